Source: an optimization exercise on an open RTL-to-GDS flow (aim: small area and few clock cycles per item). Production flows keep margins and buffers that such runs may drop.
Where RTL was checked, it was by simulation tests only, not by an equivalence proof against the original.
The runs stand in the order in which they began. Some may have run side by side, so a run need not build on the results above it, and the first need not be the original design.
Some runs may be left out. An edit can pass the tests and still lose a function that they never use.
Only the layout flow was run in runs 2, 5, 7, 8, 10, 18, 21 to 40, 43 to 45 and 47 to 49; the RTL was not checked for function there.

File: design/flow/design.v
module fp_mult_pipe #(
    parameter int EXP_W = 8,
    parameter int MAN_W = 23
) (
    input  logic                   clk,
    input  logic                   rst_n,
    input  logic                   in_valid,
    output logic                   in_ready,
    input  logic [EXP_W+MAN_W:0]   a,
    input  logic [EXP_W+MAN_W:0]   b,
    output logic                   out_valid,
    input  logic                   out_ready,
    output logic [EXP_W+MAN_W:0]   product,
    output logic [4:0]             flags
);
    logic        a_zero_s, b_zero_s, a_max_s, b_max_s, a_mz_s, b_mz_s;
    logic        a_inf_s, b_inf_s, a_nan_s, b_nan_s;
    logic        nan_s, inv_s, inf_s, zero_s, sign_s;
    logic [47:0] tx_s, ty_s, prod_s;
    logic        v_r;
    logic [47:22] p_r;
    logic        st_r;
    logic [8:0]  e_r;
    logic        s_r;
    logic        f_r;     
    logic        m1_r;    
    logic        m2_r;    
    logic        hi_s, guard_s, sticky_s, round_up_s;
    logic [23:0] mant_s;
    logic [24:0] rounded_s;
    logic [9:0]  e1_s;
    logic        ovf_s, unf_s;
    assign in_ready  = ~(v_r & ~out_ready);
    assign out_valid = v_r;
    assign a_zero_s = (a[30:23] == 8'h00);
    assign b_zero_s = (b[30:23] == 8'h00);
    assign a_max_s  = (a[30:23] == 8'hFF);
    assign b_max_s  = (b[30:23] == 8'hFF);
    assign a_mz_s   = (a[22:0] == 23'd0);
    assign b_mz_s   = (b[22:0] == 23'd0);
    assign a_inf_s  = a_max_s & a_mz_s;
    assign b_inf_s  = b_max_s & b_mz_s;
    assign a_nan_s  = a_max_s & ~a_mz_s;
    assign b_nan_s  = b_max_s & ~b_mz_s;
    assign nan_s    = a_nan_s | b_nan_s;
    assign inv_s    = ~nan_s & ((a_inf_s & b_zero_s) | (b_inf_s & a_zero_s));
    assign inf_s    = a_inf_s | b_inf_s;
    assign zero_s   = a_zero_s | b_zero_s;
    assign sign_s   = a[31] ^ b[31];
    logic p1, p10, p100, p101, p102, p103, p104, p105, p106, p107, p108, p109, p11, p110, p111, p112, p113, p114, p115, p116, p117, p118, p119, p12, p120, p121, p122, p123, p124, p125, p126, p127, p128, p129, p13, p130, p131, p132, p133, p134, p135, p136, p137, p138, p139, p14, p140, p141, p142, p143, p144, p145, p146, p147, p148, p149, p15, p150, p151, p152, p153, p154, p155, p156, p157, p158, p159, p16, p160, p161, p162, p163, p164, p165, p166, p167, p168, p169, p17, p170, p171, p172, p173, p174, p175, p176, p177, p178, p179, p18, p180, p181, p182, p183, p184, p185, p186, p187, p188, p189, p19, p190, p191, p192, p193, p194, p195, p196, p197, p198, p199, p2, p20, p200, p201, p202, p203, p204, p205, p206, p207, p208, p209, p21, p210, p211, p212, p213, p214, p215, p216, p217, p218, p219, p22, p220, p221, p222, p223, p224, p225, p226, p227, p228, p229, p23, p230, p231, p232, p233, p234, p235, p236, p237, p238, p239, p24, p240, p241, p242, p243, p244, p245, p246, p247, p248, p249, p25, p250, p251, p252, p253, p254, p255, p256, p257, p258, p259, p26, p260, p261, p262, p263, p264, p265, p266, p267, p268, p269, p27, p270, p271, p272, p273, p274, p275, p276, p277, p278, p279, p28, p280, p281, p282, p283, p284, p285, p286, p287, p288, p289, p29, p290, p291, p292, p293, p294, p295, p296, p297, p298, p299, p3, p30, p300, p301, p302, p303, p304, p305, p306, p307, p308, p309, p31, p310, p311, p312, p313, p314, p315, p316, p317, p318, p319, p32, p320, p321, p322, p323, p324, p325, p326, p327, p328, p329, p33, p330, p331, p332, p333, p334, p335, p336, p337, p338, p339, p34, p340, p341, p342, p343, p344, p345, p346, p347, p348, p349, p35, p350, p351, p352, p353, p354, p355, p356, p357, p358, p359, p36, p360, p361, p362, p363, p364, p365, p366, p367, p368, p369, p37, p370, p371, p372, p373, p374, p375, p376, p377, p378, p379, p38, p380, p381, p382, p383, p384, p385, p386, p387, p388, p389, p39, p390, p391, p392, p393, p394, p395, p396, p397, p398, p399, p4, p40, p400, p401, p402, p403, p404, p405, p406, p407, p408, p409, p41, p410, p411, p412, p413, p414, p415, p416, p417, p418, p419, p42, p420, p421, p422, p423, p424, p425, p426, p427, p428, p429, p43, p430, p431, p432, p433, p434, p435, p436, p437, p438, p439, p44, p440, p441, p442, p443, p444, p445, p446, p447, p448, p449, p45, p450, p451, p452, p453, p454, p455, p456, p457, p458, p459, p46, p460, p461, p462, p463, p464, p465, p466, p467, p468, p469, p47, p470, p471, p472, p473, p474, p475, p476, p477, p478, p479, p48, p480, p481, p482, p483, p484, p485, p486, p487, p488, p489, p49, p490, p491, p492, p493, p494, p495, p496, p497, p498, p499, p5, p50, p500, p501, p502, p503, p504, p505, p506, p507, p508, p509, p51, p510, p511, p512, p513, p514, p515, p516, p517, p518, p519, p52, p520, p521, p522, p523, p524, p525, p526, p527, p528, p529, p53, p530, p531, p532, p533, p534, p535, p536, p537, p538, p539, p54, p540, p541, p542, p543, p544, p545, p546, p547, p548, p549, p55, p550, p551, p552, p553, p554, p555, p556, p557, p558, p559, p56, p560, p561, p562, p563, p564, p565, p566, p567, p568, p569, p57, p570, p571, p572, p573, p574, p575, p58, p59, p6, p60, p61, p62, p63, p64, p65, p66, p67, p68, p69, p7, p70, p71, p72, p73, p74, p75, p76, p77, p78, p79, p8, p80, p81, p82, p83, p84, p85, p86, p87, p88, p89, p9, p90, p91, p92, p93, p94, p95, p96, p97, p98, p99;
    assign p1 = ~(a[0] & b[0]);
    assign p2 = ~(a[0] & b[1]);
    assign p3 = ~(a[0] & b[2]);
    assign p4 = ~(a[0] & b[3]);
    assign p5 = ~(a[0] & b[4]);
    assign p6 = ~(a[0] & b[5]);
    assign p7 = ~(a[0] & b[6]);
    assign p8 = ~(a[0] & b[7]);
    assign p9 = ~(a[0] & b[8]);
    assign p10 = ~(a[0] & b[9]);
    assign p11 = ~(a[0] & b[10]);
    assign p12 = ~(a[0] & b[11]);
    assign p13 = ~(a[0] & b[12]);
    assign p14 = ~(a[0] & b[13]);
    assign p15 = ~(a[0] & b[14]);
    assign p16 = ~(a[0] & b[15]);
    assign p17 = ~(a[0] & b[16]);
    assign p18 = ~(a[0] & b[17]);
    assign p19 = ~(a[0] & b[18]);
    assign p20 = ~(a[0] & b[19]);
    assign p21 = ~(a[0] & b[20]);
    assign p22 = ~(a[0] & b[21]);
    assign p23 = ~(a[0] & b[22]);
    assign p24 = ~(a[0]);
    assign p25 = ~(a[1] & b[0]);
    assign p26 = ~(a[1] & b[1]);
    assign p27 = ~(a[1] & b[2]);
    assign p28 = ~(a[1] & b[3]);
    assign p29 = ~(a[1] & b[4]);
    assign p30 = ~(a[1] & b[5]);
    assign p31 = ~(a[1] & b[6]);
    assign p32 = ~(a[1] & b[7]);
    assign p33 = ~(a[1] & b[8]);
    assign p34 = ~(a[1] & b[9]);
    assign p35 = ~(a[1] & b[10]);
    assign p36 = ~(a[1] & b[11]);
    assign p37 = ~(a[1] & b[12]);
    assign p38 = ~(a[1] & b[13]);
    assign p39 = ~(a[1] & b[14]);
    assign p40 = ~(a[1] & b[15]);
    assign p41 = ~(a[1] & b[16]);
    assign p42 = ~(a[1] & b[17]);
    assign p43 = ~(a[1] & b[18]);
    assign p44 = ~(a[1] & b[19]);
    assign p45 = ~(a[1] & b[20]);
    assign p46 = ~(a[1] & b[21]);
    assign p47 = ~(a[1] & b[22]);
    assign p48 = ~(a[1]);
    assign p49 = ~(a[2] & b[0]);
    assign p50 = ~(a[2] & b[1]);
    assign p51 = ~(a[2] & b[2]);
    assign p52 = ~(a[2] & b[3]);
    assign p53 = ~(a[2] & b[4]);
    assign p54 = ~(a[2] & b[5]);
    assign p55 = ~(a[2] & b[6]);
    assign p56 = ~(a[2] & b[7]);
    assign p57 = ~(a[2] & b[8]);
    assign p58 = ~(a[2] & b[9]);
    assign p59 = ~(a[2] & b[10]);
    assign p60 = ~(a[2] & b[11]);
    assign p61 = ~(a[2] & b[12]);
    assign p62 = ~(a[2] & b[13]);
    assign p63 = ~(a[2] & b[14]);
    assign p64 = ~(a[2] & b[15]);
    assign p65 = ~(a[2] & b[16]);
    assign p66 = ~(a[2] & b[17]);
    assign p67 = ~(a[2] & b[18]);
    assign p68 = ~(a[2] & b[19]);
    assign p69 = ~(a[2] & b[20]);
    assign p70 = ~(a[2] & b[21]);
    assign p71 = ~(a[2] & b[22]);
    assign p72 = ~(a[2]);
    assign p73 = ~(a[3] & b[0]);
    assign p74 = ~(a[3] & b[1]);
    assign p75 = ~(a[3] & b[2]);
    assign p76 = ~(a[3] & b[3]);
    assign p77 = ~(a[3] & b[4]);
    assign p78 = ~(a[3] & b[5]);
    assign p79 = ~(a[3] & b[6]);
    assign p80 = ~(a[3] & b[7]);
    assign p81 = ~(a[3] & b[8]);
    assign p82 = ~(a[3] & b[9]);
    assign p83 = ~(a[3] & b[10]);
    assign p84 = ~(a[3] & b[11]);
    assign p85 = ~(a[3] & b[12]);
    assign p86 = ~(a[3] & b[13]);
    assign p87 = ~(a[3] & b[14]);
    assign p88 = ~(a[3] & b[15]);
    assign p89 = ~(a[3] & b[16]);
    assign p90 = ~(a[3] & b[17]);
    assign p91 = ~(a[3] & b[18]);
    assign p92 = ~(a[3] & b[19]);
    assign p93 = ~(a[3] & b[20]);
    assign p94 = ~(a[3] & b[21]);
    assign p95 = ~(a[3] & b[22]);
    assign p96 = ~(a[3]);
    assign p97 = ~(a[4] & b[0]);
    assign p98 = ~(a[4] & b[1]);
    assign p99 = ~(a[4] & b[2]);
    assign p100 = ~(a[4] & b[3]);
    assign p101 = ~(a[4] & b[4]);
    assign p102 = ~(a[4] & b[5]);
    assign p103 = ~(a[4] & b[6]);
    assign p104 = ~(a[4] & b[7]);
    assign p105 = ~(a[4] & b[8]);
    assign p106 = ~(a[4] & b[9]);
    assign p107 = ~(a[4] & b[10]);
    assign p108 = ~(a[4] & b[11]);
    assign p109 = ~(a[4] & b[12]);
    assign p110 = ~(a[4] & b[13]);
    assign p111 = ~(a[4] & b[14]);
    assign p112 = ~(a[4] & b[15]);
    assign p113 = ~(a[4] & b[16]);
    assign p114 = ~(a[4] & b[17]);
    assign p115 = ~(a[4] & b[18]);
    assign p116 = ~(a[4] & b[19]);
    assign p117 = ~(a[4] & b[20]);
    assign p118 = ~(a[4] & b[21]);
    assign p119 = ~(a[4] & b[22]);
    assign p120 = ~(a[4]);
    assign p121 = ~(a[5] & b[0]);
    assign p122 = ~(a[5] & b[1]);
    assign p123 = ~(a[5] & b[2]);
    assign p124 = ~(a[5] & b[3]);
    assign p125 = ~(a[5] & b[4]);
    assign p126 = ~(a[5] & b[5]);
    assign p127 = ~(a[5] & b[6]);
    assign p128 = ~(a[5] & b[7]);
    assign p129 = ~(a[5] & b[8]);
    assign p130 = ~(a[5] & b[9]);
    assign p131 = ~(a[5] & b[10]);
    assign p132 = ~(a[5] & b[11]);
    assign p133 = ~(a[5] & b[12]);
    assign p134 = ~(a[5] & b[13]);
    assign p135 = ~(a[5] & b[14]);
    assign p136 = ~(a[5] & b[15]);
    assign p137 = ~(a[5] & b[16]);
    assign p138 = ~(a[5] & b[17]);
    assign p139 = ~(a[5] & b[18]);
    assign p140 = ~(a[5] & b[19]);
    assign p141 = ~(a[5] & b[20]);
    assign p142 = ~(a[5] & b[21]);
    assign p143 = ~(a[5] & b[22]);
    assign p144 = ~(a[5]);
    assign p145 = ~(a[6] & b[0]);
    assign p146 = ~(a[6] & b[1]);
    assign p147 = ~(a[6] & b[2]);
    assign p148 = ~(a[6] & b[3]);
    assign p149 = ~(a[6] & b[4]);
    assign p150 = ~(a[6] & b[5]);
    assign p151 = ~(a[6] & b[6]);
    assign p152 = ~(a[6] & b[7]);
    assign p153 = ~(a[6] & b[8]);
    assign p154 = ~(a[6] & b[9]);
    assign p155 = ~(a[6] & b[10]);
    assign p156 = ~(a[6] & b[11]);
    assign p157 = ~(a[6] & b[12]);
    assign p158 = ~(a[6] & b[13]);
    assign p159 = ~(a[6] & b[14]);
    assign p160 = ~(a[6] & b[15]);
    assign p161 = ~(a[6] & b[16]);
    assign p162 = ~(a[6] & b[17]);
    assign p163 = ~(a[6] & b[18]);
    assign p164 = ~(a[6] & b[19]);
    assign p165 = ~(a[6] & b[20]);
    assign p166 = ~(a[6] & b[21]);
    assign p167 = ~(a[6] & b[22]);
    assign p168 = ~(a[6]);
    assign p169 = ~(a[7] & b[0]);
    assign p170 = ~(a[7] & b[1]);
    assign p171 = ~(a[7] & b[2]);
    assign p172 = ~(a[7] & b[3]);
    assign p173 = ~(a[7] & b[4]);
    assign p174 = ~(a[7] & b[5]);
    assign p175 = ~(a[7] & b[6]);
    assign p176 = ~(a[7] & b[7]);
    assign p177 = ~(a[7] & b[8]);
    assign p178 = ~(a[7] & b[9]);
    assign p179 = ~(a[7] & b[10]);
    assign p180 = ~(a[7] & b[11]);
    assign p181 = ~(a[7] & b[12]);
    assign p182 = ~(a[7] & b[13]);
    assign p183 = ~(a[7] & b[14]);
    assign p184 = ~(a[7] & b[15]);
    assign p185 = ~(a[7] & b[16]);
    assign p186 = ~(a[7] & b[17]);
    assign p187 = ~(a[7] & b[18]);
    assign p188 = ~(a[7] & b[19]);
    assign p189 = ~(a[7] & b[20]);
    assign p190 = ~(a[7] & b[21]);
    assign p191 = ~(a[7] & b[22]);
    assign p192 = ~(a[7]);
    assign p193 = ~(a[8] & b[0]);
    assign p194 = ~(a[8] & b[1]);
    assign p195 = ~(a[8] & b[2]);
    assign p196 = ~(a[8] & b[3]);
    assign p197 = ~(a[8] & b[4]);
    assign p198 = ~(a[8] & b[5]);
    assign p199 = ~(a[8] & b[6]);
    assign p200 = ~(a[8] & b[7]);
    assign p201 = ~(a[8] & b[8]);
    assign p202 = ~(a[8] & b[9]);
    assign p203 = ~(a[8] & b[10]);
    assign p204 = ~(a[8] & b[11]);
    assign p205 = ~(a[8] & b[12]);
    assign p206 = ~(a[8] & b[13]);
    assign p207 = ~(a[8] & b[14]);
    assign p208 = ~(a[8] & b[15]);
    assign p209 = ~(a[8] & b[16]);
    assign p210 = ~(a[8] & b[17]);
    assign p211 = ~(a[8] & b[18]);
    assign p212 = ~(a[8] & b[19]);
    assign p213 = ~(a[8] & b[20]);
    assign p214 = ~(a[8] & b[21]);
    assign p215 = ~(a[8] & b[22]);
    assign p216 = ~(a[8]);
    assign p217 = ~(a[9] & b[0]);
    assign p218 = ~(a[9] & b[1]);
    assign p219 = ~(a[9] & b[2]);
    assign p220 = ~(a[9] & b[3]);
    assign p221 = ~(a[9] & b[4]);
    assign p222 = ~(a[9] & b[5]);
    assign p223 = ~(a[9] & b[6]);
    assign p224 = ~(a[9] & b[7]);
    assign p225 = ~(a[9] & b[8]);
    assign p226 = ~(a[9] & b[9]);
    assign p227 = ~(a[9] & b[10]);
    assign p228 = ~(a[9] & b[11]);
    assign p229 = ~(a[9] & b[12]);
    assign p230 = ~(a[9] & b[13]);
    assign p231 = ~(a[9] & b[14]);
    assign p232 = ~(a[9] & b[15]);
    assign p233 = ~(a[9] & b[16]);
    assign p234 = ~(a[9] & b[17]);
    assign p235 = ~(a[9] & b[18]);
    assign p236 = ~(a[9] & b[19]);
    assign p237 = ~(a[9] & b[20]);
    assign p238 = ~(a[9] & b[21]);
    assign p239 = ~(a[9] & b[22]);
    assign p240 = ~(a[9]);
    assign p241 = ~(a[10] & b[0]);
    assign p242 = ~(a[10] & b[1]);
    assign p243 = ~(a[10] & b[2]);
    assign p244 = ~(a[10] & b[3]);
    assign p245 = ~(a[10] & b[4]);
    assign p246 = ~(a[10] & b[5]);
    assign p247 = ~(a[10] & b[6]);
    assign p248 = ~(a[10] & b[7]);
    assign p249 = ~(a[10] & b[8]);
    assign p250 = ~(a[10] & b[9]);
    assign p251 = ~(a[10] & b[10]);
    assign p252 = ~(a[10] & b[11]);
    assign p253 = ~(a[10] & b[12]);
    assign p254 = ~(a[10] & b[13]);
    assign p255 = ~(a[10] & b[14]);
    assign p256 = ~(a[10] & b[15]);
    assign p257 = ~(a[10] & b[16]);
    assign p258 = ~(a[10] & b[17]);
    assign p259 = ~(a[10] & b[18]);
    assign p260 = ~(a[10] & b[19]);
    assign p261 = ~(a[10] & b[20]);
    assign p262 = ~(a[10] & b[21]);
    assign p263 = ~(a[10] & b[22]);
    assign p264 = ~(a[10]);
    assign p265 = ~(a[11] & b[0]);
    assign p266 = ~(a[11] & b[1]);
    assign p267 = ~(a[11] & b[2]);
    assign p268 = ~(a[11] & b[3]);
    assign p269 = ~(a[11] & b[4]);
    assign p270 = ~(a[11] & b[5]);
    assign p271 = ~(a[11] & b[6]);
    assign p272 = ~(a[11] & b[7]);
    assign p273 = ~(a[11] & b[8]);
    assign p274 = ~(a[11] & b[9]);
    assign p275 = ~(a[11] & b[10]);
    assign p276 = ~(a[11] & b[11]);
    assign p277 = ~(a[11] & b[12]);
    assign p278 = ~(a[11] & b[13]);
    assign p279 = ~(a[11] & b[14]);
    assign p280 = ~(a[11] & b[15]);
    assign p281 = ~(a[11] & b[16]);
    assign p282 = ~(a[11] & b[17]);
    assign p283 = ~(a[11] & b[18]);
    assign p284 = ~(a[11] & b[19]);
    assign p285 = ~(a[11] & b[20]);
    assign p286 = ~(a[11] & b[21]);
    assign p287 = ~(a[11] & b[22]);
    assign p288 = ~(a[11]);
    assign p289 = ~(a[12] & b[0]);
    assign p290 = ~(a[12] & b[1]);
    assign p291 = ~(a[12] & b[2]);
    assign p292 = ~(a[12] & b[3]);
    assign p293 = ~(a[12] & b[4]);
    assign p294 = ~(a[12] & b[5]);
    assign p295 = ~(a[12] & b[6]);
    assign p296 = ~(a[12] & b[7]);
    assign p297 = ~(a[12] & b[8]);
    assign p298 = ~(a[12] & b[9]);
    assign p299 = ~(a[12] & b[10]);
    assign p300 = ~(a[12] & b[11]);
    assign p301 = ~(a[12] & b[12]);
    assign p302 = ~(a[12] & b[13]);
    assign p303 = ~(a[12] & b[14]);
    assign p304 = ~(a[12] & b[15]);
    assign p305 = ~(a[12] & b[16]);
    assign p306 = ~(a[12] & b[17]);
    assign p307 = ~(a[12] & b[18]);
    assign p308 = ~(a[12] & b[19]);
    assign p309 = ~(a[12] & b[20]);
    assign p310 = ~(a[12] & b[21]);
    assign p311 = ~(a[12] & b[22]);
    assign p312 = ~(a[12]);
    assign p313 = ~(a[13] & b[0]);
    assign p314 = ~(a[13] & b[1]);
    assign p315 = ~(a[13] & b[2]);
    assign p316 = ~(a[13] & b[3]);
    assign p317 = ~(a[13] & b[4]);
    assign p318 = ~(a[13] & b[5]);
    assign p319 = ~(a[13] & b[6]);
    assign p320 = ~(a[13] & b[7]);
    assign p321 = ~(a[13] & b[8]);
    assign p322 = ~(a[13] & b[9]);
    assign p323 = ~(a[13] & b[10]);
    assign p324 = ~(a[13] & b[11]);
    assign p325 = ~(a[13] & b[12]);
    assign p326 = ~(a[13] & b[13]);
    assign p327 = ~(a[13] & b[14]);
    assign p328 = ~(a[13] & b[15]);
    assign p329 = ~(a[13] & b[16]);
    assign p330 = ~(a[13] & b[17]);
    assign p331 = ~(a[13] & b[18]);
    assign p332 = ~(a[13] & b[19]);
    assign p333 = ~(a[13] & b[20]);
    assign p334 = ~(a[13] & b[21]);
    assign p335 = ~(a[13] & b[22]);
    assign p336 = ~(a[13]);
    assign p337 = ~(a[14] & b[0]);
    assign p338 = ~(a[14] & b[1]);
    assign p339 = ~(a[14] & b[2]);
    assign p340 = ~(a[14] & b[3]);
    assign p341 = ~(a[14] & b[4]);
    assign p342 = ~(a[14] & b[5]);
    assign p343 = ~(a[14] & b[6]);
    assign p344 = ~(a[14] & b[7]);
    assign p345 = ~(a[14] & b[8]);
    assign p346 = ~(a[14] & b[9]);
    assign p347 = ~(a[14] & b[10]);
    assign p348 = ~(a[14] & b[11]);
    assign p349 = ~(a[14] & b[12]);
    assign p350 = ~(a[14] & b[13]);
    assign p351 = ~(a[14] & b[14]);
    assign p352 = ~(a[14] & b[15]);
    assign p353 = ~(a[14] & b[16]);
    assign p354 = ~(a[14] & b[17]);
    assign p355 = ~(a[14] & b[18]);
    assign p356 = ~(a[14] & b[19]);
    assign p357 = ~(a[14] & b[20]);
    assign p358 = ~(a[14] & b[21]);
    assign p359 = ~(a[14] & b[22]);
    assign p360 = ~(a[14]);
    assign p361 = ~(a[15] & b[0]);
    assign p362 = ~(a[15] & b[1]);
    assign p363 = ~(a[15] & b[2]);
    assign p364 = ~(a[15] & b[3]);
    assign p365 = ~(a[15] & b[4]);
    assign p366 = ~(a[15] & b[5]);
    assign p367 = ~(a[15] & b[6]);
    assign p368 = ~(a[15] & b[7]);
    assign p369 = ~(a[15] & b[8]);
    assign p370 = ~(a[15] & b[9]);
    assign p371 = ~(a[15] & b[10]);
    assign p372 = ~(a[15] & b[11]);
    assign p373 = ~(a[15] & b[12]);
    assign p374 = ~(a[15] & b[13]);
    assign p375 = ~(a[15] & b[14]);
    assign p376 = ~(a[15] & b[15]);
    assign p377 = ~(a[15] & b[16]);
    assign p378 = ~(a[15] & b[17]);
    assign p379 = ~(a[15] & b[18]);
    assign p380 = ~(a[15] & b[19]);
    assign p381 = ~(a[15] & b[20]);
    assign p382 = ~(a[15] & b[21]);
    assign p383 = ~(a[15] & b[22]);
    assign p384 = ~(a[15]);
    assign p385 = ~(a[16] & b[0]);
    assign p386 = ~(a[16] & b[1]);
    assign p387 = ~(a[16] & b[2]);
    assign p388 = ~(a[16] & b[3]);
    assign p389 = ~(a[16] & b[4]);
    assign p390 = ~(a[16] & b[5]);
    assign p391 = ~(a[16] & b[6]);
    assign p392 = ~(a[16] & b[7]);
    assign p393 = ~(a[16] & b[8]);
    assign p394 = ~(a[16] & b[9]);
    assign p395 = ~(a[16] & b[10]);
    assign p396 = ~(a[16] & b[11]);
    assign p397 = ~(a[16] & b[12]);
    assign p398 = ~(a[16] & b[13]);
    assign p399 = ~(a[16] & b[14]);
    assign p400 = ~(a[16] & b[15]);
    assign p401 = ~(a[16] & b[16]);
    assign p402 = ~(a[16] & b[17]);
    assign p403 = ~(a[16] & b[18]);
    assign p404 = ~(a[16] & b[19]);
    assign p405 = ~(a[16] & b[20]);
    assign p406 = ~(a[16] & b[21]);
    assign p407 = ~(a[16] & b[22]);
    assign p408 = ~(a[16]);
    assign p409 = ~(a[17] & b[0]);
    assign p410 = ~(a[17] & b[1]);
    assign p411 = ~(a[17] & b[2]);
    assign p412 = ~(a[17] & b[3]);
    assign p413 = ~(a[17] & b[4]);
    assign p414 = ~(a[17] & b[5]);
    assign p415 = ~(a[17] & b[6]);
    assign p416 = ~(a[17] & b[7]);
    assign p417 = ~(a[17] & b[8]);
    assign p418 = ~(a[17] & b[9]);
    assign p419 = ~(a[17] & b[10]);
    assign p420 = ~(a[17] & b[11]);
    assign p421 = ~(a[17] & b[12]);
    assign p422 = ~(a[17] & b[13]);
    assign p423 = ~(a[17] & b[14]);
    assign p424 = ~(a[17] & b[15]);
    assign p425 = ~(a[17] & b[16]);
    assign p426 = ~(a[17] & b[17]);
    assign p427 = ~(a[17] & b[18]);
    assign p428 = ~(a[17] & b[19]);
    assign p429 = ~(a[17] & b[20]);
    assign p430 = ~(a[17] & b[21]);
    assign p431 = ~(a[17] & b[22]);
    assign p432 = ~(a[17]);
    assign p433 = ~(a[18] & b[0]);
    assign p434 = ~(a[18] & b[1]);
    assign p435 = ~(a[18] & b[2]);
    assign p436 = ~(a[18] & b[3]);
    assign p437 = ~(a[18] & b[4]);
    assign p438 = ~(a[18] & b[5]);
    assign p439 = ~(a[18] & b[6]);
    assign p440 = ~(a[18] & b[7]);
    assign p441 = ~(a[18] & b[8]);
    assign p442 = ~(a[18] & b[9]);
    assign p443 = ~(a[18] & b[10]);
    assign p444 = ~(a[18] & b[11]);
    assign p445 = ~(a[18] & b[12]);
    assign p446 = ~(a[18] & b[13]);
    assign p447 = ~(a[18] & b[14]);
    assign p448 = ~(a[18] & b[15]);
    assign p449 = ~(a[18] & b[16]);
    assign p450 = ~(a[18] & b[17]);
    assign p451 = ~(a[18] & b[18]);
    assign p452 = ~(a[18] & b[19]);
    assign p453 = ~(a[18] & b[20]);
    assign p454 = ~(a[18] & b[21]);
    assign p455 = ~(a[18] & b[22]);
    assign p456 = ~(a[18]);
    assign p457 = ~(a[19] & b[0]);
    assign p458 = ~(a[19] & b[1]);
    assign p459 = ~(a[19] & b[2]);
    assign p460 = ~(a[19] & b[3]);
    assign p461 = ~(a[19] & b[4]);
    assign p462 = ~(a[19] & b[5]);
    assign p463 = ~(a[19] & b[6]);
    assign p464 = ~(a[19] & b[7]);
    assign p465 = ~(a[19] & b[8]);
    assign p466 = ~(a[19] & b[9]);
    assign p467 = ~(a[19] & b[10]);
    assign p468 = ~(a[19] & b[11]);
    assign p469 = ~(a[19] & b[12]);
    assign p470 = ~(a[19] & b[13]);
    assign p471 = ~(a[19] & b[14]);
    assign p472 = ~(a[19] & b[15]);
    assign p473 = ~(a[19] & b[16]);
    assign p474 = ~(a[19] & b[17]);
    assign p475 = ~(a[19] & b[18]);
    assign p476 = ~(a[19] & b[19]);
    assign p477 = ~(a[19] & b[20]);
    assign p478 = ~(a[19] & b[21]);
    assign p479 = ~(a[19] & b[22]);
    assign p480 = ~(a[19]);
    assign p481 = ~(a[20] & b[0]);
    assign p482 = ~(a[20] & b[1]);
    assign p483 = ~(a[20] & b[2]);
    assign p484 = ~(a[20] & b[3]);
    assign p485 = ~(a[20] & b[4]);
    assign p486 = ~(a[20] & b[5]);
    assign p487 = ~(a[20] & b[6]);
    assign p488 = ~(a[20] & b[7]);
    assign p489 = ~(a[20] & b[8]);
    assign p490 = ~(a[20] & b[9]);
    assign p491 = ~(a[20] & b[10]);
    assign p492 = ~(a[20] & b[11]);
    assign p493 = ~(a[20] & b[12]);
    assign p494 = ~(a[20] & b[13]);
    assign p495 = ~(a[20] & b[14]);
    assign p496 = ~(a[20] & b[15]);
    assign p497 = ~(a[20] & b[16]);
    assign p498 = ~(a[20] & b[17]);
    assign p499 = ~(a[20] & b[18]);
    assign p500 = ~(a[20] & b[19]);
    assign p501 = ~(a[20] & b[20]);
    assign p502 = ~(a[20] & b[21]);
    assign p503 = ~(a[20] & b[22]);
    assign p504 = ~(a[20]);
    assign p505 = ~(a[21] & b[0]);
    assign p506 = ~(a[21] & b[1]);
    assign p507 = ~(a[21] & b[2]);
    assign p508 = ~(a[21] & b[3]);
    assign p509 = ~(a[21] & b[4]);
    assign p510 = ~(a[21] & b[5]);
    assign p511 = ~(a[21] & b[6]);
    assign p512 = ~(a[21] & b[7]);
    assign p513 = ~(a[21] & b[8]);
    assign p514 = ~(a[21] & b[9]);
    assign p515 = ~(a[21] & b[10]);
    assign p516 = ~(a[21] & b[11]);
    assign p517 = ~(a[21] & b[12]);
    assign p518 = ~(a[21] & b[13]);
    assign p519 = ~(a[21] & b[14]);
    assign p520 = ~(a[21] & b[15]);
    assign p521 = ~(a[21] & b[16]);
    assign p522 = ~(a[21] & b[17]);
    assign p523 = ~(a[21] & b[18]);
    assign p524 = ~(a[21] & b[19]);
    assign p525 = ~(a[21] & b[20]);
    assign p526 = ~(a[21] & b[21]);
    assign p527 = ~(a[21] & b[22]);
    assign p528 = ~(a[21]);
    assign p529 = ~(a[22] & b[0]);
    assign p530 = ~(a[22] & b[1]);
    assign p531 = ~(a[22] & b[2]);
    assign p532 = ~(a[22] & b[3]);
    assign p533 = ~(a[22] & b[4]);
    assign p534 = ~(a[22] & b[5]);
    assign p535 = ~(a[22] & b[6]);
    assign p536 = ~(a[22] & b[7]);
    assign p537 = ~(a[22] & b[8]);
    assign p538 = ~(a[22] & b[9]);
    assign p539 = ~(a[22] & b[10]);
    assign p540 = ~(a[22] & b[11]);
    assign p541 = ~(a[22] & b[12]);
    assign p542 = ~(a[22] & b[13]);
    assign p543 = ~(a[22] & b[14]);
    assign p544 = ~(a[22] & b[15]);
    assign p545 = ~(a[22] & b[16]);
    assign p546 = ~(a[22] & b[17]);
    assign p547 = ~(a[22] & b[18]);
    assign p548 = ~(a[22] & b[19]);
    assign p549 = ~(a[22] & b[20]);
    assign p550 = ~(a[22] & b[21]);
    assign p551 = ~(a[22] & b[22]);
    assign p552 = ~(a[22]);
    assign p553 = ~(b[0]);
    assign p554 = ~(b[1]);
    assign p555 = ~(b[2]);
    assign p556 = ~(b[3]);
    assign p557 = ~(b[4]);
    assign p558 = ~(b[5]);
    assign p559 = ~(b[6]);
    assign p560 = ~(b[7]);
    assign p561 = ~(b[8]);
    assign p562 = ~(b[9]);
    assign p563 = ~(b[10]);
    assign p564 = ~(b[11]);
    assign p565 = ~(b[12]);
    assign p566 = ~(b[13]);
    assign p567 = ~(b[14]);
    assign p568 = ~(b[15]);
    assign p569 = ~(b[16]);
    assign p570 = ~(b[17]);
    assign p571 = ~(b[18]);
    assign p572 = ~(b[19]);
    assign p573 = ~(b[20]);
    assign p574 = ~(b[21]);
    assign p575 = ~(b[22]);
    wire s576, c577;
    fp_mult_fa u_s576 (.x(p112), .y(p135), .z(1'b1), .s(s576), .c(c577));
    wire s578, c579;
    fp_mult_fa u_s578 (.x(p113), .y(p136), .z(p159), .s(s578), .c(c579));
    wire s580, c581;
    fp_mult_fa u_s580 (.x(p182), .y(p205), .z(1'b1), .s(s580), .c(c581));
    wire s582, c583;
    fp_mult_fa u_s582 (.x(p114), .y(p137), .z(p160), .s(s582), .c(c583));
    wire s584, c585;
    fp_mult_fa u_s584 (.x(p183), .y(p206), .z(p22), .s(s584), .c(c585));
    wire s586, c587;
    fp_mult_fa u_s586 (.x(p229), .y(p252), .z(1'b1), .s(s586), .c(c587));
    wire s588, c589;
    fp_mult_fa u_s588 (.x(p115), .y(p138), .z(p161), .s(s588), .c(c589));
    wire s590, c591;
    fp_mult_fa u_s590 (.x(p184), .y(p207), .z(p23), .s(s590), .c(c591));
    wire s592, c593;
    fp_mult_fa u_s592 (.x(p230), .y(p253), .z(p276), .s(s592), .c(c593));
    wire s594, c595;
    fp_mult_fa u_s594 (.x(p299), .y(p322), .z(1'b1), .s(s594), .c(c595));
    wire s596, c597;
    fp_mult_fa u_s596 (.x(p116), .y(p139), .z(p162), .s(s596), .c(c597));
    wire s598, c599;
    fp_mult_fa u_s598 (.x(p185), .y(p208), .z(p231), .s(s598), .c(c599));
    wire s600, c601;
    fp_mult_fa u_s600 (.x(p24), .y(p254), .z(p277), .s(s600), .c(c601));
    wire s602, c603;
    fp_mult_fa u_s602 (.x(p300), .y(p323), .z(p346), .s(s602), .c(c603));
    wire s604, c605;
    fp_mult_fa u_s604 (.x(p369), .y(p392), .z(1'b1), .s(s604), .c(c605));
    wire s606, c607;
    fp_mult_fa u_s606 (.x(p117), .y(p140), .z(p163), .s(s606), .c(c607));
    wire s608, c609;
    fp_mult_fa u_s608 (.x(p186), .y(p209), .z(p232), .s(s608), .c(c609));
    wire s610, c611;
    fp_mult_fa u_s610 (.x(p255), .y(p278), .z(p301), .s(s610), .c(c611));
    wire s612, c613;
    fp_mult_fa u_s612 (.x(p324), .y(p347), .z(p370), .s(s612), .c(c613));
    wire s614, c615;
    fp_mult_fa u_s614 (.x(p393), .y(p416), .z(1'b1), .s(s614), .c(c615));
    wire s616, c617;
    fp_mult_fa u_s616 (.x(p118), .y(p141), .z(p164), .s(s616), .c(c617));
    wire s618, c619;
    fp_mult_fa u_s618 (.x(p187), .y(p210), .z(p233), .s(s618), .c(c619));
    wire s620, c621;
    fp_mult_fa u_s620 (.x(p256), .y(p279), .z(p302), .s(s620), .c(c621));
    wire s622, c623;
    fp_mult_fa u_s622 (.x(p325), .y(p348), .z(p371), .s(s622), .c(c623));
    wire s624, c625;
    fp_mult_fa u_s624 (.x(p119), .y(p142), .z(p165), .s(s624), .c(c625));
    wire s626, c627;
    fp_mult_fa u_s626 (.x(p188), .y(p211), .z(p234), .s(s626), .c(c627));
    wire s628, c629;
    fp_mult_fa u_s628 (.x(p257), .y(p280), .z(p303), .s(s628), .c(c629));
    wire s630, c631;
    fp_mult_fa u_s630 (.x(p120), .y(p143), .z(p166), .s(s630), .c(c631));
    wire s632, c633;
    fp_mult_fa u_s632 (.x(p189), .y(p212), .z(p235), .s(s632), .c(c633));
    wire s634, c635;
    fp_mult_fa u_s634 (.x(p144), .y(p167), .z(p190), .s(s634), .c(c635));
    wire s636, c637;
    fp_mult_fa u_s636 (.x(p106), .y(p129), .z(1'b1), .s(s636), .c(c637));
    wire s638, c639;
    fp_mult_fa u_s638 (.x(p107), .y(p130), .z(p15), .s(s638), .c(c639));
    wire s640, c641;
    fp_mult_fa u_s640 (.x(p153), .y(p176), .z(1'b1), .s(s640), .c(c641));
    wire s642, c643;
    fp_mult_fa u_s642 (.x(p108), .y(p131), .z(p154), .s(s642), .c(c643));
    wire s644, c645;
    fp_mult_fa u_s644 (.x(p16), .y(p177), .z(p200), .s(s644), .c(c645));
    wire s646, c647;
    fp_mult_fa u_s646 (.x(p223), .y(p246), .z(1'b1), .s(s646), .c(c647));
    wire s648, c649;
    fp_mult_fa u_s648 (.x(p109), .y(p132), .z(p155), .s(s648), .c(c649));
    wire s650, c651;
    fp_mult_fa u_s650 (.x(p17), .y(p178), .z(p201), .s(s650), .c(c651));
    wire s652, c653;
    fp_mult_fa u_s652 (.x(p224), .y(p247), .z(p270), .s(s652), .c(c653));
    wire s654, c655;
    fp_mult_fa u_s654 (.x(p293), .y(p316), .z(1'b1), .s(s654), .c(c655));
    wire s656, c657;
    fp_mult_fa u_s656 (.x(p110), .y(p133), .z(p156), .s(s656), .c(c657));
    wire s658, c659;
    fp_mult_fa u_s658 (.x(p179), .y(p18), .z(p202), .s(s658), .c(c659));
    wire s660, c661;
    fp_mult_fa u_s660 (.x(p225), .y(p248), .z(p271), .s(s660), .c(c661));
    wire s662, c663;
    fp_mult_fa u_s662 (.x(p294), .y(p317), .z(p340), .s(s662), .c(c663));
    wire s664, c665;
    fp_mult_fa u_s664 (.x(p363), .y(p386), .z(1'b1), .s(s664), .c(c665));
    wire s666, c667;
    fp_mult_fa u_s666 (.x(p111), .y(p134), .z(p157), .s(s666), .c(c667));
    wire s668, c669;
    fp_mult_fa u_s668 (.x(p180), .y(p19), .z(p203), .s(s668), .c(c669));
    wire s670, c671;
    fp_mult_fa u_s670 (.x(p226), .y(p249), .z(p272), .s(s670), .c(c671));
    wire s672, c673;
    fp_mult_fa u_s672 (.x(p295), .y(p318), .z(p341), .s(s672), .c(c673));
    wire s674, c675;
    fp_mult_fa u_s674 (.x(p364), .y(p387), .z(p410), .s(s674), .c(c675));
    wire s676, c677;
    fp_mult_fa u_s676 (.x(p42), .y(p433), .z(1'b1), .s(s676), .c(c677));
    wire s678, c679;
    fp_mult_fa u_s678 (.x(p158), .y(p181), .z(p20), .s(s678), .c(c679));
    wire s680, c681;
    fp_mult_fa u_s680 (.x(p204), .y(p227), .z(p250), .s(s680), .c(c681));
    wire s682, c683;
    fp_mult_fa u_s682 (.x(p273), .y(p296), .z(p319), .s(s682), .c(c683));
    wire s684, c685;
    fp_mult_fa u_s684 (.x(p342), .y(p365), .z(p388), .s(s684), .c(c685));
    wire s686, c687;
    fp_mult_fa u_s686 (.x(p411), .y(p43), .z(p434), .s(s686), .c(c687));
    wire s688, c689;
    fp_mult_fa u_s688 (.x(p457), .y(p66), .z(p89), .s(s688), .c(c689));
    wire s690, c691;
    fp_mult_fa u_s690 (.x(p21), .y(p228), .z(p251), .s(s690), .c(c691));
    wire s692, c693;
    fp_mult_fa u_s692 (.x(p274), .y(p297), .z(p320), .s(s692), .c(c693));
    wire s694, c695;
    fp_mult_fa u_s694 (.x(p343), .y(p366), .z(p389), .s(s694), .c(c695));
    wire s696, c697;
    fp_mult_fa u_s696 (.x(p412), .y(p435), .z(p44), .s(s696), .c(c697));
    wire s698, c699;
    fp_mult_fa u_s698 (.x(p458), .y(p481), .z(p67), .s(s698), .c(c699));
    wire s700, c701;
    fp_mult_fa u_s700 (.x(p90), .y(c577), .z(s580), .s(s700), .c(c701));
    wire s702, c703;
    fp_mult_fa u_s702 (.x(p275), .y(p298), .z(p321), .s(s702), .c(c703));
    wire s704, c705;
    fp_mult_fa u_s704 (.x(p344), .y(p367), .z(p390), .s(s704), .c(c705));
    wire s706, c707;
    fp_mult_fa u_s706 (.x(p413), .y(p436), .z(p45), .s(s706), .c(c707));
    wire s708, c709;
    fp_mult_fa u_s708 (.x(p459), .y(p482), .z(p505), .s(s708), .c(c709));
    wire s710, c711;
    fp_mult_fa u_s710 (.x(p68), .y(p91), .z(c581), .s(s710), .c(c711));
    wire s712, c713;
    fp_mult_fa u_s712 (.x(s586), .y(c579), .z(s582), .s(s712), .c(c713));
    wire s714, c715;
    fp_mult_fa u_s714 (.x(p345), .y(p368), .z(p391), .s(s714), .c(c715));
    wire s716, c717;
    fp_mult_fa u_s716 (.x(p414), .y(p437), .z(p46), .s(s716), .c(c717));
    wire s718, c719;
    fp_mult_fa u_s718 (.x(p460), .y(p483), .z(p506), .s(s718), .c(c719));
    wire s720, c721;
    fp_mult_fa u_s720 (.x(p529), .y(p69), .z(p92), .s(s720), .c(c721));
    wire s722, c723;
    fp_mult_fa u_s722 (.x(c587), .y(s594), .z(c583), .s(s722), .c(c723));
    wire s724, c725;
    fp_mult_fa u_s724 (.x(c585), .y(s588), .z(s590), .s(s724), .c(c725));
    wire s726, c727;
    fp_mult_fa u_s726 (.x(p415), .y(p438), .z(p461), .s(s726), .c(c727));
    wire s728, c729;
    fp_mult_fa u_s728 (.x(p47), .y(p484), .z(p507), .s(s728), .c(c729));
    wire s730, c731;
    fp_mult_fa u_s730 (.x(p530), .y(p553), .z(p70), .s(s730), .c(c731));
    wire s732, c733;
    fp_mult_fa u_s732 (.x(p93), .y(c595), .z(s604), .s(s732), .c(c733));
    wire s734, c735;
    fp_mult_fa u_s734 (.x(c589), .y(c591), .z(c593), .s(s734), .c(c735));
    wire s736, c737;
    fp_mult_fa u_s736 (.x(s596), .y(s598), .z(s600), .s(s736), .c(c737));
    wire s738, c739;
    fp_mult_fa u_s738 (.x(p439), .y(p462), .z(p48), .s(s738), .c(c739));
    wire s740, c741;
    fp_mult_fa u_s740 (.x(p485), .y(p508), .z(p531), .s(s740), .c(c741));
    wire s742, c743;
    fp_mult_fa u_s742 (.x(p554), .y(p71), .z(p94), .s(s742), .c(c743));
    wire s744, c745;
    fp_mult_fa u_s744 (.x(c605), .y(s614), .z(c597), .s(s744), .c(c745));
    wire s746, c747;
    fp_mult_fa u_s746 (.x(c599), .y(c601), .z(c603), .s(s746), .c(c747));
    wire s748, c749;
    fp_mult_fa u_s748 (.x(s606), .y(s608), .z(s610), .s(s748), .c(c749));
    wire s750, c751;
    fp_mult_fa u_s750 (.x(p394), .y(p417), .z(p440), .s(s750), .c(c751));
    wire s752, c753;
    fp_mult_fa u_s752 (.x(p463), .y(p486), .z(p509), .s(s752), .c(c753));
    wire s754, c755;
    fp_mult_fa u_s754 (.x(p532), .y(p555), .z(p72), .s(s754), .c(c755));
    wire s756, c757;
    fp_mult_fa u_s756 (.x(p95), .y(c615), .z(c607), .s(s756), .c(c757));
    wire s758, c759;
    fp_mult_fa u_s758 (.x(c609), .y(c611), .z(c613), .s(s758), .c(c759));
    wire s760, c761;
    fp_mult_fa u_s760 (.x(s616), .y(s618), .z(s620), .s(s760), .c(c761));
    wire s762, c763;
    fp_mult_fa u_s762 (.x(p326), .y(p349), .z(p372), .s(s762), .c(c763));
    wire s764, c765;
    fp_mult_fa u_s764 (.x(p395), .y(p418), .z(p441), .s(s764), .c(c765));
    wire s766, c767;
    fp_mult_fa u_s766 (.x(p464), .y(p487), .z(p510), .s(s766), .c(c767));
    wire s768, c769;
    fp_mult_fa u_s768 (.x(p533), .y(p556), .z(p96), .s(s768), .c(c769));
    wire s770, c771;
    fp_mult_fa u_s770 (.x(c617), .y(c619), .z(c621), .s(s770), .c(c771));
    wire s772, c773;
    fp_mult_fa u_s772 (.x(c623), .y(s624), .z(s626), .s(s772), .c(c773));
    wire s774, c775;
    fp_mult_fa u_s774 (.x(p258), .y(p281), .z(p304), .s(s774), .c(c775));
    wire s776, c777;
    fp_mult_fa u_s776 (.x(p327), .y(p350), .z(p373), .s(s776), .c(c777));
    wire s778, c779;
    fp_mult_fa u_s778 (.x(p396), .y(p419), .z(p442), .s(s778), .c(c779));
    wire s780, c781;
    fp_mult_fa u_s780 (.x(p465), .y(p488), .z(p511), .s(s780), .c(c781));
    wire s782, c783;
    fp_mult_fa u_s782 (.x(p534), .y(p557), .z(c625), .s(s782), .c(c783));
    wire s784, c785;
    fp_mult_fa u_s784 (.x(c627), .y(c629), .z(s630), .s(s784), .c(c785));
    wire s786, c787;
    fp_mult_fa u_s786 (.x(p213), .y(p236), .z(p259), .s(s786), .c(c787));
    wire s788, c789;
    fp_mult_fa u_s788 (.x(p282), .y(p305), .z(p328), .s(s788), .c(c789));
    wire s790, c791;
    fp_mult_fa u_s790 (.x(p351), .y(p374), .z(p397), .s(s790), .c(c791));
    wire s792, c793;
    fp_mult_fa u_s792 (.x(p420), .y(p443), .z(p466), .s(s792), .c(c793));
    wire s794, c795;
    fp_mult_fa u_s794 (.x(p489), .y(p512), .z(p535), .s(s794), .c(c795));
    wire s796, c797;
    fp_mult_fa u_s796 (.x(p558), .y(c631), .z(c633), .s(s796), .c(c797));
    wire s798, c799;
    fp_mult_fa u_s798 (.x(p168), .y(p191), .z(p214), .s(s798), .c(c799));
    wire s800, c801;
    fp_mult_fa u_s800 (.x(p237), .y(p260), .z(p283), .s(s800), .c(c801));
    wire s802, c803;
    fp_mult_fa u_s802 (.x(p306), .y(p329), .z(p352), .s(s802), .c(c803));
    wire s804, c805;
    fp_mult_fa u_s804 (.x(p375), .y(p398), .z(p421), .s(s804), .c(c805));
    wire s806, c807;
    fp_mult_fa u_s806 (.x(p444), .y(p467), .z(p490), .s(s806), .c(c807));
    wire s808, c809;
    fp_mult_fa u_s808 (.x(p513), .y(p536), .z(p559), .s(s808), .c(c809));
    wire s810, c811;
    fp_mult_fa u_s810 (.x(p192), .y(p215), .z(p238), .s(s810), .c(c811));
    wire s812, c813;
    fp_mult_fa u_s812 (.x(p261), .y(p284), .z(p307), .s(s812), .c(c813));
    wire s814, c815;
    fp_mult_fa u_s814 (.x(p330), .y(p353), .z(p376), .s(s814), .c(c815));
    wire s816, c817;
    fp_mult_fa u_s816 (.x(p399), .y(p422), .z(p445), .s(s816), .c(c817));
    wire s818, c819;
    fp_mult_fa u_s818 (.x(p468), .y(p491), .z(p514), .s(s818), .c(c819));
    wire s820, c821;
    fp_mult_fa u_s820 (.x(p216), .y(p239), .z(p262), .s(s820), .c(c821));
    wire s822, c823;
    fp_mult_fa u_s822 (.x(p285), .y(p308), .z(p331), .s(s822), .c(c823));
    wire s824, c825;
    fp_mult_fa u_s824 (.x(p354), .y(p377), .z(p400), .s(s824), .c(c825));
    wire s826, c827;
    fp_mult_fa u_s826 (.x(p423), .y(p446), .z(p469), .s(s826), .c(c827));
    wire s828, c829;
    fp_mult_fa u_s828 (.x(p240), .y(p263), .z(p286), .s(s828), .c(c829));
    wire s830, c831;
    fp_mult_fa u_s830 (.x(p309), .y(p332), .z(p355), .s(s830), .c(c831));
    wire s832, c833;
    fp_mult_fa u_s832 (.x(p378), .y(p401), .z(p424), .s(s832), .c(c833));
    wire s834, c835;
    fp_mult_fa u_s834 (.x(p264), .y(p287), .z(p310), .s(s834), .c(c835));
    wire s836, c837;
    fp_mult_fa u_s836 (.x(p333), .y(p356), .z(p379), .s(s836), .c(c837));
    wire s838, c839;
    fp_mult_fa u_s838 (.x(p288), .y(p311), .z(p334), .s(s838), .c(c839));
    wire s840, c841;
    fp_mult_fa u_s840 (.x(p10), .y(p102), .z(1'b1), .s(s840), .c(c841));
    wire s842, c843;
    fp_mult_fa u_s842 (.x(p103), .y(p11), .z(p126), .s(s842), .c(c843));
    wire s844, c845;
    fp_mult_fa u_s844 (.x(p149), .y(p172), .z(1'b1), .s(s844), .c(c845));
    wire s846, c847;
    fp_mult_fa u_s846 (.x(p104), .y(p12), .z(p127), .s(s846), .c(c847));
    wire s848, c849;
    fp_mult_fa u_s848 (.x(p150), .y(p173), .z(p196), .s(s848), .c(c849));
    wire s850, c851;
    fp_mult_fa u_s850 (.x(p219), .y(p242), .z(1'b1), .s(s850), .c(c851));
    wire s852, c853;
    fp_mult_fa u_s852 (.x(p105), .y(p128), .z(p13), .s(s852), .c(c853));
    wire s854, c855;
    fp_mult_fa u_s854 (.x(p151), .y(p174), .z(p197), .s(s854), .c(c855));
    wire s856, c857;
    fp_mult_fa u_s856 (.x(p220), .y(p243), .z(p266), .s(s856), .c(c857));
    wire s858, c859;
    fp_mult_fa u_s858 (.x(p289), .y(p36), .z(1'b1), .s(s858), .c(c859));
    wire s860, c861;
    fp_mult_fa u_s860 (.x(p14), .y(p152), .z(p175), .s(s860), .c(c861));
    wire s862, c863;
    fp_mult_fa u_s862 (.x(p198), .y(p221), .z(p244), .s(s862), .c(c863));
    wire s864, c865;
    fp_mult_fa u_s864 (.x(p267), .y(p290), .z(p313), .s(s864), .c(c865));
    wire s866, c867;
    fp_mult_fa u_s866 (.x(p37), .y(p60), .z(p83), .s(s866), .c(c867));
    wire s868, c869;
    fp_mult_fa u_s868 (.x(p199), .y(p222), .z(p245), .s(s868), .c(c869));
    wire s870, c871;
    fp_mult_fa u_s870 (.x(p268), .y(p291), .z(p314), .s(s870), .c(c871));
    wire s872, c873;
    fp_mult_fa u_s872 (.x(p337), .y(p38), .z(p61), .s(s872), .c(c873));
    wire s874, c875;
    fp_mult_fa u_s874 (.x(p84), .y(c637), .z(s640), .s(s874), .c(c875));
    wire s876, c877;
    fp_mult_fa u_s876 (.x(p269), .y(p292), .z(p315), .s(s876), .c(c877));
    wire s878, c879;
    fp_mult_fa u_s878 (.x(p338), .y(p361), .z(p39), .s(s878), .c(c879));
    wire s880, c881;
    fp_mult_fa u_s880 (.x(p62), .y(p85), .z(c641), .s(s880), .c(c881));
    wire s882, c883;
    fp_mult_fa u_s882 (.x(s646), .y(c639), .z(s642), .s(s882), .c(c883));
    wire s884, c885;
    fp_mult_fa u_s884 (.x(p339), .y(p362), .z(p385), .s(s884), .c(c885));
    wire s886, c887;
    fp_mult_fa u_s886 (.x(p40), .y(p63), .z(p86), .s(s886), .c(c887));
    wire s888, c889;
    fp_mult_fa u_s888 (.x(c647), .y(s654), .z(c643), .s(s888), .c(c889));
    wire s890, c891;
    fp_mult_fa u_s890 (.x(c645), .y(s648), .z(s650), .s(s890), .c(c891));
    wire s892, c893;
    fp_mult_fa u_s892 (.x(p409), .y(p41), .z(p64), .s(s892), .c(c893));
    wire s894, c895;
    fp_mult_fa u_s894 (.x(p87), .y(c655), .z(s664), .s(s894), .c(c895));
    wire s896, c897;
    fp_mult_fa u_s896 (.x(c649), .y(c651), .z(c653), .s(s896), .c(c897));
    wire s898, c899;
    fp_mult_fa u_s898 (.x(s656), .y(s658), .z(s660), .s(s898), .c(c899));
    wire s900, c901;
    fp_mult_fa u_s900 (.x(p65), .y(p88), .z(c665), .s(s900), .c(c901));
    wire s902, c903;
    fp_mult_fa u_s902 (.x(s676), .y(c657), .z(c659), .s(s902), .c(c903));
    wire s904, c905;
    fp_mult_fa u_s904 (.x(c661), .y(c663), .z(s666), .s(s904), .c(c905));
    wire s906, c907;
    fp_mult_fa u_s906 (.x(s668), .y(s670), .z(s672), .s(s906), .c(c907));
    wire s908, c909;
    fp_mult_fa u_s908 (.x(c677), .y(s576), .z(c667), .s(s908), .c(c909));
    wire s910, c911;
    fp_mult_fa u_s910 (.x(c669), .y(c671), .z(c673), .s(s910), .c(c911));
    wire s912, c913;
    fp_mult_fa u_s912 (.x(c675), .y(s678), .z(s680), .s(s912), .c(c913));
    wire s914, c915;
    fp_mult_fa u_s914 (.x(s682), .y(s684), .z(s686), .s(s914), .c(c915));
    wire s916, c917;
    fp_mult_fa u_s916 (.x(c679), .y(c681), .z(c683), .s(s916), .c(c917));
    wire s918, c919;
    fp_mult_fa u_s918 (.x(c685), .y(c687), .z(c689), .s(s918), .c(c919));
    wire s920, c921;
    fp_mult_fa u_s920 (.x(s578), .y(s690), .z(s692), .s(s920), .c(c921));
    wire s922, c923;
    fp_mult_fa u_s922 (.x(s694), .y(s696), .z(s698), .s(s922), .c(c923));
    wire s924, c925;
    fp_mult_fa u_s924 (.x(c691), .y(c693), .z(c695), .s(s924), .c(c925));
    wire s926, c927;
    fp_mult_fa u_s926 (.x(c697), .y(c699), .z(s584), .s(s926), .c(c927));
    wire s928, c929;
    fp_mult_fa u_s928 (.x(s702), .y(s704), .z(s706), .s(s928), .c(c929));
    wire s930, c931;
    fp_mult_fa u_s930 (.x(s708), .y(c701), .z(s710), .s(s930), .c(c931));
    wire s932, c933;
    fp_mult_fa u_s932 (.x(c703), .y(c705), .z(c707), .s(s932), .c(c933));
    wire s934, c935;
    fp_mult_fa u_s934 (.x(c709), .y(s592), .z(s714), .s(s934), .c(c935));
    wire s936, c937;
    fp_mult_fa u_s936 (.x(s716), .y(s718), .z(s720), .s(s936), .c(c937));
    wire s938, c939;
    fp_mult_fa u_s938 (.x(c711), .y(c713), .z(s722), .s(s938), .c(c939));
    wire s940, c941;
    fp_mult_fa u_s940 (.x(c715), .y(c717), .z(c719), .s(s940), .c(c941));
    wire s942, c943;
    fp_mult_fa u_s942 (.x(c721), .y(s602), .z(s726), .s(s942), .c(c943));
    wire s944, c945;
    fp_mult_fa u_s944 (.x(s728), .y(s730), .z(s732), .s(s944), .c(c945));
    wire s946, c947;
    fp_mult_fa u_s946 (.x(c723), .y(c725), .z(s734), .s(s946), .c(c947));
    wire s948, c949;
    fp_mult_fa u_s948 (.x(c727), .y(c729), .z(c731), .s(s948), .c(c949));
    wire s950, c951;
    fp_mult_fa u_s950 (.x(s612), .y(s738), .z(s740), .s(s950), .c(c951));
    wire s952, c953;
    fp_mult_fa u_s952 (.x(s742), .y(c733), .z(c735), .s(s952), .c(c953));
    wire s954, c955;
    fp_mult_fa u_s954 (.x(c737), .y(s744), .z(s746), .s(s954), .c(c955));
    wire s956, c957;
    fp_mult_fa u_s956 (.x(c739), .y(c741), .z(c743), .s(s956), .c(c957));
    wire s958, c959;
    fp_mult_fa u_s958 (.x(s622), .y(s750), .z(s752), .s(s958), .c(c959));
    wire s960, c961;
    fp_mult_fa u_s960 (.x(s754), .y(c745), .z(c747), .s(s960), .c(c961));
    wire s962, c963;
    fp_mult_fa u_s962 (.x(c749), .y(s756), .z(s758), .s(s962), .c(c963));
    wire s964, c965;
    fp_mult_fa u_s964 (.x(c751), .y(c753), .z(c755), .s(s964), .c(c965));
    wire s966, c967;
    fp_mult_fa u_s966 (.x(s628), .y(s762), .z(s764), .s(s966), .c(c967));
    wire s968, c969;
    fp_mult_fa u_s968 (.x(s766), .y(s768), .z(c757), .s(s968), .c(c969));
    wire s970, c971;
    fp_mult_fa u_s970 (.x(c759), .y(c761), .z(s770), .s(s970), .c(c971));
    wire s972, c973;
    fp_mult_fa u_s972 (.x(c763), .y(c765), .z(c767), .s(s972), .c(c973));
    wire s974, c975;
    fp_mult_fa u_s974 (.x(c769), .y(s632), .z(s774), .s(s974), .c(c975));
    wire s976, c977;
    fp_mult_fa u_s976 (.x(s776), .y(s778), .z(s780), .s(s976), .c(c977));
    wire s978, c979;
    fp_mult_fa u_s978 (.x(c771), .y(c773), .z(s782), .s(s978), .c(c979));
    wire s980, c981;
    fp_mult_fa u_s980 (.x(c775), .y(c777), .z(c779), .s(s980), .c(c981));
    wire s982, c983;
    fp_mult_fa u_s982 (.x(c781), .y(s634), .z(s786), .s(s982), .c(c983));
    wire s984, c985;
    fp_mult_fa u_s984 (.x(s788), .y(s790), .z(s792), .s(s984), .c(c985));
    wire s986, c987;
    fp_mult_fa u_s986 (.x(s794), .y(c783), .z(c785), .s(s986), .c(c987));
    wire s988, c989;
    fp_mult_fa u_s988 (.x(c635), .y(c787), .z(c789), .s(s988), .c(c989));
    wire s990, c991;
    fp_mult_fa u_s990 (.x(c791), .y(c793), .z(c795), .s(s990), .c(c991));
    wire s992, c993;
    fp_mult_fa u_s992 (.x(s798), .y(s800), .z(s802), .s(s992), .c(c993));
    wire s994, c995;
    fp_mult_fa u_s994 (.x(s804), .y(s806), .z(s808), .s(s994), .c(c995));
    wire s996, c997;
    fp_mult_fa u_s996 (.x(p537), .y(p560), .z(c799), .s(s996), .c(c997));
    wire s998, c999;
    fp_mult_fa u_s998 (.x(c801), .y(c803), .z(c805), .s(s998), .c(c999));
    wire s1000, c1001;
    fp_mult_fa u_s1000 (.x(c807), .y(c809), .z(s810), .s(s1000), .c(c1001));
    wire s1002, c1003;
    fp_mult_fa u_s1002 (.x(s812), .y(s814), .z(s816), .s(s1002), .c(c1003));
    wire s1004, c1005;
    fp_mult_fa u_s1004 (.x(p492), .y(p515), .z(p538), .s(s1004), .c(c1005));
    wire s1006, c1007;
    fp_mult_fa u_s1006 (.x(p561), .y(c811), .z(c813), .s(s1006), .c(c1007));
    wire s1008, c1009;
    fp_mult_fa u_s1008 (.x(c815), .y(c817), .z(c819), .s(s1008), .c(c1009));
    wire s1010, c1011;
    fp_mult_fa u_s1010 (.x(s820), .y(s822), .z(s824), .s(s1010), .c(c1011));
    wire s1012, c1013;
    fp_mult_fa u_s1012 (.x(p447), .y(p470), .z(p493), .s(s1012), .c(c1013));
    wire s1014, c1015;
    fp_mult_fa u_s1014 (.x(p516), .y(p539), .z(p562), .s(s1014), .c(c1015));
    wire s1016, c1017;
    fp_mult_fa u_s1016 (.x(c821), .y(c823), .z(c825), .s(s1016), .c(c1017));
    wire s1018, c1019;
    fp_mult_fa u_s1018 (.x(c827), .y(s828), .z(s830), .s(s1018), .c(c1019));
    wire s1020, c1021;
    fp_mult_fa u_s1020 (.x(p402), .y(p425), .z(p448), .s(s1020), .c(c1021));
    wire s1022, c1023;
    fp_mult_fa u_s1022 (.x(p471), .y(p494), .z(p517), .s(s1022), .c(c1023));
    wire s1024, c1025;
    fp_mult_fa u_s1024 (.x(p540), .y(p563), .z(c829), .s(s1024), .c(c1025));
    wire s1026, c1027;
    fp_mult_fa u_s1026 (.x(c831), .y(c833), .z(s834), .s(s1026), .c(c1027));
    wire s1028, c1029;
    fp_mult_fa u_s1028 (.x(p357), .y(p380), .z(p403), .s(s1028), .c(c1029));
    wire s1030, c1031;
    fp_mult_fa u_s1030 (.x(p426), .y(p449), .z(p472), .s(s1030), .c(c1031));
    wire s1032, c1033;
    fp_mult_fa u_s1032 (.x(p495), .y(p518), .z(p541), .s(s1032), .c(c1033));
    wire s1034, c1035;
    fp_mult_fa u_s1034 (.x(p564), .y(c835), .z(c837), .s(s1034), .c(c1035));
    wire s1036, c1037;
    fp_mult_fa u_s1036 (.x(p312), .y(p335), .z(p358), .s(s1036), .c(c1037));
    wire s1038, c1039;
    fp_mult_fa u_s1038 (.x(p381), .y(p404), .z(p427), .s(s1038), .c(c1039));
    wire s1040, c1041;
    fp_mult_fa u_s1040 (.x(p450), .y(p473), .z(p496), .s(s1040), .c(c1041));
    wire s1042, c1043;
    fp_mult_fa u_s1042 (.x(p519), .y(p542), .z(p565), .s(s1042), .c(c1043));
    wire s1044, c1045;
    fp_mult_fa u_s1044 (.x(p336), .y(p359), .z(p382), .s(s1044), .c(c1045));
    wire s1046, c1047;
    fp_mult_fa u_s1046 (.x(p405), .y(p428), .z(p451), .s(s1046), .c(c1047));
    wire s1048, c1049;
    fp_mult_fa u_s1048 (.x(p474), .y(p497), .z(p520), .s(s1048), .c(c1049));
    wire s1050, c1051;
    fp_mult_fa u_s1050 (.x(p360), .y(p383), .z(p406), .s(s1050), .c(c1051));
    wire s1052, c1053;
    fp_mult_fa u_s1052 (.x(p429), .y(p452), .z(p475), .s(s1052), .c(c1053));
    wire s1054, c1055;
    fp_mult_fa u_s1054 (.x(p384), .y(p407), .z(p430), .s(s1054), .c(c1055));
    wire s1056, c1057;
    fp_mult_fa u_s1056 (.x(p122), .y(p145), .z(1'b1), .s(s1056), .c(c1057));
    wire s1058, c1059;
    fp_mult_fa u_s1058 (.x(p100), .y(p123), .z(p146), .s(s1058), .c(c1059));
    wire s1060, c1061;
    fp_mult_fa u_s1060 (.x(p169), .y(p31), .z(1'b1), .s(s1060), .c(c1061));
    wire s1062, c1063;
    fp_mult_fa u_s1062 (.x(p101), .y(p124), .z(p147), .s(s1062), .c(c1063));
    wire s1064, c1065;
    fp_mult_fa u_s1064 (.x(p170), .y(p193), .z(p32), .s(s1064), .c(c1065));
    wire s1066, c1067;
    fp_mult_fa u_s1066 (.x(p55), .y(p78), .z(1'b1), .s(s1066), .c(c1067));
    wire s1068, c1069;
    fp_mult_fa u_s1068 (.x(p125), .y(p148), .z(p171), .s(s1068), .c(c1069));
    wire s1070, c1071;
    fp_mult_fa u_s1070 (.x(p194), .y(p217), .z(p33), .s(s1070), .c(c1071));
    wire s1072, c1073;
    fp_mult_fa u_s1072 (.x(p56), .y(p79), .z(s840), .s(s1072), .c(c1073));
    wire s1074, c1075;
    fp_mult_fa u_s1074 (.x(p195), .y(p218), .z(p241), .s(s1074), .c(c1075));
    wire s1076, c1077;
    fp_mult_fa u_s1076 (.x(p34), .y(p57), .z(p80), .s(s1076), .c(c1077));
    wire s1078, c1079;
    fp_mult_fa u_s1078 (.x(c841), .y(s844), .z(s842), .s(s1078), .c(c1079));
    wire s1080, c1081;
    fp_mult_fa u_s1080 (.x(p265), .y(p35), .z(p58), .s(s1080), .c(c1081));
    wire s1082, c1083;
    fp_mult_fa u_s1082 (.x(p81), .y(c845), .z(s850), .s(s1082), .c(c1083));
    wire s1084, c1085;
    fp_mult_fa u_s1084 (.x(c843), .y(s846), .z(s848), .s(s1084), .c(c1085));
    wire s1086, c1087;
    fp_mult_fa u_s1086 (.x(p59), .y(p82), .z(c851), .s(s1086), .c(c1087));
    wire s1088, c1089;
    fp_mult_fa u_s1088 (.x(s858), .y(c847), .z(c849), .s(s1088), .c(c1089));
    wire s1090, c1091;
    fp_mult_fa u_s1090 (.x(s852), .y(s854), .z(s856), .s(s1090), .c(c1091));
    wire s1092, c1093;
    fp_mult_fa u_s1092 (.x(c859), .y(s636), .z(c853), .s(s1092), .c(c1093));
    wire s1094, c1095;
    fp_mult_fa u_s1094 (.x(c855), .y(c857), .z(s860), .s(s1094), .c(c1095));
    wire s1096, c1097;
    fp_mult_fa u_s1096 (.x(s862), .y(s864), .z(s866), .s(s1096), .c(c1097));
    wire s1098, c1099;
    fp_mult_fa u_s1098 (.x(c861), .y(c863), .z(c865), .s(s1098), .c(c1099));
    wire s1100, c1101;
    fp_mult_fa u_s1100 (.x(c867), .y(s638), .z(s868), .s(s1100), .c(c1101));
    wire s1102, c1103;
    fp_mult_fa u_s1102 (.x(s870), .y(s872), .z(s874), .s(s1102), .c(c1103));
    wire s1104, c1105;
    fp_mult_fa u_s1104 (.x(c869), .y(c871), .z(c873), .s(s1104), .c(c1105));
    wire s1106, c1107;
    fp_mult_fa u_s1106 (.x(s644), .y(s876), .z(s878), .s(s1106), .c(c1107));
    wire s1108, c1109;
    fp_mult_fa u_s1108 (.x(c875), .y(s880), .z(s882), .s(s1108), .c(c1109));
    wire s1110, c1111;
    fp_mult_fa u_s1110 (.x(c877), .y(c879), .z(s652), .s(s1110), .c(c1111));
    wire s1112, c1113;
    fp_mult_fa u_s1112 (.x(s884), .y(s886), .z(c881), .s(s1112), .c(c1113));
    wire s1114, c1115;
    fp_mult_fa u_s1114 (.x(c883), .y(s888), .z(s890), .s(s1114), .c(c1115));
    wire s1116, c1117;
    fp_mult_fa u_s1116 (.x(c885), .y(c887), .z(s662), .s(s1116), .c(c1117));
    wire s1118, c1119;
    fp_mult_fa u_s1118 (.x(s892), .y(s894), .z(c889), .s(s1118), .c(c1119));
    wire s1120, c1121;
    fp_mult_fa u_s1120 (.x(c891), .y(s896), .z(s898), .s(s1120), .c(c1121));
    wire s1122, c1123;
    fp_mult_fa u_s1122 (.x(c893), .y(s674), .z(c895), .s(s1122), .c(c1123));
    wire s1124, c1125;
    fp_mult_fa u_s1124 (.x(s900), .y(c897), .z(c899), .s(s1124), .c(c1125));
    wire s1126, c1127;
    fp_mult_fa u_s1126 (.x(s902), .y(s904), .z(s906), .s(s1126), .c(c1127));
    wire s1128, c1129;
    fp_mult_fa u_s1128 (.x(s688), .y(c901), .z(c903), .s(s1128), .c(c1129));
    wire s1130, c1131;
    fp_mult_fa u_s1130 (.x(c905), .y(c907), .z(s908), .s(s1130), .c(c1131));
    wire s1132, c1133;
    fp_mult_fa u_s1132 (.x(s910), .y(s912), .z(s914), .s(s1132), .c(c1133));
    wire s1134, c1135;
    fp_mult_fa u_s1134 (.x(s700), .y(c909), .z(c911), .s(s1134), .c(c1135));
    wire s1136, c1137;
    fp_mult_fa u_s1136 (.x(c913), .y(c915), .z(s916), .s(s1136), .c(c1137));
    wire s1138, c1139;
    fp_mult_fa u_s1138 (.x(s918), .y(s920), .z(s922), .s(s1138), .c(c1139));
    wire s1140, c1141;
    fp_mult_fa u_s1140 (.x(c917), .y(c919), .z(c921), .s(s1140), .c(c1141));
    wire s1142, c1143;
    fp_mult_fa u_s1142 (.x(c923), .y(s924), .z(s712), .s(s1142), .c(c1143));
    wire s1144, c1145;
    fp_mult_fa u_s1144 (.x(s926), .y(s928), .z(s930), .s(s1144), .c(c1145));
    wire s1146, c1147;
    fp_mult_fa u_s1146 (.x(c925), .y(c927), .z(c929), .s(s1146), .c(c1147));
    wire s1148, c1149;
    fp_mult_fa u_s1148 (.x(s932), .y(s724), .z(s934), .s(s1148), .c(c1149));
    wire s1150, c1151;
    fp_mult_fa u_s1150 (.x(s936), .y(c931), .z(s938), .s(s1150), .c(c1151));
    wire s1152, c1153;
    fp_mult_fa u_s1152 (.x(c933), .y(c935), .z(c937), .s(s1152), .c(c1153));
    wire s1154, c1155;
    fp_mult_fa u_s1154 (.x(s940), .y(s736), .z(s942), .s(s1154), .c(c1155));
    wire s1156, c1157;
    fp_mult_fa u_s1156 (.x(s944), .y(c939), .z(s946), .s(s1156), .c(c1157));
    wire s1158, c1159;
    fp_mult_fa u_s1158 (.x(c941), .y(c943), .z(s948), .s(s1158), .c(c1159));
    wire s1160, c1161;
    fp_mult_fa u_s1160 (.x(s748), .y(s950), .z(c945), .s(s1160), .c(c1161));
    wire s1162, c1163;
    fp_mult_fa u_s1162 (.x(c947), .y(s952), .z(s954), .s(s1162), .c(c1163));
    wire s1164, c1165;
    fp_mult_fa u_s1164 (.x(c949), .y(c951), .z(s956), .s(s1164), .c(c1165));
    wire s1166, c1167;
    fp_mult_fa u_s1166 (.x(s760), .y(s958), .z(c953), .s(s1166), .c(c1167));
    wire s1168, c1169;
    fp_mult_fa u_s1168 (.x(c955), .y(s960), .z(s962), .s(s1168), .c(c1169));
    wire s1170, c1171;
    fp_mult_fa u_s1170 (.x(c957), .y(c959), .z(s964), .s(s1170), .c(c1171));
    wire s1172, c1173;
    fp_mult_fa u_s1172 (.x(s772), .y(s966), .z(c961), .s(s1172), .c(c1173));
    wire s1174, c1175;
    fp_mult_fa u_s1174 (.x(c963), .y(s968), .z(s970), .s(s1174), .c(c1175));
    wire s1176, c1177;
    fp_mult_fa u_s1176 (.x(c965), .y(c967), .z(s972), .s(s1176), .c(c1177));
    wire s1178, c1179;
    fp_mult_fa u_s1178 (.x(s784), .y(s974), .z(s976), .s(s1178), .c(c1179));
    wire s1180, c1181;
    fp_mult_fa u_s1180 (.x(c969), .y(c971), .z(s978), .s(s1180), .c(c1181));
    wire s1182, c1183;
    fp_mult_fa u_s1182 (.x(c973), .y(c975), .z(c977), .s(s1182), .c(c1183));
    wire s1184, c1185;
    fp_mult_fa u_s1184 (.x(s796), .y(s980), .z(s982), .s(s1184), .c(c1185));
    wire s1186, c1187;
    fp_mult_fa u_s1186 (.x(s984), .y(c979), .z(s986), .s(s1186), .c(c1187));
    wire s1188, c1189;
    fp_mult_fa u_s1188 (.x(c797), .y(c981), .z(c983), .s(s1188), .c(c1189));
    wire s1190, c1191;
    fp_mult_fa u_s1190 (.x(c985), .y(s988), .z(s990), .s(s1190), .c(c1191));
    wire s1192, c1193;
    fp_mult_fa u_s1192 (.x(s992), .y(s994), .z(c987), .s(s1192), .c(c1193));
    wire s1194, c1195;
    fp_mult_fa u_s1194 (.x(s818), .y(c989), .z(c991), .s(s1194), .c(c1195));
    wire s1196, c1197;
    fp_mult_fa u_s1196 (.x(c993), .y(c995), .z(s996), .s(s1196), .c(c1197));
    wire s1198, c1199;
    fp_mult_fa u_s1198 (.x(s998), .y(s1000), .z(s1002), .s(s1198), .c(c1199));
    wire s1200, c1201;
    fp_mult_fa u_s1200 (.x(s1004), .y(s826), .z(c997), .s(s1200), .c(c1201));
    wire s1202, c1203;
    fp_mult_fa u_s1202 (.x(c999), .y(c1001), .z(c1003), .s(s1202), .c(c1203));
    wire s1204, c1205;
    fp_mult_fa u_s1204 (.x(s1006), .y(s1008), .z(s1010), .s(s1204), .c(c1205));
    wire s1206, c1207;
    fp_mult_fa u_s1206 (.x(c1005), .y(s1012), .z(s1014), .s(s1206), .c(c1207));
    wire s1208, c1209;
    fp_mult_fa u_s1208 (.x(s832), .y(c1007), .z(c1009), .s(s1208), .c(c1209));
    wire s1210, c1211;
    fp_mult_fa u_s1210 (.x(c1011), .y(s1016), .z(s1018), .s(s1210), .c(c1211));
    wire s1212, c1213;
    fp_mult_fa u_s1212 (.x(c1013), .y(c1015), .z(s1020), .s(s1212), .c(c1213));
    wire s1214, c1215;
    fp_mult_fa u_s1214 (.x(s1022), .y(s836), .z(c1017), .s(s1214), .c(c1215));
    wire s1216, c1217;
    fp_mult_fa u_s1216 (.x(c1019), .y(s1024), .z(s1026), .s(s1216), .c(c1217));
    wire s1218, c1219;
    fp_mult_fa u_s1218 (.x(c1021), .y(c1023), .z(s1028), .s(s1218), .c(c1219));
    wire s1220, c1221;
    fp_mult_fa u_s1220 (.x(s1030), .y(s1032), .z(s838), .s(s1220), .c(c1221));
    wire s1222, c1223;
    fp_mult_fa u_s1222 (.x(c1025), .y(c1027), .z(s1034), .s(s1222), .c(c1223));
    wire s1224, c1225;
    fp_mult_fa u_s1224 (.x(c1029), .y(c1031), .z(c1033), .s(s1224), .c(c1225));
    wire s1226, c1227;
    fp_mult_fa u_s1226 (.x(c839), .y(s1036), .z(s1038), .s(s1226), .c(c1227));
    wire s1228, c1229;
    fp_mult_fa u_s1228 (.x(s1040), .y(s1042), .z(c1035), .s(s1228), .c(c1229));
    wire s1230, c1231;
    fp_mult_fa u_s1230 (.x(p543), .y(p566), .z(c1037), .s(s1230), .c(c1231));
    wire s1232, c1233;
    fp_mult_fa u_s1232 (.x(c1039), .y(c1041), .z(c1043), .s(s1232), .c(c1233));
    wire s1234, c1235;
    fp_mult_fa u_s1234 (.x(s1044), .y(s1046), .z(s1048), .s(s1234), .c(c1235));
    wire s1236, c1237;
    fp_mult_fa u_s1236 (.x(p498), .y(p521), .z(p544), .s(s1236), .c(c1237));
    wire s1238, c1239;
    fp_mult_fa u_s1238 (.x(p567), .y(c1045), .z(c1047), .s(s1238), .c(c1239));
    wire s1240, c1241;
    fp_mult_fa u_s1240 (.x(c1049), .y(s1050), .z(s1052), .s(s1240), .c(c1241));
    wire s1242, c1243;
    fp_mult_fa u_s1242 (.x(p453), .y(p476), .z(p499), .s(s1242), .c(c1243));
    wire s1244, c1245;
    fp_mult_fa u_s1244 (.x(p522), .y(p545), .z(p568), .s(s1244), .c(c1245));
    wire s1246, c1247;
    fp_mult_fa u_s1246 (.x(c1051), .y(c1053), .z(s1054), .s(s1246), .c(c1247));
    wire s1248, c1249;
    fp_mult_fa u_s1248 (.x(p408), .y(p431), .z(p454), .s(s1248), .c(c1249));
    wire s1250, c1251;
    fp_mult_fa u_s1250 (.x(p477), .y(p500), .z(p523), .s(s1250), .c(c1251));
    wire s1252, c1253;
    fp_mult_fa u_s1252 (.x(p546), .y(p569), .z(c1055), .s(s1252), .c(c1253));
    wire s1254, c1255;
    fp_mult_fa u_s1254 (.x(p432), .y(p455), .z(p478), .s(s1254), .c(c1255));
    wire s1256, c1257;
    fp_mult_fa u_s1256 (.x(p501), .y(p524), .z(p547), .s(s1256), .c(c1257));
    wire s1258, c1259;
    fp_mult_fa u_s1258 (.x(p456), .y(p479), .z(p502), .s(s1258), .c(c1259));
    wire s1260, c1261;
    fp_mult_fa u_s1260 (.x(p28), .y(p5), .z(1'b1), .s(s1260), .c(c1261));
    wire s1262, c1263;
    fp_mult_fa u_s1262 (.x(p121), .y(p29), .z(p52), .s(s1262), .c(c1263));
    wire s1264, c1265;
    fp_mult_fa u_s1264 (.x(p6), .y(p75), .z(1'b1), .s(s1264), .c(c1265));
    wire s1266, c1267;
    fp_mult_fa u_s1266 (.x(p30), .y(p53), .z(p7), .s(s1266), .c(c1267));
    wire s1268, c1269;
    fp_mult_fa u_s1268 (.x(p76), .y(p99), .z(s1056), .s(s1268), .c(c1269));
    wire s1270, c1271;
    fp_mult_fa u_s1270 (.x(p54), .y(p77), .z(p8), .s(s1270), .c(c1271));
    wire s1272, c1273;
    fp_mult_fa u_s1272 (.x(c1057), .y(s1060), .z(s1058), .s(s1272), .c(c1273));
    wire s1274, c1275;
    fp_mult_fa u_s1274 (.x(p9), .y(c1061), .z(s1066), .s(s1274), .c(c1275));
    wire s1276, c1277;
    fp_mult_fa u_s1276 (.x(c1059), .y(s1062), .z(s1064), .s(s1276), .c(c1277));
    wire s1278, c1279;
    fp_mult_fa u_s1278 (.x(c1067), .y(c1063), .z(c1065), .s(s1278), .c(c1279));
    wire s1280, c1281;
    fp_mult_fa u_s1280 (.x(s1068), .y(s1070), .z(s1072), .s(s1280), .c(c1281));
    wire s1282, c1283;
    fp_mult_fa u_s1282 (.x(c1069), .y(c1071), .z(s1074), .s(s1282), .c(c1283));
    wire s1284, c1285;
    fp_mult_fa u_s1284 (.x(s1076), .y(c1073), .z(s1078), .s(s1284), .c(c1285));
    wire s1286, c1287;
    fp_mult_fa u_s1286 (.x(c1075), .y(c1077), .z(s1080), .s(s1286), .c(c1287));
    wire s1288, c1289;
    fp_mult_fa u_s1288 (.x(s1082), .y(c1079), .z(s1084), .s(s1288), .c(c1289));
    wire s1290, c1291;
    fp_mult_fa u_s1290 (.x(c1081), .y(c1083), .z(s1086), .s(s1290), .c(c1291));
    wire s1292, c1293;
    fp_mult_fa u_s1292 (.x(c1085), .y(s1088), .z(s1090), .s(s1292), .c(c1293));
    wire s1294, c1295;
    fp_mult_fa u_s1294 (.x(c1087), .y(c1089), .z(c1091), .s(s1294), .c(c1295));
    wire s1296, c1297;
    fp_mult_fa u_s1296 (.x(s1092), .y(s1094), .z(s1096), .s(s1296), .c(c1297));
    wire s1298, c1299;
    fp_mult_fa u_s1298 (.x(c1093), .y(c1095), .z(c1097), .s(s1298), .c(c1299));
    wire s1300, c1301;
    fp_mult_fa u_s1300 (.x(s1098), .y(s1100), .z(s1102), .s(s1300), .c(c1301));
    wire s1302, c1303;
    fp_mult_fa u_s1302 (.x(c1099), .y(c1101), .z(s1104), .s(s1302), .c(c1303));
    wire s1304, c1305;
    fp_mult_fa u_s1304 (.x(s1106), .y(c1103), .z(s1108), .s(s1304), .c(c1305));
    wire s1306, c1307;
    fp_mult_fa u_s1306 (.x(c1105), .y(c1107), .z(s1110), .s(s1306), .c(c1307));
    wire s1308, c1309;
    fp_mult_fa u_s1308 (.x(s1112), .y(c1109), .z(s1114), .s(s1308), .c(c1309));
    wire s1310, c1311;
    fp_mult_fa u_s1310 (.x(c1111), .y(s1116), .z(c1113), .s(s1310), .c(c1311));
    wire s1312, c1313;
    fp_mult_fa u_s1312 (.x(s1118), .y(c1115), .z(s1120), .s(s1312), .c(c1313));
    wire s1314, c1315;
    fp_mult_fa u_s1314 (.x(c1117), .y(c1119), .z(s1122), .s(s1314), .c(c1315));
    wire s1316, c1317;
    fp_mult_fa u_s1316 (.x(c1121), .y(s1124), .z(s1126), .s(s1316), .c(c1317));
    wire s1318, c1319;
    fp_mult_fa u_s1318 (.x(c1123), .y(c1125), .z(s1128), .s(s1318), .c(c1319));
    wire s1320, c1321;
    fp_mult_fa u_s1320 (.x(c1127), .y(s1130), .z(s1132), .s(s1320), .c(c1321));
    wire s1322, c1323;
    fp_mult_fa u_s1322 (.x(c1129), .y(c1131), .z(s1134), .s(s1322), .c(c1323));
    wire s1324, c1325;
    fp_mult_fa u_s1324 (.x(c1133), .y(s1136), .z(s1138), .s(s1324), .c(c1325));
    wire s1326, c1327;
    fp_mult_fa u_s1326 (.x(c1135), .y(c1137), .z(c1139), .s(s1326), .c(c1327));
    wire s1328, c1329;
    fp_mult_fa u_s1328 (.x(s1140), .y(s1142), .z(s1144), .s(s1328), .c(c1329));
    wire s1330, c1331;
    fp_mult_fa u_s1330 (.x(c1141), .y(c1143), .z(s1146), .s(s1330), .c(c1331));
    wire s1332, c1333;
    fp_mult_fa u_s1332 (.x(s1148), .y(c1145), .z(s1150), .s(s1332), .c(c1333));
    wire s1334, c1335;
    fp_mult_fa u_s1334 (.x(c1147), .y(c1149), .z(s1152), .s(s1334), .c(c1335));
    wire s1336, c1337;
    fp_mult_fa u_s1336 (.x(s1154), .y(c1151), .z(s1156), .s(s1336), .c(c1337));
    wire s1338, c1339;
    fp_mult_fa u_s1338 (.x(c1153), .y(c1155), .z(s1158), .s(s1338), .c(c1339));
    wire s1340, c1341;
    fp_mult_fa u_s1340 (.x(s1160), .y(c1157), .z(s1162), .s(s1340), .c(c1341));
    wire s1342, c1343;
    fp_mult_fa u_s1342 (.x(c1159), .y(s1164), .z(c1161), .s(s1342), .c(c1343));
    wire s1344, c1345;
    fp_mult_fa u_s1344 (.x(s1166), .y(c1163), .z(s1168), .s(s1344), .c(c1345));
    wire s1346, c1347;
    fp_mult_fa u_s1346 (.x(c1165), .y(s1170), .z(c1167), .s(s1346), .c(c1347));
    wire s1348, c1349;
    fp_mult_fa u_s1348 (.x(s1172), .y(c1169), .z(s1174), .s(s1348), .c(c1349));
    wire s1350, c1351;
    fp_mult_fa u_s1350 (.x(c1171), .y(s1176), .z(s1178), .s(s1350), .c(c1351));
    wire s1352, c1353;
    fp_mult_fa u_s1352 (.x(c1173), .y(c1175), .z(s1180), .s(s1352), .c(c1353));
    wire s1354, c1355;
    fp_mult_fa u_s1354 (.x(c1177), .y(c1179), .z(s1182), .s(s1354), .c(c1355));
    wire s1356, c1357;
    fp_mult_fa u_s1356 (.x(s1184), .y(c1181), .z(s1186), .s(s1356), .c(c1357));
    wire s1358, c1359;
    fp_mult_fa u_s1358 (.x(c1183), .y(c1185), .z(s1188), .s(s1358), .c(c1359));
    wire s1360, c1361;
    fp_mult_fa u_s1360 (.x(s1190), .y(c1187), .z(s1192), .s(s1360), .c(c1361));
    wire s1362, c1363;
    fp_mult_fa u_s1362 (.x(c1189), .y(c1191), .z(s1194), .s(s1362), .c(c1363));
    wire s1364, c1365;
    fp_mult_fa u_s1364 (.x(s1196), .y(s1198), .z(c1193), .s(s1364), .c(c1365));
    wire s1366, c1367;
    fp_mult_fa u_s1366 (.x(c1195), .y(c1197), .z(s1200), .s(s1366), .c(c1367));
    wire s1368, c1369;
    fp_mult_fa u_s1368 (.x(c1199), .y(s1202), .z(s1204), .s(s1368), .c(c1369));
    wire s1370, c1371;
    fp_mult_fa u_s1370 (.x(s1206), .y(c1201), .z(c1203), .s(s1370), .c(c1371));
    wire s1372, c1373;
    fp_mult_fa u_s1372 (.x(s1208), .y(c1205), .z(s1210), .s(s1372), .c(c1373));
    wire s1374, c1375;
    fp_mult_fa u_s1374 (.x(c1207), .y(s1212), .z(c1209), .s(s1374), .c(c1375));
    wire s1376, c1377;
    fp_mult_fa u_s1376 (.x(s1214), .y(c1211), .z(s1216), .s(s1376), .c(c1377));
    wire s1378, c1379;
    fp_mult_fa u_s1378 (.x(c1213), .y(s1218), .z(s1220), .s(s1378), .c(c1379));
    wire s1380, c1381;
    fp_mult_fa u_s1380 (.x(c1215), .y(c1217), .z(s1222), .s(s1380), .c(c1381));
    wire s1382, c1383;
    fp_mult_fa u_s1382 (.x(c1219), .y(c1221), .z(s1224), .s(s1382), .c(c1383));
    wire s1384, c1385;
    fp_mult_fa u_s1384 (.x(s1226), .y(c1223), .z(s1228), .s(s1384), .c(c1385));
    wire s1386, c1387;
    fp_mult_fa u_s1386 (.x(c1225), .y(c1227), .z(s1230), .s(s1386), .c(c1387));
    wire s1388, c1389;
    fp_mult_fa u_s1388 (.x(s1232), .y(s1234), .z(c1229), .s(s1388), .c(c1389));
    wire s1390, c1391;
    fp_mult_fa u_s1390 (.x(s1236), .y(c1231), .z(c1233), .s(s1390), .c(c1391));
    wire s1392, c1393;
    fp_mult_fa u_s1392 (.x(c1235), .y(s1238), .z(s1240), .s(s1392), .c(c1393));
    wire s1394, c1395;
    fp_mult_fa u_s1394 (.x(c1237), .y(s1242), .z(s1244), .s(s1394), .c(c1395));
    wire s1396, c1397;
    fp_mult_fa u_s1396 (.x(c1239), .y(c1241), .z(s1246), .s(s1396), .c(c1397));
    wire s1398, c1399;
    fp_mult_fa u_s1398 (.x(c1243), .y(c1245), .z(s1248), .s(s1398), .c(c1399));
    wire s1400, c1401;
    fp_mult_fa u_s1400 (.x(s1250), .y(c1247), .z(s1252), .s(s1400), .c(c1401));
    wire s1402, c1403;
    fp_mult_fa u_s1402 (.x(p570), .y(c1249), .z(c1251), .s(s1402), .c(c1403));
    wire s1404, c1405;
    fp_mult_fa u_s1404 (.x(s1254), .y(s1256), .z(c1253), .s(s1404), .c(c1405));
    wire s1406, c1407;
    fp_mult_fa u_s1406 (.x(p525), .y(p548), .z(p571), .s(s1406), .c(c1407));
    wire s1408, c1409;
    fp_mult_fa u_s1408 (.x(c1255), .y(c1257), .z(s1258), .s(s1408), .c(c1409));
    wire s1410, c1411;
    fp_mult_fa u_s1410 (.x(p480), .y(p503), .z(p526), .s(s1410), .c(c1411));
    wire s1412, c1413;
    fp_mult_fa u_s1412 (.x(p549), .y(p572), .z(c1259), .s(s1412), .c(c1413));
    wire s1414, c1415;
    fp_mult_fa u_s1414 (.x(p504), .y(p527), .z(p550), .s(s1414), .c(c1415));
    wire s1416, c1417;
    fp_mult_fa u_s1416 (.x(p27), .y(p4), .z(1'b1), .s(s1416), .c(c1417));
    wire s1418, c1419;
    fp_mult_fa u_s1418 (.x(p51), .y(p74), .z(p97), .s(s1418), .c(c1419));
    wire s1420, c1421;
    fp_mult_fa u_s1420 (.x(p98), .y(c1261), .z(s1264), .s(s1420), .c(c1421));
    wire s1422, c1423;
    fp_mult_fa u_s1422 (.x(c1265), .y(c1263), .z(s1266), .s(s1422), .c(c1423));
    wire s1424, c1425;
    fp_mult_fa u_s1424 (.x(c1267), .y(s1270), .z(c1269), .s(s1424), .c(c1425));
    wire s1426, c1427;
    fp_mult_fa u_s1426 (.x(c1271), .y(s1274), .z(c1273), .s(s1426), .c(c1427));
    wire s1428, c1429;
    fp_mult_fa u_s1428 (.x(c1275), .y(c1277), .z(s1278), .s(s1428), .c(c1429));
    wire s1430, c1431;
    fp_mult_fa u_s1430 (.x(c1279), .y(s1282), .z(c1281), .s(s1430), .c(c1431));
    wire s1432, c1433;
    fp_mult_fa u_s1432 (.x(c1283), .y(s1286), .z(c1285), .s(s1432), .c(c1433));
    wire s1434, c1435;
    fp_mult_fa u_s1434 (.x(c1287), .y(s1290), .z(c1289), .s(s1434), .c(c1435));
    wire s1436, c1437;
    fp_mult_fa u_s1436 (.x(c1291), .y(c1293), .z(s1294), .s(s1436), .c(c1437));
    wire s1438, c1439;
    fp_mult_fa u_s1438 (.x(c1295), .y(c1297), .z(s1298), .s(s1438), .c(c1439));
    wire s1440, c1441;
    fp_mult_fa u_s1440 (.x(c1299), .y(s1302), .z(c1301), .s(s1440), .c(c1441));
    wire s1442, c1443;
    fp_mult_fa u_s1442 (.x(c1303), .y(s1306), .z(c1305), .s(s1442), .c(c1443));
    wire s1444, c1445;
    fp_mult_fa u_s1444 (.x(c1307), .y(s1310), .z(c1309), .s(s1444), .c(c1445));
    wire s1446, c1447;
    fp_mult_fa u_s1446 (.x(c1311), .y(s1314), .z(c1313), .s(s1446), .c(c1447));
    wire s1448, c1449;
    fp_mult_fa u_s1448 (.x(c1315), .y(s1318), .z(c1317), .s(s1448), .c(c1449));
    wire s1450, c1451;
    fp_mult_fa u_s1450 (.x(c1319), .y(s1322), .z(c1321), .s(s1450), .c(c1451));
    wire s1452, c1453;
    fp_mult_fa u_s1452 (.x(c1323), .y(c1325), .z(s1326), .s(s1452), .c(c1453));
    wire s1454, c1455;
    fp_mult_fa u_s1454 (.x(c1327), .y(s1330), .z(c1329), .s(s1454), .c(c1455));
    wire s1456, c1457;
    fp_mult_fa u_s1456 (.x(c1331), .y(s1334), .z(c1333), .s(s1456), .c(c1457));
    wire s1458, c1459;
    fp_mult_fa u_s1458 (.x(c1335), .y(s1338), .z(c1337), .s(s1458), .c(c1459));
    wire s1460, c1461;
    fp_mult_fa u_s1460 (.x(c1339), .y(s1342), .z(c1341), .s(s1460), .c(c1461));
    wire s1462, c1463;
    fp_mult_fa u_s1462 (.x(c1343), .y(s1346), .z(c1345), .s(s1462), .c(c1463));
    wire s1464, c1465;
    fp_mult_fa u_s1464 (.x(c1347), .y(s1350), .z(c1349), .s(s1464), .c(c1465));
    wire s1466, c1467;
    fp_mult_fa u_s1466 (.x(c1351), .y(s1354), .z(c1353), .s(s1466), .c(c1467));
    wire s1468, c1469;
    fp_mult_fa u_s1468 (.x(c1355), .y(s1358), .z(c1357), .s(s1468), .c(c1469));
    wire s1470, c1471;
    fp_mult_fa u_s1470 (.x(c1359), .y(s1362), .z(c1361), .s(s1470), .c(c1471));
    wire s1472, c1473;
    fp_mult_fa u_s1472 (.x(c1363), .y(s1366), .z(s1368), .s(s1472), .c(c1473));
    wire s1474, c1475;
    fp_mult_fa u_s1474 (.x(c1367), .y(s1370), .z(c1369), .s(s1474), .c(c1475));
    wire s1476, c1477;
    fp_mult_fa u_s1476 (.x(c1371), .y(s1374), .z(c1373), .s(s1476), .c(c1477));
    wire s1478, c1479;
    fp_mult_fa u_s1478 (.x(s1378), .y(c1375), .z(c1377), .s(s1478), .c(c1479));
    wire s1480, c1481;
    fp_mult_fa u_s1480 (.x(c1379), .y(s1382), .z(c1381), .s(s1480), .c(c1481));
    wire s1482, c1483;
    fp_mult_fa u_s1482 (.x(c1383), .y(s1386), .z(c1385), .s(s1482), .c(c1483));
    wire s1484, c1485;
    fp_mult_fa u_s1484 (.x(c1387), .y(s1390), .z(s1392), .s(s1484), .c(c1485));
    wire s1486, c1487;
    fp_mult_fa u_s1486 (.x(s1394), .y(c1391), .z(c1393), .s(s1486), .c(c1487));
    wire s1488, c1489;
    fp_mult_fa u_s1488 (.x(c1395), .y(s1398), .z(c1397), .s(s1488), .c(c1489));
    wire s1490, c1491;
    fp_mult_fa u_s1490 (.x(c1399), .y(s1402), .z(c1401), .s(s1490), .c(c1491));
    wire s1492, c1493;
    fp_mult_fa u_s1492 (.x(s1406), .y(c1403), .z(s1408), .s(s1492), .c(c1493));
    wire s1494, c1495;
    fp_mult_fa u_s1494 (.x(c1407), .y(s1410), .z(c1409), .s(s1494), .c(c1495));
    wire s1496, c1497;
    fp_mult_fa u_s1496 (.x(p573), .y(c1411), .z(s1414), .s(s1496), .c(c1497));
    wire s1498, c1499;
    fp_mult_fa u_s1498 (.x(p528), .y(p551), .z(p574), .s(s1498), .c(c1499));
    wire s1500, c1501;
    fp_mult_fa u_s1500 (.x(p26), .y(p3), .z(1'b1), .s(s1500), .c(c1501));
    wire s1502, c1503;
    fp_mult_fa u_s1502 (.x(p50), .y(p73), .z(s1416), .s(s1502), .c(c1503));
    wire s1504, c1505;
    fp_mult_fa u_s1504 (.x(c1417), .y(s1260), .z(s1418), .s(s1504), .c(c1505));
    wire s1506, c1507;
    fp_mult_fa u_s1506 (.x(c1419), .y(s1262), .z(s1420), .s(s1506), .c(c1507));
    wire s1508, c1509;
    fp_mult_fa u_s1508 (.x(c1421), .y(s1268), .z(s1422), .s(s1508), .c(c1509));
    wire s1510, c1511;
    fp_mult_fa u_s1510 (.x(c1423), .y(s1272), .z(s1424), .s(s1510), .c(c1511));
    wire s1512, c1513;
    fp_mult_fa u_s1512 (.x(s1276), .y(c1425), .z(s1426), .s(s1512), .c(c1513));
    wire s1514, c1515;
    fp_mult_fa u_s1514 (.x(s1280), .y(c1427), .z(s1428), .s(s1514), .c(c1515));
    wire s1516, c1517;
    fp_mult_fa u_s1516 (.x(c1429), .y(s1284), .z(s1430), .s(s1516), .c(c1517));
    wire s1518, c1519;
    fp_mult_fa u_s1518 (.x(s1288), .y(c1431), .z(s1432), .s(s1518), .c(c1519));
    wire s1520, c1521;
    fp_mult_fa u_s1520 (.x(s1292), .y(c1433), .z(s1434), .s(s1520), .c(c1521));
    wire s1522, c1523;
    fp_mult_fa u_s1522 (.x(s1296), .y(c1435), .z(s1436), .s(s1522), .c(c1523));
    wire s1524, c1525;
    fp_mult_fa u_s1524 (.x(s1300), .y(c1437), .z(s1438), .s(s1524), .c(c1525));
    wire s1526, c1527;
    fp_mult_fa u_s1526 (.x(c1439), .y(s1304), .z(s1440), .s(s1526), .c(c1527));
    wire s1528, c1529;
    fp_mult_fa u_s1528 (.x(s1308), .y(c1441), .z(s1442), .s(s1528), .c(c1529));
    wire s1530, c1531;
    fp_mult_fa u_s1530 (.x(s1312), .y(c1443), .z(s1444), .s(s1530), .c(c1531));
    wire s1532, c1533;
    fp_mult_fa u_s1532 (.x(s1316), .y(c1445), .z(s1446), .s(s1532), .c(c1533));
    wire s1534, c1535;
    fp_mult_fa u_s1534 (.x(s1320), .y(c1447), .z(s1448), .s(s1534), .c(c1535));
    wire s1536, c1537;
    fp_mult_fa u_s1536 (.x(s1324), .y(c1449), .z(s1450), .s(s1536), .c(c1537));
    wire s1538, c1539;
    fp_mult_fa u_s1538 (.x(s1328), .y(c1451), .z(s1452), .s(s1538), .c(c1539));
    wire s1540, c1541;
    fp_mult_fa u_s1540 (.x(c1453), .y(s1332), .z(s1454), .s(s1540), .c(c1541));
    wire s1542, c1543;
    fp_mult_fa u_s1542 (.x(s1336), .y(c1455), .z(s1456), .s(s1542), .c(c1543));
    wire s1544, c1545;
    fp_mult_fa u_s1544 (.x(s1340), .y(c1457), .z(s1458), .s(s1544), .c(c1545));
    wire s1546, c1547;
    fp_mult_fa u_s1546 (.x(s1344), .y(c1459), .z(s1460), .s(s1546), .c(c1547));
    wire s1548, c1549;
    fp_mult_fa u_s1548 (.x(s1348), .y(c1461), .z(s1462), .s(s1548), .c(c1549));
    wire s1550, c1551;
    fp_mult_fa u_s1550 (.x(s1352), .y(c1463), .z(s1464), .s(s1550), .c(c1551));
    wire s1552, c1553;
    fp_mult_fa u_s1552 (.x(s1356), .y(c1465), .z(s1466), .s(s1552), .c(c1553));
    wire s1554, c1555;
    fp_mult_fa u_s1554 (.x(s1360), .y(c1467), .z(s1468), .s(s1554), .c(c1555));
    wire s1556, c1557;
    fp_mult_fa u_s1556 (.x(s1364), .y(c1469), .z(s1470), .s(s1556), .c(c1557));
    wire s1558, c1559;
    fp_mult_fa u_s1558 (.x(c1365), .y(s1472), .z(c1471), .s(s1558), .c(c1559));
    wire s1560, c1561;
    fp_mult_fa u_s1560 (.x(s1372), .y(c1473), .z(s1474), .s(s1560), .c(c1561));
    wire s1562, c1563;
    fp_mult_fa u_s1562 (.x(s1376), .y(c1475), .z(s1476), .s(s1562), .c(c1563));
    wire s1564, c1565;
    fp_mult_fa u_s1564 (.x(s1380), .y(c1477), .z(s1478), .s(s1564), .c(c1565));
    wire s1566, c1567;
    fp_mult_fa u_s1566 (.x(s1384), .y(c1479), .z(s1480), .s(s1566), .c(c1567));
    wire s1568, c1569;
    fp_mult_fa u_s1568 (.x(s1388), .y(c1481), .z(s1482), .s(s1568), .c(c1569));
    wire s1570, c1571;
    fp_mult_fa u_s1570 (.x(c1389), .y(s1484), .z(c1483), .s(s1570), .c(c1571));
    wire s1572, c1573;
    fp_mult_fa u_s1572 (.x(s1396), .y(c1485), .z(s1486), .s(s1572), .c(c1573));
    wire s1574, c1575;
    fp_mult_fa u_s1574 (.x(s1400), .y(c1487), .z(s1488), .s(s1574), .c(c1575));
    wire s1576, c1577;
    fp_mult_fa u_s1576 (.x(s1404), .y(c1489), .z(s1490), .s(s1576), .c(c1577));
    wire s1578, c1579;
    fp_mult_fa u_s1578 (.x(c1405), .y(s1492), .z(c1491), .s(s1578), .c(c1579));
    wire s1580, c1581;
    fp_mult_fa u_s1580 (.x(s1412), .y(c1493), .z(s1494), .s(s1580), .c(c1581));
    wire s1582, c1583;
    fp_mult_fa u_s1582 (.x(c1413), .y(s1496), .z(c1495), .s(s1582), .c(c1583));
    wire s1584, c1585;
    fp_mult_fa u_s1584 (.x(c1415), .y(s1498), .z(c1497), .s(s1584), .c(c1585));
    wire s1586, c1587;
    fp_mult_fa u_s1586 (.x(p552), .y(p575), .z(c1499), .s(s1586), .c(c1587));
    assign tx_s = {1'b1, c1587, c1585, c1583, c1581, c1579, c1577, c1575, c1573, c1571, c1569, c1567, c1565, c1563, c1561, c1559, c1557, c1555, c1553, c1551, c1549, c1547, c1545, c1543, c1541, c1539, c1537, c1535, c1533, c1531, c1529, c1527, c1525, c1523, c1521, c1519, c1517, c1515, c1513, c1511, c1509, c1507, c1505, c1503, c1501, s1500, p2, p1};
    assign ty_s = {1'b1, 1'b0, s1586, s1584, s1582, s1580, s1578, s1576, s1574, s1572, s1570, s1568, s1566, s1564, s1562, s1560, s1558, s1556, s1554, s1552, s1550, s1548, s1546, s1544, s1542, s1540, s1538, s1536, s1534, s1532, s1530, s1528, s1526, s1524, s1522, s1520, s1518, s1516, s1514, s1512, s1510, s1508, s1506, s1504, s1502, p49, p25, 1'b1};
    assign prod_s = ~(tx_s + ty_s + 48'd1);
    always_ff @(posedge clk or negedge rst_n) begin
        if (!rst_n) v_r <= 1'b0;
        else if (in_ready) v_r <= in_valid;
    end
    always_ff @(posedge clk) begin
        if (in_ready) begin
            p_r  <= prod_s[47:22];
            st_r <= |prod_s[21:0];
            e_r  <= {1'b0, a[30:23]} + {1'b0, b[30:23]};
            s_r  <= sign_s & ~(nan_s | inv_s);
            f_r  <= nan_s | inf_s;
            m1_r <= (nan_s | inv_s) | (~inf_s & zero_s);
            m2_r <= inv_s;
        end
    end
    assign hi_s       = p_r[47];
    assign mant_s     = hi_s ? p_r[47:24] : p_r[46:23];
    assign guard_s    = hi_s ? p_r[23] : p_r[22];
    assign sticky_s   = st_r | (hi_s & p_r[22]);
    assign round_up_s = guard_s & (sticky_s | mant_s[0]);
    assign rounded_s  = {1'b0, mant_s} + {24'd0, round_up_s};
    assign e1_s       = {1'b0, e_r} + {9'd0, hi_s} + {9'd0, rounded_s[24]};
    assign ovf_s      = (e1_s >= 10'd382);
    assign unf_s      = (e1_s <= 10'd127);
    always_comb begin
        if (f_r) begin
            product = {s_r, 8'hFF, m1_r, 22'd0};
            flags   = {m2_r, 4'b0001};
        end else if (m1_r) begin
            product = {s_r, 31'd0};
            flags   = 5'b00000;
        end else if (ovf_s) begin
            product = {s_r, 8'hFF, 23'd0};
            flags   = 5'b01010;
        end else if (unf_s) begin
            product = {s_r, 31'd0};
            flags   = 5'b00110;
        end else begin
            product = {s_r, e1_s[7:0] + 8'd129, rounded_s[22:0]};
            flags   = {3'b000, guard_s | sticky_s, 1'b0};
        end
    end
endmodule
module fp_mult_fa (
    input  logic x,
    input  logic y,
    input  logic z,
    output logic s,
    output logic c
);
    assign s = x ^ y ^ z;
    assign c = (x & y) | (x & z) | (y & z);
endmodule
module fp_mult_ha (
    input  logic x,
    input  logic y,
    output logic s,
    output logic c
);
    assign s = x ^ y;
    assign c = x & y;
endmodule
module fp_mult_han (
    input  logic x,
    input  logic y,
    output logic s,
    output logic c
);
    assign s = ~(x ^ y);
    assign c = x | y;
endmodule
File: design/flow/run.sh
#!/bin/bash
# synth_recipe.tcl (not shown) runs the flow's synth.tcl, then flattens the netlist and writes it again
# the make line also repeats each setting of config.mk as NAME=value (left out here)
make -C /OpenROAD-flow-scripts/flow DESIGN_CONFIG=/design/flow/config.mk WORK_HOME=/design/flow/orfs CLKGATE_MAP_FILE= SYNTH_SCRIPT=/design/flow/synth_recipe.tcl finish
File: design/flow/config.mk
export PLATFORM = sky130hd
export DESIGN_NAME = fp_mult_pipe
export DESIGN_NICKNAME = fp_mult_pipe
export VERILOG_FILES = /design/flow/design.v
export SDC_FILE = /design/flow/constraint.sdc
export NUM_CORES = 4
export LEC_CHECK = 0
export CAP_MARGIN = 20
export CORE_MARGIN = 2
export CORE_UTILIZATION = 40
export SLEW_MARGIN = 20
export SYNTH_HIERARCHICAL = 1
File: design/flow/constraint.sdc
create_clock -name core_clock -period 7.5 [get_ports {clk}]
set_input_delay 1.5000 -clock core_clock [delete_from_list [all_inputs] [get_ports {clk}]]
set_output_delay 1.5000 -clock core_clock [all_outputs]
set_load 0.01 [all_outputs]
==> metrics.cfg, run 1 <==
[outcome]
status=complete, no violations

[final_layout]
final_area_sq_um=23200
area_delta_synth_final_pct=24.3
nets=2832
drive_above_1_share_pct=19.0
multi_input_area_sq_um=17100
antenna_cells=0
seq_area_sq_um=1230
layout_commonest_cell=nand2_1
stdcell_count=2806
mostFrequentLayoutCells=nand2_1 (576), fa_1 (454), buf_4 (218)
fill_cells=4255

[route]
drc=0
drt_pass1_iterations=5
ant_nets=0
route.met3.wl_mm=4.60
via_per_inst=5.51
wl_per_cell_um=21.1
vias=15475
wl_met1_mm=23.8
drtIter0Drc=1053
dr_wl_met2_mm=28.7
wl_mm=59.1
top_layer_used=met4

[worst_setup_path]
worstPathBufferInverterCount=3
ff2ff_path_depth=2
reg2reg_from=v_r
critical_path_arrival_ns=7.36
path_class=in2reg
slowest_delay_ns=0.58
path_cells=clkdlybuf4s50_1, buf_6, buf_6, nand2_1, fa_1, fa_1, fa_1, fa_1, fa_1, fa_1, ha_1, a21oi_2, o21ai_0, a31oi_2, o21ai_1, a41o_1, a41o_4, a2111oi_4, nor2_1, xnor2_1
worst_path_max_delay_cell=fa_1
start_kind=input port
crit_required_ns=7.54
rr_endpoint=p_r[26]
endpoint_kind=flop
r2r_slack_ns=6.19
critPathMaxFanout=12
crit_top_cell=fa_1
cp_top_family=adder cells

[clock_tree]
clkTransAtPathRegs_ns=0.07
cts_tree=done
cts.root.buffer_cell=clkbuf_16
cts_max_level=2
insertion_delay_ns=0.29
cts_sinks=41
cts_made_buffers=5
clockBufferDepth=2

[sta]
timing.final.crit_period_ns=7.32
max_freq_ghz=0.137
tightestPinTransition_ns=0.609
tns_ns=0
worst_clock_skew_ns=0.0154
relSlewSlack_pct=59.2
setup_violations=0
fin_crit_sh_pct=97.5
finalHoldViolCount=0
finalMaxSlewViolations=0

[global_routing]
antenna_found_initial=0
grt_pass1_wl_mm=94.4
grt_overflow=0
groute.usage.overall_pct=25.3
grt_max_degree=48
grt_pass1_vias=17286

[place]
portBuffers=106
dp_hpwl_mm=48.6
routabilityCongestion=0.940
dp.cells=2787
placed_area_sq_um=22200

[hold_path]
hold_depth=3
min_to=v_r
holdCritPathClass=reg2reg
hp-start=v_r

[floorplan]
rows=79
fp.dieW_um=220
die_area_sq_um=48400
die_h_um=220
coreArea_sq_um=46300
pin_count=107
initial_core_util_pct=40.3

[synthesis]
synthAdderAreaFrac_pct=58.5
synth_comb_area_leader=adder cells
synthXorXnorAreaFrac_pct=4.09
ys_types=69
netlist_area_sq_um=18700
ys_seq_elements=41
synth-edff-count=40
yosysSeqAreaShare_pct=6.57
synth_compound_area_share_pct=7.44
syn_area_per_cell_sq_um=9.60
synthSimpleGateAreaFrac_pct=17.5
muxShareOfSynthArea_pct=1.16
syn_inst=1942
async_flop_share_pct=2.44
yosys_warnings=7
ys.flop_type=edfxtp_1

[job]
max-cap-violations=0

per-module statistics from Yosys, one instance, submodules excluded:
module	cell area, sq um	cells inside	flip-flops and latches
fp_mult_fa	20.0	1	0
fp_mult_pipe	8520	1436	41
worst reg2reg max path, cell delays in order (launching register included):
cell and delay [ns]:
dfrtp_1 0.39, nand2b_2 0.06, buf_4 0.44
synth_stat cells (all sizes together) (5+ instances only):
master	count	share of area, %
nor3	16	0.43
or2	5	0.17
a2111oi	5	0.37
fa	509	55
and3	10	0.34
a21oi	54	1.5
ha	57	3.8
inv	72	1.4
mux2	5	0.30
nand2b	17	0.57
o31ai	5	0.20
nor4	16	0.57
o21ai	44	1.2
nand3	22	0.59
nor2b	11	0.37
o21bai	12	0.48
and2	6	0.20
nand4	23	0.77
xnor2	57	2.7
nor2	66	1.3
a21o	27	1.1
a211oi	16	0.70
edfxtp	40	6.4
nand2	585	12
a31oi	9	0.30
xor2	30	1.4
clkbuf	155	3.1
mux2i	16	0.86
buf	5	0.17
layout make-up:
type                       instances  area share, %
multi-input combinational       1691           73.9
timing repair buffer             387           15.8
sequential                        41           5.29
tap                              607           3.28
inverter                          72           1.17
clock buffer                       5          0.540
clock inverter                     3         0.0756
sequential cells by signal (all words and copies together), names as in the netlist:
| signal | cells |
|---|---|
| m2_r | 1 |
| s_r | 1 |
| v_r | 1 |
| m1_r | 1 |
| st_r | 1 |
| f_r | 1 |
| e_r | 9 |
| p_r | 26 |
timing repair:
action | in CTS | in global routing
pin swaps | 19 | 93
endpoints found under the setup margin | 36 | 49
hold buffers | 0 | 0
setup buffers | 1 | 10
gates cloned | 0 | 1
gates resized for setup | 55 | 162
logic make-up (layout without fill, tap and decap cells):
family / after synthesis / after routing
flip-flops: 41 / 41
multiplexers: 21 / 21
AND/OR/NAND/NOR: 786 / 786
adder cells (fa/ha/maj): 566 / 566
AO/OA/AOI/OAI: 208 / 208
XOR/XNOR: 87 / 87
other: 1 / 23
buffers and inverters: 232 / 467
per-stage QoR:
stage          util, %  hold WS (ns)  worst slack (ns)
6_report          50.1         0.860             0.184
2_1_floorplan        -          1.20          -0.00325
3_5_place_dp      47.9         0.899            -0.750
3_3_place_gp      47.9         0.866            -0.779
4_1_cts           48.7         0.915          0.000208
5_1_grt           50.1         0.931           -0.0567
per-layer routing:
layer / vias to the layer above / GRT usage (%)
met5: - / 0
met4: 0 / 7.47
met3: 148 / 3.77
met2: 708 / 43.8
met1: 7953 / 32.9
li1: 6666 / -
worst max-delay path by stage:
stage,cells after the start,to,slack (ns),from
detailed placement,20,p_r[47],-0.75,b[12]
global placement,20,p_r[47],-0.78,b[12]
CTS,22,p_r[47],0.0002,a[7]
floorplan,21,p_r[43],-0.003,b[13]
finish,20,p_r[46],0.18,a[11]
global route,20,p_r[41],-0.06,a[11]
Testbench counts, summed over its fixed seeds: cycles 8,008, items 8,000.
Power of run 1 is left out: the tool's default activity adds up to more than one toggle a clock period on the data nets, which glitch-free logic cannot reach.
--- run 2: outline of the changes from run 1 ---
design/flow/design.v: 1711 -> 1364 lines; modules unchanged: 2
  fp_mult_pipe: edited, 1683 -> 1335 lines, shown in part
  fp_mult_bsel: new, 10 lines
  removed: fp_mult_han
==> module fp_mult_pipe as of run 2, first 38 of 1335 lines <==
module fp_mult_pipe #(
    parameter int EXP_W = 8,
    parameter int MAN_W = 23
) (
    input  logic                   clk,
    input  logic                   rst_n,
    input  logic                   in_valid,
    output logic                   in_ready,
    input  logic [EXP_W+MAN_W:0]   a,
    input  logic [EXP_W+MAN_W:0]   b,
    output logic                   out_valid,
    input  logic                   out_ready,
    output logic [EXP_W+MAN_W:0]   product,
    output logic [4:0]             flags
);
    logic        a_zero_s, b_zero_s, a_max_s, b_max_s, a_mz_s, b_mz_s;
    logic        a_inf_s, b_inf_s, a_nan_s, b_nan_s;
    logic        nan_s, inv_s, inf_s, zero_s, sign_s;
    logic [47:0] tx_s, ty_s, prod_s;
    logic        v_r;
    logic [47:22] p_r;
    logic        st_r;
    logic [8:0]  e_r;
    logic        s_r;
    logic        f_r;     
    logic        m1_r;    
    logic        m2_r;    
    logic        hi_s, guard_s, sticky_s, round_up_s;
    logic [23:0] mant_s;
    logic [24:0] rounded_s;
    logic [9:0]  e1_s;
    logic        ovf_s, unf_s;
    assign in_ready  = ~(v_r & ~out_ready);
    assign out_valid = v_r;
    assign a_zero_s = (a[30:23] == 8'h00);
    assign b_zero_s = (b[30:23] == 8'h00);
    assign a_max_s  = (a[30:23] == 8'hFF);
    assign b_max_s  = (b[30:23] == 8'hFF);
==> module fp_mult_bsel as of run 2 <==
module fp_mult_bsel (
    input  logic one,
    input  logic two,
    input  logic neg,
    input  logic a0,
    input  logic a1,
    output logic p
);
    assign p = ((one & a0) | (two & a1)) ^ neg;
endmodule
==> metrics.cfg, run 2 <==
[sta]
relSlewSlack_pct=50.1  ; -9.2 points
finalHoldViolCount=0  ; unchanged
setup_violations=0  ; unchanged
fin_ws_ns=0.0702  ; -0.114 ns
rsz0062_at_grt=yes
fin_crit_sh_pct=99.1  ; +1.5 points
timing.final.crit_period_ns=7.43  ; +0.114 ns
finalMaxSlewViolations=0  ; unchanged
max_freq_ghz=0.135  ; -1.5%
worst_clock_skew_ns=0.00379  ; -0.0116 ns
tightestPinTransition_ns=0.746  ; +0.137 ns

[floorplan]
taps=600  ; -1.2%
pin_count=107  ; unchanged
die_h_um=217  ; -1.1%
die_area_sq_um=47300  ; -2.2%
rows=78  ; -1.3%
fp.dieW_um=217  ; -1.1%
coreArea_sq_um=45200  ; -2.3%
initial_core_util_pct=40.3  ; about the same

[clock_tree]
cts_made_buffers=5  ; unchanged
clockBufferDepth=2  ; unchanged
clkTransAtPathRegs_ns=0.06  ; about the same
cts_sinks=41  ; unchanged
cts.root.buffer_cell=clkbuf_16
cts_tree=done
insertion_delay_ns=0.28  ; about the same
cts_max_level=2  ; unchanged

[synthesis]
yosys.area.top_type=fa_1
yosys_warnings=7  ; unchanged
synth-edff-count=40  ; unchanged
async_flop_share_pct=2.44  ; unchanged
yosysSeqAreaShare_pct=6.73  ; +0.15 points
ys_types=72  ; +4.3%
synth_area_leaders=fa_1 (29%), a22oi_2 (18%), xnor2_1 (16%), edfxtp_1 (6.6%), ha_1 (5.7%)
yosys.area.top_type_share_pct=29.1  ; -26 points
netlist_top_cells_count=xnor2_1 (328), fa_1 (265), a22oi_2 (264), nand2_1 (89), ha_1 (83)
syn_area_per_cell_sq_um=10.3  ; +6.7%
ys.flop_type=edfxtp_1
post-synth-top-count-cell=xnor2_1
syn_inst=1778  ; -8.4%
ys_seq_elements=41  ; unchanged
netlist_area_sq_um=18200  ; -2.3%

[route]
drt_pass1_iterations=5  ; unchanged
vias=16000  ; +3.4%
ant_nets=0  ; unchanged
wl_mm=61.2  ; +3.5%
drtIter0Drc=1302  ; +24%
wl_per_cell_um=21.6  ; +2.5%
drc=0  ; unchanged
via_per_inst=5.65  ; +2.4%

[final_layout]
largest_reg_flops=26  ; unchanged
nets=2648  ; -6.5%
layout_commonest_cell=buf_4
antenna_cells=0  ; unchanged
multi_input_area_sq_um=17200  ; +0.49%
area_delta_synth_final_pct=31.4
multi_input_cells=1649  ; -2.5%
seq_cells=41  ; unchanged
clkCellAreaFrac_pct=0.575  ; -0.041 points
seq_area_sq_um=1230  ; unchanged
buffers_excl_clock=481  ; +24%
multi_input_area_share_pct=71.8  ; -2.0 points
inv_count=54  ; -25%
top_register=p_r
largestClassByArea=multi-input gates
nClkBuffers=5  ; unchanged
stdcell_count=2833  ; +0.96%
fill_cells=4029  ; -5.3%
reg_top3=p_r: 26 flops, e_r: 9 flops
mostFrequentLayoutCells=buf_4 (324), xnor2_1 (318), a22oi_2 (264)
bufAreaShareNonClock_pct=18.5  ; +2.7 points
drive_above_1_share_pct=33.0  ; +14 points
seq-cell-share_pct=5.12  ; -0.17 points

[outcome]
status=complete, no violations

[worst_setup_path]
ff2ff_path_depth=2  ; unchanged
reg2reg_from=v_r
start_kind=input port
rr_endpoint=e_r[7]
endpoint_kind=flop
path_class=in2reg
critPathMaxFanout=4  ; -8
crit_required_ns=7.52  ; -0.02 ns
r2r_slack_ns=6.22  ; +0.03 ns
critical_path_arrival_ns=7.45  ; +0.09 ns

[hold_path]
min_to=v_r
holdCritPathClass=reg2reg
hold_depth=3  ; unchanged
hp-start=v_r

[place]
dp.cells=2813  ; +0.93%
dp_hpwl_mm=51.1  ; +5.0%
routabilityCongestion=0.922  ; -2.0%
dp_slack_ns=-0.614  ; +0.136 ns
portBuffers=106  ; unchanged

[global_routing]
grt_pass1_vias=16652  ; -3.7%
antenna_found_initial=0  ; unchanged
grt_max_degree=43  ; -10%
groute.usage.overall_pct=26.0  ; +0.69 points
grt_pass1_wl_mm=95.7  ; +1.4%
grt_overflow=0  ; unchanged

[job]
max-cap-violations=0  ; unchanged

## run 2: worst max-delay path: stages
cell,delay [ns]
dlygate4sd2_1,0.24
buf_6,0.13
nand2b_4,0.15
o21ai_4,0.22
buf_12,0.15
a22oi_2,0.05
xnor2_1,0.20
fa_1,0.48
fa_1,0.54
fa_1,0.43
fa_1,0.49
ha_4,0.32
inv_4,0.04
a2111oi_4,0.32
o311ai_1,0.14
or4_1,0.54
or3_1,0.30
or4_1,0.41
a2111o_1,0.31
or4_4,0.48
## run 2: how the worst max path moves through the flow
stage | startpoint | endpoint | cells after the start | slack [ns]
after global placement | b[8] | st_r | 19 | -0.50
after detailed placement | b[8] | p_r[46] | 21 | -0.61
after CTS | b[2] | st_r | 18 | 0.001
final | b[12] | st_r | 20 | 0.07
after floorplan | b[8] | st_r | 19 | -0.11
after global routing | b[12] | st_r | 20 | -0.08
## run 2: cell families after synthesis
kind of cell | share of synthesized area [%]
AOI/OAI and AO/OA | 27.9
xor gates and xnor gates | 17.7
adders and majority gates | 35.2
buffers and inverters | 2.33
DFF | 6.73
muxes | 1.27
other | 0.0206
and+or+nand+nor | 8.90
## run 2: layer usage
metal  GRT usage [%]  routed length [um]  vias to the layer above
li1                -                   -                     7370
met1            36.0               27300                     7988
met2            42.6               28300                      570
met3            3.84                4090                       72
met4            6.44                1420                        0
met5               0                   0                        -
## run 2: repair_timing
item	in CTS	in global routing
hold buffers	0	0
setup buffers	8	4
gates cloned	1	0
endpoints found under the setup margin	16	37
resized for setup	31	31
pin swaps	17	11
## run 2: per-stage QoR
stage                     instance area (sq um)  utilization, %  hold WS (ns)  setup TNS, ns
final                                     24000            53.0         0.867              0
after global routing                      24000            53.0         0.961        -0.0899
after detailed placement                  23400            51.9         0.883          -7.54
after global placement                    23400            51.9         0.870          -5.74
after floorplan                           18700               -          1.20         -0.112
after CTS                                 23800            52.6         0.896              0
## run 2: per-module statistics from Yosys (local to each module, per instance)
module	cell area, sq um	cells	times used
fp_mult_ha	12.5	1	23
fp_mult_pipe	7060	964	1
fp_mult_bsel	21.3	2	264
fp_mult_fa	20.0	1	263
Power of run 2 is left out for the same reason.
==> inputs of run 3 (changes only) <==
==> design/flow/design.v: back to that of run 1 <==
--- a/design/flow/config.mk
+++ b/design/flow/config.mk
@@ -10,2 +10,4 @@
 export CORE_UTILIZATION = 40
+export GPL_TIMING_DRIVEN = 0
+export SETUP_SLACK_MARGIN = 0.05
 export SLEW_MARGIN = 20
==> metrics.cfg, run 3 <==
[global_routing]
grt_max_degree=33  ; -23%
grt_pass1_wl_mm=97.7  ; +2.0%
grtUsageMet2_pct=44.4  ; +1.8 points
grt_pass1_vias=16568  ; -0.50%
grtUsageMet1_pct=35.3  ; -0.68 points
use_met3_pct=3.92  ; +0.085 points
antenna_found_initial=0  ; unchanged
gr-max-usage-layer=met2
grt_overflow=0  ; unchanged
groute.usage.overall_pct=27.0  ; +1.0 points

[sta]
timing.final.crit_period_ns=7.34  ; -0.0917 ns
tightestPinTransition_ns=0.647  ; -0.0998 ns
setup_violations=0  ; unchanged
finalHoldViolCount=0  ; unchanged
finalMaxSlewViolations=0  ; unchanged
worst_clock_skew_ns=0.00857  ; +0.00478 ns
rsz0062_at_grt=yes
hold_slack_ns=0.716  ; -0.151 ns
fin_crit_sh_pct=97.8  ; -1.2 points
fin_ws_ns=0.162  ; +0.0917 ns
max_freq_ghz=0.136  ; +1.2%
relSlewSlack_pct=56.9  ; +6.8 points
tns_ns=0  ; unchanged

[floorplan]
die_h_um=220  ; +1.1%
pin_count=107  ; unchanged
coreArea_sq_um=46300  ; +2.4%
rows=79  ; +1.3%
initial_core_util_pct=40.3  ; about the same
die_area_sq_um=48400  ; +2.3%
fp.dieW_um=220  ; +1.1%

[worst_setup_path]
rr_endpoint=m1_r
crit_required_ns=7.54  ; +0.02 ns
reg2reg_from=v_r
startpoint=b[18]
critPathMaxFanout=10  ; +6
endpoint_kind=flop
ff2ff_path_depth=2  ; unchanged
critical_path_arrival_ns=7.37  ; -0.08 ns
r2r_slack_ns=6.30  ; +0.08 ns
start_kind=input port
path_class=in2reg
cp-endpoint=p_r[45]

[hold_path]
holdCritPathClass=reg2reg

[route]
dr_wl_met2_mm=30.1  ; +6.2%
ant_nets=0  ; unchanged
drc=0  ; unchanged
wl_mm=63.8  ; +4.4%
wl_met1_mm=25.1  ; -8.3%
wl_per_cell_um=24.1  ; +12%
via_per_inst=5.77  ; +2.1%
route.met3.wl_mm=5.26  ; +28%
drtIter0Drc=1472  ; +13%
vias=15285  ; -4.5%
drt_pass1_iterations=8  ; +3
top_layer_used=met4

[synthesis]
post-synth-top-count-cell=nand2_1
yosys.area.top_type=fa_1
synth_area_leaders=fa_1 (55%), nand2_1 (12%), edfxtp_1 (6.4%), ha_1 (3.8%), clkbuf_1 (3.1%)
muxShareOfSynthArea_pct=1.16  ; -0.11 points
ys.flop_type=edfxtp_1
synth-edff-count=40  ; unchanged
synth_comb_area_leader=adder cells
yosys_warnings=7  ; unchanged
async_flop_share_pct=2.44  ; unchanged
ys_seq_elements=41  ; unchanged
yosysSeqAreaShare_pct=6.57  ; -0.15 points
ys_types=69  ; -4.2%
syn_area_per_cell_sq_um=9.60  ; -6.3%
synthSimpleGateAreaFrac_pct=17.5  ; +8.6 points
syn_inst=1942  ; +9.2%
synthXorXnorAreaFrac_pct=4.09  ; -14 points
netlist_area_sq_um=18700  ; +2.3%
synthAdderAreaFrac_pct=58.5  ; +23 points
synth_compound_area_share_pct=7.44  ; -20 points
netlist_top_cells_count=nand2_1 (585), fa_1 (509), clkbuf_1 (154), inv_1 (72), nor2_1 (66)
yosys.area.top_type_share_pct=54.6  ; +26 points

[clock_tree]
cts.root.buffer_cell=clkbuf_16
insertion_delay_ns=0.29  ; about the same
cts_max_level=2  ; unchanged
cts_tree=done
clkTransAtPathRegs_ns=0.06  ; about the same
cts_sinks=41  ; unchanged
clockBufferDepth=2  ; unchanged
cts_made_buffers=5  ; unchanged

[final_layout]
drive_above_1_share_pct=12.5  ; -21 points
reg_top3=p_r: 26 flops, e_r: 9 flops
layout_commonest_cell=nand2_1
final_area_sq_um=21700  ; -9.6%
area_delta_synth_final_pct=16.1
stdcell_count=2651  ; -6.4%
utilization_pct=46.8  ; -6.2 points
largest_reg_flops=26  ; unchanged
top_register=p_r
nets=2677  ; +1.1%
mostFrequentLayoutCells=nand2_1 (585), fa_1 (493), inv_1 (72)
antenna_cells=0  ; unchanged

[place]
dp_hpwl_mm=51.6  ; +1.0%
dp_slack_ns=-1.41  ; -0.793 ns
portBuffers=64  ; -40%
placed_area_sq_um=20300  ; -13%
dp.cells=2636  ; -6.3%
routabilityCongestion=0.954  ; +3.5%

[outcome]
status=complete, no violations

[job]
max-cap-violations=0  ; unchanged

[run 3: cell types whose count changed after synthesis, moves of 8 or more]
cell,change
fa_1,+244
o21ai_1,+8
xnor2_1,-271
ha_1,-26
inv_1,+19
xor2_1,-10
nand3_1,-25
a21oi_1,-24
o21ai_0,-43
nor2_1,-9
o21bai_1,-8
a22oi_2,-264
clkbuf_1,+101
nand2_1,+496
[run 3: worst min-delay path by stage]
stage / from / endpoint / slack (ns) / depth (start not counted)
2_1_floorplan: rst_n / v_r / 1.20 / 0
3_3_place_gp: rst_n / v_r / 1.65 / 1
3_5_place_dp: v_r / v_r / 0.72 / 2
4_1_cts: v_r / v_r / 0.73 / 2
5_1_grt: v_r / v_r / 0.78 / 2
6_report: v_r / v_r / 0.72 / 2
[run 3: timing repair]
action,4_1_cts,5_1_grt
endpoints found under the setup margin,61,48
hold buffers,0,0
gates resized for setup,261,180
pin swaps,6,35
setup buffers,4,8
[run 3: layout make-up]
| type | instances | area [sq um] |
|---|---|---|
| Clock inverter | 3 | 68.8 |
| Clock buffer | 5 | 125 |
| Tap cell | 607 | 759 |
| Inverter | 72 | 270 |
| Timing Repair Buffer | 77 | 736 |
| Buffer | 155 | 1510 |
| Multi-Input combinational cell | 1691 | 17000 |
| Fill cell | 4376 | 24600 |
| Sequential cell | 41 | 1230 |
[run 3: critical path, cell delays in order]
cell,delay (ns)
clkbuf_4,0.22
buf_8,0.19
nand2_1,0.09
fa_1,0.42
fa_1,0.52
fa_1,0.60
fa_1,0.46
fa_1,0.42
fa_1,0.49
fa_2,0.65
ha_4,0.24
o21ai_0,0.07
nand2b_1,0.07
a31o_2,0.26
a21oi_4,0.15
nand4b_1,0.21
a41oi_2,0.31
buf_4,0.16
o31ai_1,0.06
a21oi_1,0.16
xor2_1,0.10
[run 3: cells by family after synthesis]
kind of cell,after synthesis
buffers and inverters,232
DFF,41
and+or+nand+nor,786
adders and majority gates,566
other,1
AOI/OAI and AO/OA,208
xor gates and xnor gates,87
muxes,21
Testbench counts for the RTL of run 3, summed over its fixed seeds: cycles 8,008, items 8,000.
Power of run 3 is left out for the same reason.
==> inputs of run 4 (changes only) <==
==> design/flow/flow/run.sh (new file) <==
#!/bin/bash
# Standard layout; port buffers use buf_2 and non-critical gates are downsized after routing repair.
export BUFFER_PORTS_ARGS="-buffer_cell sky130_fd_sc_hd__buf_2"
export RECOVER_POWER=100
bash standard.sh > standard.log 2>&1
==> design/flow/standard.sh (new file) <==
#!/bin/bash
# synth_recipe.tcl (not shown) runs the flow's synth.tcl, then flattens the netlist and writes it again
# the make line also repeats each setting of config.mk as NAME=value (left out here)
make -C /OpenROAD-flow-scripts/flow DESIGN_CONFIG=/design/flow/config.mk WORK_HOME=/design/flow/orfs CLKGATE_MAP_FILE= SYNTH_SCRIPT=/design/flow/synth_recipe.tcl "${@:-finish}"
removed: design/flow/run.sh
==> metrics.cfg, run 4 <==
[final_layout]
drive_above_1_share_pct=13.8  ; +1.3 points
mostFrequentLayoutCells=nand2_1 (585), fa_1 (485), inv_1 (72)
utilization_pct=46.0  ; -0.85 points
area_delta_synth_final_pct=14.0
layout_commonest_cell=nand2_1
final_area_sq_um=21300  ; -1.8%
antenna_cells=0  ; unchanged
reg_top3=p_r: 26 flops, e_r: 9 flops
top_register=p_r
largest_reg_flops=26  ; unchanged
stdcell_count=2652  ; +0.038%
nets=2678  ; +0.037%

[place]
dp_slack_ns=-1.22  ; +0.186 ns
portBuffers=64  ; unchanged
dp_hpwl_mm=51.2  ; -0.71%
placed_area_sq_um=20000  ; -1.6%
routabilityCongestion=0.967  ; +1.4%
dp.cells=2636  ; unchanged

[floorplan]
die_area_sq_um=48400  ; unchanged
die_h_um=220  ; unchanged
fp.dieW_um=220  ; unchanged
pin_count=107  ; unchanged
coreArea_sq_um=46300  ; unchanged
rows=79  ; unchanged
initial_core_util_pct=40.3  ; unchanged

[sta]
tightestPinTransition_ns=1.66  ; +1.01 ns
hold_slack_ns=0.838  ; +0.122 ns
fin_ws_ns=0.196  ; +0.0346 ns
finalMaxSlewViolations=33  ; +33
fin_crit_sh_pct=97.4  ; -0.46 points
finalHoldViolCount=0  ; unchanged
timing.final.crit_period_ns=7.30  ; -0.0346 ns
rsz0062_at_grt=yes
worst_clock_skew_ns=0.00793  ; -0.000644 ns
max_freq_ghz=0.137  ; +0.47%
relSlewSlack_pct=-10.5  ; -67 points
setup_violations=0  ; unchanged
tns_ns=0  ; unchanged

[worst_setup_path]
cp_top_family=adder cells
crit_top_cell=fa_1
worstPathBufferInverterCount=2  ; -1
endpoint_kind=flop
path_cells=clkbuf_8, clkbuf_16, nand2_1, fa_1, fa_1, fa_1, fa_1, fa_2, fa_1, fa_2, ha_4, o21ai_1, nand2b_1, a31o_2, a21oi_4, nand4b_1, a41oi_2, o21ai_2, a31oi_1, xor2_1
crit_cells=20  ; -4.8%
critPathMaxFanout=8  ; -2
crit_required_ns=7.54  ; about the same
slowest_delay_ns=0.65  ; about the same
critical_path_arrival_ns=7.34  ; -0.03 ns
worst_path_max_delay_cell=fa_2
path_class=in2reg
ff2ff_path_depth=2  ; unchanged
start_kind=input port

[global_routing]
antenna_found_initial=1  ; +1
grt_pass1_wl_mm=96.3  ; -1.4%
groute.usage.overall_pct=26.6  ; -0.43 points
grt_overflow=0  ; unchanged
grt_pass1_vias=16399  ; -1.0%
grt_max_degree=33  ; unchanged

[synthesis]
netlist_area_sq_um=18700  ; unchanged
ys_seq_elements=41  ; unchanged
syn_area_per_cell_sq_um=9.60  ; unchanged
syn_inst=1942  ; unchanged
yosysSeqAreaShare_pct=6.57  ; unchanged
yosys.area.top_type=fa_1
yosys_warnings=7  ; unchanged
synth_area_leaders=fa_1 (55%), nand2_1 (12%), edfxtp_1 (6.4%), ha_1 (3.8%), clkbuf_1 (3.1%)
post-synth-top-count-cell=nand2_1
synth-edff-count=40  ; unchanged
ys_types=69  ; unchanged
ys.flop_type=edfxtp_1
netlist_top_cells_count=nand2_1 (585), fa_1 (509), clkbuf_1 (154), inv_1 (72), nor2_1 (66)
yosys.area.top_type_share_pct=54.6  ; unchanged
async_flop_share_pct=2.44  ; unchanged

[route]
vias=15208  ; -0.50%
drtIter0Drc=1380  ; -6.3%
ant_nets=0  ; unchanged
wl_mm=63.0  ; -1.2%
drc=0  ; unchanged
via_per_inst=5.73  ; -0.54%
drt_pass1_iterations=5  ; -3
wl_per_cell_um=23.8  ; -1.3%

[clock_tree]
cts_tree=done
cts_made_buffers=5  ; unchanged
cts_max_level=2  ; unchanged
hold_buffers=0  ; unchanged
clockBufferDepth=2  ; unchanged
cts.root.buffer_cell=clkbuf_16
cts_sinks=41  ; unchanged
clkTransAtPathRegs_ns=0.06  ; about the same
insertion_delay_ns=0.29  ; about the same

[outcome]
status=finished with violations
check.faults=max-capacitance violations, max-slew violations

[hold_path]
holdCritPathClass=reg2reg
hold_depth=2  ; unchanged

[job]
max-cap-violations=1  ; +1

[run 4: changes by cell type in the layout (fill, tap and decap cells not counted), sizes merged]
cell / change
clkdlybuf4s50: -38
buf: +56
inv: -1
clkbuf: -1
dlymetal6s2s: -13
clkinvlp: +1
bufinv: -1
clkinv: +1
clkdlybuf4s15: -3
[run 4: per-layer routing]
layer  global-route usage, %  part of all wire (%)  wire length [um]
met5                       0                     0                 0
met4                    12.1                   5.0              3130
met3                    4.11                   8.1              5110
met2                    43.8                    47             29900
met1                    34.6                    39             24900
[run 4: modules after synthesis (local to each module, per instance)]
module | times used | flip-flops and latches | cells inside
fp_mult_fa | 506 | 0 | 1
fp_mult_pipe | 1 | 41 | 1436
[run 4: repair_timing]
| action | 4_1_cts | 5_1_grt |
|---|---|---|
| endpoints found under the hold margin | 0 | 0 |
| setup buffers | 1 | 12 |
| pin swaps | 6 | 31 |
| gates resized for setup | 205 | 206 |
| cloned | 0 | 1 |
| endpoints found under the setup margin | 57 | 47 |
[run 4: kinds of logic (layout without fill, tap and decap cells)]
| family | after synthesis | after routing | share of synthesized area, % |
|---|---|---|---|
| flip-flops | 41 | 41 | 6.57 |
| multiplexers | 21 | 21 | 1.16 |
| adder cells (fa/ha/maj) | 566 | 566 | 58.5 |
| XOR/XNOR | 87 | 87 | 4.09 |
| other | 1 | 23 | 0.0201 |
| AND/OR/NAND/NOR | 786 | 786 | 17.5 |
| buffers and inverters | 232 | 313 | 4.74 |
| AO/OA/AOI/OAI | 208 | 208 | 7.44 |
[run 4: final cells by class]
class / count / area [sq um]
fill: 4437 / 25000
multi-input combinational: 1691 / 16900
buffer: 154 / 1510
sequential: 41 / 1230
tap: 607 / 759
timing repair buffer: 79 / 415
inverter: 72 / 270
clock buffer: 5 / 125
clock inverter: 3 / 46.3
[run 4: final timing paths]
check                      startpoint       to  slack [ns]
setup / recovery                a[17]  p_r[41]        0.20
hold / removal                    v_r      v_r        0.84
setup reg to reg                  v_r     st_r        5.06
hold reg to reg                   v_r      v_r        0.84
max in group asynchronous       rst_n      v_r        6.45
min in group asynchronous       rst_n      v_r        0.97
Power of run 4 is left out for the same reason.
==> inputs of run 5 (changes only) <==
--- a/design/flow/design.v
+++ b/design/flow/design.v
@@ -27,6 +27,6 @@
     logic        m2_r;    
-    logic        hi_s, guard_s, sticky_s, round_up_s;
-    logic [23:0] mant_s;
-    logic [24:0] rounded_s;
-    logic [9:0]  e1_s;
+    logic        hi_s, ru_hi_s, ru_lo_s, ru_s, ao_mid_s, rc_s, inexact_s;
+    logic [22:0] mant_s, man_out_s;
+    logic [1:0]  inc_s;
+    logic [7:0]  ex0_s, ex_s;
     logic        ovf_s, unf_s;
@@ -1655,11 +1655,21 @@
     end
-    assign hi_s       = p_r[47];
-    assign mant_s     = hi_s ? p_r[47:24] : p_r[46:23];
-    assign guard_s    = hi_s ? p_r[23] : p_r[22];
-    assign sticky_s   = st_r | (hi_s & p_r[22]);
-    assign round_up_s = guard_s & (sticky_s | mant_s[0]);
-    assign rounded_s  = {1'b0, mant_s} + {24'd0, round_up_s};
-    assign e1_s       = {1'b0, e_r} + {9'd0, hi_s} + {9'd0, rounded_s[24]};
-    assign ovf_s      = (e1_s >= 10'd382);
-    assign unf_s      = (e1_s <= 10'd127);
+    assign hi_s      = p_r[47];
+    assign ru_hi_s   = p_r[23] & (st_r | p_r[22] | p_r[24]);
+    assign ru_lo_s   = p_r[22] & (st_r | p_r[23]);
+    assign ru_s      = hi_s ? ru_hi_s : ru_lo_s;
+    assign ao_mid_s  = &p_r[45:24];
+    assign rc_s      = hi_s ? (ru_hi_s & ao_mid_s & p_r[46]) : (ru_lo_s & ao_mid_s & p_r[23]);
+    assign mant_s    = hi_s ? p_r[46:24] : p_r[45:23];
+    assign man_out_s = mant_s + {22'd0, ru_s};
+    assign inexact_s = st_r | p_r[22] | (hi_s & p_r[23]);
+    assign inc_s     = {1'b0, hi_s} + {1'b0, rc_s};
+    assign ex0_s     = e_r[7:0] + 8'd129;
+    assign ex_s      = ex0_s + {6'd0, inc_s};
+    always_comb begin
+        case (inc_s)
+            2'd0:    begin ovf_s = (e_r >= 9'd382); unf_s = (e_r <= 9'd127); end
+            2'd1:    begin ovf_s = (e_r >= 9'd381); unf_s = (e_r <= 9'd126); end
+            default: begin ovf_s = (e_r >= 9'd380); unf_s = (e_r <= 9'd125); end
+        endcase
+    end
     always_comb begin
@@ -1678,4 +1688,4 @@
         end else begin
-            product = {s_r, e1_s[7:0] + 8'd129, rounded_s[22:0]};
-            flags   = {3'b000, guard_s | sticky_s, 1'b0};
+            product = {s_r, ex_s, man_out_s};
+            flags   = {3'b000, inexact_s, 1'b0};
         end
==> design/flow/flow/run.sh (replaced) <==
#!/bin/bash
# Standard layout, with the port buffers taken from the smallest buffer cell.
export BUFFER_PORTS_ARGS="-buffer_cell sky130_fd_sc_hd__buf_2"
bash standard.sh > standard.log 2>&1
==> metrics.cfg, run 5 <==
[clock_tree]
cts_sinks=41  ; unchanged
insertion_delay_ns=0.28  ; about the same
cts.root.buffer_cell=clkbuf_16
cts_tree=done
cts_max_level=2  ; unchanged
cts_made_buffers=5  ; unchanged

[synthesis]
synthXorXnorAreaFrac_pct=2.59  ; -1.5 points
muxShareOfSynthArea_pct=1.26  ; +0.095 points
post-synth-top-count-cell=nand2_1
synth_comb_area_leader=adder cells
yosysSeqAreaShare_pct=6.48  ; -0.098 points
synth_area_leaders=fa_1 (54%), nand2_1 (12%), edfxtp_1 (6.3%), ha_1 (4.0%), clkbuf_1 (2.9%)
netlist_area_sq_um=18900  ; +1.5%
synth-edff-count=40  ; unchanged
yosys.area.top_type=fa_1
yosys.area.top_type_share_pct=53.8  ; -0.81 points
synth_compound_area_share_pct=8.54  ; +1.1 points
netlist_top_cells_count=nand2_1 (604), fa_1 (509), clkbuf_1 (145), inv_1 (78), a21oi_1 (72)
async_flop_share_pct=2.44  ; unchanged
yosys_warnings=7  ; unchanged
syn_inst=1989  ; +2.4%
syn_area_per_cell_sq_um=9.52  ; -0.89%
synthSimpleGateAreaFrac_pct=18.4  ; +0.86 points

[floorplan]
coreArea_sq_um=46700  ; +0.85%
die_area_sq_um=49100  ; +1.5%
die_h_um=222  ; +0.74%
pin_count=107  ; unchanged
initial_core_util_pct=40.6  ; +0.26 points
rows=79  ; unchanged

[global_routing]
grt_pass1_wl_mm=99.2  ; +3.0%
antenna_found_initial=0  ; -1
groute.usage.overall_pct=26.6  ; +0.034 points
grt_max_degree=34  ; +3.0%
grt_overflow=0  ; unchanged
grt_pass1_vias=16608  ; +1.3%

[final_layout]
top_register=p_r
multi_input_area_sq_um=17200  ; +1.7%
fill_cells=4405  ; -0.72%
reg_top3=p_r: 26 flops, e_r: 9 flops
antenna_cells=0  ; unchanged
drive_above_1_share_pct=16.0  ; +2.3 points

[route]
wl_per_cell_um=24.0  ; +0.81%
drtIter0Drc=1244  ; -9.9%
wl_mm=65.0  ; +3.1%
wl_met1_mm=26.4  ; +6.4%
drc=0  ; unchanged
dr_wl_met2_mm=30.4  ; +1.7%
via_per_inst=5.75  ; +0.30%
vias=15605  ; +2.6%

[outcome]
status=complete, no violations

[sta]
max_freq_ghz=0.137  ; about the same
fin_crit_sh_pct=97.4  ; about the same
rsz0062_at_grt=no
finalMaxSlewViolations=0  ; -100%
worst_clock_skew_ns=0.00519  ; -0.00274 ns

[worst_setup_path]
cp_top_family=adder cells
worstPathBufferInverterCount=2  ; unchanged
path_class=in2reg
reg2reg_from=v_r
ff2ff_path_depth=2  ; unchanged
r2r_slack_ns=6.32  ; +1.26 ns
critical_path_arrival_ns=7.34  ; about the same
slowest_delay_ns=0.60  ; -0.05 ns
endpoint_kind=flop
worst_path_max_delay_cell=fa_1
crit_required_ns=7.53  ; about the same
crit_cells=19  ; -5.0%
startpoint=b[8]

[place]
portBuffers=64  ; unchanged
dp_hpwl_mm=53.0  ; +3.5%

[job]
max-cap-violations=0  ; -1

==> run 5: how the worst min path moves through the flow <==
stage | from | to | slack (ns) | cells after the start
after floorplan | rst_n | v_r | 1.20 | 0
after global placement | rst_n | v_r | 1.27 | 1
after detailed placement | v_r | v_r | 0.72 | 2
after CTS | v_r | v_r | 0.72 | 2
after global routing | v_r | v_r | 0.77 | 2
final | v_r | v_r | 0.70 | 2
==> run 5: worst min-delay path, stage by stage, from the launching register on <==
cell and delay [ns]:
dfrtp_1 0.35, nand2b_2 0.19, nand2b_1 0.12
==> run 5: layout make-up <==
| cell class | instances | area share [%] |
|---|---|---|
| flip-flops and latches | 41 | 5.58 |
| clock buffers | 5 | 0.570 |
| inverters | 79 | 1.35 |
| clock inverters | 3 | 0.0570 |
| plain buffers | 160 | 8.24 |
| multi-input cells | 1728 | 78.3 |
| repair buffers | 90 | 2.44 |
| well taps | 607 | 3.46 |
==> run 5: repair_timing <==
item                       CTS  global route
pin swaps                   19            51
setup buffers                5            20
hold buffers                 0             0
resized for setup          340           146
setup endpoints to repair   27            16
==> run 5: logic make-up after synthesis <==
kind of cell             Yosys count
AO/OA/AOI/OAI                    231
XOR/XNOR                          56
adder cells (fa/ha/maj)          569
buffers and inverters            242
flip-flops                        41
multiplexers                      23
other                              1
AND/OR/NAND/NOR                  826
==> run 5: metrics by stage <==
step	area (sq um)	util, %	worst slack, ns	std cells	hold WS (ns)
finish	22000	47.1	0.196	2713	0.697
global route	22000	47.1	0.0425	2713	0.770
floorplan	19000	-	0.0572	2011	1.20
CTS	21500	46.2	0.0148	2693	0.723
detailed placement	20100	43.2	-1.73	2683	0.717
global placement	20100	43.1	-1.73	2682	1.27
==> run 5: modules after synthesis (local to each module, per instance) <==
module / cells / flops+latches / times used
fp_mult_pipe: 1483 / 41 / 1
fp_mult_fa: 1 / 0 / 506
==> run 5: metal layers <==
layer	vias to the layer above	track usage (%)
met3	129	4.39
met2	848	43.3
met4	0	9.68
met5	-	0
met1	8023	36.1
li1	6605	-
Power of run 5 is left out for the same reason.
--- run 6: outline of the changes from run 5 ---
design/flow/design.v: 1721 -> 1366 lines; modules unchanged: 2
  fp_mult_pipe: edited, 1693 -> 1337 lines, shown in part
  fp_mult_bsel: new, 10 lines
  removed: fp_mult_han
==> module fp_mult_pipe, changes in run 6, first 13 of 2888 lines <==
@@ -27,6 +27,6 @@
     logic        m2_r;    
-    logic        hi_s, ru_hi_s, ru_lo_s, ru_s, ao_mid_s, rc_s, inexact_s;
-    logic [22:0] mant_s, man_out_s;
-    logic [1:0]  inc_s;
-    logic [7:0]  ex0_s, ex_s;
+    logic        hi_s, guard_s, sticky_s, round_up_s;
+    logic [23:0] mant_s;
+    logic [24:0] rounded_s;
+    logic [9:0]  e1_s;
     logic        ovf_s, unf_s;
@@ -49,1593 +49,1247 @@
     assign sign_s   = a[31] ^ b[31];
==> module fp_mult_bsel as of run 6 <==
module fp_mult_bsel (
    input  logic one_n,
    input  logic two_n,
    input  logic neg,
    input  logic a0_n,
    input  logic a1_n,
    output logic p
);
    assign p = ~((one_n | a0_n) & (two_n | a1_n)) ^ neg;
endmodule
==> metrics.cfg, run 6 <==
[outcome]
status=complete, no violations

[synthesis]
post-synth-top-count-cell=xor2_1
yosys_warnings=7  ; unchanged
syn_area_per_cell_sq_um=10.4  ; +9.1%
async_flop_share_pct=2.44  ; unchanged
ys_types=78
netlist_top_cells_count=xor2_1 (304), fa_1 (265), o22ai_2 (264), nor2_1 (93), ha_1 (83)
yosys.area.top_type_share_pct=29.3  ; -25 points
syn_inst=1744  ; -12%
synth-edff-count=40  ; unchanged
yosys.area.top_type=fa_1
ys.flop_type=edfxtp_1
netlist_area_sq_um=18100  ; -4.3%
ys_seq_elements=41
synth_area_leaders=fa_1 (29%), o22ai_2 (18%), xor2_1 (15%), edfxtp_1 (6.6%), ha_1 (5.7%)
yosysSeqAreaShare_pct=6.77  ; +0.29 points

[clock_tree]
clkTransAtPathRegs_ns=0.06
clockBufferDepth=2
post_cts_buffers=52  ; +47
ctsResizeCount=137  ; -60%
cts_max_level=2  ; unchanged
cts_made_buffers=5  ; unchanged
cts_sinks=41  ; unchanged
insertion_delay_ns=0.28  ; about the same
cts.root.buffer_cell=clkbuf_16
hold_buffers=0  ; unchanged
cts_tree=done

[route]
vias=15884  ; +1.8%
wl_per_cell_um=25.8  ; +7.6%
via_per_inst=6.11  ; +6.2%
wl_mm=67.0  ; +3.1%
drtIter0Drc=1657  ; +33%
drt_pass1_iterations=5
ant_nets=0
drc=0  ; unchanged

[sta]
max_freq_ghz=0.136  ; -0.60%
finalMaxSlewViolations=0  ; unchanged
rsz0062_at_grt=yes
fin_crit_sh_pct=98.0  ; +0.59 points
setup_violations=0
tns_ns=0
worst_clock_skew_ns=0.00813  ; +0.00294 ns
tightestPinTransition_ns=1.09
timing.final.crit_period_ns=7.35
fin_ws_ns=0.151  ; -0.0443 ns
relSlewSlack_pct=27.2
hold_slack_ns=0.770  ; +0.0734 ns
finalHoldViolCount=0

[final_layout]
mostFrequentLayoutCells=xor2_1 (300), o22ai_2 (264), fa_1 (253)
top_register=p_r
largest_reg_flops=26
nets=2422
layout_commonest_cell=xor2_1
reg_top3=p_r: 26 flops, e_r: 9 flops
drive_above_1_share_pct=33.9  ; +18 points
utilization_pct=50.7  ; +3.6 points
area_delta_synth_final_pct=24.3

[worst_setup_path]
worst_path_max_delay_cell=fa_2
slowest_delay_ns=0.64  ; +0.04 ns
start_kind=input port
crit_top_cell=fa_1
cp_top_family=adder cells
critPathMaxFanout=27
crit_required_ns=7.54  ; about the same
endpoint_kind=flop
worstPathBufferInverterCount=2  ; unchanged
path_cells=buf_12, xnor2_4, buf_16, o22ai_2, xor2_1, ha_1, fa_1, fa_1, fa_1, fa_2, ha_4, a21o_1, a21o_1, a21oi_2, o2111a_1, a21oi_4, a41o_2, o22a_2, a41oi_2, xnor2_1
critical_path_arrival_ns=7.39  ; +0.05 ns
path_class=in2reg

[hold_path]
holdCritPathClass=reg2reg

[job]
max-cap-violations=0  ; unchanged

[floorplan]
coreArea_sq_um=44400  ; -4.8%
rows=77  ; -2.5%
fp.dieW_um=217
initial_core_util_pct=40.8  ; +0.21 points
pin_count=107  ; unchanged
die_h_um=217  ; -2.1%
die_area_sq_um=47000  ; -4.2%

[place]
portBuffers=106  ; +66%
dp_hpwl_mm=45.7  ; -14%
routabilityCongestion=0.887
dp_slack_ns=-1.79  ; -0.0638 ns

[global_routing]
grt_pass1_wl_mm=98.9  ; -0.26%
antenna_found_initial=1  ; +1
grt_overflow=0  ; unchanged
grt_pass1_vias=16191  ; -2.5%
grt_max_degree=34  ; unchanged
groute.usage.overall_pct=27.5  ; +0.90 points

==> run 6: cell count changes after synthesis, sizes merged, moves of 13 or more <==
cell    delta
fa       -244
xor2     +282
nand2b    +13
clkbuf   -118
nor2      +25
xnor2     +36
nand2    -532
a211oi    +14
o22ai    +263
inv       -13
o21ai     +44
ha        +23
==> run 6: Yosys stat by module (local to each module, per instance) <==
module        flip-flops and latches  cell area, sq um
fp_mult_pipe                      41              6950
fp_mult_ha                         0              12.5
fp_mult_fa                         0              20.0
fp_mult_bsel                       0              21.3
==> run 6: final cells by class <==
| type | instances | area, sq um |
|---|---|---|
| Inverter | 66 | 289 |
| Tap cell | 592 | 741 |
| Fill cell | 3924 | 21900 |
| Buffer | 36 | 354 |
| Timing Repair Buffer | 225 | 2350 |
| Clock inverter | 1 | 5.00 |
| Clock buffer | 7 | 153 |
| Multi-Input combinational cell | 1629 | 17400 |
| Sequential cell | 41 | 1230 |
| Antenna cell | 1 | 2.50 |
| Timing Repair inverter | 2 | 13.8 |
==> run 6: logic make-up after synthesis <==
group / synth area share [%]
other: 0.0207
DFF: 6.77
buffers and inverters: 2.49
and+or+nand+nor: 8.54
muxes: 0.677
xor gates and xnor gates: 18.1
adders and majority gates: 35.4
AOI/OAI and AO/OA: 28.0
==> run 6: per-stage QoR <==
stage                     cells  instance area, sq um
after floorplan            1767                 18400
after global placement     2465                 19700
after detailed placement   2487                 20300
after CTS                  2559                 21800
after global routing       2600                 22500
final                      2600                 22500
==> run 6: final timing paths <==
kind                       cells after the start   from  slack (ns)       to
max in group asynchronous                      1  rst_n        6.44      v_r
max                                           20   b[3]        0.15  p_r[44]
max reg2reg                                    2    v_r        6.26     m2_r
min in group asynchronous                      1  rst_n        0.97      v_r
min                                            2    v_r        0.77      v_r
min reg2reg                                    2    v_r        0.77      v_r
==> run 6: layer usage <==
layer	vias up	share of wire [%]	wire length [um]	GRT usage, %
li1	6846	-	-	-
met1	7966	41	27600	36.8
met2	892	44	29600	43.1
met3	180	10	6800	6.36
met4	0	4.5	3010	11.0
met5	-	0	0	0
Testbench counts for the RTL of run 6, summed over its fixed seeds: cycles 8,008, items 8,000.
Power of run 6 is left out for the same reason.
--- run 7: outline of the changes from run 6 ---
design/flow/design.v: 1366 -> 2016 lines; modules unchanged: 2
  fp_mult_pipe: edited, 1337 -> 1695 lines, shown in part
  fp_mult_han: new, 9 lines
  fp_mult_add: new, 293 lines, not shown
  removed: fp_mult_bsel
==> module fp_mult_pipe, changes in run 7, first 35 of 2900 lines <==
@@ -19,2 +19,4 @@
     logic [47:0] tx_s, ty_s, prod_s;
+    logic [47:22] phi_s;
+    logic        st_s;
     logic        v_r;
@@ -27,6 +29,6 @@
     logic        m2_r;    
-    logic        hi_s, guard_s, sticky_s, round_up_s;
-    logic [23:0] mant_s;
-    logic [24:0] rounded_s;
-    logic [9:0]  e1_s;
+    logic        hi_s, ru_hi_s, ru_lo_s, ru_s, ao_mid_s, rc_s, inexact_s;
+    logic [22:0] mant_s, man_out_s;
+    logic [1:0]  inc_s;
+    logic [7:0]  ex0_s, ex_s;
     logic        ovf_s, unf_s;
@@ -49,1247 +51,1593 @@
     assign sign_s   = a[31] ^ b[31];
-    logic [22:0] an_s;
-    assign an_s = ~a[22:0];
-    logic bo0, bt0, bn0;
-    assign bo0 = b[0] ^ 1'b0;
-    assign bt0 = (b[1] & ~b[0] & ~1'b0) | (~b[1] & b[0] & 1'b0);
-    assign bn0 = b[1];
-    logic p1;
-    assign p1 = ((bo0 & a[0])) ^ bn0;
-    logic p2;
-    fp_mult_bsel u_p2 (.one_n(~bo0), .two_n(~bt0), .neg(bn0), .a0_n(an_s[1]), .a1_n(an_s[0]), .p(p2));
-    logic p3;
-    fp_mult_bsel u_p3 (.one_n(~bo0), .two_n(~bt0), .neg(bn0), .a0_n(an_s[2]), .a1_n(an_s[1]), .p(p3));
-    logic p4;
-    fp_mult_bsel u_p4 (.one_n(~bo0), .two_n(~bt0), .neg(bn0), .a0_n(an_s[3]), .a1_n(an_s[2]), .p(p4));
-    logic p5;
-    fp_mult_bsel u_p5 (.one_n(~bo0), .two_n(~bt0), .neg(bn0), .a0_n(an_s[4]), .a1_n(an_s[3]), .p(p5));
-    logic p6;
==> module fp_mult_han as of run 7 <==
module fp_mult_han (
    input  logic x,
    input  logic y,
    output logic s,
    output logic c
);
    assign s = ~(x ^ y);
    assign c = x | y;
endmodule
==> metrics.cfg, run 7 <==
[outcome]
status=complete, no violations

[clock_tree]
cts_sinks=41  ; unchanged
cts.root.buffer_cell=clkbuf_16
insertion_delay_ns=0.28  ; about the same
clkTransAtPathRegs_ns=0.06  ; about the same
cts_max_level=2  ; unchanged

[worst_setup_path]
start_kind=input port
crit_top_cell=fa_2
worst_path_max_delay_cell=fa_2
endpoint_kind=flop
crit_required_ns=7.52  ; -0.02 ns
ff2ff_path_depth=2  ; unchanged
slowest_delay_ns=0.61  ; -0.03 ns
r2r_slack_ns=6.25  ; about the same
critPathMaxFanout=8  ; -70%
path_class=in2reg
critical_path_arrival_ns=7.42  ; +0.03 ns

[sta]
worst_clock_skew_ns=0.00557  ; -0.00256 ns
max_freq_ghz=0.135  ; -0.73%
setup_violations=0  ; unchanged
tightestPinTransition_ns=0.641  ; -0.446 ns
timing.final.crit_period_ns=7.40  ; +0.0539 ns
relSlewSlack_pct=56.2  ; +29 points
finalHoldViolCount=0  ; unchanged
rsz0062_at_grt=yes
fin_crit_sh_pct=98.7  ; +0.72 points

[final_layout]
area_delta_synth_final_pct=17.2
top_register=p_r
multi_input_area_sq_um=16600  ; -4.4%
seq_area_sq_um=1230  ; unchanged
nets=2683  ; +11%
final_area_sq_um=21800  ; -3.3%

[synthesis]
syn_inst=1926  ; +10%
netlist_area_sq_um=18600  ; +2.6%
yosys_warnings=7  ; unchanged
ys.flop_type=edfxtp_1
async_flop_share_pct=2.44  ; unchanged
ys_types=79  ; +1.3%
syn_area_per_cell_sq_um=9.65  ; -7.1%
ys_seq_elements=41  ; unchanged
yosysSeqAreaShare_pct=6.60  ; -0.17 points
post-synth-top-count-cell=nand2_1
yosys.area.top_type_share_pct=55.4  ; +26 points

[route]
wl_mm=59.3  ; -12%
wl_met1_mm=23.2  ; -16%
dr_wl_met2_mm=28.2  ; -4.7%
ant_nets=0  ; unchanged
wl_per_cell_um=22.4  ; -13%
drt_pass1_iterations=6  ; +1
drc=0  ; unchanged
via_per_inst=5.48  ; -10%
route.met3.wl_mm=5.18  ; -24%
top_layer_used=met5
drtIter0Drc=1073  ; -35%

[global_routing]
grtUsageMet2_pct=41.7  ; -1.4 points
groute.usage.overall_pct=25.5  ; -2.1 points
grtUsageMet1_pct=32.2  ; -4.6 points
grt_pass1_vias=16208  ; +0.10%
grt_overflow=0  ; unchanged
grt_max_degree=31  ; -8.8%
gr-max-usage-layer=met2

[floorplan]
pin_count=107  ; unchanged
die_h_um=220  ; +1.3%
coreArea_sq_um=45600  ; +2.6%
rows=78  ; +1.3%

[place]
routabilityCongestion=0.974  ; +9.8%
placed_area_sq_um=19800  ; -2.6%
dp_slack_ns=-1.46  ; +0.335 ns
dp.cells=2612  ; +5.0%

[hold_path]
holdCritPathClass=reg2reg
min_to=v_r

[run 7: cell count changes after synthesis, sizes merged, moves of 22 or more]
| cell | change |
|---|---|
| nand2 | +506 |
| xor2 | -282 |
| o22ai | -265 |
| fa | +249 |
| clkbuf | +121 |
| inv | +106 |
| o21ai | -51 |
| nor2 | -46 |
| xnor2 | -33 |
| a21oi | -32 |
| ha | -22 |
[run 7: how the worst max path moves through the flow]
stage	cells after the start	start	slack [ns]	endpoint
global route	21	a[3]	-0.03	st_r
floorplan	21	b[7]	0.05	p_r[38]
detailed placement	21	b[13]	-1.46	p_r[42]
finish	21	b[12]	0.1	p_r[35]
CTS	20	a[21]	-0.005	p_r[42]
global placement	21	b[11]	-1.40	p_r[42]
[run 7: metrics by stage]
stage,hold slack (ns),utilization [%]
3_3_place_gp,1.28,43.4
2_1_floorplan,1.20,-
4_1_cts,0.791,46.4
3_5_place_dp,0.778,43.4
5_1_grt,0.848,47.8
6_report,0.763,47.8
[run 7: kinds of logic after synthesis]
family | synth area share, %
multiplexers | 1.00
AND/OR/NAND/NOR | 17.0
other | 0.0404
adder cells (fa/ha/maj) | 59.5
flip-flops | 6.60
buffers and inverters | 6.91
XOR/XNOR | 2.78
AO/OA/AOI/OAI | 6.23
[run 7: what timing repair did]
action                     in CTS  in global routing
setup buffers                   5                 16
setup endpoints to repair      27                 23
pin swaps                      15                 45
gates resized for setup       326                205
cloned                          0                  0
hold buffers                    0                  0
[run 7: area by class of cell]
cell class	instances	area share [%]
sequential	41	5.63
buffer	160	8.72
tap	600	3.45
timing repair buffer	82	2.31
inverter	171	2.95
multi-input combinational	1579	76.3
clock inverter	2	0.0690
antenna	1	0.0115
clock buffer	6	0.592
[run 7: per-module statistics from Yosys (local to each module, per instance)]
| module | flip-flops and latches | cell area [sq um] | cells inside |
|---|---|---|---|
| fp_mult_pipe | 41 | 6110 | 1090 |
| fp_mult_fa | 0 | 20.0 | 1 |
| fp_mult_add | 0 | 2350 | 330 |
[run 7: tightest hold or removal path: cells and delay by family, from the launching register on]
family / cells / cell delay (ns)
flops: 1 / 0.35
simple gates: 2 / 0.37
Power of run 7 is left out for the same reason.
==> inputs of run 8 (changes only) <==
--- a/design/flow/design.v
+++ b/design/flow/design.v
@@ -29,6 +29,6 @@
     logic        m2_r;    
-    logic        hi_s, ru_hi_s, ru_lo_s, ru_s, ao_mid_s, rc_s, inexact_s;
-    logic [22:0] mant_s, man_out_s;
-    logic [1:0]  inc_s;
-    logic [7:0]  ex0_s, ex_s;
+    logic        hi_s, guard_s, sticky_s, round_up_s;
+    logic [23:0] mant_s;
+    logic [24:0] rounded_s;
+    logic [9:0]  e1_s;
     logic        ovf_s, unf_s;
@@ -1657,21 +1657,11 @@
     end
-    assign hi_s      = p_r[47];
-    assign ru_hi_s   = p_r[23] & (st_r | p_r[22] | p_r[24]);
-    assign ru_lo_s   = p_r[22] & (st_r | p_r[23]);
-    assign ru_s      = hi_s ? ru_hi_s : ru_lo_s;
-    assign ao_mid_s  = &p_r[45:24];
-    assign rc_s      = hi_s ? (ru_hi_s & ao_mid_s & p_r[46]) : (ru_lo_s & ao_mid_s & p_r[23]);
-    assign mant_s    = hi_s ? p_r[46:24] : p_r[45:23];
-    assign man_out_s = mant_s + {22'd0, ru_s};
-    assign inexact_s = st_r | p_r[22] | (hi_s & p_r[23]);
-    assign inc_s     = {1'b0, hi_s} + {1'b0, rc_s};
-    assign ex0_s     = e_r[7:0] + 8'd129;
-    assign ex_s      = ex0_s + {6'd0, inc_s};
-    always_comb begin
-        case (inc_s)
-            2'd0:    begin ovf_s = (e_r >= 9'd382); unf_s = (e_r <= 9'd127); end
-            2'd1:    begin ovf_s = (e_r >= 9'd381); unf_s = (e_r <= 9'd126); end
-            default: begin ovf_s = (e_r >= 9'd380); unf_s = (e_r <= 9'd125); end
-        endcase
-    end
+    assign hi_s       = p_r[47];
+    assign mant_s     = hi_s ? p_r[47:24] : p_r[46:23];
+    assign guard_s    = hi_s ? p_r[23] : p_r[22];
+    assign sticky_s   = st_r | (hi_s & p_r[22]);
+    assign round_up_s = guard_s & (sticky_s | mant_s[0]);
+    assign rounded_s  = {1'b0, mant_s} + {24'd0, round_up_s};
+    assign e1_s       = {1'b0, e_r} + {9'd0, hi_s} + {9'd0, rounded_s[24]};
+    assign ovf_s      = (e1_s >= 10'd382);
+    assign unf_s      = (e1_s <= 10'd127);
     always_comb begin
@@ -1690,4 +1680,4 @@
         end else begin
-            product = {s_r, ex_s, man_out_s};
-            flags   = {3'b000, inexact_s, 1'b0};
+            product = {s_r, e1_s[7:0] + 8'd129, rounded_s[22:0]};
+            flags   = {3'b000, guard_s | sticky_s, 1'b0};
         end
==> metrics.cfg, run 8 <==
[route]
wl_mm=59.1  ; -0.29%
vias=14583
via_per_inst=5.50  ; +0.35%
wl_per_cell_um=22.3  ; -0.67%
ant_nets=0  ; unchanged
drc=0  ; unchanged
drtIter0Drc=1125  ; +4.8%
drt_pass1_iterations=7  ; +1

[outcome]
status=complete, no violations

[sta]
tightestPinTransition_ns=0.724  ; +0.0831 ns
fin_crit_sh_pct=97.6  ; -1.1 points
relSlewSlack_pct=51.7  ; -4.4 points
rsz0062_at_grt=yes
finalHoldViolCount=0  ; unchanged
setup_violations=0  ; unchanged
worst_clock_skew_ns=0.00743  ; +0.00186 ns
max_freq_ghz=0.137  ; +1.2%
timing.final.crit_period_ns=7.32  ; -0.0845 ns
finalMaxSlewViolations=0

[synthesis]
muxShareOfSynthArea_pct=0.970  ; -0.034 points
synth_compound_area_share_pct=6.09  ; -0.14 points
synthAdderAreaFrac_pct=58.9  ; -0.60 points
post-synth-top-count-cell=nand2_1
netlist_top_cells_count=nand2_1 (576), fa_1 (514), inv_1 (162), clkbuf_1 (144), nor2_1 (59)
yosys.area.top_type_share_pct=55.0  ; -0.37 points
synth_area_leaders=fa_1 (55%), nand2_1 (12%), edfxtp_1 (6.4%), ha_1 (3.9%), inv_1 (3.2%)
netlist_area_sq_um=18700  ; +0.68%
synthXorXnorAreaFrac_pct=3.93  ; +1.1 points
yosys_warnings=7  ; unchanged
synth-edff-count=40
ys.flop_type=edfxtp_1
syn_area_per_cell_sq_um=9.65  ; about the same
ys_seq_elements=41  ; unchanged
ys_types=82  ; +3.8%
yosys.area.top_type=fa_1
async_flop_share_pct=2.44  ; unchanged
synth_comb_area_leader=adder cells
yosysSeqAreaShare_pct=6.55  ; -0.045 points
synthSimpleGateAreaFrac_pct=17.0  ; +0.046 points
syn_inst=1939  ; +0.67%

[final_layout]
drive_above_1_share_pct=16.4
stdcell_count=2652
layout_commonest_cell=nand2_1
mostFrequentLayoutCells=nand2_1 (574), fa_1 (483), inv_1 (161)
reg_top3=p_r: 26 flops, e_r: 9 flops
area_delta_synth_final_pct=15.6
top_register=p_r
nets=2684  ; +0.037%
antenna_cells=0  ; -1
largest_reg_flops=26

[global_routing]
grt_max_degree=26  ; -16%
grt_pass1_wl_mm=90.9
groute.usage.overall_pct=24.9  ; -0.60 points
grt_pass1_vias=15704  ; -3.1%
grt_overflow=0  ; unchanged
antenna_found_initial=1

[clock_tree]
cts.root.buffer_cell=clkbuf_16
insertion_delay_ns=0.28  ; about the same
cts_sinks=41  ; unchanged
cts_max_level=2  ; unchanged
post_cts_buffers=6  ; +1
cts_tree=done
hold_buffers=0  ; unchanged
clkTransAtPathRegs_ns=0.06  ; about the same
ctsResizeCount=315  ; -3.4%
clockBufferDepth=2
cts_made_buffers=5

[floorplan]
pin_count=107  ; unchanged
fp.dieW_um=220
coreArea_sq_um=46400  ; +1.7%
initial_core_util_pct=40.4
rows=79  ; +1.3%
die_h_um=220  ; +0.33%
die_area_sq_um=48500

[worst_setup_path]
crit_required_ns=7.53  ; about the same
path_class=in2reg
critical_path_arrival_ns=7.35  ; -0.07 ns
startpoint=b[8]
reg2reg_from=v_r
ff2ff_path_depth=2  ; unchanged
critPathMaxFanout=10  ; +2
start_kind=input port
endpoint_kind=flop

[hold_path]
hold_depth=2
hp-start=v_r
holdCritPathClass=reg2reg

[place]
dp_hpwl_mm=48.0
portBuffers=60
dp.cells=2632  ; +0.77%
routabilityCongestion=0.954  ; -2.0%

[job]
max-cap-violations=0

run 8: cell types whose count changed in the layout (fill, tap and decap cells not counted), sizes merged, moves of 8 or more:
cell / previous run / this run
buf: 154 / 134
inv: 171 / 163
nand3: 12 / 21
nor2: 49 / 59
nor3: 22 / 8
xnor2: 37 / 58
run 8: worst max-delay path, stage by stage:
cell and delay, ns:
clkbuf_4 0.18, clkbuf_16 0.19, nand2_1 0.08, fa_1 0.53, fa_2 0.47, fa_2 0.60
fa_2 0.45, fa_2 0.37, fa_2 0.55, fa_1 0.47, inv_2 0.10, ha_4 0.22
a211oi_2 0.25, o21ai_2 0.11, a41oi_2 0.28, o21ai_2 0.12, a31oi_4 0.29, o31a_4 0.24
o21ai_4 0.07, a21oi_2 0.16, xnor2_1 0.08
run 8: worst paths after layout:
check | end | slack, ns
max in group asynchronous | v_r | 6.44
min reg2reg | v_r | 0.86
min | v_r | 0.86
max reg2reg | e_r[3] | 6.18
min in group asynchronous | v_r | 0.97
max | p_r[47] | 0.18
run 8: metrics by stage:
step	TNS (ns)	hold WS (ns)	cell area, sq um	setup slack, ns	utilization (%)
2_1_floorplan	0	1.20	18800	0.0538	-
3_3_place_gp	-27.33	1.27	19900	-1.37	42.9
3_5_place_dp	-26.78	0.884	19900	-1.34	42.9
4_1_cts	0	0.897	21200	0.0511	45.7
5_1_grt	0	0.957	21600	0.00169	46.7
6_report	0	0.863	21600	0.182	46.7
run 8: layer usage:
metal	vias up	wire length (um)	GRT usage (%)	share of wire, %
met2	746	27500	40.3	47
met3	117	5240	4.14	8.9
li1	6178	-	-	-
met5	-	18	0	0.030
met4	2	2160	7.87	3.6
met1	7540	24200	34.3	41
run 8: final cells by class:
| type | count | area [sq um] |
|---|---|---|
| Fill cell | 4332 | 24700 |
| Inverter | 163 | 612 |
| Clock inverter | 3 | 46.3 |
| Multi-Input combinational cell | 1606 | 16700 |
| Timing Repair Buffer | 73 | 418 |
| Sequential cell | 41 | 1230 |
| Tap cell | 607 | 759 |
| Buffer | 154 | 1750 |
| Clock buffer | 5 | 125 |
Power of run 8 is left out for the same reason.
==> inputs of run 9 (changes only) <==
==> design/flow/design.v: back to that of run 1 <==
==> design/flow/flow/run.sh (replaced) <==
#!/bin/bash
# Standard layout with two changes: the port buffers are buf_2 cells, and right
# after synthesis every combinational cell is set to its smallest drive strength
# (the standard repair steps then size up what timing and slew need).
set -euo pipefail
export BUFFER_PORTS_ARGS="-buffer_cell sky130_fd_sc_hd__buf_2"
bash standard.sh synth > synth.log 2>&1
DS_ODB="$PWD/orfs/results/$FLOW_PLATFORM/fp_mult_pipe/base/1_synth.odb" \
DS_LIB="$FLOW_HOME/platforms/$FLOW_PLATFORM/lib/sky130_fd_sc_hd__tt_025C_1v80.lib" \
DS_MAP="$PWD/flow/downsize_map.txt" \
  openroad -no_init -exit flow/downsize.tcl > downsize.log 2>&1
bash standard.sh > standard.log 2>&1
==> design/flow/flow/downsize.tcl (new file) <==
# Replace every combinational cell by the smallest cell of the same function
# (same name but drive strength); the resizer later sizes up what timing needs.
set odb $::env(DS_ODB)
read_liberty $::env(DS_LIB)
read_db $odb
set map [dict create]
set f [open $::env(DS_MAP)]
while {[gets $f line] >= 0} {
  if {[llength $line] == 2} { dict set map [lindex $line 0] [lindex $line 1] }
}
close $f
set n 0
foreach inst [get_cells *] {
  set ref [get_property $inst ref_name]
  if {[dict exists $map $ref]} {
    replace_cell $inst [dict get $map $ref]
    incr n
  }
}
puts "downsize: replaced $n instances"
write_db $odb
==> design/flow/flow/downsize_map.txt (new file) <==
sky130_fd_sc_hd__a2111o_2 sky130_fd_sc_hd__a2111o_1
sky130_fd_sc_hd__a2111o_4 sky130_fd_sc_hd__a2111o_1
sky130_fd_sc_hd__a2111oi_1 sky130_fd_sc_hd__a2111oi_0
sky130_fd_sc_hd__a2111oi_2 sky130_fd_sc_hd__a2111oi_0
sky130_fd_sc_hd__a2111oi_4 sky130_fd_sc_hd__a2111oi_0
sky130_fd_sc_hd__a211o_2 sky130_fd_sc_hd__a211o_1
sky130_fd_sc_hd__a211o_4 sky130_fd_sc_hd__a211o_1
sky130_fd_sc_hd__a211oi_2 sky130_fd_sc_hd__a211oi_1
sky130_fd_sc_hd__a211oi_4 sky130_fd_sc_hd__a211oi_1
sky130_fd_sc_hd__a21bo_4 sky130_fd_sc_hd__a21bo_1
sky130_fd_sc_hd__a21boi_2 sky130_fd_sc_hd__a21boi_0
sky130_fd_sc_hd__a21boi_4 sky130_fd_sc_hd__a21boi_0
sky130_fd_sc_hd__a21o_2 sky130_fd_sc_hd__a21o_1
sky130_fd_sc_hd__a21o_4 sky130_fd_sc_hd__a21o_1
sky130_fd_sc_hd__a21oi_2 sky130_fd_sc_hd__a21oi_1
sky130_fd_sc_hd__a21oi_4 sky130_fd_sc_hd__a21oi_1
sky130_fd_sc_hd__a221o_2 sky130_fd_sc_hd__a221o_1
sky130_fd_sc_hd__a221o_4 sky130_fd_sc_hd__a221o_1
sky130_fd_sc_hd__a221oi_2 sky130_fd_sc_hd__a221oi_1
sky130_fd_sc_hd__a221oi_4 sky130_fd_sc_hd__a221oi_1
sky130_fd_sc_hd__a22o_2 sky130_fd_sc_hd__a22o_1
sky130_fd_sc_hd__a22o_4 sky130_fd_sc_hd__a22o_1
sky130_fd_sc_hd__a22oi_2 sky130_fd_sc_hd__a22oi_1
sky130_fd_sc_hd__a22oi_4 sky130_fd_sc_hd__a22oi_1
sky130_fd_sc_hd__a2bb2o_2 sky130_fd_sc_hd__a2bb2o_1
sky130_fd_sc_hd__a2bb2o_4 sky130_fd_sc_hd__a2bb2o_1
sky130_fd_sc_hd__a2bb2oi_2 sky130_fd_sc_hd__a2bb2oi_1
sky130_fd_sc_hd__a2bb2oi_4 sky130_fd_sc_hd__a2bb2oi_1
sky130_fd_sc_hd__a311o_2 sky130_fd_sc_hd__a311o_1
sky130_fd_sc_hd__a311o_4 sky130_fd_sc_hd__a311o_1
sky130_fd_sc_hd__a311oi_2 sky130_fd_sc_hd__a311oi_1
sky130_fd_sc_hd__a311oi_4 sky130_fd_sc_hd__a311oi_1
sky130_fd_sc_hd__a31o_4 sky130_fd_sc_hd__a31o_1
sky130_fd_sc_hd__a31oi_2 sky130_fd_sc_hd__a31oi_1
sky130_fd_sc_hd__a31oi_4 sky130_fd_sc_hd__a31oi_1
sky130_fd_sc_hd__a32o_2 sky130_fd_sc_hd__a32o_1
sky130_fd_sc_hd__a32o_4 sky130_fd_sc_hd__a32o_1
sky130_fd_sc_hd__a32oi_2 sky130_fd_sc_hd__a32oi_1
sky130_fd_sc_hd__a32oi_4 sky130_fd_sc_hd__a32oi_1
sky130_fd_sc_hd__a41o_2 sky130_fd_sc_hd__a41o_1
sky130_fd_sc_hd__a41o_4 sky130_fd_sc_hd__a41o_1
sky130_fd_sc_hd__a41oi_2 sky130_fd_sc_hd__a41oi_1
sky130_fd_sc_hd__a41oi_4 sky130_fd_sc_hd__a41oi_1
sky130_fd_sc_hd__and2_2 sky130_fd_sc_hd__and2_0
sky130_fd_sc_hd__and2_4 sky130_fd_sc_hd__and2_0
sky130_fd_sc_hd__and2b_2 sky130_fd_sc_hd__and2b_1
sky130_fd_sc_hd__and2b_4 sky130_fd_sc_hd__and2b_1
sky130_fd_sc_hd__and3_2 sky130_fd_sc_hd__and3_1
sky130_fd_sc_hd__and3_4 sky130_fd_sc_hd__and3_1
sky130_fd_sc_hd__and3b_2 sky130_fd_sc_hd__and3b_1
sky130_fd_sc_hd__and3b_4 sky130_fd_sc_hd__and3b_1
sky130_fd_sc_hd__and4_2 sky130_fd_sc_hd__and4_1
sky130_fd_sc_hd__and4_4 sky130_fd_sc_hd__and4_1
sky130_fd_sc_hd__and4b_2 sky130_fd_sc_hd__and4b_1
sky130_fd_sc_hd__and4b_4 sky130_fd_sc_hd__and4b_1
sky130_fd_sc_hd__and4bb_4 sky130_fd_sc_hd__and4bb_1
sky130_fd_sc_hd__maj3_2 sky130_fd_sc_hd__maj3_1
sky130_fd_sc_hd__maj3_4 sky130_fd_sc_hd__maj3_1
sky130_fd_sc_hd__mux2_4 sky130_fd_sc_hd__mux2_1
sky130_fd_sc_hd__mux2_8 sky130_fd_sc_hd__mux2_1
sky130_fd_sc_hd__mux2i_2 sky130_fd_sc_hd__mux2i_1
sky130_fd_sc_hd__mux2i_4 sky130_fd_sc_hd__mux2i_1
sky130_fd_sc_hd__mux4_1 sky130_fd_sc_hd__mux4_2
sky130_fd_sc_hd__mux4_4 sky130_fd_sc_hd__mux4_2
sky130_fd_sc_hd__nand2_2 sky130_fd_sc_hd__nand2_1
sky130_fd_sc_hd__nand2_4 sky130_fd_sc_hd__nand2_1
sky130_fd_sc_hd__nand2_8 sky130_fd_sc_hd__nand2_1
sky130_fd_sc_hd__nand2b_2 sky130_fd_sc_hd__nand2b_1
sky130_fd_sc_hd__nand2b_4 sky130_fd_sc_hd__nand2b_1
sky130_fd_sc_hd__nand3_2 sky130_fd_sc_hd__nand3_1
sky130_fd_sc_hd__nand3_4 sky130_fd_sc_hd__nand3_1
sky130_fd_sc_hd__nand3b_2 sky130_fd_sc_hd__nand3b_1
sky130_fd_sc_hd__nand3b_4 sky130_fd_sc_hd__nand3b_1
sky130_fd_sc_hd__nand4_2 sky130_fd_sc_hd__nand4_1
sky130_fd_sc_hd__nand4_4 sky130_fd_sc_hd__nand4_1
sky130_fd_sc_hd__nand4b_2 sky130_fd_sc_hd__nand4b_1
sky130_fd_sc_hd__nand4b_4 sky130_fd_sc_hd__nand4b_1
sky130_fd_sc_hd__nand4bb_2 sky130_fd_sc_hd__nand4bb_1
sky130_fd_sc_hd__nand4bb_4 sky130_fd_sc_hd__nand4bb_1
sky130_fd_sc_hd__nor2_2 sky130_fd_sc_hd__nor2_1
sky130_fd_sc_hd__nor2_4 sky130_fd_sc_hd__nor2_1
sky130_fd_sc_hd__nor2_8 sky130_fd_sc_hd__nor2_1
sky130_fd_sc_hd__nor2b_2 sky130_fd_sc_hd__nor2b_1
sky130_fd_sc_hd__nor2b_4 sky130_fd_sc_hd__nor2b_1
sky130_fd_sc_hd__nor3_2 sky130_fd_sc_hd__nor3_1
sky130_fd_sc_hd__nor3_4 sky130_fd_sc_hd__nor3_1
sky130_fd_sc_hd__nor3b_2 sky130_fd_sc_hd__nor3b_1
sky130_fd_sc_hd__nor3b_4 sky130_fd_sc_hd__nor3b_1
sky130_fd_sc_hd__nor4_2 sky130_fd_sc_hd__nor4_1
sky130_fd_sc_hd__nor4_4 sky130_fd_sc_hd__nor4_1
sky130_fd_sc_hd__nor4b_2 sky130_fd_sc_hd__nor4b_1
sky130_fd_sc_hd__nor4b_4 sky130_fd_sc_hd__nor4b_1
sky130_fd_sc_hd__nor4bb_2 sky130_fd_sc_hd__nor4bb_1
sky130_fd_sc_hd__nor4bb_4 sky130_fd_sc_hd__nor4bb_1
sky130_fd_sc_hd__o2111a_2 sky130_fd_sc_hd__o2111a_1
sky130_fd_sc_hd__o2111a_4 sky130_fd_sc_hd__o2111a_1
sky130_fd_sc_hd__o2111ai_2 sky130_fd_sc_hd__o2111ai_1
sky130_fd_sc_hd__o2111ai_4 sky130_fd_sc_hd__o2111ai_1
sky130_fd_sc_hd__o211a_4 sky130_fd_sc_hd__o211a_1
sky130_fd_sc_hd__o211ai_2 sky130_fd_sc_hd__o211ai_1
sky130_fd_sc_hd__o211ai_4 sky130_fd_sc_hd__o211ai_1
sky130_fd_sc_hd__o21a_2 sky130_fd_sc_hd__o21a_1
sky130_fd_sc_hd__o21a_4 sky130_fd_sc_hd__o21a_1
sky130_fd_sc_hd__o21ai_2 sky130_fd_sc_hd__o21ai_0
sky130_fd_sc_hd__o21ai_4 sky130_fd_sc_hd__o21ai_0
sky130_fd_sc_hd__o21ba_4 sky130_fd_sc_hd__o21ba_1
sky130_fd_sc_hd__o21bai_2 sky130_fd_sc_hd__o21bai_1
sky130_fd_sc_hd__o21bai_4 sky130_fd_sc_hd__o21bai_1
sky130_fd_sc_hd__o221a_4 sky130_fd_sc_hd__o221a_1
sky130_fd_sc_hd__o221ai_2 sky130_fd_sc_hd__o221ai_1
sky130_fd_sc_hd__o221ai_4 sky130_fd_sc_hd__o221ai_1
sky130_fd_sc_hd__o22a_2 sky130_fd_sc_hd__o22a_1
sky130_fd_sc_hd__o22a_4 sky130_fd_sc_hd__o22a_1
sky130_fd_sc_hd__o22ai_2 sky130_fd_sc_hd__o22ai_1
sky130_fd_sc_hd__o22ai_4 sky130_fd_sc_hd__o22ai_1
sky130_fd_sc_hd__o2bb2a_2 sky130_fd_sc_hd__o2bb2a_1
sky130_fd_sc_hd__o2bb2a_4 sky130_fd_sc_hd__o2bb2a_1
sky130_fd_sc_hd__o2bb2ai_2 sky130_fd_sc_hd__o2bb2ai_1
sky130_fd_sc_hd__o2bb2ai_4 sky130_fd_sc_hd__o2bb2ai_1
sky130_fd_sc_hd__o311a_2 sky130_fd_sc_hd__o311a_1
sky130_fd_sc_hd__o311a_4 sky130_fd_sc_hd__o311a_1
sky130_fd_sc_hd__o311ai_2 sky130_fd_sc_hd__o311ai_0
sky130_fd_sc_hd__o311ai_4 sky130_fd_sc_hd__o311ai_0
sky130_fd_sc_hd__o31a_2 sky130_fd_sc_hd__o31a_1
sky130_fd_sc_hd__o31a_4 sky130_fd_sc_hd__o31a_1
sky130_fd_sc_hd__o31ai_2 sky130_fd_sc_hd__o31ai_1
sky130_fd_sc_hd__o31ai_4 sky130_fd_sc_hd__o31ai_1
sky130_fd_sc_hd__o32a_2 sky130_fd_sc_hd__o32a_1
sky130_fd_sc_hd__o32a_4 sky130_fd_sc_hd__o32a_1
sky130_fd_sc_hd__o32ai_2 sky130_fd_sc_hd__o32ai_1
sky130_fd_sc_hd__o32ai_4 sky130_fd_sc_hd__o32ai_1
sky130_fd_sc_hd__o41a_2 sky130_fd_sc_hd__o41a_1
sky130_fd_sc_hd__o41a_4 sky130_fd_sc_hd__o41a_1
sky130_fd_sc_hd__o41ai_2 sky130_fd_sc_hd__o41ai_1
sky130_fd_sc_hd__o41ai_4 sky130_fd_sc_hd__o41ai_1
sky130_fd_sc_hd__or2_4 sky130_fd_sc_hd__or2_0
sky130_fd_sc_hd__or2b_2 sky130_fd_sc_hd__or2b_1
sky130_fd_sc_hd__or2b_4 sky130_fd_sc_hd__or2b_1
sky130_fd_sc_hd__or3_2 sky130_fd_sc_hd__or3_1
sky130_fd_sc_hd__or3_4 sky130_fd_sc_hd__or3_1
sky130_fd_sc_hd__or3b_4 sky130_fd_sc_hd__or3b_1
sky130_fd_sc_hd__or4_2 sky130_fd_sc_hd__or4_1
sky130_fd_sc_hd__or4_4 sky130_fd_sc_hd__or4_1
sky130_fd_sc_hd__or4b_4 sky130_fd_sc_hd__or4b_1
sky130_fd_sc_hd__or4bb_2 sky130_fd_sc_hd__or4bb_1
sky130_fd_sc_hd__or4bb_4 sky130_fd_sc_hd__or4bb_1
sky130_fd_sc_hd__sdlclkp_2 sky130_fd_sc_hd__sdlclkp_1
sky130_fd_sc_hd__sdlclkp_4 sky130_fd_sc_hd__sdlclkp_1
sky130_fd_sc_hd__xnor2_2 sky130_fd_sc_hd__xnor2_1
sky130_fd_sc_hd__xnor2_4 sky130_fd_sc_hd__xnor2_1
sky130_fd_sc_hd__xnor3_2 sky130_fd_sc_hd__xnor3_1
sky130_fd_sc_hd__xnor3_4 sky130_fd_sc_hd__xnor3_1
sky130_fd_sc_hd__xor2_2 sky130_fd_sc_hd__xor2_1
sky130_fd_sc_hd__xor2_4 sky130_fd_sc_hd__xor2_1
sky130_fd_sc_hd__xor3_2 sky130_fd_sc_hd__xor3_1
sky130_fd_sc_hd__xor3_4 sky130_fd_sc_hd__xor3_1
==> metrics.cfg, run 9 <==
[synthesis]
ys.flop_type=edfxtp_1
synth_area_leaders=fa_1 (55%), nand2_1 (12%), edfxtp_1 (6.4%), ha_1 (3.8%), clkbuf_1 (3.1%)
netlist_area_sq_um=18600  ; -0.59%
yosysSeqAreaShare_pct=6.57  ; +0.020 points
syn_area_per_cell_sq_um=9.58  ; -0.74%
ys_seq_elements=41  ; unchanged
yosys_area_sq_um=18700
syn_inst=1942  ; +0.15%
post-synth-top-count-cell=nand2_1
netlist_top_cells_count=nand2_1 (585), fa_1 (509), clkbuf_1 (154), inv_1 (72), nor2_1 (66)
ys_types=69  ; -16%
yosys.area.top_type=fa_1
yosys.area.top_type_share_pct=54.6  ; -0.37 points
synth-edff-count=40  ; unchanged
async_flop_share_pct=2.44  ; unchanged
yosys_warnings=7  ; unchanged

[floorplan]
fp.dieW_um=220  ; -0.29%
coreArea_sq_um=46300  ; -0.21%
initial_core_util_pct=40.2  ; -0.15 points
pin_count=107  ; unchanged
die_h_um=220  ; -0.29%
die_area_sq_um=48200  ; -0.58%
rows=79  ; unchanged

[worst_setup_path]
critPathMaxFanout=10  ; unchanged
critical_path_arrival_ns=7.35  ; about the same
path_cells=clkbuf_2, clkbuf_4, nand2_1, fa_1, fa_1, fa_1, fa_1, fa_1, fa_1, ha_1, a21oi_1, o21ai_0, a31oi_1, o21ai_0, a41o_1, a41o_4, a2111oi_4, nor2_1, xnor2_1
endpoint_kind=flop
worstPathBufferInverterCount=2  ; -1
slowest_delay_ns=0.60  ; about the same
start_kind=input port
cp_top_family=adder cells
crit_top_cell=fa_1
crit_required_ns=7.54  ; about the same
worst_path_max_delay_cell=fa_1
path_class=in2reg

[hold_path]
holdCritPathClass=reg2reg

[clock_tree]
cts_max_level=2  ; unchanged
hold_buffers=0  ; unchanged
ctsResizeCount=208  ; -34%
clkTransAtPathRegs_ns=0.06  ; about the same
post_cts_buffers=2  ; -4
cts_sinks=41  ; unchanged
cts.root.buffer_cell=clkbuf_16
insertion_delay_ns=0.29  ; about the same
clockBufferDepth=2  ; unchanged
cts_tree=done
cts_made_buffers=5  ; unchanged

[global_routing]
grt_pass1_wl_mm=96.8  ; +6.5%
groute.usage.overall_pct=26.9  ; +2.0 points
grt_max_degree=26  ; unchanged
antenna_found_initial=0  ; -1
grt_overflow=0  ; unchanged
grt_pass1_vias=16329  ; +4.0%

[place]
dp_hpwl_mm=51.5  ; +7.2%
portBuffers=64  ; +6.7%
dp.cells=2636  ; +0.15%
routabilityCongestion=0.965  ; +1.2%

[sta]
tightestPinTransition_ns=0.622  ; -0.102 ns
worst_clock_skew_ns=0.00919  ; +0.00176 ns
finalMaxSlewViolations=0  ; unchanged
max_freq_ghz=0.137  ; +0.16%
rsz0062_at_grt=yes
relSlewSlack_pct=58.1  ; +6.4 points
hold_slack_ns=0.884  ; +0.0205 ns
finalHoldViolCount=0  ; unchanged
tns_ns=0  ; unchanged
setup_violations=0  ; unchanged
fin_crit_sh_pct=97.4  ; -0.16 points
timing.final.crit_period_ns=7.31  ; -0.0120 ns

[final_layout]
layout_commonest_cell=nand2_1
antenna_cells=0  ; unchanged
fill_cells=4327  ; -0.12%
stdcell_count=2647  ; -0.19%
top_register=p_r
drive_above_1_share_pct=13.9  ; -2.5 points
mostFrequentLayoutCells=nand2_1 (585), fa_1 (489), inv_1 (72)
reg_top3=p_r: 26 flops, e_r: 9 flops
nets=2673  ; -0.41%
largest_reg_flops=26  ; unchanged
area_delta_synth_final_pct=13.9
utilization_pct=45.8  ; -0.84 points

[route]
vias=15049  ; +3.2%
wl_per_cell_um=24.0  ; +7.5%
ant_nets=0  ; unchanged
drc=0  ; unchanged
drt_pass1_iterations=8  ; +1
via_per_inst=5.69  ; +3.4%
drtIter0Drc=1363  ; +21%
wl_mm=63.4  ; +7.3%

[job]
max-cap-violations=0  ; unchanged

[outcome]
status=complete, no violations

[run 9: cell count changes in the layout (fill, tap and decap cells not counted), sizes merged, moves of 5 or more]
cell    delta
a21o       +7
a21oi     +10
and3       +5
fa         -5
inv       -91
nand2      +8
nor2       +7
nor2b      +5
nor3       +8
o21ai     +17
o21bai     +6
xor2       +5
[run 9: stage by stage]
| stage | setup WS (ns) | cell area (sq um) |
|---|---|---|
| floorplan | 0.0514 | 18800 |
| global placement | -1.22 | 19900 |
| detailed placement | -1.18 | 20000 |
| CTS | 0.0199 | 20800 |
| global route | 0.0230 | 21200 |
| finish | 0.194 | 21200 |
[run 9: cell families (layout without fill, tap and decap cells)]
logic type | Yosys count | count (layout) | synth area share [%]
AND/OR/NAND/NOR | 786 | 786 | 17.5
adder cells (fa/ha/maj) | 566 | 566 | 58.5
buffers and inverters | 232 | 308 | 4.74
AO/OA/AOI/OAI | 208 | 208 | 7.44
XOR/XNOR | 87 | 87 | 4.09
flip-flops | 41 | 41 | 6.57
multiplexers | 21 | 21 | 1.16
other | 1 | 23 | 0.0201
[run 9: layer usage]
metal	vias up	part of all wire (%)	GRT usage, %
met4	0	5.1	11.2
met2	731	47	45.0
met5	-	0	0
met1	7789	40	34.7
met3	172	8.1	4.51
li1	6357	-	-
[run 9: path summary, 6_finish.rpt]
check                            from  endpoint  slack, ns  cells past startpoint
max in group asynchronous       rst_n       v_r       6.45                      1
min in group asynchronous       rst_n       v_r       0.97                      1
worst max register to register    v_r   p_r[25]       6.15                      2
worst min register to register    v_r       v_r       0.88                      2
worst min-delay path              v_r       v_r       0.88                      2
worst max-delay path             b[5]   p_r[46]       0.19                     19
[run 9: layout make-up]
type | count | area (sq um) | share of cell area, %
Sequential cell | 41 | 1230 | 5.79
Tap cell | 607 | 759 | 3.58
Multi-Input combinational cell | 1691 | 16900 | 79.5
Clock inverter | 3 | 46.3 | 0.218
Inverter | 72 | 270 | 1.28
Timing Repair Buffer | 74 | 419 | 1.98
Buffer | 154 | 1490 | 7.03
Clock buffer | 5 | 125 | 0.590
Testbench counts for the RTL of run 9, summed over its fixed seeds: cycles 8,008, items 8,000.
Power of run 9 is left out for the same reason.
==> run 10: too many edits to list; what changed since run 9 <==
design/flow/design.v: 1711 -> 1661 lines; modules unchanged: 2
  fp_mult_pipe: edited, 1683 -> 1339 lines, shown in part
  fp_mult_bsel: new, 10 lines
  fp_mult_add: new, 293 lines, not shown
  removed: fp_mult_han
==> module fp_mult_pipe as of run 10, first 38 of 1339 lines <==
module fp_mult_pipe #(
    parameter int EXP_W = 8,
    parameter int MAN_W = 23
) (
    input  logic                   clk,
    input  logic                   rst_n,
    input  logic                   in_valid,
    output logic                   in_ready,
    input  logic [EXP_W+MAN_W:0]   a,
    input  logic [EXP_W+MAN_W:0]   b,
    output logic                   out_valid,
    input  logic                   out_ready,
    output logic [EXP_W+MAN_W:0]   product,
    output logic [4:0]             flags
);
    logic        a_zero_s, b_zero_s, a_max_s, b_max_s, a_mz_s, b_mz_s;
    logic        a_inf_s, b_inf_s, a_nan_s, b_nan_s;
    logic        nan_s, inv_s, inf_s, zero_s, sign_s;
    logic [47:0] tx_s, ty_s, prod_s;
    logic [47:22] phi_s;
    logic        st_s;
    logic        v_r;
    logic [47:22] p_r;
    logic        st_r;
    logic [8:0]  e_r;
    logic        s_r;
    logic        f_r;     
    logic        m1_r;    
    logic        m2_r;    
    logic        hi_s, guard_s, sticky_s, round_up_s;
    logic [23:0] mant_s;
    logic [24:0] rounded_s;
    logic [9:0]  e1_s;
    logic        ovf_s, unf_s;
    assign in_ready  = ~(v_r & ~out_ready);
    assign out_valid = v_r;
    assign a_zero_s = (a[30:23] == 8'h00);
    assign b_zero_s = (b[30:23] == 8'h00);
==> module fp_mult_bsel as of run 10 <==
module fp_mult_bsel (
    input  logic one_n,
    input  logic two_n,
    input  logic neg,
    input  logic a0_n,
    input  logic a1_n,
    output logic p
);
    assign p = ~((one_n | a0_n) & (two_n | a1_n)) ^ neg;
endmodule
==> metrics.cfg, run 10 <==
[route]
drt_pass1_iterations=9  ; +1
wl_per_cell_um=26.8  ; +12%
vias=16540  ; +9.9%
drtIter0Drc=2183  ; +60%
wl_mm=67.6  ; +6.6%
via_per_inst=6.55  ; +15%
drc=0  ; unchanged
ant_nets=0  ; unchanged

[sta]
setup_violations=4  ; +4
finalMaxSlewViolations=0  ; unchanged
fin_ws_ns=-0.0412  ; -0.235 ns
tightestPinTransition_ns=1.16  ; +0.539 ns
fin_crit_sh_pct=101  ; +3.1 points
hold_slack_ns=0.726  ; -0.158 ns
relSlewSlack_pct=22.5  ; -36 points
rsz0062_at_grt=yes
finalHoldViolCount=0  ; unchanged
worst_clock_skew_ns=0.00508  ; -0.00411 ns
max_freq_ghz=0.133  ; -3.1%
timing.final.crit_period_ns=7.54  ; +0.235 ns

[place]
routabilityCongestion=0.908  ; -5.9%
portBuffers=106  ; +66%
dp_hpwl_mm=40.8  ; -21%

[floorplan]
initial_core_util_pct=40.7  ; +0.47 points
fp.dieW_um=205  ; -6.4%
coreArea_sq_um=39900  ; -14%
die_h_um=205  ; -6.4%
die_area_sq_um=42200  ; -12%
pin_count=107  ; unchanged
rows=73  ; -7.6%

[synthesis]
syn_inst=1697  ; -13%
netlist_area_sq_um=16200  ; -13%
yosys_warnings=7  ; unchanged
syn_area_per_cell_sq_um=9.57  ; about the same

[worst_setup_path]
start_kind=input port
path_class=in2reg
slowest_delay_ns=0.60  ; about the same
crit_required_ns=7.51  ; -0.03 ns
critPathMaxFanout=11  ; +1
path_cells=buf_16, buf_12, xnor2_4, o22ai_1, xor2_1, fa_1, fa_2, fa_1, fa_1, ha_4, a21o_1, a21oi_1, inv_1, o21ai_2, nand2b_1, inv_1, fa_2, nand4_1, nor3b_2, nand3_1, nor4_2, o2111ai_2, a211o_1
critical_path_arrival_ns=7.56  ; +0.21 ns
ff2ff_path_depth=2  ; unchanged
endpoint_kind=flop
worst_path_max_delay_cell=fa_2
crit_top_cell=fa_1

[final_layout]
nets=2421  ; -9.4%
layout_commonest_cell=xor2_1
drive_above_1_share_pct=21.6  ; +7.7 points
mostFrequentLayoutCells=xor2_1 (291), fa_1 (262), o22ai_1 (256)
top_register=p_r
reg_top3=p_r: 26 flops, e_r: 9 flops
largest_reg_flops=26  ; unchanged
utilization_pct=51.7  ; +5.9 points
area_delta_synth_final_pct=27.1
fill_cells=3560  ; -18%

[clock_tree]
cts.root.buffer_cell=clkbuf_16
insertion_delay_ns=0.29  ; about the same
cts_sinks=41  ; unchanged
clockBufferDepth=2  ; unchanged
cts_max_level=2  ; unchanged
cts_tree=done
clkTransAtPathRegs_ns=0.06  ; about the same
cts_made_buffers=5  ; unchanged

[global_routing]
antenna_found_initial=3  ; +3
grt_pass1_vias=15988  ; -2.1%
grt_overflow=0  ; unchanged
grt_max_degree=32  ; +23%
grt_pass1_wl_mm=95.0  ; -1.8%
groute.usage.overall_pct=29.6  ; +2.7 points

[hold_path]
holdCritPathClass=reg2reg
hold_depth=2  ; unchanged

[outcome]
status=finished with violations
check.faults=negative setup slack

[job]
max-cap-violations=0  ; unchanged

-- run 10: final timing paths --
kind	slack, ns	from	end
max	-0.04	b[9]	st_r
min	0.73	v_r	v_r
max reg2reg	6.29	v_r	e_r[4]
min reg2reg	0.73	v_r	v_r
max in group asynchronous	6.45	rst_n	v_r
min in group asynchronous	0.97	rst_n	v_r
-- run 10: final cells by class --
cell class / count / area (sq um) / share of cell area (%)
Antenna cell: 1 / 2.50 / 0.0121
Buffer: 31 / 288 / 1.39
Clock buffer: 7 / 143 / 0.691
Clock inverter: 1 / 30.0 / 0.145
Inverter: 81 / 383 / 1.85
Multi-Input combinational cell: 1578 / 15700 / 75.9
Sequential cell: 41 / 1230 / 5.94
Tap cell: 525 / 657 / 3.18
Timing Repair Buffer: 247 / 2160 / 10.5
Timing Repair inverter: 15 / 90.1 / 0.436
-- run 10: per-stage QoR --
stage          setup WS [ns]  instances  TNS, ns  cell area, sq um
2_1_floorplan          0.109       1720        0             16400
6_report             -0.0412       2527  -0.0909             20600
4_1_cts               0.0270       2434        0             19400
5_1_grt               -0.165       2527   -0.723             20600
3_3_place_gp           -2.72       2351   -88.77             17600
3_5_place_dp           -2.18       2364   -61.11             18000
-- run 10: critical path: cells and delay by family --
family	cells	cell delay, ns
AND/OR/NAND/NOR	5	0.87
buffers and inverters	4	0.41
adder cells (fa/ha/maj)	6	2.88
XOR/XNOR	2	0.73
AO/OA/AOI/OAI	6	1.15
-- run 10: timing repair --
action                     CTS  global route
pin swaps                   24            56
setup buffers               45            78
resized for setup          156            88
hold buffers                 0             0
gates cloned                18            15
setup endpoints to repair   60            54
-- run 10: routing by layer --
layer  share of wire, %  wire length [um]  vias up  track usage [%]
met4                6.7              4500        4             14.0
met2                 43             28900     1332             46.1
met3                 14              9430      354             8.46
li1                   -                 -     6835                -
met1                 37             24700     8015             37.9
met5              0.065                44        -                0
Power of run 10 is left out for the same reason.
==> inputs of run 11 (changes only) <==
==> design/flow/design.v: back to that of run 6 <==
==> metrics.cfg, run 11 <==
[global_routing]
antenna_found_initial=0  ; -3
grt_overflow=0  ; unchanged
grt_pass1_wl_mm=94.1  ; -1.0%
groute.usage.overall_pct=29.2  ; -0.42 points
grt_pass1_vias=15807  ; -1.1%
grt_max_degree=31  ; -3.1%

[floorplan]
initial_core_util_pct=40.3  ; -0.43 points
rows=74  ; +1.4%
die_h_um=206  ; +0.37%
fp.dieW_um=206  ; +0.37%
pin_count=107  ; unchanged
coreArea_sq_um=40600  ; +1.8%
die_area_sq_um=42500  ; +0.74%

[route]
drc=0  ; unchanged
drt_pass1_iterations=5  ; -4
via_per_inst=6.43  ; -1.8%
vias=16230  ; -1.9%
wl_mm=66.7  ; -1.4%
drtIter0Drc=1960  ; -10%
ant_nets=0  ; unchanged
wl_per_cell_um=26.4  ; -1.2%

[synthesis]
netlist_area_sq_um=16400  ; +0.76%
yosys_warnings=7  ; unchanged
syn_inst=1744  ; +2.8%
syn_area_per_cell_sq_um=9.38  ; -2.0%

[outcome]
status=complete, no violations

[clock_tree]
cts_max_level=2  ; unchanged
cts_sinks=41  ; unchanged
clkTransAtPathRegs_ns=0.06  ; about the same
cts_made_buffers=5  ; unchanged
insertion_delay_ns=0.28  ; about the same
cts_tree=done
hold_buffers=0  ; unchanged
cts.root.buffer_cell=clkbuf_16
clockBufferDepth=2  ; unchanged

[worst_setup_path]
crit_top_cell=fa_1
path_cells=clkbuf_4, xnor2_4, o22ai_1, xor2_1, fa_1, fa_1, fa_1, fa_1, fa_1, ha_2, a21o_1, a21o_1, a21oi_2, o2111a_1, a21oi_4, a41o_1, o22a_1, a41oi_2, xnor2_1
critPathMaxFanout=12  ; +1
cp_top_family=adder cells
start_kind=input port
endpoint_kind=flop
worst_path_max_delay_cell=xnor2_4
worstPathBufferInverterCount=1  ; -3
slowest_delay_ns=0.67  ; +0.07 ns
path_class=in2reg
crit_required_ns=7.53  ; +0.02 ns
critical_path_arrival_ns=7.40  ; -0.16 ns

[final_layout]
layout_commonest_cell=xor2_1
mostFrequentLayoutCells=xor2_1 (304), o22ai_1 (264), fa_1 (260)
drive_above_1_share_pct=19.0  ; -2.6 points
largest_reg_flops=26  ; unchanged
reg_top3=p_r: 26 flops, e_r: 9 flops
utilization_pct=49.8  ; -1.9 points
top_register=p_r
area_delta_synth_final_pct=23.7
nets=2406  ; -0.62%

[place]
routabilityCongestion=0.897  ; -1.1%
portBuffers=106  ; unchanged
dp_hpwl_mm=41.5  ; +1.5%

[sta]
finalMaxSlewViolations=0  ; unchanged
tightestPinTransition_ns=1.01  ; -0.151 ns
relSlewSlack_pct=32.4  ; +9.8 points
timing.final.crit_period_ns=7.37  ; -0.168 ns
rsz0062_at_grt=no
worst_clock_skew_ns=0.00585  ; +0.000769 ns
max_freq_ghz=0.136  ; +2.3%
setup_violations=0  ; -4
finalHoldViolCount=0  ; unchanged
fin_crit_sh_pct=98.3  ; -2.2 points

[job]
max-cap-violations=0  ; unchanged

[hold_path]
holdCritPathClass=reg2reg

-- run 11: final timing paths --
check / from / depth (start not counted) / slack [ns] / endpoint
max in group asynchronous: rst_n / 1 / 6.44 / v_r
max reg2reg: v_r / 2 / 6.16 / f_r
min in group asynchronous: rst_n / 1 / 0.98 / v_r
min: v_r / 2 / 0.89 / v_r
min reg2reg: v_r / 2 / 0.89 / v_r
max: b[12] / 19 / 0.13 / p_r[44]
-- run 11: area by class of cell --
cell class | count | area, sq um
Fill cell | 3722 | 20400
Timing Repair inverter | 16 | 80.1
Antenna cell | 1 | 2.50
Sequential cell | 41 | 1230
Multi-Input combinational cell | 1634 | 15700
Timing Repair Buffer | 190 | 1720
Tap cell | 532 | 666
Clock inverter | 2 | 15.0
Clock buffer | 6 | 129
Inverter | 66 | 343
Buffer | 36 | 342
-- run 11: metal layers --
metal | GRT usage (%) | vias up | wire length [um]
li1 | - | 6848 | -
met1 | 37.7 | 7796 | 24600
met2 | 45.4 | 1248 | 28800
met3 | 6.86 | 338 | 8460
met4 | 15.4 | 0 | 4780
met5 | 0 | - | 0
-- run 11: per-stage QoR --
step	cells	hold WS, ns	setup WS, ns	cell area [sq um]	setup TNS [ns]
after detailed placement	2410	0.911	-1.94	18000	-53.82
after global routing	2523	0.970	0.0248	20200	0
after CTS	2480	0.925	0.0381	19500	0
final	2524	0.887	0.127	20200	0
after floorplan	1767	1.20	0.0693	16600	0
after global placement	2405	1.27	-2.40	17800	-68.82
-- run 11: worst reg2reg max path, delay by kind of cell, from the launching register on --
kind	cells	cell delay, ns
buffers and inverters	1	0.24
flip-flops	1	0.38
AND/OR/NAND/NOR	1	0.42
-- run 11: repair_timing --
| item | in CTS | in global routing |
|---|---|---|
| endpoints found under the hold margin | 0 | 0 |
| gates resized for setup | 165 | 53 |
| gates cloned | 20 | 18 |
| pin swaps | 15 | 26 |
| endpoints found under the setup margin | 60 | 36 |
| setup buffers | 45 | 29 |
Testbench counts for the RTL of run 11, summed over its fixed seeds: cycles 8,008, items 8,000.
Power of run 11 is left out for the same reason.
==> inputs of run 12 (changes only) <==
--- a/design/flow/config.mk
+++ b/design/flow/config.mk
@@ -11,2 +11,3 @@
 export GPL_TIMING_DRIVEN = 0
+export PLACE_DENSITY = 0.75
 export SETUP_SLACK_MARGIN = 0.05
==> metrics.cfg, run 12 <==
[final_layout]
top_register=p_r
layout_commonest_cell=xor2_1
multi_input_area_sq_um=15800  ; +0.32%
reg_top3=p_r: 26 flops, e_r: 9 flops
stdcell_count=2522  ; -0.079%
area_delta_synth_final_pct=23.0
seq_area_sq_um=1230  ; unchanged
nets=2404  ; -0.083%
drive_above_1_share_pct=19.5  ; +0.42 points
fill_cells=3534  ; -5.1%
largest_reg_flops=26  ; unchanged
mostFrequentLayoutCells=xor2_1 (303), o22ai_1 (262), fa_1 (256)

[sta]
fin_crit_sh_pct=101  ; +2.8 points
fin_ws_ns=-0.0861  ; -0.213 ns
tightestPinTransition_ns=1.09  ; +0.0771 ns
setup_violations=1  ; +1
timing.final.crit_period_ns=7.59  ; +0.213 ns
relSlewSlack_pct=27.2  ; -5.2 points
finalHoldViolCount=0  ; unchanged
worst_clock_skew_ns=0.00865  ; +0.00280 ns
max_freq_ghz=0.132  ; -2.8%
finalMaxSlewViolations=0  ; unchanged

[place]
dp_hpwl_mm=40.2  ; -3.0%
portBuffers=106  ; unchanged
dp.cells=2408  ; -0.083%
routabilityCongestion=0.979  ; +9.0%

[floorplan]
fp.dieW_um=206  ; unchanged
initial_core_util_pct=40.3  ; unchanged
pin_count=107  ; unchanged
die_area_sq_um=42500  ; unchanged
rows=74  ; unchanged
coreArea_sq_um=40600  ; unchanged
die_h_um=206  ; unchanged

[worst_setup_path]
critical_path_arrival_ns=7.69  ; +0.29 ns
start_kind=input port
crit_required_ns=7.60  ; +0.07 ns
ff2ff_path_depth=2  ; unchanged
r2r_slack_ns=6.13  ; -0.03 ns
critPathMaxFanout=25  ; +13
endpoint_kind=flop
path_class=in2reg

[route]
drc=0  ; unchanged
drtIter0Drc=2647  ; +35%
vias=16936  ; +4.3%
wl_mm=67.2  ; +0.70%
drt_pass1_iterations=14  ; +9
ant_nets=0  ; unchanged
via_per_inst=6.72  ; +4.4%
wl_per_cell_um=26.6  ; +0.78%

[hold_path]
holdCritPathClass=reg2reg
hold_depth=2  ; unchanged

[clock_tree]
cts_made_buffers=5  ; unchanged
cts_tree=done
cts_sinks=41  ; unchanged
clkTransAtPathRegs_ns=0.07  ; about the same
cts_max_level=2  ; unchanged
hold_buffers=0  ; unchanged
clockBufferDepth=2  ; unchanged
cts.root.buffer_cell=clkbuf_16
insertion_delay_ns=0.29  ; about the same

[global_routing]
grt_pass1_vias=16513  ; +4.5%
groute.usage.overall_pct=27.9  ; -1.3 points
antenna_found_initial=0  ; unchanged
grt_max_degree=31  ; unchanged
grt_overflow=0  ; unchanged
grt_pass1_wl_mm=91.5  ; -2.8%

[outcome]
status=finished with violations
check.faults=negative setup slack

[synthesis]
yosys_warnings=7  ; unchanged
syn_area_per_cell_sq_um=9.38  ; unchanged
syn_inst=1744  ; unchanged
netlist_area_sq_um=16400  ; unchanged

[job]
max-cap-violations=0  ; unchanged

-- run 12: repair_timing --
item | CTS | global route
setup endpoints to repair | 60 | 36
pin swaps | 18 | 38
resized for setup | 161 | 84
setup buffers | 35 | 34
gates cloned | 17 | 23
-- run 12: metal layers --
metal | GRT usage [%] | vias to the layer above | routed length, um
li1 | - | 6853 | -
met1 | 33.9 | 7935 | 22600
met3 | 9.52 | 511 | 10800
met2 | 43.8 | 1635 | 28000
met5 | 0 | - | 37
met4 | 14.8 | 2 | 5690
-- run 12: layout make-up --
type	instances	share of cell area, %
tap	532	3.31
clock inverter	2	0.0746
clock buffer	6	0.641
timing repair buffer	183	7.62
buffer	39	1.74
inverter	66	1.70
antenna	1	0.0124
sequential	41	6.09
multi-input combinational	1637	78.4
timing repair inverter	15	0.423
-- run 12: critical path: stages --
cell and delay [ns]:
buf_2 0.15, clkinvlp_4 0.53, o22ai_1 0.45, xor2_1 0.38
fa_1 0.52, fa_1 0.55, fa_1 0.46, fa_1 0.59
fa_1 0.44, ha_1 0.46, nand2_1 0.08, nor2_1 0.13
a211oi_2 0.07, a31o_2 0.25, a21oi_4 0.20, a41o_1 0.27
o22a_2 0.22, a41oi_2 0.13, xnor2_1 0.27
-- run 12: final timing paths --
path,to,from
min in group asynchronous,v_r,rst_n
max,p_r[44],a[12]
max in group asynchronous,v_r,rst_n
min,v_r,v_r
min reg2reg,v_r,v_r
max reg2reg,p_r[26],v_r
-- run 12: per-stage QoR --
step | setup slack [ns] | cell area, sq um | TNS (ns) | hold slack, ns | utilization [%]
2_1_floorplan | 0.0693 | 16600 | 0 | 1.20 | -
3_3_place_gp | -2.11 | 17800 | -53.34 | 1.27 | 43.7
3_5_place_dp | -1.86 | 17900 | -50.91 | 0.940 | 44.1
4_1_cts | 0.0274 | 19200 | 0 | 0.961 | 47.2
5_1_grt | -0.0511 | 20100 | -0.147 | 0.961 | 49.5
6_report | -0.0861 | 20100 | -0.0861 | 0.920 | 49.5
Power of run 12 is left out for the same reason.
==> inputs of run 13 (changes only) <==
--- a/design/flow/design.v
+++ b/design/flow/design.v
@@ -19,2 +19,4 @@
     logic [47:0] tx_s, ty_s, prod_s;
+    logic [47:22] phi_s;
+    logic        st_s;
     logic        v_r;
@@ -645,116 +647,117 @@
     assign p275 = (bt10) ^ bn10;
-    logic bo11, bt11, bn11;
+    logic bo11, bt11;
     assign bo11 = b[22] ^ b[21];
-    assign bt11 = (1'b1 & ~b[22] & ~b[21]) | (~1'b1 & b[22] & b[21]);
-    assign bn11 = 1'b1;
+    assign bt11 = ~b[22] & ~b[21];
     logic p276;
-    assign p276 = ((bo11 & a[0])) ^ bn11;
+    assign p276 = ~((bo11 & a[0]));
     logic p277;
-    fp_mult_bsel u_p277 (.one_n(~bo11), .two_n(~bt11), .neg(bn11), .a0_n(an_s[1]), .a1_n(an_s[0]), .p(p277));
+    assign p277 = ~((bo11 & a[1]) | (bt11 & a[0]));
     logic p278;
-    fp_mult_bsel u_p278 (.one_n(~bo11), .two_n(~bt11), .neg(bn11), .a0_n(an_s[2]), .a1_n(an_s[1]), .p(p278));
+    assign p278 = ~((bo11 & a[2]) | (bt11 & a[1]));
     logic p279;
-    fp_mult_bsel u_p279 (.one_n(~bo11), .two_n(~bt11), .neg(bn11), .a0_n(an_s[3]), .a1_n(an_s[2]), .p(p279));
+    assign p279 = ~((bo11 & a[3]) | (bt11 & a[2]));
     logic p280;
-    fp_mult_bsel u_p280 (.one_n(~bo11), .two_n(~bt11), .neg(bn11), .a0_n(an_s[4]), .a1_n(an_s[3]), .p(p280));
+    assign p280 = ~((bo11 & a[4]) | (bt11 & a[3]));
     logic p281;
-    fp_mult_bsel u_p281 (.one_n(~bo11), .two_n(~bt11), .neg(bn11), .a0_n(an_s[5]), .a1_n(an_s[4]), .p(p281));
+    assign p281 = ~((bo11 & a[5]) | (bt11 & a[4]));
     logic p282;
-    fp_mult_bsel u_p282 (.one_n(~bo11), .two_n(~bt11), .neg(bn11), .a0_n(an_s[6]), .a1_n(an_s[5]), .p(p282));
+    assign p282 = ~((bo11 & a[6]) | (bt11 & a[5]));
     logic p283;
-    fp_mult_bsel u_p283 (.one_n(~bo11), .two_n(~bt11), .neg(bn11), .a0_n(an_s[7]), .a1_n(an_s[6]), .p(p283));
+    assign p283 = ~((bo11 & a[7]) | (bt11 & a[6]));
     logic p284;
-    fp_mult_bsel u_p284 (.one_n(~bo11), .two_n(~bt11), .neg(bn11), .a0_n(an_s[8]), .a1_n(an_s[7]), .p(p284));
+    assign p284 = ~((bo11 & a[8]) | (bt11 & a[7]));
     logic p285;
-    fp_mult_bsel u_p285 (.one_n(~bo11), .two_n(~bt11), .neg(bn11), .a0_n(an_s[9]), .a1_n(an_s[8]), .p(p285));
+    assign p285 = ~((bo11 & a[9]) | (bt11 & a[8]));
     logic p286;
-    fp_mult_bsel u_p286 (.one_n(~bo11), .two_n(~bt11), .neg(bn11), .a0_n(an_s[10]), .a1_n(an_s[9]), .p(p286));
+    assign p286 = ~((bo11 & a[10]) | (bt11 & a[9]));
     logic p287;
-    fp_mult_bsel u_p287 (.one_n(~bo11), .two_n(~bt11), .neg(bn11), .a0_n(an_s[11]), .a1_n(an_s[10]), .p(p287));
+    assign p287 = ~((bo11 & a[11]) | (bt11 & a[10]));
     logic p288;
-    fp_mult_bsel u_p288 (.one_n(~bo11), .two_n(~bt11), .neg(bn11), .a0_n(an_s[12]), .a1_n(an_s[11]), .p(p288));
+    assign p288 = ~((bo11 & a[12]) | (bt11 & a[11]));
     logic p289;
-    fp_mult_bsel u_p289 (.one_n(~bo11), .two_n(~bt11), .neg(bn11), .a0_n(an_s[13]), .a1_n(an_s[12]), .p(p289));
+    assign p289 = ~((bo11 & a[13]) | (bt11 & a[12]));
     logic p290;
-    fp_mult_bsel u_p290 (.one_n(~bo11), .two_n(~bt11), .neg(bn11), .a0_n(an_s[14]), .a1_n(an_s[13]), .p(p290));
+    assign p290 = ~((bo11 & a[14]) | (bt11 & a[13]));
     logic p291;
-    fp_mult_bsel u_p291 (.one_n(~bo11), .two_n(~bt11), .neg(bn11), .a0_n(an_s[15]), .a1_n(an_s[14]), .p(p291));
+    assign p291 = ~((bo11 & a[15]) | (bt11 & a[14]));
     logic p292;
-    fp_mult_bsel u_p292 (.one_n(~bo11), .two_n(~bt11), .neg(bn11), .a0_n(an_s[16]), .a1_n(an_s[15]), .p(p292));
+    assign p292 = ~((bo11 & a[16]) | (bt11 & a[15]));
     logic p293;
-    fp_mult_bsel u_p293 (.one_n(~bo11), .two_n(~bt11), .neg(bn11), .a0_n(an_s[17]), .a1_n(an_s[16]), .p(p293));
+    assign p293 = ~((bo11 & a[17]) | (bt11 & a[16]));
     logic p294;
-    fp_mult_bsel u_p294 (.one_n(~bo11), .two_n(~bt11), .neg(bn11), .a0_n(an_s[18]), .a1_n(an_s[17]), .p(p294));
+    assign p294 = ~((bo11 & a[18]) | (bt11 & a[17]));
     logic p295;
-    fp_mult_bsel u_p295 (.one_n(~bo11), .two_n(~bt11), .neg(bn11), .a0_n(an_s[19]), .a1_n(an_s[18]), .p(p295));
+    assign p295 = ~((bo11 & a[19]) | (bt11 & a[18]));
     logic p296;
-    fp_mult_bsel u_p296 (.one_n(~bo11), .two_n(~bt11), .neg(bn11), .a0_n(an_s[20]), .a1_n(an_s[19]), .p(p296));
+    assign p296 = ~((bo11 & a[20]) | (bt11 & a[19]));
     logic p297;
-    fp_mult_bsel u_p297 (.one_n(~bo11), .two_n(~bt11), .neg(bn11), .a0_n(an_s[21]), .a1_n(an_s[20]), .p(p297));
+    assign p297 = ~((bo11 & a[21]) | (bt11 & a[20]));
     logic p298;
-    fp_mult_bsel u_p298 (.one_n(~bo11), .two_n(~bt11), .neg(bn11), .a0_n(an_s[22]), .a1_n(an_s[21]), .p(p298));
+    assign p298 = ~((bo11 & a[22]) | (bt11 & a[21]));
     logic p299;
-    assign p299 = (bo11 | (bt11 & a[22])) ^ bn11;
+    assign p299 = ~(bo11 | (bt11 & a[22]));
     logic p300;
-    assign p300 = (bt11) ^ bn11;
+    assign p300 = ~(bt11);
     logic q301;
-    assign q301 = ~a[4];
+    assign q301 = ~p115;
     logic q302;
-    assign q302 = ~a[6];
+    assign q302 = ~a[4];
     logic q303;
-    assign q303 = ~a[8];
+    assign q303 = ~a[6];
     logic q304;
-    assign q304 = ~a[10];
+    assign q304 = ~a[8];
     logic q305;
-    assign q305 = ~a[12];
+    assign q305 = ~a[10];
     logic q306;
-    assign q306 = ~a[14];
+    assign q306 = ~a[12];
     logic q307;
-    assign q307 = ~a[16];
+    assign q307 = ~a[14];
     logic q308;
-    assign q308 = ~a[18];
+    assign q308 = ~a[16];
     logic q309;
-    assign q309 = ~a[20];
+    assign q309 = ~a[18];
     logic q310;
-    assign q310 = ~a[22];
-    logic s311, c312;
-    fp_mult_ha u_s311 (.x(bn8), .y(p109), .s(s311), .c(c312));
+    assign q310 = ~a[20];
+    logic q311;
+    assign q311 = ~a[22];
+    logic q312;
+    assign q312 = ~a[22];
     logic s313, c314;
-    fp_mult_ha u_s313 (.x(p110), .y(p133), .s(s313), .c(c314));
+    fp_mult_ha u_s313 (.x(bn8), .y(p109), .s(s313), .c(c314));
     logic s315, c316;
-    fp_mult_fa u_s315 (.x(bn9), .y(p111), .z(p134), .s(s315), .c(c316));
+    fp_mult_ha u_s315 (.x(p110), .y(p133), .s(s315), .c(c316));
     logic s317, c318;
-    fp_mult_ha u_s317 (.x(p157), .y(p180), .s(s317), .c(c318));
+    fp_mult_fa u_s317 (.x(bn9), .y(p111), .z(p134), .s(s317), .c(c318));
     logic s319, c320;
-    fp_mult_fa u_s319 (.x(p112), .y(p135), .z(p158), .s(s319), .c(c320));
+    fp_mult_ha u_s319 (.x(p157), .y(p180), .s(s319), .c(c320));
     logic s321, c322;
-    fp_mult_ha u_s321 (.x(p181), .y(p20), .s(s321), .c(c322));
+    fp_mult_fa u_s321 (.x(p112), .y(p135), .z(p158), .s(s321), .c(c322));
     logic s323, c324;
-    fp_mult_fa u_s323 (.x(bn10), .y(p113), .z(p136), .s(s323), .c(c324));
+    fp_mult_ha u_s323 (.x(p181), .y(p20), .s(s323), .c(c324));
     logic s325, c326;
-    fp_mult_fa u_s325 (.x(p159), .y(p182), .z(p205), .s(s325), .c(c326));
+    fp_mult_fa u_s325 (.x(bn10), .y(p113), .z(p136), .s(s325), .c(c326));
     logic s327, c328;
-    fp_mult_ha u_s327 (.x(p21), .y(p228), .s(s327), .c(c328));
+    fp_mult_fa u_s327 (.x(p159), .y(p182), .z(p205), .s(s327), .c(c328));
     logic s329, c330;
-    fp_mult_fa u_s329 (.x(p114), .y(p137), .z(p160), .s(s329), .c(c330));
+    fp_mult_ha u_s329 (.x(p21), .y(p228), .s(s329), .c(c330));
     logic s331, c332;
-    fp_mult_fa u_s331 (.x(p183), .y(p206), .z(p22), .s(s331), .c(c332));
+    fp_mult_fa u_s331 (.x(p114), .y(p137), .z(p160), .s(s331), .c(c332));
     logic s333, c334;
-    fp_mult_ha u_s333 (.x(p229), .y(p252), .s(s333), .c(c334));
+    fp_mult_fa u_s333 (.x(p183), .y(p206), .z(p22), .s(s333), .c(c334));
     logic s335, c336;
-    fp_mult_fa u_s335 (.x(bn11), .y(p115), .z(p138), .s(s335), .c(c336));
+    fp_mult_ha u_s335 (.x(p229), .y(p252), .s(s335), .c(c336));
     logic s337, c338;
-    fp_mult_fa u_s337 (.x(p161), .y(p184), .z(p207), .s(s337), .c(c338));
+    fp_mult_fa u_s337 (.x(p138), .y(p161), .z(p184), .s(s337), .c(c338));
     logic s339, c340;
-    fp_mult_fa u_s339 (.x(p23), .y(p230), .z(p253), .s(s339), .c(c340));
+    fp_mult_fa u_s339 (.x(p207), .y(p23), .z(p230), .s(s339), .c(c340));
     logic s341, c342;
-    fp_mult_ha u_s341 (.x(p276), .y(p46), .s(s341), .c(c342));
+    fp_mult_fa u_s341 (.x(p253), .y(p276), .z(p46), .s(s341), .c(c342));
     logic s343, c344;
-    fp_mult_fa u_s343 (.x(p116), .y(p139), .z(p162), .s(s343), .c(c344));
+    fp_mult_fa u_s343 (.x(p115), .y(p116), .z(p139), .s(s343), .c(c344));
     logic s345, c346;
-    fp_mult_fa u_s345 (.x(p185), .y(p208), .z(p231), .s(s345), .c(c346));
+    fp_mult_fa u_s345 (.x(p162), .y(p185), .z(p208), .s(s345), .c(c346));
     logic s347, c348;
-    fp_mult_fa u_s347 (.x(p24), .y(p254), .z(p277), .s(s347), .c(c348));
+    fp_mult_fa u_s347 (.x(p231), .y(p24), .z(p254), .s(s347), .c(c348));
     logic s349, c350;
-    fp_mult_ha u_s349 (.x(p47), .y(p70), .s(s349), .c(c350));
+    fp_mult_ha u_s349 (.x(p277), .y(p47), .s(s349), .c(c350));
     logic s351, c352;
@@ -792,3 +795,3 @@
     logic s383, c384;
-    fp_mult_fa u_s383 (.x(q301), .y(p121), .z(p144), .s(s383), .c(c384));
+    fp_mult_fa u_s383 (.x(q302), .y(p121), .z(p144), .s(s383), .c(c384));
     logic s385, c386;
@@ -804,3 +807,3 @@
     logic s395, c396;
-    fp_mult_fa u_s395 (.x(q302), .y(p100), .z(p123), .s(s395), .c(c396));
+    fp_mult_fa u_s395 (.x(q303), .y(p100), .z(p123), .s(s395), .c(c396));
     logic s397, c398;
@@ -812,3 +815,3 @@
     logic s403, c404;
-    fp_mult_fa u_s403 (.x(q303), .y(p125), .z(p148), .s(s403), .c(c404));
+    fp_mult_fa u_s403 (.x(q304), .y(p125), .z(p148), .s(s403), .c(c404));
     logic s405, c406;
@@ -844,3 +847,3 @@
     logic s435, c436;
-    fp_mult_fa u_s435 (.x(p63), .y(p86), .z(s311), .s(s435), .c(c436));
+    fp_mult_fa u_s435 (.x(p63), .y(p86), .z(s313), .s(s435), .c(c436));
     logic s437, c438;
@@ -850,3 +853,3 @@
     logic s441, c442;
-    fp_mult_fa u_s441 (.x(p87), .y(c312), .z(s313), .s(s441), .c(c442));
+    fp_mult_fa u_s441 (.x(p87), .y(c314), .z(s315), .s(s441), .c(c442));
     logic s443, c444;
@@ -856,3 +859,3 @@
     logic s447, c448;
-    fp_mult_fa u_s447 (.x(c314), .y(s317), .z(s315), .s(s447), .c(c448));
+    fp_mult_fa u_s447 (.x(c316), .y(s319), .z(s317), .s(s447), .c(c448));
     logic s449, c450;
@@ -860,5 +863,5 @@
     logic s451, c452;
-    fp_mult_fa u_s451 (.x(p66), .y(p89), .z(c318), .s(s451), .c(c452));
+    fp_mult_fa u_s451 (.x(p66), .y(p89), .z(c320), .s(s451), .c(c452));
     logic s453, c454;
-    fp_mult_fa u_s453 (.x(s321), .y(c316), .z(s319), .s(s453), .c(c454));
+    fp_mult_fa u_s453 (.x(s323), .y(c318), .z(s321), .s(s453), .c(c454));
     logic s455, c456;
@@ -866,5 +869,5 @@
     logic s457, c458;
-    fp_mult_fa u_s457 (.x(p90), .y(c322), .z(s327), .s(s457), .c(c458));
+    fp_mult_fa u_s457 (.x(p90), .y(c324), .z(s329), .s(s457), .c(c458));
     logic s459, c460;
-    fp_mult_fa u_s459 (.x(c320), .y(s323), .z(s325), .s(s459), .c(c460));
+    fp_mult_fa u_s459 (.x(c322), .y(s325), .z(s327), .s(s459), .c(c460));
     logic s461, c462;
@@ -872,15 +875,15 @@
     logic s463, c464;
-    fp_mult_fa u_s463 (.x(c328), .y(s333), .z(c324), .s(s463), .c(c464));
+    fp_mult_fa u_s463 (.x(c330), .y(s335), .z(c326), .s(s463), .c(c464));
     logic s465, c466;
-    fp_mult_fa u_s465 (.x(c326), .y(s329), .z(s331), .s(s465), .c(c466));
+    fp_mult_fa u_s465 (.x(c328), .y(s331), .z(s333), .s(s465), .c(c466));
     logic s467, c468;
-    fp_mult_fa u_s467 (.x(p69), .y(p92), .z(c334), .s(s467), .c(c468));
+    fp_mult_fa u_s467 (.x(p69), .y(p92), .z(q301), .s(s467), .c(c468));
     logic s469, c470;
-    fp_mult_fa u_s469 (.x(s341), .y(c330), .z(c332), .s(s469), .c(c470));
+    fp_mult_fa u_s469 (.x(c336), .y(c332), .z(c334), .s(s469), .c(c470));
     logic s471, c472;
-    fp_mult_fa u_s471 (.x(s335), .y(s337), .z(s339), .s(s471), .c(c472));
+    fp_mult_fa u_s471 (.x(s337), .y(s339), .z(s341), .s(s471), .c(c472));
     logic s473, c474;
-    fp_mult_fa u_s473 (.x(p93), .y(c342), .z(s349), .s(s473), .c(c474));
+    fp_mult_fa u_s473 (.x(p70), .y(p93), .z(s349), .s(s473), .c(c474));
     logic s475, c476;
-    fp_mult_fa u_s475 (.x(c336), .y(c338), .z(c340), .s(s475), .c(c476));
+    fp_mult_fa u_s475 (.x(c338), .y(c340), .z(c342), .s(s475), .c(c476));
     logic s477, c478;
@@ -948,3 +951,3 @@
     logic s539, c540;
-    fp_mult_fa u_s539 (.x(q304), .y(p150), .z(p173), .s(s539), .c(c540));
+    fp_mult_fa u_s539 (.x(q305), .y(p150), .z(p173), .s(s539), .c(c540));
     logic s541, c542;
@@ -960,3 +963,3 @@
     logic s551, c552;
-    fp_mult_fa u_s551 (.x(q305), .y(p175), .z(p198), .s(s551), .c(c552));
+    fp_mult_fa u_s551 (.x(q306), .y(p175), .z(p198), .s(s551), .c(c552));
     logic s553, c554;
@@ -968,3 +971,3 @@
     logic s559, c560;
-    fp_mult_fa u_s559 (.x(q306), .y(p200), .z(p223), .s(s559), .c(c560));
+    fp_mult_fa u_s559 (.x(q307), .y(p200), .z(p223), .s(s559), .c(c560));
     logic s561, c562;
@@ -1104,3 +1107,3 @@
     logic s695, c696;
-    fp_mult_fa u_s695 (.x(q307), .y(p225), .z(p248), .s(s695), .c(c696));
+    fp_mult_fa u_s695 (.x(q308), .y(p225), .z(p248), .s(s695), .c(c696));
     logic s697, c698;
@@ -1112,3 +1115,3 @@
     logic s703, c704;
-    fp_mult_fa u_s703 (.x(q308), .y(p250), .z(p273), .s(s703), .c(c704));
+    fp_mult_fa u_s703 (.x(q309), .y(p250), .z(p273), .s(s703), .c(c704));
     logic s705, c706;
@@ -1196,3 +1199,3 @@
     logic s787, c788;
-    fp_mult_fa u_s787 (.x(q309), .y(p275), .z(p298), .s(s787), .c(c788));
+    fp_mult_fa u_s787 (.x(q310), .y(p275), .z(p298), .s(s787), .c(c788));
     logic s789, c790;
@@ -1288,8 +1291,8 @@
     logic s879, c880;
-    fp_mult_fa u_s879 (.x(q310), .y(p300), .z(c790), .s(s879), .c(c880));
-    logic s881, c882;
-    fp_mult_ha u_s881 (.x(a[22]), .y(bn11), .s(s881), .c(c882));
+    fp_mult_fa u_s879 (.x(q311), .y(p300), .z(c790), .s(s879), .c(c880));
     assign tx_s = {c880, c878, c876, c874, c872, c870, c868, c866, c864, c862, c860, c858, c856, c854, c852, c850, c848, c846, c844, c842, c840, c838, c836, c834, c832, c830, c828, c826, c824, c822, c820, c818, c816, c814, c812, c810, c808, c806, c804, c802, c800, c798, c796, c794, c792, s791, p2, bn0};
-    assign ty_s = {s881, s879, s877, s875, s873, s871, s869, s867, s865, s863, s861, s859, s857, s855, s853, s851, s849, s847, s845, s843, s841, s839, s837, s835, s833, s831, s829, s827, s825, s823, s821, s819, s817, s815, s813, s811, s809, s807, s805, s803, s801, s799, s797, s795, s793, p3, 1'b0, p1};
+    assign ty_s = {q312, s879, s877, s875, s873, s871, s869, s867, s865, s863, s861, s859, s857, s855, s853, s851, s849, s847, s845, s843, s841, s839, s837, s835, s833, s831, s829, s827, s825, s823, s821, s819, s817, s815, s813, s811, s809, s807, s805, s803, s801, s799, s797, s795, s793, p3, 1'b0, p1};
     assign prod_s = tx_s + ty_s;
+    assign phi_s = prod_s[47:22];
+    assign st_s = |prod_s[21:0];
     always_ff @(posedge clk or negedge rst_n) begin
@@ -1300,4 +1303,4 @@
         if (in_ready) begin
-            p_r  <= prod_s[47:22];
-            st_r <= |prod_s[21:0];
+            p_r  <= phi_s;
+            st_r <= st_s;
             e_r  <= {1'b0, a[30:23]} + {1'b0, b[30:23]};
--- a/design/flow/config.mk
+++ b/design/flow/config.mk
@@ -11,3 +11,2 @@
 export GPL_TIMING_DRIVEN = 0
-export PLACE_DENSITY = 0.75
 export SETUP_SLACK_MARGIN = 0.05
==> metrics.cfg, run 13 <==
[place]
portBuffers=106  ; unchanged
routabilityCongestion=0.909  ; -7.1%
dp_hpwl_mm=42.2  ; +5.0%
dp_slack_ns=-2.16  ; -0.298 ns

[worst_setup_path]
slowest_delay_ns=0.74  ; +0.15 ns
critical_path_arrival_ns=7.31  ; -0.38 ns
crit_required_ns=7.51  ; -0.09 ns
ff2ff_path_depth=2  ; unchanged
rr_endpoint=e_r[6]
path_cells=buf_16, xnor2_4, o22ai_1, xor2_1, fa_1, fa_1, fa_1, fa_1, fa_1, ha_1, buf_2, a21o_1, a21o_1, a21o_1, a221o_1, a221oi_4, and4b_1, a311oi_2
endpoint_kind=flop
path_class=in2reg
worst_path_max_delay_cell=xnor2_4
start_kind=input port
reg2reg_from=v_r
r2r_slack_ns=6.31  ; +0.18 ns
critPathMaxFanout=27  ; +8.0%
crit_top_cell=fa_1

[clock_tree]
insertion_delay_ns=0.29  ; about the same
cts_sinks=41  ; unchanged
cts_tree=done
cts_max_level=2  ; unchanged
clkTransAtPathRegs_ns=0.05  ; -0.02 ns
cts.root.buffer_cell=clkbuf_16
clockBufferDepth=2  ; unchanged
cts_made_buffers=5  ; unchanged

[final_layout]
nets=2346  ; -2.4%
largest_reg_flops=26  ; unchanged
drive_above_1_share_pct=15.9  ; -3.5 points
top_register=p_r
layout_commonest_cell=xor2_1
fill_cells=3796  ; +7.4%
mostFrequentLayoutCells=xor2_1 (271), fa_1 (264), o22ai_1 (243)
area_delta_synth_final_pct=18.6
utilization_pct=47.9  ; -1.6 points
reg_top3=p_r: 26 flops, e_r: 9 flops

[floorplan]
die_h_um=207  ; +0.17%
rows=74  ; unchanged
fp.dieW_um=207  ; +0.17%
coreArea_sq_um=40600  ; unchanged
pin_count=107  ; unchanged
die_area_sq_um=42700  ; +0.34%
initial_core_util_pct=40.4  ; +0.14 points

[route]
drtIter0Drc=2004  ; -24%
drt_pass1_iterations=5  ; -9
vias=16088  ; -5.0%
via_per_inst=6.52  ; -2.8%
drc=0  ; unchanged
wl_mm=63.8  ; -5.0%
wl_per_cell_um=25.9  ; -2.9%
ant_nets=0  ; unchanged

[synthesis]
yosys_warnings=7  ; unchanged
syn_area_per_cell_sq_um=9.33  ; -0.50%
syn_inst=1759  ; +0.86%
netlist_area_sq_um=16400  ; +0.35%

[global_routing]
grt_overflow=0  ; unchanged
antenna_found_initial=0  ; unchanged
grt_pass1_vias=15849  ; -4.0%
grt_max_degree=32  ; +3.2%
groute.usage.overall_pct=28.1  ; +0.24 points
grt_pass1_wl_mm=92.1  ; +0.66%

[sta]
fin_ws_ns=0.197  ; +0.283 ns
relSlewSlack_pct=34.3  ; +7.1 points
timing.final.crit_period_ns=7.30  ; -0.283 ns
rsz0062_at_grt=yes
finalHoldViolCount=0  ; unchanged
worst_clock_skew_ns=0.00279  ; -0.00586 ns
finalMaxSlewViolations=0  ; unchanged
max_freq_ghz=0.137  ; +3.9%
setup_violations=0  ; -1
tightestPinTransition_ns=0.985  ; -0.102 ns
fin_crit_sh_pct=97.4  ; -3.8 points

[hold_path]
hp-start=v_r
holdCritPathClass=reg2reg
min_to=v_r
hold_depth=2  ; unchanged

[job]
max-cap-violations=0  ; unchanged

[outcome]
status=complete, no violations

## run 13: final cells by class
cell class              count  area [sq um]  share of cell area [%]
inverters                  62           308                    1.58
diodes                      1          2.50                  0.0128
clock inverters             3          17.5                  0.0899
clock buffers               5           125                   0.642
flip-flops and latches     41          1230                    6.30
repair buffers            151          1230                    6.33
plain buffers              42           308                    1.58
repair inverters            6          30.0                   0.154
multi-input cells        1623         15600                    79.9
well taps                 532           666                    3.42
## run 13: per-stage QoR
step                      std cells  TNS (ns)  hold WS (ns)  cell area, sq um
after floorplan                1759         0          1.20             16500
after global routing           2465         0         0.763             19500
final                          2466         0         0.702             19500
after detailed placement       2402    -44.28         0.714             18000
after global placement         2397    -65.94          1.28             17700
after CTS                      2435         0         0.723             18800
## run 13: worst max path at each step
| stage | to | start | cells after the start |
|---|---|---|---|
| finish | p_r[42] | b[15] | 18 |
| global route | p_r[42] | b[9] | 22 |
| floorplan | p_r[43] | b[19] | 20 |
| detailed placement | p_r[43] | b[3] | 21 |
| CTS | p_r[42] | b[19] | 22 |
| global placement | p_r[43] | b[5] | 20 |
## run 13: timing repair
action / in CTS / in global routing
resized for setup: 99 / 87
hold buffers: 0 / 0
setup buffers: 20 / 17
gates cloned: 13 / 13
endpoints found under the setup margin: 60 / 47
pin swaps: 9 / 23
## run 13: worst max-delay path: cells and delay by family
kind,cells,cell delay [ns]
buffers and inverters,2,0.34
AOI/OAI and AO/OA,7,1.55
adders and majority gates,6,2.68
and+or+nand+nor,1,0.25
xor gates and xnor gates,2,0.97
## run 13: per-layer routing
layer | GRT usage [%] | wire length, um
met3 | 6.73 | 7580
met4 | 15.2 | 4010
met1 | 35.8 | 24000
met2 | 44.4 | 28200
met5 | 0 | 0
Testbench counts for the RTL of run 13, summed over its fixed seeds: cycles 8,008, items 8,000.
Power of run 13 is left out for the same reason.
==> inputs of run 14 (changes only) <==
--- a/design/flow/config.mk
+++ b/design/flow/config.mk
@@ -11,3 +11,3 @@
 export GPL_TIMING_DRIVEN = 0
-export SETUP_SLACK_MARGIN = 0.05
+export SETUP_SLACK_MARGIN = 0.0
 export SLEW_MARGIN = 20
==> metrics.cfg, run 14 <==
[clock_tree]
cts.root.buffer_cell=clkbuf_16
cts_tree=done
clkTransAtPathRegs_ns=0.05  ; about the same
cts_made_buffers=5  ; unchanged
insertion_delay_ns=0.30  ; about the same
cts_sinks=41  ; unchanged
clockBufferDepth=2  ; unchanged
cts_max_level=2  ; unchanged
hold_buffers=0  ; unchanged

[global_routing]
grt_pass1_wl_mm=92.2  ; +0.20%
antenna_found_initial=1  ; +1
grt_overflow=0  ; unchanged
grt_max_degree=33  ; +3.1%
grt_pass1_vias=15506  ; -2.2%
groute.usage.overall_pct=28.3  ; +0.17 points

[synthesis]
syn_inst=1759  ; unchanged
yosys_warnings=7  ; unchanged
syn_area_per_cell_sq_um=9.33  ; unchanged
netlist_area_sq_um=16400  ; unchanged

[worst_setup_path]
startpoint=b[15]
cp-endpoint=p_r[42]
critPathMaxFanout=27  ; unchanged
path_class=in2reg
critical_path_arrival_ns=7.40  ; +0.09 ns
ff2ff_path_depth=2  ; unchanged
crit_required_ns=7.51  ; about the same
rr_endpoint=e_r[4]
r2r_slack_ns=6.32  ; about the same
reg2reg_from=v_r
endpoint_kind=flop
start_kind=input port

[final_layout]
multi_input_area_sq_um=15500  ; -0.61%
top_register=p_r
mostFrequentLayoutCells=xor2_1 (271), fa_1 (265), o22ai_1 (245)
seq_area_sq_um=1230  ; unchanged
reg_top3=p_r: 26 flops, e_r: 9 flops
area_delta_synth_final_pct=17.7
antenna_cells=0  ; -1
fill_cells=3775  ; -0.55%
utilization_pct=47.5  ; -0.39 points
layout_commonest_cell=xor2_1
drive_above_1_share_pct=15.1  ; -0.79 points
nets=2341  ; -0.21%
largest_reg_flops=26  ; unchanged

[floorplan]
pin_count=107  ; unchanged
die_area_sq_um=42700  ; unchanged
rows=74  ; unchanged
die_h_um=207  ; unchanged
coreArea_sq_um=40600  ; unchanged
initial_core_util_pct=40.4  ; unchanged
fp.dieW_um=207  ; unchanged

[sta]
hold_slack_ns=0.687  ; -0.0144 ns
finalMaxSlewViolations=0  ; unchanged
fin_crit_sh_pct=98.5  ; +1.1 points
finalHoldViolCount=0  ; unchanged
timing.final.crit_period_ns=7.38  ; +0.0816 ns
tightestPinTransition_ns=1.07  ; +0.0825 ns
worst_clock_skew_ns=0.00972  ; +0.00693 ns
max_freq_ghz=0.135  ; -1.1%
relSlewSlack_pct=28.8  ; -5.5 points
setup_violations=0  ; unchanged

[route]
route.met3.wl_mm=7.32  ; -3.4%
drt_pass1_iterations=6  ; +1
wl_per_cell_um=25.4  ; -1.7%
top_layer_used=met5
dr_wl_met2_mm=28.4  ; +0.98%
drc=0  ; unchanged
via_per_inst=6.43  ; -1.5%
wl_mm=62.5  ; -2.0%
wl_met1_mm=23.5  ; -2.2%
vias=15814  ; -1.7%
ant_nets=0  ; unchanged
drtIter0Drc=2076  ; +3.6%

[job]
max-cap-violations=0  ; unchanged

[place]
portBuffers=106  ; unchanged
routabilityCongestion=0.907  ; -0.23%
dp_hpwl_mm=42.4  ; +0.55%

[outcome]
status=complete, no violations

[hold_path]
holdCritPathClass=reg2reg
hold_depth=2  ; unchanged

[run 14: area by class of cell]
cell class              count  share of cell area (%)
multi-input cells        1618                    80.1
clock buffers               6                   0.719
repair buffers            153                    6.32
well taps                 532                    3.45
repair inverters            4                   0.104
inverters                  62                    1.48
clock inverters             2                  0.0712
plain buffers              42                    1.46
flip-flops and latches     41                    6.35
[run 14: how the worst min path moves through the flow]
| stage | startpoint | endpoint | slack (ns) |
|---|---|---|---|
| detailed placement | v_r | v_r | 0.70 |
| CTS | v_r | v_r | 0.71 |
| global route | v_r | v_r | 0.76 |
| floorplan | rst_n | v_r | 1.20 |
| global placement | rst_n | v_r | 1.27 |
| finish | v_r | v_r | 0.69 |
[run 14: metrics by stage]
stage | std cells | worst slack (ns) | cell area (sq um) | TNS, ns
after floorplan | 1759 | 0.0158 | 16500 | 0
after global placement | 2397 | -2.51 | 17700 | -66.72
after detailed placement | 2408 | -2.13 | 18100 | -44.31
after CTS | 2439 | 0.00898 | 18900 | 0
after global routing | 2460 | -0.00990 | 19300 | -0.00990
final | 2460 | 0.115 | 19300 | 0
[run 14: metal layers]
metal  vias to the layer above  GRT usage, %
li1                       6810             -
met1                      7692          36.0
met2                      1076          45.6
met3                       234          7.17
met4                         2          12.4
met5                         -             0
[run 14: critical path: stages]
cell and delay (ns):
buf_12 0.17, xnor2_4 0.79, o22ai_1 0.18, xor2_1 0.23, fa_1 0.48, fa_1 0.55, fa_1 0.44, fa_1 0.58
fa_1 0.43, ha_1 0.28, buf_2 0.17, a21o_1 0.20, a21o_1 0.17, a21o_1 0.19, a221o_1 0.40, a221oi_4 0.31
and4b_1 0.25, a311oi_2 0.05
[run 14: repair_timing]
item / in CTS / in global routing
cloned: 12 / 5
resized for setup: 100 / 62
setup buffers: 19 / 16
endpoints found under the setup margin: 60 / 37
pin swaps: 6 / 12
Power of run 14 is left out for the same reason.
==> inputs of run 15 (changes only) <==
--- a/design/flow/flow/run.sh
+++ b/design/flow/flow/run.sh
@@ -11,2 +11,3 @@
   openroad -no_init -exit flow/downsize.tcl > downsize.log 2>&1
+export SKIP_GATE_CLONING=1
 bash standard.sh > standard.log 2>&1
--- a/design/flow/config.mk
+++ b/design/flow/config.mk
@@ -11,3 +11,3 @@
 export GPL_TIMING_DRIVEN = 0
-export SETUP_SLACK_MARGIN = 0.0
+export SETUP_SLACK_MARGIN = 0.05
 export SLEW_MARGIN = 20
==> metrics.cfg, run 15 <==
[final_layout]
final_area_sq_um=19200  ; -0.82%
stdcell_count=2455  ; -0.20%
layout_commonest_cell=xor2_1
mostFrequentLayoutCells=xor2_1 (271), fa_1 (264), o22ai_1 (245)
largest_reg_flops=26  ; unchanged
reg_top3=p_r: 26 flops, e_r: 9 flops
fill_cells=3825  ; +1.3%
nets=2335  ; -0.26%
utilization_pct=47.1  ; -0.39 points
drive_above_1_share_pct=14.7  ; -0.42 points
top_register=p_r
area_delta_synth_final_pct=16.7

[clock_tree]
insertion_delay_ns=0.29  ; about the same
cts.root.buffer_cell=clkbuf_16
cts_max_level=2  ; unchanged
hold_buffers=0  ; unchanged
clockBufferDepth=2  ; unchanged
cts_tree=done
cts_made_buffers=5  ; unchanged
cts_sinks=41  ; unchanged
clkTransAtPathRegs_ns=0.05  ; about the same

[outcome]
status=complete, no violations

[worst_setup_path]
start_kind=input port
endpoint_kind=flop
reg2reg_from=v_r
critPathMaxFanout=23  ; -15%
crit_required_ns=7.51  ; about the same
critical_path_arrival_ns=7.32  ; -0.08 ns
path_class=in2reg
startpoint=b[11]

[global_routing]
grt_overflow=0  ; unchanged
grt_max_degree=32  ; -3.0%
groute.usage.overall_pct=27.5  ; -0.83 points
grt_pass1_wl_mm=90.0  ; -2.4%
antenna_found_initial=0  ; -1
grt_pass1_vias=15771  ; +1.7%

[place]
dp_slack_ns=-2.16  ; -0.0306 ns
dp_hpwl_mm=42.2  ; -0.55%
routabilityCongestion=0.909  ; +0.23%
placed_area_sq_um=18000  ; -0.41%
dp.cells=2402  ; -0.25%
portBuffers=106  ; unchanged

[route]
via_per_inst=6.36  ; -1.1%
drc=0  ; unchanged
vias=15609  ; -1.3%
wl_per_cell_um=24.7  ; -3.0%
drtIter0Drc=1645  ; -21%
drt_pass1_iterations=5  ; -1
wl_mm=60.5  ; -3.2%
ant_nets=0  ; unchanged

[floorplan]
die_area_sq_um=42700  ; unchanged
rows=74  ; unchanged
coreArea_sq_um=40600  ; unchanged
pin_count=107  ; unchanged
initial_core_util_pct=40.4  ; unchanged
fp.dieW_um=207  ; unchanged
die_h_um=207  ; unchanged

[sta]
finalMaxSlewViolations=0  ; unchanged
hold_slack_ns=0.701  ; +0.0140 ns
tns_ns=0  ; unchanged
max_freq_ghz=0.137  ; +0.96%
relSlewSlack_pct=36.8  ; +8.0 points
setup_violations=0  ; unchanged
fin_crit_sh_pct=97.5  ; -0.94 points
worst_clock_skew_ns=0.00237  ; -0.00735 ns
rsz0062_at_grt=no
fin_ws_ns=0.186  ; +0.0706 ns
tightestPinTransition_ns=0.947  ; -0.120 ns
timing.final.crit_period_ns=7.31  ; -0.0706 ns
finalHoldViolCount=0  ; unchanged

[synthesis]
syn_area_per_cell_sq_um=9.33  ; unchanged
syn_inst=1759  ; unchanged
netlist_area_sq_um=16400  ; unchanged
yosys_warnings=7  ; unchanged

[job]
max-cap-violations=0  ; unchanged

[hold_path]
holdCritPathClass=reg2reg
hp-start=v_r

==> run 15: cell types whose count changed in the layout (fill, tap and decap cells not counted), moves of 5 or more <==
cell and change:
buf_6 +14, nor2_2 +5, nor2_4 -7, xnor2_2 -5, a21oi_4 -5, nor2b_1 +6
==> run 15: routing by layer <==
layer  vias to the layer above  track usage [%]  wire length (um)  part of all wire [%]
met1                      7706             35.3             23700                    39
met2                       932             44.2             27200                    45
met3                       197             5.82              6420                    11
li1                       6774                -                 -                     -
met5                         -                0                 0                     0
met4                         0             13.1              3260                   5.4
==> run 15: what timing repair did <==
item,4_1_cts,5_1_grt
endpoints found under the hold margin,0,0
pin swaps,7,14
cloned,0,0
setup buffers,40,13
gates resized for setup,71,76
endpoints found under the setup margin,60,47
==> run 15: worst paths after layout <==
kind / end / slack (ns) / cells past startpoint
setup / recovery: p_r[42] / 0.19 / 18
hold / removal: v_r / 0.70 / 2
setup reg to reg: e_r[6] / 6.31 / 2
hold reg to reg: v_r / 0.70 / 2
max in group asynchronous: v_r / 6.44 / 1
min in group asynchronous: v_r / 0.98 / 1
==> run 15: final cells by class <==
cell class	instances	area, sq um	area share, %
flip-flops and latches	41	1230	6.40
plain buffers	41	258	1.35
clock inverters	3	17.5	0.0914
inverters	62	297	1.55
repair buffers	164	1350	7.03
multi-input cells	1606	15200	79.4
well taps	532	666	3.47
clock buffers	5	125	0.653
diodes	1	2.50	0.0131
==> run 15: critical path, stage by stage <==
cell	delay (ns)
buf_16	0.15
xnor2_4	0.74
o22ai_1	0.18
xor2_1	0.19
fa_1	0.58
fa_1	0.47
fa_1	0.44
fa_1	0.58
fa_1	0.43
ha_1	0.28
buf_2	0.17
a21o_1	0.20
a21o_1	0.17
a21o_1	0.19
a221o_1	0.41
a221oi_4	0.31
and4b_1	0.25
a311oi_2	0.05
Power of run 15 is left out for the same reason.
==> inputs of run 16 (changes only) <==
--- a/design/flow/config.mk
+++ b/design/flow/config.mk
@@ -10,3 +10,3 @@
 export CORE_UTILIZATION = 40
-export GPL_TIMING_DRIVEN = 0
+export GPL_TIMING_DRIVEN = 1
 export SETUP_SLACK_MARGIN = 0.05
==> metrics.cfg, run 16 <==
[outcome]
status=complete, no violations

[synthesis]
netlist_area_sq_um=16400  ; unchanged
syn_inst=1759  ; unchanged
syn_area_per_cell_sq_um=9.33  ; unchanged
yosys_warnings=7  ; unchanged

[global_routing]
antenna_found_initial=1  ; +1
grt_max_degree=43  ; +34%
grt_overflow=0  ; unchanged
grt_pass1_vias=14881  ; -5.6%
grt_pass1_wl_mm=88.5  ; -1.7%
groute.usage.overall_pct=27.1  ; -0.40 points

[worst_setup_path]
path_class=in2reg
path_cells=buf_2, buf_4, inv_1, xnor2_1, fa_1, fa_1, fa_1, fa_1, ha_1, a21oi_1, o22ai_1, nor4_1, nand4_1, nor4_1, nand4_1, or4_1
worstPathBufferInverterCount=3  ; +1
crit_top_cell=fa_1
endpoint_kind=flop
critPathMaxFanout=30  ; +30%
worst_path_max_delay_cell=xnor2_1
start_kind=input port
critical_path_arrival_ns=7.23  ; -0.09 ns
crit_required_ns=7.52  ; about the same
cp_top_family=adder cells
slowest_delay_ns=0.56  ; -0.18 ns

[final_layout]
reg_top3=p_r: 26 flops, e_r: 9 flops
layout_commonest_cell=xor2_1
nets=2367  ; +1.4%
final_area_sq_um=18900  ; -1.3%
multi_input_area_sq_um=14900  ; -2.2%
drive_above_1_share_pct=14.5  ; -0.24 points
fill_cells=3936  ; +2.9%
area_delta_synth_final_pct=15.2
seq_area_sq_um=1230  ; unchanged
largest_reg_flops=26  ; unchanged
top_register=p_r
mostFrequentLayoutCells=xor2_1 (271), fa_1 (265), o22ai_1 (245)

[route]
drtIter0Drc=1529  ; -7.1%
ant_nets=0  ; unchanged
drc=0  ; unchanged
wl_mm=58.5  ; -3.4%
via_per_inst=6.16  ; -3.2%
drt_pass1_iterations=6  ; +1
vias=15309  ; -1.9%
wl_per_cell_um=23.5  ; -4.6%

[clock_tree]
cts_made_buffers=5  ; unchanged
insertion_delay_ns=0.29  ; about the same
cts.root.buffer_cell=clkbuf_16
clkTransAtPathRegs_ns=0.06  ; about the same
cts_sinks=41  ; unchanged
clockBufferDepth=2  ; unchanged
cts_tree=done
cts_max_level=2  ; unchanged
hold_buffers=0  ; unchanged

[job]
max-cap-violations=0  ; unchanged

[sta]
worst_clock_skew_ns=0.00498  ; +0.00262 ns
setup_violations=0  ; unchanged
finalHoldViolCount=0  ; unchanged
relSlewSlack_pct=42.7  ; +5.9 points
finalMaxSlewViolations=0  ; unchanged
tightestPinTransition_ns=0.852  ; -0.0949 ns
max_freq_ghz=0.139  ; +1.5%
timing.final.crit_period_ns=7.21  ; -0.106 ns
rsz0062_at_grt=yes
fin_crit_sh_pct=96.1  ; -1.4 points

[place]
portBuffers=106  ; unchanged
dp_hpwl_mm=46.2  ; +9.4%
routabilityCongestion=0.961  ; +5.7%
placed_area_sq_um=18700  ; +3.9%

[floorplan]
coreArea_sq_um=40600  ; unchanged
pin_count=107  ; unchanged
rows=74  ; unchanged
fp.dieW_um=207  ; unchanged
die_h_um=207  ; unchanged
initial_core_util_pct=40.4  ; unchanged
die_area_sq_um=42700  ; unchanged

[hold_path]
holdCritPathClass=reg2reg

## run 16: worst min-delay path: stages (launching register included)
cell and delay [ns]:
dfrtp_1 0.35, nand2b_2 0.05, buf_4 0.28, nand2b_1 0.13
## run 16: final cells by class
type | count | share of cell area (%)
timing repair buffer | 237 | 9.22
inverter | 62 | 1.23
clock buffer | 6 | 0.734
sequential | 41 | 6.48
tap | 532 | 3.52
antenna | 1 | 0.0132
multi-input combinational | 1606 | 78.7
clock inverter | 2 | 0.0728
## run 16: routing by layer
| metal | wire length [um] | global-route usage [%] | vias to the layer above |
|---|---|---|---|
| met4 | 2290 | 10.0 | 0 |
| li1 | - | - | 6831 |
| met5 | 0 | 0 | - |
| met1 | 25600 | 39.0 | 7527 |
| met3 | 5520 | 4.96 | 128 |
| met2 | 25000 | 40.6 | 823 |
## run 16: worst paths after layout
check | endpoint | start | cells after the start | slack [ns]
worst max-delay path | st_r | b[17] | 16 | 0.29
worst min-delay path | v_r | v_r | 3 | 0.85
worst max register to register | e_r[4] | v_r | 2 | 6.21
worst min register to register | v_r | v_r | 3 | 0.85
max in group asynchronous | v_r | rst_n | 1 | 6.44
min in group asynchronous | v_r | rst_n | 1 | 0.98
## run 16: repair_timing
action | 4_1_cts | 5_1_grt
resized for setup | 0 | 2
endpoints found under the setup margin | 0 | 31
setup buffers | 0 | 5
## run 16: metrics by stage
stage                     std cells  TNS (ns)  worst slack [ns]  hold slack, ns  util (%)
after floorplan                1759         0            0.0763            1.20         -
after CTS                      2481         0             0.155           0.887      46.4
after global routing           2487         0            0.0101           0.939      46.5
after global placement         2473     -4.75            -0.451           0.844      46.0
after detailed placement       2473    -0.493            -0.175           0.876      46.0
final                          2487         0             0.292           0.854      46.5
Power of run 16 is left out for the same reason.
==> inputs of run 17 (changes only) <==
--- a/design/flow/config.mk
+++ b/design/flow/config.mk
@@ -7,8 +7,8 @@
 export LEC_CHECK = 0
-export CAP_MARGIN = 20
+export CAP_MARGIN = 0
 export CORE_MARGIN = 2
 export CORE_UTILIZATION = 40
-export GPL_TIMING_DRIVEN = 1
+export GPL_TIMING_DRIVEN = 0
 export SETUP_SLACK_MARGIN = 0.05
-export SLEW_MARGIN = 20
+export SLEW_MARGIN = 0
 export SYNTH_HIERARCHICAL = 1
==> metrics.cfg, run 17 <==
[outcome]
status=complete, no violations

[sta]
timing.final.crit_period_ns=7.29  ; +0.0863 ns
fin_crit_sh_pct=97.3  ; +1.2 points
tightestPinTransition_ns=0.959  ; +0.107 ns
max_freq_ghz=0.137  ; -1.2%
setup_violations=0  ; unchanged
worst_clock_skew_ns=0.00380  ; -0.00118 ns
finalMaxSlewViolations=0  ; unchanged
finalHoldViolCount=0  ; unchanged
rsz0062_at_grt=yes
relSlewSlack_pct=36.0  ; -6.6 points

[route]
drc=0  ; unchanged
via_per_inst=6.37  ; +3.5%
drt_pass1_iterations=8  ; +2
drtIter0Drc=1655  ; +8.2%
vias=15669  ; +2.4%
wl_mm=61.3  ; +4.9%
ant_nets=0  ; unchanged
wl_per_cell_um=24.9  ; +6.1%

[global_routing]
groute.usage.overall_pct=27.6  ; +0.53 points
grt_max_degree=40  ; -7.0%
grt_pass1_vias=15711  ; +5.6%
grt_overflow=0  ; unchanged
antenna_found_initial=0  ; -1
grt_pass1_wl_mm=90.5  ; +2.3%

[synthesis]
syn_inst=1759  ; unchanged
syn_area_per_cell_sq_um=9.33  ; unchanged
yosys_warnings=7  ; unchanged
netlist_area_sq_um=16400  ; unchanged

[worst_setup_path]
reg2reg_from=v_r
worstPathBufferInverterCount=3  ; unchanged
critPathMaxFanout=26  ; -13%
crit_cells=19  ; +3
worst_path_max_delay_cell=fa_1
slowest_delay_ns=0.59  ; +0.03 ns
path_class=in2reg
cp_top_family=adder cells
crit_required_ns=7.50  ; -0.02 ns
endpoint_kind=flop
ff2ff_path_depth=2  ; unchanged
rr_endpoint=m1_r
critical_path_arrival_ns=7.30  ; +0.07 ns
start_kind=input port
r2r_slack_ns=6.42  ; +0.21 ns
crit_top_cell=fa_1
path_cells=buf_6, buf_6, xnor2_4, o22ai_1, xor2_1, fa_1, fa_1, fa_1, fa_1, fa_1, ha_1, buf_2, a21o_1, a21o_1, a21o_1, a221o_1, a221oi_4, and4b_1, a311oi_2
startpoint=b[1]

[clock_tree]
clockBufferDepth=2  ; unchanged
hold_buffers=0  ; unchanged
cts_tree=done
cts.root.buffer_cell=clkbuf_16
clkTransAtPathRegs_ns=0.05  ; about the same
cts_sinks=41  ; unchanged
insertion_delay_ns=0.28  ; about the same
cts_max_level=2  ; unchanged
cts_made_buffers=5  ; unchanged

[job]
max-cap-violations=0  ; unchanged

[floorplan]
rows=74  ; unchanged
initial_core_util_pct=40.4  ; unchanged
die_h_um=207  ; unchanged
die_area_sq_um=42700  ; unchanged
fp.dieW_um=207  ; unchanged
pin_count=107  ; unchanged
coreArea_sq_um=40600  ; unchanged

[final_layout]
fill_cells=3801  ; -3.4%
utilization_pct=47.4  ; +0.83 points
multi_input_area_sq_um=15200  ; +2.2%
top_register=p_r
drive_above_1_share_pct=15.0  ; +0.56 points
mostFrequentLayoutCells=xor2_1 (271), fa_1 (263), o22ai_1 (245)
largest_reg_flops=26  ; unchanged
layout_commonest_cell=xor2_1
antenna_cells=0  ; -1
nets=2341  ; -1.1%
seq_area_sq_um=1230  ; unchanged
area_delta_synth_final_pct=17.2
reg_top3=p_r: 26 flops, e_r: 9 flops

[hold_path]
holdCritPathClass=reg2reg
min_to=v_r
hp-start=v_r
hold_depth=2  ; -1

[place]
portBuffers=106  ; unchanged
routabilityCongestion=0.909  ; -5.4%
dp_hpwl_mm=42.2  ; -8.6%

## run 17: area by class of cell
cell class                 count  share of cell area [%]
buffer                        41                    1.33
sequential                    41                    6.37
clock buffer                   7                   0.741
timing repair buffer         170                    7.35
multi-input combinational   1606                    79.1
clock inverter                 1                   0.156
inverter                      62                    1.54
tap                          532                    3.46
## run 17: what timing repair did
item                                    4_1_cts  5_1_grt
gates resized for setup                      90       80
pin swaps                                     6       11
endpoints found under the setup margin       58       50
setup buffers                                37       22
gates cloned                                  0        0
## run 17: how the worst max path moves through the flow
| stage | endpoint | slack, ns |
|---|---|---|
| 2_1_floorplan | p_r[43] | 0.08 |
| 3_3_place_gp | p_r[43] | -2.44 |
| 3_5_place_dp | p_r[43] | -2.42 |
| 4_1_cts | p_r[42] | 0.06 |
| 5_1_grt | p_r[42] | 0.04 |
| 6_report | p_r[42] | 0.21 |
## run 17: per-layer routing
layer  vias up  routed length, um  share of wire, %  global-route usage, %
met4         0               3510               5.7                   12.7
met3       221               6950                11                   6.23
met1      7621              23400                38                   35.4
met5         -                  0                 0                      0
li1       6795                  -                 -                      -
met2      1032              27500                45                   44.5
## run 17: tightest hold or removal path: cells and delay by family (launching register included)
family | cells | cell delay [ns]
flops | 1 | 0.35
simple gates | 2 | 0.20
## run 17: per-stage QoR
step,hold WS [ns],cells,instance area (sq um),setup slack [ns],setup TNS [ns]
after CTS,0.596,2440,18700,0.0579,0
after floorplan,1.20,1759,16500,0.0763,0
after global placement,1.28,2397,17700,-2.44,-65.94
final,0.581,2460,19200,0.206,0
after detailed placement,0.582,2402,17800,-2.42,-44.12
after global routing,0.609,2460,19200,0.0400,0
Power of run 17 is left out for the same reason.
## Run 18: large edit since run 17, in outline
design/flow/design.v: 1369 -> 1377 lines; modules unchanged: 3
  fp_mult_pipe: edited, 1340 -> 1338 lines, not shown
  fp_mult_bselt: new, 10 lines
==> module fp_mult_bselt as of run 18 <==
module fp_mult_bselt (
    input  logic one,
    input  logic two,
    input  logic neg,
    input  logic a0,
    input  logic a1,
    output logic p
);
    assign p = ((one & a0) | (two & a1)) ^ neg;
endmodule
--- a/design/flow/config.mk
+++ b/design/flow/config.mk
@@ -7,8 +7,8 @@
 export LEC_CHECK = 0
-export CAP_MARGIN = 0
+export CAP_MARGIN = 20
 export CORE_MARGIN = 2
 export CORE_UTILIZATION = 40
-export GPL_TIMING_DRIVEN = 0
+export GPL_TIMING_DRIVEN = 1
 export SETUP_SLACK_MARGIN = 0.05
-export SLEW_MARGIN = 0
+export SLEW_MARGIN = 20
 export SYNTH_HIERARCHICAL = 1
==> metrics.cfg, run 18 <==
[global_routing]
grt_pass1_vias=14872  ; -5.3%
grt_pass1_wl_mm=88.9  ; -1.8%
groute.usage.overall_pct=26.3  ; -1.3 points
grt_overflow=0  ; unchanged
grt_max_degree=46  ; +15%
antenna_found_initial=1  ; +1

[final_layout]
area_delta_synth_final_pct=13.8
largest_reg_flops=26  ; unchanged
antenna_cells=0  ; unchanged
top_register=p_r
nets=2306  ; -1.5%
mostFrequentLayoutCells=xnor2_1 (301), a22oi_1 (267), fa_1 (265)
seq_area_sq_um=1230  ; unchanged
drive_above_1_share_pct=14.2  ; -0.88 points
reg_top3=p_r: 26 flops, e_r: 9 flops
layout_commonest_cell=xnor2_1
multi_input_area_sq_um=15000  ; -1.4%
fill_cells=3929  ; +3.4%

[route]
drt_pass1_iterations=6  ; -2
wl_mm=58.1  ; -5.2%
drc=0  ; unchanged
ant_nets=0  ; unchanged
via_per_inst=6.17  ; -3.1%
drtIter0Drc=1619  ; -2.2%
wl_per_cell_um=24.0  ; -3.9%
vias=14966  ; -4.5%

[job]
max-cap-violations=0  ; unchanged

[clock_tree]
cts_sinks=41  ; unchanged
cts.root.buffer_cell=clkbuf_16
cts_max_level=2  ; unchanged
clkTransAtPathRegs_ns=0.05  ; about the same
cts_tree=done
insertion_delay_ns=0.29  ; about the same
cts_made_buffers=5  ; unchanged
clockBufferDepth=2  ; unchanged

[floorplan]
die_area_sq_um=42900  ; +0.50%
pin_count=107  ; unchanged
die_h_um=207  ; +0.25%
rows=74  ; unchanged
coreArea_sq_um=40700  ; +0.23%
fp.dieW_um=207  ; +0.25%
initial_core_util_pct=40.5  ; +0.11 points

[sta]
rsz0062_at_grt=yes
tns_ns=0  ; unchanged
setup_violations=0  ; unchanged
max_freq_ghz=0.139  ; +1.2%
finalHoldViolCount=0  ; unchanged
worst_clock_skew_ns=0.00489  ; +0.00108 ns
relSlewSlack_pct=41.2  ; +5.2 points
fin_crit_sh_pct=96.1  ; -1.2 points
tightestPinTransition_ns=0.874  ; -0.0844 ns
finalMaxSlewViolations=0  ; unchanged
timing.final.crit_period_ns=7.21  ; -0.0869 ns

[worst_setup_path]
worst_path_max_delay_cell=fa_1
cp_top_family=adder cells
path_class=in2reg
critical_path_arrival_ns=7.22  ; -0.08 ns
critPathMaxFanout=15  ; -42%
endpoint_kind=flop
start_kind=input port
path_cells=buf_2, xor2_2, buf_4, a22oi_1, xnor2_1, fa_1, fa_1, fa_1, fa_1, fa_1, ha_1, nand3_1, o221ai_1, a31o_2, nand3_1, a21oi_1, o2111ai_1, a311oi_1, xnor2_1
crit_required_ns=7.51  ; about the same
slowest_delay_ns=0.56  ; -0.03 ns
worstPathBufferInverterCount=2  ; -1
crit_top_cell=fa_1

[synthesis]
syn_inst=1706  ; -3.0%
yosys_warnings=7  ; unchanged
netlist_area_sq_um=16500  ; +0.51%
syn_area_per_cell_sq_um=9.67  ; +3.6%

[outcome]
status=complete, no violations

[hold_path]
holdCritPathClass=reg2reg

[place]
dp_hpwl_mm=45.1  ; +6.8%
portBuffers=106  ; unchanged
routabilityCongestion=0.947  ; +4.2%

run 18: final cells by class:
| cell class | instances | area share [%] |
|---|---|---|
| Clock buffer | 6 | 0.686 |
| Clock inverter | 2 | 0.187 |
| Inverter | 45 | 0.900 |
| Multi-Input combinational cell | 1570 | 79.9 |
| Sequential cell | 41 | 6.53 |
| Tap cell | 532 | 3.55 |
| Timing Repair Buffer | 229 | 8.21 |
run 18: worst paths after layout:
path | startpoint | endpoint | slack (ns) | cells past startpoint
max | b[17] | p_r[47] | 0.29 | 19
min | v_r | v_r | 0.83 | 3
max reg2reg | v_r | p_r[28] | 6.26 | 2
min reg2reg | v_r | v_r | 0.83 | 3
max in group asynchronous | rst_n | v_r | 6.43 | 1
min in group asynchronous | rst_n | v_r | 0.98 | 1
run 18: layer usage:
metal | up-vias | track usage, % | share of wire, %
li1 | 6647 | - | -
met1 | 7362 | 37.1 | 44
met2 | 854 | 38.3 | 42
met3 | 101 | 9.38 | 12
met4 | 2 | 6.53 | 2.2
met5 | - | 0 | 0.021
run 18: per-stage QoR:
stage	setup WS, ns	hold WS (ns)	cells	utilization (%)	instance area, sq um
detailed placement	0.0160	0.847	2414	45.6	18600
CTS	0.0797	0.859	2422	46.0	18700
global route	0.0207	0.943	2425	46.1	18800
floorplan	0.0550	1.20	1706	-	16600
global placement	0.129	0.839	2414	45.6	18600
finish	0.293	0.835	2425	46.1	18800
run 18: timing repair:
action                     in CTS  in global routing
resized for setup               0                  8
hold buffers                    0                  0
setup endpoints to repair       0                 26
setup buffers                   0                  3
run 18: worst reg2reg max path, delay by kind of cell (launching register included):
| family | cells | cell delay [ns] |
|---|---|---|
| buffers and inverters | 1 | 0.41 |
| flip-flops | 1 | 0.38 |
| AND/OR/NAND/NOR | 1 | 0.06 |
Power of run 18 is left out for the same reason.
==> inputs of run 19 (changes only) <==
==> design/flow/design.v: back to that of run 13 <==
--- a/design/flow/config.mk
+++ b/design/flow/config.mk
@@ -11,3 +11,3 @@
 export GPL_TIMING_DRIVEN = 1
-export SETUP_SLACK_MARGIN = 0.05
+export SETUP_SLACK_MARGIN = 0.0
 export SLEW_MARGIN = 20
==> metrics.cfg, run 19 <==
[worst_setup_path]
r2r_slack_ns=6.22  ; -0.04 ns
path_class=in2reg
startpoint=b[9]
critPathMaxFanout=12  ; -3
endpoint_kind=flop
path_cells=buf_2, nand2b_1, nor2_1, a21oi_4, buf_6, o22ai_1, xor2_1, fa_1, fa_1, fa_1, fa_1, fa_1, ha_1, buf_4, a21o_1, a21o_1, a21oi_1, o211a_1, o31a_1, o21ai_0, a21oi_1, xnor2_1
worst_path_max_delay_cell=fa_1
crit_top_cell=fa_1
slowest_delay_ns=0.59  ; +0.03 ns
start_kind=input port
reg2reg_from=v_r
crit_required_ns=7.53  ; +0.02 ns
ff2ff_path_depth=2  ; unchanged
critical_path_arrival_ns=7.33  ; +0.11 ns

[floorplan]
pin_count=107  ; unchanged
die_h_um=207  ; -0.25%
coreArea_sq_um=40600  ; -0.23%
die_area_sq_um=42700  ; -0.50%
fp.dieW_um=207  ; -0.25%
rows=74  ; unchanged
initial_core_util_pct=40.4  ; -0.11 points

[synthesis]
syn_inst=1759  ; +3.1%
netlist_area_sq_um=16400  ; -0.51%
yosys_warnings=7  ; unchanged
syn_area_per_cell_sq_um=9.33  ; -3.5%

[sta]
relSlewSlack_pct=47.0  ; +5.8 points
max_freq_ghz=0.137  ; -1.3%
worst_clock_skew_ns=0.00817  ; +0.00329 ns
setup_violations=0  ; unchanged
fin_crit_sh_pct=97.4  ; +1.3 points
rsz0062_at_grt=no
finalMaxSlewViolations=0  ; unchanged
timing.final.crit_period_ns=7.30  ; +0.0977 ns
tightestPinTransition_ns=0.788  ; -0.0866 ns
finalHoldViolCount=0  ; unchanged

[hold_path]
hp-start=v_r
holdCritPathClass=reg2reg
hold_depth=3  ; unchanged

[route]
drtIter0Drc=1567  ; -3.2%
vias=15387  ; +2.8%
wl_mm=59.6  ; +2.5%
ant_nets=0  ; unchanged
wl_per_cell_um=23.9  ; -0.17%
drt_pass1_iterations=5  ; -1
drc=0  ; unchanged
via_per_inst=6.18  ; +0.13%

[final_layout]
nets=2369  ; +2.7%
utilization_pct=46.3  ; +0.18 points
top_register=p_r
mostFrequentLayoutCells=xor2_1 (271), fa_1 (265), o22ai_1 (245)
drive_above_1_share_pct=14.5  ; +0.31 points
final_area_sq_um=18800  ; +0.15%
area_delta_synth_final_pct=14.5
reg_top3=p_r: 26 flops, e_r: 9 flops
largest_reg_flops=26  ; unchanged
layout_commonest_cell=xor2_1

[clock_tree]
cts_sinks=41  ; unchanged
cts_max_level=2  ; unchanged
insertion_delay_ns=0.29  ; about the same
cts_tree=done
cts.root.buffer_cell=clkbuf_16
cts_made_buffers=5  ; unchanged
clkTransAtPathRegs_ns=0.05  ; about the same
clockBufferDepth=2  ; unchanged

[global_routing]
grt_pass1_vias=15102  ; +1.5%
antenna_found_initial=1  ; unchanged
groute.usage.overall_pct=27.5  ; +1.2 points
grt_pass1_wl_mm=89.4  ; +0.54%
grt_overflow=0  ; unchanged
grt_max_degree=44  ; -4.3%

[place]
routabilityCongestion=0.979  ; +3.4%
dp_hpwl_mm=46.7  ; +3.5%
placed_area_sq_um=18600  ; +0.24%
portBuffers=106  ; unchanged

[outcome]
status=complete, no violations

[job]
max-cap-violations=0  ; unchanged

run 19: cell types whose count changed in the layout (fill, tap and decap cells not counted), sizes merged, moves of 17 or more:
cell,delta
xor2,+224
inv,+17
o22ai,+242
nor2,+23
a22oi,-240
xnor2,-228
run 19: cell type report:
class | instances | area (sq um)
Multi-Input combinational cell | 1606 | 14900
Fill cell | 3947 | 21800
Tap cell | 532 | 666
Timing Repair Buffer | 239 | 1660
Clock buffer | 5 | 125
Antenna cell | 2 | 5.00
Sequential cell | 41 | 1230
Clock inverter | 3 | 12.5
Inverter | 62 | 233
run 19: critical path, delay by kind of cell:
kind	cells	cell delay, ns
AOI/OAI and AO/OA	9	2.02
xor gates and xnor gates	2	0.30
adders and majority gates	6	2.79
buffers and inverters	3	0.57
and+or+nand+nor	2	0.17
run 19: per-stage QoR:
| stage | worst slack (ns) | setup TNS [ns] | hold slack, ns | instances |
|---|---|---|---|---|
| final | 0.195 | 0 | 0.854 | 2490 |
| after global routing | 0.00322 | 0 | 0.920 | 2489 |
| after CTS | 0.0207 | 0 | 0.881 | 2486 |
| after detailed placement | -0.279 | -2.95 | 0.867 | 2478 |
| after global placement | -0.417 | -3.77 | 0.859 | 2478 |
| after floorplan | 0.0158 | 0 | 1.20 | 1759 |
run 19: metal layers:
layer	part of all wire (%)	track usage (%)	vias up	wire length [um]
met4	4.1	10.2	0	2430
met5	0	0	-	0
met3	10	7.05	145	6040
met1	42	37.1	7580	24800
li1	-	-	6826	-
met2	44	42.6	836	26300
run 19: path summary, 6_finish.rpt:
check / endpoint
setup reg to reg: m1_r
min in group asynchronous: v_r
setup / recovery: p_r[36]
hold / removal: v_r
max in group asynchronous: v_r
hold reg to reg: v_r
run 19: repair_timing:
| item | in CTS | in global routing |
|---|---|---|
| hold endpoints to repair | 0 | 0 |
| setup buffers | 0 | 2 |
| setup endpoints to repair | 0 | 11 |
| resized for setup | 0 | 6 |
| hold buffers | 0 | 0 |
Testbench counts for the RTL of run 19, summed over its fixed seeds: cycles 8,008, items 8,000.
Power of run 19 is left out for the same reason.
--- run 20: outline of the changes from run 19 ---
design/flow/design.v: 1369 -> 1367 lines; modules unchanged: 2
  fp_mult_pipe: edited, 1340 -> 1338 lines, not shown
  fp_mult_bselt: new, 10 lines
  removed: fp_mult_bsel
==> module fp_mult_bselt as of run 20 <==
module fp_mult_bselt (
    input  logic one,
    input  logic two,
    input  logic neg,
    input  logic a0,
    input  logic a1,
    output logic p
);
    assign p = ((one & a0) | (two & a1)) ^ neg;
endmodule
--- a/design/flow/config.mk
+++ b/design/flow/config.mk
@@ -11,3 +11,3 @@
 export GPL_TIMING_DRIVEN = 1
-export SETUP_SLACK_MARGIN = 0.0
+export SETUP_SLACK_MARGIN = 0.05
 export SLEW_MARGIN = 20
==> metrics.cfg, run 20 <==
[job]
max-cap-violations=0  ; unchanged

[worst_setup_path]
crit_required_ns=7.51  ; -0.02 ns
worst_path_max_delay_cell=fa_1
crit_top_cell=fa_1
reg2reg_from=v_r
startpoint=b[17]
r2r_slack_ns=6.26  ; +0.04 ns
start_kind=input port
path_class=in2reg
critical_path_arrival_ns=7.22  ; -0.11 ns
ff2ff_path_depth=2  ; unchanged
critPathMaxFanout=15  ; +3
cp-endpoint=p_r[47]
endpoint_kind=flop
rr_endpoint=p_r[28]
path_cells=buf_2, xor2_2, buf_4, a22oi_1, xnor2_1, fa_1, fa_1, fa_1, fa_1, fa_1, ha_1, nand3_1, o221ai_1, a31o_2, nand3_1, a21oi_1, o2111ai_1, a311oi_1, xnor2_1
slowest_delay_ns=0.56  ; -0.03 ns

[final_layout]
drive_above_1_share_pct=14.2  ; -0.31 points
nets=2306  ; -2.7%
antenna_cells=0  ; -2
area_delta_synth_final_pct=13.8
fill_cells=3929  ; -0.46%
layout_commonest_cell=xnor2_1
top_register=p_r
largest_reg_flops=26  ; unchanged
reg_top3=p_r: 26 flops, e_r: 9 flops
mostFrequentLayoutCells=xnor2_1 (301), a22oi_1 (267), fa_1 (265)

[route]
wl_mm=58.1  ; -2.4%
wl_per_cell_um=24.0  ; +0.17%
drtIter0Drc=1619  ; +3.3%
drc=0  ; unchanged
via_per_inst=6.17  ; -0.13%
vias=14966  ; -2.7%
ant_nets=0  ; unchanged
drt_pass1_iterations=6  ; +1

[clock_tree]
cts_max_level=2  ; unchanged
cts_tree=done
clkTransAtPathRegs_ns=0.05  ; about the same
cts_made_buffers=5  ; unchanged
cts.root.buffer_cell=clkbuf_16
clockBufferDepth=2  ; unchanged
insertion_delay_ns=0.29  ; about the same
cts_sinks=41  ; unchanged

[floorplan]
rows=74  ; unchanged
pin_count=107  ; unchanged
die_area_sq_um=42900  ; +0.50%
fp.dieW_um=207  ; +0.25%
initial_core_util_pct=40.5  ; +0.11 points
die_h_um=207  ; +0.25%
coreArea_sq_um=40700  ; +0.23%

[sta]
rsz0062_at_grt=yes
max_freq_ghz=0.139  ; +1.4%
tightestPinTransition_ns=0.874  ; +0.0866 ns
finalMaxSlewViolations=0  ; unchanged
relSlewSlack_pct=41.2  ; -5.8 points
finalHoldViolCount=0  ; unchanged
hold_slack_ns=0.835  ; -0.0190 ns
worst_clock_skew_ns=0.00489  ; -0.00329 ns
fin_crit_sh_pct=96.1  ; -1.3 points
timing.final.crit_period_ns=7.21  ; -0.0977 ns
tns_ns=0  ; unchanged
setup_violations=0  ; unchanged

[outcome]
status=complete, no violations

[global_routing]
grt_overflow=0  ; unchanged
groute.usage.overall_pct=26.3  ; -1.2 points
grt_pass1_wl_mm=88.9  ; -0.54%
grt_pass1_vias=14872  ; -1.5%
antenna_found_initial=1  ; unchanged
grt_max_degree=46  ; +4.5%

[synthesis]
netlist_area_sq_um=16500  ; +0.51%
syn_inst=1706  ; -3.0%
yosys_warnings=7  ; unchanged
syn_area_per_cell_sq_um=9.67  ; +3.6%

[place]
dp_hpwl_mm=45.1  ; -3.4%
portBuffers=106  ; unchanged
routabilityCongestion=0.947  ; -3.2%

[hold_path]
holdCritPathClass=reg2reg

## run 20: worst max-delay path, delay by kind of cell
| kind | cells | cell delay [ns] |
|---|---|---|
| fa+ha+maj | 6 | 2.83 |
| compound gates | 6 | 1.30 |
| xor+xnor | 3 | 0.85 |
| buf+inv | 2 | 0.54 |
| simple gates | 2 | 0.18 |
## run 20: repair_timing
| action | 4_1_cts | 5_1_grt |
|---|---|---|
| endpoints found under the hold margin | 0 | 0 |
| setup buffers | 0 | 3 |
| endpoints found under the setup margin | 0 | 26 |
| resized for setup | 0 | 8 |
| hold buffers | 0 | 0 |
## run 20: per-stage QoR
| stage | setup slack, ns | std cells | utilization (%) | cell area, sq um |
|---|---|---|---|---|
| global placement | 0.129 | 2414 | 45.6 | 18600 |
| finish | 0.293 | 2425 | 46.1 | 18800 |
| CTS | 0.0797 | 2422 | 46.0 | 18700 |
| detailed placement | 0.0160 | 2414 | 45.6 | 18600 |
| global route | 0.0207 | 2425 | 46.1 | 18800 |
| floorplan | 0.0550 | 1706 | - | 16600 |
## run 20: layer usage
layer | global-route usage, % | part of all wire (%)
met2 | 38.3 | 42
met5 | 0 | 0.021
met3 | 9.38 | 12
met1 | 37.1 | 44
met4 | 6.53 | 2.2
## run 20: how the worst min path moves through the flow
| stage | startpoint | to | cells past startpoint |
|---|---|---|---|
| after floorplan | rst_n | v_r | 0 |
| after global placement | v_r | v_r | 3 |
| after detailed placement | v_r | v_r | 3 |
| after CTS | v_r | v_r | 3 |
| after global routing | v_r | v_r | 3 |
| final | v_r | v_r | 3 |
## run 20: final cells by class
class | instances | area, sq um | area share (%)
clock buffers | 6 | 129 | 0.686
clock inverters | 2 | 35.0 | 0.187
inverters | 45 | 169 | 0.900
multi-input cells | 1570 | 15000 | 79.9
flip-flops and latches | 41 | 1230 | 6.53
well taps | 532 | 666 | 3.55
repair buffers | 229 | 1540 | 8.21
Testbench counts for the RTL of run 20, summed over its fixed seeds: cycles 8,008, items 8,000.
Power of run 20 is left out for the same reason.
==> inputs of run 21 (changes only) <==
--- a/design/flow/design.v
+++ b/design/flow/design.v
@@ -1357,2 +1357,12 @@
 endmodule
+module fp_mult_bsel (
+    input  logic one_n,
+    input  logic two_n,
+    input  logic neg,
+    input  logic a0_n,
+    input  logic a1_n,
+    output logic p
+);
+    assign p = ~((one_n | a0_n) & (two_n | a1_n)) ^ neg;
+endmodule
 module fp_mult_bselt (
--- a/design/flow/flow/run.sh
+++ b/design/flow/flow/run.sh
@@ -12,2 +12,3 @@
 export SKIP_GATE_CLONING=1
+export GPL_KEEP_OVERFLOW=0
 bash standard.sh > standard.log 2>&1
==> metrics.cfg, run 21 <==
[outcome]
status=complete, no violations

[clock_tree]
cts_sinks=41  ; unchanged
insertion_delay_ns=0.29  ; about the same
cts_tree=done
clkTransAtPathRegs_ns=0.06  ; about the same
cts_max_level=2  ; unchanged
cts_made_buffers=5  ; unchanged
clockBufferDepth=2  ; unchanged
cts.root.buffer_cell=clkbuf_16
hold_buffers=0  ; unchanged

[floorplan]
pin_count=107  ; unchanged
fp.dieW_um=207  ; unchanged
die_h_um=207  ; unchanged
die_area_sq_um=42900  ; unchanged
rows=74  ; unchanged
initial_core_util_pct=40.5  ; unchanged
coreArea_sq_um=40700  ; unchanged

[sta]
finalHoldViolCount=0  ; unchanged
fin_crit_sh_pct=97.2  ; +1.1 points
finalMaxSlewViolations=0  ; unchanged
relSlewSlack_pct=37.8  ; -3.3 points
timing.final.crit_period_ns=7.29  ; +0.0809 ns
tightestPinTransition_ns=0.924  ; +0.0496 ns
tns_ns=0  ; unchanged
worst_clock_skew_ns=0.00388  ; -0.00100 ns
setup_violations=0  ; unchanged
max_freq_ghz=0.137  ; -1.1%

[route]
drc=0  ; unchanged
ant_nets=0  ; unchanged
wl_mm=59.1  ; +1.7%
vias=15360  ; +2.6%
drtIter0Drc=1855  ; +15%
wl_per_cell_um=24.8  ; +3.4%
via_per_inst=6.44  ; +4.3%
drt_pass1_iterations=7  ; +1

[synthesis]
netlist_area_sq_um=16500  ; unchanged
syn_inst=1706  ; unchanged
yosys_warnings=7  ; unchanged
syn_area_per_cell_sq_um=9.67  ; unchanged

[global_routing]
antenna_found_initial=1  ; unchanged
grt_overflow=0  ; unchanged
groute.usage.overall_pct=26.5  ; +0.20 points
grt_max_degree=37  ; -20%
grt_pass1_vias=15362  ; +3.3%
grt_pass1_wl_mm=90.4  ; +1.7%

[worst_setup_path]
worst_path_max_delay_cell=fa_1
slowest_delay_ns=0.56  ; about the same
start_kind=input port
path_class=in2reg
path_cells=buf_12, clkinvlp_4, nand3_1, o21ai_4, buf_4, a22oi_1, xnor2_1, fa_1, fa_1, fa_1, fa_1, fa_1, ha_2, and2_1, nand3_1, a211o_1, a21oi_1, o211ai_1, buf_4, o31ai_2, a21oi_1, xnor2_1
worstPathBufferInverterCount=4  ; +2
critPathMaxFanout=36  ; +21
crit_required_ns=7.53  ; +0.02 ns
crit_top_cell=fa_1
endpoint_kind=flop
critical_path_arrival_ns=7.32  ; +0.10 ns
cp_top_family=adder cells

[final_layout]
nets=2267  ; -1.7%
antenna_cells=0  ; unchanged
largest_reg_flops=26  ; unchanged
seq_area_sq_um=1230  ; unchanged
drive_above_1_share_pct=14.2  ; +0.082 points
reg_top3=p_r: 26 flops, e_r: 9 flops
top_register=p_r
fill_cells=3872  ; -1.5%
layout_commonest_cell=xnor2_1
mostFrequentLayoutCells=xnor2_1 (298), a22oi_1 (266), fa_1 (264)
area_delta_synth_final_pct=16.0
multi_input_area_sq_um=15400  ; +2.4%

[job]
max-cap-violations=0  ; unchanged

[place]
routabilityCongestion=0.900  ; -5.0%
portBuffers=106  ; unchanged
dp_hpwl_mm=39.9  ; -12%

[hold_path]
holdCritPathClass=reg2reg

-- run 21: metal layers --
metal  up-vias  wire length [um]  GRT usage (%)
met1      7558             24200           36.8
met5         -                13              0
met2      1064             25600           40.2
met4         2              2200           9.14
met3       162              7160           6.70
li1       6574                 -              -
-- run 21: area by class of cell --
cell class                 count  area share [%]
timing repair buffer         190            8.02
clock inverter                 3           0.216
tap                          532            3.48
clock buffer                   5           0.654
multi-input combinational   1570            80.3
sequential                    41            6.41
inverter                      45           0.941
-- run 21: worst paths after layout --
path	slack [ns]	from	depth (start not counted)	end
max in group asynchronous	6.44	rst_n	1	v_r
min	0.72	v_r	2	v_r
min reg2reg	0.72	v_r	2	v_r
max	0.21	b[13]	22	p_r[40]
min in group asynchronous	0.97	rst_n	1	v_r
max reg2reg	6.29	v_r	2	e_r[5]
-- run 21: metrics by stage --
stage | setup slack [ns] | hold WS [ns] | instances | util, % | area, sq um
2_1_floorplan | 0.0550 | 1.20 | 1706 | - | 16600
3_3_place_gp | -2.10 | 1.28 | 2294 | 43.1 | 17600
3_5_place_dp | -1.50 | 0.728 | 2302 | 43.9 | 17900
4_1_cts | 0.0604 | 0.744 | 2356 | 45.8 | 18700
5_1_grt | -0.00475 | 0.778 | 2386 | 47.0 | 19100
6_report | 0.212 | 0.723 | 2386 | 47.0 | 19100
-- run 21: repair_timing --
item / 4_1_cts / 5_1_grt
setup buffers: 46 / 30
pin swaps: 20 / 15
gates resized for setup: 42 / 50
cloned: 0 / 0
setup endpoints to repair: 61 / 44
-- run 21: worst reg2reg max path, stage by stage, from the launching register on --
cell and delay (ns):
dfrtp_1 0.38, nand2b_2 0.26, buf_12 0.25
Power of run 21 is left out for the same reason.
==> inputs of run 22 (changes only) <==
--- a/design/flow/flow/run.sh
+++ b/design/flow/flow/run.sh
@@ -5,3 +5,3 @@
 set -euo pipefail
-export BUFFER_PORTS_ARGS="-buffer_cell sky130_fd_sc_hd__buf_2"
+export BUFFER_PORTS_ARGS="-buffer_cell sky130_fd_sc_hd__buf_1"
 bash standard.sh synth > synth.log 2>&1
@@ -12,3 +12,2 @@
 export SKIP_GATE_CLONING=1
-export GPL_KEEP_OVERFLOW=0
 bash standard.sh > standard.log 2>&1
==> metrics.cfg, run 22 <==
[clock_tree]
clockBufferDepth=2  ; unchanged
hold_buffers=0  ; unchanged
insertion_delay_ns=0.29  ; about the same
cts_made_buffers=5  ; unchanged
cts.root.buffer_cell=clkbuf_16
cts_sinks=41  ; unchanged
cts_tree=done
clkTransAtPathRegs_ns=0.06  ; about the same
cts_max_level=2  ; unchanged

[final_layout]
largest_reg_flops=26  ; unchanged
area_delta_synth_final_pct=14.2
reg_top3=p_r: 26 flops, e_r: 9 flops
drive_above_1_share_pct=10.4  ; -3.8 points
layout_commonest_cell=xnor2_1
utilization_pct=46.3  ; -0.73 points
fill_cells=3947  ; +1.9%
antenna_cells=0  ; unchanged
mostFrequentLayoutCells=xnor2_1 (300), a22oi_1 (267), fa_1 (265)
nets=2328  ; +2.7%
stdcell_count=2447  ; +2.6%
top_register=p_r

[floorplan]
die_area_sq_um=42900  ; unchanged
rows=74  ; unchanged
fp.dieW_um=207  ; unchanged
coreArea_sq_um=40700  ; unchanged
pin_count=107  ; unchanged
die_h_um=207  ; unchanged
initial_core_util_pct=40.5  ; unchanged

[route]
drtIter0Drc=1593  ; -14%
drt_pass1_iterations=6  ; -1
vias=15004  ; -2.3%
wl_mm=56.0  ; -5.3%
wl_per_cell_um=22.9  ; -7.6%
ant_nets=0  ; unchanged
drc=0  ; unchanged
via_per_inst=6.13  ; -4.8%

[synthesis]
syn_area_per_cell_sq_um=9.67  ; unchanged
netlist_area_sq_um=16500  ; unchanged
syn_inst=1706  ; unchanged
yosys_warnings=7  ; unchanged

[global_routing]
antenna_found_initial=0  ; -1
grt_pass1_vias=14769  ; -3.9%
groute.usage.overall_pct=25.4  ; -1.1 points
grt_max_degree=46  ; +24%
grt_overflow=0  ; unchanged
grt_pass1_wl_mm=86.9  ; -3.9%

[sta]
relSlewSlack_pct=34.9  ; -3.0 points
finalHoldViolCount=0  ; unchanged
hold_slack_ns=0.848  ; +0.125 ns
max_freq_ghz=0.138  ; +0.25%
timing.final.crit_period_ns=7.27  ; -0.0182 ns
finalMaxSlewViolations=0  ; unchanged
fin_ws_ns=0.230  ; +0.0182 ns
setup_violations=0  ; unchanged
tightestPinTransition_ns=0.977  ; +0.0530 ns
fin_crit_sh_pct=96.9  ; -0.24 points
rsz0062_at_grt=yes
worst_clock_skew_ns=0.0105  ; +0.00665 ns

[place]
dp_slack_ns=-0.0853  ; +1.41 ns
portBuffers=106  ; unchanged
dp.cells=2435  ; +5.8%
dp_hpwl_mm=45.0  ; +13%
routabilityCongestion=0.944  ; +4.9%

[worst_setup_path]
worst_path_max_delay_cell=fa_1
path_cells=clkbuf_2, inv_1, nand3_1, o21ai_4, buf_4, a22oi_1, xnor2_1, fa_1, fa_1, fa_1, fa_1, fa_1, ha_1, nand4_1, nor2_1, and4_1, a32oi_2, a21oi_1, o2111ai_1, a311oi_1, xnor2_1
crit_top_cell=fa_1
r2r_slack_ns=6.22  ; -0.07 ns
slowest_delay_ns=0.55  ; about the same
crit_required_ns=7.54  ; about the same
critPathMaxFanout=11  ; -69%
start_kind=input port
path_class=in2reg
critical_path_arrival_ns=7.31  ; about the same
endpoint_kind=flop

[hold_path]
holdCritPathClass=reg2reg

[job]
max-cap-violations=0  ; unchanged

[outcome]
status=complete, no violations

## run 22: routing by layer
layer	vias to the layer above	share of wire (%)	track usage [%]
li1	6692	-	-
met1	7380	44	37.9
met2	864	42	37.3
met3	68	11	5.55
met4	0	2.2	6.13
met5	-	0	0
## run 22: metrics by stage
| step | area [sq um] | TNS (ns) |
|---|---|---|
| 2_1_floorplan | 16600 | 0 |
| 3_3_place_gp | 18600 | 0 |
| 3_5_place_dp | 18600 | -0.132 |
| 4_1_cts | 18800 | 0 |
| 5_1_grt | 18800 | -0.0271 |
| 6_report | 18800 | 0 |
## run 22: cell type report
class / count / area (sq um) / share of cell area (%)
inverter: 45 / 169 / 0.896
clock inverter: 2 / 33.8 / 0.179
clock buffer: 6 / 129 / 0.684
tap: 532 / 666 / 3.53
multi-input combinational: 1570 / 15000 / 79.7
timing repair buffer: 251 / 1600 / 8.50
sequential: 41 / 1230 / 6.51
## run 22: worst max-delay path, delay by kind of cell
| family | cells | cell delay [ns] |
|---|---|---|
| adder cells (fa/ha/maj) | 6 | 2.78 |
| buffers and inverters | 3 | 0.69 |
| AO/OA/AOI/OAI | 6 | 1.33 |
| XOR/XNOR | 2 | 0.32 |
| AND/OR/NAND/NOR | 4 | 0.68 |
## run 22: repair_timing
action	CTS	global route
endpoints found under the setup margin	15	31
hold endpoints to repair	0	0
resized for setup	1	9
gates cloned	0	0
pin swaps	0	1
setup buffers	0	4
## run 22: worst paths after layout
path / end / cells past startpoint / from
max in group asynchronous: v_r / 1 / rst_n
max reg2reg: e_r[0] / 2 / v_r
min reg2reg: v_r / 3 / v_r
min in group asynchronous: v_r / 1 / rst_n
max: p_r[47] / 21 / b[15]
min: v_r / 3 / v_r
Power of run 22 is left out for the same reason.
==> inputs of run 23 (changes only) <==
--- a/design/flow/design.v
+++ b/design/flow/design.v
@@ -1292,5 +1292,3 @@
     assign ty_s = {q312, s879, s877, s875, s873, s871, s869, s867, s865, s863, s861, s859, s857, s855, s853, s851, s849, s847, s845, s843, s841, s839, s837, s835, s833, s831, s829, s827, s825, s823, s821, s819, s817, s815, s813, s811, s809, s807, s805, s803, s801, s799, s797, s795, s793, p3, 1'b0, p1};
-    assign prod_s = tx_s + ty_s;
-    assign phi_s = prod_s[47:22];
-    assign st_s = |prod_s[21:0];
+    fp_mult_add u_add (.x(tx_s), .y(ty_s), .s(phi_s), .st(st_s));
     always_ff @(posedge clk or negedge rst_n) begin
@@ -1357,12 +1355,2 @@
 endmodule
-module fp_mult_bsel (
-    input  logic one_n,
-    input  logic two_n,
-    input  logic neg,
-    input  logic a0_n,
-    input  logic a1_n,
-    output logic p
-);
-    assign p = ~((one_n | a0_n) & (two_n | a1_n)) ^ neg;
-endmodule
 module fp_mult_bselt (
@@ -1377 +1365,294 @@
 endmodule
+module fp_mult_add (
+    input  logic [47:0] x,
+    input  logic [47:0] y,
+    output logic [47:22] s,
+    output logic st
+);
+    logic [47:0] g, p;
+    assign g = x & y;
+    assign p = x ^ y;
+    logic G1; assign G1 = g[1] | (p[1] & g[0]);
+    logic P1; assign P1 = p[1] & p[0];
+    logic G2; assign G2 = g[3] | (p[3] & g[2]);
+    logic P2; assign P2 = p[3] & p[2];
+    logic G3; assign G3 = g[5] | (p[5] & g[4]);
+    logic P3; assign P3 = p[5] & p[4];
+    logic G4; assign G4 = g[7] | (p[7] & g[6]);
+    logic P4; assign P4 = p[7] & p[6];
+    logic G5; assign G5 = g[9] | (p[9] & g[8]);
+    logic P5; assign P5 = p[9] & p[8];
+    logic G6; assign G6 = g[11] | (p[11] & g[10]);
+    logic P6; assign P6 = p[11] & p[10];
+    logic G7; assign G7 = g[13] | (p[13] & g[12]);
+    logic P7; assign P7 = p[13] & p[12];
+    logic G8; assign G8 = g[15] | (p[15] & g[14]);
+    logic P8; assign P8 = p[15] & p[14];
+    logic G9; assign G9 = g[17] | (p[17] & g[16]);
+    logic P9; assign P9 = p[17] & p[16];
+    logic G10; assign G10 = g[19] | (p[19] & g[18]);
+    logic P10; assign P10 = p[19] & p[18];
+    logic G11; assign G11 = g[21] | (p[21] & g[20]);
+    logic P11; assign P11 = p[21] & p[20];
+    logic G12; assign G12 = g[23] | (p[23] & g[22]);
+    logic P12; assign P12 = p[23] & p[22];
+    logic G13; assign G13 = g[25] | (p[25] & g[24]);
+    logic P13; assign P13 = p[25] & p[24];
+    logic G14; assign G14 = g[27] | (p[27] & g[26]);
+    logic P14; assign P14 = p[27] & p[26];
+    logic G15; assign G15 = g[29] | (p[29] & g[28]);
+    logic P15; assign P15 = p[29] & p[28];
+    logic G16; assign G16 = g[31] | (p[31] & g[30]);
+    logic P16; assign P16 = p[31] & p[30];
+    logic G17; assign G17 = g[33] | (p[33] & g[32]);
+    logic P17; assign P17 = p[33] & p[32];
+    logic G18; assign G18 = g[35] | (p[35] & g[34]);
+    logic P18; assign P18 = p[35] & p[34];
+    logic G19; assign G19 = g[37] | (p[37] & g[36]);
+    logic P19; assign P19 = p[37] & p[36];
+    logic G20; assign G20 = g[39] | (p[39] & g[38]);
+    logic P20; assign P20 = p[39] & p[38];
+    logic G21; assign G21 = g[41] | (p[41] & g[40]);
+    logic P21; assign P21 = p[41] & p[40];
+    logic G22; assign G22 = g[43] | (p[43] & g[42]);
+    logic P22; assign P22 = p[43] & p[42];
+    logic G23; assign G23 = g[45] | (p[45] & g[44]);
+    logic P23; assign P23 = p[45] & p[44];
+    logic G24; assign G24 = g[47] | (p[47] & g[46]);
+    logic P24; assign P24 = p[47] & p[46];
+    logic G25; assign G25 = g[2] | (p[2] & G1);
+    logic P25; assign P25 = p[2] & P1;
+    logic G26; assign G26 = G2 | (P2 & G1);
+    logic P26; assign P26 = P2 & P1;
+    logic G27; assign G27 = g[6] | (p[6] & G3);
+    logic P27; assign P27 = p[6] & P3;
+    logic G28; assign G28 = G4 | (P4 & G3);
+    logic P28; assign P28 = P4 & P3;
+    logic G29; assign G29 = g[10] | (p[10] & G5);
+    logic P29; assign P29 = p[10] & P5;
+    logic G30; assign G30 = G6 | (P6 & G5);
+    logic P30; assign P30 = P6 & P5;
+    logic G31; assign G31 = g[14] | (p[14] & G7);
+    logic P31; assign P31 = p[14] & P7;
+    logic G32; assign G32 = G8 | (P8 & G7);
+    logic P32; assign P32 = P8 & P7;
+    logic G33; assign G33 = g[18] | (p[18] & G9);
+    logic P33; assign P33 = p[18] & P9;
+    logic G34; assign G34 = G10 | (P10 & G9);
+    logic P34; assign P34 = P10 & P9;
+    logic G35; assign G35 = g[22] | (p[22] & G11);
+    logic P35; assign P35 = p[22] & P11;
+    logic G36; assign G36 = G12 | (P12 & G11);
+    logic P36; assign P36 = P12 & P11;
+    logic G37; assign G37 = g[26] | (p[26] & G13);
+    logic P37; assign P37 = p[26] & P13;
+    logic G38; assign G38 = G14 | (P14 & G13);
+    logic P38; assign P38 = P14 & P13;
+    logic G39; assign G39 = g[30] | (p[30] & G15);
+    logic P39; assign P39 = p[30] & P15;
+    logic G40; assign G40 = G16 | (P16 & G15);
+    logic P40; assign P40 = P16 & P15;
+    logic G41; assign G41 = g[34] | (p[34] & G17);
+    logic P41; assign P41 = p[34] & P17;
+    logic G42; assign G42 = G18 | (P18 & G17);
+    logic P42; assign P42 = P18 & P17;
+    logic G43; assign G43 = g[38] | (p[38] & G19);
+    logic P43; assign P43 = p[38] & P19;
+    logic G44; assign G44 = G20 | (P20 & G19);
+    logic P44; assign P44 = P20 & P19;
+    logic G45; assign G45 = g[42] | (p[42] & G21);
+    logic P45; assign P45 = p[42] & P21;
+    logic G46; assign G46 = G22 | (P22 & G21);
+    logic P46; assign P46 = P22 & P21;
+    logic G47; assign G47 = g[46] | (p[46] & G23);
+    logic P47; assign P47 = p[46] & P23;
+    logic G48; assign G48 = G24 | (P24 & G23);
+    logic P48; assign P48 = P24 & P23;
+    logic G49; assign G49 = g[4] | (p[4] & G26);
+    logic P49; assign P49 = p[4] & P26;
+    logic G50; assign G50 = G3 | (P3 & G26);
+    logic P50; assign P50 = P3 & P26;
+    logic G51; assign G51 = G27 | (P27 & G26);
+    logic P51; assign P51 = P27 & P26;
+    logic G52; assign G52 = G28 | (P28 & G26);
+    logic P52; assign P52 = P28 & P26;
+    logic G53; assign G53 = g[12] | (p[12] & G30);
+    logic P53; assign P53 = p[12] & P30;
+    logic G54; assign G54 = G7 | (P7 & G30);
+    logic P54; assign P54 = P7 & P30;
+    logic G55; assign G55 = G31 | (P31 & G30);
+    logic P55; assign P55 = P31 & P30;
+    logic G56; assign G56 = G32 | (P32 & G30);
+    logic P56; assign P56 = P32 & P30;
+    logic G57; assign G57 = g[20] | (p[20] & G34);
+    logic P57; assign P57 = p[20] & P34;
+    logic G58; assign G58 = G11 | (P11 & G34);
+    logic P58; assign P58 = P11 & P34;
+    logic G59; assign G59 = G35 | (P35 & G34);
+    logic P59; assign P59 = P35 & P34;
+    logic G60; assign G60 = G36 | (P36 & G34);
+    logic P60; assign P60 = P36 & P34;
+    logic G61; assign G61 = g[28] | (p[28] & G38);
+    logic P61; assign P61 = p[28] & P38;
+    logic G62; assign G62 = G15 | (P15 & G38);
+    logic P62; assign P62 = P15 & P38;
+    logic G63; assign G63 = G39 | (P39 & G38);
+    logic P63; assign P63 = P39 & P38;
+    logic G64; assign G64 = G40 | (P40 & G38);
+    logic P64; assign P64 = P40 & P38;
+    logic G65; assign G65 = g[36] | (p[36] & G42);
+    logic P65; assign P65 = p[36] & P42;
+    logic G66; assign G66 = G19 | (P19 & G42);
+    logic P66; assign P66 = P19 & P42;
+    logic G67; assign G67 = G43 | (P43 & G42);
+    logic P67; assign P67 = P43 & P42;
+    logic G68; assign G68 = G44 | (P44 & G42);
+    logic P68; assign P68 = P44 & P42;
+    logic G69; assign G69 = g[44] | (p[44] & G46);
+    logic P69; assign P69 = p[44] & P46;
+    logic G70; assign G70 = G23 | (P23 & G46);
+    logic P70; assign P70 = P23 & P46;
+    logic G71; assign G71 = G47 | (P47 & G46);
+    logic P71; assign P71 = P47 & P46;
+    logic G72; assign G72 = G48 | (P48 & G46);
+    logic P72; assign P72 = P48 & P46;
+    logic G73; assign G73 = g[8] | (p[8] & G52);
+    logic P73; assign P73 = p[8] & P52;
+    logic G74; assign G74 = G5 | (P5 & G52);
+    logic P74; assign P74 = P5 & P52;
+    logic G75; assign G75 = G29 | (P29 & G52);
+    logic P75; assign P75 = P29 & P52;
+    logic G76; assign G76 = G30 | (P30 & G52);
+    logic P76; assign P76 = P30 & P52;
+    logic G77; assign G77 = G53 | (P53 & G52);
+    logic P77; assign P77 = P53 & P52;
+    logic G78; assign G78 = G54 | (P54 & G52);
+    logic P78; assign P78 = P54 & P52;
+    logic G79; assign G79 = G55 | (P55 & G52);
+    logic P79; assign P79 = P55 & P52;
+    logic G80; assign G80 = G56 | (P56 & G52);
+    logic P80; assign P80 = P56 & P52;
+    logic G81; assign G81 = g[24] | (p[24] & G60);
+    logic P81; assign P81 = p[24] & P60;
+    logic G82; assign G82 = G13 | (P13 & G60);
+    logic P82; assign P82 = P13 & P60;
+    logic G83; assign G83 = G37 | (P37 & G60);
+    logic P83; assign P83 = P37 & P60;
+    logic G84; assign G84 = G38 | (P38 & G60);
+    logic P84; assign P84 = P38 & P60;
+    logic G85; assign G85 = G61 | (P61 & G60);
+    logic P85; assign P85 = P61 & P60;
+    logic G86; assign G86 = G62 | (P62 & G60);
+    logic P86; assign P86 = P62 & P60;
+    logic G87; assign G87 = G63 | (P63 & G60);
+    logic P87; assign P87 = P63 & P60;
+    logic G88; assign G88 = G64 | (P64 & G60);
+    logic P88; assign P88 = P64 & P60;
+    logic G89; assign G89 = g[40] | (p[40] & G68);
+    logic P89; assign P89 = p[40] & P68;
+    logic G90; assign G90 = G21 | (P21 & G68);
+    logic P90; assign P90 = P21 & P68;
+    logic G91; assign G91 = G45 | (P45 & G68);
+    logic P91; assign P91 = P45 & P68;
+    logic G92; assign G92 = G46 | (P46 & G68);
+    logic P92; assign P92 = P46 & P68;
+    logic G93; assign G93 = G69 | (P69 & G68);
+    logic P93; assign P93 = P69 & P68;
+    logic G94; assign G94 = G70 | (P70 & G68);
+    logic P94; assign P94 = P70 & P68;
+    logic G95; assign G95 = G71 | (P71 & G68);
+    logic P95; assign P95 = P71 & P68;
+    logic G96; assign G96 = G72 | (P72 & G68);
+    logic P96; assign P96 = P72 & P68;
+    logic G97; assign G97 = g[16] | (p[16] & G80);
+    logic P97; assign P97 = p[16] & P80;
+    logic G98; assign G98 = G9 | (P9 & G80);
+    logic P98; assign P98 = P9 & P80;
+    logic G99; assign G99 = G33 | (P33 & G80);
+    logic P99; assign P99 = P33 & P80;
+    logic G100; assign G100 = G34 | (P34 & G80);
+    logic P100; assign P100 = P34 & P80;
+    logic G101; assign G101 = G57 | (P57 & G80);
+    logic P101; assign P101 = P57 & P80;
+    logic G102; assign G102 = G58 | (P58 & G80);
+    logic P102; assign P102 = P58 & P80;
+    logic G103; assign G103 = G59 | (P59 & G80);
+    logic P103; assign P103 = P59 & P80;
+    logic G104; assign G104 = G60 | (P60 & G80);
+    logic P104; assign P104 = P60 & P80;
+    logic G105; assign G105 = G81 | (P81 & G80);
+    logic P105; assign P105 = P81 & P80;
+    logic G106; assign G106 = G82 | (P82 & G80);
+    logic P106; assign P106 = P82 & P80;
+    logic G107; assign G107 = G83 | (P83 & G80);
+    logic P107; assign P107 = P83 & P80;
+    logic G108; assign G108 = G84 | (P84 & G80);
+    logic P108; assign P108 = P84 & P80;
+    logic G109; assign G109 = G85 | (P85 & G80);
+    logic P109; assign P109 = P85 & P80;
+    logic G110; assign G110 = G86 | (P86 & G80);
+    logic P110; assign P110 = P86 & P80;
+    logic G111; assign G111 = G87 | (P87 & G80);
+    logic P111; assign P111 = P87 & P80;
+    logic G112; assign G112 = G88 | (P88 & G80);
+    logic P112; assign P112 = P88 & P80;
+    logic G113; assign G113 = g[32] | (p[32] & G112);
+    logic P113; assign P113 = p[32] & P112;
+    logic G114; assign G114 = G17 | (P17 & G112);
+    logic P114; assign P114 = P17 & P112;
+    logic G115; assign G115 = G41 | (P41 & G112);
+    logic P115; assign P115 = P41 & P112;
+    logic G116; assign G116 = G42 | (P42 & G112);
+    logic P116; assign P116 = P42 & P112;
+    logic G117; assign G117 = G65 | (P65 & G112);
+    logic P117; assign P117 = P65 & P112;
+    logic G118; assign G118 = G66 | (P66 & G112);
+    logic P118; assign P118 = P66 & P112;
+    logic G119; assign G119 = G67 | (P67 & G112);
+    logic P119; assign P119 = P67 & P112;
+    logic G120; assign G120 = G68 | (P68 & G112);
+    logic P120; assign P120 = P68 & P112;
+    logic G121; assign G121 = G89 | (P89 & G112);
+    logic P121; assign P121 = P89 & P112;
+    logic G122; assign G122 = G90 | (P90 & G112);
+    logic P122; assign P122 = P90 & P112;
+    logic G123; assign G123 = G91 | (P91 & G112);
+    logic P123; assign P123 = P91 & P112;
+    logic G124; assign G124 = G92 | (P92 & G112);
+    logic P124; assign P124 = P92 & P112;
+    logic G125; assign G125 = G93 | (P93 & G112);
+    logic P125; assign P125 = P93 & P112;
+    logic G126; assign G126 = G94 | (P94 & G112);
+    logic P126; assign P126 = P94 & P112;
+    logic G127; assign G127 = G95 | (P95 & G112);
+    logic P127; assign P127 = P95 & P112;
+    logic G128; assign G128 = G96 | (P96 & G112);
+    logic P128; assign P128 = P96 & P112;
+    assign s[22] = p[22] ^ G102;
+    assign s[23] = p[23] ^ G103;
+    assign s[24] = p[24] ^ G104;
+    assign s[25] = p[25] ^ G105;
+    assign s[26] = p[26] ^ G106;
+    assign s[27] = p[27] ^ G107;
+    assign s[28] = p[28] ^ G108;
+    assign s[29] = p[29] ^ G109;
+    assign s[30] = p[30] ^ G110;
+    assign s[31] = p[31] ^ G111;
+    assign s[32] = p[32] ^ G112;
+    assign s[33] = p[33] ^ G113;
+    assign s[34] = p[34] ^ G114;
+    assign s[35] = p[35] ^ G115;
+    assign s[36] = p[36] ^ G116;
+    assign s[37] = p[37] ^ G117;
+    assign s[38] = p[38] ^ G118;
+    assign s[39] = p[39] ^ G119;
+    assign s[40] = p[40] ^ G120;
+    assign s[41] = p[41] ^ G121;
+    assign s[42] = p[42] ^ G122;
+    assign s[43] = p[43] ^ G123;
+    assign s[44] = p[44] ^ G124;
+    assign s[45] = p[45] ^ G125;
+    assign s[46] = p[46] ^ G126;
+    assign s[47] = p[47] ^ G127;
+    assign st = (p[0]) | (p[1] ^ g[0]) | (p[2] ^ G1) | (p[3] ^ G25) | (p[4] ^ G26) | (p[5] ^ G49) | (p[6] ^ G50) | (p[7] ^ G51) | (p[8] ^ G52) | (p[9] ^ G73) | (p[10] ^ G74) | (p[11] ^ G75) | (p[12] ^ G76) | (p[13] ^ G77) | (p[14] ^ G78) | (p[15] ^ G79) | (p[16] ^ G80) | (p[17] ^ G97) | (p[18] ^ G98) | (p[19] ^ G99) | (p[20] ^ G100) | (p[21] ^ G101);
+endmodule
--- a/design/flow/flow/run.sh
+++ b/design/flow/flow/run.sh
@@ -5,3 +5,3 @@
 set -euo pipefail
-export BUFFER_PORTS_ARGS="-buffer_cell sky130_fd_sc_hd__buf_1"
+export BUFFER_PORTS_ARGS="-buffer_cell sky130_fd_sc_hd__buf_2"
 bash standard.sh synth > synth.log 2>&1
==> metrics.cfg, run 23 <==
[final_layout]
area_delta_synth_final_pct=17.2
fill_cells=3796  ; -3.8%
largest_reg_flops=26  ; unchanged
layout_commonest_cell=xnor2_1
top_register=p_r
drive_above_1_share_pct=16.5  ; +6.1 points
mostFrequentLayoutCells=xnor2_1 (289), fa_1 (271), a22oi_1 (266)
nets=2275  ; -2.3%
reg_top3=p_r: 26 flops, e_r: 9 flops
antenna_cells=0  ; unchanged

[clock_tree]
clockBufferDepth=2  ; unchanged
cts_max_level=2  ; unchanged
cts_sinks=41  ; unchanged
clkTransAtPathRegs_ns=0.06  ; about the same
hold_buffers=0  ; unchanged
insertion_delay_ns=0.29  ; about the same
cts.root.buffer_cell=clkbuf_16
cts_made_buffers=5  ; unchanged
cts_tree=done

[place]
dp_hpwl_mm=44.9  ; -0.15%
routabilityCongestion=0.972  ; +3.0%
portBuffers=106  ; unchanged

[synthesis]
syn_inst=1637  ; -4.0%
syn_area_per_cell_sq_um=9.82  ; +1.6%
yosys_warnings=7  ; unchanged
netlist_area_sq_um=16100  ; -2.5%

[route]
drc=0  ; unchanged
drtIter0Drc=1421  ; -11%
ant_nets=0  ; unchanged
via_per_inst=6.13  ; about the same
wl_per_cell_um=23.9  ; +4.5%
drt_pass1_iterations=6  ; unchanged
vias=14610  ; -2.6%
wl_mm=57.0  ; +1.8%

[global_routing]
groute.usage.overall_pct=27.4  ; +2.0 points
grt_overflow=0  ; unchanged
grt_pass1_vias=14901  ; +0.89%
grt_pass1_wl_mm=88.2  ; +1.5%
antenna_found_initial=0  ; unchanged
grt_max_degree=43  ; -6.5%

[worst_setup_path]
cp-endpoint=p_r[36]
endpoint_kind=flop
rr_endpoint=f_r
path_class=in2reg
startpoint=b[10]
ff2ff_path_depth=1  ; -1
r2r_slack_ns=5.99  ; -0.23 ns
critical_path_arrival_ns=7.26  ; -0.05 ns
crit_required_ns=7.54  ; about the same
start_kind=input port
reg2reg_from=v_r
critPathMaxFanout=8  ; -3

[floorplan]
die_h_um=205  ; -1.3%
pin_count=107  ; unchanged
coreArea_sq_um=39700  ; -2.5%
fp.dieW_um=205  ; -1.3%
die_area_sq_um=41800  ; -2.5%
initial_core_util_pct=40.5  ; about the same
rows=73  ; -1.4%

[sta]
setup_violations=0  ; unchanged
timing.final.crit_period_ns=7.22  ; -0.0455 ns
finalHoldViolCount=0  ; unchanged
fin_crit_sh_pct=96.3  ; -0.61 points
finalMaxSlewViolations=0  ; unchanged
worst_clock_skew_ns=0.00951  ; -0.00103 ns
tightestPinTransition_ns=1.07  ; +0.0917 ns
rsz0062_at_grt=yes
max_freq_ghz=0.138  ; +0.63%
hold_slack_ns=0.971  ; +0.123 ns
relSlewSlack_pct=28.1  ; -6.8 points

[hold_path]
holdCritPathClass=in2async

[outcome]
status=complete, no violations

[job]
max-cap-violations=0  ; unchanged

run 23: worst min path at each step:
stage / depth (start not counted) / start / slack (ns) / endpoint
6_report: 1 / rst_n / 0.97 / v_r
5_1_grt: 1 / rst_n / 0.96 / v_r
4_1_cts: 1 / rst_n / 0.97 / v_r
3_5_place_dp: 2 / v_r / 1.24 / v_r
3_3_place_gp: 2 / v_r / 1.18 / v_r
2_1_floorplan: 0 / rst_n / 1.20 / v_r
run 23: what timing repair did:
item | in CTS | in global routing
gates resized for setup | 0 | 19
setup endpoints to repair | 0 | 19
setup buffers | 0 | 1
run 23: layout make-up:
type,count,area (sq um),area share (%)
clock buffer,6,139,0.737
clock inverter,2,37.5,0.199
inverter,62,233,1.23
multi-input combinational,1491,14700,78.2
sequential,41,1230,6.50
tap,525,657,3.48
timing repair buffer,255,1820,9.63
run 23: per-layer routing:
| metal | routed length [um] | vias to the layer above | global-route usage (%) | share of wire, % |
|---|---|---|---|---|
| met2 | 25700 | 843 | 43.2 | 45 |
| met3 | 5840 | 126 | 5.97 | 10 |
| met1 | 23700 | 7226 | 37.4 | 42 |
| li1 | - | 6415 | - | - |
| met4 | 1840 | 0 | 9.03 | 3.2 |
| met5 | 0 | - | 0 | 0 |
run 23: worst max-delay path, cell delays in order:
cell	delay, ns
buf_2	0.15
nand2b_1	0.21
o21ai_4	0.28
a22oi_1	0.13
xnor2_1	0.19
fa_1	0.61
fa_1	0.49
fa_1	0.47
fa_1	0.55
fa_1	0.43
ha_1	0.36
a21oi_1	0.13
o21ai_1	0.14
a221o_1	0.38
a211o_1	0.37
a221oi_2	0.29
buf_4	0.17
o21ai_1	0.11
a21oi_2	0.19
xnor2_1	0.09
run 23: per-stage QoR:
step           area, sq um  TNS [ns]  setup WS (ns)  util [%]  instances
3_5_place_dp         18600     -1.84         -0.205      46.8       2373
2_1_floorplan        16300         0         0.0668         -       1637
4_1_cts              18800         0         0.0912      47.2       2381
5_1_grt              18900         0         0.0193      47.4       2382
6_report             18900         0          0.276      47.4       2382
3_3_place_gp         18600    -0.187        -0.0663      46.8       2373
Power of run 23 is left out for the same reason.
## Run 24: large edit since run 23, in outline
design/flow/design.v: 1658 -> 1578 lines; modules unchanged: 4
  fp_mult_add: edited, 293 -> 213 lines, shown in part
==> module fp_mult_add as of run 24, first 39 of 213 lines <==
module fp_mult_add (
    input  logic [47:0] x,
    input  logic [47:0] y,
    output logic [47:22] s,
    output logic st
);
    logic [47:0] g, p;
    assign g = x & y;
    assign p = x ^ y;
    logic G1; assign G1 = g[1] | (p[1] & g[0]);
    logic P1; assign P1 = p[1] & p[0];
    logic G2; assign G2 = g[3] | (p[3] & g[2]);
    logic P2; assign P2 = p[3] & p[2];
    logic G3; assign G3 = g[5] | (p[5] & g[4]);
    logic P3; assign P3 = p[5] & p[4];
    logic G4; assign G4 = g[7] | (p[7] & g[6]);
    logic P4; assign P4 = p[7] & p[6];
    logic G5; assign G5 = g[9] | (p[9] & g[8]);
    logic P5; assign P5 = p[9] & p[8];
    logic G6; assign G6 = g[11] | (p[11] & g[10]);
    logic P6; assign P6 = p[11] & p[10];
    logic G7; assign G7 = g[13] | (p[13] & g[12]);
    logic P7; assign P7 = p[13] & p[12];
    logic G8; assign G8 = g[15] | (p[15] & g[14]);
    logic P8; assign P8 = p[15] & p[14];
    logic G9; assign G9 = g[17] | (p[17] & g[16]);
    logic P9; assign P9 = p[17] & p[16];
    logic G10; assign G10 = g[19] | (p[19] & g[18]);
    logic P10; assign P10 = p[19] & p[18];
    logic G11; assign G11 = g[21] | (p[21] & g[20]);
    logic P11; assign P11 = p[21] & p[20];
    logic G12; assign G12 = g[23] | (p[23] & g[22]);
    logic P12; assign P12 = p[23] & p[22];
    logic G13; assign G13 = g[25] | (p[25] & g[24]);
    logic P13; assign P13 = p[25] & p[24];
    logic G14; assign G14 = g[27] | (p[27] & g[26]);
    logic P14; assign P14 = p[27] & p[26];
    logic G15; assign G15 = g[29] | (p[29] & g[28]);
    logic P15; assign P15 = p[29] & p[28];
==> metrics.cfg, run 24 <==
[final_layout]
nets=2337  ; +2.7%
fill_cells=3681  ; -3.0%
drive_above_1_share_pct=22.6  ; +6.1 points
layout_commonest_cell=fa_1
largest_reg_flops=26  ; unchanged
multi_input_area_sq_um=14800  ; +0.40%
mostFrequentLayoutCells=fa_1 (284), xnor2_1 (278), a22oi_1 (261)
reg_top3=p_r: 26 flops, e_r: 9 flops
stdcell_count=2428  ; +1.9%
seq_area_sq_um=1230  ; unchanged
top_register=p_r
antenna_cells=0  ; unchanged
area_delta_synth_final_pct=24.2
final_area_sq_um=19800  ; +5.1%

[sta]
rsz0062_at_grt=no
setup_violations=0  ; unchanged
tightestPinTransition_ns=0.854  ; -0.214 ns
worst_clock_skew_ns=0.0134  ; +0.00393 ns
max_freq_ghz=0.138  ; -0.65%
hold_slack_ns=0.906  ; -0.0655 ns
fin_ws_ns=0.229  ; -0.0469 ns
fin_crit_sh_pct=96.9  ; +0.63 points
finalMaxSlewViolations=0  ; unchanged
finalHoldViolCount=0  ; unchanged
timing.final.crit_period_ns=7.27  ; +0.0469 ns
relSlewSlack_pct=42.6  ; +14 points

[clock_tree]
cts.root.buffer_cell=clkbuf_16
cts_max_level=2  ; unchanged
clkTransAtPathRegs_ns=0.07  ; about the same
cts_sinks=41  ; unchanged
clockBufferDepth=2  ; unchanged
insertion_delay_ns=0.30  ; about the same
cts_tree=done
cts_made_buffers=5  ; unchanged

[worst_setup_path]
path_cells=buf_2, buf_4, xor2_2, buf_12, buf_4, a22oi_1, xnor2_1, fa_1, fa_1, fa_1, fa_1, fa_1, ha_1, nand4_1, nor2_1, a221oi_2, nand3_1, a31oi_4, o21bai_2, a211o_1, fa_1, xor2_1
slowest_delay_ns=0.57  ; -0.04 ns
start_kind=input port
path_class=in2reg
endpoint_kind=flop
crit_top_cell=fa_1
crit_required_ns=7.55  ; about the same
critical_path_arrival_ns=7.32  ; +0.06 ns
critPathMaxFanout=18  ; +10
worst_path_max_delay_cell=fa_1

[route]
drc=0  ; unchanged
via_per_inst=5.94  ; -3.2%
wl_mm=55.3  ; -3.1%
wl_per_cell_um=22.8  ; -4.9%
ant_nets=0  ; unchanged
drtIter0Drc=1388  ; -2.3%
drt_pass1_iterations=6  ; unchanged
vias=14415  ; -1.3%

[job]
max-cap-violations=0  ; unchanged

[place]
placed_area_sq_um=19400  ; +4.5%
dp_slack_ns=-0.206  ; -0.00147 ns
routabilityCongestion=0.917  ; -5.6%
portBuffers=106  ; unchanged
dp_hpwl_mm=44.5  ; -0.82%
dp.cells=2415  ; +1.8%

[floorplan]
coreArea_sq_um=39500  ; -0.46%
pin_count=107  ; unchanged
fp.dieW_um=204  ; -0.39%
die_area_sq_um=41500  ; -0.78%
rows=73  ; unchanged
initial_core_util_pct=40.3  ; -0.14 points
die_h_um=204  ; -0.39%

[global_routing]
grt_pass1_wl_mm=84.3  ; -4.4%
grt_overflow=0  ; unchanged
groute.usage.overall_pct=26.5  ; -0.92 points
grt_pass1_vias=14716  ; -1.2%
grt_max_degree=44  ; +2.3%
antenna_found_initial=2  ; +2

[hold_path]
holdCritPathClass=reg2reg

[synthesis]
syn_area_per_cell_sq_um=10.2  ; +3.6%
netlist_area_sq_um=16000  ; -0.79%
yosys_warnings=7  ; unchanged
syn_inst=1568  ; -4.2%

[outcome]
status=complete, no violations

==> run 24: cell count changes in the layout (fill, tap and decap cells not counted), moves of 9 or more <==
cell      delta
xnor2_1     -11
inv_1        -9
a21oi_1     -13
mux2i_1     +10
buf_12      +13
nand3_1     -13
nand2_1     -14
fa_1        +13
buf_4       +97
o21bai_1     -9
==> run 24: worst paths after layout <==
check                      startpoint  slack [ns]  endpoint  cells after the start
min in group asynchronous       rst_n        0.96       v_r                      1
hold / removal                    v_r        0.91       v_r                      3
setup reg to reg                  v_r        6.19   p_r[24]                      2
hold reg to reg                   v_r        0.91       v_r                      3
setup / recovery                b[11]        0.23   p_r[45]                     22
max in group asynchronous       rst_n        6.45       v_r                      1
==> run 24: area by class of cell <==
type | count | share of cell area (%)
Multi-Input combinational cell | 1439 | 74.7
Timing Repair Buffer | 362 | 14.0
Sequential cell | 41 | 6.19
Tap cell | 525 | 3.32
Inverter | 53 | 1.00
Clock buffer | 5 | 0.632
Clock inverter | 3 | 0.145
==> run 24: layer usage <==
layer / global-route usage (%) / share of wire (%) / vias up
met3: 6.33 / 9.8 / 97
met5: 0 / 0 / -
li1: - / - / 6398
met2: 41.3 / 45 / 716
met1: 36.3 / 42 / 7204
met4: 8.45 / 3.2 / 0
==> run 24: stage by stage <==
stage               setup TNS, ns  util (%)
finish                          0      50.1
global route                    0      50.1
CTS                             0      49.5
detailed placement          -1.15      49.1
global placement           -0.401      49.1
floorplan                       0         -
==> run 24: critical path, delay by kind of cell <==
family | cells | cell delay, ns
AO/OA/AOI/OAI | 5 | 1.10
XOR/XNOR | 3 | 0.51
adder cells (fa/ha/maj) | 7 | 3.18
buffers and inverters | 4 | 0.61
AND/OR/NAND/NOR | 3 | 0.40
==> run 24: repair_timing <==
item / CTS / global route
setup buffers: 0 / 5
resized for setup: 0 / 40
hold buffers: 0 / 0
endpoints found under the hold margin: 0 / 0
endpoints found under the setup margin: 0 / 20
Power of run 24 is left out for the same reason.
==> inputs of run 25 (changes only) <==
==> design/flow/design.v: back to that of run 18 <==
--- a/design/flow/config.mk
+++ b/design/flow/config.mk
@@ -10,2 +10,3 @@
 export CORE_UTILIZATION = 40
+export CTS_BUF_LIST = sky130_fd_sc_hd__clkbuf_4
 export GPL_TIMING_DRIVEN = 1
==> metrics.cfg, run 25 <==
[worst_setup_path]
crit_required_ns=7.59  ; +0.04 ns
path_cells=buf_2, nand2_1, o21ai_2, a22oi_1, xnor2_1, fa_1, fa_1, fa_1, fa_1, fa_1, ha_1, nand2_1, nor2_1, and4_1, a32oi_1, buf_4, a21oi_1, o2111ai_1, a311oi_1, xnor2_1
start_kind=input port
cp_top_family=adder cells
critPathMaxFanout=8  ; -10
worst_path_max_delay_cell=fa_1
worstPathBufferInverterCount=2  ; -2
crit_top_cell=fa_1
critical_path_arrival_ns=7.25  ; -0.07 ns
slowest_delay_ns=0.53  ; -0.04 ns
endpoint_kind=flop
path_class=in2reg

[synthesis]
netlist_area_sq_um=16500  ; +3.4%
yosys_warnings=7  ; unchanged
syn_area_per_cell_sq_um=9.67  ; -4.9%
syn_inst=1706  ; +8.8%

[floorplan]
initial_core_util_pct=40.5  ; +0.17 points
die_area_sq_um=42900  ; +3.4%
die_h_um=207  ; +1.7%
pin_count=107  ; unchanged
coreArea_sq_um=40700  ; +3.0%
rows=74  ; +1.4%
fp.dieW_um=207  ; +1.7%

[outcome]
status=complete, no violations

[route]
wl_mm=58.4  ; +5.6%
drc=0  ; unchanged
via_per_inst=6.17  ; +4.0%
drtIter0Drc=1560  ; +12%
wl_per_cell_um=24.0  ; +5.6%
ant_nets=0  ; unchanged
vias=14991  ; +4.0%
drt_pass1_iterations=6  ; unchanged

[sta]
fin_crit_sh_pct=95.4  ; -1.5 points
fin_ws_ns=0.343  ; +0.114 ns
finalHoldViolCount=0  ; unchanged
relSlewSlack_pct=41.3  ; -1.3 points
tns_ns=0  ; unchanged
hold_slack_ns=0.848  ; -0.0572 ns
tightestPinTransition_ns=0.872  ; +0.0177 ns
timing.final.crit_period_ns=7.16  ; -0.114 ns
finalMaxSlewViolations=0  ; unchanged
worst_clock_skew_ns=0.00996  ; -0.00348 ns
max_freq_ghz=0.140  ; +1.6%
setup_violations=0  ; unchanged

[global_routing]
groute.usage.overall_pct=26.3  ; -0.17 points
grt_pass1_wl_mm=88.9  ; +5.5%
grt_pass1_vias=14875  ; +1.1%
antenna_found_initial=2  ; unchanged
grt_max_degree=46  ; +4.5%
grt_overflow=0  ; unchanged

[final_layout]
nets=2308  ; -1.2%
reg_top3=p_r: 26 flops, e_r: 9 flops
fill_cells=3939  ; +7.0%
layout_commonest_cell=xnor2_1
largest_reg_flops=26  ; unchanged
top_register=p_r
final_area_sq_um=18700  ; -5.5%
drive_above_1_share_pct=14.4  ; -8.2 points
area_delta_synth_final_pct=13.4
stdcell_count=2428  ; unchanged
utilization_pct=45.9  ; -4.2 points
mostFrequentLayoutCells=xnor2_1 (301), a22oi_1 (267), fa_1 (265)

[place]
dp_slack_ns=0.0160  ; +0.222 ns
placed_area_sq_um=18600  ; -4.3%
portBuffers=106  ; unchanged
dp.cells=2414  ; -0.041%
dp_hpwl_mm=45.1  ; +1.2%
routabilityCongestion=0.947  ; +3.3%

[clock_tree]
clockBufferDepth=2  ; unchanged
cts_max_level=2  ; unchanged
hold_buffers=0  ; unchanged
cts_sinks=41  ; unchanged
clkTransAtPathRegs_ns=0.11  ; +0.04 ns
insertion_delay_ns=0.36  ; +0.06 ns
cts_tree=done
cts.root.buffer_cell=clkbuf_4
cts_made_buffers=5  ; unchanged

[hold_path]
holdCritPathClass=reg2reg

[job]
max-cap-violations=0  ; unchanged

[run 25: cell count changes in the layout (fill, tap and decap cells not counted), sizes merged, moves of 10 or more]
cell,delta
buf,-130
mux2i,-11
nand3,+10
o21ai,+20
xnor2,+19
a21oi,+24
a21o,+14
o21bai,+13
inv,-11
fa,-23
nand2,+14
[run 25: path summary, 6_finish.rpt]
path                       startpoint      end  slack, ns  depth (start not counted)
setup reg to reg                  v_r  p_r[28]       6.24                          2
min in group asynchronous       rst_n      v_r       0.89                          1
setup / recovery                b[19]  p_r[47]       0.34                         20
hold / removal                    v_r      v_r       0.85                          3
hold reg to reg                   v_r      v_r       0.85                          3
max in group asynchronous       rst_n      v_r       6.53                          1
[run 25: area by class of cell]
cell class / count / area (sq um) / share of cell area [%]
Clock inverter: 2 / 35.0 / 0.187
Antenna cell: 1 / 2.50 / 0.0134
Clock buffer: 6 / 45.0 / 0.241
Multi-Input combinational cell: 1570 / 15000 / 80.2
Tap cell: 532 / 666 / 3.56
Timing Repair Buffer: 231 / 1570 / 8.38
Inverter: 45 / 169 / 0.903
Sequential cell: 41 / 1230 / 6.55
[run 25: timing repair]
action	in CTS	in global routing
setup buffers	0	5
setup endpoints to repair	5	24
pin swaps	0	1
gates resized for setup	1	5
[run 25: routing by layer]
metal	vias to the layer above	routed length [um]	global-route usage, %
li1	6651	-	-
met1	7358	25500	37.1
met2	882	24200	38.3
met3	98	7350	9.34
met4	2	1330	6.53
met5	-	12	0
[run 25: worst min-delay path, delay by kind of cell, from the launching register on]
kind	cells	cell delay (ns)
flops	1	0.37
simple gates	2	0.18
buf+inv	1	0.27
Power of run 25 is left out for the same reason.
==> inputs of run 26 (changes only) <==
--- a/design/flow/config.mk
+++ b/design/flow/config.mk
@@ -10,5 +10,4 @@
 export CORE_UTILIZATION = 40
-export CTS_BUF_LIST = sky130_fd_sc_hd__clkbuf_4
 export GPL_TIMING_DRIVEN = 1
-export SETUP_SLACK_MARGIN = 0.05
+export SETUP_SLACK_MARGIN = 0.0
 export SLEW_MARGIN = 20
==> metrics.cfg, run 26 <==
[worst_setup_path]
critPathMaxFanout=22  ; +14
cp_top_family=adder cells
crit_top_cell=fa_1
start_kind=input port
critical_path_arrival_ns=7.20  ; -0.05 ns
path_class=in2reg
endpoint_kind=flop
worst_path_max_delay_cell=fa_1
slowest_delay_ns=0.60  ; +0.07 ns
crit_required_ns=7.52  ; -0.07 ns
path_cells=buf_2, nand2b_1, o21ai_2, buf_12, a22oi_1, xnor2_1, fa_1, fa_1, fa_1, fa_1, fa_1, ha_1, buf_4, nand2_1, nor2_1, and4_1, a32oi_2, nand2_1, a21oi_1, mux2i_1, o211ai_1
worstPathBufferInverterCount=3  ; +1
r2r_slack_ns=6.22  ; -0.02 ns

[place]
portBuffers=106  ; unchanged
dp_slack_ns=-0.117  ; -0.133 ns
routabilityCongestion=0.974  ; +2.8%
dp.cells=2409  ; -0.21%
dp_hpwl_mm=44.3  ; -1.7%

[route]
wl_per_cell_um=24.0  ; -0.23%
drtIter0Drc=1681  ; +7.8%
ant_nets=0  ; unchanged
drt_pass1_iterations=6  ; unchanged
drc=0  ; unchanged
via_per_inst=6.23  ; +0.95%
vias=15090  ; +0.66%
wl_mm=58.1  ; -0.52%

[final_layout]
seq_area_sq_um=1230  ; unchanged
stdcell_count=2421  ; -0.29%
antenna_cells=0  ; -1
drive_above_1_share_pct=14.2  ; -0.17 points
multi_input_area_sq_um=15000  ; +0.16%
reg_top3=p_r: 26 flops, e_r: 9 flops
layout_commonest_cell=xnor2_1
top_register=p_r
fill_cells=3909  ; -0.76%
utilization_pct=46.1  ; +0.18 points
mostFrequentLayoutCells=xnor2_1 (301), a22oi_1 (267), fa_1 (265)
largest_reg_flops=26  ; unchanged
area_delta_synth_final_pct=13.8
nets=2302  ; -0.26%

[clock_tree]
cts_tree=done
clkTransAtPathRegs_ns=0.06  ; -0.05 ns
cts_made_buffers=5  ; unchanged
cts_max_level=2  ; unchanged
cts_sinks=41  ; unchanged
clockBufferDepth=2  ; unchanged
insertion_delay_ns=0.29  ; -0.07 ns
cts.root.buffer_cell=clkbuf_16
hold_buffers=0  ; unchanged

[hold_path]
holdCritPathClass=reg2reg

[sta]
tightestPinTransition_ns=0.954  ; +0.0818 ns
hold_slack_ns=0.845  ; -0.00379 ns
setup_violations=0  ; unchanged
rsz0062_at_grt=no
timing.final.crit_period_ns=7.18  ; +0.0264 ns
fin_ws_ns=0.316  ; -0.0264 ns
fin_crit_sh_pct=95.8  ; +0.35 points
relSlewSlack_pct=35.8  ; -5.5 points
max_freq_ghz=0.139  ; -0.37%
finalMaxSlewViolations=0  ; unchanged
finalHoldViolCount=0  ; unchanged
worst_clock_skew_ns=0.00813  ; -0.00182 ns

[synthesis]
syn_inst=1706  ; unchanged
syn_area_per_cell_sq_um=9.67  ; unchanged
yosys_warnings=7  ; unchanged
netlist_area_sq_um=16500  ; unchanged

[global_routing]
grt_pass1_wl_mm=90.4  ; +1.7%
grt_max_degree=46  ; unchanged
antenna_found_initial=1  ; -1
grt_overflow=0  ; unchanged
grt_pass1_vias=15326  ; +3.0%
groute.usage.overall_pct=26.7  ; +0.40 points

[floorplan]
rows=74  ; unchanged
fp.dieW_um=207  ; unchanged
die_area_sq_um=42900  ; unchanged
pin_count=107  ; unchanged
die_h_um=207  ; unchanged
coreArea_sq_um=40700  ; unchanged
initial_core_util_pct=40.5  ; unchanged

[outcome]
status=complete, no violations

[job]
max-cap-violations=0  ; unchanged

==> run 26: final timing paths <==
| kind | start | to | cells past startpoint |
|---|---|---|---|
| setup / recovery | b[13] | p_r[33] | 21 |
| hold / removal | v_r | v_r | 3 |
| setup reg to reg | v_r | e_r[7] | 2 |
| hold reg to reg | v_r | v_r | 3 |
| max in group asynchronous | rst_n | v_r | 1 |
| min in group asynchronous | rst_n | v_r | 1 |
==> run 26: repair_timing <==
item	4_1_cts	5_1_grt
setup buffers	0	4
resized for setup	0	12
setup endpoints to repair	0	32
==> run 26: layout make-up <==
cell class                 instances  share of cell area [%]
timing repair buffer             225                    8.18
inverter                          45                   0.899
clock buffer                       6                   0.686
multi-input combinational       1570                    80.0
clock inverter                     2                   0.180
sequential                        41                    6.53
tap                              532                    3.54
==> run 26: worst register-to-register path: cells and delay by family (launching register included) <==
kind	cells	cell delay (ns)
AND/OR/NAND/NOR	1	0.06
flip-flops	1	0.38
buffers and inverters	1	0.43
==> run 26: per-stage QoR <==
stage               cell area (sq um)  TNS (ns)
floorplan                       16600         0
global placement                18500         0
detailed placement              18500    -0.238
CTS                             18700         0
global route                    18800         0
finish                          18800         0
==> run 26: per-layer routing <==
layer,vias up,routed length (um),global-route usage [%]
met5,-,11,0
met4,2,1360,6.63
met3,110,6380,6.28
met2,866,25100,40.6
met1,7457,25200,38.3
li1,6655,-,-
Power of run 26 is left out for the same reason.
==> inputs of run 27 (changes only) <==
--- a/design/flow/config.mk
+++ b/design/flow/config.mk
@@ -9,5 +9,5 @@
 export CORE_MARGIN = 2
-export CORE_UTILIZATION = 40
+export CORE_UTILIZATION = 50
 export GPL_TIMING_DRIVEN = 1
-export SETUP_SLACK_MARGIN = 0.0
+export SETUP_SLACK_MARGIN = 0.05
 export SLEW_MARGIN = 20
==> metrics.cfg, run 27 <==
[worst_setup_path]
start_kind=input port
slowest_delay_ns=0.55  ; -0.05 ns
startpoint=b[11]
critPathMaxFanout=22  ; unchanged
critical_path_arrival_ns=7.15  ; -0.05 ns
endpoint_kind=flop
cp_top_family=adder cells
worst_path_max_delay_cell=fa_1
reg2reg_from=v_r
path_cells=buf_2, nand2b_1, o21ai_2, buf_12, a22oi_1, xnor2_1, fa_1, fa_1, fa_1, fa_1, fa_1, ha_1, buf_4, nand4_1, nor2_1, and4_1, a32oi_1, buf_4, a21oi_2, o2111ai_1, a311oi_1, xnor2_1
worstPathBufferInverterCount=4  ; +1
crit_required_ns=7.54  ; +0.02 ns
crit_top_cell=fa_1
path_class=in2reg

[floorplan]
coreArea_sq_um=32500  ; -20%
pin_count=107  ; unchanged
initial_core_util_pct=50.7  ; +10 points
die_h_um=186  ; -10%
fp.dieW_um=186  ; -10%
rows=66  ; -11%
die_area_sq_um=34500  ; -20%

[global_routing]
use_met3_pct=9.53  ; +3.3 points
antenna_found_initial=2  ; +1
grtUsageMet2_pct=50.7  ; +10 points
groute.usage.overall_pct=33.5  ; +6.8 points
grt_pass1_wl_mm=87.5  ; -3.3%
grt_overflow=0  ; unchanged
grtUsageMet1_pct=46.9  ; +8.5 points
grt_max_degree=48  ; +4.3%
gr-max-usage-layer=met2
grt_pass1_vias=14901  ; -2.8%

[clock_tree]
hold_buffers=0  ; unchanged
cts_max_level=2  ; unchanged
cts_sinks=41  ; unchanged
cts_made_buffers=5  ; unchanged
insertion_delay_ns=0.29  ; about the same
clockBufferDepth=2  ; unchanged
cts.root.buffer_cell=clkbuf_16
cts_tree=done
clkTransAtPathRegs_ns=0.06  ; about the same

[sta]
setup_violations=0  ; unchanged
relSlewSlack_pct=39.0  ; +3.1 points
tightestPinTransition_ns=0.907  ; -0.0465 ns
rsz0062_at_grt=no
max_freq_ghz=0.141  ; +0.95%
tns_ns=0  ; unchanged
worst_clock_skew_ns=0.00557  ; -0.00256 ns
timing.final.crit_period_ns=7.12  ; -0.0674 ns
finalHoldViolCount=0  ; unchanged
fin_crit_sh_pct=94.9  ; -0.90 points
finalMaxSlewViolations=0  ; unchanged

[route]
ant_nets=0  ; unchanged
vias=14976  ; -0.76%
via_per_inst=6.35  ; +1.8%
drtIter0Drc=1588  ; -5.5%
drc=0  ; unchanged
drt_pass1_iterations=6  ; unchanged
wl_per_cell_um=24.2  ; +0.74%
wl_mm=57.0  ; -1.8%

[hold_path]
hp-start=v_r
holdCritPathClass=reg2reg

[job]
max-cap-violations=0  ; unchanged

[final_layout]
layout_commonest_cell=xnor2_1
reg_top3=p_r: 26 flops, e_r: 9 flops
fill_cells=3001  ; -23%
utilization_pct=58.0  ; +12 points
top_register=p_r
area_delta_synth_final_pct=14.3
drive_above_1_share_pct=15.4  ; +1.1 points
mostFrequentLayoutCells=xnor2_1 (301), a22oi_1 (267), fa_1 (264)
stdcell_count=2360  ; -2.5%
nets=2330  ; +1.2%
largest_reg_flops=26  ; unchanged
final_area_sq_um=18900  ; +0.42%

[place]
portBuffers=106  ; unchanged
dp_hpwl_mm=44.7  ; +0.79%
routabilityCongestion=1.01  ; +4.0%
placed_area_sq_um=18600  ; +0.47%
dp.cells=2349  ; -2.5%

[synthesis]
syn_inst=1706  ; unchanged
yosys_warnings=7  ; unchanged
syn_area_per_cell_sq_um=9.67  ; unchanged
netlist_area_sq_um=16500  ; unchanged

[outcome]
status=complete, no violations

-- run 27: cell types whose count changed in the layout (fill, tap and decap cells not counted), sizes merged --
cell,before,now
buf,225,253
clkbuf,6,5
clkinvlp,0,1
diode,0,1
-- run 27: through the flow --
stage / worst slack [ns] / hold WS, ns
after global routing: 0.0552 / 0.958
after floorplan: 0.0550 / 1.20
after CTS: 0.0978 / 0.963
after detailed placement: 0.0185 / 0.985
after global placement: 0.124 / 0.979
final: 0.384 / 0.950
-- run 27: metal layers --
layer | vias up | part of all wire [%]
li1 | 6696 | -
met1 | 7371 | 43
met2 | 822 | 43
met3 | 85 | 12
met4 | 2 | 2.8
met5 | - | 0.012
-- run 27: cell type report --
cell class | instances | area [sq um] | share of cell area [%]
multi-input combinational | 1570 | 15000 | 79.7
timing repair buffer | 253 | 1710 | 9.06
sequential | 41 | 1230 | 6.50
tap | 442 | 553 | 2.93
inverter | 45 | 169 | 0.895
clock buffer | 5 | 125 | 0.663
clock inverter | 3 | 46.3 | 0.245
antenna | 1 | 2.50 | 0.0133
-- run 27: path summary, 6_finish.rpt --
check	slack [ns]	end	cells after the start
worst max-delay path	0.38	p_r[47]	22
min in group asynchronous	0.97	v_r	1
max in group asynchronous	6.45	v_r	1
worst max register to register	6.12	e_r[4]	2
worst min register to register	0.95	v_r	3
worst min-delay path	0.95	v_r	3
-- run 27: timing repair --
item	in CTS	in global routing
setup buffers	0	2
setup endpoints to repair	0	28
gates resized for setup	0	8
-- run 27: tightest hold or removal path: stages (launching register included) --
cell	delay [ns]
dfrtp_1	0.35
nand2b_2	0.13
buf_4	0.31
nand2b_1	0.13
Power of run 27 is left out for the same reason.
==> inputs of run 28 (changes only) <==
--- a/design/flow/config.mk
+++ b/design/flow/config.mk
@@ -9,3 +9,3 @@
 export CORE_MARGIN = 2
-export CORE_UTILIZATION = 50
+export CORE_UTILIZATION = 30
 export GPL_TIMING_DRIVEN = 1
==> metrics.cfg, run 28 <==
[clock_tree]
cts.root.buffer_cell=clkbuf_16
cts_sinks=41  ; unchanged
cts_max_level=2  ; unchanged
insertion_delay_ns=0.29  ; about the same
cts_made_buffers=5  ; unchanged
clockBufferDepth=2  ; unchanged
hold_buffers=0  ; unchanged
clkTransAtPathRegs_ns=0.06  ; about the same
cts_tree=done

[worst_setup_path]
start_kind=input port
critical_path_arrival_ns=7.24  ; +0.09 ns
critPathMaxFanout=8  ; -64%
endpoint_kind=flop
path_class=in2reg
crit_required_ns=7.53  ; about the same

[synthesis]
netlist_area_sq_um=16500  ; unchanged
yosys_warnings=7  ; unchanged
syn_area_per_cell_sq_um=9.67  ; unchanged
syn_inst=1706  ; unchanged

[sta]
timing.final.crit_period_ns=7.21  ; +0.0908 ns
relSlewSlack_pct=45.3  ; +6.4 points
setup_violations=0  ; unchanged
fin_crit_sh_pct=96.1  ; +1.2 points
tightestPinTransition_ns=0.812  ; -0.0958 ns
fin_ws_ns=0.293  ; -0.0908 ns
finalHoldViolCount=0  ; unchanged
finalMaxSlewViolations=0  ; unchanged
worst_clock_skew_ns=0.00503  ; -0.000546 ns
max_freq_ghz=0.139  ; -1.3%
rsz0062_at_grt=yes

[global_routing]
antenna_found_initial=0  ; -2
use_met3_pct=3.93  ; -5.6 points
grt_pass1_vias=14979  ; +0.52%
gr-max-usage-layer=met2
grtUsageMet2_pct=30.6  ; -20 points
groute.usage.overall_pct=20.1  ; -13 points
grt_pass1_wl_mm=89.2  ; +2.0%
grt_max_degree=48  ; unchanged
grt_overflow=0  ; unchanged
grtUsageMet1_pct=29.5  ; -17 points

[final_layout]
final_area_sq_um=19200  ; +1.8%
antenna_cells=0  ; -1
mostFrequentLayoutCells=xnor2_1 (300), a22oi_1 (267), fa_1 (265)
area_delta_synth_final_pct=16.3
fill_cells=5473  ; +82%
layout_commonest_cell=xnor2_1
reg_top3=p_r: 26 flops, e_r: 9 flops
top_register=p_r
drive_above_1_share_pct=15.6  ; +0.24 points
nets=2326  ; -0.17%
largest_reg_flops=26  ; unchanged

[floorplan]
rows=85  ; +29%
pin_count=107  ; unchanged
die_area_sq_um=56900  ; +65%
fp.dieW_um=239  ; +28%
initial_core_util_pct=30.5  ; -20 points
die_h_um=239  ; +28%
coreArea_sq_um=54100  ; +66%

[place]
dp_hpwl_mm=47.0  ; +5.2%
routabilityCongestion=0.986  ; -2.6%
dp_slack_ns=-0.136  ; -0.155 ns
placed_area_sq_um=18900  ; +1.2%
portBuffers=106  ; unchanged

[outcome]
status=complete, no violations

[route]
ant_nets=0  ; unchanged
wl_per_cell_um=22.6  ; -6.4%
wl_mm=59.0  ; +3.5%
drtIter0Drc=1481  ; -6.7%
drc=0  ; unchanged
drt_pass1_iterations=6  ; unchanged
vias=14998  ; +0.15%
via_per_inst=5.75  ; -9.4%

[hold_path]
holdCritPathClass=reg2reg

[job]
max-cap-violations=0  ; unchanged

==> run 28: final timing paths <==
path,cells past startpoint,end,start,slack (ns)
max reg2reg,2,e_r[3],v_r,6.22
min,3,v_r,v_r,0.84
min in group asynchronous,1,v_r,rst_n,0.97
max in group asynchronous,1,v_r,rst_n,6.45
max,20,p_r[41],b[16],0.29
min reg2reg,3,v_r,v_r,0.84
==> run 28: repair_timing <==
| item | CTS | global route |
|---|---|---|
| setup buffers | 0 | 6 |
| endpoints found under the setup margin | 4 | 26 |
| resized for setup | 1 | 20 |
| pin swaps | 0 | 5 |
==> run 28: per-stage QoR <==
stage | std cells | TNS (ns) | hold WS [ns] | utilization [%]
4_1_cts | 2603 | 0 | 0.871 | 35.2
3_3_place_gp | 2595 | -0.189 | 0.863 | 34.8
6_report | 2609 | 0 | 0.845 | 35.5
3_5_place_dp | 2595 | -0.392 | 0.852 | 34.8
5_1_grt | 2609 | 0 | 0.954 | 35.5
2_1_floorplan | 1706 | 0 | 1.20 | -
==> run 28: area by class of cell <==
type,instances,area (sq um),share of cell area (%)
Tap cell,696,871,4.54
Clock inverter,3,41.3,0.215
Sequential cell,41,1230,6.39
Multi-Input combinational cell,1570,15100,78.6
Timing Repair Buffer,249,1680,8.75
Clock buffer,5,125,0.652
Inverter,45,169,0.880
==> run 28: critical path, stage by stage <==
cell       delay [ns]
buf_2            0.19
nand2b_1         0.22
o21ai_4          0.32
a22oi_1          0.13
xnor2_1          0.27
fa_1             0.54
fa_1             0.51
fa_1             0.44
fa_1             0.46
fa_1             0.51
ha_1             0.31
a2111oi_1        0.46
o221ai_1         0.23
nand2_1          0.16
nor3b_1          0.19
buf_4            0.16
a21oi_2          0.06
o21ai_0          0.25
a21oi_1          0.13
xor2_1           0.17
==> run 28: per-layer routing <==
layer / share of wire [%] / wire length [um]
met1: 45 / 26500
met2: 43 / 25300
met3: 10 / 5950
met4: 2.1 / 1250
met5: 0 / 0
Power of run 28 is left out for the same reason.
--- run 29: outline of the changes from run 28 ---
design/flow/design.v: 1377 -> 1875 lines; modules unchanged: 2
  fp_mult_pipe: edited, 1338 -> 1847 lines, not shown
  fp_mult_bsel2: new, 9 lines
  removed: fp_mult_bsel, fp_mult_bselt
==> module fp_mult_bsel2 as of run 29 <==
module fp_mult_bsel2 (
    input  logic one_n,
    input  logic two_n,
    input  logic x0_n,
    input  logic x1_n,
    output logic p
);
    assign p = ~((one_n | x0_n) & (two_n | x1_n));
endmodule
--- a/design/flow/config.mk
+++ b/design/flow/config.mk
@@ -9,5 +9,5 @@
 export CORE_MARGIN = 2
-export CORE_UTILIZATION = 30
+export CORE_UTILIZATION = 40
 export GPL_TIMING_DRIVEN = 1
-export SETUP_SLACK_MARGIN = 0.05
+export SETUP_SLACK_MARGIN = 0.0
 export SLEW_MARGIN = 20
==> metrics.cfg, run 29 <==
[outcome]
status=complete, no violations

[synthesis]
ys_types=67
ys_seq_elements=41
synth_area_leaders=fa_1 (32%), xnor2_1 (16%), o22ai_1 (11%), edfxtp_1 (7.3%), ha_1 (7.2%)
yosys.area.top_type=fa_1
syn_area_per_cell_sq_um=9.29  ; -3.9%
yosys_warnings=7  ; unchanged
syn_inst=1752  ; +2.7%
netlist_area_sq_um=16300  ; -1.3%
ys.flop_type=edfxtp_1
yosys.area.top_type_share_pct=32.4
netlist_top_cells_count=xnor2_1 (301), o22ai_1 (298), fa_1 (265), ha_1 (94), a21oi_1 (75)
yosysSeqAreaShare_pct=7.49
synth-edff-count=40
yosys_area_sq_um=16400
post-synth-top-count-cell=xnor2_1
async_flop_share_pct=2.44

[route]
via_per_inst=5.93  ; +3.1%
drt_pass1_iterations=6  ; unchanged
wl_per_cell_um=22.5  ; -0.51%
ant_nets=0  ; unchanged
drc=0  ; unchanged
vias=14892  ; -0.71%
drtIter0Drc=1276  ; -14%
wl_mm=56.6  ; -4.2%

[sta]
hold_slack_ns=0.868  ; +0.0233 ns
max_freq_ghz=0.137  ; -1.5%
worst_clock_skew_ns=0.00667  ; +0.00165 ns
relSlewSlack_pct=47.4  ; +2.1 points
fin_crit_sh_pct=97.5  ; +1.4 points
tightestPinTransition_ns=0.782  ; -0.0298 ns
rsz0062_at_grt=yes
finalHoldViolCount=0  ; unchanged
setup_violations=0  ; unchanged
fin_ws_ns=0.185  ; -0.108 ns
timing.final.crit_period_ns=7.32  ; +0.108 ns
finalMaxSlewViolations=0  ; unchanged

[place]
dp_hpwl_mm=48.5  ; +3.1%
routabilityCongestion=0.960  ; -2.6%
dp.cells=2504  ; -3.5%
portBuffers=106  ; unchanged
dp_slack_ns=-0.124  ; +0.0120 ns

[global_routing]
grt_pass1_wl_mm=85.5  ; -4.1%
grt_pass1_vias=14751  ; -1.5%
grt_overflow=0  ; unchanged
antenna_found_initial=0  ; unchanged
grt_max_degree=44  ; -8.3%
groute.usage.overall_pct=26.7  ; +6.6 points

[floorplan]
pin_count=107  ; unchanged
coreArea_sq_um=39900  ; -26%
die_h_um=206  ; -14%
initial_core_util_pct=40.8  ; +10 points
die_area_sq_um=42300  ; -26%
rows=73  ; -14%
fp.dieW_um=206  ; -14%

[final_layout]
top_register=p_r
layout_commonest_cell=xnor2_1
mostFrequentLayoutCells=xnor2_1 (301), o22ai_1 (295), fa_1 (264)
antenna_cells=0  ; unchanged
stdcell_count=2513  ; -3.7%
fill_cells=3787  ; -31%
drive_above_1_share_pct=18.9  ; +3.2 points
reg_top3=p_r: 26 flops, e_r: 9 flops
nets=2414  ; +3.8%
area_delta_synth_final_pct=18.1
largest_reg_flops=26  ; unchanged

[worst_setup_path]
critical_path_arrival_ns=7.35  ; +0.11 ns
critPathMaxFanout=7  ; -1
endpoint_kind=flop
start_kind=input port
path_class=in2reg
crit_required_ns=7.53  ; about the same
r2r_slack_ns=6.21  ; about the same
rr_endpoint=st_r
reg2reg_from=v_r
ff2ff_path_depth=2  ; unchanged

[clock_tree]
cts.root.buffer_cell=clkbuf_16
insertion_delay_ns=0.28  ; about the same
clkTransAtPathRegs_ns=0.06  ; about the same
cts_max_level=2  ; unchanged
cts_sinks=41  ; unchanged
cts_made_buffers=5  ; unchanged
cts_tree=done
clockBufferDepth=2  ; unchanged

[hold_path]
holdCritPathClass=reg2reg
hp-start=v_r
hold_depth=3  ; unchanged
min_to=v_r

[job]
max-cap-violations=0  ; unchanged

-- run 29: cell families after synthesis --
logic type	Yosys count	synth area share [%]
mux	17	1.08
compound gates	523	20.4
simple gates	316	9.89
xor+xnor	331	17.7
flops	41	7.49
buf+inv	165	3.85
fa+ha+maj	359	39.6
-- run 29: metal layers --
layer / share of wire, % / vias to the layer above / GRT usage [%]
met5: 0 / - / 0
met4: 4.1 / 0 / 10.1
met3: 8.8 / 91 / 4.78
met2: 44 / 689 / 41.2
met1: 44 / 7277 / 37.3
li1: - / 6835 / -
-- run 29: timing repair --
item	CTS	global route
hold buffers	0	0
cloned	0	0
gates resized for setup	1	11
endpoints found under the setup margin	1	36
setup buffers	0	1
-- run 29: cell type report --
class,count,area (sq um),share of cell area [%]
repair buffers,323,2210,11.5
inverters,70,267,1.39
well taps,525,657,3.42
multi-input cells,1546,14700,76.3
clock buffers,5,125,0.651
clock inverters,3,65.1,0.338
flip-flops and latches,41,1230,6.38
-- run 29: worst max-delay path, stage by stage --
cell and delay (ns):
buf_2 0.14, ha_1 0.29, inv_1 0.25, buf_4 0.19, o22ai_1 0.09, fa_1 0.45, fa_1 0.51, fa_1 0.49
fa_1 0.44, fa_1 0.49, ha_1 0.31, and2_1 0.18, nand3_1 0.11, nor3_2 0.19, inv_1 0.05, or4_1 0.54
a21o_1 0.26, a2111oi_4 0.46, buf_4 0.20, nand3_1 0.07, o311a_1 0.13
-- run 29: worst max-delay path by stage --
stage	start	end	slack [ns]	cells after the start
after floorplan	b[21]	p_r[44]	-0.03	20
after global placement	b[15]	p_r[40]	-0.1	21
after detailed placement	b[15]	p_r[40]	-0.12	21
after CTS	p_r[47]	product[6]	0.10	22
after global routing	b[8]	st_r	-0.02	20
final	b[9]	p_r[40]	0.18	21
-- run 29: stage by stage --
stage          utilization, %  cell area [sq um]  TNS, ns
2_1_floorplan               -              16500  -0.0254
3_3_place_gp             47.5              19000   -0.186
3_5_place_dp             47.5              19000   -0.300
4_1_cts                  48.0              19200        0
5_1_grt                  48.2              19200  -0.0260
6_report                 48.2              19200        0
Power of run 29 is left out for the same reason.
==> inputs of run 30 (changes only) <==
--- a/design/flow/config.mk
+++ b/design/flow/config.mk
@@ -11,3 +11,3 @@
 export GPL_TIMING_DRIVEN = 1
-export SETUP_SLACK_MARGIN = 0.0
+export SETUP_SLACK_MARGIN = 0.05
 export SLEW_MARGIN = 20
==> metrics.cfg, run 30 <==
[outcome]
status=complete, no violations

[synthesis]
netlist_area_sq_um=16300  ; unchanged
synth_area_leaders=fa_1 (32%), xnor2_1 (16%), o22ai_1 (11%), edfxtp_1 (7.3%), ha_1 (7.2%)
ys.flop_type=edfxtp_1
yosys.area.top_type=fa_1
yosys.area.top_type_share_pct=32.4  ; unchanged
yosys_area_sq_um=16400  ; unchanged
syn_area_per_cell_sq_um=9.29  ; unchanged
yosysSeqAreaShare_pct=7.49  ; unchanged
syn_inst=1752  ; unchanged
ys_types=67  ; unchanged
post-synth-top-count-cell=xnor2_1
synth-edff-count=40  ; unchanged
netlist_top_cells_count=xnor2_1 (301), o22ai_1 (298), fa_1 (265), ha_1 (94), a21oi_1 (75)
ys_seq_elements=41  ; unchanged
async_flop_share_pct=2.44  ; unchanged
yosys_warnings=7  ; unchanged

[route]
vias=14892  ; unchanged
drtIter0Drc=1452  ; +14%
drt_pass1_iterations=6  ; unchanged
drc=0  ; unchanged
via_per_inst=5.96  ; +0.64%
wl_per_cell_um=22.6  ; +0.48%
ant_nets=0  ; unchanged
wl_mm=56.5  ; -0.16%

[floorplan]
coreArea_sq_um=39900  ; unchanged
initial_core_util_pct=40.8  ; unchanged
rows=73  ; unchanged
die_h_um=206  ; unchanged
pin_count=107  ; unchanged
die_area_sq_um=42300  ; unchanged
fp.dieW_um=206  ; unchanged

[place]
placed_area_sq_um=18900  ; -0.37%
dp.cells=2484  ; -0.80%
dp_hpwl_mm=48.0  ; -0.94%
routabilityCongestion=0.958  ; -0.27%
portBuffers=106  ; unchanged

[worst_setup_path]
endpoint_kind=flop
slowest_delay_ns=0.57  ; +0.03 ns
path_cells=buf_2, ha_1, inv_1, buf_4, buf_4, o22ai_1, fa_1, fa_1, fa_1, fa_1, fa_1, ha_1, buf_4, a21oi_1, nand3b_1, o21ai_0, o21a_1, a21o_1, a2111oi_4, buf_4, o21a_1, o311a_1
crit_top_cell=fa_1
start_kind=input port
critical_path_arrival_ns=7.35  ; about the same
r2r_slack_ns=6.23  ; +0.02 ns
startpoint=b[15]
crit_required_ns=7.53  ; about the same
reg2reg_from=v_r
ff2ff_path_depth=2  ; unchanged
worstPathBufferInverterCount=6  ; +1
worst_path_max_delay_cell=fa_1
critPathMaxFanout=16  ; +9
cp_top_family=adder cells
rr_endpoint=e_r[6]
path_class=in2reg

[sta]
worst_clock_skew_ns=0.00358  ; -0.00309 ns
finalMaxSlewViolations=0  ; unchanged
finalHoldViolCount=0  ; unchanged
timing.final.crit_period_ns=7.32  ; +0.00386 ns
setup_violations=0  ; unchanged
max_freq_ghz=0.137  ; about the same
fin_crit_sh_pct=97.6  ; about the same
tightestPinTransition_ns=0.802  ; +0.0206 ns
relSlewSlack_pct=46.0  ; -1.4 points
rsz0062_at_grt=yes

[clock_tree]
clkTransAtPathRegs_ns=0.06  ; about the same
clockBufferDepth=2  ; unchanged
hold_buffers=0  ; unchanged
cts_made_buffers=5  ; unchanged
cts_sinks=41  ; unchanged
cts_max_level=2  ; unchanged
cts.root.buffer_cell=clkbuf_16
insertion_delay_ns=0.28  ; about the same
cts_tree=done

[final_layout]
area_delta_synth_final_pct=18.1  ; about the same
utilization_pct=48.2  ; about the same
reg_top3=p_r: 26 flops, e_r: 9 flops
top_register=p_r
fill_cells=3815  ; +0.74%
final_area_sq_um=19200  ; about the same
seq_area_sq_um=1230  ; unchanged
antenna_cells=0  ; unchanged
multi_input_area_sq_um=14700  ; +0.43%
stdcell_count=2497  ; -0.64%
mostFrequentLayoutCells=xnor2_1 (300), o22ai_1 (291), fa_1 (264)
drive_above_1_share_pct=18.8  ; -0.10 points
largest_reg_flops=26  ; unchanged
nets=2398  ; -0.66%
layout_commonest_cell=xnor2_1

[hold_path]
hold_depth=3  ; unchanged
min_to=v_r
holdCritPathClass=reg2reg
hp-start=v_r

[global_routing]
groute.usage.overall_pct=26.7  ; about the same
grt_pass1_wl_mm=86.0  ; +0.58%
grt_max_degree=45  ; +2.3%
grt_overflow=0  ; unchanged
grt_pass1_vias=15006  ; +1.7%
antenna_found_initial=0  ; unchanged

[job]
max-cap-violations=0  ; unchanged

[run 30: worst max-delay path by stage]
stage	to	cells after the start
after detailed placement	p_r[40]	21
final	p_r[42]	22
after CTS	product[6]	22
after floorplan	p_r[44]	20
after global routing	product[6]	22
after global placement	p_r[40]	21
[run 30: logic make-up after synthesis]
kind of cell               Yosys count  share of synthesized area, %
AOI/OAI and AO/OA                  523                          20.4
xor gates and xnor gates           331                          17.7
adders and majority gates          359                          39.6
buffers and inverters              165                          3.85
DFF                                 41                          7.49
muxes                               17                          1.08
and+or+nand+nor                    316                          9.89
[run 30: what timing repair did]
action | 4_1_cts | 5_1_grt
pin swaps | 0 | 2
gates cloned | 0 | 0
gates resized for setup | 1 | 25
endpoints found under the setup margin | 9 | 42
setup buffers | 0 | 5
[run 30: area by class of cell]
type / count / share of cell area [%]
timing repair buffer: 307 / 11.3
sequential: 41 / 6.38
tap: 525 / 3.42
clock inverter: 2 / 0.202
clock buffer: 6 / 0.670
multi-input combinational: 1546 / 76.7
inverter: 70 / 1.39
[run 30: stage by stage]
stage / setup WS (ns) / setup TNS (ns) / hold WS [ns]
after global placement: -0.0335 / -0.0374 / 0.864
after detailed placement: -0.132 / -0.425 / 0.882
after floorplan: 0.0135 / 0 / 1.20
after CTS: 0.0619 / 0 / 0.899
final: 0.181 / 0 / 0.855
after global routing: -0.0370 / -0.0639 / 0.957
[run 30: metal layers]
| metal | wire [um] | part of all wire, % | GRT usage, % | vias to the layer above |
|---|---|---|---|---|
| li1 | - | - | - | 6788 |
| met5 | 0 | 0 | 0 | - |
| met3 | 5210 | 9.2 | 5.50 | 104 |
| met4 | 2280 | 4.0 | 9.85 | 0 |
| met1 | 24300 | 43 | 36.5 | 7304 |
| met2 | 24700 | 44 | 41.6 | 696 |
[run 30: modules after synthesis (local to each module, per instance)]
module | cells | cell area (sq um) | flops+latches | copies in the design
fp_mult_fa | 1 | 20.0 | 0 | 263
fp_mult_pipe | 1169 | 8950 | 41 | 1
fp_mult_bsel2 | 1 | 6.26 | 0 | 297
fp_mult_ha | 1 | 12.5 | 0 | 23
Power of run 30 is left out for the same reason.
==> inputs of run 31 (changes only) <==
--- a/design/flow/config.mk
+++ b/design/flow/config.mk
@@ -10,3 +10,3 @@
 export CORE_UTILIZATION = 40
-export GPL_TIMING_DRIVEN = 1
+export GPL_TIMING_DRIVEN = 0
 export SETUP_SLACK_MARGIN = 0.05
==> metrics.cfg, run 31 <==
[sta]
max_freq_ghz=0.135  ; -0.90%
tightestPinTransition_ns=1.07  ; +0.265 ns
fin_crit_sh_pct=98.5  ; +0.89 points
hold_slack_ns=0.882  ; +0.0278 ns
relSlewSlack_pct=28.2  ; -18 points
finalHoldViolCount=0  ; unchanged
timing.final.crit_period_ns=7.39  ; +0.0664 ns
worst_clock_skew_ns=0.00403  ; +0.000448 ns
rsz0062_at_grt=yes
setup_violations=0  ; unchanged
tns_ns=0  ; unchanged
finalMaxSlewViolations=0  ; unchanged

[hold_path]
min_to=v_r
holdCritPathClass=reg2reg
hold_depth=2  ; -1
hp-start=v_r

[clock_tree]
cts_tree=done
cts_sinks=41  ; unchanged
cts.root.buffer_cell=clkbuf_16
clkTransAtPathRegs_ns=0.06  ; about the same
cts_max_level=2  ; unchanged
insertion_delay_ns=0.29  ; about the same
clockBufferDepth=2  ; unchanged
hold_buffers=0  ; unchanged
cts_made_buffers=5  ; unchanged

[final_layout]
nets=2382  ; -0.67%
mostFrequentLayoutCells=xnor2_1 (294), o22ai_1 (253), fa_1 (250)
antenna_cells=0  ; unchanged
drive_above_1_share_pct=22.5  ; +3.7 points
area_delta_synth_final_pct=21.7
utilization_pct=49.7  ; +1.5 points
top_register=p_r
layout_commonest_cell=xnor2_1
reg_top3=p_r: 26 flops, e_r: 9 flops
fill_cells=3710  ; -2.8%
largest_reg_flops=26  ; unchanged
final_area_sq_um=19800  ; +3.1%

[global_routing]
grtUsageMet2_pct=44.2  ; +2.6 points
groute.usage.overall_pct=27.7  ; +1.0 points
gr-max-usage-layer=met2
grt_pass1_wl_mm=89.0  ; +3.4%
grtUsageMet1_pct=38.7  ; +2.2 points
grt_overflow=0  ; unchanged
antenna_found_initial=0  ; unchanged
use_met3_pct=4.50  ; -1.0 points
grt_pass1_vias=15050  ; +0.29%
grt_max_degree=27  ; -40%

[synthesis]
yosys_warnings=7  ; unchanged
netlist_top_cells_count=xnor2_1 (301), o22ai_1 (298), fa_1 (265), ha_1 (94), a21oi_1 (75)
ys_seq_elements=41  ; unchanged
yosys.area.top_type_share_pct=32.4  ; unchanged
async_flop_share_pct=2.44  ; unchanged
synth-edff-count=40  ; unchanged
ys.flop_type=edfxtp_1
post-synth-top-count-cell=xnor2_1
syn_inst=1752  ; unchanged
yosys.area.top_type=fa_1
ys_types=67  ; unchanged
netlist_area_sq_um=16300  ; unchanged
yosysSeqAreaShare_pct=7.49  ; unchanged
yosys_area_sq_um=16400  ; unchanged
synth_area_leaders=fa_1 (32%), xnor2_1 (16%), o22ai_1 (11%), edfxtp_1 (7.3%), ha_1 (7.2%)
syn_area_per_cell_sq_um=9.29  ; unchanged

[worst_setup_path]
reg2reg_from=v_r
slowest_delay_ns=0.63  ; +0.06 ns
worst_path_max_delay_cell=fa_1
rr_endpoint=e_r[1]
cp_top_family=adder cells
crit_required_ns=7.53  ; about the same
r2r_slack_ns=6.16  ; -0.07 ns
endpoint_kind=flop
start_kind=input port
ff2ff_path_depth=2  ; unchanged
critPathMaxFanout=10  ; -6
path_class=in2reg
worstPathBufferInverterCount=6  ; unchanged
critical_path_arrival_ns=7.42  ; +0.07 ns
path_cells=buf_2, buf_6, buf_4, xnor2_1, o22ai_2, fa_1, fa_1, fa_2, fa_1, fa_1, ha_1, clkbuf_4, nand4_1, nor3_2, inv_1, or4_4, a21o_4, a2111oi_4, buf_4, nand3_1, o311a_1
crit_top_cell=fa_1

[job]
max-cap-violations=0  ; unchanged

[floorplan]
die_h_um=206  ; unchanged
coreArea_sq_um=39900  ; unchanged
initial_core_util_pct=40.8  ; unchanged
fp.dieW_um=206  ; unchanged
rows=73  ; unchanged
pin_count=107  ; unchanged
die_area_sq_um=42300  ; unchanged

[route]
drt_pass1_iterations=5  ; -1
ant_nets=0  ; unchanged
vias=15370  ; +3.2%
drc=0  ; unchanged
wl_per_cell_um=24.1  ; +6.7%
wl_mm=59.9  ; +6.0%
drtIter0Drc=1593  ; +9.7%
via_per_inst=6.20  ; +3.9%

[place]
routabilityCongestion=0.964  ; +0.62%
dp_hpwl_mm=46.3  ; -3.6%
portBuffers=106  ; unchanged
placed_area_sq_um=17800  ; -6.1%

[outcome]
status=complete, no violations

-- run 31: worst register-to-register path, cell delays in order, from the launching register on --
cell and delay, ns:
dfrtp_1 0.38, nand2b_2 0.41, buf_16 0.25
-- run 31: how the worst max path moves through the flow --
stage                 endpoint  slack (ns)  cells after the start  startpoint
floorplan              p_r[44]        0.01                     20       b[21]
global placement    product[5]       -1.45                     26     p_r[47]
detailed placement  product[5]       -1.63                     26     p_r[47]
CTS                    p_r[40]        0.05                     22       b[17]
global route           p_r[40]       -0.02                     21       b[17]
finish                 p_r[40]        0.11                     21       b[17]
-- run 31: what timing repair did --
action	4_1_cts	5_1_grt
endpoints found under the setup margin	54	45
gates resized for setup	164	158
setup buffers	57	50
pin swaps	17	41
-- run 31: layout make-up --
type                    count  area [sq um]  area share [%]
clock inverters             3          46.3           0.234
multi-input cells        1546         15300            77.2
inverters                  70           334            1.69
well taps                 525           657            3.31
repair buffers            214          1500            7.54
flip-flops and latches     41          1230            6.19
plain buffers              77           632            3.19
clock buffers               5           125           0.631
-- run 31: cell families after synthesis --
logic type	Yosys count	share of synthesized area (%)
multiplexers	17	1.08
flip-flops	41	7.49
adder cells (fa/ha/maj)	359	39.6
XOR/XNOR	331	17.7
buffers and inverters	165	3.85
AO/OA/AOI/OAI	523	20.4
AND/OR/NAND/NOR	316	9.89
-- run 31: metal layers --
layer | share of wire (%) | wire length [um]
met5 | 0 | 0
met4 | 4.1 | 2460
met3 | 10 | 6110
met2 | 44 | 26200
met1 | 42 | 25100
-- run 31: modules after synthesis (local to each module, per instance) --
module	times used	flip-flops and latches	area, sq um	cells inside
fp_mult_ha	23	0	12.5	1
fp_mult_bsel2	297	0	6.26	1
fp_mult_fa	263	0	20.0	1
fp_mult_pipe	1	41	8950	1169
-- run 31: stage by stage --
step / instances / setup WS (ns)
2_1_floorplan: 1752 / 0.0135
3_3_place_gp: 2383 / -1.45
3_5_place_dp: 2384 / -1.63
4_1_cts: 2438 / 0.0545
5_1_grt: 2481 / -0.0204
6_report: 2481 / 0.114
Power of run 31 is left out for the same reason.
==> inputs of run 32 (changes only) <==
==> design/flow/design.v: back to that of run 18 <==
--- a/design/flow/flow/run.sh
+++ b/design/flow/flow/run.sh
@@ -12,2 +12,3 @@
 export SKIP_GATE_CLONING=1
+export GLOBAL_PLACEMENT_ARGS="-timing_driven_nets_percentage 5"
 bash standard.sh > standard.log 2>&1
--- a/design/flow/config.mk
+++ b/design/flow/config.mk
@@ -10,3 +10,3 @@
 export CORE_UTILIZATION = 40
-export GPL_TIMING_DRIVEN = 0
+export GPL_TIMING_DRIVEN = 1
 export SETUP_SLACK_MARGIN = 0.05
==> metrics.cfg, run 32 <==
[outcome]
status=complete, no violations

[sta]
finalMaxSlewViolations=0  ; unchanged
relSlewSlack_pct=43.4  ; +15 points
rsz0062_at_grt=no
setup_violations=0  ; unchanged
finalHoldViolCount=0  ; unchanged
timing.final.crit_period_ns=7.11  ; -0.276 ns
tightestPinTransition_ns=0.841  ; -0.226 ns
fin_crit_sh_pct=94.8  ; -3.7 points
worst_clock_skew_ns=0.00799  ; +0.00396 ns
tns_ns=0  ; unchanged
max_freq_ghz=0.141  ; +3.9%

[floorplan]
fp.dieW_um=207  ; +0.65%
die_h_um=207  ; +0.65%
die_area_sq_um=42900  ; +1.3%
rows=74  ; +1.4%
initial_core_util_pct=40.5  ; -0.29 points
coreArea_sq_um=40700  ; +2.1%
pin_count=107  ; unchanged

[route]
drtIter0Drc=1661  ; +4.3%
via_per_inst=6.09  ; -1.7%
drt_pass1_iterations=6  ; +1
vias=14709  ; -4.3%
wl_mm=55.7  ; -7.0%
wl_per_cell_um=23.1  ; -4.5%
drc=0  ; unchanged
ant_nets=0  ; unchanged

[place]
portBuffers=106  ; unchanged
dp_hpwl_mm=43.8  ; -5.4%
routabilityCongestion=0.965  ; +0.10%

[job]
max-cap-violations=0  ; unchanged

[worst_setup_path]
critical_path_arrival_ns=7.14  ; -0.28 ns
endpoint_kind=flop
r2r_slack_ns=6.22  ; +0.06 ns
crit_top_cell=fa_1
rr_endpoint=e_r[6]
path_cells=buf_2, inv_1, ha_1, a22oi_1, fa_1, fa_1, fa_1, fa_1, fa_1, ha_1, buf_4, nand2_1, nor2_1, and4_1, a32oi_2, a21oi_1, o2111ai_2, a311oi_1, xnor2_1
start_kind=input port
critPathMaxFanout=6  ; -4
worst_path_max_delay_cell=fa_1
slowest_delay_ns=0.67  ; +0.04 ns
ff2ff_path_depth=2  ; unchanged
reg2reg_from=v_r
crit_required_ns=7.53  ; about the same
path_class=in2reg

[clock_tree]
cts_tree=done
clockBufferDepth=2  ; unchanged
cts_sinks=41  ; unchanged
cts_made_buffers=5  ; unchanged
clkTransAtPathRegs_ns=0.06  ; about the same
insertion_delay_ns=0.29  ; about the same
cts_max_level=2  ; unchanged
cts.root.buffer_cell=clkbuf_16
hold_buffers=0  ; unchanged

[global_routing]
grt_overflow=0  ; unchanged
grt_pass1_wl_mm=85.5  ; -3.9%
grt_max_degree=47  ; +74%
grt_pass1_vias=14388  ; -4.4%
groute.usage.overall_pct=25.2  ; -2.5 points
antenna_found_initial=1  ; +1

[synthesis]
syn_inst=1706  ; -2.6%
yosys_warnings=7  ; unchanged
syn_area_per_cell_sq_um=9.67  ; +4.1%
netlist_area_sq_um=16500  ; +1.3%

[final_layout]
largest_reg_flops=26  ; unchanged
mostFrequentLayoutCells=xnor2_1 (301), a22oi_1 (267), fa_1 (265)
nets=2297  ; -3.6%
top_register=p_r
layout_commonest_cell=xnor2_1
area_delta_synth_final_pct=13.6
fill_cells=3938  ; +6.1%
antenna_cells=0  ; unchanged
reg_top3=p_r: 26 flops, e_r: 9 flops
drive_above_1_share_pct=13.9  ; -8.6 points

[hold_path]
hold_depth=3  ; +1
holdCritPathClass=reg2reg
hp-start=v_r
min_to=v_r

==> run 32: how the worst max path moves through the flow <==
stage	start	to	slack [ns]	cells past startpoint
after detailed placement	b[17]	p_r[47]	0.01	22
after global placement	b[17]	p_r[47]	0.10	22
final	b[21]	p_r[47]	0.39	19
after global routing	p_r[47]	product[21]	0.06	22
after floorplan	b[19]	p_r[47]	0.06	20
after CTS	p_r[47]	product[21]	0.23	22
==> run 32: cell type report <==
class | instances | area (sq um) | share of cell area (%)
clock buffer | 6 | 129 | 0.687
clock inverter | 2 | 33.8 | 0.180
inverter | 45 | 169 | 0.901
multi-input combinational | 1570 | 15000 | 80.1
sequential | 41 | 1230 | 6.54
tap | 532 | 666 | 3.55
timing repair buffer | 220 | 1510 | 8.08
==> run 32: through the flow <==
| step | setup WS, ns | util, % | cells | area [sq um] | hold WS [ns] |
|---|---|---|---|---|---|
| 6_report | 0.390 | 46.0 | 2416 | 18700 | 0.847 |
| 2_1_floorplan | 0.0550 | - | 1706 | 16600 | 1.20 |
| 3_5_place_dp | 0.0104 | 45.5 | 2407 | 18500 | 0.860 |
| 4_1_cts | 0.225 | 45.9 | 2415 | 18700 | 0.875 |
| 3_3_place_gp | 0.102 | 45.5 | 2407 | 18500 | 0.844 |
| 5_1_grt | 0.0610 | 46.0 | 2416 | 18700 | 0.936 |
==> run 32: timing repair <==
item,4_1_cts,5_1_grt
endpoints found under the setup margin,13,29
cloned,0,0
gates resized for setup,1,8
setup buffers,0,1
==> run 32: critical path: cells and delay by family <==
| family | cells | cell delay [ns] |
|---|---|---|
| AO/OA/AOI/OAI | 5 | 1.17 |
| XOR/XNOR | 1 | 0.10 |
| adder cells (fa/ha/maj) | 7 | 3.50 |
| buffers and inverters | 3 | 0.41 |
| AND/OR/NAND/NOR | 3 | 0.45 |
==> run 32: layer usage <==
metal	global-route usage, %	part of all wire [%]	vias to the layer above
li1	-	-	6634
met1	36.3	44	7184
met2	37.1	42	817
met3	7.61	12	74
met4	5.69	2.2	0
met5	0	0	-
Power of run 32 is left out for the same reason.
==> inputs of run 33 (changes only) <==
--- a/design/flow/flow/run.sh
+++ b/design/flow/flow/run.sh
@@ -12,3 +12,3 @@
 export SKIP_GATE_CLONING=1
-export GLOBAL_PLACEMENT_ARGS="-timing_driven_nets_percentage 5"
+export GLOBAL_PLACEMENT_ARGS="-timing_driven_net_weight_max 3"
 bash standard.sh > standard.log 2>&1
==> metrics.cfg, run 33 <==
[worst_setup_path]
critical_path_arrival_ns=7.18  ; +0.04 ns
path_cells=buf_2, inv_1, nand3_1, o21ai_2, buf_12, a22oi_1, xnor2_1, fa_1, fa_1, fa_1, fa_1, fa_1, ha_1, buf_4, nand2_1, nor2_1, and4_1, a32oi_1, nand2_1, a21oi_1, mux2i_1, o211ai_1
critPathMaxFanout=22  ; +16
endpoint_kind=flop
path_class=in2reg
start_kind=input port
r2r_slack_ns=6.22  ; about the same
ff2ff_path_depth=2  ; unchanged
slowest_delay_ns=0.61  ; -0.06 ns
rr_endpoint=st_r
worst_path_max_delay_cell=fa_1
crit_top_cell=fa_1
reg2reg_from=v_r
cp_top_family=adder cells
worstPathBufferInverterCount=4  ; +1
crit_required_ns=7.52  ; about the same

[place]
routabilityCongestion=0.961  ; -0.40%
portBuffers=106  ; unchanged
dp_hpwl_mm=43.6  ; -0.37%

[clock_tree]
cts_sinks=41  ; unchanged
cts_tree=done
hold_buffers=0  ; unchanged
cts_max_level=2  ; unchanged
cts_made_buffers=5  ; unchanged
clkTransAtPathRegs_ns=0.06  ; about the same
insertion_delay_ns=0.29  ; about the same
clockBufferDepth=2  ; unchanged
cts.root.buffer_cell=clkbuf_16

[floorplan]
initial_core_util_pct=40.5  ; unchanged
die_h_um=207  ; unchanged
fp.dieW_um=207  ; unchanged
pin_count=107  ; unchanged
rows=74  ; unchanged
coreArea_sq_um=40700  ; unchanged
die_area_sq_um=42900  ; unchanged

[final_layout]
top_register=p_r
fill_cells=3936  ; -0.051%
drive_above_1_share_pct=14.4  ; +0.57 points
mostFrequentLayoutCells=xnor2_1 (301), a22oi_1 (267), fa_1 (265)
largest_reg_flops=26  ; unchanged
area_delta_synth_final_pct=14.0
nets=2306  ; +0.39%
antenna_cells=0  ; unchanged
layout_commonest_cell=xnor2_1
reg_top3=p_r: 26 flops, e_r: 9 flops

[global_routing]
grt_overflow=0  ; unchanged
grt_pass1_wl_mm=87.5  ; +2.2%
grt_max_degree=46  ; -2.1%
groute.usage.overall_pct=25.7  ; +0.52 points
antenna_found_initial=0  ; -1
grt_pass1_vias=14929  ; +3.8%

[sta]
worst_clock_skew_ns=0.00690  ; -0.00109 ns
timing.final.crit_period_ns=7.17  ; +0.0580 ns
max_freq_ghz=0.140  ; -0.81%
relSlewSlack_pct=40.0  ; -3.4 points
finalMaxSlewViolations=0  ; unchanged
rsz0062_at_grt=no
setup_violations=0  ; unchanged
hold_slack_ns=0.853  ; +0.00615 ns
tightestPinTransition_ns=0.891  ; +0.0504 ns
finalHoldViolCount=0  ; unchanged
fin_crit_sh_pct=95.6  ; +0.77 points

[outcome]
status=complete, no violations

[route]
vias=14906  ; +1.3%
drc=0  ; unchanged
ant_nets=0  ; unchanged
drt_pass1_iterations=6  ; unchanged
via_per_inst=6.15  ; +0.96%
wl_mm=56.2  ; +0.82%
drtIter0Drc=1584  ; -4.6%
wl_per_cell_um=23.2  ; +0.45%

[synthesis]
syn_inst=1706  ; unchanged
syn_area_per_cell_sq_um=9.67  ; unchanged
netlist_area_sq_um=16500  ; unchanged
yosys_warnings=7  ; unchanged

[job]
max-cap-violations=0  ; unchanged

[hold_path]
holdCritPathClass=reg2reg
hp-start=v_r
hold_depth=3  ; unchanged
min_to=v_r

[run 33: through the flow]
step	instance area [sq um]	setup slack [ns]	cells	utilization, %	setup TNS (ns)
4_1_cts	18700	0.276	2418	45.9	0
2_1_floorplan	16600	0.0550	1706	-	0
3_5_place_dp	18600	-0.0106	2410	45.6	-0.0106
6_report	18800	0.332	2425	46.2	0
3_3_place_gp	18600	0.0847	2410	45.6	0
5_1_grt	18800	0.0401	2425	46.2	0
[run 33: tightest hold or removal path, cell delays in order, from the launching register on]
cell,delay (ns)
dfrtp_1,0.36
nand2b_2,0.06
buf_4,0.27
nand2b_1,0.13
[run 33: how the worst max path moves through the flow]
stage | startpoint | endpoint | depth (start not counted)
after detailed placement | b[17] | p_r[47] | 22
after floorplan | b[19] | p_r[47] | 20
after global routing | b[13] | p_r[40] | 21
after CTS | b[17] | p_r[47] | 22
after global placement | b[13] | p_r[40] | 20
final | b[17] | p_r[33] | 22
[run 33: per-layer routing]
metal	GRT usage (%)	share of wire [%]	vias to the layer above
met3	6.66	11	91
met4	6.33	2.5	0
li1	-	-	6645
met5	0	0	-
met2	37.6	42	840
met1	37.8	44	7330
[run 33: timing repair]
action / CTS / global route
pin swaps: 0 / 2
setup endpoints to repair: 11 / 30
setup buffers: 0 / 7
gates cloned: 0 / 0
gates resized for setup: 1 / 8
[run 33: area by class of cell]
type	count	area (sq um)	area share [%]
Tap cell	532	666	3.54
Clock inverter	3	17.5	0.0931
Clock buffer	5	125	0.665
Inverter	45	169	0.898
Multi-Input combinational cell	1570	15000	79.8
Sequential cell	41	1230	6.52
Timing Repair Buffer	229	1590	8.46
Power of run 33 is left out for the same reason.
==> inputs of run 34 (changes only) <==
--- a/design/flow/flow/run.sh
+++ b/design/flow/flow/run.sh
@@ -12,3 +12,3 @@
 export SKIP_GATE_CLONING=1
-export GLOBAL_PLACEMENT_ARGS="-timing_driven_net_weight_max 3"
+export DONT_USE_CELLS="sky130_fd_sc_hd__buf_6 sky130_fd_sc_hd__buf_8 sky130_fd_sc_hd__buf_12 sky130_fd_sc_hd__buf_16 sky130_fd_sc_hd__bufbuf_8 sky130_fd_sc_hd__bufbuf_16"
 bash standard.sh > standard.log 2>&1
==> metrics.cfg, run 34 <==
[clock_tree]
insertion_delay_ns=0.29  ; about the same
cts_tree=done
cts_sinks=41  ; unchanged
clockBufferDepth=2  ; unchanged
cts.root.buffer_cell=clkbuf_16
cts_max_level=2  ; unchanged
clkTransAtPathRegs_ns=0.05  ; about the same
cts_made_buffers=5  ; unchanged
hold_buffers=0  ; unchanged

[floorplan]
die_area_sq_um=42900  ; unchanged
fp.dieW_um=207  ; unchanged
rows=74  ; unchanged
initial_core_util_pct=40.5  ; unchanged
die_h_um=207  ; unchanged
pin_count=107  ; unchanged
coreArea_sq_um=40700  ; unchanged

[outcome]
status=complete, no violations

[final_layout]
layout_commonest_cell=xnor2_1
antenna_cells=0  ; unchanged
drive_above_1_share_pct=14.2  ; -0.26 points
stdcell_count=2425  ; unchanged
reg_top3=p_r: 26 flops, e_r: 9 flops
top_register=p_r
area_delta_synth_final_pct=13.8
largest_reg_flops=26  ; unchanged
mostFrequentLayoutCells=xnor2_1 (301), a22oi_1 (267), fa_1 (265)
nets=2306  ; unchanged

[route]
drtIter0Drc=1619  ; +2.2%
drt_pass1_iterations=6  ; unchanged
wl_mm=58.1  ; +3.5%
wl_per_cell_um=24.0  ; +3.5%
ant_nets=0  ; unchanged
via_per_inst=6.17  ; +0.40%
drc=0  ; unchanged
vias=14966  ; +0.40%

[sta]
worst_clock_skew_ns=0.00489  ; -0.00202 ns
fin_crit_sh_pct=96.1  ; +0.53 points
rsz0062_at_grt=yes
finalHoldViolCount=0  ; unchanged
tns_ns=0  ; unchanged
timing.final.crit_period_ns=7.21  ; +0.0396 ns
setup_violations=0  ; unchanged
tightestPinTransition_ns=0.874  ; -0.0168 ns
finalMaxSlewViolations=0  ; unchanged
max_freq_ghz=0.139  ; -0.55%
relSlewSlack_pct=41.2  ; +1.1 points
hold_slack_ns=0.835  ; -0.0184 ns

[global_routing]
grt_overflow=0  ; unchanged
grt_pass1_vias=14872  ; -0.38%
antenna_found_initial=1  ; +1
grt_max_degree=46  ; unchanged
grt_pass1_wl_mm=88.9  ; +1.7%
groute.usage.overall_pct=26.3  ; +0.59 points

[place]
dp.cells=2414  ; +0.17%
routabilityCongestion=0.947  ; -1.4%
dp_hpwl_mm=45.1  ; +3.4%
portBuffers=106  ; unchanged

[worst_setup_path]
crit_required_ns=7.51  ; about the same
r2r_slack_ns=6.26  ; +0.04 ns
critical_path_arrival_ns=7.22  ; +0.04 ns
slowest_delay_ns=0.56  ; -0.05 ns
crit_top_cell=fa_1
ff2ff_path_depth=2  ; unchanged
cp_top_family=adder cells
start_kind=input port
endpoint_kind=flop
crit_cells=19  ; -14%
worstPathBufferInverterCount=2  ; -2
path_cells=buf_2, xor2_2, buf_4, a22oi_1, xnor2_1, fa_1, fa_1, fa_1, fa_1, fa_1, ha_1, nand3_1, o221ai_1, a31o_2, nand3_1, a21oi_1, o2111ai_1, a311oi_1, xnor2_1
startpoint=b[17]
reg2reg_from=v_r
cp-endpoint=p_r[47]
critPathMaxFanout=15  ; -32%
worst_path_max_delay_cell=fa_1
rr_endpoint=p_r[28]
path_class=in2reg

[synthesis]
syn_area_per_cell_sq_um=9.67  ; unchanged
netlist_area_sq_um=16500  ; unchanged
syn_inst=1706  ; unchanged
yosys_warnings=7  ; unchanged

[hold_path]
holdCritPathClass=reg2reg

[job]
max-cap-violations=0  ; unchanged

[run 34: what timing repair did]
| item | in CTS | in global routing |
|---|---|---|
| gates resized for setup | 0 | 8 |
| setup buffers | 0 | 3 |
| setup endpoints to repair | 0 | 26 |
[run 34: cell type report]
cell class / instances / area [sq um]
clock buffer: 6 / 129
clock inverter: 2 / 35.0
tap: 532 / 666
timing repair buffer: 229 / 1540
fill: 3929 / 22000
sequential: 41 / 1230
inverter: 45 / 169
multi-input combinational: 1570 / 15000
[run 34: worst min path at each step]
| stage | start | cells after the start | slack (ns) | end |
|---|---|---|---|---|
| finish | v_r | 3 | 0.83 | v_r |
| global route | v_r | 3 | 0.94 | v_r |
| CTS | v_r | 3 | 0.86 | v_r |
| detailed placement | v_r | 3 | 0.85 | v_r |
| global placement | v_r | 3 | 0.84 | v_r |
| floorplan | rst_n | 0 | 1.20 | v_r |
[run 34: worst min-delay path, delay by kind of cell (launching register included)]
family        cells  cell delay [ns]
flops             1             0.35
buf+inv           1             0.27
simple gates      2             0.18
[run 34: metrics by stage]
stage          instance area [sq um]  utilization, %  setup slack, ns
2_1_floorplan                  16600               -           0.0550
3_3_place_gp                   18600            45.6            0.129
3_5_place_dp                   18600            45.6           0.0160
4_1_cts                        18700            46.0           0.0797
5_1_grt                        18800            46.1           0.0207
6_report                       18800            46.1            0.293
[run 34: per-layer routing]
metal	GRT usage, %	part of all wire [%]
met2	38.3	42
met1	37.1	44
met5	0	0.021
met3	9.38	12
met4	6.53	2.2
Power of run 34 is left out for the same reason.
--- run 35: outline of the changes from run 34 ---
design/flow/design.v: 1377 -> 1379 lines; modules unchanged: 4
  fp_mult_pipe: edited, 1338 -> 1340 lines, not shown
--- a/design/flow/flow/run.sh
+++ b/design/flow/flow/run.sh
@@ -12,3 +12,2 @@
 export SKIP_GATE_CLONING=1
-export DONT_USE_CELLS="sky130_fd_sc_hd__buf_6 sky130_fd_sc_hd__buf_8 sky130_fd_sc_hd__buf_12 sky130_fd_sc_hd__buf_16 sky130_fd_sc_hd__bufbuf_8 sky130_fd_sc_hd__bufbuf_16"
 bash standard.sh > standard.log 2>&1
==> metrics.cfg, run 35 <==
[final_layout]
antenna_cells=0  ; unchanged
nets=2387  ; +3.5%
drive_above_1_share_pct=15.7  ; +1.5 points
mostFrequentLayoutCells=fa_1 (265), xnor2_1 (194), a22oi_1 (155)
largest_reg_flops=26  ; unchanged
reg_top3=p_r: 26 flops, e_r: 9 flops
final_area_sq_um=19200  ; +2.1%
top_register=p_r
layout_commonest_cell=fa_1
area_delta_synth_final_pct=15.8

[sta]
finalHoldViolCount=0  ; unchanged
max_freq_ghz=0.137  ; -1.0%
relSlewSlack_pct=28.9  ; -12 points
rsz0062_at_grt=yes
worst_clock_skew_ns=0.00607  ; +0.00118 ns
tightestPinTransition_ns=1.06  ; +0.187 ns
fin_crit_sh_pct=97.1  ; +0.99 points
setup_violations=0  ; unchanged
timing.final.crit_period_ns=7.28  ; +0.0741 ns
finalMaxSlewViolations=0  ; unchanged

[global_routing]
grt_pass1_vias=15662  ; +5.3%
grt_max_degree=50  ; +8.7%
grt_pass1_wl_mm=94.3  ; +6.1%
antenna_found_initial=1  ; unchanged
groute.usage.overall_pct=28.2  ; +1.9 points
grt_overflow=0  ; unchanged

[route]
drtIter0Drc=1867  ; +15%
drc=0  ; unchanged
wl_per_cell_um=24.9  ; +3.7%
via_per_inst=6.23  ; +0.95%
wl_mm=62.3  ; +7.2%
ant_nets=0  ; unchanged
drt_pass1_iterations=6  ; unchanged
vias=15613  ; +4.3%

[hold_path]
min_to=v_r
holdCritPathClass=reg2reg
hp-start=v_r
hold_depth=3  ; unchanged

[place]
placed_area_sq_um=18800  ; +1.3%
portBuffers=106  ; unchanged
dp_hpwl_mm=48.6  ; +7.8%
routabilityCongestion=0.976  ; +3.1%

[synthesis]
syn_area_per_cell_sq_um=9.41  ; -2.7%
yosys_warnings=7  ; unchanged
syn_inst=1758  ; +3.0%
netlist_area_sq_um=16600  ; +0.30%

[floorplan]
die_area_sq_um=43000  ; +0.29%
die_h_um=207  ; +0.14%
coreArea_sq_um=40800  ; +0.23%
fp.dieW_um=207  ; +0.14%
pin_count=107  ; unchanged
rows=74  ; unchanged
initial_core_util_pct=40.5  ; about the same

[worst_setup_path]
crit_required_ns=7.53  ; +0.02 ns
startpoint=b[11]
ff2ff_path_depth=2  ; unchanged
reg2reg_from=v_r
critical_path_arrival_ns=7.32  ; +0.10 ns
path_class=in2reg
critPathMaxFanout=16  ; +1
r2r_slack_ns=6.23  ; -0.03 ns
rr_endpoint=p_r[27]
start_kind=input port
endpoint_kind=flop

[clock_tree]
cts_max_level=2  ; unchanged
cts.root.buffer_cell=clkbuf_16
cts_sinks=41  ; unchanged
clockBufferDepth=2  ; unchanged
cts_tree=done
clkTransAtPathRegs_ns=0.06  ; about the same
hold_buffers=0  ; unchanged
insertion_delay_ns=0.29  ; about the same
cts_made_buffers=5  ; unchanged

[job]
max-cap-violations=0  ; unchanged

[outcome]
status=complete, no violations

[run 35: worst max path at each step]
stage / endpoint / slack (ns) / depth (start not counted)
floorplan: p_r[41] / 0.03 / 19
global placement: p_r[41] / -0.49 / 23
detailed placement: p_r[41] / -0.65 / 22
CTS: p_r[41] / 0.12 / 22
global route: p_r[41] / -0.009 / 25
finish: p_r[46] / 0.22 / 21
[run 35: layout make-up]
class / instances / area [sq um]
Multi-Input combinational cell: 1600 / 15100
Inverter: 63 / 236
Clock inverter: 3 / 46.3
Timing Repair Buffer: 262 / 1780
Sequential cell: 41 / 1230
Tap cell: 532 / 666
Clock buffer: 5 / 125
Fill cell: 3901 / 21700
[run 35: critical path, cell delays in order]
cell and delay, ns:
buf_2 0.11, buf_4 0.27, nand3_1 0.17, o21ai_4 0.14, buf_4 0.27, a22oi_1 0.11
xnor2_1 0.16, fa_1 0.62, fa_1 0.47, fa_1 0.44, fa_1 0.61, fa_1 0.43
ha_1 0.33, nand2_1 0.06, o21ai_0 0.32, nor3_1 0.12, a21oi_1 0.17, o31a_1 0.28
a41o_1 0.38, a41oi_1 0.18, xnor2_1 0.16
[run 35: metrics by stage]
stage | hold WS, ns | setup WS [ns] | TNS [ns] | util [%] | cells
floorplan | 1.20 | 0.0273 | 0 | - | 1758
global placement | 0.840 | -0.490 | -3.50 | 46.1 | 2492
detailed placement | 0.859 | -0.646 | -6.97 | 46.1 | 2492
CTS | 0.872 | 0.116 | 0 | 46.5 | 2500
global route | 0.939 | -0.00859 | -0.0162 | 46.9 | 2506
finish | 0.858 | 0.219 | 0 | 46.9 | 2506
[run 35: layer usage]
layer / global-route usage, % / part of all wire, % / vias to the layer above
met1: 39.0 / 41 / 7560
met2: 42.8 / 43 / 1045
met3: 7.58 / 12 / 161
met5: 0 / 0.021 / -
li1: - / - / 6845
met4: 9.31 / 3.7 / 2
[run 35: timing repair]
item / 4_1_cts / 5_1_grt
endpoints found under the setup margin: 28 / 24
setup buffers: 0 / 6
gates resized for setup: 6 / 15
pin swaps: 1 / 1
Power of run 35 is left out for the same reason.
==> inputs of run 36 (changes only) <==
==> design/flow/design.v: back to that of run 18 <==
--- a/design/flow/config.mk
+++ b/design/flow/config.mk
@@ -10,2 +10,3 @@
 export CORE_UTILIZATION = 40
+export GPL_ROUTABILITY_DRIVEN = 0
 export GPL_TIMING_DRIVEN = 1
==> metrics.cfg, run 36 <==
[floorplan]
die_h_um=207  ; -0.14%
fp.dieW_um=207  ; -0.14%
initial_core_util_pct=40.5  ; about the same
rows=74  ; unchanged
coreArea_sq_um=40700  ; -0.23%
die_area_sq_um=42900  ; -0.29%
pin_count=107  ; unchanged

[job]
max-cap-violations=0  ; unchanged

[worst_setup_path]
path_cells=buf_2, nand2b_1, o21ai_2, buf_4, a22oi_1, xnor2_1, fa_1, fa_1, fa_1, fa_1, fa_1, ha_1, nand4_1, nor2_1, and4_1, a32oi_2, a21oi_1, o2111ai_1, a311oi_1, xnor2_1
crit_required_ns=7.53  ; about the same
endpoint_kind=flop
cp_top_family=adder cells
crit_cells=20  ; -4.8%
ff2ff_path_depth=2  ; unchanged
critical_path_arrival_ns=7.22  ; -0.10 ns
worstPathBufferInverterCount=2  ; -1
slowest_delay_ns=0.54  ; -0.08 ns
start_kind=input port
worst_path_max_delay_cell=fa_1
path_class=in2reg
critPathMaxFanout=12  ; -4
crit_top_cell=fa_1

[sta]
tightestPinTransition_ns=0.857  ; -0.204 ns
relSlewSlack_pct=42.3  ; +13 points
max_freq_ghz=0.139  ; +1.3%
hold_slack_ns=0.829  ; -0.0283 ns
tns_ns=0  ; unchanged
timing.final.crit_period_ns=7.19  ; -0.0899 ns
fin_crit_sh_pct=95.9  ; -1.2 points
worst_clock_skew_ns=0.00580  ; -0.000269 ns
setup_violations=0  ; unchanged
rsz0062_at_grt=yes
finalMaxSlewViolations=0  ; unchanged
finalHoldViolCount=0  ; unchanged

[place]
dp_hpwl_mm=44.4  ; -8.7%
dp.cells=2404  ; -3.5%
portBuffers=106  ; unchanged

[route]
vias=15085  ; -3.4%
via_per_inst=6.25  ; +0.30%
drt_pass1_iterations=7  ; +1
drc=0  ; unchanged
ant_nets=0  ; unchanged
wl_mm=57.7  ; -7.3%
drtIter0Drc=1543  ; -17%
wl_per_cell_um=23.9  ; -3.8%

[clock_tree]
cts_made_buffers=5  ; unchanged
clkTransAtPathRegs_ns=0.06  ; about the same
cts_sinks=41  ; unchanged
clockBufferDepth=2  ; unchanged
cts_tree=done
insertion_delay_ns=0.29  ; about the same
cts.root.buffer_cell=clkbuf_16
cts_max_level=2  ; unchanged

[final_layout]
reg_top3=p_r: 26 flops, e_r: 9 flops
stdcell_count=2414  ; -3.7%
largest_reg_flops=26  ; unchanged
drive_above_1_share_pct=13.8  ; -1.8 points
antenna_cells=0  ; unchanged
mostFrequentLayoutCells=xnor2_1 (301), a22oi_1 (267), fa_1 (265)
layout_commonest_cell=xnor2_1
top_register=p_r
nets=2295  ; -3.9%
area_delta_synth_final_pct=13.3

[global_routing]
antenna_found_initial=0  ; -1
grt_pass1_vias=15160  ; -3.2%
groute.usage.overall_pct=26.3  ; -1.9 points
grt_overflow=0  ; unchanged
grt_max_degree=47  ; -6.0%
grt_pass1_wl_mm=89.1  ; -5.6%

[synthesis]
netlist_area_sq_um=16500  ; -0.29%
yosys_warnings=7  ; unchanged
syn_inst=1706  ; -3.0%
syn_area_per_cell_sq_um=9.67  ; +2.7%

[hold_path]
holdCritPathClass=reg2reg
hold_depth=3  ; unchanged

[outcome]
status=complete, no violations

==> run 36: final cells by class <==
cell class                 instances  area, sq um
multi-input combinational       1570        15000
clock buffer                       7          143
inverter                          45          169
sequential                        41         1230
fill                            3964        22000
tap                              532          666
clock inverter                     1         30.0
timing repair buffer             218         1460
==> run 36: tightest hold or removal path, cell delays in order (launching register included) <==
cell and delay, ns:
dfrtp_1 0.35, nand2b_2 0.05, buf_4 0.27, nand2b_1 0.13
==> run 36: metrics by stage <==
step	util, %	cell area, sq um	setup slack, ns
final	45.9	18700	0.309
after floorplan	-	16600	0.0550
after detailed placement	45.4	18500	-0.0819
after global placement	45.4	18500	0.0341
after CTS	45.8	18700	0.213
after global routing	45.9	18700	-0.00543
==> run 36: path summary, 6_finish.rpt <==
check | startpoint | to | slack (ns)
max | b[15] | p_r[47] | 0.31
min | v_r | v_r | 0.83
max reg2reg | v_r | e_r[2] | 6.25
min reg2reg | v_r | v_r | 0.83
max in group asynchronous | rst_n | v_r | 6.44
min in group asynchronous | rst_n | v_r | 0.98
==> run 36: timing repair <==
| action | 4_1_cts | 5_1_grt |
|---|---|---|
| setup buffers | 0 | 2 |
| endpoints found under the setup margin | 4 | 33 |
| hold endpoints to repair | 0 | 0 |
| gates cloned | 0 | 0 |
| resized for setup | 1 | 7 |
| pin swaps | 0 | 0 |
| hold buffers | 0 | 0 |
==> run 36: metal layers <==
metal  vias to the layer above  wire length (um)  global-route usage (%)
met1                      7463             24400                    36.8
met3                       104              6940                    7.11
li1                       6622                 -                       -
met4                         0              1320                    6.38
met2                       896             25000                    40.5
met5                         -                 0                       0
Power of run 36 is left out for the same reason.
==> inputs of run 37 (changes only) <==
--- a/design/flow/flow/run.sh
+++ b/design/flow/flow/run.sh
@@ -12,2 +12,3 @@
 export SKIP_GATE_CLONING=1
+export POST_GLOBAL_PLACE_TCL="$PWD/flow/post_gpl.tcl"
 bash standard.sh > standard.log 2>&1
==> design/flow/flow/post_gpl.tcl (new file) <==
# After timing-driven global placement: take out the buffers it inserted
# (the port buffers stay); the resize and CTS repair steps add back what
# slew, capacitance and timing need.
set bufs [get_cells -quiet place*]
puts "post_gpl: removing [llength $bufs] placement buffers"
if { [llength $bufs] > 0 } {
  remove_buffers $bufs
}
--- a/design/flow/config.mk
+++ b/design/flow/config.mk
@@ -10,3 +10,2 @@
 export CORE_UTILIZATION = 40
-export GPL_ROUTABILITY_DRIVEN = 0
 export GPL_TIMING_DRIVEN = 1
==> metrics.cfg, run 37 <==
[clock_tree]
clkTransAtPathRegs_ns=0.05  ; about the same
cts_sinks=41  ; unchanged
clockBufferDepth=2  ; unchanged
cts_made_buffers=5  ; unchanged
cts.root.buffer_cell=clkbuf_16
cts_max_level=2  ; unchanged
cts_tree=done
insertion_delay_ns=0.29  ; about the same

[final_layout]
final_area_sq_um=17900  ; -4.3%
layout_commonest_cell=xnor2_1
drive_above_1_share_pct=5.48  ; -8.3 points
top_register=p_r
utilization_pct=44.0  ; -2.0 points
antenna_cells=0  ; unchanged
largest_reg_flops=26  ; unchanged
area_delta_synth_final_pct=8.51
nets=2110  ; -8.1%
reg_top3=p_r: 26 flops, e_r: 9 flops
mostFrequentLayoutCells=xnor2_1 (300), a22oi_1 (267), fa_1 (265)

[floorplan]
fp.dieW_um=207  ; unchanged
pin_count=107  ; unchanged
die_h_um=207  ; unchanged
rows=74  ; unchanged
die_area_sq_um=42900  ; unchanged
initial_core_util_pct=40.5  ; unchanged
coreArea_sq_um=40700  ; unchanged

[sta]
finalHoldViolCount=0  ; unchanged
relSlewSlack_pct=32.3  ; -10 points
timing.final.crit_period_ns=7.35  ; +0.155 ns
tightestPinTransition_ns=1.02  ; +0.159 ns
fin_crit_sh_pct=98.0  ; +2.1 points
rsz0062_at_grt=no
setup_violations=0  ; unchanged
max_freq_ghz=0.136  ; -2.1%
finalMaxSlewViolations=0  ; unchanged
worst_clock_skew_ns=0.00430  ; -0.00150 ns

[worst_setup_path]
path_cells=nand2b_1, o21ai_4, a22oi_1, xnor2_1, fa_1, fa_1, fa_1, fa_1, fa_1, ha_1, nand4_1, nor2_1, and4_1, a32oi_1, nand2_1, a21oi_1, mux2i_1, o211ai_1
critPathMaxFanout=12  ; unchanged
reg2reg_from=v_r
slowest_delay_ns=0.64  ; +0.10 ns
path_class=in2reg
crit_top_cell=fa_1
startpoint=b[14]
worst_path_max_delay_cell=fa_1
crit_required_ns=7.51  ; -0.02 ns
endpoint_kind=flop
start_kind=input port
critical_path_arrival_ns=7.36  ; +0.14 ns

[global_routing]
grt_pass1_wl_mm=88.2  ; -0.95%
grt_pass1_vias=14011  ; -7.6%
grt_max_degree=43  ; -8.5%
grt_overflow=0  ; unchanged
groute.usage.overall_pct=26.3  ; -0.027 points
antenna_found_initial=0  ; unchanged

[route]
drc=0  ; unchanged
vias=14410  ; -4.5%
drt_pass1_iterations=6  ; -1
drtIter0Drc=1650  ; +6.9%
ant_nets=0  ; unchanged
wl_per_cell_um=26.5  ; +11%
via_per_inst=6.46  ; +3.5%
wl_mm=59.0  ; +2.2%

[job]
max-cap-violations=0  ; unchanged

[synthesis]
netlist_area_sq_um=16500  ; unchanged
syn_inst=1706  ; unchanged
syn_area_per_cell_sq_um=9.67  ; unchanged
yosys_warnings=7  ; unchanged

[place]
portBuffers=106  ; unchanged
dp_hpwl_mm=41.5  ; -6.5%
placed_area_sq_um=17200  ; -6.8%

[outcome]
status=complete, no violations

[hold_path]
holdCritPathClass=in2async

## run 37: stage by stage
stage | std cells | TNS [ns] | setup slack, ns | hold WS [ns]
finish | 2229 | 0 | 0.154 | 0.908
global route | 2229 | 0 | 0.0453 | 0.890
CTS | 2207 | 0 | 0.0704 | 0.897
detailed placement | 2192 | -23.43 | -0.828 | 1.20
global placement | 2414 | 0 | 0.129 | 0.839
floorplan | 1706 | 0 | 0.0550 | 1.20
## run 37: final cells by class
| type | instances | area (sq um) |
|---|---|---|
| Clock buffer | 6 | 129 |
| Inverter | 45 | 169 |
| Sequential cell | 41 | 1230 |
| Timing Repair Buffer | 33 | 363 |
| Multi-Input combinational cell | 1570 | 15300 |
| Clock inverter | 2 | 35.0 |
| Fill cell | 3935 | 22800 |
| Tap cell | 532 | 666 |
## run 37: what timing repair did
item,4_1_cts,5_1_grt
pin swaps,6,19
gates resized for setup,30,7
setup endpoints to repair,46,36
hold buffers,0,0
setup buffers,7,22
## run 37: per-layer routing
layer,track usage [%],share of wire [%]
met2,38.1,41
met1,38.0,43
met3,9.14,14
met5,0,0
met4,4.78,2.2
## run 37: worst max-delay path: cells and delay by family
kind	cells	cell delay [ns]
AOI/OAI and AO/OA	5	1.67
muxes	1	0.22
and+or+nand+nor	5	0.79
adders and majority gates	6	2.97
xor gates and xnor gates	1	0.18
## run 37: worst paths after layout
| path | end | slack [ns] | cells past startpoint |
|---|---|---|---|
| worst max-delay path | p_r[33] | 0.15 | 18 |
| worst min-delay path | v_r | 0.91 | 0 |
| worst max register to register | m1_r | 5.95 | 1 |
| worst min register to register | v_r | 1.24 | 2 |
| max in group asynchronous | v_r | 6.53 | 0 |
| min in group core_clock | v_r | 1.24 | 2 |
Power of run 37 is left out for the same reason.
==> inputs of run 38 (changes only) <==
==> design/flow/flow/post_gpl.tcl (replaced) <==
# After timing-driven global placement: replace the buffers it inserted
# (the port buffers stay) by gain-based fanout buffering.
set bufs [get_cells -quiet place*]
puts "post_gpl: removing [llength $bufs] placement buffers"
if { [llength $bufs] > 0 } {
  remove_buffers $bufs
}
estimate_parasitics -placement
repair_design -buffer_gain 4 -verbose
==> metrics.cfg, run 38 <==
[synthesis]
yosys_warnings=7  ; unchanged
netlist_area_sq_um=16500  ; unchanged
syn_inst=1706  ; unchanged
syn_area_per_cell_sq_um=9.67  ; unchanged

[floorplan]
fp.dieW_um=207  ; unchanged
die_h_um=207  ; unchanged
pin_count=107  ; unchanged
initial_core_util_pct=40.5  ; unchanged
rows=74  ; unchanged

[place]
portBuffers=106  ; unchanged

[outcome]
stop_error=[ERROR EST-0104] inconsistent parasitics state
haltStage=global placement
status=aborted with a tool error

==> inputs of run 39 (changes only) <==
==> design/flow/design.v: back to that of run 29 <==
==> design/flow/flow/post_gpl.tcl (replaced) <==
# After timing-driven global placement: take out the buffers it inserted
# (the port buffers stay); the resize and CTS repair steps add back what
# slew, capacitance and timing need.
set bufs [get_cells -quiet place*]
puts "post_gpl: removing [llength $bufs] placement buffers"
if { [llength $bufs] > 0 } {
  remove_buffers $bufs
}
==> metrics.cfg, run 39 <==
[sta]
fin_ws_ns=0.225
relSlewSlack_pct=47.6
worst_clock_skew_ns=0.00438
max_freq_ghz=0.137
tns_ns=0
rsz0062_at_grt=no
finalHoldViolCount=0
finalMaxSlewViolations=0
timing.final.crit_period_ns=7.28
hold_slack_ns=0.906
setup_violations=0
tightestPinTransition_ns=0.779
fin_crit_sh_pct=97.0

[synthesis]
ys.flop_type=edfxtp_1
ys_seq_elements=41
ys_types=67
yosys.area.top_type_share_pct=32.4
yosys_area_sq_um=16400
syn_inst=1752  ; +2.7%
async_flop_share_pct=2.44
yosys_warnings=7  ; unchanged
yosys.area.top_type=fa_1
netlist_area_sq_um=16300  ; -1.3%
syn_area_per_cell_sq_um=9.29  ; -3.9%
netlist_top_cells_count=xnor2_1 (301), o22ai_1 (298), fa_1 (265), ha_1 (94), a21oi_1 (75)
yosysSeqAreaShare_pct=7.49
post-synth-top-count-cell=xnor2_1
synth_area_leaders=fa_1 (32%), xnor2_1 (16%), o22ai_1 (11%), edfxtp_1 (7.3%), ha_1 (7.2%)
synth-edff-count=40

[place]
placed_area_sq_um=16800
dp_hpwl_mm=43.1
portBuffers=106  ; unchanged
dp.cells=2184
dp_slack_ns=-0.988

[final_layout]
utilization_pct=45.1
area_delta_synth_final_pct=10.5
nets=2178
reg_top3=p_r: 26 flops, e_r: 9 flops
layout_commonest_cell=xnor2_1
final_area_sq_um=18000
top_register=p_r
drive_above_1_share_pct=10.4
antenna_cells=0
mostFrequentLayoutCells=xnor2_1 (301), o22ai_1 (282), fa_1 (264)
largest_reg_flops=26
stdcell_count=2277

[global_routing]
grt_max_degree=43
grt_pass1_wl_mm=84.1
grt_overflow=0
groute.usage.overall_pct=25.9
antenna_found_initial=0
grt_pass1_vias=14083

[route]
vias=14235
drtIter0Drc=1590
wl_mm=56.2
drt_pass1_iterations=5
drc=0
via_per_inst=6.25
wl_per_cell_um=24.7
ant_nets=0

[clock_tree]
cts_made_buffers=5
cts_sinks=41
cts_max_level=2
insertion_delay_ns=0.29
clkTransAtPathRegs_ns=0.06
post_cts_buffers=17
ctsResizeCount=33
cts_tree=done
cts.root.buffer_cell=clkbuf_16
clockBufferDepth=2
hold_buffers=0

[worst_setup_path]
start_kind=input port
critical_path_arrival_ns=7.31
crit_required_ns=7.53
path_class=in2reg
endpoint_kind=flop
critPathMaxFanout=32

[job]
max-cap-violations=0

[floorplan]
fp.dieW_um=206  ; -0.65%
die_h_um=206  ; -0.65%
rows=73  ; -1.4%
die_area_sq_um=42300
pin_count=107  ; unchanged
initial_core_util_pct=40.8  ; +0.29 points
coreArea_sq_um=39900

[hold_path]
holdCritPathClass=in2async

[outcome]
status=complete, no violations

==> run 39: Yosys stat by module (local to each module, per instance) <==
module,copies in the design,cells inside
fp_mult_bsel2,297,1
fp_mult_fa,263,1
fp_mult_ha,23,1
fp_mult_pipe,1,1169
==> run 39: cells by family (layout without fill, tap and decap cells) <==
kind of cell / count (synthesis) / after routing / synth area share (%)
simple gates: 316 / 316 / 9.89
buf+inv: 165 / 165 / 3.85
xor+xnor: 331 / 331 / 17.7
fa+ha+maj: 359 / 359 / 39.6
flops: 41 / 41 / 7.49
mux: 17 / 17 / 1.08
compound gates: 523 / 523 / 20.4
==> run 39: area by class of cell <==
type | count | area, sq um
Clock buffer | 6 | 129
Tap cell | 525 | 657
Sequential cell | 41 | 1230
Inverter | 70 | 312
Fill cell | 3806 | 21900
Clock inverter | 2 | 38.8
Multi-Input combinational cell | 1546 | 14900
Timing Repair Buffer | 87 | 727
==> run 39: worst max-delay path, cell delays in order <==
cell,delay (ns)
inv_1,0.20
nor3_1,0.14
a21oi_4,0.30
buf_4,0.20
o22ai_1,0.07
ha_1,0.33
fa_1,0.54
fa_1,0.44
fa_1,0.50
fa_1,0.51
ha_2,0.44
nand4_1,0.21
nor3_2,0.23
inv_1,0.05
or4_1,0.53
a21o_4,0.26
a2111oi_4,0.42
buf_4,0.21
nand3_1,0.08
o311a_1,0.13
==> run 39: path summary, 6_finish.rpt <==
check / start / slack (ns) / endpoint / depth (start not counted)
max: b[15] / 0.22 / p_r[40] / 20
min: rst_n / 0.91 / v_r / 0
max reg2reg: v_r / 6.21 / e_r[6] / 1
min reg2reg: v_r / 1.01 / v_r / 2
max in group asynchronous: rst_n / 6.53 / v_r / 0
min in group core_clock: v_r / 1.01 / v_r / 2
==> run 39: layer usage <==
metal  vias up  share of wire (%)  global-route usage, %  routed length, um
met4         0                3.4                   7.91               1930
li1       6362                  -                      -                  -
met2       745                 44                   40.6              24800
met5         -                  0                      0                  0
met1      7033                 43                   36.5              24100
met3        95                9.5                   4.56               5360
Power of run 39 is left out for the same reason.
==> inputs of run 40 (changes only) <==
==> design/flow/design.v: back to that of run 18 <==
--- a/design/flow/config.mk
+++ b/design/flow/config.mk
@@ -11,3 +11,3 @@
 export GPL_TIMING_DRIVEN = 1
-export SETUP_SLACK_MARGIN = 0.05
+export SETUP_SLACK_MARGIN = 0.0
 export SLEW_MARGIN = 20
==> metrics.cfg, run 40 <==
[route]
drtIter0Drc=1565  ; -1.6%
drt_pass1_iterations=6  ; +1
wl_per_cell_um=26.1  ; +5.8%
drc=0  ; unchanged
ant_nets=0  ; unchanged
wl_mm=58.2  ; +3.6%
via_per_inst=6.46  ; +3.3%
vias=14406  ; +1.2%

[worst_setup_path]
worst_path_max_delay_cell=fa_1
cp_top_family=adder cells
critical_path_arrival_ns=7.29  ; -0.02 ns
crit_top_cell=fa_1
rr_endpoint=e_r[1]
worstPathBufferInverterCount=1  ; -3
crit_cells=19  ; -5.0%
path_class=in2reg
r2r_slack_ns=6.21  ; about the same
crit_required_ns=7.53  ; about the same
slowest_delay_ns=0.56  ; +0.02 ns
endpoint_kind=flop
ff2ff_path_depth=1  ; unchanged
critPathMaxFanout=12  ; -63%
path_cells=nand2b_1, o21ai_4, clkbuf_8, a22oi_1, xnor2_1, fa_1, fa_1, fa_1, fa_1, fa_1, ha_1, nand3_1, o221ai_1, a31o_2, nand3_1, a21oi_1, o2111ai_1, a311oi_1, xnor2_1
start_kind=input port
reg2reg_from=v_r

[global_routing]
grt_pass1_vias=14273  ; +1.3%
antenna_found_initial=0  ; unchanged
grt_overflow=0  ; unchanged
grt_max_degree=43  ; unchanged
grt_pass1_wl_mm=87.2  ; +3.7%
groute.usage.overall_pct=25.7  ; -0.26 points

[floorplan]
coreArea_sq_um=40700  ; +2.1%
rows=74  ; +1.4%
initial_core_util_pct=40.5  ; -0.29 points
die_h_um=207  ; +0.65%
die_area_sq_um=42900  ; +1.3%
pin_count=107  ; unchanged
fp.dieW_um=207  ; +0.65%

[sta]
setup_violations=0  ; unchanged
tightestPinTransition_ns=0.910  ; +0.131 ns
timing.final.crit_period_ns=7.26  ; -0.0193 ns
hold_slack_ns=0.905  ; -0.00151 ns
worst_clock_skew_ns=0.00558  ; +0.00120 ns
finalHoldViolCount=0  ; unchanged
rsz0062_at_grt=no
tns_ns=0  ; unchanged
finalMaxSlewViolations=0  ; unchanged
fin_crit_sh_pct=96.7  ; -0.26 points
fin_ws_ns=0.244  ; +0.0193 ns
max_freq_ghz=0.138  ; +0.27%
relSlewSlack_pct=39.1  ; -8.5 points

[clock_tree]
cts_sinks=41  ; unchanged
insertion_delay_ns=0.28  ; about the same
cts_max_level=2  ; unchanged
hold_buffers=0  ; unchanged
cts_made_buffers=5  ; unchanged
clkTransAtPathRegs_ns=0.06  ; about the same
cts_tree=done
clockBufferDepth=2  ; unchanged
cts.root.buffer_cell=clkbuf_16

[final_layout]
nets=2111  ; -3.1%
reg_top3=p_r: 26 flops, e_r: 9 flops
utilization_pct=44.1  ; -1.0 points
drive_above_1_share_pct=5.59  ; -4.8 points
layout_commonest_cell=xnor2_1
area_delta_synth_final_pct=8.83
antenna_cells=0  ; unchanged
top_register=p_r
fill_cells=3937  ; +3.4%
largest_reg_flops=26  ; unchanged
mostFrequentLayoutCells=xnor2_1 (301), a22oi_1 (267), fa_1 (265)

[synthesis]
syn_inst=1706  ; -2.6%
syn_area_per_cell_sq_um=9.67  ; +4.1%
yosys_warnings=7  ; unchanged
netlist_area_sq_um=16500  ; +1.3%

[place]
portBuffers=106  ; unchanged
dp_hpwl_mm=40.7  ; -5.7%
dp_slack_ns=-1.02  ; -0.0278 ns

[hold_path]
holdCritPathClass=in2async

[job]
max-cap-violations=0  ; unchanged

[outcome]
status=complete, no violations

[run 40: metal layers]
metal,part of all wire [%],vias to the layer above,wire (um),global-route usage [%]
li1,-,6262,-,-
met1,42,7158,24400,36.3
met2,43,872,24900,39.2
met3,13,114,7290,7.16
met4,2.9,0,1700,5.47
met5,0,-,0,0
[run 40: final cells by class]
type                    count  area (sq um)  share of cell area, %
clock buffers               6           129                  0.718
clock inverters             2          33.8                  0.188
inverters                  45           169                  0.941
multi-input cells        1570         15300                   85.4
flip-flops and latches     41          1230                   6.83
well taps                 532           666                   3.71
repair buffers             34           400                   2.23
[run 40: worst max path at each step]
stage / start / endpoint / slack (ns)
after global routing: b[14] / p_r[47] / 0.007
after floorplan: b[3] / p_r[47] / 0.03
after global placement: b[13] / p_r[47] / 0.02
after detailed placement: p_r[47] / product[9] / -1.02
final: b[14] / p_r[47] / 0.24
after CTS: b[8] / p_r[47] / 0.009
[run 40: stage by stage]
step / instances / cell area (sq um)
finish: 2230 / 18000
global route: 2230 / 18000
CTS: 2205 / 17600
detailed placement: 2193 / 17300
global placement: 2409 / 18500
floorplan: 1706 / 16600
[run 40: what timing repair did]
item	4_1_cts	5_1_grt
gates resized for setup	30	9
pin swaps	2	19
setup buffers	4	25
setup endpoints to repair	47	46
Power of run 40 is left out for the same reason.
==> inputs of run 41 (changes only) <==
--- a/design/flow/design.v
+++ b/design/flow/design.v
@@ -1357,12 +1357,2 @@
 endmodule
-module fp_mult_bsel (
-    input  logic one_n,
-    input  logic two_n,
-    input  logic neg,
-    input  logic a0_n,
-    input  logic a1_n,
-    output logic p
-);
-    assign p = ~((one_n | a0_n) & (two_n | a1_n)) ^ neg;
-endmodule
 module fp_mult_bselt (
--- a/design/flow/flow/run.sh
+++ b/design/flow/flow/run.sh
@@ -1,5 +1,11 @@
 #!/bin/bash
-# Standard layout with two changes: the port buffers are buf_2 cells, and right
-# after synthesis every combinational cell is set to its smallest drive strength
-# (the standard repair steps then size up what timing and slew need).
+# Standard layout (standard.sh) with these changes:
+# - the port buffers are buf_2 cells;
+# - right after synthesis every combinational cell is set to its smallest drive
+#   strength (flow/downsize.tcl); the repair steps size up what timing needs;
+# - the buffers that timing-driven global placement inserts are taken out again
+#   right after it (flow/post_gpl.tcl), so the later repair steps add only what
+#   slew, capacitance and timing need;
+# - the repair steps do not clone gates.
+# Each tool's output goes to its own log in this folder.
 set -euo pipefail
--- a/design/flow/config.mk
+++ b/design/flow/config.mk
@@ -11,3 +11,3 @@
 export GPL_TIMING_DRIVEN = 1
-export SETUP_SLACK_MARGIN = 0.0
+export SETUP_SLACK_MARGIN = 0.05
 export SLEW_MARGIN = 20
==> metrics.cfg, run 41 <==
[hold_path]
holdCritPathClass=in2async

[clock_tree]
clockBufferDepth=2  ; unchanged
cts_sinks=41  ; unchanged
insertion_delay_ns=0.29  ; about the same
cts_made_buffers=5  ; unchanged
clkTransAtPathRegs_ns=0.05  ; about the same
cts_tree=done
hold_buffers=0  ; unchanged
cts.root.buffer_cell=clkbuf_16
cts_max_level=2  ; unchanged

[sta]
fin_crit_sh_pct=98.0  ; +1.2 points
finalMaxSlewViolations=0  ; unchanged
rsz0062_at_grt=no
setup_violations=0  ; unchanged
relSlewSlack_pct=32.3  ; -6.8 points
finalHoldViolCount=0  ; unchanged
timing.final.crit_period_ns=7.35  ; +0.0902 ns
tightestPinTransition_ns=1.02  ; +0.106 ns
max_freq_ghz=0.136  ; -1.2%
worst_clock_skew_ns=0.00430  ; -0.00128 ns
fin_ws_ns=0.154  ; -0.0902 ns

[route]
via_per_inst=6.46  ; about the same
wl_mm=59.0  ; +1.3%
wl_per_cell_um=26.5  ; +1.4%
drtIter0Drc=1650  ; +5.4%
vias=14410  ; +0.028%
drc=0  ; unchanged
drt_pass1_iterations=6  ; unchanged
ant_nets=0  ; unchanged

[global_routing]
grt_pass1_wl_mm=88.2  ; +1.2%
grt_overflow=0  ; unchanged
groute.usage.overall_pct=26.3  ; +0.60 points
grt_max_degree=43  ; unchanged
antenna_found_initial=0  ; unchanged
grt_pass1_vias=14011  ; -1.8%

[outcome]
status=complete, no violations

[floorplan]
pin_count=107  ; unchanged
initial_core_util_pct=40.5  ; unchanged
fp.dieW_um=207  ; unchanged
rows=74  ; unchanged
die_area_sq_um=42900  ; unchanged
coreArea_sq_um=40700  ; unchanged
die_h_um=207  ; unchanged

[synthesis]
yosys_warnings=7  ; unchanged
syn_inst=1706  ; unchanged
netlist_area_sq_um=16500  ; unchanged
syn_area_per_cell_sq_um=9.67  ; unchanged

[final_layout]
mostFrequentLayoutCells=xnor2_1 (300), a22oi_1 (267), fa_1 (265)
top_register=p_r
reg_top3=p_r: 26 flops, e_r: 9 flops
drive_above_1_share_pct=5.48  ; -0.11 points
fill_cells=3935  ; -0.051%
multi_input_area_sq_um=15300  ; -0.11%
seq_area_sq_um=1230  ; unchanged
antenna_cells=0  ; unchanged
largest_reg_flops=26  ; unchanged
layout_commonest_cell=xnor2_1
area_delta_synth_final_pct=8.51
nets=2110  ; -0.047%

[worst_setup_path]
crit_top_cell=fa_1
worst_path_max_delay_cell=fa_1
ff2ff_path_depth=1  ; unchanged
r2r_slack_ns=5.95  ; -0.26 ns
critical_path_arrival_ns=7.36  ; +0.07 ns
endpoint_kind=flop
reg2reg_from=v_r
start_kind=input port
rr_endpoint=m1_r
path_class=in2reg
crit_required_ns=7.51  ; -0.02 ns
worstPathBufferInverterCount=0  ; -1
critPathMaxFanout=12  ; unchanged
cp_top_family=adder cells
slowest_delay_ns=0.64  ; +0.08 ns
path_cells=nand2b_1, o21ai_4, a22oi_1, xnor2_1, fa_1, fa_1, fa_1, fa_1, fa_1, ha_1, nand4_1, nor2_1, and4_1, a32oi_1, nand2_1, a21oi_1, mux2i_1, o211ai_1

[place]
dp_slack_ns=-0.828  ; +0.188 ns
dp_hpwl_mm=41.5  ; +2.0%
portBuffers=106  ; unchanged

[job]
max-cap-violations=0  ; unchanged

run 41: layout make-up:
class	instances	area share (%)
multi-input combinational	1570	85.5
sequential	41	6.85
tap	532	3.72
timing repair buffer	33	2.03
inverter	45	0.943
clock buffer	6	0.720
clock inverter	2	0.196
run 41: layer usage:
layer | up-vias | global-route usage, % | wire length (um)
li1 | 6251 | - | -
met1 | 7202 | 38.0 | 25300
met2 | 854 | 38.1 | 24400
met3 | 103 | 9.14 | 8020
met4 | 0 | 4.78 | 1290
met5 | - | 0 | 0
run 41: stage by stage:
step	utilization [%]	setup TNS [ns]	instances	hold slack (ns)	cell area, sq um
6_report	44.0	0	2229	0.908	17900
5_1_grt	44.0	0	2229	0.890	17900
4_1_cts	43.3	0	2207	0.897	17600
3_5_place_dp	42.3	-23.43	2192	1.20	17200
3_3_place_gp	45.6	0	2414	0.839	18600
2_1_floorplan	-	0	1706	1.20	16600
run 41: repair_timing:
item,CTS,global route
setup buffers,7,22
pin swaps,6,19
gates resized for setup,30,7
setup endpoints to repair,46,36
gates cloned,0,0
run 41: worst max-delay path by stage:
stage	from	to	slack [ns]	depth (start not counted)
floorplan	b[19]	p_r[47]	0.06	20
global placement	b[19]	p_r[47]	0.13	20
detailed placement	p_r[47]	product[21]	-0.83	20
CTS	b[10]	p_r[47]	0.07	18
global route	b[14]	p_r[33]	0.05	18
finish	b[14]	p_r[33]	0.15	18
Testbench counts for the RTL of run 41, summed over its fixed seeds: cycles 8,008, items 8,000.
Power of run 41 is left out for the same reason.
==> inputs of run 42 (changes only) <==
==> design/flow/design.v: back to that of run 13 <==
==> design/flow/flow/run.sh (replaced) <==
#!/bin/bash
# Standard layout with two changes: the port buffers are buf_2 cells, and right
# after synthesis every combinational cell is set to its smallest drive strength
# (the standard repair steps then size up what timing and slew need).
set -euo pipefail
export BUFFER_PORTS_ARGS="-buffer_cell sky130_fd_sc_hd__buf_2"
bash standard.sh synth > synth.log 2>&1
DS_ODB="$PWD/orfs/results/$FLOW_PLATFORM/fp_mult_pipe/base/1_synth.odb" \
DS_LIB="$FLOW_HOME/platforms/$FLOW_PLATFORM/lib/sky130_fd_sc_hd__tt_025C_1v80.lib" \
DS_MAP="$PWD/flow/downsize_map.txt" \
  openroad -no_init -exit flow/downsize.tcl > downsize.log 2>&1
export SKIP_GATE_CLONING=1
export POST_GLOBAL_PLACE_TCL="$PWD/flow/post_gpl.tcl"
bash standard.sh > standard.log 2>&1
==> metrics.cfg, run 42 <==
[outcome]
status=complete, no violations

[sta]
finalHoldViolCount=0  ; unchanged
relSlewSlack_pct=34.5  ; +2.2 points
timing.final.crit_period_ns=7.29  ; -0.0544 ns
setup_violations=0  ; unchanged
fin_crit_sh_pct=97.2  ; -0.73 points
max_freq_ghz=0.137  ; +0.75%
worst_clock_skew_ns=0.00453  ; +0.000224 ns
rsz0062_at_grt=no
hold_slack_ns=0.908  ; +0.000138 ns
finalMaxSlewViolations=0  ; unchanged
tightestPinTransition_ns=0.981  ; -0.0347 ns

[final_layout]
area_delta_synth_final_pct=8.98
layout_commonest_cell=xor2_1
drive_above_1_share_pct=6.17  ; +0.69 points
antenna_cells=0  ; unchanged
nets=2163  ; +2.5%
fill_cells=3891  ; -1.1%
largest_reg_flops=26  ; unchanged
top_register=p_r
mostFrequentLayoutCells=xor2_1 (271), fa_1 (265), o22ai_1 (245)
reg_top3=p_r: 26 flops, e_r: 9 flops

[place]
portBuffers=106  ; unchanged
dp_hpwl_mm=43.1  ; +3.9%

[worst_setup_path]
endpoint_kind=flop
cp-endpoint=p_r[45]
rr_endpoint=e_r[7]
critPathMaxFanout=35  ; +23
crit_required_ns=7.53  ; +0.02 ns
ff2ff_path_depth=1  ; unchanged
reg2reg_from=v_r
startpoint=b[3]
start_kind=input port
r2r_slack_ns=6.20  ; +0.25 ns
critical_path_arrival_ns=7.32  ; -0.04 ns
path_class=in2reg

[route]
wl_mm=60.5  ; +2.5%
via_per_inst=6.47  ; +0.12%
ant_nets=0  ; unchanged
vias=14770  ; +2.5%
wl_per_cell_um=26.5  ; +0.11%
drt_pass1_iterations=6  ; unchanged
drc=0  ; unchanged
drtIter0Drc=2000  ; +21%

[global_routing]
grt_max_degree=43  ; unchanged
groute.usage.overall_pct=26.4  ; +0.11 points
antenna_found_initial=0  ; unchanged
grt_overflow=0  ; unchanged
grt_pass1_vias=13934  ; -0.55%
grt_pass1_wl_mm=86.3  ; -2.2%

[hold_path]
holdCritPathClass=in2async

[synthesis]
syn_area_per_cell_sq_um=9.33  ; -3.5%
syn_inst=1759  ; +3.1%
netlist_area_sq_um=16400  ; -0.51%
yosys_warnings=7  ; unchanged

[clock_tree]
cts_sinks=41  ; unchanged
cts_tree=done
cts_max_level=2  ; unchanged
cts.root.buffer_cell=clkbuf_16
insertion_delay_ns=0.29  ; about the same
cts_made_buffers=5  ; unchanged
clkTransAtPathRegs_ns=0.05  ; about the same
clockBufferDepth=2  ; unchanged

[floorplan]
die_h_um=207  ; -0.25%
initial_core_util_pct=40.4  ; -0.11 points
rows=74  ; unchanged
fp.dieW_um=207  ; -0.25%
coreArea_sq_um=40600  ; -0.23%
die_area_sq_um=42700  ; -0.50%
pin_count=107  ; unchanged

[job]
max-cap-violations=0  ; unchanged

-- run 42: area by class of cell --
cell class / instances / area (sq um) / share of cell area, %
Clock inverter: 1 / 30.0 / 0.168
Clock buffer: 7 / 143 / 0.797
Timing Repair Buffer: 33 / 382 / 2.13
Sequential cell: 41 / 1230 / 6.85
Multi-Input combinational cell: 1606 / 15100 / 84.6
Tap cell: 532 / 666 / 3.72
Inverter: 62 / 315 / 1.76
-- run 42: what timing repair did --
item / in CTS / in global routing
hold buffers: 0 / 0
setup endpoints to repair: 53 / 42
resized for setup: 16 / 24
setup buffers: 0 / 31
pin swaps: 0 / 14
-- run 42: per-stage QoR --
step	cells	utilization, %	TNS [ns]	cell area (sq um)	worst slack, ns
after floorplan	1759	-	0	16500	0.0763
after global placement	2473	46.0	-4.75	18700	-0.451
after detailed placement	2243	42.2	-24.60	17200	-1.34
after CTS	2251	42.9	0	17400	0.0795
after global routing	2282	44.0	0	17900	0.0322
final	2282	44.0	0	17900	0.208
-- run 42: worst min-delay path by stage --
stage          end  slack (ns)
3_5_place_dp   v_r        1.20
3_3_place_gp   v_r        0.84
2_1_floorplan  v_r        1.20
5_1_grt        v_r        0.89
4_1_cts        v_r        0.90
6_report       v_r        0.91
-- run 42: critical path, cell delays in order --
cell	delay, ns
nand2b_1	0.09
nor2_1	0.07
a21oi_4	0.41
o22ai_1	0.16
xor2_1	0.43
fa_1	0.53
fa_1	0.49
fa_1	0.44
fa_1	0.49
fa_1	0.44
ha_1	0.48
inv_1	0.14
nor3_1	0.24
nand3_1	0.11
a211oi_1	0.32
nor2_1	0.20
o21ai_1	0.39
a31oi_1	0.18
xnor2_1	0.15
-- run 42: routing by layer --
layer	GRT usage, %	share of wire, %	up-vias
met5	0	0	-
met4	7.81	4.7	0
met3	4.21	11	151
met2	40.4	43	938
met1	38.4	42	7248
li1	-	-	6433
Testbench counts for the RTL of run 42, summed over its fixed seeds: cycles 8,008, items 8,000.
Power of run 42 is left out for the same reason.
==> inputs of run 43 (changes only) <==
==> design/flow/design.v: back to that of run 23 <==
==> metrics.cfg, run 43 <==
[sta]
setup_violations=0  ; unchanged
worst_clock_skew_ns=0.0105  ; +0.00596 ns
timing.final.crit_period_ns=7.32  ; +0.0278 ns
relSlewSlack_pct=29.7  ; -4.8 points
max_freq_ghz=0.137  ; -0.38%
finalMaxSlewViolations=0  ; unchanged
tns_ns=0  ; unchanged
tightestPinTransition_ns=1.04  ; +0.0630 ns
rsz0062_at_grt=no
finalHoldViolCount=0  ; unchanged
fin_crit_sh_pct=97.6  ; +0.37 points
fin_ws_ns=0.180  ; -0.0278 ns

[global_routing]
grt_overflow=0  ; unchanged
grt_pass1_vias=14015  ; +0.58%
antenna_found_initial=0  ; unchanged
grtUsageMet1_pct=35.5  ; -2.8 points
grt_max_degree=43  ; unchanged
groute.usage.overall_pct=26.2  ; -0.15 points
grtUsageMet2_pct=41.2  ; +0.78 points
gr-max-usage-layer=met2
grt_pass1_wl_mm=84.4  ; -2.1%
use_met3_pct=7.72  ; +3.5 points

[final_layout]
reg_top3=p_r: 26 flops, e_r: 9 flops
largest_reg_flops=26  ; unchanged
antenna_cells=0  ; unchanged
nets=2058  ; -4.9%
area_delta_synth_final_pct=9.19
top_register=p_r
mostFrequentLayoutCells=xnor2_1 (289), fa_1 (271), a22oi_1 (265)
layout_commonest_cell=xnor2_1
fill_cells=3838  ; -1.4%
drive_above_1_share_pct=6.10  ; -0.074 points

[worst_setup_path]
endpoint_kind=flop
critPathMaxFanout=36  ; +2.9%
rr_endpoint=s_r
ff2ff_path_depth=1  ; unchanged
startpoint=b[15]
r2r_slack_ns=6.18  ; -0.02 ns
critical_path_arrival_ns=7.32  ; about the same
crit_required_ns=7.51  ; -0.02 ns
reg2reg_from=v_r
path_class=in2reg
start_kind=input port

[route]
top_layer_used=met4
route.met3.wl_mm=6.56  ; +3.3%
drc=0  ; unchanged
vias=13918  ; -5.8%
wl_met1_mm=22.7  ; -9.9%
wl_per_cell_um=26.0  ; -1.9%
drt_pass1_iterations=7  ; +1
via_per_inst=6.43  ; -0.68%
ant_nets=0  ; unchanged
dr_wl_met2_mm=25.6  ; -1.6%
drtIter0Drc=1391  ; -30%
wl_mm=56.3  ; -7.0%

[synthesis]
syn_area_per_cell_sq_um=9.82  ; +5.2%
yosys_warnings=7  ; unchanged
netlist_area_sq_um=16100  ; -2.0%
syn_inst=1637  ; -6.9%

[clock_tree]
cts_made_buffers=5  ; unchanged
cts_sinks=41  ; unchanged
cts_tree=done
clockBufferDepth=2  ; unchanged
clkTransAtPathRegs_ns=0.06  ; about the same
insertion_delay_ns=0.28  ; about the same
cts_max_level=2  ; unchanged
hold_buffers=0  ; unchanged
cts.root.buffer_cell=clkbuf_16

[job]
max-cap-violations=0  ; unchanged

[floorplan]
rows=73  ; -1.4%
pin_count=107  ; unchanged
initial_core_util_pct=40.5  ; +0.083 points
coreArea_sq_um=39700  ; -2.3%
fp.dieW_um=205  ; -1.0%
die_h_um=205  ; -1.0%
die_area_sq_um=41800  ; -2.0%

[hold_path]
holdCritPathClass=in2async

[place]
dp_hpwl_mm=39.2  ; -9.2%
dp_slack_ns=-1.05  ; +0.282 ns
portBuffers=106  ; unchanged

[outcome]
status=complete, no violations

## run 43: cell count changes in the layout (fill, tap and decap cells not counted), moves of 30 or more
cell     before  now
xor2_1      271   33
o22ai_1     245    0
nor2_1       89   59
a22oi_1      26  265
xnor2_1      63  289
## run 43: layout make-up
cell class / instances / area (sq um) / area share, %
clock inverter: 2 / 38.8 / 0.221
sequential: 41 / 1230 / 6.98
inverter: 62 / 233 / 1.33
multi-input combinational: 1491 / 14900 / 84.8
clock buffer: 6 / 129 / 0.734
tap: 525 / 657 / 3.74
timing repair buffer: 38 / 378 / 2.15
## run 43: timing repair
| action | in CTS | in global routing |
|---|---|---|
| endpoints found under the setup margin | 58 | 53 |
| pin swaps | 7 | 19 |
| setup buffers | 7 | 29 |
| resized for setup | 22 | 12 |
## run 43: critical path: stages
cell and delay [ns]:
xor2_4 0.52, a22oi_1 0.21, xnor2_1 0.27, fa_1 0.49, fa_1 0.52, fa_1 0.46, fa_1 0.49, fa_1 0.51
ha_1 0.37, a21oi_1 0.18, o21bai_1 0.08, a221o_1 0.41, a211o_1 0.40, a221oi_1 0.40, a21oi_1 0.16, a21oi_1 0.20
xnor2_1 0.12
## run 43: metrics by stage
| stage | hold WS, ns | std cells | util, % | area, sq um |
|---|---|---|---|---|
| final | 0.902 | 2165 | 44.2 | 17600 |
| after global placement | 1.18 | 2373 | 46.8 | 18600 |
| after CTS | 0.894 | 2136 | 43.4 | 17200 |
| after floorplan | 1.20 | 1637 | - | 16300 |
| after detailed placement | 1.20 | 2121 | 42.4 | 16900 |
| after global routing | 0.889 | 2165 | 44.2 | 17600 |
## run 43: worst max-delay path by stage
stage                             end  slack (ns)  depth (start not counted)
final                         p_r[47]        0.18                         17
after global routing          p_r[36]        0.05                         17
after CTS                 product[18]        0.04                         17
after detailed placement      p_r[36]       -1.05                         18
after global placement           st_r       -0.07                         20
after floorplan               p_r[36]        0.07                         19
Power of run 43 is left out for the same reason.
==> inputs of run 44 (changes only) <==
==> design/flow/design.v: back to that of run 24 <==
==> metrics.cfg, run 44 <==
[outcome]
status=complete, no violations

[place]
portBuffers=106  ; unchanged
dp_hpwl_mm=38.4  ; -1.9%
dp_slack_ns=-0.799  ; +0.256 ns

[worst_setup_path]
ff2ff_path_depth=2  ; +1
start_kind=input port
critical_path_arrival_ns=7.34  ; +0.02 ns
critPathMaxFanout=12  ; -67%
crit_required_ns=7.53  ; +0.02 ns
r2r_slack_ns=6.20  ; +0.02 ns
path_class=in2reg
cp_top_family=adder cells
slowest_delay_ns=0.56  ; +0.04 ns
worstPathBufferInverterCount=0  ; unchanged
crit_cells=19  ; +2
crit_top_cell=fa_1
endpoint_kind=flop
worst_path_max_delay_cell=fa_1
path_cells=nand2b_1, o21ai_4, a22oi_1, xnor2_1, fa_1, fa_1, fa_1, ha_1, nand2_1, nor2_1, o31ai_1, o211ai_1, a21o_1, a21o_1, a31o_2, fa_1, nor4_1, nand4_1, or4_1

[clock_tree]
cts_max_level=2  ; unchanged
clkTransAtPathRegs_ns=0.07  ; about the same
cts_made_buffers=5  ; unchanged
clockBufferDepth=2  ; unchanged
insertion_delay_ns=0.29  ; about the same
cts.root.buffer_cell=clkbuf_16
cts_sinks=41  ; unchanged
cts_tree=done

[route]
wl_per_cell_um=26.0  ; about the same
wl_mm=55.1  ; -2.0%
ant_nets=0  ; unchanged
drtIter0Drc=1505  ; +8.2%
dr_wl_met2_mm=25.4  ; -1.0%
route.met3.wl_mm=5.66  ; -14%
top_layer_used=met4
via_per_inst=6.38  ; -0.83%
wl_met1_mm=22.7  ; -0.27%
vias=13528  ; -2.8%
drc=0  ; unchanged
drt_pass1_iterations=6  ; -1

[sta]
finalMaxSlewViolations=0  ; unchanged
fin_ws_ns=0.193  ; +0.0123 ns
max_freq_ghz=0.137  ; +0.17%
rsz0062_at_grt=yes
worst_clock_skew_ns=0.00379  ; -0.00670 ns
relSlewSlack_pct=35.6  ; +5.9 points
finalHoldViolCount=0  ; unchanged
setup_violations=0  ; unchanged
hold_slack_ns=0.834  ; -0.0679 ns
fin_crit_sh_pct=97.4  ; -0.16 points
tightestPinTransition_ns=0.958  ; -0.0863 ns
timing.final.crit_period_ns=7.31  ; -0.0123 ns

[global_routing]
groute.usage.overall_pct=26.2  ; -0.072 points
grt_max_degree=43  ; unchanged
grt_pass1_vias=13570  ; -3.2%
grt_overflow=0  ; unchanged
antenna_found_initial=0  ; unchanged
grt_pass1_wl_mm=83.0  ; -1.6%

[final_layout]
mostFrequentLayoutCells=fa_1 (286), xnor2_1 (281), a22oi_1 (265)
antenna_cells=0  ; unchanged
utilization_pct=44.9  ; +0.68 points
multi_input_area_sq_um=14900  ; about the same
seq_area_sq_um=1230  ; unchanged
fill_cells=3707  ; -3.4%
top_register=p_r
area_delta_synth_final_pct=11.2
reg_top3=p_r: 26 flops, e_r: 9 flops
layout_commonest_cell=fa_1
largest_reg_flops=26  ; unchanged
nets=2031  ; -1.3%
drive_above_1_share_pct=8.02  ; +1.9 points

[floorplan]
rows=73  ; unchanged
die_h_um=204  ; -0.39%
die_area_sq_um=41500  ; -0.78%
initial_core_util_pct=40.3  ; -0.14 points
fp.dieW_um=204  ; -0.39%
pin_count=107  ; unchanged
coreArea_sq_um=39500  ; -0.46%

[synthesis]
syn_inst=1568  ; -4.2%
syn_area_per_cell_sq_um=10.2  ; +3.6%
netlist_area_sq_um=16000  ; -0.79%
yosys_warnings=7  ; unchanged

[hold_path]
hold_depth=2
holdCritPathClass=reg2reg

[job]
max-cap-violations=0  ; unchanged

-- run 44: cell type report --
| type | count | share of cell area [%] |
|---|---|---|
| clock buffers | 5 | 0.705 |
| clock inverters | 3 | 0.162 |
| inverters | 53 | 1.21 |
| multi-input cells | 1439 | 83.9 |
| flip-flops and latches | 41 | 6.91 |
| well taps | 525 | 3.70 |
| repair buffers | 56 | 3.45 |
-- run 44: per-layer routing --
| layer | global-route usage, % | up-vias |
|---|---|---|
| met5 | 0 | - |
| met4 | 6.36 | 0 |
| met3 | 5.69 | 96 |
| met1 | 35.9 | 6905 |
| met2 | 42.1 | 744 |
| li1 | - | 5783 |
-- run 44: repair_timing --
action,in CTS,in global routing
endpoints found under the setup margin,38,45
hold buffers,0,0
setup buffers,20,30
resized for setup,11,31
pin swaps,16,18
cloned,0,0
-- run 44: final timing paths --
path	from	to
setup reg to reg	v_r	m1_r
min in group asynchronous	rst_n	v_r
hold reg to reg	v_r	v_r
hold / removal	v_r	v_r
max in group asynchronous	rst_n	v_r
setup / recovery	b[2]	st_r
-- run 44: through the flow --
step                      TNS (ns)  cell area (sq um)  instances
after global placement      -0.401              19400       2415
after global routing      -0.00645              17700       2122
after detailed placement    -10.54              16800       2063
after floorplan                  0              16200       1568
final                            0              17700       2122
after CTS                        0              17200       2091
-- run 44: worst reg2reg max path, stage by stage, from the launching register on --
cell and delay, ns:
dfrtp_1 0.43, nand2b_2 0.29, buf_12 0.26
Power of run 44 is left out for the same reason.
==> inputs of run 45 (changes only) <==
==> design/flow/design.v: back to that of run 23 <==
==> design/flow/flow/post_gpl.tcl (replaced) <==
# After timing-driven global placement: take out the buffers it inserted
# (named place*); the port buffers (input*, output*) stay. The resize and CTS
# repair steps add back what slew, capacitance and timing need.
set names {}
foreach inst [get_cells -quiet place*] {
  lappend names [get_full_name $inst]
}
puts "post_gpl: removing [llength $names] placement buffers"
if { [llength $names] > 0 } {
  remove_buffers {*}$names
}
puts "post_gpl: port buffers kept: [llength [get_cells -quiet input*]] input, [llength [get_cells -quiet output*]] output"
==> metrics.cfg, run 45 <==
[final_layout]
layout_commonest_cell=xnor2_1
nets=2223  ; +9.5%
stdcell_count=2330  ; +9.8%
top_register=p_r
drive_above_1_share_pct=16.2  ; +8.2 points
largest_reg_flops=26  ; unchanged
area_delta_synth_final_pct=18.6
reg_top3=p_r: 26 flops, e_r: 9 flops
fill_cells=3745  ; +1.0%
mostFrequentLayoutCells=xnor2_1 (288), fa_1 (266), a22oi_1 (264)
antenna_cells=0  ; unchanged

[route]
wl_mm=58.7  ; +6.4%
wl_per_cell_um=25.2  ; -3.1%
vias=14748  ; +9.0%
drt_pass1_iterations=6  ; unchanged
ant_nets=0  ; unchanged
drtIter0Drc=1635  ; +8.6%
via_per_inst=6.33  ; -0.71%
drc=0  ; unchanged

[worst_setup_path]
critical_path_arrival_ns=7.34  ; about the same
slowest_delay_ns=0.59  ; +0.03 ns
path_class=in2reg
crit_top_cell=fa_1
endpoint_kind=flop
crit_required_ns=7.53  ; about the same
worst_path_max_delay_cell=fa_1
critPathMaxFanout=27  ; +15
worstPathBufferInverterCount=2  ; +2
path_cells=buf_2, a22oi_1, xnor2_1, fa_1, fa_2, fa_1, fa_1, fa_1, ha_4, a21oi_1, o21ai_1, a221o_1, a211o_1, buf_4, a221oi_4, nor2b_4, o21bai_1, xor2_1
cp_top_family=adder cells
start_kind=input port

[sta]
timing.final.crit_period_ns=7.30  ; -0.00268 ns
rsz0062_at_grt=no
fin_ws_ns=0.195  ; +0.00268 ns
finalHoldViolCount=0  ; unchanged
relSlewSlack_pct=24.9  ; -11 points
fin_crit_sh_pct=97.4  ; about the same
worst_clock_skew_ns=0.0102  ; +0.00644 ns
finalMaxSlewViolations=0  ; unchanged
max_freq_ghz=0.137  ; about the same
tightestPinTransition_ns=1.11  ; +0.153 ns
setup_violations=0  ; unchanged

[global_routing]
groute.usage.overall_pct=27.1  ; +0.98 points
antenna_found_initial=0  ; unchanged
grt_overflow=0  ; unchanged
grt_pass1_vias=14623  ; +7.8%
grt_pass1_wl_mm=87.2  ; +5.0%
grt_max_degree=43  ; unchanged

[synthesis]
syn_inst=1637  ; +4.4%
netlist_area_sq_um=16100  ; +0.80%
syn_area_per_cell_sq_um=9.82  ; -3.4%
yosys_warnings=7  ; unchanged

[clock_tree]
cts.root.buffer_cell=clkbuf_16
hold_buffers=0  ; unchanged
cts_max_level=2  ; unchanged
cts_made_buffers=5  ; unchanged
cts_sinks=41  ; unchanged
cts_tree=done
clockBufferDepth=2  ; unchanged
insertion_delay_ns=0.29  ; about the same
clkTransAtPathRegs_ns=0.06  ; about the same

[floorplan]
rows=73  ; unchanged
fp.dieW_um=205  ; +0.39%
initial_core_util_pct=40.5  ; +0.14 points
die_area_sq_um=41800  ; +0.79%
pin_count=107  ; unchanged
coreArea_sq_um=39700  ; +0.46%
die_h_um=205  ; +0.39%

[place]
portBuffers=106  ; unchanged
dp_hpwl_mm=39.5  ; +2.8%
dp_slack_ns=-2.12  ; -1.32 ns
dp.cells=2227  ; +7.9%

[outcome]
status=complete, no violations

[hold_path]
holdCritPathClass=in2async

[job]
max-cap-violations=0  ; unchanged

run 45: path summary, 6_finish.rpt:
path	from	to	slack, ns	cells after the start
max	a[10]	p_r[45]	0.20	18
min	rst_n	v_r	0.97	1
max reg2reg	v_r	f_r	5.98	1
min reg2reg	v_r	v_r	1.22	2
max in group asynchronous	rst_n	v_r	6.44	1
min in group core_clock	v_r	v_r	1.22	2
run 45: layout make-up:
cell class                      instances  area (sq um)  share of cell area (%)
Multi-Input combinational cell       1491         15000                    78.7
Tap cell                              525           657                    3.44
Sequential cell                        41          1230                    6.43
Inverter                               62           255                    1.34
Clock inverter                          3          65.1                   0.341
Timing Repair Buffer                  203          1740                    9.12
Clock buffer                            5           125                   0.656
run 45: routing by layer:
metal | GRT usage [%] | vias up | part of all wire, %
li1 | - | 6324 | -
met1 | 37.5 | 7345 | 41
met2 | 43.0 | 943 | 45
met4 | 8.67 | 0 | 3.2
met3 | 5.25 | 136 | 11
met5 | 0 | - | 0
run 45: metrics by stage:
stage	util (%)	hold WS (ns)	TNS (ns)	cell area, sq um
2_1_floorplan	-	1.20	0	16300
3_3_place_gp	46.8	1.18	-0.187	18600
3_5_place_dp	43.8	1.25	-58.35	17400
4_1_cts	46.3	0.965	0	18400
5_1_grt	48.0	0.964	0	19100
6_report	48.0	0.973	0	19100
run 45: timing repair:
action / CTS / global route
gates cloned: 0 / 0
setup buffers: 59 / 36
gates resized for setup: 58 / 66
endpoints found under the setup margin: 58 / 54
hold endpoints to repair: 0 / 0
pin swaps: 21 / 33
Power of run 45 is left out for the same reason.
==> inputs of run 46 (changes only) <==
==> design/flow/design.v: back to that of run 20 <==
==> metrics.cfg, run 46 <==
[sta]
fin_crit_sh_pct=97.2  ; -0.15 points
timing.final.crit_period_ns=7.29  ; -0.0113 ns
max_freq_ghz=0.137  ; +0.15%
hold_slack_ns=0.983  ; +0.0102 ns
worst_clock_skew_ns=0.00553  ; -0.00470 ns
tns_ns=0  ; unchanged
relSlewSlack_pct=36.0  ; +11 points
rsz0062_at_grt=yes
tightestPinTransition_ns=0.961  ; -0.150 ns
setup_violations=0  ; unchanged
finalHoldViolCount=0  ; unchanged
finalMaxSlewViolations=0  ; unchanged

[worst_setup_path]
reg2reg_from=v_r
startpoint=b[13]
crit_required_ns=7.51  ; -0.02 ns
critPathMaxFanout=36  ; +33%
start_kind=input port
endpoint_kind=flop
path_class=in2reg
critical_path_arrival_ns=7.30  ; -0.04 ns

[floorplan]
pin_count=107  ; unchanged
fp.dieW_um=207  ; +1.3%
die_area_sq_um=42900  ; +2.6%
coreArea_sq_um=40700  ; +2.5%
rows=74  ; +1.4%
die_h_um=207  ; +1.3%
initial_core_util_pct=40.5  ; about the same

[global_routing]
grt_pass1_wl_mm=90.2  ; +3.5%
grt_pass1_vias=14764  ; +0.96%
antenna_found_initial=1  ; +1
groute.usage.overall_pct=26.8  ; -0.33 points
grt_max_degree=43  ; unchanged
grt_overflow=0  ; unchanged

[clock_tree]
clkTransAtPathRegs_ns=0.05  ; about the same
cts_tree=done
cts.root.buffer_cell=clkbuf_16
cts_max_level=2  ; unchanged
cts_made_buffers=5  ; unchanged
insertion_delay_ns=0.29  ; about the same
cts_sinks=41  ; unchanged
clockBufferDepth=2  ; unchanged

[job]
max-cap-violations=0  ; unchanged

[place]
dp_hpwl_mm=41.4  ; +5.0%
portBuffers=106  ; unchanged
placed_area_sq_um=17800  ; +2.2%
dp.cells=2298  ; +3.2%

[route]
via_per_inst=6.33  ; about the same
wl_per_cell_um=25.0  ; -0.61%
drt_pass1_iterations=6  ; unchanged
vias=15026  ; +1.9%
drtIter0Drc=1707  ; +4.4%
ant_nets=0  ; unchanged
drc=0  ; unchanged
wl_mm=59.4  ; +1.2%

[final_layout]
nets=2252  ; +1.3%
area_delta_synth_final_pct=14.8
final_area_sq_um=19000  ; -0.65%
top_register=p_r
layout_commonest_cell=xnor2_1
largest_reg_flops=26  ; unchanged
drive_above_1_share_pct=13.2  ; -3.1 points
mostFrequentLayoutCells=xnor2_1 (299), a22oi_1 (267), fa_1 (264)
reg_top3=p_r: 26 flops, e_r: 9 flops
stdcell_count=2373  ; +1.8%

[synthesis]
syn_area_per_cell_sq_um=9.67  ; -1.5%
syn_inst=1706  ; +4.2%
yosys_warnings=7  ; unchanged
netlist_area_sq_um=16500  ; +2.6%

[outcome]
status=complete, no violations

[hold_path]
holdCritPathClass=in2async

## run 46: layout make-up
cell class                 instances  area, sq um
clock inverter                     2         35.0
inverter                          45          184
tap                              532          666
multi-input combinational       1570        15300
clock buffer                       6          129
fill                            3873        21800
sequential                        41         1230
antenna                            2         5.00
timing repair buffer             175         1370
## run 46: final timing paths
check	to	cells past startpoint	slack [ns]
hold reg to reg	v_r	2	1.13
min in group core_clock	v_r	2	1.13
setup / recovery	p_r[47]	18	0.21
hold / removal	v_r	1	0.98
setup reg to reg	m1_r	1	6.05
max in group asynchronous	v_r	1	6.43
## run 46: worst max-delay path: stages
cell       delay, ns
buf_12          0.25
xor2_4          0.53
a22oi_1         0.20
xnor2_1         0.20
fa_1            0.55
fa_1            0.52
fa_1            0.44
fa_2            0.63
fa_1            0.43
ha_1            0.43
nand4_1         0.15
nor2_1          0.15
and4_1          0.22
a32oi_2         0.21
a21oi_2         0.25
o2111ai_1       0.15
a311oi_1        0.31
xnor2_1         0.16
## run 46: stage by stage
step	setup WS [ns]	util, %
2_1_floorplan	0.0550	-
3_3_place_gp	0.129	45.6
3_5_place_dp	-1.57	43.6
4_1_cts	0.0310	45.7
5_1_grt	0.0145	46.5
6_report	0.206	46.5
## run 46: per-layer routing
layer  routed length [um]  GRT usage (%)  vias up
met1                25300           39.2     7386
met3                 7650           7.44      124
met5                    0              0        -
li1                     -              -     6555
met4                 1760           7.96        0
met2                24600           38.4      961
## run 46: repair_timing
action	4_1_cts	5_1_grt
hold buffers	0	0
resized for setup	50	42
endpoints found under the setup margin	60	38
setup buffers	50	15
pin swaps	20	6
Testbench counts for the RTL of run 46, summed over its fixed seeds: cycles 8,008, items 8,000.
Power of run 46 is left out for the same reason.
==> inputs of run 47 (changes only) <==
--- a/design/flow/design.v
+++ b/design/flow/design.v
@@ -1357,2 +1357,12 @@
 endmodule
+module fp_mult_bsel (
+    input  logic one_n,
+    input  logic two_n,
+    input  logic neg,
+    input  logic a0_n,
+    input  logic a1_n,
+    output logic p
+);
+    assign p = ~((one_n | a0_n) & (two_n | a1_n)) ^ neg;
+endmodule
 module fp_mult_bselt (
--- a/design/flow/flow/run.sh
+++ b/design/flow/flow/run.sh
@@ -5,3 +5,3 @@
 set -euo pipefail
-export BUFFER_PORTS_ARGS="-buffer_cell sky130_fd_sc_hd__buf_2"
+export BUFFER_PORTS_ARGS="-buffer_cell sky130_fd_sc_hd__buf_6"
 bash standard.sh synth > synth.log 2>&1
@@ -12,3 +12,2 @@
 export SKIP_GATE_CLONING=1
-export POST_GLOBAL_PLACE_TCL="$PWD/flow/post_gpl.tcl"
 bash standard.sh > standard.log 2>&1
removed: design/flow/flow/post_gpl.tcl
==> metrics.cfg, run 47 <==
[outcome]
status=complete, no violations

[clock_tree]
hold_buffers=0  ; unchanged
cts_made_buffers=5  ; unchanged
cts.root.buffer_cell=clkbuf_16
cts_max_level=2  ; unchanged
cts_tree=done
cts_sinks=41  ; unchanged
clkTransAtPathRegs_ns=0.06  ; about the same
clockBufferDepth=2  ; unchanged
insertion_delay_ns=0.29  ; about the same

[worst_setup_path]
endpoint_kind=flop
critical_path_arrival_ns=7.23  ; -0.07 ns
reg2reg_from=v_r
ff2ff_path_depth=2  ; +1
rr_endpoint=e_r[0]
path_class=in2reg
startpoint=b[16]
crit_required_ns=7.52  ; about the same
start_kind=input port
r2r_slack_ns=6.21  ; +0.16 ns
critPathMaxFanout=8  ; -78%
cp-endpoint=p_r[47]

[synthesis]
netlist_area_sq_um=16500  ; unchanged
syn_inst=1706  ; unchanged
yosys_warnings=7  ; unchanged
syn_area_per_cell_sq_um=9.67  ; unchanged

[floorplan]
pin_count=107  ; unchanged
coreArea_sq_um=40700  ; unchanged
initial_core_util_pct=40.5  ; unchanged
die_area_sq_um=42900  ; unchanged
die_h_um=207  ; unchanged
rows=74  ; unchanged
fp.dieW_um=207  ; unchanged

[sta]
finalMaxSlewViolations=0  ; unchanged
tightestPinTransition_ns=0.752  ; -0.209 ns
setup_violations=0  ; unchanged
fin_crit_sh_pct=96.1  ; -1.2 points
timing.final.crit_period_ns=7.20  ; -0.0893 ns
finalHoldViolCount=0  ; unchanged
worst_clock_skew_ns=0.00839  ; +0.00286 ns
tns_ns=0  ; unchanged
max_freq_ghz=0.139  ; +1.2%
rsz0062_at_grt=yes
relSlewSlack_pct=49.7  ; +14 points

[route]
drtIter0Drc=1425  ; -17%
drt_pass1_iterations=6  ; unchanged
ant_nets=0  ; unchanged
drc=0  ; unchanged
via_per_inst=6.18  ; -2.4%
vias=14795  ; -1.5%
wl_per_cell_um=22.8  ; -8.9%
wl_mm=54.6  ; -8.0%

[final_layout]
drive_above_1_share_pct=13.1  ; -0.062 points
mostFrequentLayoutCells=xnor2_1 (299), a22oi_1 (267), fa_1 (265)
top_register=p_r
fill_cells=3893  ; +0.52%
largest_reg_flops=26  ; unchanged
area_delta_synth_final_pct=16.4
reg_top3=p_r: 26 flops, e_r: 9 flops
nets=2276  ; +1.1%
layout_commonest_cell=xnor2_1
antenna_cells=0  ; -2

[global_routing]
groute.usage.overall_pct=25.0  ; -1.8 points
grt_pass1_wl_mm=85.8  ; -4.9%
grt_pass1_vias=14855  ; +0.62%
grt_overflow=0  ; unchanged
antenna_found_initial=0  ; -1
grt_max_degree=47  ; +9.3%

[hold_path]
holdCritPathClass=reg2reg

[job]
max-cap-violations=0  ; unchanged

[place]
routabilityCongestion=0.902
dp_hpwl_mm=42.1  ; +1.5%
portBuffers=106  ; unchanged

run 47: worst max-delay path: stages:
cell       delay, ns
buf_6           0.12
nand2b_1        0.17
o21ai_2         0.38
buf_4           0.22
a22oi_1         0.08
xnor2_1         0.17
fa_1            0.57
fa_1            0.48
fa_1            0.45
fa_1            0.54
fa_1            0.42
ha_1            0.42
nand4_1         0.15
nor2_1          0.18
and4_1          0.20
a32oi_1         0.24
a21oi_1         0.33
o2111ai_1       0.17
a311oi_1        0.31
xnor2_1         0.10
run 47: metrics by stage:
step	setup slack (ns)	instances	util (%)	hold slack (ns)	area, sq um
6_report	0.296	2395	47.2	0.866	19200
5_1_grt	0.0106	2395	47.2	0.939	19200
4_1_cts	0.305	2394	47.0	0.895	19100
3_5_place_dp	0.0133	2386	46.6	0.878	19000
3_3_place_gp	0.00894	2386	46.6	0.869	19000
2_1_floorplan	0.0550	1706	-	1.20	16600
run 47: worst min-delay path by stage:
| stage | startpoint | endpoint | slack (ns) | cells past startpoint |
|---|---|---|---|---|
| floorplan | rst_n | v_r | 1.20 | 0 |
| global placement | v_r | v_r | 0.87 | 3 |
| detailed placement | v_r | v_r | 0.88 | 3 |
| CTS | v_r | v_r | 0.89 | 3 |
| global route | v_r | v_r | 0.94 | 3 |
| finish | v_r | v_r | 0.87 | 3 |
run 47: timing repair:
item,in CTS,in global routing
setup buffers,0,1
setup endpoints to repair,1,26
gates resized for setup,1,11
run 47: metal layers:
layer	wire length, um	track usage [%]	vias up
met1	24400	36.7	7376
li1	-	-	6577
met3	5340	4.35	70
met5	0	0	-
met4	1010	5.02	0
met2	23900	38.7	772
run 47: final cells by class:
cell class | instances | area (sq um) | area share [%]
multi-input cells | 1570 | 15000 | 78.3
well taps | 532 | 666 | 3.47
flip-flops and latches | 41 | 1230 | 6.38
repair buffers | 199 | 1930 | 10.0
clock buffers | 7 | 143 | 0.743
inverters | 45 | 169 | 0.879
clock inverters | 1 | 30.0 | 0.156
Power of run 47 is left out for the same reason.
==> inputs of run 48 (changes only) <==
--- a/design/flow/flow/run.sh
+++ b/design/flow/flow/run.sh
@@ -5,3 +5,3 @@
 set -euo pipefail
-export BUFFER_PORTS_ARGS="-buffer_cell sky130_fd_sc_hd__buf_6"
+export BUFFER_PORTS_ARGS="-buffer_cell sky130_fd_sc_hd__buf_4"
 bash standard.sh synth > synth.log 2>&1
==> metrics.cfg, run 48 <==
[global_routing]
antenna_found_initial=2  ; +2
grt_overflow=0  ; unchanged
grt_pass1_vias=14927  ; +0.48%
grt_pass1_wl_mm=87.1  ; +1.6%
groute.usage.overall_pct=25.8  ; +0.78 points
grt_max_degree=47  ; unchanged

[sta]
relSlewSlack_pct=56.2  ; +6.5 points
rsz0062_at_grt=no
max_freq_ghz=0.140  ; +0.53%
timing.final.crit_period_ns=7.17  ; -0.0379 ns
hold_slack_ns=0.846  ; -0.0201 ns
tightestPinTransition_ns=0.655  ; -0.0969 ns
worst_clock_skew_ns=0.00458  ; -0.00380 ns
tns_ns=0  ; unchanged
finalMaxSlewViolations=0  ; unchanged
setup_violations=0  ; unchanged
fin_crit_sh_pct=95.6  ; -0.51 points
finalHoldViolCount=0  ; unchanged

[worst_setup_path]
critical_path_arrival_ns=7.19  ; -0.04 ns
start_kind=input port
endpoint_kind=flop
crit_required_ns=7.52  ; about the same
critPathMaxFanout=12  ; +4
path_class=in2reg

[place]
portBuffers=106  ; unchanged
routabilityCongestion=0.943  ; +4.5%
dp_hpwl_mm=43.1  ; +2.5%

[clock_tree]
cts_made_buffers=5  ; unchanged
cts_sinks=41  ; unchanged
clockBufferDepth=2  ; unchanged
cts_tree=done
hold_buffers=0  ; unchanged
cts.root.buffer_cell=clkbuf_16
cts_max_level=2  ; unchanged
clkTransAtPathRegs_ns=0.06  ; about the same
insertion_delay_ns=0.28  ; about the same

[route]
wl_per_cell_um=23.6  ; +3.4%
via_per_inst=6.23  ; +0.90%
wl_mm=56.5  ; +3.5%
drt_pass1_iterations=6  ; unchanged
drc=0  ; unchanged
drtIter0Drc=1479  ; +3.8%
vias=14953  ; +1.1%
ant_nets=0  ; unchanged

[final_layout]
nets=2279  ; +0.13%
utilization_pct=46.3  ; -0.85 points
area_delta_synth_final_pct=14.3
layout_commonest_cell=xnor2_1
reg_top3=p_r: 26 flops, e_r: 9 flops
drive_above_1_share_pct=13.0  ; -0.068 points
largest_reg_flops=26  ; unchanged
top_register=p_r
mostFrequentLayoutCells=xnor2_1 (301), a22oi_1 (267), fa_1 (265)

[floorplan]
die_area_sq_um=42900  ; unchanged
fp.dieW_um=207  ; unchanged
initial_core_util_pct=40.5  ; unchanged
die_h_um=207  ; unchanged
pin_count=107  ; unchanged
coreArea_sq_um=40700  ; unchanged
rows=74  ; unchanged

[synthesis]
syn_inst=1706  ; unchanged
syn_area_per_cell_sq_um=9.67  ; unchanged
yosys_warnings=7  ; unchanged
netlist_area_sq_um=16500  ; unchanged

[job]
max-cap-violations=0  ; unchanged

[outcome]
status=complete, no violations

[hold_path]
holdCritPathClass=reg2reg

==> run 48: through the flow <==
| stage | setup slack [ns] | area [sq um] | instances |
|---|---|---|---|
| after global placement | 0.0818 | 18700 | 2388 |
| after global routing | 0.0594 | 18900 | 2397 |
| final | 0.334 | 18900 | 2399 |
| after CTS | 0.271 | 18800 | 2395 |
| after detailed placement | 0.00387 | 18700 | 2388 |
| after floorplan | 0.0550 | 16600 | 1706 |
==> run 48: timing repair <==
item                       4_1_cts  5_1_grt
pin swaps                        0        0
setup endpoints to repair        2       21
setup buffers                    0        2
cloned                           0        0
resized for setup                1        8
==> run 48: final timing paths <==
path                             from  cells past startpoint  slack [ns]       to
worst max-delay path            b[11]                     21        0.33  p_r[47]
worst min-delay path              v_r                      3        0.85      v_r
worst max register to register    v_r                      2        6.23     m2_r
worst min register to register    v_r                      3        0.85      v_r
max in group asynchronous       rst_n                      1        6.44      v_r
min in group asynchronous       rst_n                      1        0.98      v_r
==> run 48: area by class of cell <==
class | instances | area, sq um
Multi-Input combinational cell | 1570 | 15000
Antenna cell | 2 | 5.00
Clock buffer | 6 | 129
Clock inverter | 1 | 3.75
Tap cell | 532 | 666
Timing Repair Buffer | 202 | 1640
Fill cell | 3938 | 21900
Inverter | 45 | 169
Sequential cell | 41 | 1230
==> run 48: per-layer routing <==
| metal | wire length [um] | up-vias | GRT usage, % |
|---|---|---|---|
| met5 | 8 | - | 0 |
| met4 | 1250 | 2 | 7.04 |
| met3 | 6390 | 98 | 7.31 |
| met2 | 24700 | 850 | 38.8 |
| met1 | 24200 | 7408 | 36.2 |
| li1 | - | 6595 | - |
==> run 48: worst max-delay path, cell delays in order <==
cell and delay (ns):
buf_4 0.15, buf_4 0.21, nand3_1 0.13, o21ai_4 0.15
buf_4 0.21, a22oi_1 0.09, xnor2_1 0.33, fa_1 0.50
fa_1 0.52, fa_1 0.45, fa_1 0.54, fa_1 0.42
ha_1 0.41, nand4_1 0.15, nor2_1 0.15, and4_1 0.22
a32oi_2 0.18, a21oi_1 0.30, o2111ai_1 0.16, a311oi_1 0.30
xnor2_1 0.10
Power of run 48 is left out for the same reason.
==> inputs of run 49 (changes only) <==
--- a/design/flow/flow/run.sh
+++ b/design/flow/flow/run.sh
@@ -5,3 +5,3 @@
 set -euo pipefail
-export BUFFER_PORTS_ARGS="-buffer_cell sky130_fd_sc_hd__buf_4"
+export BUFFER_PORTS_ARGS="-buffer_cell sky130_fd_sc_hd__buf_2"
 bash standard.sh synth > synth.log 2>&1
@@ -12,2 +12,3 @@
 export SKIP_GATE_CLONING=1
+export GPL_KEEP_OVERFLOW=0.3
 bash standard.sh > standard.log 2>&1
==> metrics.cfg, run 49 <==
[worst_setup_path]
crit_top_cell=fa_1
critPathMaxFanout=9  ; -3
startpoint=b[9]
worstPathBufferInverterCount=5  ; +2
path_class=in2reg
start_kind=input port
critical_path_arrival_ns=7.20  ; about the same
reg2reg_from=v_r
rr_endpoint=e_r[6]
r2r_slack_ns=6.21  ; -0.02 ns
ff2ff_path_depth=2  ; unchanged
slowest_delay_ns=0.70  ; +0.16 ns
cp_top_family=adder cells
worst_path_max_delay_cell=fa_1
endpoint_kind=flop
crit_required_ns=7.54  ; +0.02 ns
path_cells=buf_2, buf_4, xor2_2, buf_12, buf_12, buf_4, a22oi_1, xnor2_1, fa_1, fa_1, fa_1, fa_1, fa_1, ha_1, nand3_1, o221ai_1, a31o_2, nand3_1, a21oi_1, o2111ai_1, a311oi_1, xnor2_1

[sta]
fin_crit_sh_pct=95.5  ; about the same
tightestPinTransition_ns=0.686  ; +0.0314 ns
rsz0062_at_grt=no
setup_violations=0  ; unchanged
relSlewSlack_pct=54.1  ; -2.1 points
max_freq_ghz=0.140  ; about the same
finalHoldViolCount=0  ; unchanged
finalMaxSlewViolations=0  ; unchanged
worst_clock_skew_ns=0.00786  ; +0.00327 ns
timing.final.crit_period_ns=7.16  ; -0.00335 ns

[clock_tree]
cts_sinks=41  ; unchanged
clkTransAtPathRegs_ns=0.07  ; about the same
clockBufferDepth=2  ; unchanged
hold_buffers=0  ; unchanged
cts_made_buffers=5  ; unchanged
cts_max_level=2  ; unchanged
cts.root.buffer_cell=clkbuf_16
insertion_delay_ns=0.29  ; about the same
cts_tree=done

[global_routing]
grt_pass1_vias=15908  ; +6.6%
grtUsageMet2_pct=41.4  ; +2.6 points
gr-max-usage-layer=met2
grt_overflow=0  ; unchanged
use_met3_pct=6.09  ; -1.2 points
groute.usage.overall_pct=26.7  ; +0.92 points
grtUsageMet1_pct=36.9  ; +0.69 points
grt_max_degree=48  ; +2.1%
antenna_found_initial=0  ; -2
grt_pass1_wl_mm=90.7  ; +4.0%

[route]
drc=0  ; unchanged
wl_mm=58.4  ; +3.3%
wl_per_cell_um=22.3  ; -5.3%
vias=15699  ; +5.0%
drt_pass1_iterations=5  ; -1
via_per_inst=6.00  ; -3.7%
drtIter0Drc=1598  ; +8.0%
ant_nets=0  ; unchanged

[floorplan]
fp.dieW_um=207  ; unchanged
pin_count=107  ; unchanged
die_h_um=207  ; unchanged
coreArea_sq_um=40700  ; unchanged
initial_core_util_pct=40.5  ; unchanged
rows=74  ; unchanged
die_area_sq_um=42900  ; unchanged

[final_layout]
stdcell_count=2615  ; +9.0%
top_register=p_r
fill_cells=3831  ; -2.7%
mostFrequentLayoutCells=xnor2_1 (299), buf_4 (295), a22oi_1 (267)
drive_above_1_share_pct=22.3  ; +9.2 points
area_delta_synth_final_pct=23.5
utilization_pct=50.0  ; +3.7 points
antenna_cells=0  ; -2
largest_reg_flops=26  ; unchanged
reg_top3=p_r: 26 flops, e_r: 9 flops
layout_commonest_cell=xnor2_1
nets=2496  ; +9.5%

[synthesis]
syn_area_per_cell_sq_um=9.67  ; unchanged
netlist_area_sq_um=16500  ; unchanged
yosys_warnings=7  ; unchanged
syn_inst=1706  ; unchanged

[place]
portBuffers=106  ; unchanged
routabilityCongestion=0.971  ; +3.0%
dp_hpwl_mm=47.2  ; +9.6%
dp.cells=2607  ; +9.2%

[hold_path]
holdCritPathClass=reg2reg
hold_depth=3  ; unchanged
hp-start=v_r
min_to=v_r

[outcome]
status=complete, no violations

[job]
max-cap-violations=0  ; unchanged

==> run 49: timing repair <==
item,CTS,global route
setup buffers,0,0
endpoints found under the setup margin,0,16
gates resized for setup,0,6
==> run 49: worst max-delay path by stage <==
stage              end  slack [ns]  cells after the start
4_1_cts        p_r[47]        0.12                     20
3_5_place_dp   p_r[47]       -0.19                     20
3_3_place_gp   p_r[29]       -0.01                     21
5_1_grt        p_r[46]        0.05                     21
6_report       p_r[47]        0.34                     22
2_1_floorplan  p_r[47]        0.06                     20
==> run 49: area by class of cell <==
class / instances / area [sq um] / share of cell area (%)
inverters: 45 / 169 / 0.829
well taps: 532 / 666 / 3.27
clock buffers: 6 / 139 / 0.681
multi-input cells: 1570 / 15000 / 73.8
clock inverters: 2 / 37.5 / 0.184
flip-flops and latches: 41 / 1230 / 6.01
repair buffers: 419 / 3110 / 15.2
==> run 49: routing by layer <==
layer | vias to the layer above | part of all wire (%)
met3 | 116 | 11
met5 | - | 0
met2 | 879 | 44
met4 | 0 | 3.1
met1 | 7684 | 42
li1 | 7020 | -
==> run 49: worst min-delay path, delay by kind of cell, from the launching register on <==
kind	cells	cell delay, ns
DFF	1	0.35
buffers and inverters	1	0.28
and+or+nand+nor	2	0.19
==> run 49: through the flow <==
| step | hold WS, ns | instance area [sq um] | worst slack [ns] | setup TNS [ns] |
|---|---|---|---|---|
| after floorplan | 1.20 | 16600 | 0.0550 | 0 |
| after CTS | 0.871 | 20400 | 0.120 | 0 |
| after detailed placement | 0.857 | 20200 | -0.195 | -1.07 |
| after global routing | 0.928 | 20400 | 0.0546 | 0 |
| final | 0.856 | 20400 | 0.337 | 0 |
| after global placement | 0.849 | 20200 | -0.0110 | -0.0188 |
Power of run 49 is left out for the same reason.

## separate check: timing with driven ports
The flow's constraints put no driver on any port. The routed layouts listed below were extracted and timed again, unchanged, in two steps.
Step 1 (the two cells are an assumption about what drives the block):
set clk [get_ports {clk}]
set_driving_cell -lib_cell sky130_fd_sc_hd__clkbuf_16 $clk
set_driving_cell -lib_cell sky130_fd_sc_hd__buf_2 [delete_from_list [all_inputs] $clk]
Step 2, shift: input delay + t, output delay - t, t = (earliest + latest rising clock arrival at the registers) / 2. This alone moves slack from input paths to output paths.
a / b / c = no drivers / after step 1 / after step 2; a / b = the first two.
run	shift t [ns]	slack for setup (ns)	hold WS [ns]	worst setup path at the end
run 1	0.326	0.184 / 0.173 / -0.152	0.860 / 0.860 / 0.860	input to register
run 2	0.318	0.070 / 0.089 / -0.229	0.867 / 0.867 / 0.867	input to register
run 3	0.320	0.162 / 0.172 / -0.147	0.716 / 0.716 / 0.716	input to register
run 4	0.321	0.196 / 0.195 / -0.126	0.838 / 0.838 / 0.838	input to register
run 5	0.320	0.196 / 0.211 / -0.109	0.697 / 0.697 / 0.697	input to register
run 6	0.314	0.151 / 0.025 / -0.289	0.770 / 0.770 / 0.770	input to register
run 7	0.326	0.097 / 0.056 / -0.269	0.763 / 0.763 / 0.763	input to register
run 8	0.315	0.182 / 0.190 / -0.125	0.863 / 0.863 / 0.863	input to register
run 9	0.325	0.194 / 0.195 / -0.130	0.884 / 0.884 / 0.884	input to register
run 10	0.326	-0.041 / -0.153 / -0.479	0.726 / 0.726 / 0.726	input to register
run 11	0.315	0.127 / 0.061 / -0.254	0.887 / 0.887 / 0.887	input to register
run 12	0.331	-0.086 / -0.091 / -0.422	0.920 / 0.920 / 0.920	input to register
run 13	0.322	0.197 / 0.083 / -0.239	0.702 / 0.702 / 0.702	input to register
run 14	0.330	0.115 / 0.096 / -0.233	0.687 / 0.687 / 0.687	input to register
run 15	0.325	0.186 / 0.164 / -0.161	0.701 / 0.701 / 0.701	input to register
run 16	0.322	0.292 / 0.307 / -0.014	0.854 / 0.854 / 0.854	input to register
run 17	0.320	0.206 / 0.200 / -0.120	0.581 / 0.581 / 0.581	input to register
run 18	0.321	0.293 / 0.306 / -0.015	0.835 / 0.835 / 0.835	input to register
run 19	0.328	0.195 / 0.215 / -0.113	0.854 / 0.854 / 0.854	input to register
run 20	0.321	0.293 / 0.306 / -0.015	0.835 / 0.835 / 0.835	input to register
run 21	0.323	0.212 / 0.187 / -0.136	0.723 / 0.723 / 0.723	input to register
run 22	0.323	0.230 / 0.244 / -0.079	0.848 / 0.848 / 0.848	input to register
run 23	0.326	0.276 / 0.293 / -0.033	0.971 / 0.952 / 1.201	input to register
run 24	0.329	0.229 / 0.209 / -0.119	0.906 / 0.906 / 0.906	input to register
run 25	0.390	0.343 / 0.348 / -0.042	0.848 / 0.848 / 0.848	input to register
run 26	0.317	0.316 / 0.327 / 0.010	0.845 / 0.845 / 0.845	input to register
run 27	0.331	0.384 / 0.398 / 0.067	0.950 / 0.945 / 0.950	input to register
run 28	0.325	0.293 / 0.279 / -0.046	0.845 / 0.845 / 0.845	input to register
run 29	0.324	0.185 / 0.201 / -0.123	0.868 / 0.868 / 0.868	input to register
run 30	0.322	0.181 / 0.201 / -0.120	0.855 / 0.855 / 0.855	input to register
run 31	0.318	0.114 / 0.121 / -0.197	0.882 / 0.882 / 0.882	input to register
run 32	0.323	0.390 / 0.387 / 0.064	0.847 / 0.847 / 0.847	input to register
run 33	0.324	0.332 / 0.350 / 0.026	0.853 / 0.853 / 0.853	input to register
run 34	0.321	0.293 / 0.306 / -0.015	0.835 / 0.835 / 0.835	input to register
run 35	0.326	0.219 / 0.237 / -0.089	0.858 / 0.858 / 0.858	input to register
run 36	0.322	0.309 / 0.323 / 0.001	0.829 / 0.829 / 0.829	input to register
run 37	0.320	0.154 / -0.817 / -1.137	0.908 / 0.884 / 1.204	input to register
run 39	0.319	0.225 / -0.637 / -0.956	0.906 / 0.884 / 1.005	input to register
run 40	0.321	0.244 / -0.778 / -1.098	0.905 / 0.878 / 1.001	input to register
run 41	0.320	0.154 / -0.817 / -1.137	0.908 / 0.884 / 1.204	input to register
run 42	0.324	0.208 / -0.712 / -1.036	0.908 / 0.878 / 0.996	input to register
run 43	0.319	0.180 / -0.910 / -1.229	0.902 / 0.877 / 1.023	input to register
run 44	0.331	0.193 / -1.092 / -1.423	0.834 / 0.834 / 0.834	input to register
run 45	0.327	0.195 / 0.192 / -0.135	0.973 / 0.951 / 1.216	input to register
run 46	0.320	0.206 / 0.184 / -0.136	0.983 / 0.964 / 1.128	input to register
run 47	0.319	0.296 / 0.301 / -0.018	0.866 / 0.866 / 0.866	input to register
run 48	0.320	0.334 / 0.350 / 0.030	0.846 / 0.846 / 0.846	input to register
run 49	0.326	0.337 / 0.361 / 0.035	0.856 / 0.856 / 0.856	input to register
For run 44, which loses most, drivers alone change the setup slack by -1.285 ns; drivers and shift together by -1.616 ns.
